From an optimization exercise on the open Yosys and OpenROAD flow, aimed at small area and a short achievable clock period; shortcuts taken in it are not production practice.
Where RTL was checked, it was by simulation tests only, not by an equivalence proof against the original.
Order is by start time. A run may have started before the one above it ended, and the first run may already hold edits.
Not every run is shown, and edits may drop behaviour that the tests do not exercise.
The RTL of runs 2 to 4, 6, 7, 14 and 18 was laid out without a check of its function.

<file path="flow/config.mk">
export PLATFORM = sky130hd
export DESIGN_NAME = tdm_mac_top
export DESIGN_NICKNAME = tdm_mac_top
export VERILOG_FILES = /design/flow/design.v
export SDC_FILE = /design/flow/constraint.sdc
export NUM_CORES = 4
export LEC_CHECK = 0
export CAP_MARGIN = 20
export CORE_MARGIN = 2
export CORE_UTILIZATION = 40
export SLEW_MARGIN = 20
</file>
<file path="flow/constraint.sdc">
create_clock -name core_clock -period 8.2 [get_ports {clk}]
set_input_delay 1.6400 -clock core_clock [delete_from_list [all_inputs] [get_ports {clk}]]
set_output_delay 1.6400 -clock core_clock [all_outputs]
set_load 0.01 [all_outputs]
</file>
<file path="flow/design.v">
module dsp_tdm_mac #(
  parameter int AW  = 18,
  parameter int BW  = 18,
  parameter int PW  = 48,
  parameter int NCH = 4,
  parameter int LW  = 8,
  parameter bit SAT = 1'b1
) (
  input  logic                       clk,
  input  logic                       rst,
  input  logic                       ce,
  input  logic                       in_valid,
  input  logic [$clog2(NCH)-1:0]     in_ch,
  input  logic [1:0]                 mode,
  input  logic signed [AW-1:0]       a,
  input  logic signed [BW-1:0]       b,
  input  logic signed [BW-1:0]       d,
  input  logic [LW-1:0]              acc_len,
  output logic                       out_valid,
  output logic [$clog2(NCH)-1:0]     out_ch,
  output logic signed [PW-1:0]       p,
  output logic                       ovf
);
  localparam int CW = $clog2(NCH);
  localparam int MW = AW + BW + 1;
  localparam logic signed [PW-1:0] P_MAX = {1'b0, {(PW-1){1'b1}}};
  localparam logic signed [PW-1:0] P_MIN = {1'b1, {(PW-1){1'b0}}};
  logic                 v1_r, v2_r, v3_r;
  logic [CW-1:0]        ch1_r, ch2_r, ch3_r;
  logic [LW-1:0]        len1_r, len2_r, len3_r;
  logic [1:0]           mode1_r;
  logic signed [AW-1:0] a1_r, a2_r;
  logic signed [BW-1:0] b1_r, d1_r;
  logic signed [BW:0]   pre2_r;
  logic                 neg2_r;
  logic signed [PW-1:0] prod3_r;
  logic signed [PW-1:0] acc_r  [NCH];
  logic [LW-1:0]        cnt_r  [NCH];
  logic                 ovfw_r [NCH];
  logic signed [BW:0]   pre_s;
  logic signed [MW-1:0] mul_s;
  logic signed [PW-1:0] mul_ext_s, prod_s;
  logic signed [PW-1:0] acc_cur_s, res_s;
  logic signed [PW:0]   sum_s;
  logic                 ov_s, dump_s;
  logic [LW:0]          cnt_nxt_s, len_eff_s;
  always_comb begin
    pre_s = (BW+1)'(b1_r);
    case (mode1_r)
      2'b01:   pre_s = (BW+1)'(d1_r) + (BW+1)'(b1_r);
      2'b10:   pre_s = (BW+1)'(d1_r) - (BW+1)'(b1_r);
      default: pre_s = (BW+1)'(b1_r);
    endcase
  end
  always_comb begin
    mul_s     = MW'(a2_r) * MW'(pre2_r);
    mul_ext_s = PW'(mul_s);
    if (neg2_r) begin
      prod_s = -mul_ext_s;
    end else begin
      prod_s = mul_ext_s;
    end
  end
  always_comb begin
    acc_cur_s = acc_r[ch3_r];
    sum_s     = (PW+1)'(acc_cur_s) + (PW+1)'(prod3_r);
    ov_s      = sum_s[PW] ^ sum_s[PW-1];
    if (ov_s && SAT) begin
      res_s = sum_s[PW] ? P_MIN : P_MAX;
    end else begin
      res_s = sum_s[PW-1:0];
    end
    cnt_nxt_s = {1'b0, cnt_r[ch3_r]} + {{LW{1'b0}}, 1'b1};
    if (len3_r == {LW{1'b0}}) begin
      len_eff_s = {{LW{1'b0}}, 1'b1};
    end else begin
      len_eff_s = {1'b0, len3_r};
    end
    dump_s = (cnt_nxt_s >= len_eff_s);
  end
  always_ff @(posedge clk) begin
    if (rst) begin
      v1_r <= 1'b0; v2_r <= 1'b0; v3_r <= 1'b0;
      ch1_r <= {CW{1'b0}}; ch2_r <= {CW{1'b0}}; ch3_r <= {CW{1'b0}};
      len1_r <= {LW{1'b0}}; len2_r <= {LW{1'b0}}; len3_r <= {LW{1'b0}};
      mode1_r <= 2'b00;
      a1_r <= {AW{1'b0}}; a2_r <= {AW{1'b0}};
      b1_r <= {BW{1'b0}}; d1_r <= {BW{1'b0}};
      pre2_r <= {(BW+1){1'b0}};
      neg2_r <= 1'b0;
      prod3_r <= {PW{1'b0}};
    end else if (ce) begin
      v1_r <= in_valid; ch1_r <= in_ch; len1_r <= acc_len;
      mode1_r <= mode; a1_r <= a; b1_r <= b; d1_r <= d;
      v2_r <= v1_r; ch2_r <= ch1_r; len2_r <= len1_r;
      a2_r <= a1_r; pre2_r <= pre_s; neg2_r <= (mode1_r == 2'b11);
      v3_r <= v2_r; ch3_r <= ch2_r; len3_r <= len2_r;
      prod3_r <= prod_s;
    end
  end
  always_ff @(posedge clk) begin
    if (rst) begin
      for (int i = 0; i < NCH; i++) begin
        acc_r[i]  <= {PW{1'b0}};
        cnt_r[i]  <= {LW{1'b0}};
        ovfw_r[i] <= 1'b0;
      end
      out_valid <= 1'b0;
      out_ch    <= {CW{1'b0}};
      p         <= {PW{1'b0}};
      ovf       <= 1'b0;
    end else if (ce) begin
      if (v3_r) begin
        if (dump_s) begin
          p             <= res_s;
          out_ch        <= ch3_r;
          out_valid     <= 1'b1;
          ovf           <= ovfw_r[ch3_r] | ov_s;
          acc_r[ch3_r]  <= {PW{1'b0}};
          cnt_r[ch3_r]  <= {LW{1'b0}};
          ovfw_r[ch3_r] <= 1'b0;
        end else begin
          acc_r[ch3_r]  <= res_s;
          cnt_r[ch3_r]  <= cnt_nxt_s[LW-1:0];
          ovfw_r[ch3_r] <= ovfw_r[ch3_r] | ov_s;
          out_valid     <= 1'b0;
        end
      end else begin
        out_valid <= 1'b0;
      end
    end
  end
endmodule
module tdm_mac_top (
  input  logic               clk,
  input  logic               rst,
  input  logic               ce,
  input  logic               in_valid,
  input  logic [1:0]         in_ch,
  input  logic [1:0]         mode,
  input  logic signed [17:0] a,
  input  logic signed [17:0] b,
  input  logic signed [17:0] d,
  input  logic [7:0]         acc_len,
  output logic               out_valid,
  output logic [1:0]         out_ch,
  output logic signed [39:0] p,
  output logic               ovf
);
  dsp_tdm_mac #(
    .AW(18), .BW(18), .PW(40), .NCH(4), .LW(8), .SAT(1'b1)
  ) u_mac (
    .clk(clk), .rst(rst), .ce(ce), .in_valid(in_valid), .in_ch(in_ch), .mode(mode),
    .a(a), .b(b), .d(d), .acc_len(acc_len),
    .out_valid(out_valid), .out_ch(out_ch), .p(p), .ovf(ovf)
  );
endmodule
</file>
<file path="flow/run.sh">
#!/bin/bash
# synth_recipe.tcl (not shown) runs the flow's synth.tcl, then flattens the netlist and writes it again
# the make line also repeats each setting of config.mk as NAME=value (left out here)
make -C /OpenROAD-flow-scripts/flow DESIGN_CONFIG=/design/flow/config.mk WORK_HOME=/design/flow/orfs CLKGATE_MAP_FILE= SYNTH_SCRIPT=/design/flow/synth_recipe.tcl finish
</file>
==> reports/results.txt, run 1 <==
Status: complete, no violations
Main area contributors after synthesis: fa_1 (21%), edfxtp_1 (18%), dfxtp_1 (13%), ha_1 (6.3%), inv_1 (5.1%)
Grt ovf: 0
CTS tree: built
DR DRC count: 0
CP arrival: 8240 ps
Vias in the first global route: 24900
Post-DRT Antenna Nets: 0
Synth async-reset ratio: 0
Cell taking the most area after synthesis: fa_1
RSZ-0062 raised after global routing: false
Top_reg_cell synth: dfxtp_1
WP buf/inv: 4
Synthesized cell area: 33200 sq um
Count of cell types in the netlist: 81
Final TNS setup: 0 ps
Max Cap Viol: 0
CTS Hold Bufs: 0
Pin count of the biggest net entering global routing: 85
Starting Density: 0.404
Final Util: 0.451
CP Class: register to register
Worst-Skew Late Latency: 600 ps
Layout Nets: 4046
Starting DRC count in detailed routing: 1263
Fillers: 7786
Global-route wire length before repair: 134000 um
Yosys reg bits: 409
Min Clock Period, post-route: 7710 ps
Routed wire per std cell: 17.9 um
Top cell family by delay on the critical path: adder cells
Post-synth top area share: 0.209
Total GRT Usage: 0.196
Worst-path cell chain: and2_1, fa_1, inv_1, fa_1, fa_1, inv_1, fa_1, fa_1, inv_1, fa_1, inv_1, ha_1, a21o_1, a221oi_2, o2111ai_1, and3_1, or3_1, a2111o_1, nand4b_1, or4b_1, nand3_1
Final GP Congestion: 0.878
Post-Route Skew: 24.5 ps
PortBufs: 113
Crit share post-route: 0.940
Share of cells above drive strength 1: 0.0658
Initial antenna violation count: 1
CTS buffer count: 45
Most frequent cells in the layout: inv_1 (447), nor2_1 (438), fa_1 (347), nand2_1 (246), dfxtp_1 (201)
Sequential area share after synthesis: 0.306
Crit end category: register
Area grow syn2layout: 11.6%
Final Hold Viols: 0
Worst setup SP type: register
Via/cell ratio: 5.23
Root Driver: clkbuf_16
Final max-slew violation count: 0
Row count: 105
Cell mode on critical path: fa_1
Max Fclk: 0.130 GHz
Ant diodes: 0
H-tree depth: 2
Routed wire length: 81700 um
Commonest non-fill, non-tap cell in the layout: inv_1
Core area: 82100 sq um
Crit path largest cell delay: 820 ps
Least-Margin Pin Slew: 1050 ps
Syn. warnings: 1
Die Height: 292 um
Max-Slew Margin vs Limit: 0.294
First-pass iteration count of the detailed router: 5
CTS max path bufs: 3
CTS clk-pin slew, worst paths: 60 ps
Die width: 292 um
Clock Sinks: 409
Worst path slowest cell: dfxtp_1
Syn_nets: 4008
Cell count after synthesis: 3423
CP max FO: 20
Hpwl dp: 60100 um
Die area: 85300 sq um
Worst Hold Class: register to register
Ports: 114
CP Data Required Time: 8730 ps
Register-to-register path setup slack: 490 ps
Syn_area_per_cell: 9.69 sq um
Fin Hold WS: 477 ps
Vias: 23900
EDFF count, synth: 196
Setup-violating endpoint count in the final report: 0
==> flip-flops by register name, indices dropped and copies added (netlist names), 18 cells and up, named ones only <==
name and flops:
u_mac.acc_r 160, u_mac.p 40, u_mac.prod3_r 40, u_mac.cnt_r 32, u_mac.pre2_r 19, u_mac.a1_r 18
u_mac.a2_r 18, u_mac.b1_r 18, u_mac.d1_r 18
==> path summary, 6_finish.rpt <==
path,startpoint,to,cells past startpoint
hold reg to reg,u_mac.p[20]$_SDFFE_PP0P_,u_mac.p[20]$_SDFFE_PP0P_,2
setup reg to reg,u_mac.a2_r[8]$_SDFFE_PP0P_,u_mac.prod3_r[36]$_SDFFE_PP0P_,21
setup / recovery,u_mac.a2_r[8]$_SDFFE_PP0P_,u_mac.prod3_r[36]$_SDFFE_PP0P_,21
hold / removal,u_mac.p[20]$_SDFFE_PP0P_,u_mac.p[20]$_SDFFE_PP0P_,2
==> through the flow <==
stage	instances	setup slack [ps]	area [sq um]
after detailed placement	4484	397	35500
after global placement	4484	517	35500
after floorplan	3423	821	33200
final	4568	489	37000
after CTS	4568	355	37000
after global routing	4568	5.17	37000
==> kinds of logic after synthesis <==
group / count (synthesis) / synth area share
compound gates: 509 / 0.0994
xor+xnor: 126 / 0.0333
fa+ha+maj: 515 / 0.273
buf+inv: 628 / 0.0713
flops: 409 / 0.306
mux: 173 / 0.0708
simple gates: 1063 / 0.147
==> layout make-up <==
cell class	instances	area, sq um	area share
Inverter	448	1680	0.0454
Clock buffer	66	1380	0.0372
Multi-Input combinational cell	2386	20700	0.559
Clock inverter	18	183	0.00493
Timing Repair Buffer	171	1570	0.0425
Tap cell	1070	1340	0.0362
Sequential cell	409	10200	0.275
==> layer usage <==
layer / share of wire / up-vias / GRT usage
li1: - / 11400 / -
met1: 0.44 / 11800 / 0.262
met2: 0.49 / 530 / 0.337
met3: 0.044 / 117 / 0.0252
met4: 0.023 / 2 / 0.0508
met5: 0.00016 / - / 0
==> tightest hold or removal path: cells and delay by family, from the launching register on <==
| kind | cells | cell delay [ps] |
|---|---|---|
| AOI/OAI and AO/OA | 1 | 50 |
| DFF | 1 | 320 |
| and+or+nand+nor | 1 | 60 |
==> synthesized netlist by cell type, types with 3 or more instances <==
cell       instances
xor2_1            43
o221ai_1           6
o21ai_1            3
dfxtp_1          213
buf_1             24
or2_2              7
inv_1            447
nand2b_1          23
a221oi_1           4
a21oi_1          143
nand2_1          249
a311oi_1           4
o21a_1            10
o31ai_1           10
nor2b_1           14
xnor2_1           83
a31oi_1           22
nor2_1           439
a21o_1            44
mux4_2            49
nand3_1           41
o41ai_1            6
o311ai_0           3
nor4_1            13
o31a_1             4
nand4_1            8
mux2i_1          122
o22ai_1            4
buf_2              6
o21bai_1          10
o211ai_1          29
o2111ai_1          5
a31o_2             5
clkbuf_1         150
or3_1             14
and3_1            17
o211a_1            5
a2111o_1           3
a211oi_1          49
nor3_1            41
edfxtp_1         196
o21ai_0          114
fa_1             347
and2_1           181
ha_1             168
==> what timing repair did <==
action	4_1_cts	5_1_grt
resized for setup	0	10
endpoints found under the setup margin	0	5
setup buffers	0	0
Power of run 1 is not shown: the default activity estimate is doubtful for this run.
==> run 2, diff against run 1 <==
==> flow/design.v (replaced) <==
module dsp_tdm_mac (
  input  logic               clk,
  input  logic               rst,
  input  logic               ce,
  input  logic               in_valid,
  input  logic [1:0]         in_ch,
  input  logic [1:0]         mode,
  input  logic signed [17:0] a,
  input  logic signed [17:0] b,
  input  logic signed [17:0] d,
  input  logic [7:0]         acc_len,
  output logic               out_valid,
  output logic [1:0]         out_ch,
  output logic signed [39:0] p,
  output logic               ovf
);
  localparam int KLO = 12;            
  localparam int KH  = 37 - KLO;
  logic        sub_s, xsel_s;
  logic [18:0] pre_s;
  assign xsel_s = mode[0] ^ mode[1];   
  assign sub_s  = mode[1];             
  assign pre_s  = (xsel_s ? {d[17], d} : 19'd0) + ({b[17], b} ^ {19{sub_s}}) + 19'(sub_s);
  logic [7:0] cnt1_r [4];
  logic [3:0] cz_r;                    
  logic [7:0] cnt1_s;
  logic       dump_s;
  assign cnt1_s = cz_r[in_ch] ? 8'd1 : cnt1_r[in_ch];
  assign dump_s = (cnt1_s >= acc_len);
  always_ff @(posedge clk) begin
    if (rst) begin
      cz_r <= 4'hf;
    end else if (ce && in_valid) begin
      cz_r[in_ch] <= dump_s;
    end
  end
  always_ff @(posedge clk) begin
    if (ce && in_valid && !rst) begin
      cnt1_r[in_ch] <= cnt1_s + 8'd1;
    end
  end
  logic        v1_r, dump1_r;
  logic [1:0]  ch1_r;
  logic [17:0] a1_r;
  logic [18:0] pre1_r;
  always_ff @(posedge clk) begin
    if (rst) v1_r <= 1'b0;
    else if (ce) v1_r <= in_valid;
  end
  always_ff @(posedge clk) begin
    if (ce) begin
      dump1_r <= dump_s;
      ch1_r   <= in_ch;
      a1_r    <= a;
      pre1_r  <= pre_s;
    end
  end
  logic [KLO-1:0] lo_s;
  logic           ci_s;
  logic [KH-1:0]  hs_s, hc_s;
  tdm_mac_mul u_mul (.a(a1_r), .y(pre1_r), .lo(lo_s), .ci(ci_s), .hs(hs_s), .hc(hc_s));
  logic           v2_r, dump2_r;
  logic [1:0]     ch2_r;
  logic [KLO-1:0] lo2_r;
  logic           ci2_r;
  logic [KH-2:0]  hs2_r, hc2_r;       
  always_ff @(posedge clk) begin
    if (rst) v2_r <= 1'b0;
    else if (ce) v2_r <= v1_r;
  end
  always_ff @(posedge clk) begin
    if (ce) begin
      dump2_r <= dump1_r;
      ch2_r   <= ch1_r;
      lo2_r   <= lo_s;
      ci2_r   <= ci_s;
      hs2_r   <= hs_s[KH-2:0];
      hc2_r   <= hc_s[KH-2:0];
    end
  end
  logic [KH-1:0] hi_s;
  assign hi_s = {hs_s[KH-1], hs2_r} + {hc_s[KH-1], hc2_r} + KH'(ci2_r);
  logic        v3_r, dump3_r;
  logic [3:0]  oh3_r;                 
  logic [36:0] prod3_r;
  always_ff @(posedge clk) begin
    if (rst) v3_r <= 1'b0;
    else if (ce) v3_r <= v2_r;
  end
  always_ff @(posedge clk) begin
    if (ce) begin
      dump3_r <= dump2_r;
      oh3_r   <= 4'b0001 << ch2_r;
      prod3_r <= {hi_s, lo2_r};
    end
  end
  logic [39:0] acc_r [4];
  logic [3:0]  az_r;                  
  logic [3:0]  sticky_r;              
  logic [39:0] acc_s;
  logic [40:0] sum_s;
  logic        ov_s, sticky_s;
  logic [39:0] res_s;
  always_comb begin
    acc_s    = 40'd0;
    sticky_s = 1'b0;
    for (int i = 0; i < 4; i++) begin
      acc_s    = acc_s | (acc_r[i] & {40{oh3_r[i] & !az_r[i]}});
      sticky_s = sticky_s | (sticky_r[i] & oh3_r[i] & !az_r[i]);
    end
    sum_s = {acc_s[39], acc_s} + {{4{prod3_r[36]}}, prod3_r};
    ov_s  = sum_s[40] ^ sum_s[39];
    res_s = ov_s ? {sum_s[40], {39{!sum_s[40]}}} : sum_s[39:0];
  end
  always_ff @(posedge clk) begin
    if (rst) begin
      az_r <= 4'hf;
    end else if (ce && v3_r) begin
      for (int i = 0; i < 4; i++)
        if (oh3_r[i]) az_r[i] <= dump3_r;
    end
  end
  always_ff @(posedge clk) begin
    if (ce && v3_r && !rst) begin
      for (int i = 0; i < 4; i++)
        if (oh3_r[i]) begin
          acc_r[i]    <= res_s;
          sticky_r[i] <= sticky_s | ov_s;
        end
    end
  end
  logic [3:0] ooh_r;                  
  always_ff @(posedge clk) begin
    if (rst) out_valid <= 1'b0;
    else if (ce) out_valid <= v3_r && dump3_r;
  end
  always_ff @(posedge clk) begin
    if (ce) begin
      ooh_r <= oh3_r;
      ovf   <= sticky_s | ov_s;
    end
  end
  always_comb begin
    p = 40'd0;
    for (int i = 0; i < 4; i++)
      p = p | (acc_r[i] & {40{ooh_r[i]}});
  end
  assign out_ch = {ooh_r[3] | ooh_r[2], ooh_r[3] | ooh_r[1]};
endmodule
module tdm_mac_mul (
  input  logic [17:0] a,
  input  logic [18:0] y,
  output logic [11:0] lo,
  output logic        ci,
  output logic [24:0] hs,
  output logic [24:0] hc
);
  logic b1_0;
  logic b2_0;
  logic bn_0;
  logic pp0_0;
  logic pp0_1;
  logic pp0_2;
  logic pp0_3;
  logic pp0_4;
  logic pp0_5;
  logic pp0_6;
  logic pp0_7;
  logic pp0_8;
  logic pp0_9;
  logic pp0_10;
  logic pp0_11;
  logic pp0_12;
  logic pp0_13;
  logic pp0_14;
  logic pp0_15;
  logic pp0_16;
  logic pp0_17;
  logic pp0_18;
  logic pp0_19;
  logic b1_1;
  logic b2_1;
  logic bn_1;
  logic pp1_0;
  logic pp1_1;
  logic pp1_2;
  logic pp1_3;
  logic pp1_4;
  logic pp1_5;
  logic pp1_6;
  logic pp1_7;
  logic pp1_8;
  logic pp1_9;
  logic pp1_10;
  logic pp1_11;
  logic pp1_12;
  logic pp1_13;
  logic pp1_14;
  logic pp1_15;
  logic pp1_16;
  logic pp1_17;
  logic pp1_18;
  logic pp1_19;
  logic b1_2;
  logic b2_2;
  logic bn_2;
  logic pp2_0;
  logic pp2_1;
  logic pp2_2;
  logic pp2_3;
  logic pp2_4;
  logic pp2_5;
  logic pp2_6;
  logic pp2_7;
  logic pp2_8;
  logic pp2_9;
  logic pp2_10;
  logic pp2_11;
  logic pp2_12;
  logic pp2_13;
  logic pp2_14;
  logic pp2_15;
  logic pp2_16;
  logic pp2_17;
  logic pp2_18;
  logic pp2_19;
  logic b1_3;
  logic b2_3;
  logic bn_3;
  logic pp3_0;
  logic pp3_1;
  logic pp3_2;
  logic pp3_3;
  logic pp3_4;
  logic pp3_5;
  logic pp3_6;
  logic pp3_7;
  logic pp3_8;
  logic pp3_9;
  logic pp3_10;
  logic pp3_11;
  logic pp3_12;
  logic pp3_13;
  logic pp3_14;
  logic pp3_15;
  logic pp3_16;
  logic pp3_17;
  logic pp3_18;
  logic pp3_19;
  logic b1_4;
  logic b2_4;
  logic bn_4;
  logic pp4_0;
  logic pp4_1;
  logic pp4_2;
  logic pp4_3;
  logic pp4_4;
  logic pp4_5;
  logic pp4_6;
  logic pp4_7;
  logic pp4_8;
  logic pp4_9;
  logic pp4_10;
  logic pp4_11;
  logic pp4_12;
  logic pp4_13;
  logic pp4_14;
  logic pp4_15;
  logic pp4_16;
  logic pp4_17;
  logic pp4_18;
  logic pp4_19;
  logic b1_5;
  logic b2_5;
  logic bn_5;
  logic pp5_0;
  logic pp5_1;
  logic pp5_2;
  logic pp5_3;
  logic pp5_4;
  logic pp5_5;
  logic pp5_6;
  logic pp5_7;
  logic pp5_8;
  logic pp5_9;
  logic pp5_10;
  logic pp5_11;
  logic pp5_12;
  logic pp5_13;
  logic pp5_14;
  logic pp5_15;
  logic pp5_16;
  logic pp5_17;
  logic pp5_18;
  logic pp5_19;
  logic b1_6;
  logic b2_6;
  logic bn_6;
  logic pp6_0;
  logic pp6_1;
  logic pp6_2;
  logic pp6_3;
  logic pp6_4;
  logic pp6_5;
  logic pp6_6;
  logic pp6_7;
  logic pp6_8;
  logic pp6_9;
  logic pp6_10;
  logic pp6_11;
  logic pp6_12;
  logic pp6_13;
  logic pp6_14;
  logic pp6_15;
  logic pp6_16;
  logic pp6_17;
  logic pp6_18;
  logic pp6_19;
  logic b1_7;
  logic b2_7;
  logic bn_7;
  logic pp7_0;
  logic pp7_1;
  logic pp7_2;
  logic pp7_3;
  logic pp7_4;
  logic pp7_5;
  logic pp7_6;
  logic pp7_7;
  logic pp7_8;
  logic pp7_9;
  logic pp7_10;
  logic pp7_11;
  logic pp7_12;
  logic pp7_13;
  logic pp7_14;
  logic pp7_15;
  logic pp7_16;
  logic pp7_17;
  logic pp7_18;
  logic pp7_19;
  logic b1_8;
  logic b2_8;
  logic bn_8;
  logic pp8_0;
  logic pp8_1;
  logic pp8_2;
  logic pp8_3;
  logic pp8_4;
  logic pp8_5;
  logic pp8_6;
  logic pp8_7;
  logic pp8_8;
  logic pp8_9;
  logic pp8_10;
  logic pp8_11;
  logic pp8_12;
  logic pp8_13;
  logic pp8_14;
  logic pp8_15;
  logic pp8_16;
  logic pp8_17;
  logic pp8_18;
  logic pp8_19;
  logic s1;
  logic c2;
  logic s3;
  logic c4;
  logic s5;
  logic c6;
  logic s7;
  logic c8;
  logic s9;
  logic c10;
  logic s11;
  logic c12;
  logic s13;
  logic c14;
  logic s15;
  logic c16;
  logic s17;
  logic c18;
  logic s19;
  logic c20;
  logic s21;
  logic c22;
  logic s23;
  logic c24;
  logic s25;
  logic c26;
  logic s27;
  logic c28;
  logic s29;
  logic c30;
  logic s31;
  logic c32;
  logic s33;
  logic c34;
  logic s35;
  logic c36;
  logic s37;
  logic c38;
  logic s39;
  logic c40;
  logic s41;
  logic c42;
  logic s43;
  logic c44;
  logic s45;
  logic c46;
  logic s47;
  logic c48;
  logic s49;
  logic c50;
  logic s51;
  logic c52;
  logic s53;
  logic c54;
  logic s55;
  logic c56;
  logic s57;
  logic c58;
  logic s59;
  logic c60;
  logic s61;
  logic c62;
  logic s63;
  logic c64;
  logic s65;
  logic c66;
  logic s67;
  logic c68;
  logic s69;
  logic c70;
  logic s71;
  logic c72;
  logic s73;
  logic c74;
  logic s75;
  logic c76;
  logic s77;
  logic c78;
  logic s79;
  logic c80;
  logic s81;
  logic c82;
  logic s83;
  logic c84;
  logic s85;
  logic c86;
  logic s87;
  logic c88;
  logic s89;
  logic c90;
  logic s91;
  logic c92;
  logic s93;
  logic c94;
  logic s95;
  logic c96;
  logic s97;
  logic c98;
  logic s99;
  logic c100;
  logic s101;
  logic c102;
  logic s103;
  logic c104;
  logic s105;
  logic c106;
  logic s107;
  logic c108;
  logic s109;
  logic c110;
  logic s111;
  logic c112;
  logic s113;
  logic c114;
  logic s115;
  logic c116;
  logic s117;
  logic c118;
  logic s119;
  logic c120;
  logic s121;
  logic c122;
  logic s123;
  logic c124;
  logic s125;
  logic c126;
  logic s127;
  logic c128;
  logic s129;
  logic c130;
  logic s131;
  logic c132;
  logic s133;
  logic c134;
  logic s135;
  logic c136;
  logic s137;
  logic c138;
  logic s139;
  logic c140;
  logic s141;
  logic c142;
  logic s143;
  logic c144;
  logic s145;
  logic c146;
  logic s147;
  logic c148;
  logic s149;
  logic c150;
  logic s151;
  logic c152;
  logic s153;
  logic c154;
  logic s155;
  logic c156;
  logic s157;
  logic c158;
  logic s159;
  logic c160;
  logic s161;
  logic c162;
  logic s163;
  logic c164;
  logic s165;
  logic c166;
  logic s167;
  logic c168;
  logic s169;
  logic c170;
  logic s171;
  logic c172;
  logic s173;
  logic c174;
  logic s175;
  logic c176;
  logic s177;
  logic c178;
  logic s179;
  logic c180;
  logic s181;
  logic c182;
  logic s183;
  logic c184;
  logic s185;
  logic c186;
  logic s187;
  logic c188;
  logic s189;
  logic c190;
  logic s191;
  logic c192;
  logic s193;
  logic c194;
  logic s195;
  logic c196;
  logic s197;
  logic c198;
  logic s199;
  logic c200;
  logic s201;
  logic c202;
  logic s203;
  logic c204;
  logic s205;
  logic c206;
  logic s207;
  logic c208;
  logic s209;
  logic c210;
  logic s211;
  logic c212;
  logic s213;
  logic c214;
  logic s215;
  logic c216;
  logic s217;
  logic c218;
  logic s219;
  logic c220;
  logic s221;
  logic c222;
  logic s223;
  logic c224;
  logic s225;
  logic c226;
  logic s227;
  logic c228;
  logic s229;
  logic c230;
  logic s231;
  logic c232;
  logic s233;
  logic c234;
  logic s235;
  logic c236;
  logic s237;
  logic c238;
  logic s239;
  logic c240;
  logic s241;
  logic c242;
  logic s243;
  logic c244;
  logic s245;
  logic c246;
  logic s247;
  logic c248;
  logic s249;
  logic c250;
  logic s251;
  logic c252;
  logic s253;
  logic c254;
  logic s255;
  logic c256;
  logic s257;
  logic c258;
  logic s259;
  logic c260;
  logic s261;
  logic c262;
  logic s263;
  logic c264;
  logic s265;
  logic c266;
  logic s267;
  logic c268;
  logic s269;
  logic c270;
  logic s271;
  logic c272;
  logic s273;
  logic c274;
  logic s275;
  logic c276;
  logic s277;
  logic c278;
  logic s279;
  logic c280;
  logic s281;
  logic c282;
  logic s283;
  logic c284;
  logic s285;
  logic c286;
  logic s287;
  logic c288;
  logic s289;
  logic c290;
  logic s291;
  logic c292;
  logic s293;
  logic c294;
  logic s295;
  logic c296;
  logic s297;
  logic c298;
  logic s299;
  logic c300;
  logic s301;
  logic c302;
  logic s303;
  logic c304;
  assign b1_0 = a[0] ^ 1'b0;
  assign b2_0 = (a[1] & ~a[0] & ~1'b0) | (~a[1] & a[0] & 1'b0);
  assign bn_0 = a[1];
  assign pp0_0 = ((b1_0 & y[0]) | (b2_0 & 1'b0)) ^ bn_0;
  assign pp0_1 = ((b1_0 & y[1]) | (b2_0 & y[0])) ^ bn_0;
  assign pp0_2 = ((b1_0 & y[2]) | (b2_0 & y[1])) ^ bn_0;
  assign pp0_3 = ((b1_0 & y[3]) | (b2_0 & y[2])) ^ bn_0;
  assign pp0_4 = ((b1_0 & y[4]) | (b2_0 & y[3])) ^ bn_0;
  assign pp0_5 = ((b1_0 & y[5]) | (b2_0 & y[4])) ^ bn_0;
  assign pp0_6 = ((b1_0 & y[6]) | (b2_0 & y[5])) ^ bn_0;
  assign pp0_7 = ((b1_0 & y[7]) | (b2_0 & y[6])) ^ bn_0;
  assign pp0_8 = ((b1_0 & y[8]) | (b2_0 & y[7])) ^ bn_0;
  assign pp0_9 = ((b1_0 & y[9]) | (b2_0 & y[8])) ^ bn_0;
  assign pp0_10 = ((b1_0 & y[10]) | (b2_0 & y[9])) ^ bn_0;
  assign pp0_11 = ((b1_0 & y[11]) | (b2_0 & y[10])) ^ bn_0;
  assign pp0_12 = ((b1_0 & y[12]) | (b2_0 & y[11])) ^ bn_0;
  assign pp0_13 = ((b1_0 & y[13]) | (b2_0 & y[12])) ^ bn_0;
  assign pp0_14 = ((b1_0 & y[14]) | (b2_0 & y[13])) ^ bn_0;
  assign pp0_15 = ((b1_0 & y[15]) | (b2_0 & y[14])) ^ bn_0;
  assign pp0_16 = ((b1_0 & y[16]) | (b2_0 & y[15])) ^ bn_0;
  assign pp0_17 = ((b1_0 & y[17]) | (b2_0 & y[16])) ^ bn_0;
  assign pp0_18 = ((b1_0 & y[18]) | (b2_0 & y[17])) ^ bn_0;
  assign pp0_19 = ~(((b1_0 & y[18]) | (b2_0 & y[18])) ^ bn_0);
  assign b1_1 = a[2] ^ a[1];
  assign b2_1 = (a[3] & ~a[2] & ~a[1]) | (~a[3] & a[2] & a[1]);
  assign bn_1 = a[3];
  assign pp1_0 = ((b1_1 & y[0]) | (b2_1 & 1'b0)) ^ bn_1;
  assign pp1_1 = ((b1_1 & y[1]) | (b2_1 & y[0])) ^ bn_1;
  assign pp1_2 = ((b1_1 & y[2]) | (b2_1 & y[1])) ^ bn_1;
  assign pp1_3 = ((b1_1 & y[3]) | (b2_1 & y[2])) ^ bn_1;
  assign pp1_4 = ((b1_1 & y[4]) | (b2_1 & y[3])) ^ bn_1;
  assign pp1_5 = ((b1_1 & y[5]) | (b2_1 & y[4])) ^ bn_1;
  assign pp1_6 = ((b1_1 & y[6]) | (b2_1 & y[5])) ^ bn_1;
  assign pp1_7 = ((b1_1 & y[7]) | (b2_1 & y[6])) ^ bn_1;
  assign pp1_8 = ((b1_1 & y[8]) | (b2_1 & y[7])) ^ bn_1;
  assign pp1_9 = ((b1_1 & y[9]) | (b2_1 & y[8])) ^ bn_1;
  assign pp1_10 = ((b1_1 & y[10]) | (b2_1 & y[9])) ^ bn_1;
  assign pp1_11 = ((b1_1 & y[11]) | (b2_1 & y[10])) ^ bn_1;
  assign pp1_12 = ((b1_1 & y[12]) | (b2_1 & y[11])) ^ bn_1;
  assign pp1_13 = ((b1_1 & y[13]) | (b2_1 & y[12])) ^ bn_1;
  assign pp1_14 = ((b1_1 & y[14]) | (b2_1 & y[13])) ^ bn_1;
  assign pp1_15 = ((b1_1 & y[15]) | (b2_1 & y[14])) ^ bn_1;
  assign pp1_16 = ((b1_1 & y[16]) | (b2_1 & y[15])) ^ bn_1;
  assign pp1_17 = ((b1_1 & y[17]) | (b2_1 & y[16])) ^ bn_1;
  assign pp1_18 = ((b1_1 & y[18]) | (b2_1 & y[17])) ^ bn_1;
  assign pp1_19 = ~(((b1_1 & y[18]) | (b2_1 & y[18])) ^ bn_1);
  assign b1_2 = a[4] ^ a[3];
  assign b2_2 = (a[5] & ~a[4] & ~a[3]) | (~a[5] & a[4] & a[3]);
  assign bn_2 = a[5];
  assign pp2_0 = ((b1_2 & y[0]) | (b2_2 & 1'b0)) ^ bn_2;
  assign pp2_1 = ((b1_2 & y[1]) | (b2_2 & y[0])) ^ bn_2;
  assign pp2_2 = ((b1_2 & y[2]) | (b2_2 & y[1])) ^ bn_2;
  assign pp2_3 = ((b1_2 & y[3]) | (b2_2 & y[2])) ^ bn_2;
  assign pp2_4 = ((b1_2 & y[4]) | (b2_2 & y[3])) ^ bn_2;
  assign pp2_5 = ((b1_2 & y[5]) | (b2_2 & y[4])) ^ bn_2;
  assign pp2_6 = ((b1_2 & y[6]) | (b2_2 & y[5])) ^ bn_2;
  assign pp2_7 = ((b1_2 & y[7]) | (b2_2 & y[6])) ^ bn_2;
  assign pp2_8 = ((b1_2 & y[8]) | (b2_2 & y[7])) ^ bn_2;
  assign pp2_9 = ((b1_2 & y[9]) | (b2_2 & y[8])) ^ bn_2;
  assign pp2_10 = ((b1_2 & y[10]) | (b2_2 & y[9])) ^ bn_2;
  assign pp2_11 = ((b1_2 & y[11]) | (b2_2 & y[10])) ^ bn_2;
  assign pp2_12 = ((b1_2 & y[12]) | (b2_2 & y[11])) ^ bn_2;
  assign pp2_13 = ((b1_2 & y[13]) | (b2_2 & y[12])) ^ bn_2;
  assign pp2_14 = ((b1_2 & y[14]) | (b2_2 & y[13])) ^ bn_2;
  assign pp2_15 = ((b1_2 & y[15]) | (b2_2 & y[14])) ^ bn_2;
  assign pp2_16 = ((b1_2 & y[16]) | (b2_2 & y[15])) ^ bn_2;
  assign pp2_17 = ((b1_2 & y[17]) | (b2_2 & y[16])) ^ bn_2;
  assign pp2_18 = ((b1_2 & y[18]) | (b2_2 & y[17])) ^ bn_2;
  assign pp2_19 = ~(((b1_2 & y[18]) | (b2_2 & y[18])) ^ bn_2);
  assign b1_3 = a[6] ^ a[5];
  assign b2_3 = (a[7] & ~a[6] & ~a[5]) | (~a[7] & a[6] & a[5]);
  assign bn_3 = a[7];
  assign pp3_0 = ((b1_3 & y[0]) | (b2_3 & 1'b0)) ^ bn_3;
  assign pp3_1 = ((b1_3 & y[1]) | (b2_3 & y[0])) ^ bn_3;
  assign pp3_2 = ((b1_3 & y[2]) | (b2_3 & y[1])) ^ bn_3;
  assign pp3_3 = ((b1_3 & y[3]) | (b2_3 & y[2])) ^ bn_3;
  assign pp3_4 = ((b1_3 & y[4]) | (b2_3 & y[3])) ^ bn_3;
  assign pp3_5 = ((b1_3 & y[5]) | (b2_3 & y[4])) ^ bn_3;
  assign pp3_6 = ((b1_3 & y[6]) | (b2_3 & y[5])) ^ bn_3;
  assign pp3_7 = ((b1_3 & y[7]) | (b2_3 & y[6])) ^ bn_3;
  assign pp3_8 = ((b1_3 & y[8]) | (b2_3 & y[7])) ^ bn_3;
  assign pp3_9 = ((b1_3 & y[9]) | (b2_3 & y[8])) ^ bn_3;
  assign pp3_10 = ((b1_3 & y[10]) | (b2_3 & y[9])) ^ bn_3;
  assign pp3_11 = ((b1_3 & y[11]) | (b2_3 & y[10])) ^ bn_3;
  assign pp3_12 = ((b1_3 & y[12]) | (b2_3 & y[11])) ^ bn_3;
  assign pp3_13 = ((b1_3 & y[13]) | (b2_3 & y[12])) ^ bn_3;
  assign pp3_14 = ((b1_3 & y[14]) | (b2_3 & y[13])) ^ bn_3;
  assign pp3_15 = ((b1_3 & y[15]) | (b2_3 & y[14])) ^ bn_3;
  assign pp3_16 = ((b1_3 & y[16]) | (b2_3 & y[15])) ^ bn_3;
  assign pp3_17 = ((b1_3 & y[17]) | (b2_3 & y[16])) ^ bn_3;
  assign pp3_18 = ((b1_3 & y[18]) | (b2_3 & y[17])) ^ bn_3;
  assign pp3_19 = ~(((b1_3 & y[18]) | (b2_3 & y[18])) ^ bn_3);
  assign b1_4 = a[8] ^ a[7];
  assign b2_4 = (a[9] & ~a[8] & ~a[7]) | (~a[9] & a[8] & a[7]);
  assign bn_4 = a[9];
  assign pp4_0 = ((b1_4 & y[0]) | (b2_4 & 1'b0)) ^ bn_4;
  assign pp4_1 = ((b1_4 & y[1]) | (b2_4 & y[0])) ^ bn_4;
  assign pp4_2 = ((b1_4 & y[2]) | (b2_4 & y[1])) ^ bn_4;
  assign pp4_3 = ((b1_4 & y[3]) | (b2_4 & y[2])) ^ bn_4;
  assign pp4_4 = ((b1_4 & y[4]) | (b2_4 & y[3])) ^ bn_4;
  assign pp4_5 = ((b1_4 & y[5]) | (b2_4 & y[4])) ^ bn_4;
  assign pp4_6 = ((b1_4 & y[6]) | (b2_4 & y[5])) ^ bn_4;
  assign pp4_7 = ((b1_4 & y[7]) | (b2_4 & y[6])) ^ bn_4;
  assign pp4_8 = ((b1_4 & y[8]) | (b2_4 & y[7])) ^ bn_4;
  assign pp4_9 = ((b1_4 & y[9]) | (b2_4 & y[8])) ^ bn_4;
  assign pp4_10 = ((b1_4 & y[10]) | (b2_4 & y[9])) ^ bn_4;
  assign pp4_11 = ((b1_4 & y[11]) | (b2_4 & y[10])) ^ bn_4;
  assign pp4_12 = ((b1_4 & y[12]) | (b2_4 & y[11])) ^ bn_4;
  assign pp4_13 = ((b1_4 & y[13]) | (b2_4 & y[12])) ^ bn_4;
  assign pp4_14 = ((b1_4 & y[14]) | (b2_4 & y[13])) ^ bn_4;
  assign pp4_15 = ((b1_4 & y[15]) | (b2_4 & y[14])) ^ bn_4;
  assign pp4_16 = ((b1_4 & y[16]) | (b2_4 & y[15])) ^ bn_4;
  assign pp4_17 = ((b1_4 & y[17]) | (b2_4 & y[16])) ^ bn_4;
  assign pp4_18 = ((b1_4 & y[18]) | (b2_4 & y[17])) ^ bn_4;
  assign pp4_19 = ~(((b1_4 & y[18]) | (b2_4 & y[18])) ^ bn_4);
  assign b1_5 = a[10] ^ a[9];
  assign b2_5 = (a[11] & ~a[10] & ~a[9]) | (~a[11] & a[10] & a[9]);
  assign bn_5 = a[11];
  assign pp5_0 = ((b1_5 & y[0]) | (b2_5 & 1'b0)) ^ bn_5;
  assign pp5_1 = ((b1_5 & y[1]) | (b2_5 & y[0])) ^ bn_5;
  assign pp5_2 = ((b1_5 & y[2]) | (b2_5 & y[1])) ^ bn_5;
  assign pp5_3 = ((b1_5 & y[3]) | (b2_5 & y[2])) ^ bn_5;
  assign pp5_4 = ((b1_5 & y[4]) | (b2_5 & y[3])) ^ bn_5;
  assign pp5_5 = ((b1_5 & y[5]) | (b2_5 & y[4])) ^ bn_5;
  assign pp5_6 = ((b1_5 & y[6]) | (b2_5 & y[5])) ^ bn_5;
  assign pp5_7 = ((b1_5 & y[7]) | (b2_5 & y[6])) ^ bn_5;
  assign pp5_8 = ((b1_5 & y[8]) | (b2_5 & y[7])) ^ bn_5;
  assign pp5_9 = ((b1_5 & y[9]) | (b2_5 & y[8])) ^ bn_5;
  assign pp5_10 = ((b1_5 & y[10]) | (b2_5 & y[9])) ^ bn_5;
  assign pp5_11 = ((b1_5 & y[11]) | (b2_5 & y[10])) ^ bn_5;
  assign pp5_12 = ((b1_5 & y[12]) | (b2_5 & y[11])) ^ bn_5;
  assign pp5_13 = ((b1_5 & y[13]) | (b2_5 & y[12])) ^ bn_5;
  assign pp5_14 = ((b1_5 & y[14]) | (b2_5 & y[13])) ^ bn_5;
  assign pp5_15 = ((b1_5 & y[15]) | (b2_5 & y[14])) ^ bn_5;
  assign pp5_16 = ((b1_5 & y[16]) | (b2_5 & y[15])) ^ bn_5;
  assign pp5_17 = ((b1_5 & y[17]) | (b2_5 & y[16])) ^ bn_5;
  assign pp5_18 = ((b1_5 & y[18]) | (b2_5 & y[17])) ^ bn_5;
  assign pp5_19 = ~(((b1_5 & y[18]) | (b2_5 & y[18])) ^ bn_5);
  assign b1_6 = a[12] ^ a[11];
  assign b2_6 = (a[13] & ~a[12] & ~a[11]) | (~a[13] & a[12] & a[11]);
  assign bn_6 = a[13];
  assign pp6_0 = ((b1_6 & y[0]) | (b2_6 & 1'b0)) ^ bn_6;
  assign pp6_1 = ((b1_6 & y[1]) | (b2_6 & y[0])) ^ bn_6;
  assign pp6_2 = ((b1_6 & y[2]) | (b2_6 & y[1])) ^ bn_6;
  assign pp6_3 = ((b1_6 & y[3]) | (b2_6 & y[2])) ^ bn_6;
  assign pp6_4 = ((b1_6 & y[4]) | (b2_6 & y[3])) ^ bn_6;
  assign pp6_5 = ((b1_6 & y[5]) | (b2_6 & y[4])) ^ bn_6;
  assign pp6_6 = ((b1_6 & y[6]) | (b2_6 & y[5])) ^ bn_6;
  assign pp6_7 = ((b1_6 & y[7]) | (b2_6 & y[6])) ^ bn_6;
  assign pp6_8 = ((b1_6 & y[8]) | (b2_6 & y[7])) ^ bn_6;
  assign pp6_9 = ((b1_6 & y[9]) | (b2_6 & y[8])) ^ bn_6;
  assign pp6_10 = ((b1_6 & y[10]) | (b2_6 & y[9])) ^ bn_6;
  assign pp6_11 = ((b1_6 & y[11]) | (b2_6 & y[10])) ^ bn_6;
  assign pp6_12 = ((b1_6 & y[12]) | (b2_6 & y[11])) ^ bn_6;
  assign pp6_13 = ((b1_6 & y[13]) | (b2_6 & y[12])) ^ bn_6;
  assign pp6_14 = ((b1_6 & y[14]) | (b2_6 & y[13])) ^ bn_6;
  assign pp6_15 = ((b1_6 & y[15]) | (b2_6 & y[14])) ^ bn_6;
  assign pp6_16 = ((b1_6 & y[16]) | (b2_6 & y[15])) ^ bn_6;
  assign pp6_17 = ((b1_6 & y[17]) | (b2_6 & y[16])) ^ bn_6;
  assign pp6_18 = ((b1_6 & y[18]) | (b2_6 & y[17])) ^ bn_6;
  assign pp6_19 = ~(((b1_6 & y[18]) | (b2_6 & y[18])) ^ bn_6);
  assign b1_7 = a[14] ^ a[13];
  assign b2_7 = (a[15] & ~a[14] & ~a[13]) | (~a[15] & a[14] & a[13]);
  assign bn_7 = a[15];
  assign pp7_0 = ((b1_7 & y[0]) | (b2_7 & 1'b0)) ^ bn_7;
  assign pp7_1 = ((b1_7 & y[1]) | (b2_7 & y[0])) ^ bn_7;
  assign pp7_2 = ((b1_7 & y[2]) | (b2_7 & y[1])) ^ bn_7;
  assign pp7_3 = ((b1_7 & y[3]) | (b2_7 & y[2])) ^ bn_7;
  assign pp7_4 = ((b1_7 & y[4]) | (b2_7 & y[3])) ^ bn_7;
  assign pp7_5 = ((b1_7 & y[5]) | (b2_7 & y[4])) ^ bn_7;
  assign pp7_6 = ((b1_7 & y[6]) | (b2_7 & y[5])) ^ bn_7;
  assign pp7_7 = ((b1_7 & y[7]) | (b2_7 & y[6])) ^ bn_7;
  assign pp7_8 = ((b1_7 & y[8]) | (b2_7 & y[7])) ^ bn_7;
  assign pp7_9 = ((b1_7 & y[9]) | (b2_7 & y[8])) ^ bn_7;
  assign pp7_10 = ((b1_7 & y[10]) | (b2_7 & y[9])) ^ bn_7;
  assign pp7_11 = ((b1_7 & y[11]) | (b2_7 & y[10])) ^ bn_7;
  assign pp7_12 = ((b1_7 & y[12]) | (b2_7 & y[11])) ^ bn_7;
  assign pp7_13 = ((b1_7 & y[13]) | (b2_7 & y[12])) ^ bn_7;
  assign pp7_14 = ((b1_7 & y[14]) | (b2_7 & y[13])) ^ bn_7;
  assign pp7_15 = ((b1_7 & y[15]) | (b2_7 & y[14])) ^ bn_7;
  assign pp7_16 = ((b1_7 & y[16]) | (b2_7 & y[15])) ^ bn_7;
  assign pp7_17 = ((b1_7 & y[17]) | (b2_7 & y[16])) ^ bn_7;
  assign pp7_18 = ((b1_7 & y[18]) | (b2_7 & y[17])) ^ bn_7;
  assign pp7_19 = ~(((b1_7 & y[18]) | (b2_7 & y[18])) ^ bn_7);
  assign b1_8 = a[16] ^ a[15];
  assign b2_8 = (a[17] & ~a[16] & ~a[15]) | (~a[17] & a[16] & a[15]);
  assign bn_8 = a[17];
  assign pp8_0 = ((b1_8 & y[0]) | (b2_8 & 1'b0)) ^ bn_8;
  assign pp8_1 = ((b1_8 & y[1]) | (b2_8 & y[0])) ^ bn_8;
  assign pp8_2 = ((b1_8 & y[2]) | (b2_8 & y[1])) ^ bn_8;
  assign pp8_3 = ((b1_8 & y[3]) | (b2_8 & y[2])) ^ bn_8;
  assign pp8_4 = ((b1_8 & y[4]) | (b2_8 & y[3])) ^ bn_8;
  assign pp8_5 = ((b1_8 & y[5]) | (b2_8 & y[4])) ^ bn_8;
  assign pp8_6 = ((b1_8 & y[6]) | (b2_8 & y[5])) ^ bn_8;
  assign pp8_7 = ((b1_8 & y[7]) | (b2_8 & y[6])) ^ bn_8;
  assign pp8_8 = ((b1_8 & y[8]) | (b2_8 & y[7])) ^ bn_8;
  assign pp8_9 = ((b1_8 & y[9]) | (b2_8 & y[8])) ^ bn_8;
  assign pp8_10 = ((b1_8 & y[10]) | (b2_8 & y[9])) ^ bn_8;
  assign pp8_11 = ((b1_8 & y[11]) | (b2_8 & y[10])) ^ bn_8;
  assign pp8_12 = ((b1_8 & y[12]) | (b2_8 & y[11])) ^ bn_8;
  assign pp8_13 = ((b1_8 & y[13]) | (b2_8 & y[12])) ^ bn_8;
  assign pp8_14 = ((b1_8 & y[14]) | (b2_8 & y[13])) ^ bn_8;
  assign pp8_15 = ((b1_8 & y[15]) | (b2_8 & y[14])) ^ bn_8;
  assign pp8_16 = ((b1_8 & y[16]) | (b2_8 & y[15])) ^ bn_8;
  assign pp8_17 = ((b1_8 & y[17]) | (b2_8 & y[16])) ^ bn_8;
  assign pp8_18 = ((b1_8 & y[18]) | (b2_8 & y[17])) ^ bn_8;
  assign pp8_19 = ~(((b1_8 & y[18]) | (b2_8 & y[18])) ^ bn_8);
  assign s1 = pp0_16 ^ pp1_14;
  assign c2 = pp0_16 & pp1_14;
  assign s3 = pp0_17 ^ pp1_15;
  assign c4 = pp0_17 & pp1_15;
  assign s5 = pp0_18 ^ pp1_16;
  assign c6 = pp0_18 & pp1_16;
  assign s7 = pp0_19 ^ pp1_17 ^ pp2_15;
  assign c8 = (pp0_19 & pp1_17) | (pp0_19 & pp2_15) | (pp1_17 & pp2_15);
  assign s9 = pp1_18 ^ pp2_16;
  assign c10 = pp1_18 & pp2_16;
  assign s11 = pp0_10 ^ pp1_8;
  assign c12 = pp0_10 & pp1_8;
  assign s13 = pp0_11 ^ pp1_9;
  assign c14 = pp0_11 & pp1_9;
  assign s15 = pp0_12 ^ pp1_10 ^ pp2_8;
  assign c16 = (pp0_12 & pp1_10) | (pp0_12 & pp2_8) | (pp1_10 & pp2_8);
  assign s17 = pp3_6 ^ pp4_4;
  assign c18 = pp3_6 & pp4_4;
  assign s19 = pp0_13 ^ pp1_11 ^ pp2_9;
  assign c20 = (pp0_13 & pp1_11) | (pp0_13 & pp2_9) | (pp1_11 & pp2_9);
  assign s21 = pp3_7 ^ pp4_5;
  assign c22 = pp3_7 & pp4_5;
  assign s23 = pp0_14 ^ pp1_12 ^ pp2_10;
  assign c24 = (pp0_14 & pp1_12) | (pp0_14 & pp2_10) | (pp1_12 & pp2_10);
  assign s25 = pp3_8 ^ pp4_6 ^ pp5_4;
  assign c26 = (pp3_8 & pp4_6) | (pp3_8 & pp5_4) | (pp4_6 & pp5_4);
  assign s27 = pp6_2 ^ pp7_0;
  assign c28 = pp6_2 & pp7_0;
  assign s29 = pp0_15 ^ pp1_13 ^ pp2_11;
  assign c30 = (pp0_15 & pp1_13) | (pp0_15 & pp2_11) | (pp1_13 & pp2_11);
  assign s31 = pp3_9 ^ pp4_7 ^ pp5_5;
  assign c32 = (pp3_9 & pp4_7) | (pp3_9 & pp5_5) | (pp4_7 & pp5_5);
  assign s33 = pp6_3 ^ pp7_1;
  assign c34 = pp6_3 & pp7_1;
  assign s35 = s1 ^ pp2_12 ^ pp3_10;
  assign c36 = (s1 & pp2_12) | (s1 & pp3_10) | (pp2_12 & pp3_10);
  assign s37 = pp4_8 ^ pp5_6 ^ pp6_4;
  assign c38 = (pp4_8 & pp5_6) | (pp4_8 & pp6_4) | (pp5_6 & pp6_4);
  assign s39 = pp7_2 ^ pp8_0 ^ bn_8;
  assign c40 = (pp7_2 & pp8_0) | (pp7_2 & bn_8) | (pp8_0 & bn_8);
  assign s41 = c2 ^ s3 ^ pp2_13;
  assign c42 = (c2 & s3) | (c2 & pp2_13) | (s3 & pp2_13);
  assign s43 = pp3_11 ^ pp4_9 ^ pp5_7;
  assign c44 = (pp3_11 & pp4_9) | (pp3_11 & pp5_7) | (pp4_9 & pp5_7);
  assign s45 = pp6_5 ^ pp7_3 ^ pp8_1;
  assign c46 = (pp6_5 & pp7_3) | (pp6_5 & pp8_1) | (pp7_3 & pp8_1);
  assign s47 = c4 ^ s5 ^ pp2_14;
  assign c48 = (c4 & s5) | (c4 & pp2_14) | (s5 & pp2_14);
  assign s49 = pp3_12 ^ pp4_10 ^ pp5_8;
  assign c50 = (pp3_12 & pp4_10) | (pp3_12 & pp5_8) | (pp4_10 & pp5_8);
  assign s51 = pp6_6 ^ pp7_4 ^ pp8_2;
  assign c52 = (pp6_6 & pp7_4) | (pp6_6 & pp8_2) | (pp7_4 & pp8_2);
  assign s53 = c6 ^ s7 ^ pp3_13;
  assign c54 = (c6 & s7) | (c6 & pp3_13) | (s7 & pp3_13);
  assign s55 = pp4_11 ^ pp5_9 ^ pp6_7;
  assign c56 = (pp4_11 & pp5_9) | (pp4_11 & pp6_7) | (pp5_9 & pp6_7);
  assign s57 = pp7_5 ^ pp8_3 ^ 1'b1;
  assign c58 = (pp7_5 & pp8_3) | (pp7_5 & 1'b1) | (pp8_3 & 1'b1);
  assign s59 = c8 ^ s9 ^ pp3_14;
  assign c60 = (c8 & s9) | (c8 & pp3_14) | (s9 & pp3_14);
  assign s61 = pp4_12 ^ pp5_10 ^ pp6_8;
  assign c62 = (pp4_12 & pp5_10) | (pp4_12 & pp6_8) | (pp5_10 & pp6_8);
  assign s63 = pp7_6 ^ pp8_4 ^ 1'b1;
  assign c64 = (pp7_6 & pp8_4) | (pp7_6 & 1'b1) | (pp8_4 & 1'b1);
  assign s65 = c10 ^ pp1_19 ^ pp2_17;
  assign c66 = (c10 & pp1_19) | (c10 & pp2_17) | (pp1_19 & pp2_17);
  assign s67 = pp3_15 ^ pp4_13 ^ pp5_11;
  assign c68 = (pp3_15 & pp4_13) | (pp3_15 & pp5_11) | (pp4_13 & pp5_11);
  assign s69 = pp6_9 ^ pp7_7 ^ pp8_5;
  assign c70 = (pp6_9 & pp7_7) | (pp6_9 & pp8_5) | (pp7_7 & pp8_5);
  assign s71 = pp2_18 ^ pp3_16 ^ pp4_14;
  assign c72 = (pp2_18 & pp3_16) | (pp2_18 & pp4_14) | (pp3_16 & pp4_14);
  assign s73 = pp5_12 ^ pp6_10 ^ pp7_8;
  assign c74 = (pp5_12 & pp6_10) | (pp5_12 & pp7_8) | (pp6_10 & pp7_8);
  assign s75 = pp8_6 ^ 1'b1;
  assign c76 = pp8_6 & 1'b1;
  assign s77 = pp2_19 ^ pp3_17 ^ pp4_15;
  assign c78 = (pp2_19 & pp3_17) | (pp2_19 & pp4_15) | (pp3_17 & pp4_15);
  assign s79 = pp5_13 ^ pp6_11 ^ pp7_9;
  assign c80 = (pp5_13 & pp6_11) | (pp5_13 & pp7_9) | (pp6_11 & pp7_9);
  assign s81 = pp3_18 ^ pp4_16 ^ pp5_14;
  assign c82 = (pp3_18 & pp4_16) | (pp3_18 & pp5_14) | (pp4_16 & pp5_14);
  assign s83 = pp6_12 ^ pp7_10;
  assign c84 = pp6_12 & pp7_10;
  assign s85 = pp3_19 ^ pp4_17 ^ pp5_15;
  assign c86 = (pp3_19 & pp4_17) | (pp3_19 & pp5_15) | (pp4_17 & pp5_15);
  assign s87 = pp4_18 ^ pp5_16;
  assign c88 = pp4_18 & pp5_16;
  assign s89 = pp0_6 ^ pp1_4;
  assign c90 = pp0_6 & pp1_4;
  assign s91 = pp0_7 ^ pp1_5;
  assign c92 = pp0_7 & pp1_5;
  assign s93 = pp0_8 ^ pp1_6 ^ pp2_4;
  assign c94 = (pp0_8 & pp1_6) | (pp0_8 & pp2_4) | (pp1_6 & pp2_4);
  assign s95 = pp3_2 ^ pp4_0;
  assign c96 = pp3_2 & pp4_0;
  assign s97 = pp0_9 ^ pp1_7 ^ pp2_5;
  assign c98 = (pp0_9 & pp1_7) | (pp0_9 & pp2_5) | (pp1_7 & pp2_5);
  assign s99 = pp3_3 ^ pp4_1;
  assign c100 = pp3_3 & pp4_1;
  assign s101 = s11 ^ pp2_6 ^ pp3_4;
  assign c102 = (s11 & pp2_6) | (s11 & pp3_4) | (pp2_6 & pp3_4);
  assign s103 = pp4_2 ^ pp5_0 ^ bn_5;
  assign c104 = (pp4_2 & pp5_0) | (pp4_2 & bn_5) | (pp5_0 & bn_5);
  assign s105 = c12 ^ s13 ^ pp2_7;
  assign c106 = (c12 & s13) | (c12 & pp2_7) | (s13 & pp2_7);
  assign s107 = pp3_5 ^ pp4_3 ^ pp5_1;
  assign c108 = (pp3_5 & pp4_3) | (pp3_5 & pp5_1) | (pp4_3 & pp5_1);
  assign s109 = c14 ^ s15 ^ s17;
  assign c110 = (c14 & s15) | (c14 & s17) | (s15 & s17);
  assign s111 = pp5_2 ^ pp6_0 ^ bn_6;
  assign c112 = (pp5_2 & pp6_0) | (pp5_2 & bn_6) | (pp6_0 & bn_6);
  assign s113 = c16 ^ c18 ^ s19;
  assign c114 = (c16 & c18) | (c16 & s19) | (c18 & s19);
  assign s115 = s21 ^ pp5_3 ^ pp6_1;
  assign c116 = (s21 & pp5_3) | (s21 & pp6_1) | (pp5_3 & pp6_1);
  assign s117 = c20 ^ c22 ^ s23;
  assign c118 = (c20 & c22) | (c20 & s23) | (c22 & s23);
  assign s119 = s25 ^ s27 ^ bn_7;
  assign c120 = (s25 & s27) | (s25 & bn_7) | (s27 & bn_7);
  assign s121 = c24 ^ c26 ^ c28;
  assign c122 = (c24 & c26) | (c24 & c28) | (c26 & c28);
  assign s123 = s29 ^ s31 ^ s33;
  assign c124 = (s29 & s31) | (s29 & s33) | (s31 & s33);
  assign s125 = c30 ^ c32 ^ c34;
  assign c126 = (c30 & c32) | (c30 & c34) | (c32 & c34);
  assign s127 = s35 ^ s37 ^ s39;
  assign c128 = (s35 & s37) | (s35 & s39) | (s37 & s39);
  assign s129 = c36 ^ c38 ^ c40;
  assign c130 = (c36 & c38) | (c36 & c40) | (c38 & c40);
  assign s131 = s41 ^ s43 ^ s45;
  assign c132 = (s41 & s43) | (s41 & s45) | (s43 & s45);
  assign s133 = c42 ^ c44 ^ c46;
  assign c134 = (c42 & c44) | (c42 & c46) | (c44 & c46);
  assign s135 = s47 ^ s49 ^ s51;
  assign c136 = (s47 & s49) | (s47 & s51) | (s49 & s51);
  assign s137 = c48 ^ c50 ^ c52;
  assign c138 = (c48 & c50) | (c48 & c52) | (c50 & c52);
  assign s139 = s53 ^ s55 ^ s57;
  assign c140 = (s53 & s55) | (s53 & s57) | (s55 & s57);
  assign s141 = c54 ^ c56 ^ c58;
  assign c142 = (c54 & c56) | (c54 & c58) | (c56 & c58);
  assign s143 = s59 ^ s61 ^ s63;
  assign c144 = (s59 & s61) | (s59 & s63) | (s61 & s63);
  assign s145 = c60 ^ c62 ^ c64;
  assign c146 = (c60 & c62) | (c60 & c64) | (c62 & c64);
  assign s147 = s65 ^ s67 ^ s69;
  assign c148 = (s65 & s67) | (s65 & s69) | (s67 & s69);
  assign s149 = c66 ^ c68 ^ c70;
  assign c150 = (c66 & c68) | (c66 & c70) | (c68 & c70);
  assign s151 = s71 ^ s73 ^ s75;
  assign c152 = (s71 & s73) | (s71 & s75) | (s73 & s75);
  assign s153 = c72 ^ c74 ^ c76;
  assign c154 = (c72 & c74) | (c72 & c76) | (c74 & c76);
  assign s155 = s77 ^ s79 ^ pp8_7;
  assign c156 = (s77 & s79) | (s77 & pp8_7) | (s79 & pp8_7);
  assign s157 = c78 ^ c80 ^ s81;
  assign c158 = (c78 & c80) | (c78 & s81) | (c80 & s81);
  assign s159 = s83 ^ pp8_8 ^ 1'b1;
  assign c160 = (s83 & pp8_8) | (s83 & 1'b1) | (pp8_8 & 1'b1);
  assign s161 = c82 ^ c84 ^ s85;
  assign c162 = (c82 & c84) | (c82 & s85) | (c84 & s85);
  assign s163 = pp6_13 ^ pp7_11 ^ pp8_9;
  assign c164 = (pp6_13 & pp7_11) | (pp6_13 & pp8_9) | (pp7_11 & pp8_9);
  assign s165 = c86 ^ s87 ^ pp6_14;
  assign c166 = (c86 & s87) | (c86 & pp6_14) | (s87 & pp6_14);
  assign s167 = pp7_12 ^ pp8_10 ^ 1'b1;
  assign c168 = (pp7_12 & pp8_10) | (pp7_12 & 1'b1) | (pp8_10 & 1'b1);
  assign s169 = c88 ^ pp4_19 ^ pp5_17;
  assign c170 = (c88 & pp4_19) | (c88 & pp5_17) | (pp4_19 & pp5_17);
  assign s171 = pp6_15 ^ pp7_13 ^ pp8_11;
  assign c172 = (pp6_15 & pp7_13) | (pp6_15 & pp8_11) | (pp7_13 & pp8_11);
  assign s173 = pp5_18 ^ pp6_16 ^ pp7_14;
  assign c174 = (pp5_18 & pp6_16) | (pp5_18 & pp7_14) | (pp6_16 & pp7_14);
  assign s175 = pp8_12 ^ 1'b1;
  assign c176 = pp8_12 & 1'b1;
  assign s177 = pp5_19 ^ pp6_17 ^ pp7_15;
  assign c178 = (pp5_19 & pp6_17) | (pp5_19 & pp7_15) | (pp6_17 & pp7_15);
  assign s179 = pp6_18 ^ pp7_16;
  assign c180 = pp6_18 & pp7_16;
  assign s181 = pp0_4 ^ pp1_2;
  assign c182 = pp0_4 & pp1_2;
  assign s183 = pp0_5 ^ pp1_3;
  assign c184 = pp0_5 & pp1_3;
  assign s185 = s89 ^ pp2_2 ^ pp3_0;
  assign c186 = (s89 & pp2_2) | (s89 & pp3_0) | (pp2_2 & pp3_0);
  assign s187 = c90 ^ s91 ^ pp2_3;
  assign c188 = (c90 & s91) | (c90 & pp2_3) | (s91 & pp2_3);
  assign s189 = c92 ^ s93 ^ s95;
  assign c190 = (c92 & s93) | (c92 & s95) | (s93 & s95);
  assign s191 = c94 ^ c96 ^ s97;
  assign c192 = (c94 & c96) | (c94 & s97) | (c96 & s97);
  assign s193 = c98 ^ c100 ^ s101;
  assign c194 = (c98 & c100) | (c98 & s101) | (c100 & s101);
  assign s195 = c102 ^ c104 ^ s105;
  assign c196 = (c102 & c104) | (c102 & s105) | (c104 & s105);
  assign s197 = c106 ^ c108 ^ s109;
  assign c198 = (c106 & c108) | (c106 & s109) | (c108 & s109);
  assign s199 = c110 ^ c112 ^ s113;
  assign c200 = (c110 & c112) | (c110 & s113) | (c112 & s113);
  assign s201 = c114 ^ c116 ^ s117;
  assign c202 = (c114 & c116) | (c114 & s117) | (c116 & s117);
  assign s203 = c118 ^ c120 ^ s121;
  assign c204 = (c118 & c120) | (c118 & s121) | (c120 & s121);
  assign s205 = c122 ^ c124 ^ s125;
  assign c206 = (c122 & c124) | (c122 & s125) | (c124 & s125);
  assign s207 = c126 ^ c128 ^ s129;
  assign c208 = (c126 & c128) | (c126 & s129) | (c128 & s129);
  assign s209 = c130 ^ c132 ^ s133;
  assign c210 = (c130 & c132) | (c130 & s133) | (c132 & s133);
  assign s211 = c134 ^ c136 ^ s137;
  assign c212 = (c134 & c136) | (c134 & s137) | (c136 & s137);
  assign s213 = c138 ^ c140 ^ s141;
  assign c214 = (c138 & c140) | (c138 & s141) | (c140 & s141);
  assign s215 = c142 ^ c144 ^ s145;
  assign c216 = (c142 & c144) | (c142 & s145) | (c144 & s145);
  assign s217 = c146 ^ c148 ^ s149;
  assign c218 = (c146 & c148) | (c146 & s149) | (c148 & s149);
  assign s219 = c150 ^ c152 ^ s153;
  assign c220 = (c150 & c152) | (c150 & s153) | (c152 & s153);
  assign s221 = c154 ^ c156 ^ s157;
  assign c222 = (c154 & c156) | (c154 & s157) | (c156 & s157);
  assign s223 = c158 ^ c160 ^ s161;
  assign c224 = (c158 & c160) | (c158 & s161) | (c160 & s161);
  assign s225 = c162 ^ c164 ^ s165;
  assign c226 = (c162 & c164) | (c162 & s165) | (c164 & s165);
  assign s227 = c166 ^ c168 ^ s169;
  assign c228 = (c166 & c168) | (c166 & s169) | (c168 & s169);
  assign s229 = c170 ^ c172 ^ s173;
  assign c230 = (c170 & c172) | (c170 & s173) | (c172 & s173);
  assign s231 = c174 ^ c176 ^ s177;
  assign c232 = (c174 & c176) | (c174 & s177) | (c176 & s177);
  assign s233 = c178 ^ s179 ^ pp8_14;
  assign c234 = (c178 & s179) | (c178 & pp8_14) | (s179 & pp8_14);
  assign s235 = c180 ^ pp6_19 ^ pp7_17;
  assign c236 = (c180 & pp6_19) | (c180 & pp7_17) | (pp6_19 & pp7_17);
  assign s237 = pp7_18 ^ pp8_16;
  assign c238 = pp7_18 & pp8_16;
  assign s239 = pp0_2 ^ pp1_0;
  assign c240 = pp0_2 & pp1_0;
  assign s241 = pp0_3 ^ pp1_1;
  assign c242 = pp0_3 & pp1_1;
  assign s243 = s181 ^ pp2_0 ^ bn_2;
  assign c244 = (s181 & pp2_0) | (s181 & bn_2) | (pp2_0 & bn_2);
  assign s245 = c182 ^ s183 ^ pp2_1;
  assign c246 = (c182 & s183) | (c182 & pp2_1) | (s183 & pp2_1);
  assign s247 = c184 ^ s185 ^ bn_3;
  assign c248 = (c184 & s185) | (c184 & bn_3) | (s185 & bn_3);
  assign s249 = c186 ^ s187 ^ pp3_1;
  assign c250 = (c186 & s187) | (c186 & pp3_1) | (s187 & pp3_1);
  assign s251 = c188 ^ s189 ^ bn_4;
  assign c252 = (c188 & s189) | (c188 & bn_4) | (s189 & bn_4);
  assign s253 = c190 ^ s191 ^ s99;
  assign c254 = (c190 & s191) | (c190 & s99) | (s191 & s99);
  assign s255 = c192 ^ s193 ^ s103;
  assign c256 = (c192 & s193) | (c192 & s103) | (s193 & s103);
  assign s257 = c194 ^ s195 ^ s107;
  assign c258 = (c194 & s195) | (c194 & s107) | (s195 & s107);
  assign s259 = c196 ^ s197 ^ s111;
  assign c260 = (c196 & s197) | (c196 & s111) | (s197 & s111);
  assign s261 = c198 ^ s199 ^ s115;
  assign c262 = (c198 & s199) | (c198 & s115) | (s199 & s115);
  assign s263 = c200 ^ s201 ^ s119;
  assign c264 = (c200 & s201) | (c200 & s119) | (s201 & s119);
  assign s265 = c202 ^ s203 ^ s123;
  assign c266 = (c202 & s203) | (c202 & s123) | (s203 & s123);
  assign s267 = c204 ^ s205 ^ s127;
  assign c268 = (c204 & s205) | (c204 & s127) | (s205 & s127);
  assign s269 = c206 ^ s207 ^ s131;
  assign c270 = (c206 & s207) | (c206 & s131) | (s207 & s131);
  assign s271 = c208 ^ s209 ^ s135;
  assign c272 = (c208 & s209) | (c208 & s135) | (s209 & s135);
  assign s273 = c210 ^ s211 ^ s139;
  assign c274 = (c210 & s211) | (c210 & s139) | (s211 & s139);
  assign s275 = c212 ^ s213 ^ s143;
  assign c276 = (c212 & s213) | (c212 & s143) | (s213 & s143);
  assign s277 = c214 ^ s215 ^ s147;
  assign c278 = (c214 & s215) | (c214 & s147) | (s215 & s147);
  assign s279 = c216 ^ s217 ^ s151;
  assign c280 = (c216 & s217) | (c216 & s151) | (s217 & s151);
  assign s281 = c218 ^ s219 ^ s155;
  assign c282 = (c218 & s219) | (c218 & s155) | (s219 & s155);
  assign s283 = c220 ^ s221 ^ s159;
  assign c284 = (c220 & s221) | (c220 & s159) | (s221 & s159);
  assign s285 = c222 ^ s223 ^ s163;
  assign c286 = (c222 & s223) | (c222 & s163) | (s223 & s163);
  assign s287 = c224 ^ s225 ^ s167;
  assign c288 = (c224 & s225) | (c224 & s167) | (s225 & s167);
  assign s289 = c226 ^ s227 ^ s171;
  assign c290 = (c226 & s227) | (c226 & s171) | (s227 & s171);
  assign s291 = c228 ^ s229 ^ s175;
  assign c292 = (c228 & s229) | (c228 & s175) | (s229 & s175);
  assign s293 = c230 ^ s231 ^ pp8_13;
  assign c294 = (c230 & s231) | (c230 & pp8_13) | (s231 & pp8_13);
  assign s295 = c232 ^ s233 ^ 1'b1;
  assign c296 = (c232 & s233) | (c232 & 1'b1) | (s233 & 1'b1);
  assign s297 = c234 ^ s235 ^ pp8_15;
  assign c298 = (c234 & s235) | (c234 & pp8_15) | (s235 & pp8_15);
  assign s299 = c236 ^ s237 ^ 1'b1;
  assign c300 = (c236 & s237) | (c236 & 1'b1) | (s237 & 1'b1);
  assign s301 = c238 ^ pp7_19 ^ pp8_17;
  assign c302 = (c238 & pp7_19) | (c238 & pp8_17) | (pp7_19 & pp8_17);
  assign s303 = pp8_18 ^ 1'b1;
  assign c304 = pp8_18 & 1'b1;
  logic [12:0] lo_sum;
  assign lo_sum = {1'b0, c256, c254, c252, c250, c248, c246, c244, c242, c240, s239, pp0_1, pp0_0} + {1'b0, s257, s255, s253, s251, s249, s247, s245, s243, s241, bn_1, 1'b0, bn_0};
  assign lo = lo_sum[11:0];
  assign ci = lo_sum[12];
  assign hs = {1'b1, c304, c302, c300, c298, c296, c294, c292, c290, c288, c286, c284, c282, c280, c278, c276, c274, c272, c270, c268, c266, c264, c262, c260, c258};
  assign hc = {1'b0, pp8_19, s303, s301, s299, s297, s295, s293, s291, s289, s287, s285, s283, s281, s279, s277, s275, s273, s271, s269, s267, s265, s263, s261, s259};
endmodule
module tdm_mac_top (
  input  logic               clk,
  input  logic               rst,
  input  logic               ce,
  input  logic               in_valid,
  input  logic [1:0]         in_ch,
  input  logic [1:0]         mode,
  input  logic signed [17:0] a,
  input  logic signed [17:0] b,
  input  logic signed [17:0] d,
  input  logic [7:0]         acc_len,
  output logic               out_valid,
  output logic [1:0]         out_ch,
  output logic signed [39:0] p,
  output logic               ovf
);
  dsp_tdm_mac u_mac (
    .clk(clk), .rst(rst), .ce(ce), .in_valid(in_valid), .in_ch(in_ch), .mode(mode),
    .a(a), .b(b), .d(d), .acc_len(acc_len),
    .out_valid(out_valid), .out_ch(out_ch), .p(p), .ovf(ovf)
  );
endmodule
==> run 2 against run 1 <==
Effect of this change: cell count is 14% lower; cell area fell by 16%; critical path depth down 7; register-to-register slack better by 2200 ps.
==> reports/results.txt, run 2 <==
Status: complete, no violations (unchanged)
Worst-path cell chain: nor2b_2, buf_4, a22oi_1, nand2_1, ha_1, o211ai_1, o211ai_1, a211o_1, a211oi_2, o2111ai_1, nand3_1, nand3_2, nor2_4, o21ai_0 (was and2_1, fa_1, inv_1, fa_1, fa_1, inv_1, fa_1, fa_1, inv_1, fa_1, inv_1, ha_1, a21o_1, a221oi_2, o2111ai_1, and3_1, or3_1, a2111o_1, nand4b_1, or4b_1, nand3_1)
Hold Crit Start: u_mac.lo2_r[10]$_DFFE_PP_ (was u_mac.p[20]$_SDFFE_PP0P_)
CP Launch Point: u_mac.oh3_r[0]$_SDFFCE_PP0P_ (was u_mac.a2_r[8]$_SDFFE_PP0P_)
Main area contributors after synthesis: edfxtp_1 (37%), fa_1 (8.6%), ha_1 (6.0%), a22oi_1 (5.7%), a21oi_1 (4.7%) (was fa_1 (21%), edfxtp_1 (18%), dfxtp_1 (13%), ha_1 (6.3%), inv_1 (5.1%))
Grt ovf: 0 (unchanged)
Synth async-reset ratio: 0 (unchanged)
Syn. warnings: 2 (was 1)
Yosys reg bits: 359 (was 409)
CTS max path bufs: 3 (unchanged)
Cell count after synthesis: 3005 (was 3423)
CTS tree: built (unchanged)
Starting Density: 0.403 (was 0.404)
RSZ-0062 raised after global routing: false (unchanged)
Commonest non-fill, non-tap cell in the layout: nand2_1 (was inv_1)
Post-DRT Antenna Nets: 0 (unchanged)
PortBufs: 113 (unchanged)
Least-Margin Pin Slew: 1080 ps (was 1050 ps)
DR DRC count: 0 (unchanged)
Worst Hold Class: register to register (unchanged)
Simple-Gate Fraction of Synth Area: 0.124 (was 0.147)
Post-synth top area share: 0.370 (was 0.209)
Max reg flops: 160 (unchanged)
Layout Nets: 3269 (was 4046)
Max layer used: met4 (was met5)
Routed wire per std cell: 18.6 um (was 17.9 um)
Die width: 269 um (was 292 um)
R2R Path Start: u_mac.oh3_r[0]$_SDFFCE_PP0P_ (was u_mac.a2_r[8]$_SDFFE_PP0P_)
WP buf/inv: 1 (was 4)
Cell mode on critical path: o211ai_1 (was fa_1)
Biggest register: u_mac.acc_r (unchanged)
Root Driver: clkbuf_16 (unchanged)
Mux cell area share after synthesis: 0.0151 (was 0.0708)
Ports: 114 (unchanged)
Count of cell types in the netlist: 68 (was 81)
Crit path largest cell delay: 860 ps (was 820 ps)
Clock Sinks: 359 (was 409)
Post-Route Skew: 13.3 ps (was 24.5 ps)
Most frequent cells in the layout: nand2_1 (356), edfxtp_1 (347), a21oi_1 (267), a22oi_1 (214), inv_1 (203) (was inv_1 (447), nor2_1 (438), fa_1 (347), nand2_1 (246), dfxtp_1 (201))
CTS clk-pin slew, worst paths: 60 ps (about the same)
CP arrival: 5730 ps (was 8240 ps)
Gates resized, CTS repair: 0 (unchanged)
Total GRT Usage: 0.196 (about the same)
Core area: 69900 sq um (was 82100 sq um)
Routed wire length: 72900 um (was 81700 um)
Min Clock Period, post-route: 5490 ps (was 7710 ps)
Cell taking the most area after synthesis: edfxtp_1 (was fa_1)
Biggest regs: u_mac.acc_r: 160 flops, u_mac.prod3_r: 37 flops, u_mac.cnt1_r: 32 flops (was u_mac.acc_r: 160 flops, u_mac.p: 40 flops, u_mac.prod3_r: 40 flops)
Die Height: 269 um (was 292 um)
Final Hold Viols: 0 (unchanged)
Vias: 22300 (was 23900)
CP Data Required Time: 8430 ps (was 8730 ps)
Pin count of the biggest net entering global routing: 104 (was 85)
Max Fclk: 0.182 GHz (was 0.130 GHz)
Top cell family by delay on the critical path: simple AND/OR/NAND/NOR gates (was adder cells)
Top_reg_cell synth: edfxtp_1 (was dfxtp_1)
Die area: 72500 sq um (was 85300 sq um)
Worst setup SP type: register (unchanged)
Worst path slowest cell: nor2_4 (was dfxtp_1)
CTS buffer count: 42 (was 45)
M1 WL: 32600 um (was 36000 um)
Metal3 WL: 4490 um (was 3630 um)
Hpwl dp: 49500 um (was 60100 um)
Max Cap Viol: 0 (unchanged)
EDFF count, synth: 347 (was 196)
Post-synthesis xor/xnor area fraction: 0.0364 (was 0.0333)
Largest family of logic cells by synthesized area: compound AO/OA/AOI/OAI gates (was adder cells)
Crit share post-route: 0.670 (was 0.940)
Initial antenna violation count: 0 (was 1)
Compound-cell area share of the yosys netlist: 0.215 (was 0.0994)
Adder-cell share of the synthesized area: 0.166 (was 0.273)
Worst-Skew Late Latency: 570 ps (was 600 ps)
CP max FO: 36 (was 20)
First-pass iteration count of the detailed router: 6 (was 5)
Via/cell ratio: 5.69 (was 5.23)
Sequential area share after synthesis: 0.379 (was 0.306)
Row count: 97 (was 105)
CP Class: register to register (unchanged)
Synthesized cell area: 28200 sq um (was 33200 sq um)
Post-CTS Setup Bufs: 0 (unchanged)
Share of cells above drive strength 1: 0.0507 (was 0.0658)
Met2 WL: 34200 um (was 40100 um)
Area grow syn2layout: 10.8% (was 11.6%)
Final TNS setup: 0 ps (unchanged)
Ant diodes: 0 (unchanged)
Max-Slew Margin vs Limit: 0.279 (was 0.294)
Vias in the first global route: 21600 (was 24900)
Commonest cells post-synth: nand2_1 (356), edfxtp_1 (347), a21oi_1 (267) (was inv_1 (447), nor2_1 (439), fa_1 (347))
Starting DRC count in detailed routing: 1922 (was 1263)
Syn_area_per_cell: 9.37 sq um (was 9.69 sq um)
Setup-violating endpoint count in the final report: 0 (unchanged)
H-tree depth: 2 (unchanged)
Global-route wire length before repair: 117000 um (was 134000 um)
Final max-slew violation count: 0 (unchanged)
Most numerous cell in the Yosys netlist: nand2_1 (was inv_1)
Syn_nets: 3330 (was 4008)
CTS Hold Bufs: 0 (unchanged)
Final GP Congestion: 0.870 (was 0.878)
Crit end category: register (unchanged)
==> run 2: cell type report <==
class                   count  area, sq um
multi-input cells        2176        15700
clock inverters            23          253
inverters                 203          762
fillers                  6635        38700
well taps                 940         1180
clock buffers              55         1130
repair buffers            162         1500
flip-flops and latches    359        10700
==> run 2: layer usage <==
metal,GRT usage,up-vias
met4,0.0528,0
li1,-,10700
met2,0.326,732
met3,0.0231,100
met5,0,-
met1,0.272,10700
==> run 2: worst paths after layout <==
check                                               endpoint  slack (ps)  depth (start not counted)
worst max-delay path            u_mac.acc_r[0][33]$_DFFE_PP_        2710                         14
worst min-delay path             u_mac.prod3_r[10]$_DFFE_PP_         410                          0
worst max register to register  u_mac.acc_r[0][33]$_DFFE_PP_        2710                         14
worst min register to register   u_mac.prod3_r[10]$_DFFE_PP_         410                          0
==> run 2: kinds of logic after synthesis <==
family,Yosys count
buf+inv,470
fa+ha+maj,313
mux,31
flops,359
simple gates,776
compound gates,939
xor+xnor,117
==> run 2: stage by stage <==
stage | cell area, sq um | util | setup WS, ps | std cells | hold WS [ps]
6_report | 31200 | 0.446 | 2710 | 3918 | 407
5_1_grt | 31200 | 0.446 | 2170 | 3918 | 417
4_1_cts | 31200 | 0.446 | 2670 | 3918 | 410
3_5_place_dp | 29800 | 0.426 | 2190 | 3840 | 405
3_3_place_gp | 29800 | 0.426 | 2210 | 3840 | 404
2_1_floorplan | 28200 | - | 3030 | 3005 | 400
==> run 2: worst register-to-register path: stages, from the launching register on <==
cell and delay (ps):
edfxtp_1 380, nor2b_2 700, buf_4 490, a22oi_1 120
nand2_1 170, ha_1 310, o211ai_1 240, o211ai_1 140
a211o_1 350, a211oi_2 400, o2111ai_1 210, nand3_1 130
nand3_2 260, nor2_4 860, o21ai_0 400
Power of run 2 is not shown: the default activity estimate is doubtful for this run.
==> run 3, diff against run 2 <==
==> flow/design.v (replaced) <==
module dsp_tdm_mac (
  input  logic               clk,
  input  logic               rst,
  input  logic               ce,
  input  logic               in_valid,
  input  logic [1:0]         in_ch,
  input  logic [1:0]         mode,
  input  logic signed [17:0] a,
  input  logic signed [17:0] b,
  input  logic signed [17:0] d,
  input  logic [7:0]         acc_len,
  output logic               out_valid,
  output logic [1:0]         out_ch,
  output logic signed [39:0] p,
  output logic               ovf
);
  localparam int KLO = 12;            
  localparam int KH  = 37 - KLO;
  logic [18:0] dpb_s, dmb_s, pre_s;
  assign dpb_s = {d[17], d} + {b[17], b};
  assign dmb_s = {d[17], d} - {b[17], b};
  assign pre_s = (dpb_s & {19{mode == 2'd1}}) | (dmb_s & {19{mode == 2'd2}})
               | ({b[17], b} & {19{!(mode[0] ^ mode[1])}});
  logic [8:0] one_s, two_s, neg_s;
  logic       m3_s;
  assign m3_s = (mode == 2'd3);
  always_comb begin
    for (int i = 0; i < 9; i++) begin
      logic hi, mi, lo;
      hi = a[2*i+1];
      mi = a[2*i];
      lo = (i == 0) ? 1'b0 : a[2*i-1];
      one_s[i] = mi ^ lo;
      two_s[i] = (hi & !mi & !lo) | (!hi & mi & lo);
      neg_s[i] = hi ^ m3_s;
    end
  end
  logic        v1_r;
  logic [1:0]  ch1_r;
  logic [7:0]  len1_r;
  logic [8:0]  one1_r, two1_r, neg1_r;
  logic [18:0] pre1_r;
  always_ff @(posedge clk) begin
    if (rst) v1_r <= 1'b0;
    else if (ce) v1_r <= in_valid;
  end
  always_ff @(posedge clk) begin
    if (ce) begin
      ch1_r   <= in_ch;
      len1_r  <= acc_len;
      one1_r  <= one_s;
      two1_r  <= two_s;
      neg1_r  <= neg_s;
      pre1_r  <= pre_s;
    end
  end
  logic [7:0] cnt1_r [4];
  logic [3:0] cz_r;                    
  logic [7:0] cnt1_s;
  logic       dump_s;
  assign cnt1_s = cz_r[ch1_r] ? 8'd1 : cnt1_r[ch1_r];
  assign dump_s = (cnt1_s >= len1_r);
  always_ff @(posedge clk) begin
    if (rst) begin
      cz_r <= 4'hf;
    end else if (ce && v1_r) begin
      cz_r[ch1_r] <= dump_s;
    end
  end
  always_ff @(posedge clk) begin
    if (ce && v1_r && !rst) begin
      cnt1_r[ch1_r] <= cnt1_s + 8'd1;
    end
  end
  logic [KLO-1:0] lo_s;
  logic           ci_s;
  logic [KH-1:0]  hs_s, hc_s;
  tdm_mac_mul u_mul (.one(one1_r), .two(two1_r), .neg(neg1_r), .y(pre1_r), .lo(lo_s), .ci(ci_s), .hs(hs_s), .hc(hc_s));
  logic           v2_r, dump2_r;
  logic [1:0]     ch2_r;
  logic [KLO-1:0] lo2_r;
  logic           ci2_r;
  logic [KH-2:0]  hs2_r, hc2_r;       
  always_ff @(posedge clk) begin
    if (rst) v2_r <= 1'b0;
    else if (ce) v2_r <= v1_r;
  end
  always_ff @(posedge clk) begin
    if (ce) begin
      dump2_r <= dump_s;
      ch2_r   <= ch1_r;
      lo2_r   <= lo_s;
      ci2_r   <= ci_s;
      hs2_r   <= hs_s[KH-2:0];
      hc2_r   <= hc_s[KH-2:0];
    end
  end
  logic [KH-1:0] hi_s;
  assign hi_s = {hs_s[KH-1], hs2_r} + {hc_s[KH-1], hc2_r} + KH'(ci2_r);
  logic        v3_r, dump3_r;
  logic [3:0]  oh3_r;                 
  logic [3:0]  sel3_r;                
  logic [3:0]  oh2_s, az_nxt_s;
  assign oh2_s = 4'b0001 << ch2_r;
  logic [36:0] prod3_r;
  always_ff @(posedge clk) begin
    if (rst) v3_r <= 1'b0;
    else if (ce) v3_r <= v2_r;
  end
  always_ff @(posedge clk) begin
    if (ce) begin
      dump3_r <= dump2_r;
      oh3_r   <= oh2_s;
      sel3_r  <= oh2_s & ~az_nxt_s;
      prod3_r <= {hi_s, lo2_r};
    end
  end
  logic [39:0] acc_r [4];
  logic [3:0]  az_r;                  
  logic [3:0]  sticky_r;              
  logic [39:0] acc_s;
  logic [40:0] sum_s;
  logic        ov_s, sticky_s;
  logic [39:0] res_s;
  always_comb begin
    acc_s    = 40'd0;
    sticky_s = 1'b0;
    for (int i = 0; i < 4; i++) begin
      acc_s    = acc_s | (acc_r[i] & {40{sel3_r[i]}});
      sticky_s = sticky_s | (sticky_r[i] & sel3_r[i]);
    end
    sum_s = {2'b00, acc_s[38:0]} + {2'b00, prod3_r[36], prod3_r[36], prod3_r};
    ov_s  = (acc_s[39] ~^ prod3_r[36]) & (acc_s[39] ^ sum_s[39]);
    res_s = ov_s ? {acc_s[39], {39{!acc_s[39]}}}
                 : {acc_s[39] ^ prod3_r[36] ^ sum_s[39], sum_s[38:0]};
  end
  always_comb begin
    for (int i = 0; i < 4; i++)
      az_nxt_s[i] = (v3_r && oh3_r[i]) ? dump3_r : az_r[i];
  end
  always_ff @(posedge clk) begin
    if (rst) begin
      az_r <= 4'hf;
    end else if (ce && v3_r) begin
      for (int i = 0; i < 4; i++)
        if (oh3_r[i]) az_r[i] <= dump3_r;
    end
  end
  always_ff @(posedge clk) begin
    if (ce && v3_r && !rst) begin
      for (int i = 0; i < 4; i++)
        if (oh3_r[i]) begin
          acc_r[i]    <= res_s;
          sticky_r[i] <= sticky_s | ov_s;
        end
    end
  end
  logic [3:0] ooh_r;                  
  always_ff @(posedge clk) begin
    if (rst) out_valid <= 1'b0;
    else if (ce) out_valid <= v3_r && dump3_r;
  end
  always_ff @(posedge clk) begin
    if (ce) begin
      ooh_r <= oh3_r;
      ovf   <= sticky_s | ov_s;
    end
  end
  always_comb begin
    p = 40'd0;
    for (int i = 0; i < 4; i++)
      p = p | (acc_r[i] & {40{ooh_r[i]}});
  end
  assign out_ch = {ooh_r[3] | ooh_r[2], ooh_r[3] | ooh_r[1]};
endmodule
module tdm_mac_mul (
  input  logic [8:0]  one,
  input  logic [8:0]  two,
  input  logic [8:0]  neg,
  input  logic [18:0] y,
  output logic [11:0] lo,
  output logic        ci,
  output logic [24:0] hs,
  output logic [24:0] hc
);
  logic pp0_0;
  logic pp0_1;
  logic pp0_2;
  logic pp0_3;
  logic pp0_4;
  logic pp0_5;
  logic pp0_6;
  logic pp0_7;
  logic pp0_8;
  logic pp0_9;
  logic pp0_10;
  logic pp0_11;
  logic pp0_12;
  logic pp0_13;
  logic pp0_14;
  logic pp0_15;
  logic pp0_16;
  logic pp0_17;
  logic pp0_18;
  logic pp0_19;
  logic pp1_0;
  logic pp1_1;
  logic pp1_2;
  logic pp1_3;
  logic pp1_4;
  logic pp1_5;
  logic pp1_6;
  logic pp1_7;
  logic pp1_8;
  logic pp1_9;
  logic pp1_10;
  logic pp1_11;
  logic pp1_12;
  logic pp1_13;
  logic pp1_14;
  logic pp1_15;
  logic pp1_16;
  logic pp1_17;
  logic pp1_18;
  logic pp1_19;
  logic pp2_0;
  logic pp2_1;
  logic pp2_2;
  logic pp2_3;
  logic pp2_4;
  logic pp2_5;
  logic pp2_6;
  logic pp2_7;
  logic pp2_8;
  logic pp2_9;
  logic pp2_10;
  logic pp2_11;
  logic pp2_12;
  logic pp2_13;
  logic pp2_14;
  logic pp2_15;
  logic pp2_16;
  logic pp2_17;
  logic pp2_18;
  logic pp2_19;
  logic pp3_0;
  logic pp3_1;
  logic pp3_2;
  logic pp3_3;
  logic pp3_4;
  logic pp3_5;
  logic pp3_6;
  logic pp3_7;
  logic pp3_8;
  logic pp3_9;
  logic pp3_10;
  logic pp3_11;
  logic pp3_12;
  logic pp3_13;
  logic pp3_14;
  logic pp3_15;
  logic pp3_16;
  logic pp3_17;
  logic pp3_18;
  logic pp3_19;
  logic pp4_0;
  logic pp4_1;
  logic pp4_2;
  logic pp4_3;
  logic pp4_4;
  logic pp4_5;
  logic pp4_6;
  logic pp4_7;
  logic pp4_8;
  logic pp4_9;
  logic pp4_10;
  logic pp4_11;
  logic pp4_12;
  logic pp4_13;
  logic pp4_14;
  logic pp4_15;
  logic pp4_16;
  logic pp4_17;
  logic pp4_18;
  logic pp4_19;
  logic pp5_0;
  logic pp5_1;
  logic pp5_2;
  logic pp5_3;
  logic pp5_4;
  logic pp5_5;
  logic pp5_6;
  logic pp5_7;
  logic pp5_8;
  logic pp5_9;
  logic pp5_10;
  logic pp5_11;
  logic pp5_12;
  logic pp5_13;
  logic pp5_14;
  logic pp5_15;
  logic pp5_16;
  logic pp5_17;
  logic pp5_18;
  logic pp5_19;
  logic pp6_0;
  logic pp6_1;
  logic pp6_2;
  logic pp6_3;
  logic pp6_4;
  logic pp6_5;
  logic pp6_6;
  logic pp6_7;
  logic pp6_8;
  logic pp6_9;
  logic pp6_10;
  logic pp6_11;
  logic pp6_12;
  logic pp6_13;
  logic pp6_14;
  logic pp6_15;
  logic pp6_16;
  logic pp6_17;
  logic pp6_18;
  logic pp6_19;
  logic pp7_0;
  logic pp7_1;
  logic pp7_2;
  logic pp7_3;
  logic pp7_4;
  logic pp7_5;
  logic pp7_6;
  logic pp7_7;
  logic pp7_8;
  logic pp7_9;
  logic pp7_10;
  logic pp7_11;
  logic pp7_12;
  logic pp7_13;
  logic pp7_14;
  logic pp7_15;
  logic pp7_16;
  logic pp7_17;
  logic pp7_18;
  logic pp7_19;
  logic pp8_0;
  logic pp8_1;
  logic pp8_2;
  logic pp8_3;
  logic pp8_4;
  logic pp8_5;
  logic pp8_6;
  logic pp8_7;
  logic pp8_8;
  logic pp8_9;
  logic pp8_10;
  logic pp8_11;
  logic pp8_12;
  logic pp8_13;
  logic pp8_14;
  logic pp8_15;
  logic pp8_16;
  logic pp8_17;
  logic pp8_18;
  logic pp8_19;
  logic pp0_s;
  logic s1;
  logic c2;
  logic s3;
  logic c4;
  logic s5;
  logic c6;
  logic s7;
  logic c8;
  logic s9;
  logic c10;
  logic s11;
  logic c12;
  logic s13;
  logic c14;
  logic s15;
  logic c16;
  logic s17;
  logic c18;
  logic s19;
  logic c20;
  logic s21;
  logic c22;
  logic s23;
  logic c24;
  logic s25;
  logic c26;
  logic s27;
  logic c28;
  logic s29;
  logic c30;
  logic s31;
  logic c32;
  logic s33;
  logic c34;
  logic s35;
  logic c36;
  logic s37;
  logic c38;
  logic s39;
  logic c40;
  logic s41;
  logic c42;
  logic s43;
  logic c44;
  logic s45;
  logic c46;
  logic s47;
  logic c48;
  logic s49;
  logic c50;
  logic s51;
  logic c52;
  logic s53;
  logic c54;
  logic s55;
  logic c56;
  logic s57;
  logic c58;
  logic s59;
  logic c60;
  logic s61;
  logic c62;
  logic s63;
  logic c64;
  logic s65;
  logic c66;
  logic s67;
  logic c68;
  logic s69;
  logic c70;
  logic s71;
  logic c72;
  logic s73;
  logic c74;
  logic s75;
  logic c76;
  logic s77;
  logic c78;
  logic s79;
  logic c80;
  logic s81;
  logic c82;
  logic s83;
  logic c84;
  logic s85;
  logic c86;
  logic s87;
  logic c88;
  logic s89;
  logic c90;
  logic s91;
  logic c92;
  logic s93;
  logic c94;
  logic s95;
  logic c96;
  logic s97;
  logic c98;
  logic s99;
  logic c100;
  logic s101;
  logic c102;
  logic s103;
  logic c104;
  logic s105;
  logic c106;
  logic s107;
  logic c108;
  logic s109;
  logic c110;
  logic s111;
  logic c112;
  logic s113;
  logic c114;
  logic s115;
  logic c116;
  logic s117;
  logic c118;
  logic s119;
  logic c120;
  logic s121;
  logic c122;
  logic s123;
  logic c124;
  logic s125;
  logic c126;
  logic s127;
  logic c128;
  logic s129;
  logic c130;
  logic s131;
  logic c132;
  logic s133;
  logic c134;
  logic s135;
  logic c136;
  logic s137;
  logic c138;
  logic s139;
  logic c140;
  logic s141;
  logic c142;
  logic s143;
  logic c144;
  logic s145;
  logic c146;
  logic s147;
  logic c148;
  logic s149;
  logic c150;
  logic s151;
  logic c152;
  logic s153;
  logic c154;
  logic s155;
  logic c156;
  logic s157;
  logic c158;
  logic s159;
  logic c160;
  logic s161;
  logic c162;
  logic s163;
  logic c164;
  logic s165;
  logic c166;
  logic s167;
  logic c168;
  logic s169;
  logic c170;
  logic s171;
  logic c172;
  logic s173;
  logic c174;
  logic s175;
  logic c176;
  logic s177;
  logic c178;
  logic s179;
  logic c180;
  logic s181;
  logic c182;
  logic s183;
  logic c184;
  logic s185;
  logic c186;
  logic s187;
  logic c188;
  logic s189;
  logic c190;
  logic s191;
  logic c192;
  logic s193;
  logic c194;
  logic s195;
  logic c196;
  logic s197;
  logic c198;
  logic s199;
  logic c200;
  logic s201;
  logic c202;
  logic s203;
  logic c204;
  logic s205;
  logic c206;
  logic s207;
  logic c208;
  logic s209;
  logic c210;
  logic s211;
  logic c212;
  logic s213;
  logic c214;
  logic s215;
  logic c216;
  logic s217;
  logic c218;
  logic s219;
  logic c220;
  logic s221;
  logic c222;
  logic s223;
  logic c224;
  logic s225;
  logic c226;
  logic s227;
  logic c228;
  logic s229;
  logic c230;
  logic s231;
  logic c232;
  logic s233;
  logic c234;
  logic s235;
  logic c236;
  logic s237;
  logic c238;
  logic s239;
  logic c240;
  logic s241;
  logic c242;
  logic s243;
  logic c244;
  logic s245;
  logic c246;
  logic s247;
  logic c248;
  logic s249;
  logic c250;
  logic s251;
  logic c252;
  logic s253;
  logic c254;
  logic s255;
  logic c256;
  logic s257;
  logic c258;
  logic s259;
  logic c260;
  logic s261;
  logic c262;
  logic s263;
  logic c264;
  logic s265;
  logic c266;
  logic s267;
  logic c268;
  logic s269;
  logic c270;
  logic s271;
  logic c272;
  logic s273;
  logic c274;
  logic s275;
  logic c276;
  logic s277;
  logic c278;
  logic s279;
  logic c280;
  logic s281;
  logic c282;
  logic s283;
  logic c284;
  logic s285;
  logic c286;
  logic s287;
  logic c288;
  logic s289;
  logic c290;
  logic s291;
  logic c292;
  logic s293;
  logic c294;
  logic s295;
  logic c296;
  logic s297;
  logic c298;
  logic s299;
  logic c300;
  logic s301;
  logic c302;
  logic s303;
  logic c304;
  logic s305;
  logic c306;
  assign pp0_0 = ((one[0] & y[0]) | (two[0] & 1'b0)) ^ neg[0];
  assign pp0_1 = ((one[0] & y[1]) | (two[0] & y[0])) ^ neg[0];
  assign pp0_2 = ((one[0] & y[2]) | (two[0] & y[1])) ^ neg[0];
  assign pp0_3 = ((one[0] & y[3]) | (two[0] & y[2])) ^ neg[0];
  assign pp0_4 = ((one[0] & y[4]) | (two[0] & y[3])) ^ neg[0];
  assign pp0_5 = ((one[0] & y[5]) | (two[0] & y[4])) ^ neg[0];
  assign pp0_6 = ((one[0] & y[6]) | (two[0] & y[5])) ^ neg[0];
  assign pp0_7 = ((one[0] & y[7]) | (two[0] & y[6])) ^ neg[0];
  assign pp0_8 = ((one[0] & y[8]) | (two[0] & y[7])) ^ neg[0];
  assign pp0_9 = ((one[0] & y[9]) | (two[0] & y[8])) ^ neg[0];
  assign pp0_10 = ((one[0] & y[10]) | (two[0] & y[9])) ^ neg[0];
  assign pp0_11 = ((one[0] & y[11]) | (two[0] & y[10])) ^ neg[0];
  assign pp0_12 = ((one[0] & y[12]) | (two[0] & y[11])) ^ neg[0];
  assign pp0_13 = ((one[0] & y[13]) | (two[0] & y[12])) ^ neg[0];
  assign pp0_14 = ((one[0] & y[14]) | (two[0] & y[13])) ^ neg[0];
  assign pp0_15 = ((one[0] & y[15]) | (two[0] & y[14])) ^ neg[0];
  assign pp0_16 = ((one[0] & y[16]) | (two[0] & y[15])) ^ neg[0];
  assign pp0_17 = ((one[0] & y[17]) | (two[0] & y[16])) ^ neg[0];
  assign pp0_18 = ((one[0] & y[18]) | (two[0] & y[17])) ^ neg[0];
  assign pp0_19 = ~(((one[0] & y[18]) | (two[0] & y[18])) ^ neg[0]);
  assign pp1_0 = ((one[1] & y[0]) | (two[1] & 1'b0)) ^ neg[1];
  assign pp1_1 = ((one[1] & y[1]) | (two[1] & y[0])) ^ neg[1];
  assign pp1_2 = ((one[1] & y[2]) | (two[1] & y[1])) ^ neg[1];
  assign pp1_3 = ((one[1] & y[3]) | (two[1] & y[2])) ^ neg[1];
  assign pp1_4 = ((one[1] & y[4]) | (two[1] & y[3])) ^ neg[1];
  assign pp1_5 = ((one[1] & y[5]) | (two[1] & y[4])) ^ neg[1];
  assign pp1_6 = ((one[1] & y[6]) | (two[1] & y[5])) ^ neg[1];
  assign pp1_7 = ((one[1] & y[7]) | (two[1] & y[6])) ^ neg[1];
  assign pp1_8 = ((one[1] & y[8]) | (two[1] & y[7])) ^ neg[1];
  assign pp1_9 = ((one[1] & y[9]) | (two[1] & y[8])) ^ neg[1];
  assign pp1_10 = ((one[1] & y[10]) | (two[1] & y[9])) ^ neg[1];
  assign pp1_11 = ((one[1] & y[11]) | (two[1] & y[10])) ^ neg[1];
  assign pp1_12 = ((one[1] & y[12]) | (two[1] & y[11])) ^ neg[1];
  assign pp1_13 = ((one[1] & y[13]) | (two[1] & y[12])) ^ neg[1];
  assign pp1_14 = ((one[1] & y[14]) | (two[1] & y[13])) ^ neg[1];
  assign pp1_15 = ((one[1] & y[15]) | (two[1] & y[14])) ^ neg[1];
  assign pp1_16 = ((one[1] & y[16]) | (two[1] & y[15])) ^ neg[1];
  assign pp1_17 = ((one[1] & y[17]) | (two[1] & y[16])) ^ neg[1];
  assign pp1_18 = ((one[1] & y[18]) | (two[1] & y[17])) ^ neg[1];
  assign pp1_19 = ~(((one[1] & y[18]) | (two[1] & y[18])) ^ neg[1]);
  assign pp2_0 = ((one[2] & y[0]) | (two[2] & 1'b0)) ^ neg[2];
  assign pp2_1 = ((one[2] & y[1]) | (two[2] & y[0])) ^ neg[2];
  assign pp2_2 = ((one[2] & y[2]) | (two[2] & y[1])) ^ neg[2];
  assign pp2_3 = ((one[2] & y[3]) | (two[2] & y[2])) ^ neg[2];
  assign pp2_4 = ((one[2] & y[4]) | (two[2] & y[3])) ^ neg[2];
  assign pp2_5 = ((one[2] & y[5]) | (two[2] & y[4])) ^ neg[2];
  assign pp2_6 = ((one[2] & y[6]) | (two[2] & y[5])) ^ neg[2];
  assign pp2_7 = ((one[2] & y[7]) | (two[2] & y[6])) ^ neg[2];
  assign pp2_8 = ((one[2] & y[8]) | (two[2] & y[7])) ^ neg[2];
  assign pp2_9 = ((one[2] & y[9]) | (two[2] & y[8])) ^ neg[2];
  assign pp2_10 = ((one[2] & y[10]) | (two[2] & y[9])) ^ neg[2];
  assign pp2_11 = ((one[2] & y[11]) | (two[2] & y[10])) ^ neg[2];
  assign pp2_12 = ((one[2] & y[12]) | (two[2] & y[11])) ^ neg[2];
  assign pp2_13 = ((one[2] & y[13]) | (two[2] & y[12])) ^ neg[2];
  assign pp2_14 = ((one[2] & y[14]) | (two[2] & y[13])) ^ neg[2];
  assign pp2_15 = ((one[2] & y[15]) | (two[2] & y[14])) ^ neg[2];
  assign pp2_16 = ((one[2] & y[16]) | (two[2] & y[15])) ^ neg[2];
  assign pp2_17 = ((one[2] & y[17]) | (two[2] & y[16])) ^ neg[2];
  assign pp2_18 = ((one[2] & y[18]) | (two[2] & y[17])) ^ neg[2];
  assign pp2_19 = ~(((one[2] & y[18]) | (two[2] & y[18])) ^ neg[2]);
  assign pp3_0 = ((one[3] & y[0]) | (two[3] & 1'b0)) ^ neg[3];
  assign pp3_1 = ((one[3] & y[1]) | (two[3] & y[0])) ^ neg[3];
  assign pp3_2 = ((one[3] & y[2]) | (two[3] & y[1])) ^ neg[3];
  assign pp3_3 = ((one[3] & y[3]) | (two[3] & y[2])) ^ neg[3];
  assign pp3_4 = ((one[3] & y[4]) | (two[3] & y[3])) ^ neg[3];
  assign pp3_5 = ((one[3] & y[5]) | (two[3] & y[4])) ^ neg[3];
  assign pp3_6 = ((one[3] & y[6]) | (two[3] & y[5])) ^ neg[3];
  assign pp3_7 = ((one[3] & y[7]) | (two[3] & y[6])) ^ neg[3];
  assign pp3_8 = ((one[3] & y[8]) | (two[3] & y[7])) ^ neg[3];
  assign pp3_9 = ((one[3] & y[9]) | (two[3] & y[8])) ^ neg[3];
  assign pp3_10 = ((one[3] & y[10]) | (two[3] & y[9])) ^ neg[3];
  assign pp3_11 = ((one[3] & y[11]) | (two[3] & y[10])) ^ neg[3];
  assign pp3_12 = ((one[3] & y[12]) | (two[3] & y[11])) ^ neg[3];
  assign pp3_13 = ((one[3] & y[13]) | (two[3] & y[12])) ^ neg[3];
  assign pp3_14 = ((one[3] & y[14]) | (two[3] & y[13])) ^ neg[3];
  assign pp3_15 = ((one[3] & y[15]) | (two[3] & y[14])) ^ neg[3];
  assign pp3_16 = ((one[3] & y[16]) | (two[3] & y[15])) ^ neg[3];
  assign pp3_17 = ((one[3] & y[17]) | (two[3] & y[16])) ^ neg[3];
  assign pp3_18 = ((one[3] & y[18]) | (two[3] & y[17])) ^ neg[3];
  assign pp3_19 = ~(((one[3] & y[18]) | (two[3] & y[18])) ^ neg[3]);
  assign pp4_0 = ((one[4] & y[0]) | (two[4] & 1'b0)) ^ neg[4];
  assign pp4_1 = ((one[4] & y[1]) | (two[4] & y[0])) ^ neg[4];
  assign pp4_2 = ((one[4] & y[2]) | (two[4] & y[1])) ^ neg[4];
  assign pp4_3 = ((one[4] & y[3]) | (two[4] & y[2])) ^ neg[4];
  assign pp4_4 = ((one[4] & y[4]) | (two[4] & y[3])) ^ neg[4];
  assign pp4_5 = ((one[4] & y[5]) | (two[4] & y[4])) ^ neg[4];
  assign pp4_6 = ((one[4] & y[6]) | (two[4] & y[5])) ^ neg[4];
  assign pp4_7 = ((one[4] & y[7]) | (two[4] & y[6])) ^ neg[4];
  assign pp4_8 = ((one[4] & y[8]) | (two[4] & y[7])) ^ neg[4];
  assign pp4_9 = ((one[4] & y[9]) | (two[4] & y[8])) ^ neg[4];
  assign pp4_10 = ((one[4] & y[10]) | (two[4] & y[9])) ^ neg[4];
  assign pp4_11 = ((one[4] & y[11]) | (two[4] & y[10])) ^ neg[4];
  assign pp4_12 = ((one[4] & y[12]) | (two[4] & y[11])) ^ neg[4];
  assign pp4_13 = ((one[4] & y[13]) | (two[4] & y[12])) ^ neg[4];
  assign pp4_14 = ((one[4] & y[14]) | (two[4] & y[13])) ^ neg[4];
  assign pp4_15 = ((one[4] & y[15]) | (two[4] & y[14])) ^ neg[4];
  assign pp4_16 = ((one[4] & y[16]) | (two[4] & y[15])) ^ neg[4];
  assign pp4_17 = ((one[4] & y[17]) | (two[4] & y[16])) ^ neg[4];
  assign pp4_18 = ((one[4] & y[18]) | (two[4] & y[17])) ^ neg[4];
  assign pp4_19 = ~(((one[4] & y[18]) | (two[4] & y[18])) ^ neg[4]);
  assign pp5_0 = ((one[5] & y[0]) | (two[5] & 1'b0)) ^ neg[5];
  assign pp5_1 = ((one[5] & y[1]) | (two[5] & y[0])) ^ neg[5];
  assign pp5_2 = ((one[5] & y[2]) | (two[5] & y[1])) ^ neg[5];
  assign pp5_3 = ((one[5] & y[3]) | (two[5] & y[2])) ^ neg[5];
  assign pp5_4 = ((one[5] & y[4]) | (two[5] & y[3])) ^ neg[5];
  assign pp5_5 = ((one[5] & y[5]) | (two[5] & y[4])) ^ neg[5];
  assign pp5_6 = ((one[5] & y[6]) | (two[5] & y[5])) ^ neg[5];
  assign pp5_7 = ((one[5] & y[7]) | (two[5] & y[6])) ^ neg[5];
  assign pp5_8 = ((one[5] & y[8]) | (two[5] & y[7])) ^ neg[5];
  assign pp5_9 = ((one[5] & y[9]) | (two[5] & y[8])) ^ neg[5];
  assign pp5_10 = ((one[5] & y[10]) | (two[5] & y[9])) ^ neg[5];
  assign pp5_11 = ((one[5] & y[11]) | (two[5] & y[10])) ^ neg[5];
  assign pp5_12 = ((one[5] & y[12]) | (two[5] & y[11])) ^ neg[5];
  assign pp5_13 = ((one[5] & y[13]) | (two[5] & y[12])) ^ neg[5];
  assign pp5_14 = ((one[5] & y[14]) | (two[5] & y[13])) ^ neg[5];
  assign pp5_15 = ((one[5] & y[15]) | (two[5] & y[14])) ^ neg[5];
  assign pp5_16 = ((one[5] & y[16]) | (two[5] & y[15])) ^ neg[5];
  assign pp5_17 = ((one[5] & y[17]) | (two[5] & y[16])) ^ neg[5];
  assign pp5_18 = ((one[5] & y[18]) | (two[5] & y[17])) ^ neg[5];
  assign pp5_19 = ~(((one[5] & y[18]) | (two[5] & y[18])) ^ neg[5]);
  assign pp6_0 = ((one[6] & y[0]) | (two[6] & 1'b0)) ^ neg[6];
  assign pp6_1 = ((one[6] & y[1]) | (two[6] & y[0])) ^ neg[6];
  assign pp6_2 = ((one[6] & y[2]) | (two[6] & y[1])) ^ neg[6];
  assign pp6_3 = ((one[6] & y[3]) | (two[6] & y[2])) ^ neg[6];
  assign pp6_4 = ((one[6] & y[4]) | (two[6] & y[3])) ^ neg[6];
  assign pp6_5 = ((one[6] & y[5]) | (two[6] & y[4])) ^ neg[6];
  assign pp6_6 = ((one[6] & y[6]) | (two[6] & y[5])) ^ neg[6];
  assign pp6_7 = ((one[6] & y[7]) | (two[6] & y[6])) ^ neg[6];
  assign pp6_8 = ((one[6] & y[8]) | (two[6] & y[7])) ^ neg[6];
  assign pp6_9 = ((one[6] & y[9]) | (two[6] & y[8])) ^ neg[6];
  assign pp6_10 = ((one[6] & y[10]) | (two[6] & y[9])) ^ neg[6];
  assign pp6_11 = ((one[6] & y[11]) | (two[6] & y[10])) ^ neg[6];
  assign pp6_12 = ((one[6] & y[12]) | (two[6] & y[11])) ^ neg[6];
  assign pp6_13 = ((one[6] & y[13]) | (two[6] & y[12])) ^ neg[6];
  assign pp6_14 = ((one[6] & y[14]) | (two[6] & y[13])) ^ neg[6];
  assign pp6_15 = ((one[6] & y[15]) | (two[6] & y[14])) ^ neg[6];
  assign pp6_16 = ((one[6] & y[16]) | (two[6] & y[15])) ^ neg[6];
  assign pp6_17 = ((one[6] & y[17]) | (two[6] & y[16])) ^ neg[6];
  assign pp6_18 = ((one[6] & y[18]) | (two[6] & y[17])) ^ neg[6];
  assign pp6_19 = ~(((one[6] & y[18]) | (two[6] & y[18])) ^ neg[6]);
  assign pp7_0 = ((one[7] & y[0]) | (two[7] & 1'b0)) ^ neg[7];
  assign pp7_1 = ((one[7] & y[1]) | (two[7] & y[0])) ^ neg[7];
  assign pp7_2 = ((one[7] & y[2]) | (two[7] & y[1])) ^ neg[7];
  assign pp7_3 = ((one[7] & y[3]) | (two[7] & y[2])) ^ neg[7];
  assign pp7_4 = ((one[7] & y[4]) | (two[7] & y[3])) ^ neg[7];
  assign pp7_5 = ((one[7] & y[5]) | (two[7] & y[4])) ^ neg[7];
  assign pp7_6 = ((one[7] & y[6]) | (two[7] & y[5])) ^ neg[7];
  assign pp7_7 = ((one[7] & y[7]) | (two[7] & y[6])) ^ neg[7];
  assign pp7_8 = ((one[7] & y[8]) | (two[7] & y[7])) ^ neg[7];
  assign pp7_9 = ((one[7] & y[9]) | (two[7] & y[8])) ^ neg[7];
  assign pp7_10 = ((one[7] & y[10]) | (two[7] & y[9])) ^ neg[7];
  assign pp7_11 = ((one[7] & y[11]) | (two[7] & y[10])) ^ neg[7];
  assign pp7_12 = ((one[7] & y[12]) | (two[7] & y[11])) ^ neg[7];
  assign pp7_13 = ((one[7] & y[13]) | (two[7] & y[12])) ^ neg[7];
  assign pp7_14 = ((one[7] & y[14]) | (two[7] & y[13])) ^ neg[7];
  assign pp7_15 = ((one[7] & y[15]) | (two[7] & y[14])) ^ neg[7];
  assign pp7_16 = ((one[7] & y[16]) | (two[7] & y[15])) ^ neg[7];
  assign pp7_17 = ((one[7] & y[17]) | (two[7] & y[16])) ^ neg[7];
  assign pp7_18 = ((one[7] & y[18]) | (two[7] & y[17])) ^ neg[7];
  assign pp7_19 = ~(((one[7] & y[18]) | (two[7] & y[18])) ^ neg[7]);
  assign pp8_0 = ((one[8] & y[0]) | (two[8] & 1'b0)) ^ neg[8];
  assign pp8_1 = ((one[8] & y[1]) | (two[8] & y[0])) ^ neg[8];
  assign pp8_2 = ((one[8] & y[2]) | (two[8] & y[1])) ^ neg[8];
  assign pp8_3 = ((one[8] & y[3]) | (two[8] & y[2])) ^ neg[8];
  assign pp8_4 = ((one[8] & y[4]) | (two[8] & y[3])) ^ neg[8];
  assign pp8_5 = ((one[8] & y[5]) | (two[8] & y[4])) ^ neg[8];
  assign pp8_6 = ((one[8] & y[6]) | (two[8] & y[5])) ^ neg[8];
  assign pp8_7 = ((one[8] & y[7]) | (two[8] & y[6])) ^ neg[8];
  assign pp8_8 = ((one[8] & y[8]) | (two[8] & y[7])) ^ neg[8];
  assign pp8_9 = ((one[8] & y[9]) | (two[8] & y[8])) ^ neg[8];
  assign pp8_10 = ((one[8] & y[10]) | (two[8] & y[9])) ^ neg[8];
  assign pp8_11 = ((one[8] & y[11]) | (two[8] & y[10])) ^ neg[8];
  assign pp8_12 = ((one[8] & y[12]) | (two[8] & y[11])) ^ neg[8];
  assign pp8_13 = ((one[8] & y[13]) | (two[8] & y[12])) ^ neg[8];
  assign pp8_14 = ((one[8] & y[14]) | (two[8] & y[13])) ^ neg[8];
  assign pp8_15 = ((one[8] & y[15]) | (two[8] & y[14])) ^ neg[8];
  assign pp8_16 = ((one[8] & y[16]) | (two[8] & y[15])) ^ neg[8];
  assign pp8_17 = ((one[8] & y[17]) | (two[8] & y[16])) ^ neg[8];
  assign pp8_18 = ((one[8] & y[18]) | (two[8] & y[17])) ^ neg[8];
  assign pp8_19 = ~(((one[8] & y[18]) | (two[8] & y[18])) ^ neg[8]);
  assign pp0_s = ~pp0_19;
  assign s1 = pp0_16 ^ pp1_14;
  assign c2 = pp0_16 & pp1_14;
  assign s3 = pp0_17 ^ pp1_15;
  assign c4 = pp0_17 & pp1_15;
  assign s5 = pp0_18 ^ pp1_16;
  assign c6 = pp0_18 & pp1_16;
  assign s7 = pp1_17 ^ pp2_15;
  assign c8 = pp1_17 & pp2_15;
  assign s9 = pp1_18 ^ pp2_16;
  assign c10 = pp1_18 & pp2_16;
  assign s11 = pp1_19 ^ pp2_17;
  assign c12 = pp1_19 & pp2_17;
  assign s13 = pp0_10 ^ pp1_8;
  assign c14 = pp0_10 & pp1_8;
  assign s15 = pp0_11 ^ pp1_9;
  assign c16 = pp0_11 & pp1_9;
  assign s17 = pp0_12 ^ pp1_10 ^ pp2_8;
  assign c18 = (pp0_12 & pp1_10) | (pp0_12 & pp2_8) | (pp1_10 & pp2_8);
  assign s19 = pp3_6 ^ pp4_4;
  assign c20 = pp3_6 & pp4_4;
  assign s21 = pp0_13 ^ pp1_11 ^ pp2_9;
  assign c22 = (pp0_13 & pp1_11) | (pp0_13 & pp2_9) | (pp1_11 & pp2_9);
  assign s23 = pp3_7 ^ pp4_5;
  assign c24 = pp3_7 & pp4_5;
  assign s25 = pp0_14 ^ pp1_12 ^ pp2_10;
  assign c26 = (pp0_14 & pp1_12) | (pp0_14 & pp2_10) | (pp1_12 & pp2_10);
  assign s27 = pp3_8 ^ pp4_6 ^ pp5_4;
  assign c28 = (pp3_8 & pp4_6) | (pp3_8 & pp5_4) | (pp4_6 & pp5_4);
  assign s29 = pp6_2 ^ pp7_0;
  assign c30 = pp6_2 & pp7_0;
  assign s31 = pp0_15 ^ pp1_13 ^ pp2_11;
  assign c32 = (pp0_15 & pp1_13) | (pp0_15 & pp2_11) | (pp1_13 & pp2_11);
  assign s33 = pp3_9 ^ pp4_7 ^ pp5_5;
  assign c34 = (pp3_9 & pp4_7) | (pp3_9 & pp5_5) | (pp4_7 & pp5_5);
  assign s35 = pp6_3 ^ pp7_1;
  assign c36 = pp6_3 & pp7_1;
  assign s37 = s1 ^ pp2_12 ^ pp3_10;
  assign c38 = (s1 & pp2_12) | (s1 & pp3_10) | (pp2_12 & pp3_10);
  assign s39 = pp4_8 ^ pp5_6 ^ pp6_4;
  assign c40 = (pp4_8 & pp5_6) | (pp4_8 & pp6_4) | (pp5_6 & pp6_4);
  assign s41 = pp7_2 ^ pp8_0 ^ neg[8];
  assign c42 = (pp7_2 & pp8_0) | (pp7_2 & neg[8]) | (pp8_0 & neg[8]);
  assign s43 = c2 ^ s3 ^ pp2_13;
  assign c44 = (c2 & s3) | (c2 & pp2_13) | (s3 & pp2_13);
  assign s45 = pp3_11 ^ pp4_9 ^ pp5_7;
  assign c46 = (pp3_11 & pp4_9) | (pp3_11 & pp5_7) | (pp4_9 & pp5_7);
  assign s47 = pp6_5 ^ pp7_3 ^ pp8_1;
  assign c48 = (pp6_5 & pp7_3) | (pp6_5 & pp8_1) | (pp7_3 & pp8_1);
  assign s49 = c4 ^ s5 ^ pp2_14;
  assign c50 = (c4 & s5) | (c4 & pp2_14) | (s5 & pp2_14);
  assign s51 = pp3_12 ^ pp4_10 ^ pp5_8;
  assign c52 = (pp3_12 & pp4_10) | (pp3_12 & pp5_8) | (pp4_10 & pp5_8);
  assign s53 = pp6_6 ^ pp7_4 ^ pp8_2;
  assign c54 = (pp6_6 & pp7_4) | (pp6_6 & pp8_2) | (pp7_4 & pp8_2);
  assign s55 = c6 ^ s7 ^ pp3_13;
  assign c56 = (c6 & s7) | (c6 & pp3_13) | (s7 & pp3_13);
  assign s57 = pp4_11 ^ pp5_9 ^ pp6_7;
  assign c58 = (pp4_11 & pp5_9) | (pp4_11 & pp6_7) | (pp5_9 & pp6_7);
  assign s59 = pp7_5 ^ pp8_3 ^ pp0_s;
  assign c60 = (pp7_5 & pp8_3) | (pp7_5 & pp0_s) | (pp8_3 & pp0_s);
  assign s61 = c8 ^ s9 ^ pp3_14;
  assign c62 = (c8 & s9) | (c8 & pp3_14) | (s9 & pp3_14);
  assign s63 = pp4_12 ^ pp5_10 ^ pp6_8;
  assign c64 = (pp4_12 & pp5_10) | (pp4_12 & pp6_8) | (pp5_10 & pp6_8);
  assign s65 = pp7_6 ^ pp8_4 ^ pp0_s;
  assign c66 = (pp7_6 & pp8_4) | (pp7_6 & pp0_s) | (pp8_4 & pp0_s);
  assign s67 = c10 ^ s11 ^ pp3_15;
  assign c68 = (c10 & s11) | (c10 & pp3_15) | (s11 & pp3_15);
  assign s69 = pp4_13 ^ pp5_11 ^ pp6_9;
  assign c70 = (pp4_13 & pp5_11) | (pp4_13 & pp6_9) | (pp5_11 & pp6_9);
  assign s71 = pp7_7 ^ pp8_5 ^ pp0_19;
  assign c72 = (pp7_7 & pp8_5) | (pp7_7 & pp0_19) | (pp8_5 & pp0_19);
  assign s73 = c12 ^ pp2_18 ^ pp3_16;
  assign c74 = (c12 & pp2_18) | (c12 & pp3_16) | (pp2_18 & pp3_16);
  assign s75 = pp4_14 ^ pp5_12 ^ pp6_10;
  assign c76 = (pp4_14 & pp5_12) | (pp4_14 & pp6_10) | (pp5_12 & pp6_10);
  assign s77 = pp7_8 ^ pp8_6 ^ 1'b1;
  assign c78 = (pp7_8 & pp8_6) | (pp7_8 & 1'b1) | (pp8_6 & 1'b1);
  assign s79 = pp2_19 ^ pp3_17 ^ pp4_15;
  assign c80 = (pp2_19 & pp3_17) | (pp2_19 & pp4_15) | (pp3_17 & pp4_15);
  assign s81 = pp5_13 ^ pp6_11 ^ pp7_9;
  assign c82 = (pp5_13 & pp6_11) | (pp5_13 & pp7_9) | (pp6_11 & pp7_9);
  assign s83 = pp3_18 ^ pp4_16 ^ pp5_14;
  assign c84 = (pp3_18 & pp4_16) | (pp3_18 & pp5_14) | (pp4_16 & pp5_14);
  assign s85 = pp6_12 ^ pp7_10;
  assign c86 = pp6_12 & pp7_10;
  assign s87 = pp3_19 ^ pp4_17 ^ pp5_15;
  assign c88 = (pp3_19 & pp4_17) | (pp3_19 & pp5_15) | (pp4_17 & pp5_15);
  assign s89 = pp4_18 ^ pp5_16;
  assign c90 = pp4_18 & pp5_16;
  assign s91 = pp0_6 ^ pp1_4;
  assign c92 = pp0_6 & pp1_4;
  assign s93 = pp0_7 ^ pp1_5;
  assign c94 = pp0_7 & pp1_5;
  assign s95 = pp0_8 ^ pp1_6 ^ pp2_4;
  assign c96 = (pp0_8 & pp1_6) | (pp0_8 & pp2_4) | (pp1_6 & pp2_4);
  assign s97 = pp3_2 ^ pp4_0;
  assign c98 = pp3_2 & pp4_0;
  assign s99 = pp0_9 ^ pp1_7 ^ pp2_5;
  assign c100 = (pp0_9 & pp1_7) | (pp0_9 & pp2_5) | (pp1_7 & pp2_5);
  assign s101 = pp3_3 ^ pp4_1;
  assign c102 = pp3_3 & pp4_1;
  assign s103 = s13 ^ pp2_6 ^ pp3_4;
  assign c104 = (s13 & pp2_6) | (s13 & pp3_4) | (pp2_6 & pp3_4);
  assign s105 = pp4_2 ^ pp5_0 ^ neg[5];
  assign c106 = (pp4_2 & pp5_0) | (pp4_2 & neg[5]) | (pp5_0 & neg[5]);
  assign s107 = c14 ^ s15 ^ pp2_7;
  assign c108 = (c14 & s15) | (c14 & pp2_7) | (s15 & pp2_7);
  assign s109 = pp3_5 ^ pp4_3 ^ pp5_1;
  assign c110 = (pp3_5 & pp4_3) | (pp3_5 & pp5_1) | (pp4_3 & pp5_1);
  assign s111 = c16 ^ s17 ^ s19;
  assign c112 = (c16 & s17) | (c16 & s19) | (s17 & s19);
  assign s113 = pp5_2 ^ pp6_0 ^ neg[6];
  assign c114 = (pp5_2 & pp6_0) | (pp5_2 & neg[6]) | (pp6_0 & neg[6]);
  assign s115 = c18 ^ c20 ^ s21;
  assign c116 = (c18 & c20) | (c18 & s21) | (c20 & s21);
  assign s117 = s23 ^ pp5_3 ^ pp6_1;
  assign c118 = (s23 & pp5_3) | (s23 & pp6_1) | (pp5_3 & pp6_1);
  assign s119 = c22 ^ c24 ^ s25;
  assign c120 = (c22 & c24) | (c22 & s25) | (c24 & s25);
  assign s121 = s27 ^ s29 ^ neg[7];
  assign c122 = (s27 & s29) | (s27 & neg[7]) | (s29 & neg[7]);
  assign s123 = c26 ^ c28 ^ c30;
  assign c124 = (c26 & c28) | (c26 & c30) | (c28 & c30);
  assign s125 = s31 ^ s33 ^ s35;
  assign c126 = (s31 & s33) | (s31 & s35) | (s33 & s35);
  assign s127 = c32 ^ c34 ^ c36;
  assign c128 = (c32 & c34) | (c32 & c36) | (c34 & c36);
  assign s129 = s37 ^ s39 ^ s41;
  assign c130 = (s37 & s39) | (s37 & s41) | (s39 & s41);
  assign s131 = c38 ^ c40 ^ c42;
  assign c132 = (c38 & c40) | (c38 & c42) | (c40 & c42);
  assign s133 = s43 ^ s45 ^ s47;
  assign c134 = (s43 & s45) | (s43 & s47) | (s45 & s47);
  assign s135 = c44 ^ c46 ^ c48;
  assign c136 = (c44 & c46) | (c44 & c48) | (c46 & c48);
  assign s137 = s49 ^ s51 ^ s53;
  assign c138 = (s49 & s51) | (s49 & s53) | (s51 & s53);
  assign s139 = c50 ^ c52 ^ c54;
  assign c140 = (c50 & c52) | (c50 & c54) | (c52 & c54);
  assign s141 = s55 ^ s57 ^ s59;
  assign c142 = (s55 & s57) | (s55 & s59) | (s57 & s59);
  assign s143 = c56 ^ c58 ^ c60;
  assign c144 = (c56 & c58) | (c56 & c60) | (c58 & c60);
  assign s145 = s61 ^ s63 ^ s65;
  assign c146 = (s61 & s63) | (s61 & s65) | (s63 & s65);
  assign s147 = c62 ^ c64 ^ c66;
  assign c148 = (c62 & c64) | (c62 & c66) | (c64 & c66);
  assign s149 = s67 ^ s69 ^ s71;
  assign c150 = (s67 & s69) | (s67 & s71) | (s69 & s71);
  assign s151 = c68 ^ c70 ^ c72;
  assign c152 = (c68 & c70) | (c68 & c72) | (c70 & c72);
  assign s153 = s73 ^ s75 ^ s77;
  assign c154 = (s73 & s75) | (s73 & s77) | (s75 & s77);
  assign s155 = c74 ^ c76 ^ c78;
  assign c156 = (c74 & c76) | (c74 & c78) | (c76 & c78);
  assign s157 = s79 ^ s81 ^ pp8_7;
  assign c158 = (s79 & s81) | (s79 & pp8_7) | (s81 & pp8_7);
  assign s159 = c80 ^ c82 ^ s83;
  assign c160 = (c80 & c82) | (c80 & s83) | (c82 & s83);
  assign s161 = s85 ^ pp8_8 ^ 1'b1;
  assign c162 = (s85 & pp8_8) | (s85 & 1'b1) | (pp8_8 & 1'b1);
  assign s163 = c84 ^ c86 ^ s87;
  assign c164 = (c84 & c86) | (c84 & s87) | (c86 & s87);
  assign s165 = pp6_13 ^ pp7_11 ^ pp8_9;
  assign c166 = (pp6_13 & pp7_11) | (pp6_13 & pp8_9) | (pp7_11 & pp8_9);
  assign s167 = c88 ^ s89 ^ pp6_14;
  assign c168 = (c88 & s89) | (c88 & pp6_14) | (s89 & pp6_14);
  assign s169 = pp7_12 ^ pp8_10 ^ 1'b1;
  assign c170 = (pp7_12 & pp8_10) | (pp7_12 & 1'b1) | (pp8_10 & 1'b1);
  assign s171 = c90 ^ pp4_19 ^ pp5_17;
  assign c172 = (c90 & pp4_19) | (c90 & pp5_17) | (pp4_19 & pp5_17);
  assign s173 = pp6_15 ^ pp7_13 ^ pp8_11;
  assign c174 = (pp6_15 & pp7_13) | (pp6_15 & pp8_11) | (pp7_13 & pp8_11);
  assign s175 = pp5_18 ^ pp6_16 ^ pp7_14;
  assign c176 = (pp5_18 & pp6_16) | (pp5_18 & pp7_14) | (pp6_16 & pp7_14);
  assign s177 = pp8_12 ^ 1'b1;
  assign c178 = pp8_12 & 1'b1;
  assign s179 = pp5_19 ^ pp6_17 ^ pp7_15;
  assign c180 = (pp5_19 & pp6_17) | (pp5_19 & pp7_15) | (pp6_17 & pp7_15);
  assign s181 = pp6_18 ^ pp7_16;
  assign c182 = pp6_18 & pp7_16;
  assign s183 = pp0_4 ^ pp1_2;
  assign c184 = pp0_4 & pp1_2;
  assign s185 = pp0_5 ^ pp1_3;
  assign c186 = pp0_5 & pp1_3;
  assign s187 = s91 ^ pp2_2 ^ pp3_0;
  assign c188 = (s91 & pp2_2) | (s91 & pp3_0) | (pp2_2 & pp3_0);
  assign s189 = c92 ^ s93 ^ pp2_3;
  assign c190 = (c92 & s93) | (c92 & pp2_3) | (s93 & pp2_3);
  assign s191 = c94 ^ s95 ^ s97;
  assign c192 = (c94 & s95) | (c94 & s97) | (s95 & s97);
  assign s193 = c96 ^ c98 ^ s99;
  assign c194 = (c96 & c98) | (c96 & s99) | (c98 & s99);
  assign s195 = c100 ^ c102 ^ s103;
  assign c196 = (c100 & c102) | (c100 & s103) | (c102 & s103);
  assign s197 = c104 ^ c106 ^ s107;
  assign c198 = (c104 & c106) | (c104 & s107) | (c106 & s107);
  assign s199 = c108 ^ c110 ^ s111;
  assign c200 = (c108 & c110) | (c108 & s111) | (c110 & s111);
  assign s201 = c112 ^ c114 ^ s115;
  assign c202 = (c112 & c114) | (c112 & s115) | (c114 & s115);
  assign s203 = c116 ^ c118 ^ s119;
  assign c204 = (c116 & c118) | (c116 & s119) | (c118 & s119);
  assign s205 = c120 ^ c122 ^ s123;
  assign c206 = (c120 & c122) | (c120 & s123) | (c122 & s123);
  assign s207 = c124 ^ c126 ^ s127;
  assign c208 = (c124 & c126) | (c124 & s127) | (c126 & s127);
  assign s209 = c128 ^ c130 ^ s131;
  assign c210 = (c128 & c130) | (c128 & s131) | (c130 & s131);
  assign s211 = c132 ^ c134 ^ s135;
  assign c212 = (c132 & c134) | (c132 & s135) | (c134 & s135);
  assign s213 = c136 ^ c138 ^ s139;
  assign c214 = (c136 & c138) | (c136 & s139) | (c138 & s139);
  assign s215 = c140 ^ c142 ^ s143;
  assign c216 = (c140 & c142) | (c140 & s143) | (c142 & s143);
  assign s217 = c144 ^ c146 ^ s147;
  assign c218 = (c144 & c146) | (c144 & s147) | (c146 & s147);
  assign s219 = c148 ^ c150 ^ s151;
  assign c220 = (c148 & c150) | (c148 & s151) | (c150 & s151);
  assign s221 = c152 ^ c154 ^ s155;
  assign c222 = (c152 & c154) | (c152 & s155) | (c154 & s155);
  assign s223 = c156 ^ c158 ^ s159;
  assign c224 = (c156 & c158) | (c156 & s159) | (c158 & s159);
  assign s225 = c160 ^ c162 ^ s163;
  assign c226 = (c160 & c162) | (c160 & s163) | (c162 & s163);
  assign s227 = c164 ^ c166 ^ s167;
  assign c228 = (c164 & c166) | (c164 & s167) | (c166 & s167);
  assign s229 = c168 ^ c170 ^ s171;
  assign c230 = (c168 & c170) | (c168 & s171) | (c170 & s171);
  assign s231 = c172 ^ c174 ^ s175;
  assign c232 = (c172 & c174) | (c172 & s175) | (c174 & s175);
  assign s233 = c176 ^ c178 ^ s179;
  assign c234 = (c176 & c178) | (c176 & s179) | (c178 & s179);
  assign s235 = c180 ^ s181 ^ pp8_14;
  assign c236 = (c180 & s181) | (c180 & pp8_14) | (s181 & pp8_14);
  assign s237 = c182 ^ pp6_19 ^ pp7_17;
  assign c238 = (c182 & pp6_19) | (c182 & pp7_17) | (pp6_19 & pp7_17);
  assign s239 = pp7_18 ^ pp8_16;
  assign c240 = pp7_18 & pp8_16;
  assign s241 = pp0_2 ^ pp1_0;
  assign c242 = pp0_2 & pp1_0;
  assign s243 = pp0_3 ^ pp1_1;
  assign c244 = pp0_3 & pp1_1;
  assign s245 = s183 ^ pp2_0 ^ neg[2];
  assign c246 = (s183 & pp2_0) | (s183 & neg[2]) | (pp2_0 & neg[2]);
  assign s247 = c184 ^ s185 ^ pp2_1;
  assign c248 = (c184 & s185) | (c184 & pp2_1) | (s185 & pp2_1);
  assign s249 = c186 ^ s187 ^ neg[3];
  assign c250 = (c186 & s187) | (c186 & neg[3]) | (s187 & neg[3]);
  assign s251 = c188 ^ s189 ^ pp3_1;
  assign c252 = (c188 & s189) | (c188 & pp3_1) | (s189 & pp3_1);
  assign s253 = c190 ^ s191 ^ neg[4];
  assign c254 = (c190 & s191) | (c190 & neg[4]) | (s191 & neg[4]);
  assign s255 = c192 ^ s193 ^ s101;
  assign c256 = (c192 & s193) | (c192 & s101) | (s193 & s101);
  assign s257 = c194 ^ s195 ^ s105;
  assign c258 = (c194 & s195) | (c194 & s105) | (s195 & s105);
  assign s259 = c196 ^ s197 ^ s109;
  assign c260 = (c196 & s197) | (c196 & s109) | (s197 & s109);
  assign s261 = c198 ^ s199 ^ s113;
  assign c262 = (c198 & s199) | (c198 & s113) | (s199 & s113);
  assign s263 = c200 ^ s201 ^ s117;
  assign c264 = (c200 & s201) | (c200 & s117) | (s201 & s117);
  assign s265 = c202 ^ s203 ^ s121;
  assign c266 = (c202 & s203) | (c202 & s121) | (s203 & s121);
  assign s267 = c204 ^ s205 ^ s125;
  assign c268 = (c204 & s205) | (c204 & s125) | (s205 & s125);
  assign s269 = c206 ^ s207 ^ s129;
  assign c270 = (c206 & s207) | (c206 & s129) | (s207 & s129);
  assign s271 = c208 ^ s209 ^ s133;
  assign c272 = (c208 & s209) | (c208 & s133) | (s209 & s133);
  assign s273 = c210 ^ s211 ^ s137;
  assign c274 = (c210 & s211) | (c210 & s137) | (s211 & s137);
  assign s275 = c212 ^ s213 ^ s141;
  assign c276 = (c212 & s213) | (c212 & s141) | (s213 & s141);
  assign s277 = c214 ^ s215 ^ s145;
  assign c278 = (c214 & s215) | (c214 & s145) | (s215 & s145);
  assign s279 = c216 ^ s217 ^ s149;
  assign c280 = (c216 & s217) | (c216 & s149) | (s217 & s149);
  assign s281 = c218 ^ s219 ^ s153;
  assign c282 = (c218 & s219) | (c218 & s153) | (s219 & s153);
  assign s283 = c220 ^ s221 ^ s157;
  assign c284 = (c220 & s221) | (c220 & s157) | (s221 & s157);
  assign s285 = c222 ^ s223 ^ s161;
  assign c286 = (c222 & s223) | (c222 & s161) | (s223 & s161);
  assign s287 = c224 ^ s225 ^ s165;
  assign c288 = (c224 & s225) | (c224 & s165) | (s225 & s165);
  assign s289 = c226 ^ s227 ^ s169;
  assign c290 = (c226 & s227) | (c226 & s169) | (s227 & s169);
  assign s291 = c228 ^ s229 ^ s173;
  assign c292 = (c228 & s229) | (c228 & s173) | (s229 & s173);
  assign s293 = c230 ^ s231 ^ s177;
  assign c294 = (c230 & s231) | (c230 & s177) | (s231 & s177);
  assign s295 = c232 ^ s233 ^ pp8_13;
  assign c296 = (c232 & s233) | (c232 & pp8_13) | (s233 & pp8_13);
  assign s297 = c234 ^ s235 ^ 1'b1;
  assign c298 = (c234 & s235) | (c234 & 1'b1) | (s235 & 1'b1);
  assign s299 = c236 ^ s237 ^ pp8_15;
  assign c300 = (c236 & s237) | (c236 & pp8_15) | (s237 & pp8_15);
  assign s301 = c238 ^ s239 ^ 1'b1;
  assign c302 = (c238 & s239) | (c238 & 1'b1) | (s239 & 1'b1);
  assign s303 = c240 ^ pp7_19 ^ pp8_17;
  assign c304 = (c240 & pp7_19) | (c240 & pp8_17) | (pp7_19 & pp8_17);
  assign s305 = pp8_18 ^ 1'b1;
  assign c306 = pp8_18 & 1'b1;
  logic [12:0] lo_sum;
  assign lo_sum = {1'b0, c258, c256, c254, c252, c250, c248, c246, c244, c242, s241, pp0_1, pp0_0} + {1'b0, s259, s257, s255, s253, s251, s249, s247, s245, s243, neg[1], 1'b0, neg[0]};
  assign lo = lo_sum[11:0];
  assign ci = lo_sum[12];
  assign hs = {1'b1, c306, c304, c302, c300, c298, c296, c294, c292, c290, c288, c286, c284, c282, c280, c278, c276, c274, c272, c270, c268, c266, c264, c262, c260};
  assign hc = {1'b0, pp8_19, s305, s303, s301, s299, s297, s295, s293, s291, s289, s287, s285, s283, s281, s279, s277, s275, s273, s271, s269, s267, s265, s263, s261};
endmodule
module tdm_mac_top (
  input  logic               clk,
  input  logic               rst,
  input  logic               ce,
  input  logic               in_valid,
  input  logic [1:0]         in_ch,
  input  logic [1:0]         mode,
  input  logic signed [17:0] a,
  input  logic signed [17:0] b,
  input  logic signed [17:0] d,
  input  logic [7:0]         acc_len,
  output logic               out_valid,
  output logic [1:0]         out_ch,
  output logic signed [39:0] p,
  output logic               ovf
);
  dsp_tdm_mac u_mac (
    .clk(clk), .rst(rst), .ce(ce), .in_valid(in_valid), .in_ch(in_ch), .mode(mode),
    .a(a), .b(b), .d(d), .acc_len(acc_len),
    .out_valid(out_valid), .out_ch(out_ch), .p(p), .ovf(ovf)
  );
endmodule
==> run 3 against run 2 <==
Effect of this change: clock-buffer cell count down 5; via count down 17%; worst setup slack better by 850 ps; core utilization up 0.42 points; cell area down 5.2%; worst hold slack better by 9.6 ps.
==> reports/results.txt, run 3 <==
Area of the multi-input gates: 13700 sq um (was 15700 sq um)
Max-Slew Margin vs Limit: 0.369 (was 0.279)
Syn_nets: 2723 (was 3330)
Final non-filler cell total: 3291 (was 3918)
DR DRC count: 0 (unchanged)
Vias in the first global route: 18900 (was 21600)
CP Class: register to register (unchanged)
Grt ovf: 0 (unchanged)
Max Cap Viol: 0 (unchanged)
Worst Hold Class: register to register (unchanged)
Gates resized, CTS repair: 0 (unchanged)
Max Fclk: 0.215 GHz (was 0.182 GHz)
Routed wire per std cell: 19.6 um (was 18.6 um)
WHS Path Cells: 0 (unchanged)
H-tree depth: 2 (unchanged)
Syn. warnings: 2 (unchanged)
R2R Path Start: u_mac.sel3_r[3]$_DFFE_PP_ (was u_mac.oh3_r[0]$_SDFFCE_PP0P_)
CTS buffer count: 42 (unchanged)
Crit end category: register (unchanged)
Starting Density: 0.403 (about the same)
End of the worst hold path: u_mac.prod3_r[3]$_DFFE_PP_ (was u_mac.prod3_r[10]$_DFFE_PP_)
Core area: 65600 sq um (was 69900 sq um)
Biggest register: u_mac.acc_r (unchanged)
Register-to-register path setup slack: 3560 ps (was 2710 ps)
Post-synth top area share: 0.417 (was 0.370)
Least-Margin Pin Slew: 946 ps (was 1080 ps)
Cell taking the most area after synthesis: edfxtp_1 (unchanged)
Worst-Skew Late Latency: 560 ps (was 570 ps)
CTS clk-pin slew, worst paths: 60 ps (about the same)
Area grow syn2layout: 11.9% (was 10.8%)
Die width: 261 um (was 269 um)
Count of cell types in the netlist: 76 (was 68)
Pin count of the biggest net entering global routing: 87 (was 104)
Most frequent cells in the layout: edfxtp_1 (367), a22oi_1 (326), inv_1 (212), xnor2_1 (160), ha_1 (157) (was nand2_1 (356), edfxtp_1 (347), a21oi_1 (267), a22oi_1 (214), inv_1 (203))
Global-route wire length before repair: 103000 um (was 117000 um)
Most numerous cell in the Yosys netlist: edfxtp_1 (was nand2_1)
CTS max path bufs: 3 (unchanged)
PortBufs: 113 (unchanged)
Commonest cells post-synth: edfxtp_1 (367), a22oi_1 (326), inv_1 (212) (was nand2_1 (356), edfxtp_1 (347), a21oi_1 (267))
Main area contributors after synthesis: edfxtp_1 (42%), fa_1 (9.4%), a22oi_1 (9.3%), ha_1 (7.4%), xnor2_1 (5.3%) (was edfxtp_1 (37%), fa_1 (8.6%), ha_1 (6.0%), a22oi_1 (5.7%), a21oi_1 (4.7%))
Final Hold Viols: 0 (unchanged)
Hpwl dp: 43000 um (was 49500 um)
Commonest non-fill, non-tap cell in the layout: edfxtp_1 (was nand2_1)
Starting DRC count in detailed routing: 1385 (was 1922)
Die Height: 261 um (was 269 um)
Cell count after synthesis: 2372 (was 3005)
Die area: 68100 sq um (was 72500 sq um)
Layout Nets: 2747 (was 3269)
EDFF count, synth: 367 (was 347)
Vias: 18500 (was 22300)
Synthesized cell area: 26400 sq um (was 28200 sq um)
Worst-path cell chain: buf_4, a22oi_1, nand2_1, ha_1, fa_1, a21oi_1, o22ai_1, o2111ai_1, a31oi_1, a2111oi_0, nor2_1, a221oi_1, o21ai_1, xnor2_1, o21ai_0 (was nor2b_2, buf_4, a22oi_1, nand2_1, ha_1, o211ai_1, o211ai_1, a211o_1, a211oi_2, o2111ai_1, nand3_1, nand3_2, nor2_4, o21ai_0)
Via/cell ratio: 5.62 (was 5.69)
CTS Hold Bufs: 0 (unchanged)
Row count: 94 (was 97)
Post-DRT Antenna Nets: 0 (unchanged)
Post-Route Skew: 16.4 ps (was 13.3 ps)
Biggest regs: u_mac.acc_r: 160 flops, u_mac.prod3_r: 37 flops, u_mac.cnt1_r: 32 flops (unchanged)
Final max-slew violation count: 0 (unchanged)
Ant diodes: 0 (unchanged)
Worst path slowest cell: a2111oi_0 (was nor2_4)
Final Util: 0.451 (was 0.446)
Yosys reg bits: 381 (was 359)
CP Data Required Time: 8540 ps (was 8430 ps)
Hold Crit Start: u_mac.lo2_r[3]$_DFFE_PP_ (was u_mac.lo2_r[10]$_DFFE_PP_)
CTS tree: built (unchanged)
Ports: 114 (unchanged)
Crit share post-route: 0.566 (was 0.670)
First-pass iteration count of the detailed router: 6 (unchanged)
CP arrival: 4980 ps (was 5730 ps)
Post-CTS Setup Bufs: 0 (unchanged)
Syn_area_per_cell: 11.1 sq um (was 9.37 sq um)
Total GRT Usage: 0.189 (was 0.196)
Worst setup SP type: register (unchanged)
Top_reg_cell synth: edfxtp_1 (unchanged)
Max reg flops: 160 (unchanged)
FF+latch area: 11300 sq um (was 10700 sq um)
Clock Sinks: 381 (was 359)
Root Driver: clkbuf_16 (unchanged)
Placed cell count: 3214 (was 3840)
Status: complete, no violations (unchanged)
Synth async-reset ratio: 0 (unchanged)
Final GP Congestion: 0.853 (was 0.870)
Crit path largest cell delay: 500 ps (was 860 ps)
Initial antenna violation count: 0 (unchanged)
Routed wire length: 64600 um (was 72900 um)
CP max FO: 41 (was 36)
Setup-violating endpoint count in the final report: 0 (unchanged)
Fillers: 5988 (was 6635)
Min Clock Period, post-route: 4640 ps (was 5490 ps)
Sequential area share after synthesis: 0.428 (was 0.379)
Final TNS setup: 0 ps (unchanged)
Crit Reg-Reg Endpoint: u_mac.acc_r[2][36]$_DFFE_PP_ (was u_mac.acc_r[0][33]$_DFFE_PP_)
R2R depth: 15 (was 14)
RSZ-0062 raised after global routing: false (unchanged)
Share of cells above drive strength 1: 0.0486 (was 0.0507)
==> run 3: cell count changes in the layout (fill, tap and decap cells not counted), sizes merged, moves of 54 or more <==
cell	previous run	this run
a22oi	214	326
o21ai	153	99
a21oi	267	92
o22ai	63	4
nand2	357	153
maj3	58	0
nor2	164	49
xnor2	59	160
==> run 3: metrics by stage <==
stage / hold slack (ps) / area, sq um / worst slack (ps)
floorplan: 400 / 26400 / 3950
global placement: 404 / 28200 / 3150
detailed placement: 405 / 28200 / 3060
CTS: 418 / 29500 / 3560
global route: 423 / 29600 / 3140
finish: 416 / 29600 / 3560
==> run 3: layout make-up <==
class	count	share of cell area
well taps	864	0.0366
inverters	213	0.0270
clock inverters	25	0.00842
flip-flops and latches	381	0.382
multi-input cells	1621	0.463
repair buffers	137	0.0450
clock buffers	50	0.0373
==> run 3: worst max-delay path by stage <==
stage	endpoint	from	cells after the start
after floorplan	u_mac.lo2_r[11]$_DFFE_PP_	u_mac.neg1_r[0]$_DFFE_PP_	13
after global placement	u_mac.pre1_r[18]$_DFFE_PP_	b[0]	14
after detailed placement	u_mac.pre1_r[18]$_DFFE_PP_	b[0]	14
after CTS	u_mac.acc_r[2][38]$_DFFE_PP_	u_mac.sel3_r[0]$_DFFE_PP_	15
after global routing	u_mac.acc_r[0][36]$_DFFE_PP_	u_mac.sel3_r[2]$_DFFE_PP_	15
final	u_mac.acc_r[2][36]$_DFFE_PP_	u_mac.sel3_r[3]$_DFFE_PP_	15
==> run 3: routing by layer <==
layer | vias to the layer above | global-route usage | part of all wire
li1 | 8694 | - | -
met1 | 9061 | 0.257 | 0.44
met5 | - | 0 | 0
met4 | 0 | 0.0529 | 0.023
met2 | 641 | 0.315 | 0.47
met3 | 115 | 0.0268 | 0.060
==> run 3: critical path, delay by kind of cell, from the launching register on <==
family / cells / cell delay [ps]
buffers and inverters: 1 / 300
AND/OR/NAND/NOR: 2 / 350
adder cells (fa/ha/maj): 2 / 710
XOR/XNOR: 1 / 130
AO/OA/AOI/OAI: 9 / 2550
flip-flops: 1 / 350
==> run 3: cells by family after synthesis <==
logic type,synth area share
adder cells (fa/ha/maj),0.168
AO/OA/AOI/OAI,0.185
XOR/XNOR,0.0889
buffers and inverters,0.0539
AND/OR/NAND/NOR,0.0645
flip-flops,0.428
multiplexers,0.0115
Power of run 3 is not shown: the default activity estimate is doubtful for this run.
==> run 4, diff against run 3 <==
--- a/flow/config.mk
+++ b/flow/config.mk
@@ -9,3 +9,4 @@
 export CORE_MARGIN = 2
 export CORE_UTILIZATION = 40
+export SETUP_SLACK_MARGIN = 4.0
 export SLEW_MARGIN = 20
==> run 4 against run 3 <==
Effect of this change: sequential share of layout area is 0.98 points lower; fmax is 15% higher; highest routed layer unchanged; sequential cell count stayed put; worst hold slack better by 4.8 ps; critical path depth stayed put; first-iteration DRC count is 5.8% higher; core utilization is 1.2 points higher; synthesized area stayed put; via count is 2.5% higher; still clean.
==> reports/results.txt, run 4 <==
Status: complete, no violations (unchanged)
Final GP Congestion: 0.842 (was 0.853)
Most frequent cells in the layout: edfxtp_1 (367), a22oi_1 (326), inv_1 (212), xnor2_1 (160), nand2_1 (153) (was edfxtp_1 (367), a22oi_1 (326), inv_1 (212), xnor2_1 (160), ha_1 (157))
Syn_area_per_cell: 11.1 sq um (unchanged)
Sequential area share after synthesis: 0.428 (unchanged)
Max-Slew Margin vs Limit: 0.365 (was 0.369)
Cell taking the most area after synthesis: edfxtp_1 (unchanged)
DR DRC count: 0 (unchanged)
Die width: 261 um (unchanged)
CTS max path bufs: 3 (unchanged)
Crit path largest cell delay: 500 ps (about the same)
Area grow syn2layout: 14.9% (was 11.9%)
Max Cap Viol: 0 (unchanged)
Hpwl dp: 42800 um (was 43000 um)
Via/cell ratio: 5.67 (was 5.62)
Area of the multi-input gates: 13900 sq um (was 13700 sq um)
Yosys reg bits: 381 (unchanged)
Initial antenna violation count: 0 (unchanged)
PortBufs: 113 (unchanged)
H-tree depth: 2 (unchanged)
Placement Setup Slack: 3110 ps (was 3060 ps)
Fin Hold WS: 421 ps (was 416 ps)
Syn_nets: 2723 (unchanged)
Final Hold Viols: 0 (unchanged)
Setup-violating endpoint count in the final report: 0 (unchanged)
Crit share post-route: 0.494 (was 0.566)
Die area: 68100 sq um (unchanged)
Commonest non-fill, non-tap cell in the layout: edfxtp_1 (unchanged)
Final max-slew violation count: 0 (unchanged)
Commonest cells post-synth: edfxtp_1 (367), a22oi_1 (326), inv_1 (212) (unchanged)
Syn. warnings: 2 (unchanged)
Clock Sinks: 381 (unchanged)
Pin count of the biggest net entering global routing: 93 (was 87)
FF+latch area: 11300 sq um (unchanged)
Crit end category: register (unchanged)
Share of cells above drive strength 1: 0.0870 (was 0.0486)
CP arrival: 4340 ps (was 4980 ps)
Biggest register: u_mac.acc_r (unchanged)
Worst Hold Class: register to register (unchanged)
CP Class: register to register (unchanged)
Synthesized cell area: 26400 sq um (unchanged)
Most numerous cell in the Yosys netlist: edfxtp_1 (unchanged)
Routed wire length: 66800 um (was 64600 um)
CTS clk-pin slew, worst paths: 60 ps (about the same)
Vias in the first global route: 19100 (was 18900)
Min Clock Period, post-route: 4050 ps (was 4640 ps)
Worst-Skew Late Latency: 560 ps (about the same)
Worst path slowest cell: o31ai_1 (was a2111oi_0)
Row count: 94 (unchanged)
Ant diodes: 0 (unchanged)
Biggest regs: u_mac.acc_r: 160 flops, u_mac.prod3_r: 37 flops, u_mac.cnt1_r: 32 flops (unchanged)
Count of cell types in the netlist: 76 (unchanged)
Post-Route Skew: 14.9 ps (was 16.4 ps)
Worst setup SP type: register (unchanged)
Vias: 19000 (was 18500)
Final WS setup: 4150 ps (was 3560 ps)
CTS tree: built (unchanged)
Synth async-reset ratio: 0 (unchanged)
Total GRT Usage: 0.192 (was 0.189)
Die Height: 261 um (unchanged)
RSZ-0062 raised after global routing: true (was false)
Final Util: 0.462 (was 0.451)
Ports: 114 (unchanged)
Top_reg_cell synth: edfxtp_1 (unchanged)
First-pass iteration count of the detailed router: 5 (was 6)
Grt ovf: 0 (unchanged)
Top cell family by delay on the critical path: compound AO/OA/AOI/OAI gates (unchanged)
Least-Margin Pin Slew: 952 ps (was 946 ps)
Routed wire per std cell: 20.0 um (was 19.6 um)
Global-route wire length before repair: 105000 um (was 103000 um)
Max Fclk: 0.247 GHz (was 0.215 GHz)
Worst-path cell chain: buf_8, a22oi_1, nand2_1, ha_1, o21ai_1, a21oi_1, o2111ai_2, a21boi_2, o21a_4, a31oi_4, o31ai_4, buf_4, nor2_4, buf_12, o31ai_1 (was buf_4, a22oi_1, nand2_1, ha_1, fa_1, a21oi_1, o22ai_1, o2111ai_1, a31oi_1, a2111oi_0, nor2_1, a221oi_1, o21ai_1, xnor2_1, o21ai_0)
Starting Density: 0.403 (unchanged)
CP Data Required Time: 8490 ps (was 8540 ps)
CTS buffer count: 42 (unchanged)
Fillers: 6000 (was 5988)
Post-DRT Antenna Nets: 0 (unchanged)
WP buf/inv: 3 (was 1)
Core area: 65600 sq um (unchanged)
Layout Nets: 2801 (was 2747)
Max reg flops: 160 (unchanged)
Root Driver: clkbuf_16 (unchanged)
Cell count after synthesis: 2372 (unchanged)
EDFF count, synth: 367 (unchanged)
Main area contributors after synthesis: edfxtp_1 (42%), fa_1 (9.4%), a22oi_1 (9.3%), ha_1 (7.4%), xnor2_1 (5.3%) (unchanged)
Final TNS setup: 0 ps (unchanged)
Post-synth top area share: 0.417 (unchanged)
Starting DRC count in detailed routing: 1466 (was 1385)
CP max FO: 41 (unchanged)
==> run 4: cell counts after synthesis <==
Identical to the previous run, type by type.
==> run 4: path summary, 6_finish.rpt <==
check,start,endpoint,slack (ps),depth (start not counted)
max reg2reg,u_mac.sel3_r[2]$_DFFE_PP_,u_mac.acc_r[2][25]$_DFFE_PP_,4150,15
min,u_mac.lo2_r[5]$_DFFE_PP_,u_mac.prod3_r[5]$_DFFE_PP_,420,0
max,u_mac.sel3_r[2]$_DFFE_PP_,u_mac.acc_r[2][25]$_DFFE_PP_,4150,15
min reg2reg,u_mac.lo2_r[5]$_DFFE_PP_,u_mac.prod3_r[5]$_DFFE_PP_,420,0
==> run 4: metrics by stage <==
stage	instance area, sq um	cells
2_1_floorplan	26400	2372
3_3_place_gp	28200	3214
3_5_place_dp	28200	3214
4_1_cts	29900	3318
5_1_grt	30300	3346
6_report	30300	3346
==> run 4: cells by family after synthesis <==
family,count (synthesis),synth area share
AND/OR/NAND/NOR,358,0.0645
flip-flops,381,0.428
XOR/XNOR,268,0.0889
AO/OA/AOI/OAI,695,0.185
multiplexers,19,0.0115
buffers and inverters,370,0.0539
adder cells (fa/ha/maj),281,0.168
==> run 4: routing by layer <==
| metal | routed length (um) | vias up | track usage |
|---|---|---|---|
| met4 | 1490 | 0 | 0.0554 |
| met3 | 4190 | 101 | 0.0262 |
| met2 | 31800 | 740 | 0.325 |
| met5 | 0 | - | 0 |
| met1 | 29300 | 9314 | 0.260 |
| li1 | - | 8816 | - |
==> run 4: what timing repair did <==
| item | in CTS | in global routing |
|---|---|---|
| setup endpoints to repair | 170 | 159 |
| setup buffers | 27 | 26 |
| pin swaps | 10 | 23 |
| hold buffers | 0 | 0 |
| resized for setup | 23 | 47 |
| gates cloned | 1 | 1 |
==> run 4: cell type report <==
cell class / instances / share of cell area
multi-input combinational: 1623 / 0.459
tap: 864 / 0.0356
timing repair buffer: 189 / 0.0599
clock buffer: 47 / 0.0360
clock inverter: 29 / 0.0107
inverter: 213 / 0.0263
sequential: 381 / 0.372
Power of run 4 is not shown: the default activity estimate is doubtful for this run.
==> run 5, diff against run 4 <==
--- a/flow/design.v
+++ b/flow/design.v
@@ -15,5 +15,5 @@
   output logic               ovf
 );
-  localparam int KLO = 12;            
+  localparam int KLO = 8;             
   localparam int KH  = 37 - KLO;
   logic [18:0] dpb_s, dmb_s, pre_s;
@@ -81,4 +81,5 @@
   logic [KLO-1:0] lo2_r;
   logic           ci2_r;
+  logic           n8_2_r;             
   logic [KH-2:0]  hs2_r, hc2_r;       
   always_ff @(posedge clk) begin
@@ -92,4 +93,5 @@
       lo2_r   <= lo_s;
       ci2_r   <= ci_s;
+      n8_2_r  <= neg1_r[8];
       hs2_r   <= hs_s[KH-2:0];
       hc2_r   <= hc_s[KH-2:0];
@@ -97,5 +99,6 @@
   end
   logic [KH-1:0] hi_s;
-  assign hi_s = {hs_s[KH-1], hs2_r} + {hc_s[KH-1], hc2_r} + KH'(ci2_r);
+  assign hi_s = {hs_s[KH-1], hs2_r} + {hc_s[KH-1], hc2_r} + KH'(ci2_r)
+              + (KH'(n8_2_r) << (16 - KLO));
   logic        v3_r, dump3_r;
   logic [3:0]  oh3_r;                 
@@ -179,8 +182,8 @@
   input  logic [8:0]  neg,
   input  logic [18:0] y,
-  output logic [11:0] lo,
+  output logic [7:0] lo,
   output logic        ci,
-  output logic [24:0] hs,
-  output logic [24:0] hc
+  output logic [28:0] hs,
+  output logic [28:0] hc
 );
   logic pp0_0;
@@ -659,16 +662,4 @@
   logic s293;
   logic c294;
-  logic s295;
-  logic c296;
-  logic s297;
-  logic c298;
-  logic s299;
-  logic c300;
-  logic s301;
-  logic c302;
-  logic s303;
-  logic c304;
-  logic s305;
-  logic c306;
   assign pp0_0 = ((one[0] & y[0]) | (two[0] & 1'b0)) ^ neg[0];
   assign pp0_1 = ((one[0] & y[1]) | (two[0] & y[0])) ^ neg[0];
@@ -852,316 +843,304 @@
   assign pp8_19 = ~(((one[8] & y[18]) | (two[8] & y[18])) ^ neg[8]);
   assign pp0_s = ~pp0_19;
-  assign s1 = pp0_16 ^ pp1_14;
-  assign c2 = pp0_16 & pp1_14;
-  assign s3 = pp0_17 ^ pp1_15;
-  assign c4 = pp0_17 & pp1_15;
-  assign s5 = pp0_18 ^ pp1_16;
-  assign c6 = pp0_18 & pp1_16;
-  assign s7 = pp1_17 ^ pp2_15;
-  assign c8 = pp1_17 & pp2_15;
-  assign s9 = pp1_18 ^ pp2_16;
-  assign c10 = pp1_18 & pp2_16;
-  assign s11 = pp1_19 ^ pp2_17;
-  assign c12 = pp1_19 & pp2_17;
-  assign s13 = pp0_10 ^ pp1_8;
-  assign c14 = pp0_10 & pp1_8;
-  assign s15 = pp0_11 ^ pp1_9;
-  assign c16 = pp0_11 & pp1_9;
-  assign s17 = pp0_12 ^ pp1_10 ^ pp2_8;
-  assign c18 = (pp0_12 & pp1_10) | (pp0_12 & pp2_8) | (pp1_10 & pp2_8);
-  assign s19 = pp3_6 ^ pp4_4;
-  assign c20 = pp3_6 & pp4_4;
-  assign s21 = pp0_13 ^ pp1_11 ^ pp2_9;
-  assign c22 = (pp0_13 & pp1_11) | (pp0_13 & pp2_9) | (pp1_11 & pp2_9);
-  assign s23 = pp3_7 ^ pp4_5;
-  assign c24 = pp3_7 & pp4_5;
-  assign s25 = pp0_14 ^ pp1_12 ^ pp2_10;
-  assign c26 = (pp0_14 & pp1_12) | (pp0_14 & pp2_10) | (pp1_12 & pp2_10);
-  assign s27 = pp3_8 ^ pp4_6 ^ pp5_4;
-  assign c28 = (pp3_8 & pp4_6) | (pp3_8 & pp5_4) | (pp4_6 & pp5_4);
-  assign s29 = pp6_2 ^ pp7_0;
-  assign c30 = pp6_2 & pp7_0;
-  assign s31 = pp0_15 ^ pp1_13 ^ pp2_11;
-  assign c32 = (pp0_15 & pp1_13) | (pp0_15 & pp2_11) | (pp1_13 & pp2_11);
-  assign s33 = pp3_9 ^ pp4_7 ^ pp5_5;
-  assign c34 = (pp3_9 & pp4_7) | (pp3_9 & pp5_5) | (pp4_7 & pp5_5);
-  assign s35 = pp6_3 ^ pp7_1;
-  assign c36 = pp6_3 & pp7_1;
-  assign s37 = s1 ^ pp2_12 ^ pp3_10;
-  assign c38 = (s1 & pp2_12) | (s1 & pp3_10) | (pp2_12 & pp3_10);
-  assign s39 = pp4_8 ^ pp5_6 ^ pp6_4;
-  assign c40 = (pp4_8 & pp5_6) | (pp4_8 & pp6_4) | (pp5_6 & pp6_4);
-  assign s41 = pp7_2 ^ pp8_0 ^ neg[8];
-  assign c42 = (pp7_2 & pp8_0) | (pp7_2 & neg[8]) | (pp8_0 & neg[8]);
-  assign s43 = c2 ^ s3 ^ pp2_13;
-  assign c44 = (c2 & s3) | (c2 & pp2_13) | (s3 & pp2_13);
-  assign s45 = pp3_11 ^ pp4_9 ^ pp5_7;
-  assign c46 = (pp3_11 & pp4_9) | (pp3_11 & pp5_7) | (pp4_9 & pp5_7);
-  assign s47 = pp6_5 ^ pp7_3 ^ pp8_1;
-  assign c48 = (pp6_5 & pp7_3) | (pp6_5 & pp8_1) | (pp7_3 & pp8_1);
-  assign s49 = c4 ^ s5 ^ pp2_14;
-  assign c50 = (c4 & s5) | (c4 & pp2_14) | (s5 & pp2_14);
-  assign s51 = pp3_12 ^ pp4_10 ^ pp5_8;
-  assign c52 = (pp3_12 & pp4_10) | (pp3_12 & pp5_8) | (pp4_10 & pp5_8);
-  assign s53 = pp6_6 ^ pp7_4 ^ pp8_2;
-  assign c54 = (pp6_6 & pp7_4) | (pp6_6 & pp8_2) | (pp7_4 & pp8_2);
-  assign s55 = c6 ^ s7 ^ pp3_13;
-  assign c56 = (c6 & s7) | (c6 & pp3_13) | (s7 & pp3_13);
-  assign s57 = pp4_11 ^ pp5_9 ^ pp6_7;
-  assign c58 = (pp4_11 & pp5_9) | (pp4_11 & pp6_7) | (pp5_9 & pp6_7);
-  assign s59 = pp7_5 ^ pp8_3 ^ pp0_s;
-  assign c60 = (pp7_5 & pp8_3) | (pp7_5 & pp0_s) | (pp8_3 & pp0_s);
-  assign s61 = c8 ^ s9 ^ pp3_14;
-  assign c62 = (c8 & s9) | (c8 & pp3_14) | (s9 & pp3_14);
-  assign s63 = pp4_12 ^ pp5_10 ^ pp6_8;
-  assign c64 = (pp4_12 & pp5_10) | (pp4_12 & pp6_8) | (pp5_10 & pp6_8);
-  assign s65 = pp7_6 ^ pp8_4 ^ pp0_s;
-  assign c66 = (pp7_6 & pp8_4) | (pp7_6 & pp0_s) | (pp8_4 & pp0_s);
-  assign s67 = c10 ^ s11 ^ pp3_15;
-  assign c68 = (c10 & s11) | (c10 & pp3_15) | (s11 & pp3_15);
-  assign s69 = pp4_13 ^ pp5_11 ^ pp6_9;
-  assign c70 = (pp4_13 & pp5_11) | (pp4_13 & pp6_9) | (pp5_11 & pp6_9);
-  assign s71 = pp7_7 ^ pp8_5 ^ pp0_19;
-  assign c72 = (pp7_7 & pp8_5) | (pp7_7 & pp0_19) | (pp8_5 & pp0_19);
-  assign s73 = c12 ^ pp2_18 ^ pp3_16;
-  assign c74 = (c12 & pp2_18) | (c12 & pp3_16) | (pp2_18 & pp3_16);
-  assign s75 = pp4_14 ^ pp5_12 ^ pp6_10;
-  assign c76 = (pp4_14 & pp5_12) | (pp4_14 & pp6_10) | (pp5_12 & pp6_10);
-  assign s77 = pp7_8 ^ pp8_6 ^ 1'b1;
-  assign c78 = (pp7_8 & pp8_6) | (pp7_8 & 1'b1) | (pp8_6 & 1'b1);
-  assign s79 = pp2_19 ^ pp3_17 ^ pp4_15;
-  assign c80 = (pp2_19 & pp3_17) | (pp2_19 & pp4_15) | (pp3_17 & pp4_15);
-  assign s81 = pp5_13 ^ pp6_11 ^ pp7_9;
-  assign c82 = (pp5_13 & pp6_11) | (pp5_13 & pp7_9) | (pp6_11 & pp7_9);
-  assign s83 = pp3_18 ^ pp4_16 ^ pp5_14;
-  assign c84 = (pp3_18 & pp4_16) | (pp3_18 & pp5_14) | (pp4_16 & pp5_14);
-  assign s85 = pp6_12 ^ pp7_10;
-  assign c86 = pp6_12 & pp7_10;
-  assign s87 = pp3_19 ^ pp4_17 ^ pp5_15;
-  assign c88 = (pp3_19 & pp4_17) | (pp3_19 & pp5_15) | (pp4_17 & pp5_15);
-  assign s89 = pp4_18 ^ pp5_16;
-  assign c90 = pp4_18 & pp5_16;
-  assign s91 = pp0_6 ^ pp1_4;
-  assign c92 = pp0_6 & pp1_4;
-  assign s93 = pp0_7 ^ pp1_5;
-  assign c94 = pp0_7 & pp1_5;
-  assign s95 = pp0_8 ^ pp1_6 ^ pp2_4;
-  assign c96 = (pp0_8 & pp1_6) | (pp0_8 & pp2_4) | (pp1_6 & pp2_4);
-  assign s97 = pp3_2 ^ pp4_0;
-  assign c98 = pp3_2 & pp4_0;
-  assign s99 = pp0_9 ^ pp1_7 ^ pp2_5;
-  assign c100 = (pp0_9 & pp1_7) | (pp0_9 & pp2_5) | (pp1_7 & pp2_5);
-  assign s101 = pp3_3 ^ pp4_1;
-  assign c102 = pp3_3 & pp4_1;
-  assign s103 = s13 ^ pp2_6 ^ pp3_4;
-  assign c104 = (s13 & pp2_6) | (s13 & pp3_4) | (pp2_6 & pp3_4);
-  assign s105 = pp4_2 ^ pp5_0 ^ neg[5];
-  assign c106 = (pp4_2 & pp5_0) | (pp4_2 & neg[5]) | (pp5_0 & neg[5]);
-  assign s107 = c14 ^ s15 ^ pp2_7;
-  assign c108 = (c14 & s15) | (c14 & pp2_7) | (s15 & pp2_7);
-  assign s109 = pp3_5 ^ pp4_3 ^ pp5_1;
-  assign c110 = (pp3_5 & pp4_3) | (pp3_5 & pp5_1) | (pp4_3 & pp5_1);
-  assign s111 = c16 ^ s17 ^ s19;
-  assign c112 = (c16 & s17) | (c16 & s19) | (s17 & s19);
-  assign s113 = pp5_2 ^ pp6_0 ^ neg[6];
-  assign c114 = (pp5_2 & pp6_0) | (pp5_2 & neg[6]) | (pp6_0 & neg[6]);
-  assign s115 = c18 ^ c20 ^ s21;
-  assign c116 = (c18 & c20) | (c18 & s21) | (c20 & s21);
-  assign s117 = s23 ^ pp5_3 ^ pp6_1;
-  assign c118 = (s23 & pp5_3) | (s23 & pp6_1) | (pp5_3 & pp6_1);
-  assign s119 = c22 ^ c24 ^ s25;
-  assign c120 = (c22 & c24) | (c22 & s25) | (c24 & s25);
-  assign s121 = s27 ^ s29 ^ neg[7];
-  assign c122 = (s27 & s29) | (s27 & neg[7]) | (s29 & neg[7]);
-  assign s123 = c26 ^ c28 ^ c30;
-  assign c124 = (c26 & c28) | (c26 & c30) | (c28 & c30);
-  assign s125 = s31 ^ s33 ^ s35;
-  assign c126 = (s31 & s33) | (s31 & s35) | (s33 & s35);
-  assign s127 = c32 ^ c34 ^ c36;
-  assign c128 = (c32 & c34) | (c32 & c36) | (c34 & c36);
-  assign s129 = s37 ^ s39 ^ s41;
-  assign c130 = (s37 & s39) | (s37 & s41) | (s39 & s41);
-  assign s131 = c38 ^ c40 ^ c42;
-  assign c132 = (c38 & c40) | (c38 & c42) | (c40 & c42);
-  assign s133 = s43 ^ s45 ^ s47;
-  assign c134 = (s43 & s45) | (s43 & s47) | (s45 & s47);
-  assign s135 = c44 ^ c46 ^ c48;
-  assign c136 = (c44 & c46) | (c44 & c48) | (c46 & c48);
-  assign s137 = s49 ^ s51 ^ s53;
-  assign c138 = (s49 & s51) | (s49 & s53) | (s51 & s53);
-  assign s139 = c50 ^ c52 ^ c54;
-  assign c140 = (c50 & c52) | (c50 & c54) | (c52 & c54);
-  assign s141 = s55 ^ s57 ^ s59;
-  assign c142 = (s55 & s57) | (s55 & s59) | (s57 & s59);
-  assign s143 = c56 ^ c58 ^ c60;
-  assign c144 = (c56 & c58) | (c56 & c60) | (c58 & c60);
-  assign s145 = s61 ^ s63 ^ s65;
-  assign c146 = (s61 & s63) | (s61 & s65) | (s63 & s65);
-  assign s147 = c62 ^ c64 ^ c66;
-  assign c148 = (c62 & c64) | (c62 & c66) | (c64 & c66);
-  assign s149 = s67 ^ s69 ^ s71;
-  assign c150 = (s67 & s69) | (s67 & s71) | (s69 & s71);
-  assign s151 = c68 ^ c70 ^ c72;
-  assign c152 = (c68 & c70) | (c68 & c72) | (c70 & c72);
-  assign s153 = s73 ^ s75 ^ s77;
-  assign c154 = (s73 & s75) | (s73 & s77) | (s75 & s77);
-  assign s155 = c74 ^ c76 ^ c78;
-  assign c156 = (c74 & c76) | (c74 & c78) | (c76 & c78);
-  assign s157 = s79 ^ s81 ^ pp8_7;
-  assign c158 = (s79 & s81) | (s79 & pp8_7) | (s81 & pp8_7);
-  assign s159 = c80 ^ c82 ^ s83;
-  assign c160 = (c80 & c82) | (c80 & s83) | (c82 & s83);
-  assign s161 = s85 ^ pp8_8 ^ 1'b1;
-  assign c162 = (s85 & pp8_8) | (s85 & 1'b1) | (pp8_8 & 1'b1);
-  assign s163 = c84 ^ c86 ^ s87;
-  assign c164 = (c84 & c86) | (c84 & s87) | (c86 & s87);
-  assign s165 = pp6_13 ^ pp7_11 ^ pp8_9;
-  assign c166 = (pp6_13 & pp7_11) | (pp6_13 & pp8_9) | (pp7_11 & pp8_9);
-  assign s167 = c88 ^ s89 ^ pp6_14;
-  assign c168 = (c88 & s89) | (c88 & pp6_14) | (s89 & pp6_14);
-  assign s169 = pp7_12 ^ pp8_10 ^ 1'b1;
-  assign c170 = (pp7_12 & pp8_10) | (pp7_12 & 1'b1) | (pp8_10 & 1'b1);
-  assign s171 = c90 ^ pp4_19 ^ pp5_17;
-  assign c172 = (c90 & pp4_19) | (c90 & pp5_17) | (pp4_19 & pp5_17);
-  assign s173 = pp6_15 ^ pp7_13 ^ pp8_11;
-  assign c174 = (pp6_15 & pp7_13) | (pp6_15 & pp8_11) | (pp7_13 & pp8_11);
-  assign s175 = pp5_18 ^ pp6_16 ^ pp7_14;
-  assign c176 = (pp5_18 & pp6_16) | (pp5_18 & pp7_14) | (pp6_16 & pp7_14);
-  assign s177 = pp8_12 ^ 1'b1;
-  assign c178 = pp8_12 & 1'b1;
-  assign s179 = pp5_19 ^ pp6_17 ^ pp7_15;
-  assign c180 = (pp5_19 & pp6_17) | (pp5_19 & pp7_15) | (pp6_17 & pp7_15);
-  assign s181 = pp6_18 ^ pp7_16;
-  assign c182 = pp6_18 & pp7_16;
-  assign s183 = pp0_4 ^ pp1_2;
-  assign c184 = pp0_4 & pp1_2;
-  assign s185 = pp0_5 ^ pp1_3;
-  assign c186 = pp0_5 & pp1_3;
-  assign s187 = s91 ^ pp2_2 ^ pp3_0;
-  assign c188 = (s91 & pp2_2) | (s91 & pp3_0) | (pp2_2 & pp3_0);
-  assign s189 = c92 ^ s93 ^ pp2_3;
-  assign c190 = (c92 & s93) | (c92 & pp2_3) | (s93 & pp2_3);
-  assign s191 = c94 ^ s95 ^ s97;
-  assign c192 = (c94 & s95) | (c94 & s97) | (s95 & s97);
-  assign s193 = c96 ^ c98 ^ s99;
-  assign c194 = (c96 & c98) | (c96 & s99) | (c98 & s99);
-  assign s195 = c100 ^ c102 ^ s103;
-  assign c196 = (c100 & c102) | (c100 & s103) | (c102 & s103);
-  assign s197 = c104 ^ c106 ^ s107;
-  assign c198 = (c104 & c106) | (c104 & s107) | (c106 & s107);
-  assign s199 = c108 ^ c110 ^ s111;
-  assign c200 = (c108 & c110) | (c108 & s111) | (c110 & s111);
-  assign s201 = c112 ^ c114 ^ s115;
-  assign c202 = (c112 & c114) | (c112 & s115) | (c114 & s115);
-  assign s203 = c116 ^ c118 ^ s119;
-  assign c204 = (c116 & c118) | (c116 & s119) | (c118 & s119);
-  assign s205 = c120 ^ c122 ^ s123;
-  assign c206 = (c120 & c122) | (c120 & s123) | (c122 & s123);
-  assign s207 = c124 ^ c126 ^ s127;
-  assign c208 = (c124 & c126) | (c124 & s127) | (c126 & s127);
-  assign s209 = c128 ^ c130 ^ s131;
-  assign c210 = (c128 & c130) | (c128 & s131) | (c130 & s131);
-  assign s211 = c132 ^ c134 ^ s135;
-  assign c212 = (c132 & c134) | (c132 & s135) | (c134 & s135);
-  assign s213 = c136 ^ c138 ^ s139;
-  assign c214 = (c136 & c138) | (c136 & s139) | (c138 & s139);
-  assign s215 = c140 ^ c142 ^ s143;
-  assign c216 = (c140 & c142) | (c140 & s143) | (c142 & s143);
-  assign s217 = c144 ^ c146 ^ s147;
-  assign c218 = (c144 & c146) | (c144 & s147) | (c146 & s147);
-  assign s219 = c148 ^ c150 ^ s151;
-  assign c220 = (c148 & c150) | (c148 & s151) | (c150 & s151);
-  assign s221 = c152 ^ c154 ^ s155;
-  assign c222 = (c152 & c154) | (c152 & s155) | (c154 & s155);
-  assign s223 = c156 ^ c158 ^ s159;
-  assign c224 = (c156 & c158) | (c156 & s159) | (c158 & s159);
-  assign s225 = c160 ^ c162 ^ s163;
-  assign c226 = (c160 & c162) | (c160 & s163) | (c162 & s163);
-  assign s227 = c164 ^ c166 ^ s167;
-  assign c228 = (c164 & c166) | (c164 & s167) | (c166 & s167);
-  assign s229 = c168 ^ c170 ^ s171;
-  assign c230 = (c168 & c170) | (c168 & s171) | (c170 & s171);
-  assign s231 = c172 ^ c174 ^ s175;
-  assign c232 = (c172 & c174) | (c172 & s175) | (c174 & s175);
-  assign s233 = c176 ^ c178 ^ s179;
-  assign c234 = (c176 & c178) | (c176 & s179) | (c178 & s179);
-  assign s235 = c180 ^ s181 ^ pp8_14;
-  assign c236 = (c180 & s181) | (c180 & pp8_14) | (s181 & pp8_14);
-  assign s237 = c182 ^ pp6_19 ^ pp7_17;
-  assign c238 = (c182 & pp6_19) | (c182 & pp7_17) | (pp6_19 & pp7_17);
-  assign s239 = pp7_18 ^ pp8_16;
-  assign c240 = pp7_18 & pp8_16;
-  assign s241 = pp0_2 ^ pp1_0;
-  assign c242 = pp0_2 & pp1_0;
-  assign s243 = pp0_3 ^ pp1_1;
-  assign c244 = pp0_3 & pp1_1;
-  assign s245 = s183 ^ pp2_0 ^ neg[2];
-  assign c246 = (s183 & pp2_0) | (s183 & neg[2]) | (pp2_0 & neg[2]);
-  assign s247 = c184 ^ s185 ^ pp2_1;
-  assign c248 = (c184 & s185) | (c184 & pp2_1) | (s185 & pp2_1);
-  assign s249 = c186 ^ s187 ^ neg[3];
-  assign c250 = (c186 & s187) | (c186 & neg[3]) | (s187 & neg[3]);
-  assign s251 = c188 ^ s189 ^ pp3_1;
-  assign c252 = (c188 & s189) | (c188 & pp3_1) | (s189 & pp3_1);
-  assign s253 = c190 ^ s191 ^ neg[4];
-  assign c254 = (c190 & s191) | (c190 & neg[4]) | (s191 & neg[4]);
-  assign s255 = c192 ^ s193 ^ s101;
-  assign c256 = (c192 & s193) | (c192 & s101) | (s193 & s101);
-  assign s257 = c194 ^ s195 ^ s105;
-  assign c258 = (c194 & s195) | (c194 & s105) | (s195 & s105);
-  assign s259 = c196 ^ s197 ^ s109;
-  assign c260 = (c196 & s197) | (c196 & s109) | (s197 & s109);
-  assign s261 = c198 ^ s199 ^ s113;
-  assign c262 = (c198 & s199) | (c198 & s113) | (s199 & s113);
-  assign s263 = c200 ^ s201 ^ s117;
-  assign c264 = (c200 & s201) | (c200 & s117) | (s201 & s117);
-  assign s265 = c202 ^ s203 ^ s121;
-  assign c266 = (c202 & s203) | (c202 & s121) | (s203 & s121);
-  assign s267 = c204 ^ s205 ^ s125;
-  assign c268 = (c204 & s205) | (c204 & s125) | (s205 & s125);
-  assign s269 = c206 ^ s207 ^ s129;
-  assign c270 = (c206 & s207) | (c206 & s129) | (s207 & s129);
-  assign s271 = c208 ^ s209 ^ s133;
-  assign c272 = (c208 & s209) | (c208 & s133) | (s209 & s133);
-  assign s273 = c210 ^ s211 ^ s137;
-  assign c274 = (c210 & s211) | (c210 & s137) | (s211 & s137);
-  assign s275 = c212 ^ s213 ^ s141;
-  assign c276 = (c212 & s213) | (c212 & s141) | (s213 & s141);
-  assign s277 = c214 ^ s215 ^ s145;
-  assign c278 = (c214 & s215) | (c214 & s145) | (s215 & s145);
-  assign s279 = c216 ^ s217 ^ s149;
-  assign c280 = (c216 & s217) | (c216 & s149) | (s217 & s149);
-  assign s281 = c218 ^ s219 ^ s153;
-  assign c282 = (c218 & s219) | (c218 & s153) | (s219 & s153);
-  assign s283 = c220 ^ s221 ^ s157;
-  assign c284 = (c220 & s221) | (c220 & s157) | (s221 & s157);
-  assign s285 = c222 ^ s223 ^ s161;
-  assign c286 = (c222 & s223) | (c222 & s161) | (s223 & s161);
-  assign s287 = c224 ^ s225 ^ s165;
-  assign c288 = (c224 & s225) | (c224 & s165) | (s225 & s165);
-  assign s289 = c226 ^ s227 ^ s169;
-  assign c290 = (c226 & s227) | (c226 & s169) | (s227 & s169);
-  assign s291 = c228 ^ s229 ^ s173;
-  assign c292 = (c228 & s229) | (c228 & s173) | (s229 & s173);
-  assign s293 = c230 ^ s231 ^ s177;
-  assign c294 = (c230 & s231) | (c230 & s177) | (s231 & s177);
-  assign s295 = c232 ^ s233 ^ pp8_13;
-  assign c296 = (c232 & s233) | (c232 & pp8_13) | (s233 & pp8_13);
-  assign s297 = c234 ^ s235 ^ 1'b1;
-  assign c298 = (c234 & s235) | (c234 & 1'b1) | (s235 & 1'b1);
-  assign s299 = c236 ^ s237 ^ pp8_15;
-  assign c300 = (c236 & s237) | (c236 & pp8_15) | (s237 & pp8_15);
-  assign s301 = c238 ^ s239 ^ 1'b1;
-  assign c302 = (c238 & s239) | (c238 & 1'b1) | (s239 & 1'b1);
-  assign s303 = c240 ^ pp7_19 ^ pp8_17;
-  assign c304 = (c240 & pp7_19) | (c240 & pp8_17) | (pp7_19 & pp8_17);
-  assign s305 = pp8_18 ^ 1'b1;
-  assign c306 = pp8_18 & 1'b1;
-  logic [12:0] lo_sum;
-  assign lo_sum = {1'b0, c258, c256, c254, c252, c250, c248, c246, c244, c242, s241, pp0_1, pp0_0} + {1'b0, s259, s257, s255, s253, s251, s249, s247, s245, s243, neg[1], 1'b0, neg[0]};
-  assign lo = lo_sum[11:0];
-  assign ci = lo_sum[12];
-  assign hs = {1'b1, c306, c304, c302, c300, c298, c296, c294, c292, c290, c288, c286, c284, c282, c280, c278, c276, c274, c272, c270, c268, c266, c264, c262, c260};
-  assign hc = {1'b0, pp8_19, s305, s303, s301, s299, s297, s295, s293, s291, s289, s287, s285, s283, s281, s279, s277, s275, s273, s271, s269, s267, s265, s263, s261};
+  assign s1 = pp0_10 ^ pp1_8;
+  assign c2 = pp0_10 & pp1_8;
+  assign s3 = pp0_11 ^ pp1_9;
+  assign c4 = pp0_11 & pp1_9;
+  assign s5 = pp0_12 ^ pp1_10 ^ pp2_8;
+  assign c6 = (pp0_12 & pp1_10) | (pp0_12 & pp2_8) | (pp1_10 & pp2_8);
+  assign s7 = pp3_6 ^ pp4_4;
+  assign c8 = pp3_6 & pp4_4;
+  assign s9 = pp0_13 ^ pp1_11 ^ pp2_9;
+  assign c10 = (pp0_13 & pp1_11) | (pp0_13 & pp2_9) | (pp1_11 & pp2_9);
+  assign s11 = pp3_7 ^ pp4_5;
+  assign c12 = pp3_7 & pp4_5;
+  assign s13 = pp0_14 ^ pp1_12 ^ pp2_10;
+  assign c14 = (pp0_14 & pp1_12) | (pp0_14 & pp2_10) | (pp1_12 & pp2_10);
+  assign s15 = pp3_8 ^ pp4_6 ^ pp5_4;
+  assign c16 = (pp3_8 & pp4_6) | (pp3_8 & pp5_4) | (pp4_6 & pp5_4);
+  assign s17 = pp6_2 ^ pp7_0;
+  assign c18 = pp6_2 & pp7_0;
+  assign s19 = pp0_15 ^ pp1_13 ^ pp2_11;
+  assign c20 = (pp0_15 & pp1_13) | (pp0_15 & pp2_11) | (pp1_13 & pp2_11);
+  assign s21 = pp3_9 ^ pp4_7 ^ pp5_5;
+  assign c22 = (pp3_9 & pp4_7) | (pp3_9 & pp5_5) | (pp4_7 & pp5_5);
+  assign s23 = pp6_3 ^ pp7_1;
+  assign c24 = pp6_3 & pp7_1;
+  assign s25 = pp0_16 ^ pp1_14 ^ pp2_12;
+  assign c26 = (pp0_16 & pp1_14) | (pp0_16 & pp2_12) | (pp1_14 & pp2_12);
+  assign s27 = pp3_10 ^ pp4_8 ^ pp5_6;
+  assign c28 = (pp3_10 & pp4_8) | (pp3_10 & pp5_6) | (pp4_8 & pp5_6);
+  assign s29 = pp6_4 ^ pp7_2 ^ pp8_0;
+  assign c30 = (pp6_4 & pp7_2) | (pp6_4 & pp8_0) | (pp7_2 & pp8_0);
+  assign s31 = pp0_17 ^ pp1_15 ^ pp2_13;
+  assign c32 = (pp0_17 & pp1_15) | (pp0_17 & pp2_13) | (pp1_15 & pp2_13);
+  assign s33 = pp3_11 ^ pp4_9 ^ pp5_7;
+  assign c34 = (pp3_11 & pp4_9) | (pp3_11 & pp5_7) | (pp4_9 & pp5_7);
+  assign s35 = pp6_5 ^ pp7_3 ^ pp8_1;
+  assign c36 = (pp6_5 & pp7_3) | (pp6_5 & pp8_1) | (pp7_3 & pp8_1);
+  assign s37 = pp0_18 ^ pp1_16 ^ pp2_14;
+  assign c38 = (pp0_18 & pp1_16) | (pp0_18 & pp2_14) | (pp1_16 & pp2_14);
+  assign s39 = pp3_12 ^ pp4_10 ^ pp5_8;
+  assign c40 = (pp3_12 & pp4_10) | (pp3_12 & pp5_8) | (pp4_10 & pp5_8);
+  assign s41 = pp6_6 ^ pp7_4 ^ pp8_2;
+  assign c42 = (pp6_6 & pp7_4) | (pp6_6 & pp8_2) | (pp7_4 & pp8_2);
+  assign s43 = pp1_17 ^ pp2_15 ^ pp3_13;
+  assign c44 = (pp1_17 & pp2_15) | (pp1_17 & pp3_13) | (pp2_15 & pp3_13);
+  assign s45 = pp4_11 ^ pp5_9 ^ pp6_7;
+  assign c46 = (pp4_11 & pp5_9) | (pp4_11 & pp6_7) | (pp5_9 & pp6_7);
+  assign s47 = pp7_5 ^ pp8_3 ^ pp0_s;
+  assign c48 = (pp7_5 & pp8_3) | (pp7_5 & pp0_s) | (pp8_3 & pp0_s);
+  assign s49 = pp1_18 ^ pp2_16 ^ pp3_14;
+  assign c50 = (pp1_18 & pp2_16) | (pp1_18 & pp3_14) | (pp2_16 & pp3_14);
+  assign s51 = pp4_12 ^ pp5_10 ^ pp6_8;
+  assign c52 = (pp4_12 & pp5_10) | (pp4_12 & pp6_8) | (pp5_10 & pp6_8);
+  assign s53 = pp7_6 ^ pp8_4 ^ pp0_s;
+  assign c54 = (pp7_6 & pp8_4) | (pp7_6 & pp0_s) | (pp8_4 & pp0_s);
+  assign s55 = pp1_19 ^ pp2_17 ^ pp3_15;
+  assign c56 = (pp1_19 & pp2_17) | (pp1_19 & pp3_15) | (pp2_17 & pp3_15);
+  assign s57 = pp4_13 ^ pp5_11 ^ pp6_9;
+  assign c58 = (pp4_13 & pp5_11) | (pp4_13 & pp6_9) | (pp5_11 & pp6_9);
+  assign s59 = pp7_7 ^ pp8_5 ^ pp0_19;
+  assign c60 = (pp7_7 & pp8_5) | (pp7_7 & pp0_19) | (pp8_5 & pp0_19);
+  assign s61 = pp2_18 ^ pp3_16 ^ pp4_14;
+  assign c62 = (pp2_18 & pp3_16) | (pp2_18 & pp4_14) | (pp3_16 & pp4_14);
+  assign s63 = pp5_12 ^ pp6_10 ^ pp7_8;
+  assign c64 = (pp5_12 & pp6_10) | (pp5_12 & pp7_8) | (pp6_10 & pp7_8);
+  assign s65 = pp8_6 ^ 1'b1;
+  assign c66 = pp8_6 & 1'b1;
+  assign s67 = pp2_19 ^ pp3_17 ^ pp4_15;
+  assign c68 = (pp2_19 & pp3_17) | (pp2_19 & pp4_15) | (pp3_17 & pp4_15);
+  assign s69 = pp5_13 ^ pp6_11 ^ pp7_9;
+  assign c70 = (pp5_13 & pp6_11) | (pp5_13 & pp7_9) | (pp6_11 & pp7_9);
+  assign s71 = pp3_18 ^ pp4_16 ^ pp5_14;
+  assign c72 = (pp3_18 & pp4_16) | (pp3_18 & pp5_14) | (pp4_16 & pp5_14);
+  assign s73 = pp6_12 ^ pp7_10;
+  assign c74 = pp6_12 & pp7_10;
+  assign s75 = pp3_19 ^ pp4_17 ^ pp5_15;
+  assign c76 = (pp3_19 & pp4_17) | (pp3_19 & pp5_15) | (pp4_17 & pp5_15);
+  assign s77 = pp4_18 ^ pp5_16;
+  assign c78 = pp4_18 & pp5_16;
+  assign s79 = pp0_6 ^ pp1_4;
+  assign c80 = pp0_6 & pp1_4;
+  assign s81 = pp0_7 ^ pp1_5;
+  assign c82 = pp0_7 & pp1_5;
+  assign s83 = pp0_8 ^ pp1_6 ^ pp2_4;
+  assign c84 = (pp0_8 & pp1_6) | (pp0_8 & pp2_4) | (pp1_6 & pp2_4);
+  assign s85 = pp3_2 ^ pp4_0;
+  assign c86 = pp3_2 & pp4_0;
+  assign s87 = pp0_9 ^ pp1_7 ^ pp2_5;
+  assign c88 = (pp0_9 & pp1_7) | (pp0_9 & pp2_5) | (pp1_7 & pp2_5);
+  assign s89 = pp3_3 ^ pp4_1;
+  assign c90 = pp3_3 & pp4_1;
+  assign s91 = s1 ^ pp2_6 ^ pp3_4;
+  assign c92 = (s1 & pp2_6) | (s1 & pp3_4) | (pp2_6 & pp3_4);
+  assign s93 = pp4_2 ^ pp5_0 ^ neg[5];
+  assign c94 = (pp4_2 & pp5_0) | (pp4_2 & neg[5]) | (pp5_0 & neg[5]);
+  assign s95 = c2 ^ s3 ^ pp2_7;
+  assign c96 = (c2 & s3) | (c2 & pp2_7) | (s3 & pp2_7);
+  assign s97 = pp3_5 ^ pp4_3 ^ pp5_1;
+  assign c98 = (pp3_5 & pp4_3) | (pp3_5 & pp5_1) | (pp4_3 & pp5_1);
+  assign s99 = c4 ^ s5 ^ s7;
+  assign c100 = (c4 & s5) | (c4 & s7) | (s5 & s7);
+  assign s101 = pp5_2 ^ pp6_0 ^ neg[6];
+  assign c102 = (pp5_2 & pp6_0) | (pp5_2 & neg[6]) | (pp6_0 & neg[6]);
+  assign s103 = c6 ^ c8 ^ s9;
+  assign c104 = (c6 & c8) | (c6 & s9) | (c8 & s9);
+  assign s105 = s11 ^ pp5_3 ^ pp6_1;
+  assign c106 = (s11 & pp5_3) | (s11 & pp6_1) | (pp5_3 & pp6_1);
+  assign s107 = c10 ^ c12 ^ s13;
+  assign c108 = (c10 & c12) | (c10 & s13) | (c12 & s13);
+  assign s109 = s15 ^ s17 ^ neg[7];
+  assign c110 = (s15 & s17) | (s15 & neg[7]) | (s17 & neg[7]);
+  assign s111 = c14 ^ c16 ^ c18;
+  assign c112 = (c14 & c16) | (c14 & c18) | (c16 & c18);
+  assign s113 = s19 ^ s21 ^ s23;
+  assign c114 = (s19 & s21) | (s19 & s23) | (s21 & s23);
+  assign s115 = c20 ^ c22 ^ c24;
+  assign c116 = (c20 & c22) | (c20 & c24) | (c22 & c24);
+  assign s117 = s25 ^ s27 ^ s29;
+  assign c118 = (s25 & s27) | (s25 & s29) | (s27 & s29);
+  assign s119 = c26 ^ c28 ^ c30;
+  assign c120 = (c26 & c28) | (c26 & c30) | (c28 & c30);
+  assign s121 = s31 ^ s33 ^ s35;
+  assign c122 = (s31 & s33) | (s31 & s35) | (s33 & s35);
+  assign s123 = c32 ^ c34 ^ c36;
+  assign c124 = (c32 & c34) | (c32 & c36) | (c34 & c36);
+  assign s125 = s37 ^ s39 ^ s41;
+  assign c126 = (s37 & s39) | (s37 & s41) | (s39 & s41);
+  assign s127 = c38 ^ c40 ^ c42;
+  assign c128 = (c38 & c40) | (c38 & c42) | (c40 & c42);
+  assign s129 = s43 ^ s45 ^ s47;
+  assign c130 = (s43 & s45) | (s43 & s47) | (s45 & s47);
+  assign s131 = c44 ^ c46 ^ c48;
+  assign c132 = (c44 & c46) | (c44 & c48) | (c46 & c48);
+  assign s133 = s49 ^ s51 ^ s53;
+  assign c134 = (s49 & s51) | (s49 & s53) | (s51 & s53);
+  assign s135 = c50 ^ c52 ^ c54;
+  assign c136 = (c50 & c52) | (c50 & c54) | (c52 & c54);
+  assign s137 = s55 ^ s57 ^ s59;
+  assign c138 = (s55 & s57) | (s55 & s59) | (s57 & s59);
+  assign s139 = c56 ^ c58 ^ c60;
+  assign c140 = (c56 & c58) | (c56 & c60) | (c58 & c60);
+  assign s141 = s61 ^ s63 ^ s65;
+  assign c142 = (s61 & s63) | (s61 & s65) | (s63 & s65);
+  assign s143 = c62 ^ c64 ^ c66;
+  assign c144 = (c62 & c64) | (c62 & c66) | (c64 & c66);
+  assign s145 = s67 ^ s69 ^ pp8_7;
+  assign c146 = (s67 & s69) | (s67 & pp8_7) | (s69 & pp8_7);
+  assign s147 = c68 ^ c70 ^ s71;
+  assign c148 = (c68 & c70) | (c68 & s71) | (c70 & s71);
+  assign s149 = s73 ^ pp8_8 ^ 1'b1;
+  assign c150 = (s73 & pp8_8) | (s73 & 1'b1) | (pp8_8 & 1'b1);
+  assign s151 = c72 ^ c74 ^ s75;
+  assign c152 = (c72 & c74) | (c72 & s75) | (c74 & s75);
+  assign s153 = pp6_13 ^ pp7_11 ^ pp8_9;
+  assign c154 = (pp6_13 & pp7_11) | (pp6_13 & pp8_9) | (pp7_11 & pp8_9);
+  assign s155 = c76 ^ s77 ^ pp6_14;
+  assign c156 = (c76 & s77) | (c76 & pp6_14) | (s77 & pp6_14);
+  assign s157 = pp7_12 ^ pp8_10 ^ 1'b1;
+  assign c158 = (pp7_12 & pp8_10) | (pp7_12 & 1'b1) | (pp8_10 & 1'b1);
+  assign s159 = c78 ^ pp4_19 ^ pp5_17;
+  assign c160 = (c78 & pp4_19) | (c78 & pp5_17) | (pp4_19 & pp5_17);
+  assign s161 = pp6_15 ^ pp7_13 ^ pp8_11;
+  assign c162 = (pp6_15 & pp7_13) | (pp6_15 & pp8_11) | (pp7_13 & pp8_11);
+  assign s163 = pp5_18 ^ pp6_16 ^ pp7_14;
+  assign c164 = (pp5_18 & pp6_16) | (pp5_18 & pp7_14) | (pp6_16 & pp7_14);
+  assign s165 = pp8_12 ^ 1'b1;
+  assign c166 = pp8_12 & 1'b1;
+  assign s167 = pp5_19 ^ pp6_17 ^ pp7_15;
+  assign c168 = (pp5_19 & pp6_17) | (pp5_19 & pp7_15) | (pp6_17 & pp7_15);
+  assign s169 = pp6_18 ^ pp7_16;
+  assign c170 = pp6_18 & pp7_16;
+  assign s171 = pp0_4 ^ pp1_2;
+  assign c172 = pp0_4 & pp1_2;
+  assign s173 = pp0_5 ^ pp1_3;
+  assign c174 = pp0_5 & pp1_3;
+  assign s175 = s79 ^ pp2_2 ^ pp3_0;
+  assign c176 = (s79 & pp2_2) | (s79 & pp3_0) | (pp2_2 & pp3_0);
+  assign s177 = c80 ^ s81 ^ pp2_3;
+  assign c178 = (c80 & s81) | (c80 & pp2_3) | (s81 & pp2_3);
+  assign s179 = c82 ^ s83 ^ s85;
+  assign c180 = (c82 & s83) | (c82 & s85) | (s83 & s85);
+  assign s181 = c84 ^ c86 ^ s87;
+  assign c182 = (c84 & c86) | (c84 & s87) | (c86 & s87);
+  assign s183 = c88 ^ c90 ^ s91;
+  assign c184 = (c88 & c90) | (c88 & s91) | (c90 & s91);
+  assign s185 = c92 ^ c94 ^ s95;
+  assign c186 = (c92 & c94) | (c92 & s95) | (c94 & s95);
+  assign s187 = c96 ^ c98 ^ s99;
+  assign c188 = (c96 & c98) | (c96 & s99) | (c98 & s99);
+  assign s189 = c100 ^ c102 ^ s103;
+  assign c190 = (c100 & c102) | (c100 & s103) | (c102 & s103);
+  assign s191 = c104 ^ c106 ^ s107;
+  assign c192 = (c104 & c106) | (c104 & s107) | (c106 & s107);
+  assign s193 = c108 ^ c110 ^ s111;
+  assign c194 = (c108 & c110) | (c108 & s111) | (c110 & s111);
+  assign s195 = c112 ^ c114 ^ s115;
+  assign c196 = (c112 & c114) | (c112 & s115) | (c114 & s115);
+  assign s197 = c116 ^ c118 ^ s119;
+  assign c198 = (c116 & c118) | (c116 & s119) | (c118 & s119);
+  assign s199 = c120 ^ c122 ^ s123;
+  assign c200 = (c120 & c122) | (c120 & s123) | (c122 & s123);
+  assign s201 = c124 ^ c126 ^ s127;
+  assign c202 = (c124 & c126) | (c124 & s127) | (c126 & s127);
+  assign s203 = c128 ^ c130 ^ s131;
+  assign c204 = (c128 & c130) | (c128 & s131) | (c130 & s131);
+  assign s205 = c132 ^ c134 ^ s135;
+  assign c206 = (c132 & c134) | (c132 & s135) | (c134 & s135);
+  assign s207 = c136 ^ c138 ^ s139;
+  assign c208 = (c136 & c138) | (c136 & s139) | (c138 & s139);
+  assign s209 = c140 ^ c142 ^ s143;
+  assign c210 = (c140 & c142) | (c140 & s143) | (c142 & s143);
+  assign s211 = c144 ^ c146 ^ s147;
+  assign c212 = (c144 & c146) | (c144 & s147) | (c146 & s147);
+  assign s213 = c148 ^ c150 ^ s151;
+  assign c214 = (c148 & c150) | (c148 & s151) | (c150 & s151);
+  assign s215 = c152 ^ c154 ^ s155;
+  assign c216 = (c152 & c154) | (c152 & s155) | (c154 & s155);
+  assign s217 = c156 ^ c158 ^ s159;
+  assign c218 = (c156 & c158) | (c156 & s159) | (c158 & s159);
+  assign s219 = c160 ^ c162 ^ s163;
+  assign c220 = (c160 & c162) | (c160 & s163) | (c162 & s163);
+  assign s221 = c164 ^ c166 ^ s167;
+  assign c222 = (c164 & c166) | (c164 & s167) | (c166 & s167);
+  assign s223 = c168 ^ s169 ^ pp8_14;
+  assign c224 = (c168 & s169) | (c168 & pp8_14) | (s169 & pp8_14);
+  assign s225 = c170 ^ pp6_19 ^ pp7_17;
+  assign c226 = (c170 & pp6_19) | (c170 & pp7_17) | (pp6_19 & pp7_17);
+  assign s227 = pp7_18 ^ pp8_16;
+  assign c228 = pp7_18 & pp8_16;
+  assign s229 = pp0_2 ^ pp1_0;
+  assign c230 = pp0_2 & pp1_0;
+  assign s231 = pp0_3 ^ pp1_1;
+  assign c232 = pp0_3 & pp1_1;
+  assign s233 = s171 ^ pp2_0 ^ neg[2];
+  assign c234 = (s171 & pp2_0) | (s171 & neg[2]) | (pp2_0 & neg[2]);
+  assign s235 = c172 ^ s173 ^ pp2_1;
+  assign c236 = (c172 & s173) | (c172 & pp2_1) | (s173 & pp2_1);
+  assign s237 = c174 ^ s175 ^ neg[3];
+  assign c238 = (c174 & s175) | (c174 & neg[3]) | (s175 & neg[3]);
+  assign s239 = c176 ^ s177 ^ pp3_1;
+  assign c240 = (c176 & s177) | (c176 & pp3_1) | (s177 & pp3_1);
+  assign s241 = c178 ^ s179 ^ neg[4];
+  assign c242 = (c178 & s179) | (c178 & neg[4]) | (s179 & neg[4]);
+  assign s243 = c180 ^ s181 ^ s89;
+  assign c244 = (c180 & s181) | (c180 & s89) | (s181 & s89);
+  assign s245 = c182 ^ s183 ^ s93;
+  assign c246 = (c182 & s183) | (c182 & s93) | (s183 & s93);
+  assign s247 = c184 ^ s185 ^ s97;
+  assign c248 = (c184 & s185) | (c184 & s97) | (s185 & s97);
+  assign s249 = c186 ^ s187 ^ s101;
+  assign c250 = (c186 & s187) | (c186 & s101) | (s187 & s101);
+  assign s251 = c188 ^ s189 ^ s105;
+  assign c252 = (c188 & s189) | (c188 & s105) | (s189 & s105);
+  assign s253 = c190 ^ s191 ^ s109;
+  assign c254 = (c190 & s191) | (c190 & s109) | (s191 & s109);
+  assign s255 = c192 ^ s193 ^ s113;
+  assign c256 = (c192 & s193) | (c192 & s113) | (s193 & s113);
+  assign s257 = c194 ^ s195 ^ s117;
+  assign c258 = (c194 & s195) | (c194 & s117) | (s195 & s117);
+  assign s259 = c196 ^ s197 ^ s121;
+  assign c260 = (c196 & s197) | (c196 & s121) | (s197 & s121);
+  assign s261 = c198 ^ s199 ^ s125;
+  assign c262 = (c198 & s199) | (c198 & s125) | (s199 & s125);
+  assign s263 = c200 ^ s201 ^ s129;
+  assign c264 = (c200 & s201) | (c200 & s129) | (s201 & s129);
+  assign s265 = c202 ^ s203 ^ s133;
+  assign c266 = (c202 & s203) | (c202 & s133) | (s203 & s133);
+  assign s267 = c204 ^ s205 ^ s137;
+  assign c268 = (c204 & s205) | (c204 & s137) | (s205 & s137);
+  assign s269 = c206 ^ s207 ^ s141;
+  assign c270 = (c206 & s207) | (c206 & s141) | (s207 & s141);
+  assign s271 = c208 ^ s209 ^ s145;
+  assign c272 = (c208 & s209) | (c208 & s145) | (s209 & s145);
+  assign s273 = c210 ^ s211 ^ s149;
+  assign c274 = (c210 & s211) | (c210 & s149) | (s211 & s149);
+  assign s275 = c212 ^ s213 ^ s153;
+  assign c276 = (c212 & s213) | (c212 & s153) | (s213 & s153);
+  assign s277 = c214 ^ s215 ^ s157;
+  assign c278 = (c214 & s215) | (c214 & s157) | (s215 & s157);
+  assign s279 = c216 ^ s217 ^ s161;
+  assign c280 = (c216 & s217) | (c216 & s161) | (s217 & s161);
+  assign s281 = c218 ^ s219 ^ s165;
+  assign c282 = (c218 & s219) | (c218 & s165) | (s219 & s165);
+  assign s283 = c220 ^ s221 ^ pp8_13;
+  assign c284 = (c220 & s221) | (c220 & pp8_13) | (s221 & pp8_13);
+  assign s285 = c222 ^ s223 ^ 1'b1;
+  assign c286 = (c222 & s223) | (c222 & 1'b1) | (s223 & 1'b1);
+  assign s287 = c224 ^ s225 ^ pp8_15;
+  assign c288 = (c224 & s225) | (c224 & pp8_15) | (s225 & pp8_15);
+  assign s289 = c226 ^ s227 ^ 1'b1;
+  assign c290 = (c226 & s227) | (c226 & 1'b1) | (s227 & 1'b1);
+  assign s291 = c228 ^ pp7_19 ^ pp8_17;
+  assign c292 = (c228 & pp7_19) | (c228 & pp8_17) | (pp7_19 & pp8_17);
+  assign s293 = pp8_18 ^ 1'b1;
+  assign c294 = pp8_18 & 1'b1;
+  logic [8:0] lo_sum;
+  assign lo_sum = {1'b0, c238, c236, c234, c232, c230, s229, pp0_1, pp0_0} + {1'b0, s239, s237, s235, s233, s231, neg[1], 1'b0, neg[0]};
+  assign lo = lo_sum[7:0];
+  assign ci = lo_sum[8];
+  assign hs = {1'b1, c294, c292, c290, c288, c286, c284, c282, c280, c278, c276, c274, c272, c270, c268, c266, c264, c262, c260, c258, c256, c254, c252, c250, c248, c246, c244, c242, c240};
+  assign hc = {1'b0, pp8_19, s293, s291, s289, s287, s285, s283, s281, s279, s277, s275, s273, s271, s269, s267, s265, s263, s261, s259, s257, s255, s253, s251, s249, s247, s245, s243, s241};
 endmodule
 module tdm_mac_top (
--- a/flow/config.mk
+++ b/flow/config.mk
@@ -9,4 +9,4 @@
 export CORE_MARGIN = 2
 export CORE_UTILIZATION = 40
-export SETUP_SLACK_MARGIN = 4.0
+export SETUP_SLACK_MARGIN = 4.8
 export SLEW_MARGIN = 20
==> run 5 against run 4 <==
Effect of this change: cell area increased by 21%; global-route usage up 3.3 points; largest cell class unchanged; highest routed layer unchanged; non-clock buffer count grew 258; routed wire length is 23% higher; synthesized cell count increased by 3.6%; fmax up 4.9%; first-iteration DRC count grew 31%; critical endpoint is now u_mac.acc_r[2][38]$_DFFE_PP_.
==> reports/results.txt, run 5 <==
Status: complete, no violations (unchanged)
Vias: 21500 (was 19000)
CTS buffer count: 44 (was 42)
Die area: 69700 sq um (was 68100 sq um)
Cell taking the most area after synthesis: edfxtp_1 (unchanged)
Max reg flops: 160 (unchanged)
CTS Hold Bufs: 0 (unchanged)
Max Fclk: 0.259 GHz (was 0.247 GHz)
CP max FO: 7 (was 41)
H-tree depth: 2 (unchanged)
DR DRC count: 0 (unchanged)
Max-Slew Margin vs Limit: 0.461 (was 0.365)
WHS Path Cells: 0 (unchanged)
Total GRT Usage: 0.225 (was 0.192)
Most numerous cell in the Yosys netlist: edfxtp_1 (unchanged)
Routed wire length: 82300 um (was 66800 um)
Synthesized cell area: 27000 sq um (was 26400 sq um)
Syn_nets: 2829 (was 2723)
Syn. warnings: 2 (unchanged)
Starting Density: 0.403 (about the same)
CTS max path bufs: 3 (unchanged)
Final Hold Viols: 0 (unchanged)
Post-DRT Antenna Nets: 0 (unchanged)
Biggest regs: u_mac.acc_r: 160 flops, u_mac.prod3_r: 37 flops, u_mac.cnt1_r: 32 flops (unchanged)
Die Height: 264 um (was 261 um)
Layout Nets: 3165 (was 2801)
RSZ-0062 raised after global routing: true (unchanged)
Vias in the first global route: 21700 (was 19100)
Worst Hold Class: register to register (unchanged)
Area grow syn2layout: 35.4% (was 14.9%)
Count of cell types in the netlist: 73 (was 76)
Top_reg_cell synth: edfxtp_1 (unchanged)
Starting DRC count in detailed routing: 1923 (was 1466)
Via/cell ratio: 5.80 (was 5.67)
First-pass iteration count of the detailed router: 8 (was 5)
Ports: 114 (unchanged)
CTS clk-pin slew, worst paths: 60 ps (about the same)
Final max-slew violation count: 0 (unchanged)
Synth async-reset ratio: 0 (unchanged)
Routed wire per std cell: 22.2 um (was 20.0 um)
Post-synth top area share: 0.413 (was 0.417)
Worst-Skew Late Latency: 590 ps (was 560 ps)
PortBufs: 113 (unchanged)
R2R depth: 17 (was 15)
Final GP Congestion: 0.870 (was 0.842)
Global-route wire length before repair: 124000 um (was 105000 um)
Final TNS setup: 0 ps (unchanged)
Initial antenna violation count: 0 (unchanged)
Grt ovf: 0 (unchanged)
Cell count after synthesis: 2457 (was 2372)
Syn_area_per_cell: 11.0 sq um (was 11.1 sq um)
Commonest cells post-synth: edfxtp_1 (372), a22oi_1 (331), inv_1 (205) (was edfxtp_1 (367), a22oi_1 (326), inv_1 (212))
Share of cells above drive strength 1: 0.308 (was 0.0870)
Yosys reg bits: 386 (was 381)
EDFF count, synth: 372 (was 367)
Biggest register: u_mac.acc_r (unchanged)
Core area: 67000 sq um (was 65600 sq um)
Most frequent cells in the layout: edfxtp_1 (372), a22oi_1 (214), buf_4 (207), inv_1 (194), xnor2_1 (137) (was edfxtp_1 (367), a22oi_1 (326), inv_1 (212), xnor2_1 (160), nand2_1 (153))
Crit end category: register (unchanged)
CP Data Required Time: 8520 ps (was 8490 ps)
Main area contributors after synthesis: edfxtp_1 (41%), fa_1 (9.3%), a22oi_1 (9.2%), ha_1 (8.1%), xnor2_1 (4.7%) (was edfxtp_1 (42%), fa_1 (9.4%), a22oi_1 (9.3%), ha_1 (7.4%), xnor2_1 (5.3%))
Worst setup SP type: register (unchanged)
Setup-violating endpoint count in the final report: 0 (unchanged)
Sequential area share after synthesis: 0.424 (was 0.428)
Commonest non-fill, non-tap cell in the layout: edfxtp_1 (unchanged)
Min Clock Period, post-route: 3860 ps (was 4050 ps)
Row count: 95 (was 94)
Crit share post-route: 0.471 (was 0.494)
Hpwl dp: 45200 um (was 42800 um)
Pin count of the biggest net entering global routing: 91 (was 93)
Post-Route Skew: 30.5 ps (was 14.9 ps)
CTS tree: built (unchanged)
CP Class: register to register (unchanged)
CP arrival: 4180 ps (was 4340 ps)
Ant diodes: 0 (unchanged)
Max Cap Viol: 0 (unchanged)
Least-Margin Pin Slew: 808 ps (was 952 ps)
Clock Sinks: 386 (was 381)
Root Driver: clkbuf_16 (unchanged)
Die width: 264 um (was 261 um)
[run 5: per-stage QoR]
step / instance area [sq um] / instances / worst slack [ps] / hold WS, ps / util
final: 36600 / 3700 / 4340 / 409 / 0.546
after global routing: 36600 / 3700 / 4310 / 437 / 0.546
after CTS: 35100 / 3629 / 4520 / 419 / 0.524
after detailed placement: 29000 / 3297 / 3060 / 408 / 0.433
after global placement: 29000 / 3296 / 3130 / 403 / 0.432
after floorplan: 27300 / 2457 / 4290 / 400 / -
[run 5: worst max-delay path, cell delays in order, from the launching register on]
cell      delay (ps)
edfxtp_1         460
buf_4            180
buf_6            140
buf_16           150
a22oi_1          220
nand2_1          170
ha_4             310
a21o_1           190
a31oi_4          190
o221a_2          260
nor2_4            50
a21oi_4          210
a31o_4           220
o21a_4           190
and3_4           260
buf_6            140
buf_12           150
o21ai_4           80
[run 5: final timing paths]
kind / slack (ps) / to / start
worst max register to register: 4340 / u_mac.acc_r[2][38]$_DFFE_PP_ / u_mac.sel3_r[0]$_DFFE_PP_
worst min-delay path: 410 / u_mac.prod3_r[5]$_DFFE_PP_ / u_mac.lo2_r[5]$_DFFE_PP_
worst max-delay path: 4340 / u_mac.acc_r[2][38]$_DFFE_PP_ / u_mac.sel3_r[0]$_DFFE_PP_
worst min register to register: 410 / u_mac.prod3_r[5]$_DFFE_PP_ / u_mac.lo2_r[5]$_DFFE_PP_
[run 5: logic make-up after synthesis]
kind of cell / synth area share
buf+inv: 0.0527
mux: 0.0117
simple gates: 0.0679
fa+ha+maj: 0.175
compound gates: 0.183
flops: 0.424
xor+xnor: 0.0868
[run 5: metal layers]
metal | up-vias | global-route usage | part of all wire
met5 | - | 0 | 0
met4 | 0 | 0.100 | 0.052
met3 | 272 | 0.0350 | 0.072
met2 | 1011 | 0.383 | 0.48
met1 | 10500 | 0.284 | 0.40
li1 | 9663 | - | -
[run 5: area by class of cell]
| type | instances | area [sq um] |
|---|---|---|
| repair buffers | 447 | 4960 |
| fillers | 5483 | 30400 |
| flip-flops and latches | 386 | 11500 |
| multi-input cells | 1709 | 16900 |
| clock buffers | 57 | 1180 |
| clock inverters | 23 | 231 |
| well taps | 873 | 1090 |
| inverters | 205 | 795 |
[run 5: what timing repair did]
action | CTS | global route
pin swaps | 163 | 156
cloned | 36 | 5
resized for setup | 577 | 245
setup buffers | 216 | 66
setup endpoints to repair | 329 | 254
Power of run 5 is not shown: the default activity estimate is doubtful for this run.
==> run 6, diff against run 5 <==
--- a/flow/design.v
+++ b/flow/design.v
@@ -17,9 +17,6 @@
   localparam int KLO = 8;             
   localparam int KH  = 37 - KLO;
-  logic [18:0] dpb_s, dmb_s, pre_s;
-  assign dpb_s = {d[17], d} + {b[17], b};
-  assign dmb_s = {d[17], d} - {b[17], b};
-  assign pre_s = (dpb_s & {19{mode == 2'd1}}) | (dmb_s & {19{mode == 2'd2}})
-               | ({b[17], b} & {19{!(mode[0] ^ mode[1])}});
+  logic [18:0] pre_s;
+  tdm_mac_pre u_pre (.mode(mode), .b(b), .d(d), .pre(pre_s));
   logic [8:0] one_s, two_s, neg_s;
   logic       m3_s;
@@ -99,6 +96,5 @@
   end
   logic [KH-1:0] hi_s;
-  assign hi_s = {hs_s[KH-1], hs2_r} + {hc_s[KH-1], hc2_r} + KH'(ci2_r)
-              + (KH'(n8_2_r) << (16 - KLO));
+  tdm_mac_cpa #(.KH(KH), .KLO(KLO)) u_cpa (.hs(hs2_r), .hc(hc2_r), .ci(ci2_r), .n8(n8_2_r), .hi(hi_s));
   logic        v3_r, dump3_r;
   logic [3:0]  oh3_r;                 
@@ -121,21 +117,14 @@
   logic [39:0] acc_r [4];
   logic [3:0]  az_r;                  
+  logic [3:0]  sat_r;                 
+  logic [3:0]  sgn_r;                 
   logic [3:0]  sticky_r;              
-  logic [39:0] acc_s;
-  logic [40:0] sum_s;
-  logic        ov_s, sticky_s;
-  logic [39:0] res_s;
-  always_comb begin
-    acc_s    = 40'd0;
-    sticky_s = 1'b0;
-    for (int i = 0; i < 4; i++) begin
-      acc_s    = acc_s | (acc_r[i] & {40{sel3_r[i]}});
-      sticky_s = sticky_s | (sticky_r[i] & sel3_r[i]);
-    end
-    sum_s = {2'b00, acc_s[38:0]} + {2'b00, prod3_r[36], prod3_r[36], prod3_r};
-    ov_s  = (acc_s[39] ~^ prod3_r[36]) & (acc_s[39] ^ sum_s[39]);
-    res_s = ov_s ? {acc_s[39], {39{!acc_s[39]}}}
-                 : {acc_s[39] ^ prod3_r[36] ^ sum_s[39], sum_s[38:0]};
-  end
+  logic        acc39_s, ov_s, sticky_s;
+  logic [39:0] raw_s;
+  tdm_mac_acc u_acc (
+    .acc0(acc_r[0]), .acc1(acc_r[1]), .acc2(acc_r[2]), .acc3(acc_r[3]),
+    .sel(sel3_r), .sat(sat_r), .sgn(sgn_r), .sticky(sticky_r), .prod(prod3_r),
+    .raw(raw_s), .ov(ov_s), .acc39(acc39_s), .sticky_sel(sticky_s)
+  );
   always_comb begin
     for (int i = 0; i < 4; i++)
@@ -154,10 +143,14 @@
       for (int i = 0; i < 4; i++)
         if (oh3_r[i]) begin
-          acc_r[i]    <= res_s;
+          acc_r[i]    <= raw_s;
+          sat_r[i]    <= ov_s;
+          sgn_r[i]    <= acc39_s;
           sticky_r[i] <= sticky_s | ov_s;
         end
     end
   end
-  logic [3:0] ooh_r;                  
+  logic [1:0] och_r;
+  logic [3:0] pos_r;                  
+  logic       pmax_r, pmin_r;         
   always_ff @(posedge clk) begin
     if (rst) out_valid <= 1'b0;
@@ -166,14 +159,81 @@
   always_ff @(posedge clk) begin
     if (ce) begin
-      ooh_r <= oh3_r;
-      ovf   <= sticky_s | ov_s;
+      och_r  <= {oh3_r[3] | oh3_r[2], oh3_r[3] | oh3_r[1]};
+      pos_r  <= oh3_r & {4{!ov_s}};
+      pmax_r <= ov_s & !acc39_s;
+      pmin_r <= ov_s & acc39_s;
+      ovf    <= sticky_s | ov_s;
     end
   end
+  tdm_mac_pmux u_pmux (
+    .acc0(acc_r[0]), .acc1(acc_r[1]), .acc2(acc_r[2]), .acc3(acc_r[3]),
+    .pos(pos_r), .pmax(pmax_r), .pmin(pmin_r), .p(p)
+  );
+  assign out_ch = och_r;
+endmodule
+module tdm_mac_pre (
+  input  logic [1:0]  mode,
+  input  logic [17:0] b,
+  input  logic [17:0] d,
+  output logic [18:0] pre
+);
+  logic [18:0] dpb, dmb;
+  assign dpb = {d[17], d} + {b[17], b};
+  assign dmb = {d[17], d} - {b[17], b};
+  assign pre = (dpb & {19{mode == 2'd1}}) | (dmb & {19{mode == 2'd2}})
+             | ({b[17], b} & {19{!(mode[0] ^ mode[1])}});
+endmodule
+module tdm_mac_cpa #(
+  parameter int KH  = 29,
+  parameter int KLO = 8
+) (
+  input  logic [KH-2:0] hs,
+  input  logic [KH-2:0] hc,
+  input  logic          ci,
+  input  logic          n8,
+  output logic [KH-1:0] hi
+);
+  assign hi = {1'b1, hs} + {1'b0, hc} + KH'(ci) + (KH'(n8) << (16 - KLO));
+endmodule
+module tdm_mac_acc (
+  input  logic [39:0] acc0, acc1, acc2, acc3,
+  input  logic [3:0]  sel,                
+  input  logic [3:0]  sat,
+  input  logic [3:0]  sgn,
+  input  logic [3:0]  sticky,
+  input  logic [36:0] prod,
+  output logic [39:0] raw,                
+  output logic        ov,
+  output logic        acc39,              
+  output logic        sticky_sel
+);
+  logic [3:0]  ns;
+  logic        smax, smin;
+  logic [39:0] acc;
+  logic [40:0] sum;
   always_comb begin
-    p = 40'd0;
-    for (int i = 0; i < 4; i++)
-      p = p | (acc_r[i] & {40{ooh_r[i]}});
+    ns    = sel & ~sat;
+    smax  = |(sel & sat & ~sgn);
+    smin  = |(sel & sat & sgn);
+    acc   = {smin, {39{smax}}}
+          | (acc0 & {40{ns[0]}}) | (acc1 & {40{ns[1]}})
+          | (acc2 & {40{ns[2]}}) | (acc3 & {40{ns[3]}});
+    sticky_sel = |(sticky & sel);
+    sum   = {2'b00, acc[38:0]} + {2'b00, prod[36], prod[36], prod};
+    ov    = (acc[39] ~^ prod[36]) & (acc[39] ^ sum[39]);
+    raw   = {acc[39] ^ prod[36] ^ sum[39], sum[38:0]};
+    acc39 = acc[39];
   end
-  assign out_ch = {ooh_r[3] | ooh_r[2], ooh_r[3] | ooh_r[1]};
+endmodule
+module tdm_mac_pmux (
+  input  logic [39:0] acc0, acc1, acc2, acc3,
+  input  logic [3:0]  pos,
+  input  logic        pmax,
+  input  logic        pmin,
+  output logic [39:0] p
+);
+  assign p = {pmin, {39{pmax}}}
+           | (acc0 & {40{pos[0]}}) | (acc1 & {40{pos[1]}})
+           | (acc2 & {40{pos[2]}}) | (acc3 & {40{pos[3]}});
 endmodule
 module tdm_mac_mul (
--- a/flow/config.mk
+++ b/flow/config.mk
@@ -9,4 +9,5 @@
 export CORE_MARGIN = 2
 export CORE_UTILIZATION = 40
-export SETUP_SLACK_MARGIN = 4.8
+export SETUP_SLACK_MARGIN = 4.3
 export SLEW_MARGIN = 20
+export SYNTH_HIERARCHICAL = 1
==> run 6 against run 5 <==
Effect of this change: still clean on timing, DRC and antenna; synthesized area is 6.8% higher; worst hold slack better by 8.9 ps; via count is 2.6% lower; register-to-register slack hardly changed; clock-buffer cell count is 4 lower; core utilization is 7.8 points lower; critical path depth is 12 lower; cell area is 8.7% lower; critical path type is now register to primary output; largest cell class unchanged.
==> reports/results.txt, run 6 <==
Hold Crit Start: u_mac.lo2_r[5]$_DFFE_PP_ (unchanged)
Cell count after synthesis: 2622 (was 2457)
Ant diodes: 0 (unchanged)
Crit end category: primary output (was register)
DP Area: 30100 sq um (was 29000 sq um)
Max Cap Viol: 0 (unchanged)
FF+latch area: 11800 sq um (was 11500 sq um)
CP Class: register to primary output (was register to register)
R2R Path Start: u_mac.sel3_r[3]$_DFFE_PP_ (was u_mac.sel3_r[0]$_DFFE_PP_)
Die area: 74300 sq um (was 69700 sq um)
Worst Hold Class: register to register (unchanged)
Status: complete, no violations (unchanged)
Crit share post-route: 0.475 (was 0.471)
PortBufs: 113 (unchanged)
Biggest register: u_mac.acc_r (unchanged)
Area of the multi-input gates: 15700 sq um (was 16900 sq um)
Layout Nets: 3033 (was 3165)
Grt ovf: 0 (unchanged)
Max Fclk: 0.257 GHz (was 0.259 GHz)
Synthesized cell area: 28900 sq um (was 27000 sq um)
Hpwl dp: 48700 um (was 45200 um)
Starting DRC count in detailed routing: 2020 (was 1923)
RSZ-0062 raised after global routing: true (unchanged)
Ports: 114 (unchanged)
Register-to-register path setup slack: 4340 ps (about the same)
Syn_area_per_cell: 11.0 sq um (about the same)
Final Util: 0.468 (was 0.546)
Fillers: 6454 (was 5483)
Max reg flops: 160 (unchanged)
CTS tree: built (unchanged)
CP arrival: 2250 ps (was 4180 ps)
Most frequent cells in the layout: edfxtp_1 (384), a22oi_1 (236), inv_1 (219), xnor2_1 (185), ha_1 (142) (was edfxtp_1 (372), a22oi_1 (214), buf_4 (207), inv_1 (194), xnor2_1 (137))
Post-Route Skew: 33.8 ps (was 30.5 ps)
CTS Hold Bufs: 0 (unchanged)
Routed wire per std cell: 20.7 um (was 22.2 um)
Final TNS setup: 0 ps (unchanged)
Row count: 98 (was 95)
Worst setup SP type: register (unchanged)
CTS max path bufs: 3 (unchanged)
Total GRT Usage: 0.195 (was 0.225)
Routed wire length: 75500 um (was 82300 um)
WHS Path Cells: 0 (unchanged)
Via/cell ratio: 5.73 (was 5.80)
H-tree depth: 2 (unchanged)
Max-Slew Margin vs Limit: 0.383 (was 0.461)
Design Area, Final: 33400 sq um (was 36600 sq um)
Vias in the first global route: 20900 (was 21700)
Biggest regs: u_mac.acc_r: 160 flops, u_mac.prod3_r: 37 flops, u_mac.cnt1_r: 32 flops (unchanged)
Root Driver: clkbuf_16 (unchanged)
Share of cells above drive strength 1: 0.125 (was 0.308)
Vias: 20900 (was 21500)
Clock Sinks: 398 (was 386)
Die Height: 273 um (was 264 um)
Fin Hold WS: 418 ps (was 409 ps)
Die width: 273 um (was 264 um)
First-pass iteration count of the detailed router: 10 (was 8)
CTS clk-pin slew, worst paths: 60 ps (about the same)
CP max FO: 20 (was 7)
Pin count of the biggest net entering global routing: 80 (was 91)
Crit Reg-Reg Endpoint: u_mac.ovf$_DFFE_PP_ (was u_mac.acc_r[2][38]$_DFFE_PP_)
Core area: 71500 sq um (was 67000 sq um)
Worst-Skew Late Latency: 600 ps (was 590 ps)
Syn. warnings: 10 (was 2)
Least-Margin Pin Slew: 926 ps (was 808 ps)
Commonest non-fill, non-tap cell in the layout: edfxtp_1 (unchanged)
Final max-slew violation count: 0 (unchanged)
Initial antenna violation count: 2 (was 0)
Starting Density: 0.404 (was 0.403)
Area grow syn2layout: 15.8% (was 35.4%)
Post-DRT Antenna Nets: 0 (unchanged)
CP Data Required Time: 6560 ps (was 8520 ps)
End of the worst hold path: u_mac.prod3_r[5]$_DFFE_PP_ (unchanged)
DR DRC count: 0 (unchanged)
Final Hold Viols: 0 (unchanged)
R2R depth: 17 (unchanged)
Final GP Congestion: 0.884 (was 0.870)
Global-route wire length before repair: 116000 um (was 124000 um)
Setup-violating endpoint count in the final report: 0 (unchanged)
CTS buffer count: 44 (unchanged)
Min Clock Period, post-route: 3890 ps (was 3860 ps)
Syn_nets: 2991 (was 2829)
## run 6: timing repair
action	in CTS	in global routing
pin swaps	23	46
setup buffers	27	56
cloned	1	6
gates resized for setup	79	111
setup endpoints to repair	150	100
## run 6: how the worst max path moves through the flow
stage | cells past startpoint | startpoint | to
5_1_grt | 16 | u_mac.sel3_r[3]$_DFFE_PP_ | u_mac.acc_r[2][31]$_DFFE_PP_
6_report | 5 | u_mac.pos_r[1]$_DFFE_PP_ | p[10]
2_1_floorplan | 14 | u_mac.sat_r[2]$_DFFE_PP_ | u_mac.ovf$_DFFE_PP_
3_3_place_gp | 14 | u_mac.sel3_r[2]$_DFFE_PP_ | u_mac.ovf$_DFFE_PP_
3_5_place_dp | 14 | u_mac.sel3_r[0]$_DFFE_PP_ | u_mac.sticky_r[1]$_DFFE_PP_
4_1_cts | 12 | u_mac.one1_r[1]$_DFFE_PP_ | u_mac.lo2_r[7]$_DFFE_PP_
## run 6: layer usage
| layer | GRT usage | up-vias | wire, um |
|---|---|---|---|
| li1 | - | 9626 | - |
| met1 | 0.267 | 10400 | 33300 |
| met2 | 0.325 | 784 | 35500 |
| met3 | 0.0268 | 124 | 4970 |
| met4 | 0.0505 | 2 | 1710 |
| met5 | 0 | - | 13 |
## run 6: worst max-delay path: stages, from the launching register on
cell           delay [ps]
edfxtp_1              430
buf_4                 190
clkbuf_16             210
a222oi_1              320
nand2_1               180
dlygate4sd2_1         320
## run 6: area by class of cell
class                      instances  share of cell area
clock inverter                    26             0.00805
tap                              950              0.0356
inverter                         223              0.0251
timing repair buffer             228              0.0747
clock buffer                      53              0.0346
multi-input combinational       1769               0.469
sequential                       398               0.353
## run 6: stage by stage
step	cells	worst slack, ps
global route	3647	4240
detailed placement	3477	2900
global placement	3476	2990
finish	3647	4310
floorplan	2622	4330
CTS	3584	4300
Power of run 6 is not shown: the default activity estimate is doubtful for this run.
==> run 7, diff against run 6 <==
--- a/flow/config.mk
+++ b/flow/config.mk
@@ -9,5 +9,5 @@
 export CORE_MARGIN = 2
 export CORE_UTILIZATION = 40
-export SETUP_SLACK_MARGIN = 4.3
+export SETUP_SLACK_MARGIN = 4.5
 export SLEW_MARGIN = 20
 export SYNTH_HIERARCHICAL = 1
==> run 7 against run 6 <==
Effect of this change: sequential cell count did not move; worst hold slack improved by 0.61 ps; cell count is 2.5% higher; worst setup slack better by 53 ps; sequential share of layout area decreased by 1.2 points; cell area up 3.6%; first-iteration DRC count is 3.3% higher; synthesized cell count is the same; routed wire length up 4.0%.
==> reports/results.txt, run 7 <==
Grt ovf: 0 (unchanged)
Clock Sinks: 398 (unchanged)
Hold Crit Start: u_mac.lo2_r[0]$_DFFE_PP_ (was u_mac.lo2_r[5]$_DFFE_PP_)
Register-to-register path setup slack: 4360 ps (was 4340 ps)
Row count: 98 (unchanged)
Post-Route Skew: 30.6 ps (was 33.8 ps)
Crit path largest cell delay: 460 ps (was 430 ps)
Placed cell count: 3478 (was 3477)
Share of cells above drive strength 1: 0.180 (was 0.125)
Total GRT Usage: 0.203 (was 0.195)
Commonest non-fill, non-tap cell in the layout: edfxtp_1 (unchanged)
Min Clock Period, post-route: 3840 ps (was 3890 ps)
Least-Margin Pin Slew: 770 ps (was 926 ps)
Ant diodes: 0 (unchanged)
PortBufs: 113 (unchanged)
CP Data Required Time: 8530 ps (was 6560 ps)
Routed wire length: 78500 um (was 75500 um)
CTS clk-pin slew, worst paths: 60 ps (about the same)
R2R Path Start: u_mac.sat_r[2]$_DFFE_PP_ (was u_mac.sel3_r[3]$_DFFE_PP_)
Vias: 21500 (was 20900)
Final Hold Viols: 0 (unchanged)
Die width: 273 um (unchanged)
Core area: 71500 sq um (unchanged)
Crit share post-route: 0.468 (was 0.475)
Most frequent cells in the layout: edfxtp_1 (384), a22oi_1 (236), inv_1 (219), xnor2_1 (181), buf_4 (137) (was edfxtp_1 (384), a22oi_1 (236), inv_1 (219), xnor2_1 (185), ha_1 (142))
Biggest register: u_mac.acc_r (unchanged)
First-pass iteration count of the detailed router: 8 (was 10)
Pin count of the biggest net entering global routing: 81 (was 80)
Starting DRC count in detailed routing: 2087 (was 2020)
Via/cell ratio: 5.75 (was 5.73)
Cell count after synthesis: 2622 (unchanged)
Initial antenna violation count: 2 (unchanged)
Area grow syn2layout: 20.0% (was 15.8%)
Final max-slew violation count: 0 (unchanged)
DR DRC count: 0 (unchanged)
Max Cap Viol: 0 (unchanged)
RSZ-0062 raised after global routing: true (unchanged)
Vias in the first global route: 21400 (was 20900)
Syn_nets: 2991 (unchanged)
Max-Slew Margin vs Limit: 0.473 (was 0.383)
Fillers: 6299 (was 6454)
Crit Reg-Reg Endpoint: u_mac.sticky_r[1]$_DFFE_PP_ (was u_mac.ovf$_DFFE_PP_)
H-tree depth: 2 (unchanged)
Starting Density: 0.404 (unchanged)
Crit end category: register (was primary output)
Routed wire per std cell: 21.0 um (was 20.7 um)
Synthesized cell area: 28900 sq um (unchanged)
Hpwl dp: 48700 um (about the same)
Worst Hold Class: register to register (unchanged)
Syn_area_per_cell: 11.0 sq um (unchanged)
Post-DRT Antenna Nets: 0 (unchanged)
Biggest regs: u_mac.acc_r: 160 flops, u_mac.prod3_r: 37 flops, u_mac.cnt1_r: 32 flops (unchanged)
Area of the multi-input gates: 16000 sq um (was 15700 sq um)
Worst path slowest cell: edfxtp_1 (unchanged)
Global-route wire length before repair: 121000 um (was 116000 um)
Die Height: 273 um (unchanged)
Worst setup SP type: register (unchanged)
Final non-filler cell total: 3738 (was 3647)
CP Class: register to register (was register to primary output)
Syn. warnings: 10 (unchanged)
CP max FO: 11 (was 20)
CTS tree: built (unchanged)
Final TNS setup: 0 ps (unchanged)
Root Driver: clkbuf_16 (unchanged)
Final GP Congestion: 0.894 (was 0.884)
Max reg flops: 160 (unchanged)
Die area: 74300 sq um (unchanged)
Setup-violating endpoint count in the final report: 0 (unchanged)
CP Launch Point: u_mac.sat_r[2]$_DFFE_PP_ (was u_mac.pos_r[1]$_DFFE_PP_)
Layout Nets: 3121 (was 3033)
Max Fclk: 0.261 GHz (was 0.257 GHz)
Worst-path cell chain: nand2_1, o22ai_2, nor2_4, buf_6, buf_6, buf_16, nand3_4, ha_4, nand4_1, nor4_4, o2bb2ai_4, nor3_4, nor3_4, o41ai_4, buf_4, mux2i_4, buf_12, or2_4 (was buf_4, clkbuf_16, a222oi_1, nand2_1, dlygate4sd2_1)
R2R depth: 18 (was 17)
Status: complete, no violations (unchanged)
CTS max path bufs: 3 (unchanged)
CP arrival: 4170 ps (was 2250 ps)
Worst-Skew Late Latency: 600 ps (about the same)
CP Capture Point: u_mac.sticky_r[1]$_DFFE_PP_ (was p[10])
FF+latch area: 11800 sq um (unchanged)
CTS buffer count: 46 (was 44)
Ports: 114 (unchanged)
==> run 7: metal layers <==
metal,vias to the layer above,share of wire,GRT usage
li1,9797,-,-
met1,10700,0.43,0.271
met2,804,0.48,0.346
met3,160,0.069,0.0271
met4,4,0.027,0.0573
met5,-,0.00043,0
==> run 7: worst max-delay path: cells and delay by family, from the launching register on <==
family	cells	cell delay, ps
and+or+nand+nor	8	1540
muxes	1	190
DFF	1	460
buffers and inverters	5	700
adders and majority gates	1	310
AOI/OAI and AO/OA	3	360
==> run 7: through the flow <==
stage / cell area (sq um) / hold WS, ps / util / setup WS (ps)
floorplan: 28900 / 400 / - / 4440
global placement: 30200 / 402 / 0.422 / 3270
detailed placement: 30200 / 407 / 0.422 / 3130
CTS: 33700 / 421 / 0.471 / 4370
global route: 34600 / 430 / 0.484 / 4250
finish: 34600 / 418 / 0.484 / 4360
==> run 7: worst min path at each step <==
stage / to / slack (ps) / cells after the start
6_report: u_mac.prod3_r[0]$_DFFE_PP_ / 420 / 0
5_1_grt: u_mac.prod3_r[0]$_DFFE_PP_ / 430 / 0
4_1_cts: u_mac.prod3_r[6]$_DFFE_PP_ / 420 / 0
3_5_place_dp: u_mac.prod3_r[6]$_DFFE_PP_ / 410 / 0
3_3_place_gp: u_mac.dump3_r$_DFFE_PP_ / 400 / 0
2_1_floorplan: u_mac.dump3_r$_DFFE_PP_ / 400 / 0
==> run 7: area by class of cell <==
type	count	share of cell area
clock buffers	59	0.0355
clock inverters	25	0.00929
multi-input cells	1769	0.463
repair buffers	314	0.0927
flip-flops and latches	398	0.341
well taps	950	0.0343
inverters	223	0.0242
==> run 7: repair_timing <==
action	CTS	global route
gates cloned	8	4
hold buffers	0	0
setup buffers	103	61
hold endpoints to repair	0	0
gates resized for setup	203	142
pin swaps	72	94
endpoints found under the setup margin	185	140
Power of run 7 is not shown: the default activity estimate is doubtful for this run.
==> run 8, diff against run 7 <==
==> flow/design.v: back to that of run 5 <==
--- a/flow/config.mk
+++ b/flow/config.mk
@@ -9,5 +9,4 @@
 export CORE_MARGIN = 2
 export CORE_UTILIZATION = 40
-export SETUP_SLACK_MARGIN = 4.5
+export SETUP_SLACK_MARGIN = 4.3
 export SLEW_MARGIN = 20
-export SYNTH_HIERARCHICAL = 1
==> run 8 against run 7 <==
Effect of this change: still clean; global-route usage fell by 1.1 points; worst setup slack got worse by 15 ps; synthesized cell count fell by 6.3%; non-clock buffer count fell by 141; die area fell by 6.2%; first-iteration DRC count fell by 5.1%; critical path depth fell by 5; sequential share of layout area rose by 2.6 points; via count fell by 8.7%; largest cell class unchanged.
==> reports/results.txt, run 8 <==
Count of cell types in the netlist: 73
Post-synth top area share: 0.413
Cell mode on critical path: a211oi_2
Fillers: 6082 (was 6299)
Yosys reg bits: 386
Most numerous cell in the Yosys netlist: edfxtp_1
Via/cell ratio: 5.74 (was 5.75)
FF+latch area: 11500 sq um (was 11800 sq um)
Final Util: 0.465 (was 0.484)
Setup-violating endpoint count in the final report: 0 (unchanged)
RSZ-0062 raised after global routing: true (unchanged)
Final max-slew violation count: 0 (unchanged)
Cell taking the most area after synthesis: edfxtp_1
Top_reg_cell synth: edfxtp_1
DR DRC count: 0 (unchanged)
CP Data Required Time: 8500 ps (was 8530 ps)
Area of the multi-input gates: 14700 sq um (was 16000 sq um)
Worst-path cell chain: dlygate4sd2_1, ha_2, fa_2, nor2b_1, o21a_1, o21bai_2, a211oi_2, o31ai_2, buf_4, nor2_1, o21ai_1, o2111a_1, a211oi_2 (was nand2_1, o22ai_2, nor2_4, buf_6, buf_6, buf_16, nand3_4, ha_4, nand4_1, nor4_4, o2bb2ai_4, nor3_4, nor3_4, o41ai_4, buf_4, mux2i_4, buf_12, or2_4)
EDFF count, synth: 372
DP Area: 28900 sq um (was 30200 sq um)
Register-to-register path setup slack: 4370 ps (was 4360 ps)
Row count: 95 (was 98)
Synth async-reset ratio: 0
Max Cap Viol: 0 (unchanged)
Max-Slew Margin vs Limit: 0.350 (was 0.473)
Main area contributors after synthesis: edfxtp_1 (41%), fa_1 (9.3%), a22oi_1 (9.2%), ha_1 (8.1%), xnor2_1 (4.7%)
CP max FO: 3 (was 11)
Clock Sinks: 386 (was 398)
Post-DRT Antenna Nets: 0 (unchanged)
Ant diodes: 0 (unchanged)
Die area: 69700 sq um (was 74300 sq um)
Worst Hold Class: register to register (unchanged)
Sequential area share after synthesis: 0.424
R2R Path Start: u_mac.pre1_r[9]$_DFFE_PP_ (was u_mac.sat_r[2]$_DFFE_PP_)
Hpwl dp: 44000 um (was 48700 um)
Vias: 19600 (was 21500)
CP Class: input pin to register (was register to register)
Status: complete, no violations (unchanged)
Starting DRC count in detailed routing: 1981 (was 2087)
Biggest register: u_mac.acc_r (unchanged)
Syn_area_per_cell: 11.0 sq um (about the same)
Grt ovf: 0 (unchanged)
Layout Nets: 2885 (was 3121)
Commonest non-fill, non-tap cell in the layout: edfxtp_1 (unchanged)
Die Height: 264 um (was 273 um)
Biggest regs: u_mac.acc_r: 160 flops, u_mac.prod3_r: 37 flops, u_mac.cnt1_r: 32 flops (unchanged)
Final Hold Viols: 0 (unchanged)
Vias in the first global route: 19700 (was 21400)
PortBufs: 113 (unchanged)
Routed wire length: 68800 um (was 78500 um)
Initial antenna violation count: 1 (was 2)
Crit end category: register (unchanged)
Total GRT Usage: 0.193 (was 0.203)
Worst setup SP type: input pin (was register)
Hold Crit Start: u_mac.lo2_r[2]$_DFFE_PP_ (was u_mac.lo2_r[0]$_DFFE_PP_)
Area grow syn2layout: 15.3% (was 20.0%)
CTS tree: built (unchanged)
Post-Route Skew: 28.7 ps (was 30.6 ps)
Worst-Skew Late Latency: 590 ps (was 600 ps)
Share of cells above drive strength 1: 0.0911 (was 0.180)
Starting Density: 0.403 (was 0.404)
Global-route wire length before repair: 108000 um (was 121000 um)
Ports: 114 (unchanged)
Final GP Congestion: 0.857 (was 0.894)
Min Clock Period, post-route: 3850 ps (was 3840 ps)
Most frequent cells in the layout: edfxtp_1 (372), a22oi_1 (330), inv_1 (204), ha_1 (166), nand2_1 (159) (was edfxtp_1 (384), a22oi_1 (236), inv_1 (219), xnor2_1 (181), buf_4 (137))
Design Area, Final: 31200 sq um (was 34600 sq um)
Crit share post-route: 0.470 (was 0.468)
H-tree depth: 2 (unchanged)
Least-Margin Pin Slew: 975 ps (was 770 ps)
Max reg flops: 160 (unchanged)
Synthesized cell area: 27000 sq um (was 28900 sq um)
Cell count after synthesis: 2457 (was 2622)
CP arrival: 4150 ps (was 4170 ps)
CTS clk-pin slew, worst paths: 50 ps (was 60 ps)
Crit path largest cell delay: 410 ps (was 460 ps)
Core area: 67000 sq um (was 71500 sq um)
First-pass iteration count of the detailed router: 8 (unchanged)
Routed wire per std cell: 20.1 um (was 21.0 um)
Pin count of the biggest net entering global routing: 92 (was 81)
Die width: 264 um (was 273 um)
CTS buffer count: 42 (was 46)
Syn. warnings: 2 (was 10)
Max Fclk: 0.260 GHz (was 0.261 GHz)
Commonest cells post-synth: edfxtp_1 (372), a22oi_1 (331), inv_1 (205)
Worst path slowest cell: o31ai_2 (was edfxtp_1)
CTS max path bufs: 3 (unchanged)
Syn_nets: 2829 (was 2991)
Root Driver: clkbuf_16 (unchanged)
CP Launch Point: d[0] (was u_mac.sat_r[2]$_DFFE_PP_)
Final TNS setup: 0 ps (unchanged)
==> run 8: cell types whose count changed in the layout (fill, tap and decap cells not counted), moves of 25 or more <==
cell	previous run	this run
a22oi_1	236	330
xor2_1	88	124
nand2_1	129	159
clkdlybuf4s50_1	56	107
nand3_1	53	25
ha_4	33	2
xnor2_1	181	143
buf_4	137	43
ha_1	128	166
a222oi_1	41	2
clkbuf_2	27	0
buf_12	34	9
a21oi_1	130	98
==> run 8: worst paths after layout <==
kind,end,cells after the start
worst min-delay path,u_mac.prod3_r[2]$_DFFE_PP_,0
worst max register to register,u_mac.hc2_r[11]$_DFFE_PP_,8
worst max-delay path,u_mac.pre1_r[14]$_DFFE_PP_,13
worst min register to register,u_mac.prod3_r[2]$_DFFE_PP_,0
==> run 8: kinds of logic after synthesis <==
kind of cell	share of synthesized area
AOI/OAI and AO/OA	0.183
and+or+nand+nor	0.0679
DFF	0.424
buffers and inverters	0.0527
adders and majority gates	0.175
xor gates and xnor gates	0.0868
muxes	0.0117
==> run 8: repair_timing <==
action                                  4_1_cts  5_1_grt
endpoints found under the hold margin         0        0
setup buffers                                14       21
gates resized for setup                      60       91
hold buffers                                  0        0
pin swaps                                    19       20
gates cloned                                  6        2
endpoints found under the setup margin      216      202
==> run 8: metal layers <==
layer,vias up,global-route usage,routed length (um)
li1,9082,-,-
met1,9608,0.261,30100
met2,818,0.315,32000
met3,128,0.0333,5110
met4,2,0.0600,1680
met5,-,0,13
==> run 8: final cells by class <==
class                   instances  area share
multi-input cells            1705       0.471
flip-flops and latches        386       0.368
repair buffers                173      0.0567
well taps                     873      0.0351
clock buffers                  52      0.0349
inverters                     205      0.0247
clock inverters                25      0.0106
==> run 8: critical path, delay by kind of cell <==
kind	cells	cell delay [ps]
AO/OA/AOI/OAI	7	1330
AND/OR/NAND/NOR	2	200
adder cells (fa/ha/maj)	2	540
buffers and inverters	2	440
==> run 8: stage by stage <==
stage	hold WS, ps	worst slack, ps	instances
after floorplan	400	4250	2457
after global placement	408	3140	3296
after detailed placement	417	3080	3298
after CTS	420	4290	3395
after global routing	426	4250	3419
final	412	4350	3419
Power of run 8 is not shown: the default activity estimate is doubtful for this run.
==> run 9, diff against run 8 <==
--- a/flow/config.mk
+++ b/flow/config.mk
@@ -9,4 +9,7 @@
 export CORE_MARGIN = 2
 export CORE_UTILIZATION = 40
+export CTS_BUF_LIST = sky130_fd_sc_hd__clkbuf_8
+export CTS_CLUSTER_DIAMETER = 45
+export CTS_CLUSTER_SIZE = 16
 export SETUP_SLACK_MARGIN = 4.3
 export SLEW_MARGIN = 20
==> run 9 against run 8 <==
Effect of this change: fmax is 2.0% lower; register-to-register slack worse by 100 ps; synthesized area stayed put; via count hardly changed; global-route usage is 0.19 points higher; worst setup slack worse by 79 ps; clock-buffer cell count is 5 lower; cell count is 0.56% higher; highest routed layer is now met4; still clean on timing, DRC and antenna; critical endpoint is now u_mac.acc_r[0][19]$_DFFE_PP_; non-clock buffer count is 6 higher; core utilization is 0.26 points lower; critical path depth is 1 higher.
==> reports/results.txt, run 9 <==
Commonest non-fill, non-tap cell in the layout: edfxtp_1 (unchanged)
Count of cell types in the netlist: 73 (unchanged)
Top_reg_cell synth: edfxtp_1 (unchanged)
Die area: 69700 sq um (unchanged)
Most numerous cell in the Yosys netlist: edfxtp_1 (unchanged)
Vias in the first global route: 19700 (about the same)
Biggest regs: u_mac.acc_r: 160 flops, u_mac.prod3_r: 37 flops, u_mac.cnt1_r: 32 flops (unchanged)
Root Driver: clkbuf_8 (was clkbuf_16)
CTS tree: built (unchanged)
CP Class: register to register (was input pin to register)
Yosys reg bits: 386 (unchanged)
Max Fclk: 0.254 GHz (was 0.260 GHz)
CP Data Required Time: 8660 ps (was 8500 ps)
Area of the multi-input gates: 14800 sq um (was 14700 sq um)
Layout Nets: 2898 (was 2885)
DP Area: 28900 sq um (unchanged)
CTS max path bufs: 3 (unchanged)
Starting DRC count in detailed routing: 1917 (was 1981)
Share of cells above drive strength 1: 0.110 (was 0.0911)
Cell taking the most area after synthesis: edfxtp_1 (unchanged)
CTS clk-pin slew, worst paths: 90 ps (was 50 ps)
Max reg flops: 160 (unchanged)
Worst setup SP type: register (was input pin)
Starting Density: 0.403 (unchanged)
EDFF count, synth: 372 (unchanged)
Setup-violating endpoint count in the final report: 0 (unchanged)
Die width: 264 um (unchanged)
Biggest register: u_mac.acc_r (unchanged)
Die Height: 264 um (unchanged)
Grt ovf: 0 (unchanged)
Sequential area share after synthesis: 0.424 (unchanged)
CTS buffer count: 46 (was 42)
Via/cell ratio: 5.72 (was 5.74)
Total GRT Usage: 0.194 (was 0.193)
Max-Slew Margin vs Limit: 0.350 (about the same)
First-pass iteration count of the detailed router: 7 (was 8)
Syn_area_per_cell: 11.0 sq um (unchanged)
Clock Sinks: 386 (unchanged)
Global-route wire length before repair: 109000 um (was 108000 um)
Worst-Skew Late Latency: 660 ps (was 590 ps)
Fillers: 6084 (was 6082)
Worst Hold Class: register to register (unchanged)
Status: complete, no violations (unchanged)
Min Clock Period, post-route: 3930 ps (was 3850 ps)
H-tree depth: 2 (unchanged)
Max Cap Viol: 0 (unchanged)
Placed cell count: 3298 (unchanged)
Final Hold Viols: 0 (unchanged)
CP max FO: 23 (was 3)
Ports: 114 (unchanged)
Most frequent cells in the layout: edfxtp_1 (372), a22oi_1 (327), inv_1 (210), ha_1 (165), nand2_1 (159) (was edfxtp_1 (372), a22oi_1 (330), inv_1 (204), ha_1 (166), nand2_1 (159))
Initial antenna violation count: 1 (unchanged)
Final non-filler cell total: 3438 (was 3419)
Final GP Congestion: 0.857 (unchanged)
Design Area, Final: 31000 sq um (was 31200 sq um)
Main area contributors after synthesis: edfxtp_1 (41%), fa_1 (9.3%), a22oi_1 (9.2%), ha_1 (8.1%), xnor2_1 (4.7%) (unchanged)
DR DRC count: 0 (unchanged)
Syn_nets: 2829 (unchanged)
Syn. warnings: 2 (unchanged)
Final max-slew violation count: 0 (unchanged)
Least-Margin Pin Slew: 975 ps (about the same)
Core area: 67000 sq um (unchanged)
Hpwl dp: 44000 um (unchanged)
Row count: 95 (unchanged)
Routed wire per std cell: 20.2 um (was 20.1 um)
Cell count after synthesis: 2457 (unchanged)
Synthesized cell area: 27000 sq um (unchanged)
PortBufs: 113 (unchanged)
Vias: 19700 (was 19600)
Crit share post-route: 0.480 (was 0.470)
Final TNS setup: 0 ps (unchanged)
Post-DRT Antenna Nets: 0 (unchanged)
Area grow syn2layout: 14.6% (was 15.3%)
Routed wire length: 69300 um (was 68800 um)
Post-synth top area share: 0.413 (unchanged)
RSZ-0062 raised after global routing: true (unchanged)
CP arrival: 4390 ps (was 4150 ps)
Commonest cells post-synth: edfxtp_1 (372), a22oi_1 (331), inv_1 (205) (unchanged)
FF+latch area: 11500 sq um (unchanged)
Pin count of the biggest net entering global routing: 92 (unchanged)
Synth async-reset ratio: 0 (unchanged)
Post-Route Skew: 50.1 ps (was 28.7 ps)
CTS Hold Bufs: 0 (unchanged)
Crit end category: register (unchanged)
-- run 9: timing repair --
action | 4_1_cts | 5_1_grt
hold endpoints to repair | 0 | 0
gates cloned | 10 | 1
setup buffers | 9 | 32
resized for setup | 76 | 102
endpoints found under the setup margin | 216 | 195
pin swaps | 17 | 15
-- run 9: cells by family after synthesis --
| logic type | Yosys count | synth area share |
|---|---|---|
| compound gates | 718 | 0.183 |
| xor+xnor | 268 | 0.0868 |
| fa+ha+maj | 302 | 0.175 |
| buf+inv | 374 | 0.0527 |
| flops | 386 | 0.424 |
| mux | 20 | 0.0117 |
| simple gates | 389 | 0.0679 |
-- run 9: layer usage --
layer	track usage	part of all wire
met3	0.0351	0.073
met4	0.0673	0.027
met2	0.318	0.47
met5	0	0
met1	0.260	0.43
-- run 9: area by class of cell --
cell class / instances / area share
tap: 873 / 0.0353
antenna: 1 / 0.0000808
inverter: 205 / 0.0248
multi-input combinational: 1708 / 0.478
clock inverter: 39 / 0.0121
sequential: 386 / 0.370
clock buffer: 47 / 0.0209
timing repair buffer: 179 / 0.0596
-- run 9: stage by stage --
step                utilization  setup WS (ps)  hold slack (ps)
finish                    0.462           4270              416
global placement          0.430           3140              408
global route              0.462           4140              431
floorplan                     -           4250              400
detailed placement        0.430           3080              417
CTS                       0.452           4260              416
-- run 9: final timing paths --
path | startpoint | to | slack [ps] | cells past startpoint
hold reg to reg | u_mac.lo2_r[3]$_DFFE_PP_ | u_mac.prod3_r[3]$_DFFE_PP_ | 420 | 0
setup reg to reg | u_mac.sel3_r[0]$_DFFE_PP_ | u_mac.acc_r[0][19]$_DFFE_PP_ | 4270 | 14
hold / removal | u_mac.lo2_r[3]$_DFFE_PP_ | u_mac.prod3_r[3]$_DFFE_PP_ | 420 | 0
setup / recovery | u_mac.sel3_r[0]$_DFFE_PP_ | u_mac.acc_r[0][19]$_DFFE_PP_ | 4270 | 14
-- run 9: critical path, cell delays in order (launching register included) --
cell and delay (ps):
edfxtp_1 430, buf_4 180, buf_6 190, a22oi_1 190, nand2_1 80, ha_2 380
nand2_1 110, o31a_1 370, nor3_4 250, or2_4 190, a21oi_4 70, a31o_4 280
o21a_4 250, or3_2 630, o31ai_4 140
Power of run 9 is not shown: the default activity estimate is doubtful for this run.
==> run 10, diff against run 9 <==
==> flow/flow/run.sh (new file) <==
#!/bin/bash
# Own flow: the standard layout (standard.sh), except that the input and
# output ports are buffered with the smallest buffer cell, sky130_fd_sc_hd__buf_1,
# instead of the resizer's default pick; the resizer still resizes these
# buffers later where timing or slew needs it.  The tool output goes to
# standard_flow.log here (and ORFS's own logs under orfs/logs/).
set -euo pipefail
bash standard.sh "BUFFER_PORTS_ARGS=-buffer_cell sky130_fd_sc_hd__buf_1" finish > standard_flow.log 2>&1
==> flow/standard.sh (new file) <==
#!/bin/bash
# synth_recipe.tcl (not shown) runs the flow's synth.tcl, then flattens the netlist and writes it again
# the make line also repeats each setting of config.mk as NAME=value (left out here)
make -C /OpenROAD-flow-scripts/flow DESIGN_CONFIG=/design/flow/config.mk WORK_HOME=/design/flow/orfs CLKGATE_MAP_FILE= SYNTH_SCRIPT=/design/flow/synth_recipe.tcl "${@:-finish}"
--- a/flow/config.mk
+++ b/flow/config.mk
@@ -9,7 +9,4 @@
 export CORE_MARGIN = 2
 export CORE_UTILIZATION = 40
-export CTS_BUF_LIST = sky130_fd_sc_hd__clkbuf_8
-export CTS_CLUSTER_DIAMETER = 45
-export CTS_CLUSTER_SIZE = 16
 export SETUP_SLACK_MARGIN = 4.3
 export SLEW_MARGIN = 20
removed: flow/run.sh
==> run 10 against run 9 <==
Effect of this change: still clean on timing, DRC and antenna; worst hold slack worse by 1.4 ps; clock-buffer cell count rose by 13; cell area decreased by 2.5%; synthesized cell count is the same; via count decreased by 0.20%; die area unchanged; non-clock buffer count shrank 15; synthesized area stayed put; first-iteration DRC count decreased by 6.2%; routed wire length rose by 0.77%; critical path type unchanged.
==> reports/results.txt, run 10 <==
Status: complete, no violations (unchanged)
Top cell family by delay on the critical path: adder cells (was compound AO/OA/AOI/OAI gates)
CTS max path bufs: 3 (unchanged)
End of the worst hold path: u_mac.prod3_r[2]$_DFFE_PP_ (was u_mac.prod3_r[3]$_DFFE_PP_)
Root Driver: clkbuf_16 (was clkbuf_8)
Total GRT Usage: 0.196 (was 0.194)
Fillers: 6258 (was 6084)
Final GP Congestion: 0.860 (was 0.857)
Post-synth top area share: 0.413 (unchanged)
Post-Route Skew: 18.3 ps (was 50.1 ps)
CTS clk-pin slew, worst paths: 60 ps (was 90 ps)
Global-route wire length before repair: 110000 um (was 109000 um)
Max Cap Viol: 0 (unchanged)
Starting DRC count in detailed routing: 1799 (was 1917)
Grt ovf: 0 (unchanged)
Final TNS setup: 0 ps (unchanged)
DR DRC count: 0 (unchanged)
Syn_nets: 2829 (unchanged)
Vias: 19600 (was 19700)
Via/cell ratio: 5.75 (was 5.72)
Setup-violating endpoint count in the final report: 0 (unchanged)
Sequential area share after synthesis: 0.424 (unchanged)
Crit share post-route: 0.464 (was 0.480)
Core area: 67000 sq um (unchanged)
Hold Crit Start: u_mac.lo2_r[2]$_DFFE_PP_ (was u_mac.lo2_r[3]$_DFFE_PP_)
Crit end category: register (unchanged)
RSZ-0062 raised after global routing: false (was true)
Max Fclk: 0.263 GHz (was 0.254 GHz)
Die width: 264 um (unchanged)
Commonest non-fill, non-tap cell in the layout: edfxtp_1 (unchanged)
Final max-slew violation count: 0 (unchanged)
CP arrival: 4110 ps (was 4390 ps)
Least-Margin Pin Slew: 1090 ps (was 975 ps)
Most numerous cell in the Yosys netlist: edfxtp_1 (unchanged)
CP max FO: 19 (was 23)
Worst setup SP type: register (unchanged)
Share of cells above drive strength 1: 0.0835 (was 0.110)
Syn. warnings: 2 (unchanged)
Top_reg_cell synth: edfxtp_1 (unchanged)
R2R Path Start: u_mac.two1_r[4]$_DFFE_PP_ (was u_mac.sel3_r[0]$_DFFE_PP_)
Yosys reg bits: 386 (unchanged)
Pin count of the biggest net entering global routing: 194 (was 92)
Routed wire length: 69800 um (was 69300 um)
CP Class: register to register (unchanged)
Die Height: 264 um (unchanged)
Cell count after synthesis: 2457 (unchanged)
Initial antenna violation count: 0 (was 1)
WHS Path Cells: 0 (unchanged)
PortBufs: 113 (unchanged)
Crit Reg-Reg Endpoint: u_mac.hc2_r[11]$_DFFE_PP_ (was u_mac.acc_r[0][19]$_DFFE_PP_)
Synthesized cell area: 27000 sq um (unchanged)
Biggest regs: u_mac.acc_r: 160 flops, u_mac.prod3_r: 37 flops, u_mac.cnt1_r: 32 flops (unchanged)
Cell mode on critical path: fa_1 (was nand2_1)
Max-Slew Margin vs Limit: 0.276 (was 0.350)
Worst-path cell chain: a22oi_1, xnor2_1, fa_1, inv_1, fa_1, fa_1, inv_1, fa_1 (was buf_4, buf_6, a22oi_1, nand2_1, ha_2, nand2_1, o31a_1, nor3_4, or2_4, a21oi_4, a31o_4, o21a_4, or3_2, o31ai_4)
Synth async-reset ratio: 0 (unchanged)
Vias in the first global route: 19700 (about the same)
Commonest cells post-synth: edfxtp_1 (372), a22oi_1 (331), inv_1 (205) (unchanged)
EDFF count, synth: 372 (unchanged)
Ports: 114 (unchanged)
Register-to-register path setup slack: 4400 ps (was 4270 ps)
Ant diodes: 0 (was 1)
Row count: 95 (unchanged)
Most frequent cells in the layout: edfxtp_1 (372), a22oi_1 (329), inv_1 (205), ha_1 (169), nand2_1 (158) (was edfxtp_1 (372), a22oi_1 (327), inv_1 (210), ha_1 (165), nand2_1 (159))
CTS tree: built (unchanged)
Cell taking the most area after synthesis: edfxtp_1 (unchanged)
WP buf/inv: 2 (unchanged)
Layout Nets: 2878 (was 2898)
Post-DRT Antenna Nets: 0 (unchanged)
CTS buffer count: 43 (was 46)
Area grow syn2layout: 11.8% (was 14.6%)
FF+latch area: 11500 sq um (unchanged)
Routed wire per std cell: 20.5 um (was 20.2 um)
Min Clock Period, post-route: 3800 ps (was 3930 ps)
Crit path largest cell delay: 1000 ps (was 630 ps)
Hpwl dp: 44100 um (was 44000 um)
Worst Hold Class: register to register (unchanged)
R2R depth: 8 (was 14)
Syn_area_per_cell: 11.0 sq um (unchanged)
Main area contributors after synthesis: edfxtp_1 (41%), fa_1 (9.3%), a22oi_1 (9.2%), ha_1 (8.1%), xnor2_1 (4.7%) (unchanged)
Die area: 69700 sq um (unchanged)
Count of cell types in the netlist: 73 (unchanged)
Area of the multi-input gates: 14600 sq um (was 14800 sq um)
Starting Density: 0.403 (unchanged)
H-tree depth: 2 (unchanged)
CTS Hold Bufs: 0 (unchanged)
First-pass iteration count of the detailed router: 6 (was 7)
Worst-Skew Late Latency: 570 ps (was 660 ps)
Final Hold Viols: 0 (unchanged)
Worst path slowest cell: edfxtp_1 (was or3_2)
Clock Sinks: 386 (unchanged)
CP Data Required Time: 8510 ps (was 8660 ps)
Max reg flops: 160 (unchanged)
Biggest register: u_mac.acc_r (unchanged)
run 10: cell types whose count changed in the layout (fill, tap and decap cells not counted), sizes merged:
cell	previous run	this run
dlymetal6s2s	7	0
and3	19	17
inv	227	210
diode	1	0
dlygate4sd2	4	0
clkinv	14	11
clkdlybuf4s50	101	0
clkbuf	49	61
buf	65	163
run 10: cells by family (layout without fill, tap and decap cells):
| group | Yosys count | after routing | synth area share |
|---|---|---|---|
| compound gates | 718 | 719 | 0.183 |
| simple gates | 389 | 397 | 0.0679 |
| flops | 386 | 386 | 0.424 |
| buf+inv | 374 | 448 | 0.0527 |
| fa+ha+maj | 302 | 302 | 0.175 |
| xor+xnor | 268 | 268 | 0.0868 |
| mux | 20 | 20 | 0.0117 |
run 10: worst max path at each step:
stage,start,end,slack (ps),cells after the start
4_1_cts,register,u_mac.dump2_r$_DFFE_PP_,4300,13
6_report,u_mac.two1_r[4]$_DFFE_PP_,u_mac.hc2_r[11]$_DFFE_PP_,4400,8
5_1_grt,u_mac.ch1_r[0]$_DFFE_PP_,u_mac.dump2_r$_DFFE_PP_,4270,13
2_1_floorplan,b[0],u_mac.pre1_r[16]$_DFFE_PP_,4250,11
3_5_place_dp,u_mac.sel3_r[1]$_DFFE_PP_,u_mac.acc_r[3][22]$_DFFE_PP_,3310,12
3_3_place_gp,u_mac.sel3_r[1]$_DFFE_PP_,u_mac.acc_r[0][38]$_DFFE_PP_,3370,12
run 10: repair_timing:
item / in CTS / in global routing
setup buffers: 7 / 19
endpoints found under the setup margin: 165 / 189
resized for setup: 28 / 87
cloned: 7 / 2
pin swaps: 3 / 10
run 10: worst register-to-register path: cells and delay by family, from the launching register on:
kind / cells / cell delay [ps]
adder cells (fa/ha/maj): 4 / 1940
flip-flops: 1 / 1000
AO/OA/AOI/OAI: 1 / 260
XOR/XNOR: 1 / 220
buffers and inverters: 2 / 140
run 10: stage by stage:
step	hold WS (ps)	setup slack, ps	utilization	instance area [sq um]	instances
floorplan	400	4250	-	27100	2457
global placement	408	3370	0.419	28100	3295
detailed placement	405	3310	0.421	28200	3299
CTS	419	4300	0.444	29800	3392
global route	421	4270	0.451	30200	3413
finish	414	4400	0.451	30200	3413
run 10: metal layers:
metal / GRT usage / vias up / wire length (um)
li1: - / 9064 / -
met1: 0.265 / 9531 / 30300
met2: 0.323 / 892 / 32500
met3: 0.0326 / 125 / 5450
met4: 0.0611 / 0 / 1640
met5: 0 / - / 0
run 10: layout make-up:
class	count	area share
clock buffer	60	0.0391
clock inverter	19	0.00575
inverter	205	0.0255
multi-input combinational	1706	0.483
sequential	386	0.379
tap	873	0.0361
timing repair buffer	164	0.0315
Power of run 10 is not shown: the default activity estimate is doubtful for this run.
==> run 11, diff against run 10 <==
==> flow/flow/run.sh (replaced) <==
#!/bin/bash
# Own flow: the standard layout (standard.sh) with two changes that only
# save cell area:
#  * the input and output ports are buffered with the smallest buffer cell,
#    sky130_fd_sc_hd__buf_1 (the resizer still resizes them where needed);
#  * clock tree synthesis uses sky130_fd_sc_hd__clkbuf_8 with sink clusters of
#    at most 16 flip-flops, and inserts no dummy loads.
# The tool output goes to standard_flow.log here (and ORFS's own logs under
# orfs/logs/).
set -euo pipefail
bash standard.sh \
  "BUFFER_PORTS_ARGS=-buffer_cell sky130_fd_sc_hd__buf_1" \
  "CTS_ARGS=-sink_clustering_enable -repair_clock_nets -dont_use_dummy_load -buf_list sky130_fd_sc_hd__clkbuf_8 -sink_clustering_size 16 -sink_clustering_max_diameter 45" \
  finish > standard_flow.log 2>&1
--- a/flow/config.mk
+++ b/flow/config.mk
@@ -8,5 +8,5 @@
 export CAP_MARGIN = 20
 export CORE_MARGIN = 2
-export CORE_UTILIZATION = 40
+export CORE_UTILIZATION = 60
 export SETUP_SLACK_MARGIN = 4.3
 export SLEW_MARGIN = 20
==> run 11 against run 10 <==
Effect of this change: still clean; worst setup slack got worse by 4.1 ps; sequential share of layout area is 1.4 points higher; non-clock buffer count grew 2; sequential cell count did not move; clock-buffer cell count down 13; die area shrank 33%; critical path depth increased by 6; via count fell by 0.41%; core utilization increased by 21 points; first-iteration DRC count rose by 8.2%; cell count shrank 9.1%; critical path type unchanged; largest cell class unchanged.
==> reports/results.txt, run 11 <==
Most frequent cells in the layout: edfxtp_1 (372), a22oi_1 (330), inv_1 (205), ha_1 (171), nand2_1 (159) (was edfxtp_1 (372), a22oi_1 (329), inv_1 (205), ha_1 (169), nand2_1 (158))
Least-Margin Pin Slew: 1010 ps (was 1090 ps)
CTS buffer count: 47 (was 43)
Layout Nets: 2884 (was 2878)
Core area: 44300 sq um (was 67000 sq um)
Main area contributors after synthesis: edfxtp_1 (41%), fa_1 (9.3%), a22oi_1 (9.2%), ha_1 (8.1%), xnor2_1 (4.7%) (unchanged)
Cell mode on critical path: buf_12 (was fa_1)
Routed wire per std cell: 21.1 um (was 20.5 um)
Biggest regs: u_mac.acc_r: 160 flops, u_mac.prod3_r: 37 flops, u_mac.cnt1_r: 32 flops (unchanged)
Clock Sinks: 386 (unchanged)
Starting DRC count in detailed routing: 1946 (was 1799)
CP Data Required Time: 8550 ps (was 8510 ps)
Root Driver: clkbuf_8 (was clkbuf_16)
Share of cells above drive strength 1: 0.0777 (was 0.0835)
Met2 usage: 0.461 (was 0.323)
CP Class: register to register (unchanged)
Post-DRT Antenna Nets: 0 (unchanged)
Min Clock Period, post-route: 3810 ps (was 3800 ps)
DR DRC count: 0 (unchanged)
Worst path slowest cell: edfxtp_1 (unchanged)
Pin count of the biggest net entering global routing: 71 (was 194)
PortBufs: 113 (unchanged)
Row count: 77 (was 95)
CP max FO: 41 (was 19)
M1 GR Usage: 0.377 (was 0.265)
Worst setup SP type: register (unchanged)
Crit path largest cell delay: 430 ps (was 1000 ps)
Syn_nets: 2829 (unchanged)
CTS clk-pin slew, worst paths: 90 ps (was 60 ps)
Post-synth top area share: 0.413 (unchanged)
CP arrival: 4160 ps (was 4110 ps)
R2R Path Start: u_mac.sel3_r[1]$_DFFE_PP_ (was u_mac.two1_r[4]$_DFFE_PP_)
Crit end category: register (unchanged)
Most numerous cell in the Yosys netlist: edfxtp_1 (unchanged)
Final Hold Viols: 0 (unchanged)
Vias: 19500 (was 19600)
Status: complete, no violations (unchanged)
First-pass iteration count of the detailed router: 6 (unchanged)
RSZ-0062 raised after global routing: true (was false)
Final non-filler cell total: 3102 (was 3413)
Setup-violating endpoint count in the final report: 0 (unchanged)
EDFF count, synth: 372 (unchanged)
Final max-slew violation count: 0 (unchanged)
Count of cell types in the netlist: 73 (unchanged)
CP Launch Point: u_mac.sel3_r[1]$_DFFE_PP_ (was u_mac.two1_r[4]$_DFFE_PP_)
DP Area: 27800 sq um (was 28200 sq um)
Commonest cells post-synth: edfxtp_1 (372), a22oi_1 (331), inv_1 (205) (unchanged)
Via/cell ratio: 6.30 (was 5.75)
Total GRT Usage: 0.278 (was 0.196)
Die width: 216 um (was 264 um)
H-tree depth: 2 (unchanged)
Global-route wire length before repair: 103000 um (was 110000 um)
Ports: 114 (unchanged)
Cell taking the most area after synthesis: edfxtp_1 (unchanged)
Crit share post-route: 0.464 (about the same)
Die area: 46800 sq um (was 69700 sq um)
Final WS setup: 4390 ps (was 4400 ps)
Area grow syn2layout: 7.77% (was 11.8%)
Commonest non-fill, non-tap cell in the layout: edfxtp_1 (unchanged)
CTS tree: built (unchanged)
Synth async-reset ratio: 0 (unchanged)
Max Fclk: 0.263 GHz (about the same)
Final GP Congestion: 0.899 (was 0.860)
Yosys reg bits: 386 (unchanged)
Ant diodes: 0 (unchanged)
Final TNS setup: 0 ps (unchanged)
Die Height: 216 um (was 264 um)
Routed wire length: 65500 um (was 69800 um)
Synthesized cell area: 27000 sq um (unchanged)
Starting Density: 0.610 (was 0.403)
Worst-path cell chain: buf_12, a22oi_1, nand2_1, ha_1, a211oi_2, o31a_1, nor3_4, or2_4, a21oi_4, a31o_4, o21a_4, and3_4, buf_12, o21ai_1 (was a22oi_1, xnor2_1, fa_1, inv_1, fa_1, fa_1, inv_1, fa_1)
Most used routing layer: met2 (unchanged)
Max reg flops: 160 (unchanged)
Placement Setup Slack: 3590 ps (was 3310 ps)
Vias in the first global route: 19500 (was 19700)
Post-Route Skew: 84.3 ps (was 18.3 ps)
Hpwl dp: 42800 um (was 44100 um)
Initial antenna violation count: 2 (was 0)
Hold Crit Start: u_mac.lo2_r[6]$_DFFE_PP_ (was u_mac.lo2_r[2]$_DFFE_PP_)
Biggest register: u_mac.acc_r (unchanged)
Syn. warnings: 2 (unchanged)
CTS max path bufs: 3 (unchanged)
Global routing usage on met3: 0.0372 (was 0.0326)
Sequential area share after synthesis: 0.424 (unchanged)
Worst Hold Class: register to register (unchanged)
Max-Slew Margin vs Limit: 0.326 (was 0.276)
Top_reg_cell synth: edfxtp_1 (unchanged)
Placed cell count: 3022 (was 3299)
Grt ovf: 0 (unchanged)
Worst-Skew Late Latency: 670 ps (was 570 ps)
Cell count after synthesis: 2457 (unchanged)
Design Area, Final: 29100 sq um (was 30200 sq um)
Syn_area_per_cell: 11.0 sq um (unchanged)
Max Cap Viol: 0 (unchanged)
## run 11: area by class of cell
| type | instances | area (sq um) |
|---|---|---|
| clock buffer | 47 | 647 |
| inverter | 205 | 769 |
| sequential | 386 | 11500 |
| fill | 3462 | 15200 |
| timing repair buffer | 166 | 917 |
| tap | 592 | 741 |
| multi-input combinational | 1706 | 14600 |
## run 11: worst paths after layout
kind	to	cells after the start	slack (ps)
worst max-delay path	u_mac.acc_r[0][5]$_DFFE_PP_	14	4390
worst min-delay path	u_mac.prod3_r[6]$_DFFE_PP_	0	400
worst max register to register	u_mac.acc_r[0][5]$_DFFE_PP_	14	4390
worst min register to register	u_mac.prod3_r[6]$_DFFE_PP_	0	400
## run 11: cells by family after synthesis
logic type	count (synthesis)	share of synthesized area
multiplexers	20	0.0117
buffers and inverters	374	0.0527
XOR/XNOR	268	0.0868
AO/OA/AOI/OAI	718	0.183
AND/OR/NAND/NOR	389	0.0679
flip-flops	386	0.424
adder cells (fa/ha/maj)	302	0.175
## run 11: worst max-delay path: cells and delay by family, from the launching register on
| kind | cells | cell delay, ps |
|---|---|---|
| flops | 1 | 430 |
| fa+ha+maj | 1 | 360 |
| simple gates | 4 | 780 |
| buf+inv | 2 | 370 |
| compound gates | 7 | 1560 |
## run 11: per-layer routing
| metal | wire, um | vias up |
|---|---|---|
| met2 | 31400 | 761 |
| met1 | 27800 | 9601 |
| met5 | 0 | - |
| met3 | 4470 | 133 |
| met4 | 1750 | 0 |
| li1 | - | 9037 |
## run 11: timing repair
item | CTS | global route
cloned | 5 | 5
pin swaps | 13 | 9
gates resized for setup | 34 | 73
setup endpoints to repair | 161 | 185
hold buffers | 0 | 0
setup buffers | 7 | 16
## run 11: per-stage QoR
stage          hold slack (ps)   util
5_1_grt                    416  0.657
4_1_cts                    401  0.648
2_1_floorplan              400      -
3_3_place_gp               404  0.628
6_report                   401  0.657
3_5_place_dp               407  0.628
Power of run 11 is not shown: the default activity estimate is doubtful for this run.
==> run 12, diff against run 11 <==
--- a/flow/config.mk
+++ b/flow/config.mk
@@ -8,5 +8,5 @@
 export CAP_MARGIN = 20
 export CORE_MARGIN = 2
-export CORE_UTILIZATION = 60
+export CORE_UTILIZATION = 40
 export SETUP_SLACK_MARGIN = 4.3
 export SLEW_MARGIN = 20
==> run 12 against run 11 <==
Effect of this change: die area rose by 49%; critical path type unchanged; largest cell class unchanged; routed wire length increased by 6.5%; via count is 0.57% lower; synthesized cell count stayed put; critical path depth decreased by 6; still clean on timing, DRC and antenna; critical endpoint is now u_mac.hc2_r[11]$_DFFE_PP_.
==> reports/results.txt, run 12 <==
Status: complete, no violations (unchanged)
Initial antenna violation count: 1 (was 2)
Final Util: 0.441 (was 0.657)
Layout Nets: 2884 (unchanged)
Crit path largest cell delay: 970 ps (was 430 ps)
Area grow syn2layout: 9.46% (was 7.77%)
Die Height: 264 um (was 216 um)
Yosys reg bits: 386 (unchanged)
Worst path slowest cell: edfxtp_1 (unchanged)
Pin count of the biggest net entering global routing: 194 (was 71)
Biggest regs: u_mac.acc_r: 160 flops, u_mac.prod3_r: 37 flops, u_mac.cnt1_r: 32 flops (unchanged)
CP arrival: 4110 ps (was 4160 ps)
Starting DRC count in detailed routing: 1818 (was 1946)
Max Cap Viol: 0 (unchanged)
Placement Setup Slack: 3310 ps (was 3590 ps)
Most frequent cells in the layout: edfxtp_1 (372), a22oi_1 (329), inv_1 (205), ha_1 (168), nand2_1 (157) (was edfxtp_1 (372), a22oi_1 (330), inv_1 (205), ha_1 (171), nand2_1 (159))
Syn_area_per_cell: 11.0 sq um (unchanged)
WP buf/inv: 2 (unchanged)
Core area: 67000 sq um (was 44300 sq um)
Adder-cell share of the synthesized area: 0.175 (unchanged)
H-tree depth: 2 (unchanged)
Max reg flops: 160 (unchanged)
Max-Slew Margin vs Limit: 0.277 (was 0.326)
Post-Route Skew: 91.6 ps (was 84.3 ps)
Commonest non-fill, non-tap cell in the layout: edfxtp_1 (unchanged)
Share of cells above drive strength 1: 0.0845 (was 0.0777)
CTS Hold Bufs: 0 (unchanged)
Cell taking the most area after synthesis: edfxtp_1 (unchanged)
Syn_nets: 2829 (unchanged)
Routed wire length: 69700 um (was 65500 um)
Sequential area share after synthesis: 0.424 (unchanged)
Synth async-reset ratio: 0 (unchanged)
Post-DRT Antenna Nets: 0 (unchanged)
Root Driver: clkbuf_8 (unchanged)
Worst-path cell chain: a22oi_1, xnor2_1, fa_1, inv_1, fa_1, fa_1, inv_1, fa_1 (was buf_12, a22oi_1, nand2_1, ha_1, a211oi_2, o31a_1, nor3_4, or2_4, a21oi_4, a31o_4, o21a_4, and3_4, buf_12, o21ai_1)
Crit end category: register (unchanged)
Cell count after synthesis: 2457 (unchanged)
Die width: 264 um (was 216 um)
CP Data Required Time: 8540 ps (was 8550 ps)
Largest family of logic cells by synthesized area: compound AO/OA/AOI/OAI gates (unchanged)
Total GRT Usage: 0.195 (was 0.278)
Die area: 69700 sq um (was 46800 sq um)
Final max-slew violation count: 0 (unchanged)
Compound-cell area share of the yosys netlist: 0.183 (unchanged)
Main area contributors after synthesis: edfxtp_1 (41%), fa_1 (9.3%), a22oi_1 (9.2%), ha_1 (8.1%), xnor2_1 (4.7%) (unchanged)
Least-Margin Pin Slew: 1080 ps (was 1010 ps)
Max Fclk: 0.265 GHz (was 0.263 GHz)
Top_reg_cell synth: edfxtp_1 (unchanged)
PortBufs: 113 (unchanged)
Worst Hold Class: register to register (unchanged)
CTS buffer count: 48 (was 47)
CTS max path bufs: 3 (unchanged)
Worst setup SP type: register (unchanged)
Vias in the first global route: 19700 (was 19500)
Simple-Gate Fraction of Synth Area: 0.0679 (unchanged)
CTS tree: built (unchanged)
R2R depth: 8 (was 14)
Count of cell types in the netlist: 73 (unchanged)
Setup-violating endpoint count in the final report: 0 (unchanged)
WHS Path Cells: 0 (unchanged)
RSZ-0062 raised after global routing: false (was true)
DR DRC count: 0 (unchanged)
EDFF count, synth: 372 (unchanged)
Global-route wire length before repair: 109000 um (was 103000 um)
CP max FO: 19 (was 41)
Final Hold Viols: 0 (unchanged)
Final GP Congestion: 0.860 (was 0.899)
Crit share post-route: 0.461 (was 0.464)
Grt ovf: 0 (unchanged)
Via/cell ratio: 5.74 (was 6.30)
Post-synth top area share: 0.413 (unchanged)
Routed wire per std cell: 20.6 um (was 21.1 um)
Most numerous cell in the Yosys netlist: edfxtp_1 (unchanged)
Commonest cells post-synth: edfxtp_1 (372), a22oi_1 (331), inv_1 (205) (unchanged)
Top cell family by delay on the critical path: adder cells (was compound AO/OA/AOI/OAI gates)
Synthesized cell area: 27000 sq um (unchanged)
First-pass iteration count of the detailed router: 6 (unchanged)
Final TNS setup: 0 ps (unchanged)
Mux cell area share after synthesis: 0.0117 (unchanged)
Final WS setup: 4420 ps (was 4390 ps)
CP Class: register to register (unchanged)
Min Clock Period, post-route: 3780 ps (was 3810 ps)
Cell mode on critical path: fa_1 (was buf_12)
Starting Density: 0.403 (was 0.610)
Biggest register: u_mac.acc_r (unchanged)
Hpwl dp: 44100 um (was 42800 um)
Crit path depth: 8 (was 14)
Syn. warnings: 2 (unchanged)
Post-synthesis xor/xnor area fraction: 0.0868 (unchanged)
Vias: 19400 (was 19500)
Clock Sinks: 386 (unchanged)
Row count: 95 (was 77)
Ports: 114 (unchanged)
Worst-Skew Late Latency: 660 ps (was 670 ps)
CTS clk-pin slew, worst paths: 80 ps (was 90 ps)
## run 12: cell types whose count changed in the layout (fill, tap and decap cells not counted), moves of 3 or more
cell / delta
buf_6: +3
a21oi_2: -3
o21ai_2: +17
o21ai_0: -4
ha_1: -3
o21ai_1: -13
buf_4: -7
## run 12: timing repair
item / 4_1_cts / 5_1_grt
setup endpoints to repair: 165 / 187
resized for setup: 35 / 91
pin swaps: 5 / 13
setup buffers: 8 / 17
cloned: 7 / 4
endpoints found under the hold margin: 0 / 0
## run 12: per-stage QoR
stage | std cells | area [sq um] | hold WS (ps)
6_report | 3384 | 29600 | 359
5_1_grt | 3384 | 29600 | 368
4_1_cts | 3362 | 29100 | 369
3_5_place_dp | 3299 | 28200 | 405
3_3_place_gp | 3295 | 28100 | 408
2_1_floorplan | 2457 | 27100 | 400
## run 12: cell type report
type	instances	area, sq um
fillers	6316	37400
multi-input cells	1708	14700
flip-flops and latches	386	11500
well taps	873	1090
repair buffers	163	933
inverters	205	769
clock buffers	48	661
diodes	1	2.50
## run 12: path summary, 6_finish.rpt
path                        startpoint                          to  slack, ps
max reg2reg  u_mac.two1_r[4]$_DFFE_PP_   u_mac.hc2_r[11]$_DFFE_PP_       4420
min           u_mac.lo2_r[2]$_DFFE_PP_  u_mac.prod3_r[2]$_DFFE_PP_        360
max          u_mac.two1_r[4]$_DFFE_PP_   u_mac.hc2_r[11]$_DFFE_PP_       4420
min reg2reg   u_mac.lo2_r[2]$_DFFE_PP_  u_mac.prod3_r[2]$_DFFE_PP_        360
## run 12: cell families (layout without fill, tap and decap cells)
logic type / after synthesis / after routing
other: 0 / 1
adder cells (fa/ha/maj): 302 / 302
XOR/XNOR: 268 / 268
AO/OA/AOI/OAI: 718 / 719
flip-flops: 386 / 386
buffers and inverters: 374 / 416
multiplexers: 20 / 20
AND/OR/NAND/NOR: 389 / 399
## run 12: metal layers
metal	GRT usage	part of all wire	vias to the layer above
met2	0.322	0.47	800
li1	-	-	9036
met3	0.0338	0.074	116
met4	0.0570	0.024	0
met1	0.263	0.44	9468
met5	0	0	-
Power of run 12 is not shown: the default activity estimate is doubtful for this run.
==> run 13, diff against run 12 <==
--- a/flow/config.mk
+++ b/flow/config.mk
@@ -9,4 +9,4 @@
 export CORE_MARGIN = 2
 export CORE_UTILIZATION = 40
-export SETUP_SLACK_MARGIN = 4.3
+export SETUP_SLACK_MARGIN = 4.5
 export SLEW_MARGIN = 20
==> run 13 against run 12 <==
Effect of this change: still clean on timing, DRC and antenna; sequential cell count did not move; die area did not move; clock-buffer cell count rose by 4; worst hold slack got worse by 1.5 ps; first-iteration DRC count rose by 11%; global-route usage rose by 0.14 points; synthesized cell count did not move; cell count rose by 2.6%; synthesized area did not move; critical path type unchanged.
==> reports/results.txt, run 13 <==
Total GRT Usage: 0.196 (was 0.195)
H-tree depth: 2 (unchanged)
Starting DRC count in detailed routing: 2009 (was 1818)
CP Class: register to register (unchanged)
Grt ovf: 0 (unchanged)
R2R depth: 14 (was 8)
WHS Path Cells: 0 (unchanged)
Starting Density: 0.403 (unchanged)
Max Cap Viol: 0 (unchanged)
Global-route wire length before repair: 110000 um (was 109000 um)
Max Fclk: 0.270 GHz (was 0.265 GHz)
Syn_area_per_cell: 11.0 sq um (unchanged)
Clock Sinks: 386 (unchanged)
Final non-filler cell total: 3472 (was 3384)
Die Height: 264 um (unchanged)
Most numerous cell in the Yosys netlist: edfxtp_1 (unchanged)
Main area contributors after synthesis: edfxtp_1 (41%), fa_1 (9.3%), a22oi_1 (9.2%), ha_1 (8.1%), xnor2_1 (4.7%) (unchanged)
Biggest regs: u_mac.acc_r: 160 flops, u_mac.prod3_r: 37 flops, u_mac.cnt1_r: 32 flops (unchanged)
Syn_nets: 2829 (unchanged)
Via/cell ratio: 5.74 (about the same)
Setup-violating endpoint count in the final report: 0 (unchanged)
Placed cell count: 3297 (was 3299)
Max reg flops: 160 (unchanged)
Register-to-register path setup slack: 4500 ps (was 4420 ps)
Routed wire per std cell: 20.7 um (was 20.6 um)
Count of cell types in the netlist: 73 (unchanged)
PortBufs: 113 (unchanged)
CTS clk-pin slew, worst paths: 70 ps (was 80 ps)
Final TNS setup: 0 ps (unchanged)
Share of cells above drive strength 1: 0.135 (was 0.0845)
Root Driver: clkbuf_8 (unchanged)
Post-synth top area share: 0.413 (unchanged)
Yosys reg bits: 386 (unchanged)
Pin count of the biggest net entering global routing: 194 (unchanged)
First-pass iteration count of the detailed router: 6 (unchanged)
Post-Route Skew: 105 ps (was 91.6 ps)
RSZ-0062 raised after global routing: true (was false)
Final GP Congestion: 0.846 (was 0.860)
Top_reg_cell synth: edfxtp_1 (unchanged)
Synth async-reset ratio: 0 (unchanged)
Worst Hold Class: register to register (unchanged)
Final Hold Viols: 0 (unchanged)
Die width: 264 um (unchanged)
CTS tree: built (unchanged)
Cell taking the most area after synthesis: edfxtp_1 (unchanged)
Layout Nets: 2972 (was 2884)
Vias in the first global route: 19900 (was 19700)
Biggest register: u_mac.acc_r (unchanged)
Placement Setup Slack: 3610 ps (was 3310 ps)
Row count: 95 (unchanged)
Most frequent cells in the layout: edfxtp_1 (372), a22oi_1 (323), inv_1 (202), nand2_1 (155), ha_1 (150) (was edfxtp_1 (372), a22oi_1 (329), inv_1 (205), ha_1 (168), nand2_1 (157))
Crit end category: register (unchanged)
CP max FO: 21 (was 19)
Max-Slew Margin vs Limit: 0.414 (was 0.277)
Vias: 19900 (was 19400)
Synthesized cell area: 27000 sq um (unchanged)
CP Data Required Time: 8570 ps (was 8540 ps)
Status: complete, no violations (unchanged)
Initial antenna violation count: 1 (unchanged)
Crit share post-route: 0.451 (was 0.461)
Hpwl dp: 43800 um (was 44100 um)
Sequential area share after synthesis: 0.424 (unchanged)
Area grow syn2layout: 14.8% (was 9.46%)
DR DRC count: 0 (unchanged)
EDFF count, synth: 372 (unchanged)
Routed wire length: 71800 um (was 69700 um)
End of the worst hold path: u_mac.prod3_r[3]$_DFFE_PP_ (was u_mac.prod3_r[2]$_DFFE_PP_)
CTS buffer count: 52 (was 48)
Die area: 69700 sq um (unchanged)
Cell count after synthesis: 2457 (unchanged)
Commonest cells post-synth: edfxtp_1 (372), a22oi_1 (331), inv_1 (205) (unchanged)
Worst-Skew Late Latency: 670 ps (was 660 ps)
Post-DRT Antenna Nets: 0 (unchanged)
Final max-slew violation count: 0 (unchanged)
CP arrival: 4070 ps (was 4110 ps)
Syn. warnings: 2 (unchanged)
Commonest non-fill, non-tap cell in the layout: edfxtp_1 (unchanged)
Hold Crit Start: u_mac.lo2_r[3]$_DFFE_PP_ (was u_mac.lo2_r[2]$_DFFE_PP_)
R2R Path Start: u_mac.sel3_r[0]$_DFFE_PP_ (was u_mac.two1_r[4]$_DFFE_PP_)
Ports: 114 (unchanged)
Min Clock Period, post-route: 3700 ps (was 3780 ps)
Final WS setup: 4500 ps (was 4420 ps)
Least-Margin Pin Slew: 879 ps (was 1080 ps)
Core area: 67000 sq um (unchanged)
CTS max path bufs: 3 (unchanged)
Crit Reg-Reg Endpoint: u_mac.acc_r[0][38]$_DFFE_PP_ (was u_mac.hc2_r[11]$_DFFE_PP_)
Worst setup SP type: register (unchanged)
==> run 13: worst max-delay path by stage <==
| stage | startpoint | to | depth (start not counted) |
|---|---|---|---|
| after floorplan | b[0] | u_mac.pre1_r[16]$_DFFE_PP_ | 11 |
| after global placement | u_mac.sel3_r[2]$_DFFE_PP_ | u_mac.acc_r[0][38]$_DFFE_PP_ | 13 |
| after detailed placement | u_mac.sel3_r[0]$_DFFE_PP_ | u_mac.acc_r[2][16]$_DFFE_PP_ | 13 |
| after CTS | u_mac.sel3_r[2]$_DFFE_PP_ | u_mac.acc_r[0][8]$_DFFE_PP_ | 13 |
| after global routing | u_mac.sel3_r[0]$_DFFE_PP_ | u_mac.acc_r[2][38]$_DFFE_PP_ | 14 |
| final | u_mac.sel3_r[0]$_DFFE_PP_ | u_mac.acc_r[0][38]$_DFFE_PP_ | 14 |
==> run 13: metal layers <==
metal	GRT usage	wire length, um
met5	0	0
met4	0.0554	1800
met1	0.265	30800
met3	0.0299	5210
met2	0.329	34000
==> run 13: cells by family after synthesis <==
| group | count (synthesis) | share of synthesized area |
|---|---|---|
| flops | 386 | 0.424 |
| xor+xnor | 268 | 0.0868 |
| simple gates | 389 | 0.0679 |
| fa+ha+maj | 302 | 0.175 |
| mux | 20 | 0.0117 |
| buf+inv | 374 | 0.0527 |
| compound gates | 718 | 0.183 |
==> run 13: stage by stage <==
step,utilization,hold WS [ps],area [sq um]
floorplan,-,400,27200
global placement,0.421,403,28200
detailed placement,0.421,410,28200
CTS,0.442,349,29600
global route,0.463,362,31000
finish,0.463,357,31000
==> run 13: final cells by class <==
class | instances | area (sq um)
inverter | 205 | 777
antenna | 1 | 2.50
fill | 6073 | 36000
sequential | 386 | 11500
multi-input combinational | 1708 | 15100
clock buffer | 52 | 716
timing repair buffer | 247 | 1930
tap | 873 | 1090
==> run 13: repair_timing <==
item	CTS	global route
resized for setup	77	119
hold buffers	0	0
pin swaps	13	27
setup buffers	31	75
setup endpoints to repair	198	226
gates cloned	9	6
endpoints found under the hold margin	0	0
==> run 13: worst max-delay path, stage by stage, from the launching register on <==
cell and delay [ps]:
edfxtp_1 440, buf_12 200, a22oi_1 170, nand2_1 100, ha_2 220, fa_2 400
a21oi_2 170, o21a_1 160, o211ai_1 200, a2111oi_4 520, o41ai_4 140, a31oi_2 240
a22oi_1 110, xnor2_1 230, o21ai_2 100
Power of run 13 is not shown: the default activity estimate is doubtful for this run.
==> run 14, diff against run 13 <==
--- a/flow/design.v
+++ b/flow/design.v
@@ -104,4 +104,5 @@
   logic [3:0]  oh3_r;                 
   logic [3:0]  sel3_r;                
+  logic [3:0]  sel3h_r;               
   logic [3:0]  oh2_s, az_nxt_s;
   assign oh2_s = 4'b0001 << ch2_r;
@@ -116,4 +117,5 @@
       oh3_r   <= oh2_s;
       sel3_r  <= oh2_s & ~az_nxt_s;
+      sel3h_r <= oh2_s & ~az_nxt_s & {4{v2_r}};    
       prod3_r <= {hi_s, lo2_r};
     end
@@ -130,5 +132,5 @@
     sticky_s = 1'b0;
     for (int i = 0; i < 4; i++) begin
-      acc_s    = acc_s | (acc_r[i] & {40{sel3_r[i]}});
+      acc_s    = acc_s | (acc_r[i] & {{20{sel3h_r[i]}}, {20{sel3_r[i]}}});
       sticky_s = sticky_s | (sticky_r[i] & sel3_r[i]);
     end
@@ -160,4 +162,5 @@
   end
   logic [3:0] ooh_r;                  
+  logic [3:0] oohh_r;                 
   always_ff @(posedge clk) begin
     if (rst) out_valid <= 1'b0;
@@ -166,5 +169,6 @@
   always_ff @(posedge clk) begin
     if (ce) begin
-      ooh_r <= oh3_r;
+      ooh_r  <= oh3_r;
+      oohh_r <= oh3_r & {4{v3_r && dump3_r}};      
       ovf   <= sticky_s | ov_s;
     end
@@ -173,5 +177,5 @@
     p = 40'd0;
     for (int i = 0; i < 4; i++)
-      p = p | (acc_r[i] & {40{ooh_r[i]}});
+      p = p | (acc_r[i] & {{20{oohh_r[i]}}, {20{ooh_r[i]}}});
   end
   assign out_ch = {ooh_r[3] | ooh_r[2], ooh_r[3] | ooh_r[1]};
--- a/flow/config.mk
+++ b/flow/config.mk
@@ -9,4 +9,4 @@
 export CORE_MARGIN = 2
 export CORE_UTILIZATION = 40
-export SETUP_SLACK_MARGIN = 4.5
+export SETUP_SLACK_MARGIN = 4.4
 export SLEW_MARGIN = 20
==> run 14 against run 13 <==
Effect of this change: clock-buffer cell count up 1; die area up 2.1%; non-clock buffer count up 5; critical path depth down 3; synthesized area up 2.1%; clock skew up 7.0 ps; worst hold slack better by 43 ps; cell area up 0.74%; via count up 0.99%; sequential cell count up 8; fmax down 4.2%; highest routed layer unchanged.
==> reports/results.txt, run 14 <==
Status: complete, no violations (unchanged)
Max Cap Viol: 0 (unchanged)
Row count: 96 (was 95)
Commonest cells post-synth: edfxtp_1 (380), a22oi_1 (324), inv_1 (195) (was edfxtp_1 (372), a22oi_1 (331), inv_1 (205))
Via/cell ratio: 5.75 (was 5.74)
Total GRT Usage: 0.195 (was 0.196)
Met2 WL: 34600 um (was 34000 um)
EDFF count, synth: 380 (was 372)
WHS Path Cells: 0 (unchanged)
Top cell family by delay on the critical path: compound AO/OA/AOI/OAI gates (unchanged)
Synth async-reset ratio: 0 (unchanged)
Root Driver: clkbuf_8 (unchanged)
Fillers: 6276 (was 6073)
Cell taking the most area after synthesis: edfxtp_1 (unchanged)
First-pass iteration count of the detailed router: 5 (was 6)
Register-to-register path setup slack: 4380 ps (was 4500 ps)
Global-route wire length before repair: 110000 um (about the same)
Biggest register: u_mac.acc_r (unchanged)
Die area: 71100 sq um (was 69700 sq um)
CP Data Required Time: 8540 ps (was 8570 ps)
Commonest non-fill, non-tap cell in the layout: edfxtp_1 (unchanged)
Max-Slew Margin vs Limit: 0.342 (was 0.414)
R2R depth: 13 (was 14)
Crit path depth: 11 (was 14)
Worst-Skew Late Latency: 690 ps (was 670 ps)
DR DRC count: 0 (unchanged)
Syn. warnings: 2 (unchanged)
Syn_nets: 2853 (was 2829)
Routed wire length: 71900 um (was 71800 um)
Worst setup SP type: input pin (was register)
Max layer used: met4 (unchanged)
Post-Route Skew: 112 ps (was 105 ps)
H-tree depth: 2 (unchanged)
CP Launch Point: d[1] (was u_mac.sel3_r[0]$_DFFE_PP_)
Most frequent cells in the layout: edfxtp_1 (380), a22oi_1 (321), inv_1 (194), nand2_1 (152), ha_1 (151) (was edfxtp_1 (372), a22oi_1 (323), inv_1 (202), nand2_1 (155), ha_1 (150))
Die width: 267 um (was 264 um)
Crit end category: register (unchanged)
Synthesized cell area: 27600 sq um (was 27000 sq um)
Min Clock Period, post-route: 3860 ps (was 3700 ps)
Layout Nets: 2993 (was 2972)
CTS tree: built (unchanged)
Cell count after synthesis: 2481 (was 2457)
Final max-slew violation count: 0 (unchanged)
Setup-violating endpoint count in the final report: 0 (unchanged)
Hpwl dp: 46000 um (was 43800 um)
Share of cells above drive strength 1: 0.121 (was 0.135)
Worst path slowest cell: a221o_1 (was a2111oi_4)
Worst Hold Class: register to register (unchanged)
Die Height: 267 um (was 264 um)
Core area: 68500 sq um (was 67000 sq um)
Vias: 20100 (was 19900)
Final GP Congestion: 0.844 (was 0.846)
Final Util: 0.457 (was 0.463)
Pin count of the biggest net entering global routing: 167 (was 194)
DP Area: 28700 sq um (was 28200 sq um)
Post-synth top area share: 0.413 (about the same)
Max reg flops: 160 (unchanged)
Sequential area share after synthesis: 0.423 (was 0.424)
CP Class: input pin to register (was register to register)
CTS clk-pin slew, worst paths: 60 ps (was 70 ps)
Ports: 114 (unchanged)
CTS buffer count: 53 (was 52)
Cell mode on critical path: a221o_1 (was a22oi_1)
PortBufs: 113 (unchanged)
Most numerous cell in the Yosys netlist: edfxtp_1 (unchanged)
Crit Reg-Reg Endpoint: u_mac.acc_r[2][39]$_DFFE_PP_ (was u_mac.acc_r[0][38]$_DFFE_PP_)
Grt ovf: 0 (unchanged)
Starting DRC count in detailed routing: 1842 (was 2009)
CTS max path bufs: 3 (unchanged)
Yosys reg bits: 394 (was 386)
Area grow syn2layout: 13.2% (was 14.8%)
Least-Margin Pin Slew: 987 ps (was 879 ps)
Clock Sinks: 394 (was 386)
Count of cell types in the netlist: 86 (was 73)
Max Fclk: 0.259 GHz (was 0.270 GHz)
CTS Hold Bufs: 0 (unchanged)
CP arrival: 4200 ps (was 4070 ps)
Design Area, Final: 31300 sq um (was 31000 sq um)
Final TNS setup: 0 ps (unchanged)
Crit share post-route: 0.471 (was 0.451)
CP max FO: 4 (was 21)
Syn_area_per_cell: 11.1 sq um (was 11.0 sq um)
Routed wire per std cell: 20.5 um (was 20.7 um)
Main area contributors after synthesis: edfxtp_1 (41%), fa_1 (9.1%), a22oi_1 (8.8%), ha_1 (8.0%), xnor2_1 (4.4%) (was edfxtp_1 (41%), fa_1 (9.3%), a22oi_1 (9.2%), ha_1 (8.1%), xnor2_1 (4.7%))
M1 WL: 30200 um (was 30800 um)
RSZ-0062 raised after global routing: true (unchanged)
Worst-path cell chain: buf_2, ha_4, nor2b_1, o311a_1, o2111a_1, a221o_1, o41ai_4, o21ai_2, a221o_1, xnor2_1, a221o_1 (was buf_12, a22oi_1, nand2_1, ha_2, fa_2, a21oi_2, o21a_1, o211ai_1, a2111oi_4, o41ai_4, a31oi_2, a22oi_1, xnor2_1, o21ai_2)
Final Hold Viols: 0 (unchanged)
Starting Density: 0.403 (about the same)
Crit path largest cell delay: 340 ps (was 520 ps)
Hold Crit Start: u_mac.lo2_r[0]$_DFFE_PP_ (was u_mac.lo2_r[3]$_DFFE_PP_)
CP Capture Point: u_mac.pre1_r[17]$_DFFE_PP_ (was u_mac.acc_r[0][38]$_DFFE_PP_)
R2R Path Start: u_mac.sel3_r[2]$_DFFE_PP_ (was u_mac.sel3_r[0]$_DFFE_PP_)
Vias in the first global route: 20400 (was 19900)
Top_reg_cell synth: edfxtp_1 (unchanged)
Initial antenna violation count: 1 (unchanged)
Biggest regs: u_mac.acc_r: 160 flops, u_mac.prod3_r: 37 flops, u_mac.cnt1_r: 32 flops (unchanged)
WP buf/inv: 1 (unchanged)
Metal3 WL: 4850 um (was 5210 um)
Post-DRT Antenna Nets: 0 (unchanged)
run 14: worst min-delay path by stage:
| stage | to | slack (ps) |
|---|---|---|
| 2_1_floorplan | u_mac.dump3_r$_DFFE_PP_ | 400 |
| 3_3_place_gp | u_mac.prod3_r[6]$_DFFE_PP_ | 410 |
| 3_5_place_dp | u_mac.prod3_r[3]$_DFFE_PP_ | 400 |
| 4_1_cts | u_mac.prod3_r[0]$_DFFE_PP_ | 400 |
| 5_1_grt | u_mac.dump3_r$_DFFE_PP_ | 430 |
| 6_report | u_mac.prod3_r[0]$_DFFE_PP_ | 400 |
run 14: what timing repair did:
| action | in CTS | in global routing |
|---|---|---|
| pin swaps | 11 | 16 |
| resized for setup | 40 | 98 |
| gates cloned | 2 | 4 |
| setup endpoints to repair | 213 | 209 |
| endpoints found under the hold margin | 0 | 0 |
| setup buffers | 48 | 67 |
run 14: through the flow:
stage | setup WS [ps] | hold WS (ps) | std cells
finish | 4340 | 400 | 3502
global route | 4280 | 433 | 3502
CTS | 4400 | 403 | 3429
detailed placement | 3260 | 405 | 3326
global placement | 3280 | 411 | 3324
floorplan | 3910 | 400 | 2481
run 14: layout make-up:
type / count / area [sq um] / share of cell area
multi-input cells: 1725 / 15000 / 0.480
flip-flops and latches: 394 / 11700 / 0.374
repair buffers: 252 / 1990 / 0.0635
well taps: 882 / 1100 / 0.0353
inverters: 195 / 744 / 0.0238
clock buffers: 53 / 729 / 0.0233
diodes: 1 / 2.50 / 0.0000801
run 14: logic make-up (layout without fill, tap and decap cells):
family | after synthesis | count (layout) | synth area share
AOI/OAI and AO/OA | 715 | 715 | 0.184
and+or+nand+nor | 419 | 419 | 0.0741
DFF | 394 | 394 | 0.423
buffers and inverters | 362 | 500 | 0.0504
adders and majority gates | 302 | 302 | 0.171
xor gates and xnor gates | 270 | 270 | 0.0856
muxes | 19 | 19 | 0.0110
other | 0 | 1 | 0
run 14: per-layer routing:
layer | up-vias | global-route usage
li1 | 9308 | -
met1 | 9875 | 0.250
met2 | 809 | 0.333
met3 | 147 | 0.0288
met4 | 0 | 0.0762
met5 | - | 0
Power of run 14 is not shown: the default activity estimate is doubtful for this run.
==> run 15, diff against run 14 <==
--- a/flow/design.v
+++ b/flow/design.v
@@ -104,5 +104,4 @@
   logic [3:0]  oh3_r;                 
   logic [3:0]  sel3_r;                
-  logic [3:0]  sel3h_r;               
   logic [3:0]  oh2_s, az_nxt_s;
   assign oh2_s = 4'b0001 << ch2_r;
@@ -117,5 +116,4 @@
       oh3_r   <= oh2_s;
       sel3_r  <= oh2_s & ~az_nxt_s;
-      sel3h_r <= oh2_s & ~az_nxt_s & {4{v2_r}};    
       prod3_r <= {hi_s, lo2_r};
     end
@@ -132,5 +130,5 @@
     sticky_s = 1'b0;
     for (int i = 0; i < 4; i++) begin
-      acc_s    = acc_s | (acc_r[i] & {{20{sel3h_r[i]}}, {20{sel3_r[i]}}});
+      acc_s    = acc_s | (acc_r[i] & {40{sel3_r[i]}});
       sticky_s = sticky_s | (sticky_r[i] & sel3_r[i]);
     end
@@ -162,5 +160,4 @@
   end
   logic [3:0] ooh_r;                  
-  logic [3:0] oohh_r;                 
   always_ff @(posedge clk) begin
     if (rst) out_valid <= 1'b0;
@@ -169,6 +166,5 @@
   always_ff @(posedge clk) begin
     if (ce) begin
-      ooh_r  <= oh3_r;
-      oohh_r <= oh3_r & {4{v3_r && dump3_r}};      
+      ooh_r <= oh3_r;
       ovf   <= sticky_s | ov_s;
     end
@@ -177,5 +173,5 @@
     p = 40'd0;
     for (int i = 0; i < 4; i++)
-      p = p | (acc_r[i] & {{20{oohh_r[i]}}, {20{ooh_r[i]}}});
+      p = p | (acc_r[i] & {40{ooh_r[i]}});
   end
   assign out_ch = {ooh_r[3] | ooh_r[2], ooh_r[3] | ooh_r[1]};
==> flow/flow/run.sh (replaced) <==
#!/bin/bash
# Own flow: the standard layout (standard.sh) with two changes that only
# save cell area:
#  * the input and output ports are buffered with the smallest buffer cell,
#    sky130_fd_sc_hd__buf_1 (the resizer still resizes them where needed);
#  * clock tree synthesis uses sky130_fd_sc_hd__clkbuf_4 and _8 with sink clusters of
#    at most 10 flip-flops, and inserts no dummy loads.
# The tool output goes to standard_flow.log here (and ORFS's own logs under
# orfs/logs/).
set -euo pipefail
bash standard.sh \
  "BUFFER_PORTS_ARGS=-buffer_cell sky130_fd_sc_hd__buf_1" \
  "CTS_ARGS=-sink_clustering_enable -repair_clock_nets -dont_use_dummy_load -buf_list {sky130_fd_sc_hd__clkbuf_4 sky130_fd_sc_hd__clkbuf_8} -sink_clustering_size 10 -sink_clustering_max_diameter 35" \
  finish > standard_flow.log 2>&1
--- a/flow/config.mk
+++ b/flow/config.mk
@@ -9,4 +9,4 @@
 export CORE_MARGIN = 2
 export CORE_UTILIZATION = 40
-export SETUP_SLACK_MARGIN = 4.4
+export SETUP_SLACK_MARGIN = 4.3
 export SLEW_MARGIN = 20
==> run 15 against run 14 <==
Effect of this change: worst hold slack improved by 17 ps; cell count shrank 2.7%; die area fell by 2.1%; core utilization shrank 1.1 points; cell area fell by 4.5%; sequential share of layout area rose by 0.97 points; via count decreased by 2.7%; register-to-register slack is essentially flat; critical path depth down 3; synthesized cell count shrank 0.97%; critical endpoint is now u_mac.hc2_r[11]$_DFFE_PP_; largest cell class unchanged.
==> reports/results.txt, run 15 <==
Status: complete, no violations (unchanged)
Routed wire per std cell: 20.5 um (about the same)
Via/cell ratio: 5.75 (about the same)
WP buf/inv: 2 (was 1)
EDFF count, synth: 372 (was 380)
Fillers: 6263 (was 6276)
Vias: 19600 (was 20100)
Setup-violating endpoint count in the final report: 0 (unchanged)
Crit share post-route: 0.467 (was 0.471)
Final GP Congestion: 0.860 (was 0.844)
Final max-slew violation count: 0 (unchanged)
Initial antenna violation count: 1 (unchanged)
Ports: 114 (unchanged)
Syn_area_per_cell: 11.0 sq um (was 11.1 sq um)
Final WS setup: 4370 ps (was 4340 ps)
Die Height: 264 um (was 267 um)
Main area contributors after synthesis: edfxtp_1 (41%), fa_1 (9.3%), a22oi_1 (9.2%), ha_1 (8.1%), xnor2_1 (4.7%) (was edfxtp_1 (41%), fa_1 (9.1%), a22oi_1 (8.8%), ha_1 (8.0%), xnor2_1 (4.4%))
Cell mode on critical path: fa_1 (was a221o_1)
Post-synth top area share: 0.413 (about the same)
Count of cell types in the netlist: 73 (was 86)
Ant diodes: 0 (was 1)
Biggest register: u_mac.acc_r (unchanged)
Max Cap Viol: 0 (unchanged)
Crit end category: register (unchanged)
Grt ovf: 0 (unchanged)
Die area: 69700 sq um (was 71100 sq um)
Die width: 264 um (was 267 um)
CTS max path bufs: 3 (unchanged)
Final TNS setup: 0 ps (unchanged)
Total GRT Usage: 0.197 (was 0.195)
Worst Hold Class: register to register (unchanged)
Clock Sinks: 386 (was 394)
Sequential area share after synthesis: 0.424 (was 0.423)
Synthesized cell area: 27000 sq um (was 27600 sq um)
DR DRC count: 0 (unchanged)
Routed wire length: 69700 um (was 71900 um)
Global-route wire length before repair: 110000 um (about the same)
Worst-path cell chain: a22oi_1, xnor2_1, fa_1, inv_1, fa_1, fa_1, inv_1, fa_1 (was buf_2, ha_4, nor2b_1, o311a_1, o2111a_1, a221o_1, o41ai_4, o21ai_2, a221o_1, xnor2_1, a221o_1)
Biggest regs: u_mac.acc_r: 160 flops, u_mac.prod3_r: 37 flops, u_mac.cnt1_r: 32 flops (unchanged)
CP max FO: 18 (was 4)
Syn. warnings: 2 (unchanged)
Design Area, Final: 29800 sq um (was 31300 sq um)
Commonest cells post-synth: edfxtp_1 (372), a22oi_1 (331), inv_1 (205) (was edfxtp_1 (380), a22oi_1 (324), inv_1 (195))
CP Data Required Time: 8530 ps (was 8540 ps)
Post-DRT Antenna Nets: 0 (unchanged)
Area grow syn2layout: 10.4% (was 13.2%)
Least-Margin Pin Slew: 1100 ps (was 987 ps)
Worst path slowest cell: edfxtp_1 (was a221o_1)
Most numerous cell in the Yosys netlist: edfxtp_1 (unchanged)
RSZ-0062 raised after global routing: true (unchanged)
Final Hold Viols: 0 (unchanged)
Most frequent cells in the layout: edfxtp_1 (372), a22oi_1 (330), inv_1 (205), ha_1 (172), nand2_1 (159) (was edfxtp_1 (380), a22oi_1 (321), inv_1 (194), nand2_1 (152), ha_1 (151))
First-pass iteration count of the detailed router: 8 (was 5)
Pin count of the biggest net entering global routing: 194 (was 167)
Starting DRC count in detailed routing: 1756 (was 1842)
Vias in the first global route: 19900 (was 20400)
CTS tree: built (unchanged)
Min Clock Period, post-route: 3830 ps (was 3860 ps)
Share of cells above drive strength 1: 0.0864 (was 0.121)
Post-Route Skew: 86.2 ps (was 112 ps)
Core area: 67000 sq um (was 68500 sq um)
Cell count after synthesis: 2457 (was 2481)
Top cell family by delay on the critical path: adder cells (was compound AO/OA/AOI/OAI gates)
CTS buffer count: 73 (was 53)
CP arrival: 4160 ps (was 4200 ps)
Layout Nets: 2910 (was 2993)
Row count: 95 (was 96)
DP Area: 28200 sq um (was 28700 sq um)
PortBufs: 113 (unchanged)
Crit path largest cell delay: 960 ps (was 340 ps)
Worst setup SP type: register (was input pin)
Cell taking the most area after synthesis: edfxtp_1 (unchanged)
Root Driver: clkbuf_8 (unchanged)
CTS Hold Bufs: 0 (unchanged)
Placement Setup Slack: 3310 ps (was 3260 ps)
Max reg flops: 160 (unchanged)
Commonest non-fill, non-tap cell in the layout: edfxtp_1 (unchanged)
Max-Slew Margin vs Limit: 0.269 (was 0.342)
CP Class: register to register (was input pin to register)
Top_reg_cell synth: edfxtp_1 (unchanged)
Register-to-register path setup slack: 4370 ps (was 4380 ps)
Worst-Skew Late Latency: 650 ps (was 690 ps)
Synth async-reset ratio: 0 (unchanged)
Hpwl dp: 44100 um (was 46000 um)
Syn_nets: 2829 (was 2853)
Yosys reg bits: 386 (was 394)
Starting Density: 0.403 (about the same)
CTS clk-pin slew, worst paths: 70 ps (was 60 ps)
Max Fclk: 0.261 GHz (was 0.259 GHz)
H-tree depth: 3 (was 2)
## run 15: cell count changes after synthesis, sizes merged, moves of 6 or more
cell,before,now
a21oi,88,109
o21ai,119,107
nor2b,28,17
inv,195,205
a31oi,2,10
and2,20,12
edfxtp,380,372
nand3,33,25
a22oi,324,331
xor2,131,124
a211oi,16,10
a21o,40,46
## run 15: repair_timing
action                                  in CTS  in global routing
gates resized for setup                     27                 70
pin swaps                                    3                 11
cloned                                       7                  2
endpoints found under the setup margin     165                187
setup buffers                                7                 21
## run 15: path summary, 6_finish.rpt
kind,start,depth (start not counted),endpoint
worst max register to register,u_mac.pre1_r[9]$_DFFE_PP_,8,u_mac.hc2_r[11]$_DFFE_PP_
worst min-delay path,u_mac.dump2_r$_DFFE_PP_,0,u_mac.dump3_r$_DFFE_PP_
worst max-delay path,u_mac.pre1_r[9]$_DFFE_PP_,8,u_mac.hc2_r[11]$_DFFE_PP_
worst min register to register,u_mac.dump2_r$_DFFE_PP_,0,u_mac.dump3_r$_DFFE_PP_
## run 15: layout make-up
class	count	area, sq um	area share
multi-input combinational	1706	14500	0.488
sequential	386	11500	0.384
tap	873	1090	0.0366
clock buffer	73	1000	0.0337
timing repair buffer	166	976	0.0327
inverter	205	769	0.0258
## run 15: through the flow
stage | hold WS [ps] | utilization | instances
2_1_floorplan | 400 | - | 2457
3_3_place_gp | 408 | 0.419 | 3295
3_5_place_dp | 405 | 0.421 | 3299
4_1_cts | 421 | 0.439 | 3386
5_1_grt | 423 | 0.445 | 3409
6_report | 417 | 0.445 | 3409
## run 15: metal layers
metal | share of wire | wire length (um) | up-vias | global-route usage
met5 | 0.00010 | 7 | - | 0
met2 | 0.46 | 32300 | 839 | 0.320
met1 | 0.43 | 30200 | 9524 | 0.262
li1 | - | - | 9088 | -
met3 | 0.081 | 5650 | 138 | 0.0391
met4 | 0.023 | 1590 | 2 | 0.0679
## run 15: kinds of logic after synthesis
logic type,Yosys count,synth area share
muxes,20,0.0117
DFF,386,0.424
and+or+nand+nor,389,0.0679
buffers and inverters,374,0.0527
adders and majority gates,302,0.175
xor gates and xnor gates,268,0.0868
AOI/OAI and AO/OA,718,0.183
Power of run 15 is not shown: the default activity estimate is doubtful for this run.
==> run 16, diff against run 15 <==
==> flow/flow/run.sh (replaced) <==
#!/bin/bash
# Own flow: the standard layout (standard.sh) with two changes that only
# save cell area:
#  * the input and output ports are buffered with the smallest buffer cell,
#    sky130_fd_sc_hd__buf_1 (the resizer still resizes them where needed);
#  * clock tree synthesis uses sky130_fd_sc_hd__clkbuf_8 with sink clusters of
#    at most 16 flip-flops, and inserts no dummy loads.
# The tool output goes to standard_flow.log here (and ORFS's own logs under
# orfs/logs/).
set -euo pipefail
bash standard.sh \
  "BUFFER_PORTS_ARGS=-buffer_cell sky130_fd_sc_hd__buf_1" \
  "CTS_ARGS=-sink_clustering_enable -repair_clock_nets -dont_use_dummy_load -buf_list sky130_fd_sc_hd__clkbuf_8 -sink_clustering_size 16 -sink_clustering_max_diameter 45" \
  finish > standard_flow.log 2>&1
--- a/flow/config.mk
+++ b/flow/config.mk
@@ -11,2 +11,3 @@
 export SETUP_SLACK_MARGIN = 4.3
 export SLEW_MARGIN = 20
+export TNS_END_PERCENT = 5
==> run 16 against run 15 <==
Effect of this change: fmax shrank 0.15%; via count down 0.98%; still clean on timing, DRC and antenna; clock skew increased by 7.8 ps; critical path type unchanged; register-to-register slack about the same; clock-buffer cell count decreased by 25; routed wire length down 1.1%; highest routed layer is now met4.
==> reports/results.txt, run 16 <==
Status: complete, no violations (unchanged)
Final max-slew violation count: 0 (unchanged)
Commonest non-fill, non-tap cell in the layout: edfxtp_1 (unchanged)
Most numerous cell in the Yosys netlist: edfxtp_1 (unchanged)
CTS Hold Bufs: 0 (unchanged)
Crit end category: register (unchanged)
Least-Margin Pin Slew: 1090 ps (was 1100 ps)
Design Area, Final: 29300 sq um (was 29800 sq um)
Yosys reg bits: 386 (unchanged)
Biggest register: u_mac.acc_r (unchanged)
Share of cells above drive strength 1: 0.0694 (was 0.0864)
Max Cap Viol: 0 (unchanged)
Clock Sinks: 386 (unchanged)
PortBufs: 113 (unchanged)
Routed wire per std cell: 20.5 um (about the same)
DP Area: 28200 sq um (unchanged)
Area grow syn2layout: 8.29% (was 10.4%)
WHS Path Cells: 0 (unchanged)
Pin count of the biggest net entering global routing: 194 (unchanged)
Synth async-reset ratio: 0 (unchanged)
Root Driver: clkbuf_8 (unchanged)
CTS max path bufs: 3 (unchanged)
Grt ovf: 0 (unchanged)
Syn_nets: 2829 (unchanged)
Initial antenna violation count: 1 (unchanged)
First-pass iteration count of the detailed router: 6 (was 8)
Layout Nets: 2868 (was 2910)
R2R depth: 13 (was 8)
Syn. warnings: 2 (unchanged)
Die Height: 264 um (unchanged)
Top_reg_cell synth: edfxtp_1 (unchanged)
CP Launch Point: u_mac.sel3_r[1]$_DFFE_PP_ (was u_mac.pre1_r[9]$_DFFE_PP_)
Hpwl dp: 44100 um (unchanged)
Max-Slew Margin vs Limit: 0.274 (was 0.269)
Ports: 114 (unchanged)
Post-synth top area share: 0.413 (unchanged)
Biggest regs: u_mac.acc_r: 160 flops, u_mac.prod3_r: 37 flops, u_mac.cnt1_r: 32 flops (unchanged)
Global-route wire length before repair: 109000 um (was 110000 um)
DR DRC count: 0 (unchanged)
Final TNS setup: 0 ps (unchanged)
Post-Route Skew: 94.0 ps (was 86.2 ps)
Crit Reg-Reg Endpoint: u_mac.acc_r[0][21]$_DFFE_PP_ (was u_mac.hc2_r[11]$_DFFE_PP_)
CTS clk-pin slew, worst paths: 100 ps (was 70 ps)
H-tree depth: 2 (was 3)
Synthesized cell area: 27000 sq um (unchanged)
Starting DRC count in detailed routing: 1860 (was 1756)
Via/cell ratio: 5.76 (was 5.75)
Crit share post-route: 0.468 (was 0.467)
Vias in the first global route: 19700 (was 19900)
Final GP Congestion: 0.860 (unchanged)
Hold Crit Start: u_mac.lo2_r[2]$_DFFE_PP_ (was u_mac.dump2_r$_DFFE_PP_)
Die area: 69700 sq um (unchanged)
Sequential area share after synthesis: 0.424 (unchanged)
Min Clock Period, post-route: 3840 ps (was 3830 ps)
Count of cell types in the netlist: 73 (unchanged)
Most frequent cells in the layout: edfxtp_1 (372), a22oi_1 (331), inv_1 (205), ha_1 (173), nand2_1 (159) (was edfxtp_1 (372), a22oi_1 (330), inv_1 (205), ha_1 (172), nand2_1 (159))
Max Fclk: 0.261 GHz (about the same)
Main area contributors after synthesis: edfxtp_1 (41%), fa_1 (9.3%), a22oi_1 (9.2%), ha_1 (8.1%), xnor2_1 (4.7%) (unchanged)
Row count: 95 (unchanged)
Commonest cells post-synth: edfxtp_1 (372), a22oi_1 (331), inv_1 (205) (unchanged)
Total GRT Usage: 0.195 (was 0.197)
CTS buffer count: 48 (was 73)
End of the worst hold path: u_mac.prod3_r[2]$_DFFE_PP_ (was u_mac.dump3_r$_DFFE_PP_)
Cell taking the most area after synthesis: edfxtp_1 (unchanged)
EDFF count, synth: 372 (unchanged)
CP Class: register to register (unchanged)
R2R Path Start: u_mac.sel3_r[1]$_DFFE_PP_ (was u_mac.pre1_r[9]$_DFFE_PP_)
Max reg flops: 160 (unchanged)
Post-DRT Antenna Nets: 0 (unchanged)
Vias: 19400 (was 19600)
Register-to-register path setup slack: 4360 ps (was 4370 ps)
RSZ-0062 raised after global routing: true (unchanged)
Routed wire length: 68900 um (was 69700 um)
Die width: 264 um (unchanged)
Worst Hold Class: register to register (unchanged)
Cell count after synthesis: 2457 (unchanged)
Syn_area_per_cell: 11.0 sq um (unchanged)
Final Hold Viols: 0 (unchanged)
CP arrival: 4290 ps (was 4160 ps)
CTS tree: built (unchanged)
Fin Hold WS: 361 ps (was 417 ps)
Starting Density: 0.403 (unchanged)
CP Data Required Time: 8650 ps (was 8530 ps)
CP max FO: 19 (was 18)
Worst-Skew Late Latency: 660 ps (was 650 ps)
Core area: 67000 sq um (unchanged)
Setup-violating endpoint count in the final report: 0 (unchanged)
Worst setup SP type: register (unchanged)
Fillers: 6332 (was 6263)
-- run 16: cell counts after synthesis --
No cell type changed its count.
-- run 16: worst max-delay path, stage by stage, from the launching register on --
cell      delay, ps
edfxtp_1        490
buf_4           210
buf_4           220
a22oi_1         180
nand2_1         140
ha_1            420
nand4_1         220
nor4b_4         370
a21oi_4         110
a31o_1          280
o21a_4          270
and3_4          210
buf_4           180
o31ai_4         310
-- run 16: stage by stage --
step | setup slack (ps) | utilization | cells
6_report | 4360 | 0.437 | 3368
5_1_grt | 4180 | 0.437 | 3368
4_1_cts | 4230 | 0.434 | 3361
3_5_place_dp | 3310 | 0.421 | 3299
3_3_place_gp | 3370 | 0.419 | 3295
2_1_floorplan | 4250 | - | 2457
-- run 16: cells by family after synthesis --
group / count (synthesis) / synth area share
flip-flops: 386 / 0.424
AND/OR/NAND/NOR: 389 / 0.0679
AO/OA/AOI/OAI: 718 / 0.183
XOR/XNOR: 268 / 0.0868
buffers and inverters: 374 / 0.0527
multiplexers: 20 / 0.0117
adder cells (fa/ha/maj): 302 / 0.175
-- run 16: worst max-delay path by stage --
stage          slack [ps]                      endpoint  cells past startpoint
5_1_grt              4180  u_mac.acc_r[0][12]$_DFFE_PP_                     14
3_5_place_dp         3310  u_mac.acc_r[3][22]$_DFFE_PP_                     12
2_1_floorplan        4250    u_mac.pre1_r[16]$_DFFE_PP_                     11
4_1_cts              4230  u_mac.acc_r[0][30]$_DFFE_PP_                     14
6_report             4360  u_mac.acc_r[0][21]$_DFFE_PP_                     13
3_3_place_gp         3370  u_mac.acc_r[0][38]$_DFFE_PP_                     12
-- run 16: metal layers --
layer	GRT usage	vias to the layer above	part of all wire
li1	-	8996	-
met1	0.264	9451	0.43
met2	0.321	817	0.46
met3	0.0333	135	0.077
met4	0.0564	0	0.026
met5	0	-	0
-- run 16: timing repair --
action,in CTS,in global routing
gates resized for setup,24,69
endpoints found under the setup margin,165,187
gates cloned,6,2
pin swaps,4,11
setup buffers,8,4
-- run 16: area by class of cell --
| class | count | area (sq um) | share of cell area |
|---|---|---|---|
| flip-flops and latches | 386 | 11500 | 0.391 |
| clock buffers | 48 | 661 | 0.0226 |
| diodes | 1 | 2.50 | 0.0000855 |
| multi-input cells | 1705 | 14500 | 0.495 |
| repair buffers | 150 | 801 | 0.0274 |
| well taps | 873 | 1090 | 0.0373 |
| inverters | 205 | 769 | 0.0263 |
Power of run 16 is not shown: the default activity estimate is doubtful for this run.
==> run 17, diff against run 16 <==
--- a/flow/config.mk
+++ b/flow/config.mk
@@ -9,5 +9,5 @@
 export CORE_MARGIN = 2
 export CORE_UTILIZATION = 40
-export SETUP_SLACK_MARGIN = 4.3
+export SETUP_SLACK_MARGIN = 4.5
 export SLEW_MARGIN = 20
 export TNS_END_PERCENT = 5
==> run 17 against run 16 <==
Effect of this change: still clean; global-route usage rose by 0.30 points; clock-buffer cell count did not move; worst setup slack improved by 110 ps; synthesized area did not move; register-to-register slack improved by 110 ps; critical path type unchanged; critical endpoint is now u_mac.hc2_r[10]$_DFFE_PP_.
==> reports/results.txt, run 17 <==
Vias: 19800 (was 19400)
Hpwl dp: 44100 um (unchanged)
Final non-filler cell total: 3452 (was 3368)
Ports: 114 (unchanged)
CP arrival: 4040 ps (was 4290 ps)
Worst-Skew Late Latency: 660 ps (about the same)
Max Cap Viol: 0 (unchanged)
Final GP Congestion: 0.860 (unchanged)
Syn_area_per_cell: 11.0 sq um (unchanged)
Biggest regs: u_mac.acc_r: 160 flops, u_mac.prod3_r: 37 flops, u_mac.cnt1_r: 32 flops (unchanged)
Syn. warnings: 2 (unchanged)
Commonest non-fill, non-tap cell in the layout: edfxtp_1 (unchanged)
Vias in the first global route: 19900 (was 19700)
Die area: 69700 sq um (unchanged)
Top_reg_cell synth: edfxtp_1 (unchanged)
Main area contributors after synthesis: edfxtp_1 (41%), fa_1 (9.3%), a22oi_1 (9.2%), ha_1 (8.1%), xnor2_1 (4.7%) (unchanged)
Die Height: 264 um (unchanged)
Area grow syn2layout: 13.3% (was 8.29%)
Crit end category: register (unchanged)
CP Data Required Time: 8510 ps (was 8650 ps)
Pin count of the biggest net entering global routing: 194 (unchanged)
Max reg flops: 160 (unchanged)
Share of cells above drive strength 1: 0.123 (was 0.0694)
Initial antenna violation count: 1 (unchanged)
Count of cell types in the netlist: 73 (unchanged)
Total GRT Usage: 0.198 (was 0.195)
Root Driver: clkbuf_8 (unchanged)
Grt ovf: 0 (unchanged)
Routed wire length: 72000 um (was 68900 um)
Area of the multi-input gates: 14900 sq um (was 14500 sq um)
Biggest register: u_mac.acc_r (unchanged)
Most frequent cells in the layout: edfxtp_1 (372), a22oi_1 (326), inv_1 (204), ha_1 (157), nand2_1 (156) (was edfxtp_1 (372), a22oi_1 (331), inv_1 (205), ha_1 (173), nand2_1 (159))
FF+latch area: 11500 sq um (unchanged)
Global-route wire length before repair: 110000 um (was 109000 um)
Least-Margin Pin Slew: 1090 ps (about the same)
Final max-slew violation count: 0 (unchanged)
Row count: 95 (unchanged)
CP max FO: 18 (was 19)
Synth async-reset ratio: 0 (unchanged)
Fillers: 6235 (was 6332)
Via/cell ratio: 5.75 (was 5.76)
Status: complete, no violations (unchanged)
Worst setup SP type: register (unchanged)
WHS Path Cells: 0 (unchanged)
Most numerous cell in the Yosys netlist: edfxtp_1 (unchanged)
R2R depth: 8 (was 13)
CTS Hold Bufs: 0 (unchanged)
Sequential area share after synthesis: 0.424 (unchanged)
Clock Sinks: 386 (unchanged)
First-pass iteration count of the detailed router: 6 (unchanged)
Max-Slew Margin vs Limit: 0.272 (was 0.274)
H-tree depth: 2 (unchanged)
Crit share post-route: 0.454 (was 0.468)
Routed wire per std cell: 20.9 um (was 20.5 um)
CTS clk-pin slew, worst paths: 80 ps (was 100 ps)
CTS buffer count: 48 (unchanged)
RSZ-0062 raised after global routing: true (unchanged)
EDFF count, synth: 372 (unchanged)
Worst Hold Class: register to register (unchanged)
Commonest cells post-synth: edfxtp_1 (372), a22oi_1 (331), inv_1 (205) (unchanged)
DR DRC count: 0 (unchanged)
Min Clock Period, post-route: 3720 ps (was 3840 ps)
Cell count after synthesis: 2457 (unchanged)
CTS max path bufs: 3 (unchanged)
Cell taking the most area after synthesis: edfxtp_1 (unchanged)
Synthesized cell area: 27000 sq um (unchanged)
Starting DRC count in detailed routing: 1929 (was 1860)
Core area: 67000 sq um (unchanged)
CP Class: register to register (unchanged)
Post-DRT Antenna Nets: 0 (unchanged)
Die width: 264 um (unchanged)
Final Hold Viols: 0 (unchanged)
Starting Density: 0.403 (unchanged)
Yosys reg bits: 386 (unchanged)
PortBufs: 113 (unchanged)
CTS tree: built (unchanged)
Layout Nets: 2952 (was 2868)
Syn_nets: 2829 (unchanged)
Max Fclk: 0.269 GHz (was 0.261 GHz)
Post-synth top area share: 0.413 (unchanged)
Setup-violating endpoint count in the final report: 0 (unchanged)
Placed cell count: 3299 (unchanged)
Post-Route Skew: 97.4 ps (was 94.0 ps)
Final TNS setup: 0 ps (unchanged)
-- run 17: cell counts after synthesis --
No cell type changed its count.
-- run 17: logic make-up (layout without fill, tap and decap cells) --
group	Yosys count	count (layout)	synth area share
other cells	0	1	0
simple gates	389	399	0.0679
buf+inv	374	484	0.0527
mux	20	20	0.0117
fa+ha+maj	302	302	0.175
flops	386	386	0.424
compound gates	718	719	0.183
xor+xnor	268	268	0.0868
-- run 17: area by class of cell --
type / count / area share
multi-input combinational: 1708 / 0.487
sequential: 386 / 0.374
timing repair buffer: 231 / 0.0568
tap: 873 / 0.0357
inverter: 205 / 0.0251
clock buffer: 48 / 0.0216
antenna: 1 / 0.0000817
-- run 17: final timing paths --
path | from | end | slack [ps]
worst max-delay path | u_mac.pre1_r[7]$_DFFE_PP_ | u_mac.hc2_r[10]$_DFFE_PP_ | 4480
worst min-delay path | u_mac.lo2_r[2]$_DFFE_PP_ | u_mac.prod3_r[2]$_DFFE_PP_ | 360
worst max register to register | u_mac.pre1_r[7]$_DFFE_PP_ | u_mac.hc2_r[10]$_DFFE_PP_ | 4480
worst min register to register | u_mac.lo2_r[2]$_DFFE_PP_ | u_mac.prod3_r[2]$_DFFE_PP_ | 360
-- run 17: critical path, stage by stage, from the launching register on --
cell,delay (ps)
edfxtp_1,930
a22oi_1,240
xnor2_1,200
fa_1,520
inv_1,60
fa_1,410
fa_1,570
inv_1,70
fa_1,440
-- run 17: timing repair --
action,CTS,global route
pin swaps,16,32
gates resized for setup,92,86
gates cloned,11,5
endpoints found under the setup margin,201,256
setup buffers,13,75
-- run 17: metal layers --
layer / up-vias / routed length [um] / track usage
met5: - / 0 / 0
met2: 825 / 33600 / 0.326
li1: 9176 / - / -
met1: 9704 / 30900 / 0.264
met3: 144 / 5260 / 0.0365
met4: 0 / 2220 / 0.0634
-- run 17: metrics by stage --
step	cell area [sq um]	hold slack, ps	util	setup WS [ps]
CTS	29300	369	0.437	4410
detailed placement	28200	405	0.421	3310
finish	30600	360	0.457	4480
global route	30600	368	0.457	4380
global placement	28100	408	0.419	3370
floorplan	27100	400	-	4250
Power of run 17 is not shown: the default activity estimate is doubtful for this run.
==> run 18, diff against run 17 <==
--- a/flow/design.v
+++ b/flow/design.v
@@ -121,20 +121,26 @@
   logic [39:0] acc_r [4];
   logic [3:0]  az_r;                  
+  logic [3:0]  sat_r;                 
+  logic [3:0]  sgn_r;                 
   logic [3:0]  sticky_r;              
+  logic [3:0]  ns_s;
+  logic        smax_s, smin_s;
   logic [39:0] acc_s;
   logic [40:0] sum_s;
   logic        ov_s, sticky_s;
-  logic [39:0] res_s;
+  logic [39:0] raw_s;
   always_comb begin
-    acc_s    = 40'd0;
+    ns_s     = sel3_r & ~sat_r;
+    smax_s   = |(sel3_r & sat_r & ~sgn_r);
+    smin_s   = |(sel3_r & sat_r & sgn_r);
+    acc_s    = {smin_s, {39{smax_s}}};
     sticky_s = 1'b0;
     for (int i = 0; i < 4; i++) begin
-      acc_s    = acc_s | (acc_r[i] & {40{sel3_r[i]}});
+      acc_s    = acc_s | (acc_r[i] & {40{ns_s[i]}});
       sticky_s = sticky_s | (sticky_r[i] & sel3_r[i]);
     end
     sum_s = {2'b00, acc_s[38:0]} + {2'b00, prod3_r[36], prod3_r[36], prod3_r};
     ov_s  = (acc_s[39] ~^ prod3_r[36]) & (acc_s[39] ^ sum_s[39]);
-    res_s = ov_s ? {acc_s[39], {39{!acc_s[39]}}}
-                 : {acc_s[39] ^ prod3_r[36] ^ sum_s[39], sum_s[38:0]};
+    raw_s = {acc_s[39] ^ prod3_r[36] ^ sum_s[39], sum_s[38:0]};
   end
   always_comb begin
@@ -154,10 +160,14 @@
       for (int i = 0; i < 4; i++)
         if (oh3_r[i]) begin
-          acc_r[i]    <= res_s;
+          acc_r[i]    <= raw_s;
+          sat_r[i]    <= ov_s;
+          sgn_r[i]    <= acc_s[39];
           sticky_r[i] <= sticky_s | ov_s;
         end
     end
   end
-  logic [3:0] ooh_r;                  
+  logic [1:0] och_r;
+  logic [3:0] pos_r;                  
+  logic       pmax_r, pmin_r;         
   always_ff @(posedge clk) begin
     if (rst) out_valid <= 1'b0;
@@ -166,14 +176,17 @@
   always_ff @(posedge clk) begin
     if (ce) begin
-      ooh_r <= oh3_r;
-      ovf   <= sticky_s | ov_s;
+      och_r  <= {oh3_r[3] | oh3_r[2], oh3_r[3] | oh3_r[1]};
+      pos_r  <= oh3_r & {4{!ov_s}};
+      pmax_r <= ov_s & !acc_s[39];
+      pmin_r <= ov_s & acc_s[39];
+      ovf    <= sticky_s | ov_s;
     end
   end
   always_comb begin
-    p = 40'd0;
+    p = {pmin_r, {39{pmax_r}}};
     for (int i = 0; i < 4; i++)
-      p = p | (acc_r[i] & {40{ooh_r[i]}});
+      p = p | (acc_r[i] & {40{pos_r[i]}});
   end
-  assign out_ch = {ooh_r[3] | ooh_r[2], ooh_r[3] | ooh_r[1]};
+  assign out_ch = och_r;
 endmodule
 module tdm_mac_mul (
--- a/flow/config.mk
+++ b/flow/config.mk
@@ -9,5 +9,4 @@
 export CORE_MARGIN = 2
 export CORE_UTILIZATION = 40
-export SETUP_SLACK_MARGIN = 4.5
+export SETUP_SLACK_MARGIN = 4.3
 export SLEW_MARGIN = 20
-export TNS_END_PERCENT = 5
==> run 18 against run 17 <==
Effect of this change: non-clock buffer count shrank 37; via count grew 1.0%; critical path depth grew 10; clock skew grew 24 ps; routed wire length grew 0.17%; critical endpoint is now u_mac.acc_r[1][37]$_DFFE_PP_; die area grew 2.1%; first-iteration DRC count grew 15%; register-to-register slack lost 240 ps; cell count is essentially flat; cell area grew 0.43%.
==> reports/results.txt, run 18 <==
Via/cell ratio: 5.81 (was 5.75)
Grt ovf: 0 (unchanged)
Count of cell types in the netlist: 75 (was 73)
First-pass iteration count of the detailed router: 8 (was 6)
Status: complete, no violations (unchanged)
Layout Nets: 2939 (was 2952)
Die area: 71100 sq um (was 69700 sq um)
Least-Margin Pin Slew: 1090 ps (about the same)
Worst setup SP type: register (unchanged)
Final max-slew violation count: 0 (unchanged)
Cell count after synthesis: 2490 (was 2457)
Syn_area_per_cell: 11.1 sq um (was 11.0 sq um)
Worst-path cell chain: buf_6, nand2_4, o22ai_4, nor2_4, buf_4, clkbuf_16, nand3_1, ha_4, o21ai_0, or3b_4, a21o_1, o21a_1, a211o_1, a31oi_4, a21oi_2, a21oi_2, xor2_1, buf_4 (was a22oi_1, xnor2_1, fa_1, inv_1, fa_1, fa_1, inv_1, fa_1)
Max reg flops: 160 (unchanged)
Starting Density: 0.403 (about the same)
Max layer used: met4 (unchanged)
CP Class: register to register (unchanged)
Routed wire length: 72100 um (was 72000 um)
Fin Hold WS: 370 ps (was 360 ps)
CTS Hold Bufs: 0 (unchanged)
Final GP Congestion: 0.890 (was 0.860)
Placement Setup Slack: 3430 ps (was 3310 ps)
Crit share post-route: 0.484 (was 0.454)
WP buf/inv: 4 (was 2)
Crit end category: register (unchanged)
PortBufs: 113 (unchanged)
CTS buffer count: 54 (was 48)
Synth async-reset ratio: 0 (unchanged)
Ports: 114 (unchanged)
Max Cap Viol: 0 (unchanged)
Commonest non-fill, non-tap cell in the layout: edfxtp_1 (unchanged)
Worst Hold Class: register to register (unchanged)
Row count: 96 (was 95)
Pin count of the biggest net entering global routing: 163 (was 194)
Biggest register: u_mac.acc_r (unchanged)
Worst-Skew Late Latency: 690 ps (was 660 ps)
CP max FO: 5 (was 18)
DR DRC count: 0 (unchanged)
Vias in the first global route: 19900 (about the same)
Core area: 68500 sq um (was 67000 sq um)
Crit path largest cell delay: 440 ps (was 930 ps)
Initial antenna violation count: 1 (unchanged)
Worst path slowest cell: edfxtp_1 (unchanged)
Share of cells above drive strength 1: 0.102 (was 0.123)
Root Driver: clkbuf_8 (unchanged)
Top_reg_cell synth: edfxtp_1 (unchanged)
CP Data Required Time: 8580 ps (was 8510 ps)
Die width: 267 um (was 264 um)
CP arrival: 4350 ps (was 4040 ps)
Syn. warnings: 2 (unchanged)
Routed wire per std cell: 20.9 um (about the same)
CTS max path bufs: 3 (unchanged)
Most frequent cells in the layout: edfxtp_1 (384), a22oi_1 (243), inv_1 (214), ha_1 (157), xor2_1 (132) (was edfxtp_1 (372), a22oi_1 (326), inv_1 (204), ha_1 (157), nand2_1 (156))
EDFF count, synth: 384 (was 372)
CTS tree: built (unchanged)
Post-Route Skew: 122 ps (was 97.4 ps)
Most numerous cell in the Yosys netlist: edfxtp_1 (unchanged)
Min Clock Period, post-route: 3970 ps (was 3720 ps)
Final TNS setup: 0 ps (unchanged)
Starting DRC count in detailed routing: 2227 (was 1929)
RSZ-0062 raised after global routing: true (unchanged)
Post-DRT Antenna Nets: 0 (unchanged)
Cell taking the most area after synthesis: edfxtp_1 (unchanged)
Yosys reg bits: 398 (was 386)
Setup-violating endpoint count in the final report: 0 (unchanged)
Top cell family by delay on the critical path: compound AO/OA/AOI/OAI gates (was adder cells)
Met2 WL: 34400 um (was 33600 um)
H-tree depth: 2 (unchanged)
Max Fclk: 0.252 GHz (was 0.269 GHz)
Die Height: 267 um (was 264 um)
Biggest regs: u_mac.acc_r: 160 flops, u_mac.prod3_r: 37 flops, u_mac.cnt1_r: 32 flops (unchanged)
Metal3 WL: 4590 um (was 5260 um)
Synthesized cell area: 27600 sq um (was 27000 sq um)
Final Hold Viols: 0 (unchanged)
Area grow syn2layout: 11.4% (was 13.3%)
CTS clk-pin slew, worst paths: 60 ps (was 80 ps)
Syn_nets: 2860 (was 2829)
Commonest cells post-synth: edfxtp_1 (384), a22oi_1 (244), inv_1 (219) (was edfxtp_1 (372), a22oi_1 (331), inv_1 (205))
Hpwl dp: 46400 um (was 44100 um)
Global-route wire length before repair: 111000 um (was 110000 um)
Post-synth top area share: 0.418 (was 0.413)
Vias: 20000 (was 19800)
Sequential area share after synthesis: 0.428 (was 0.424)
M1 WL: 30900 um (about the same)
Main area contributors after synthesis: edfxtp_1 (42%), fa_1 (9.1%), ha_1 (7.9%), a22oi_1 (6.6%), xnor2_1 (4.3%) (was edfxtp_1 (41%), fa_1 (9.3%), a22oi_1 (9.2%), ha_1 (8.1%), xnor2_1 (4.7%))
Clock Sinks: 398 (was 386)
Final WS setup: 4230 ps (was 4480 ps)
Total GRT Usage: 0.196 (was 0.198)
Max-Slew Margin vs Limit: 0.274 (was 0.272)
## run 18: cell types whose count changed after synthesis, moves of 9 or more
cell	change
a21oi_1	+22
a21o_1	+10
nand2_1	-34
nand3_1	+52
xnor2_1	-9
inv_1	+14
xor2_1	+9
o21ai_0	-33
a222oi_1	+39
edfxtp_1	+12
a22oi_1	-87
## run 18: per-layer routing
metal | GRT usage | vias up
met1 | 0.264 | 9825
met3 | 0.0245 | 157
met5 | 0 | -
met2 | 0.326 | 827
li1 | - | 9238
met4 | 0.0654 | 0
## run 18: cell type report
| class | instances | area, sq um |
|---|---|---|
| inverter | 219 | 842 |
| antenna | 1 | 2.50 |
| timing repair buffer | 194 | 1280 |
| multi-input combinational | 1702 | 15000 |
| sequential | 398 | 11800 |
| tap | 882 | 1100 |
| clock buffer | 54 | 743 |
| fill | 6346 | 37700 |
## run 18: worst register-to-register path: cells and delay by family (launching register included)
kind                       cells  cell delay [ps]
DFF                            1              440
xor gates and xnor gates       1               80
adders and majority gates      1              310
AOI/OAI and AO/OA              8             1510
buffers and inverters          4              640
and+or+nand+nor                4              710
## run 18: cells by family after synthesis
logic type               share of synthesized area
flip-flops                                   0.428
AND/OR/NAND/NOR                             0.0760
AO/OA/AOI/OAI                                0.177
adder cells (fa/ha/maj)                      0.170
buffers and inverters                       0.0532
XOR/XNOR                                    0.0850
multiplexers                                0.0114
## run 18: metrics by stage
step	cells	util	instance area, sq um
6_report	3450	0.449	30700
5_1_grt	3450	0.449	30700
4_1_cts	3406	0.437	29900
3_5_place_dp	3338	0.421	28800
3_3_place_gp	3336	0.421	28800
2_1_floorplan	2490	-	27700
## run 18: path summary, 6_finish.rpt
kind                                                 from                            to  slack (ps)  cells after the start
worst max-delay path            u_mac.sel3_r[2]$_DFFE_PP_  u_mac.acc_r[1][37]$_DFFE_PP_        4230                     18
worst min-delay path             u_mac.lo2_r[0]$_DFFE_PP_    u_mac.prod3_r[0]$_DFFE_PP_         370                      0
worst max register to register  u_mac.sel3_r[2]$_DFFE_PP_  u_mac.acc_r[1][37]$_DFFE_PP_        4230                     18
worst min register to register   u_mac.lo2_r[0]$_DFFE_PP_    u_mac.prod3_r[0]$_DFFE_PP_         370                      0
## run 18: what timing repair did
action                                  in CTS  in global routing
gates resized for setup                     38                 84
setup buffers                               12                 38
endpoints found under the setup margin     103                 94
pin swaps                                    9                 33
cloned                                       2                  5
Power of run 18 is not shown: the default activity estimate is doubtful for this run.

## re-timing with driven ports
The flow's constraints put no driver on any port. The routed layouts listed below were extracted and timed again, unchanged, in two steps.
Step 1 assumes that a clkbuf_16 drives the clock port and a buf_2 every other input.
Step 2 moves the port delays by t, midway between the first and last clock arrival at a register: inputs arrive t later, outputs are due t later. That takes back most of the time a late clock gives input paths.
Three values: ideal ports, drivers, drivers and shift; two values: the first two.
run	shift t [ns]	setup WS [ns]	worst setup path at the end
run 1	0.653	0.489 / 0.489 / 0.489	register to register
run 2	0.625	2.706 / 2.706 / 2.267	input to register
run 3	0.614	3.557 / 3.557 / 3.011	input to register
run 4	0.616	4.150 / 4.150 / 3.594	input to register
run 5	0.644	4.337 / 4.337 / 4.004	input to register
run 6	0.639	4.309 / 4.247 / 3.754	input to register
run 7	0.641	4.361 / 4.347 / 3.933	input to register
run 8	0.629	4.347 / 4.337 / 3.749	input to register
run 9	0.689	4.267 / 4.267 / 3.697	input to register
run 10	0.623	4.396 / 4.396 / 3.856	input to register
run 11	0.670	4.391 / 4.391 / 3.792	input to register
run 12	0.657	4.423 / 4.423 / 3.813	input to register
run 13	0.673	4.502 / 4.502 / 3.970	input to register
run 14	0.694	4.339 / 4.370 / 3.676	input to register
run 15	0.659	4.368 / 4.368 / 3.821	input to register
run 16	0.658	4.363 / 4.363 / 3.765	input to register
run 17	0.660	4.476 / 4.476 / 3.871	input to register
run 18	0.684	4.233 / 4.233 / 3.753	input to register
After both steps setup and hold are still met in every run listed. For run 14, which loses most, drivers alone change the setup slack by +0.031 ns; drivers and shift together by -0.663 ns.
